This design comes from an exercise in tuning for small area and a short achievable clock period on the open sky130 flow, not from production work. RTL that was checked went through simulation tests only; none was proved equivalent to the original. Order is by start time. A run may have started before the one above it ended, and the first run may already hold edits. The series may have gaps, and a smaller design here may also do less where the tests do not look. The RTL of runs 3 to 10, 17 to 25, 31 to 37 and 40 was laid out without a check of its function. Power figures rest on the tool's default switching activity, not on a simulated workload.

**design/flow/run.sh**
```bash
#!/bin/bash
# synth_recipe.tcl (not shown) runs the flow's synth.tcl, then flattens the netlist and writes it again
# the make line also repeats each setting of config.mk as NAME=value (left out here)
make -C /OpenROAD-flow-scripts/flow DESIGN_CONFIG=/design/flow/config.mk WORK_HOME=/design/flow/orfs CLKGATE_MAP_FILE= SYNTH_SCRIPT=/design/flow/synth_recipe.tcl finish
```
**design/flow/config.mk**
```make
export PLATFORM = sky130hd
export DESIGN_NAME = cpu
export DESIGN_NICKNAME = cpu
export VERILOG_FILES = /design/flow/design.v
export SDC_FILE = /design/flow/constraint.sdc
export NUM_CORES = 4
export LEC_CHECK = 0
export CAP_MARGIN = 20
export CORE_MARGIN = 2
export CORE_UTILIZATION = 40
export SLEW_MARGIN = 20
```
**design/flow/constraint.sdc**
```tcl
create_clock -name core_clock -period 6.0 [get_ports {clk}]
set_input_delay 1.2000 -clock core_clock [delete_from_list [all_inputs] [get_ports {clk}]]
set_output_delay 1.2000 -clock core_clock [all_outputs]
set_load 0.01 [all_outputs]
```
**design/flow/design.v**
```verilog
`timescale 1ns/1ns
package cpuPkg;
  typedef logic [16-1:0] word_t;
  typedef logic [3:0] regIndex_t;
  typedef enum logic [3:0] {
    OP_NOP   = 4'd0,
    OP_ADD   = 4'd1,
    OP_SUB   = 4'd2,
    OP_AND   = 4'd3,
    OP_OR    = 4'd4,
    OP_XOR   = 4'd5,
    OP_MOVI  = 4'd6,
    OP_ADDI  = 4'd7,
    OP_CMPEQ = 4'd8,
    OP_CMPGT = 4'd9,
    OP_LOAD  = 4'd10,
    OP_BT    = 4'd11,
    OP_BF    = 4'd12,
    OP_JR    = 4'd13
  } opcode_t;
  typedef enum logic [2:0] {
    ALU_PASS, ALU_ADD, ALU_SUB, ALU_AND, ALU_OR, ALU_XOR, ALU_CMPEQ, ALU_CMPGT
  } aluOp_t;
  typedef enum logic [1:0] {MEM_NONE, MEM_LOAD} memOp_t;
  typedef enum logic [2:0] {JUMP_NONE, JUMP_REL, JUMP_REG} jumpOp_t;
  typedef enum logic [1:0] {BYP_FILE, BYP_EX, BYP_ME, BYP_IMM} bypassSel_t;
endpackage
`timescale 1ns/1ns
module fetchUnit (
  input  logic              clk,
  input  logic              reset,
  input  cpuPkg::jumpOp_t   jumpOp,
  input  cpuPkg::word_t     jumpOffset,
  input  cpuPkg::word_t     jumpRegister,
  input  cpuPkg::word_t     bMemRead,
  output cpuPkg::word_t     bAddr,
  output cpuPkg::word_t     ifPc,
  output cpuPkg::word_t     ifIr,
  output cpuPkg::word_t     idPc,
  output cpuPkg::word_t     idIr
);
  cpuPkg::word_t pc;
  cpuPkg::word_t nextPc;
  always_comb begin
    case (jumpOp)
      cpuPkg::JUMP_REL: nextPc = idPc + cpuPkg::word_t'(1) + jumpOffset;
      cpuPkg::JUMP_REG: nextPc = jumpRegister;
      default:  nextPc = pc + cpuPkg::word_t'(1);
    endcase
  end
  always_ff @(posedge clk) begin
    if (reset) begin
      pc   <= cpuPkg::word_t'(0);
      idIr <= '0;
    end else begin
      pc   <= nextPc;
      idIr <= bMemRead;
    end
    idPc <= pc;
  end
  assign bAddr = pc;
  assign ifPc  = pc;
  assign ifIr  = bMemRead;
endmodule
`timescale 1ns/1ns
module controlUnit (
  input  logic               clk,
  input  logic               reset,
  input  cpuPkg::word_t      idIr,
  input  logic               tFlag,
  input  cpuPkg::regIndex_t  exRegisterT,
  input  logic               exWriteEnable,
  input  cpuPkg::regIndex_t  meRegisterT,
  input  logic               meWriteEnable,
  output cpuPkg::aluOp_t     decAluOp,
  output cpuPkg::word_t      decImmediate,
  output cpuPkg::regIndex_t  decRegisterT,
  output logic               decWriteEnable,
  output logic               decTWriteEnable,
  output cpuPkg::memOp_t     decMemOp,
  output cpuPkg::bypassSel_t decBypassS,
  output cpuPkg::bypassSel_t decBypassM,
  output cpuPkg::regIndex_t  registerS,
  output cpuPkg::regIndex_t  registerM,
  output cpuPkg::jumpOp_t    jumpOp,
  output cpuPkg::word_t      jumpOffset
);
  cpuPkg::opcode_t opcode;
  cpuPkg::jumpOp_t jumpRequest;
  logic    useImmediate;
  logic    inDelaySlot;
  function automatic cpuPkg::bypassSel_t pickSource(cpuPkg::regIndex_t index, cpuPkg::regIndex_t exT,
                                                    logic exWe, cpuPkg::regIndex_t meT, logic meWe);
    if (index >= cpuPkg::regIndex_t'(11)) begin
      pickSource = cpuPkg::BYP_FILE;
    end else if (exWe && exT == index) begin
      pickSource = cpuPkg::BYP_EX;
    end else if (meWe && meT == index) begin
      pickSource = cpuPkg::BYP_ME;
    end else begin
      pickSource = cpuPkg::BYP_FILE;
    end
  endfunction
  assign opcode     = cpuPkg::opcode_t'(idIr[15:12]);
  assign registerS  = idIr[7:4];
  assign registerM  = idIr[3:0];
  assign jumpOffset = cpuPkg::word_t'($signed(idIr[7:0]));
  always_comb begin
    decAluOp        = cpuPkg::ALU_PASS;
    decImmediate    = '0;
    decRegisterT    = idIr[11:8];
    decWriteEnable  = 1'b0;
    decTWriteEnable = 1'b0;
    decMemOp        = cpuPkg::MEM_NONE;
    useImmediate     = 1'b0;
    jumpRequest      = cpuPkg::JUMP_NONE;
    case (opcode)
      cpuPkg::OP_ADD: begin
        decAluOp       = cpuPkg::ALU_ADD;
        decWriteEnable = 1'b1;
      end
      cpuPkg::OP_SUB: begin
        decAluOp       = cpuPkg::ALU_SUB;
        decWriteEnable = 1'b1;
      end
      cpuPkg::OP_AND: begin
        decAluOp       = cpuPkg::ALU_AND;
        decWriteEnable = 1'b1;
      end
      cpuPkg::OP_OR: begin
        decAluOp       = cpuPkg::ALU_OR;
        decWriteEnable = 1'b1;
      end
      cpuPkg::OP_XOR: begin
        decAluOp       = cpuPkg::ALU_XOR;
        decWriteEnable = 1'b1;
      end
      cpuPkg::OP_MOVI: begin
        decImmediate   = cpuPkg::word_t'($signed(idIr[7:0]));
        decWriteEnable = 1'b1;
        useImmediate    = 1'b1;
      end
      cpuPkg::OP_ADDI: begin
        decAluOp       = cpuPkg::ALU_ADD;
        decImmediate   = cpuPkg::word_t'($signed(idIr[3:0]));
        decWriteEnable = 1'b1;
        useImmediate    = 1'b1;
      end
      cpuPkg::OP_CMPEQ: begin
        decAluOp        = cpuPkg::ALU_CMPEQ;
        decTWriteEnable = 1'b1;
      end
      cpuPkg::OP_CMPGT: begin
        decAluOp        = cpuPkg::ALU_CMPGT;
        decTWriteEnable = 1'b1;
      end
      cpuPkg::OP_LOAD: begin
        decImmediate   = cpuPkg::word_t'(idIr[3:0]);
        decWriteEnable = 1'b1;
        decMemOp       = cpuPkg::MEM_LOAD;
      end
      cpuPkg::OP_BT: jumpRequest = tFlag ? cpuPkg::JUMP_REL : cpuPkg::JUMP_NONE;
      cpuPkg::OP_BF: jumpRequest = tFlag ? cpuPkg::JUMP_NONE : cpuPkg::JUMP_REL;
      cpuPkg::OP_JR: jumpRequest = cpuPkg::JUMP_REG;
      default: ;
    endcase
    decBypassS = pickSource(registerS, exRegisterT, exWriteEnable,
                             meRegisterT, meWriteEnable);
    decBypassM = useImmediate ? cpuPkg::BYP_IMM
                               : pickSource(registerM, exRegisterT, exWriteEnable,
                                            meRegisterT, meWriteEnable);
  end
  assign jumpOp = inDelaySlot ? cpuPkg::JUMP_NONE : jumpRequest;
  always_ff @(posedge clk) begin
    if (reset) begin
      inDelaySlot <= 1'b0;
    end else begin
      inDelaySlot <= (jumpOp != cpuPkg::JUMP_NONE);
    end
  end
endmodule
`timescale 1ns/1ns
module registerFile (
  input  logic                                      clk,
  input  logic                                      reset,
  input  cpuPkg::regIndex_t                         registerS,
  input  cpuPkg::regIndex_t                         registerM,
  input  logic                                      writeEnable,
  input  cpuPkg::regIndex_t                         registerT,
  input  cpuPkg::word_t                             writeValue,
  input  logic                                      tWriteEnable,
  input  logic                                      tToWrite,
  output cpuPkg::word_t                             originValueS,
  output cpuPkg::word_t                             originValueM,
  output logic                                      tFlag,
  output logic [11*16-1:0] registerValue
);
  localparam cpuPkg::regIndex_t LastIndex = cpuPkg::regIndex_t'(11 - 1);
  cpuPkg::word_t regs [11];
  assign originValueS = (registerS <= LastIndex) ? regs[registerS] : '0;
  assign originValueM = (registerM <= LastIndex) ? regs[registerM] : '0;
  always_ff @(posedge clk) begin
    if (reset) begin
      for (int i = 0; i < 11; i++) begin
        regs[i] <= '0;
      end
      tFlag <= 1'b0;
    end else begin
      if (writeEnable && registerT <= LastIndex) begin
        regs[registerT] <= writeValue;
      end
      if (tWriteEnable) begin
        tFlag <= tToWrite;
      end
    end
  end
  always_comb begin
    for (int i = 0; i < 11; i++) begin
      registerValue[i*16 +: 16] = regs[i];
    end
  end
endmodule
`timescale 1ns/1ns
module alu (
  input  logic          clk,
  input  logic          reset,
  input  cpuPkg::aluOp_t     decAluOp,
  input  cpuPkg::word_t      decImmediate,
  input  cpuPkg::regIndex_t  decRegisterT,
  input  logic               decWriteEnable,
  input  logic               decTWriteEnable,
  input  cpuPkg::bypassSel_t decBypassS,
  input  cpuPkg::bypassSel_t decBypassM,
  input  cpuPkg::word_t originValueS,
  input  cpuPkg::word_t originValueM,
  input  cpuPkg::word_t meCalResult,
  output cpuPkg::word_t      exCalResult,
  output cpuPkg::regIndex_t  exRegisterT,
  output logic               exWriteEnable,
  output cpuPkg::word_t rs,
  output logic          tWriteEnable,
  output logic          tToWrite
);
  cpuPkg::word_t rm;
  cpuPkg::word_t result;
  function automatic cpuPkg::word_t selectOperand(cpuPkg::bypassSel_t sel, cpuPkg::word_t fileValue,
                                                  cpuPkg::word_t exValue, cpuPkg::word_t meValue,
                                                  cpuPkg::word_t immValue);
    case (sel)
      cpuPkg::BYP_EX:  selectOperand = exValue;
      cpuPkg::BYP_ME:  selectOperand = meValue;
      cpuPkg::BYP_IMM: selectOperand = immValue;
      default: selectOperand = fileValue;
    endcase
  endfunction
  assign rs = selectOperand(decBypassS, originValueS, exCalResult, meCalResult,
                            decImmediate);
  assign rm = selectOperand(decBypassM, originValueM, exCalResult, meCalResult,
                            decImmediate);
  always_comb begin
    case (decAluOp)
      cpuPkg::ALU_ADD: result = rs + rm;
      cpuPkg::ALU_SUB: result = rs - rm;
      cpuPkg::ALU_AND: result = rs & rm;
      cpuPkg::ALU_OR:  result = rs | rm;
      cpuPkg::ALU_XOR: result = rs ^ rm;
      default: result = rm;
    endcase
  end
  assign tWriteEnable = decTWriteEnable;
  assign tToWrite     = (decAluOp == cpuPkg::ALU_CMPGT) ? ($signed(rs) > $signed(rm)) : (rs == rm);
  always_ff @(posedge clk) begin
    if (reset) begin
      exWriteEnable <= 1'b0;
    end else begin
      exWriteEnable <= decWriteEnable;
    end
    exCalResult <= result;
    exRegisterT <= decRegisterT;
  end
endmodule
`timescale 1ns/1ns
module memStage (
  input  logic              clk,
  input  logic              reset,
  input  cpuPkg::memOp_t     decMemOp,
  input  cpuPkg::word_t      decImmediate,
  input  cpuPkg::word_t     rs,
  input  cpuPkg::word_t     exCalResult,
  input  cpuPkg::regIndex_t exRegisterT,
  input  logic              exWriteEnable,
  output cpuPkg::memOp_t    exMemControl,
  input  cpuPkg::word_t     aMemRead,
  output cpuPkg::word_t     aAddr,
  output cpuPkg::word_t     meCalResult,
  output cpuPkg::regIndex_t meRegisterT,
  output logic              meWriteEnable
);
  always_ff @(posedge clk) begin
    if (reset) begin
      exMemControl <= cpuPkg::MEM_NONE;
    end else begin
      exMemControl <= decMemOp;
    end
    aAddr <= rs + decImmediate;
  end
  always_ff @(posedge clk) begin
    if (reset) begin
      meWriteEnable <= 1'b0;
    end else begin
      meWriteEnable <= exWriteEnable;
    end
    meRegisterT <= exRegisterT;
    meCalResult <= (exMemControl == cpuPkg::MEM_LOAD) ? aMemRead : exCalResult;
  end
endmodule
`timescale 1ns/1ns
module cpu (
  input  logic                                      clk,
  input  logic                                      reset,
  output cpuPkg::word_t                             bAddr,
  input  cpuPkg::word_t                             bMemRead,
  output cpuPkg::word_t                             aAddr,
  input  cpuPkg::word_t                             aMemRead,
  output cpuPkg::word_t                             ifPc,
  output cpuPkg::word_t                             ifIr,
  output cpuPkg::word_t                             exCalResult,
  output cpuPkg::memOp_t                            exMemControl,
  output cpuPkg::regIndex_t                         meRegisterT,
  output logic                                      meWriteEnable,
  output cpuPkg::word_t                             meCalResult,
  output logic                                      tFlag,
  output logic [11*16-1:0] registerValue
);
  cpuPkg::word_t     idPc;
  cpuPkg::word_t     idIr;
  cpuPkg::word_t     rs;
  cpuPkg::word_t     jumpOffset;
  cpuPkg::jumpOp_t   jumpOp;
  cpuPkg::regIndex_t registerS;
  cpuPkg::regIndex_t registerM;
  cpuPkg::word_t     originValueS;
  cpuPkg::word_t     originValueM;
  logic      tWriteEnable;
  logic      tToWrite;
  cpuPkg::aluOp_t     decAluOp;
  cpuPkg::word_t      decImmediate;
  cpuPkg::regIndex_t  decRegisterT;
  logic       decWriteEnable;
  logic       decTWriteEnable;
  cpuPkg::memOp_t     decMemOp;
  cpuPkg::bypassSel_t decBypassS;
  cpuPkg::bypassSel_t decBypassM;
  cpuPkg::regIndex_t  exRegisterT;
  logic       exWriteEnable;
  fetchUnit fetch (
    .clk          (clk),
    .reset        (reset),
    .jumpOp       (jumpOp),
    .jumpOffset   (jumpOffset),
    .jumpRegister (rs),
    .bMemRead     (bMemRead),
    .bAddr        (bAddr),
    .ifPc         (ifPc),
    .ifIr         (ifIr),
    .idPc         (idPc),
    .idIr         (idIr)
  );
  controlUnit control (
    .clk           (clk),
    .reset         (reset),
    .idIr          (idIr),
    .tFlag         (tFlag),
    .exRegisterT   (exRegisterT),
    .exWriteEnable (exWriteEnable),
    .meRegisterT   (meRegisterT),
    .meWriteEnable (meWriteEnable),
    .decAluOp        (decAluOp),
    .decImmediate    (decImmediate),
    .decRegisterT    (decRegisterT),
    .decWriteEnable  (decWriteEnable),
    .decTWriteEnable (decTWriteEnable),
    .decMemOp        (decMemOp),
    .decBypassS      (decBypassS),
    .decBypassM      (decBypassM),
    .registerS     (registerS),
    .registerM     (registerM),
    .jumpOp        (jumpOp),
    .jumpOffset    (jumpOffset)
  );
  registerFile regFile (
    .clk           (clk),
    .reset         (reset),
    .registerS     (registerS),
    .registerM     (registerM),
    .writeEnable   (meWriteEnable),
    .registerT     (meRegisterT),
    .writeValue    (meCalResult),
    .tWriteEnable  (tWriteEnable),
    .tToWrite      (tToWrite),
    .originValueS  (originValueS),
    .originValueM  (originValueM),
    .tFlag         (tFlag),
    .registerValue (registerValue)
  );
  alu calculator (
    .clk          (clk),
    .reset        (reset),
    .decAluOp        (decAluOp),
    .decImmediate    (decImmediate),
    .decRegisterT    (decRegisterT),
    .decWriteEnable  (decWriteEnable),
    .decTWriteEnable (decTWriteEnable),
    .decBypassS      (decBypassS),
    .decBypassM      (decBypassM),
    .originValueS (originValueS),
    .originValueM (originValueM),
    .meCalResult  (meCalResult),
    .exCalResult  (exCalResult),
    .exRegisterT  (exRegisterT),
    .exWriteEnable (exWriteEnable),
    .rs           (rs),
    .tWriteEnable (tWriteEnable),
    .tToWrite     (tToWrite)
  );
  memStage memory (
    .clk           (clk),
    .reset         (reset),
    .decMemOp      (decMemOp),
    .decImmediate  (decImmediate),
    .rs            (rs),
    .exCalResult   (exCalResult),
    .exRegisterT   (exRegisterT),
    .exWriteEnable (exWriteEnable),
    .exMemControl  (exMemControl),
    .aMemRead      (aMemRead),
    .aAddr         (aAddr),
    .meCalResult   (meCalResult),
    .meRegisterT   (meRegisterT),
    .meWriteEnable (meWriteEnable)
  );
endmodule
```
==> results.yml, run 1 <==
status:
  run_status: "finished clean"
placed_design:
  io_buffers: 312
  routabilityCongestion: 0.978
  hpwl_mm: 52.0
sta:
  hold_viol_final: 0
  grt_setup_unrepaired: "false"
  relSlewSlack_pct: 29.8
  tightest_slew_ps: 1040
  drv_slew: 0
  fin_crit_sh_pct: 89.3
  holdWs_ps: 330
  finalSetupViolCount: 0
  fmax_mhz: 187
  tns_ps: 0
  period_minus_slack_ps: 5360
  skew_ps: 34.0
cts:
  cts_setup_buffers: 0
  numCtsBuffers: 35
  cts-root-buf: "clkbuf_16"
  cts-resized-gates: 0
  clock_latency_ps: 580
  cts_tree: "done"
  clkTransAtPathRegs_ps: 60
  htree_levels: 2
  cts.sinks: 285
  ctsHoldBuffers: 0
  cts_buffer_depth: 3
finish:
  syn_to_final_growth_pct: 26.0
  post-route-util_pct: 51.3
  nFillCells: 3888
  multi_input_area_um2: 8820
  drive_gt1_share_pct: 9.98
  antenna_cells: 0
  layout.nets: 2107
  seqCellArea_um2: 7320
synth:
  netlist_area_um2: 17200
  yosysSeqAreaShare_pct: 42.5
  synthArstFlopShare_pct: 0
  synth_top_cell_by_area: "edfxtp_1"
  synth_nets: 1875
  ys_ff_latch: 285
  synth.distinct_cells: 73
  synth_top_cells_by_area: "edfxtp_1 (28%), dfxtp_1 (15%), mux4_2 (8.4%)"
  yosys_warnings: 5
  postSynthCellCount: 1755
  synth-edff-count: 160
  avgSynthCellArea_um2: 9.80
  synthFlopType: "edfxtp_1"
  synth_top_area_share_pct: 27.9
power:
  seqPwrFrac_pct: 41.1
  swShare_pct: 32.9
  vdd_ir_drop_max_v: 0.000173
  p_clk_share_pct: 34.5
  p_comb_share_pct: 24.4
  p_per_area_nw_per_um2: 279
  leakage_nw: 8.03
  intPower_mw: 4.06
  p_sw_mw: 1.99
hold_path:
  hp-class: "reg -> reg"
setup_path:
  crit_slowest_cell: "o31ai_1"
  crit_chain: "xnor2_1, nand3_1, or3_1, and3_1, a21oi_1, inv_1, ha_1, nor2_1, o221ai_1, a221oi_1, o41ai_1, o31ai_1, a21oi_1, o22a_1, a221oi_1"
  path_class: "reg -> reg"
  required_ps: 6460
  end_kind: "register"
  worst_ep_arrival_time_ps: 5820
  critPathMaxFanout: 13
  slowest_delay_ps: 680
  cp-start-kind: "register"
global_routing:
  grt_max_degree: 52
  grt_first_pass_wirelength_mm: 99.6
  antenna_found_initial: 0
  grt_overflow: 0
  grt_pass1_vias: 14600
  gr-usage-all-layers_pct: 30.5
die:
  start_util_pct: 40.7
  io_pins: 314
  core_um2: 42200
  chipHeight_um: 211
  row_count: 75
  die_w_um: 211
  die_area_um2: 44600
drt:
  avgRoutedWirePerCell_um: 27.1
  viasPerCell: 6.07
  drt_iter0_drc: 1632
  firstDrtPassIters: 7
  routed_wirelength_mm: 69.3
  drc_errors: 0
  vias: 15500
  antenna_left: 0
run:
  maxCapViolCount: 0
[placed cells by master (no fill, tap or decap), drive strengths merged, types with 5 or more instances in the layout]
| master | netlist | routed |
|---|---|---|
| and3 | 7 | 7 |
| o21a | 13 | 13 |
| edfxtp | 160 | 160 |
| nand2 | 96 | 96 |
| a21oi | 126 | 126 |
| inv | 80 | 83 |
| or3 | 13 | 13 |
| a311oi | 6 | 6 |
| o211ai | 12 | 12 |
| o21ai | 62 | 62 |
| ha | 82 | 82 |
| mux4 | 64 | 64 |
| clkdlybuf4s50 | 0 | 311 |
| o21bai | 8 | 8 |
| a2bb2oi | 7 | 7 |
| buf | 70 | 40 |
| dfxtp | 125 | 125 |
| o221ai | 11 | 11 |
| a221o | 9 | 9 |
| nor2 | 309 | 309 |
| clkbuf | 86 | 50 |
| nand4 | 5 | 5 |
| mux2i | 29 | 29 |
| nor3 | 30 | 30 |
| clkinv | 0 | 7 |
| or2 | 8 | 8 |
| xor2 | 19 | 19 |
| a31oi | 5 | 5 |
| nor2b | 37 | 37 |
| mux2 | 25 | 25 |
| a211oi | 43 | 43 |
| xnor2 | 38 | 38 |
| nand2b | 26 | 26 |
| nand3 | 25 | 25 |
| a221oi | 18 | 18 |
| a22oi | 36 | 36 |
| o31ai | 6 | 6 |
[path summary, 6_finish.rpt]
kind	startpoint	slack (ps)	endpoint	depth (start not counted)
min reg2reg	fetch.idIr[9]	330	calculator.exRegisterT[1]	0
min	fetch.idIr[9]	330	calculator.exRegisterT[1]	0
max	fetch.idIr[3]	640	calculator.exCalResult[13]	15
max reg2reg	fetch.idIr[3]	640	calculator.exCalResult[13]	15
[through the flow]
stage	instances	setup slack, ps	total power, mW	area (um^2)
5_1_grt	2553	366	6.26	21700
6_report	2553	642	6.05	21700
4_1_cts	2553	794	6.04	21700
3_5_place_dp	2489	809	3.96	20500
3_3_place_gp	2489	983	3.97	20500
2_1_floorplan	1755	1710	3.22	17200
[critical path: cells and delay by family, from the launching register on]
| kind | cells | cell delay [ps] |
|---|---|---|
| AO/OA/AOI/OAI | 8 | 2730 |
| AND/OR/NAND/NOR | 4 | 1180 |
| flip-flops | 1 | 660 |
| adder cells (fa/ha/maj) | 1 | 370 |
| XOR/XNOR | 1 | 180 |
| buffers and inverters | 1 | 110 |
[synth_stat cells (all sizes together), types with 12 or more instances]
| cell | number |
|---|---|
| nand2b | 26 |
| nor2b | 37 |
| clkbuf | 86 |
| dfxtp | 125 |
| o211ai | 12 |
| mux2i | 29 |
| xnor2 | 38 |
| nor3 | 30 |
| buf | 70 |
| nor2 | 309 |
| mux2 | 25 |
| inv | 80 |
| a22oi | 36 |
| edfxtp | 160 |
| mux4 | 64 |
| a211oi | 43 |
| a221oi | 18 |
| xor2 | 19 |
| nand2 | 96 |
| ha | 82 |
| or3 | 13 |
| a21oi | 126 |
| nand3 | 25 |
| o21ai | 62 |
| o21a | 13 |
[sequential cells by signal, summed over array words and instances (netlist names), 4 cells and up]
signal and flops:
memory.meCalResult 16, fetch.idPc 16, fetch.idIr 16, fetch.pc 16, regFile.regs 176, calculator.exCalResult 16
memory.meRegisterT 4, memory.aAddr 16, calculator.exRegisterT 4
[metal layers]
| metal | share of wire [%] | wire, um | global-route usage (%) | vias up |
|---|---|---|---|---|
| li1 | - | - | - | 6784 |
| met1 | 40 | 28000 | 41.0 | 7595 |
| met2 | 46 | 31900 | 48.1 | 968 |
| met3 | 9.2 | 6360 | 5.79 | 143 |
| met4 | 4.4 | 3030 | 13.4 | 0 |
| met5 | 0 | 0 | 0 | - |
[power by group through the flow]
stage	Combinational, mW	Clock (mW)	Sequential (mW)
after floorplan	0.799	0	2.42
after global routing	1.58	2.19	2.49
after global placement	1.45	0	2.51
after CTS	1.46	2.11	2.47
final	1.48	2.09	2.49
after detailed placement	1.45	0	2.51
[layout make-up]
cell class              count  share of cell area [%]
flip-flops and latches    285                    33.8
well taps                 539                    3.11
clock buffers              50                    4.45
repair buffers            351                    15.9
inverters                  80                    1.39
multi-input cells        1234                    40.7
clock inverters            14                   0.699
[cell families after synthesis]
logic type                 count (synthesis)  share of synthesized area, %
and+or+nand+nor                          572                          14.7
AOI/OAI and AO/OA                        400                          15.5
DFF                                      285                          42.5
buffers and inverters                    236                          6.21
muxes                                    118                          11.7
adders and majority gates                 86                          6.43
xor gates and xnor gates                  57                          2.90
other                                      1                        0.0218
==> run 2, diff against run 1 <==
==> design/flow/design.v (replaced) <==
`timescale 1ns/1ns
package cpuPkg;
  typedef logic [16-1:0] word_t;
  typedef logic [3:0] regIndex_t;
  typedef enum logic [3:0] {
    OP_NOP   = 4'd0,
    OP_ADD   = 4'd1,
    OP_SUB   = 4'd2,
    OP_AND   = 4'd3,
    OP_OR    = 4'd4,
    OP_XOR   = 4'd5,
    OP_MOVI  = 4'd6,
    OP_ADDI  = 4'd7,
    OP_CMPEQ = 4'd8,
    OP_CMPGT = 4'd9,
    OP_LOAD  = 4'd10,
    OP_BT    = 4'd11,
    OP_BF    = 4'd12,
    OP_JR    = 4'd13
  } opcode_t;
  typedef enum logic [2:0] {
    ALU_PASS, ALU_ADD, ALU_SUB, ALU_AND, ALU_OR, ALU_XOR, ALU_CMPEQ, ALU_CMPGT
  } aluOp_t;
  typedef enum logic [1:0] {MEM_NONE, MEM_LOAD} memOp_t;
  typedef enum logic [2:0] {JUMP_NONE, JUMP_REL, JUMP_REG} jumpOp_t;
  typedef enum logic [1:0] {BYP_FILE, BYP_EX, BYP_ME, BYP_IMM} bypassSel_t;
endpackage
`timescale 1ns/1ns
module cpu (
  input  logic          clk,
  input  logic          reset,
  output logic [15:0]   bAddr,
  input  logic [15:0]   bMemRead,
  output logic [15:0]   aAddr,
  input  logic [15:0]   aMemRead,
  output logic [15:0]   ifPc,
  output logic [15:0]   ifIr,
  output logic [15:0]   exCalResult,
  output logic [1:0]    exMemControl,
  output logic [3:0]    meRegisterT,
  output logic          meWriteEnable,
  output logic [15:0]   meCalResult,
  output logic          tFlag,
  output logic [175:0]  registerValue
);
  logic [15:0] pc;
  logic [15:0] idIr;
  logic        inDelaySlot;
  logic [3:0]  exRegisterT;
  logic        exWriteEnable;
  logic        exLoad;
  logic [15:0] regs [11];
  logic [15:0] opS, opM;
  logic        sFromEx, sFromMe, mFromEx, mFromMe;
  logic [3:0] op;
  assign op = idIr[15:12];
  logic isAdd, isSub, isAnd, isOr, isXor, isMovi, isAddi, isCmpEq, isCmpGt, isLoad;
  logic isBt, isBf, isJr;
  assign isAdd   = op == 4'd1;
  assign isSub   = op == 4'd2;
  assign isAnd   = op == 4'd3;
  assign isOr    = op == 4'd4;
  assign isXor   = op == 4'd5;
  assign isMovi  = op == 4'd6;
  assign isAddi  = op == 4'd7;
  assign isCmpEq = op == 4'd8;
  assign isCmpGt = op == 4'd9;
  assign isLoad  = op == 4'd10;
  assign isBt    = op == 4'd11;
  assign isBf    = op == 4'd12;
  assign isJr    = op == 4'd13;
  logic decWriteEnable;
  assign decWriteEnable = (op >= 4'd1 && op <= 4'd7) || isLoad;
  logic [15:0] rs, rm;
  assign rs = sFromEx ? exCalResult : (sFromMe ? meCalResult : opS);
  assign rm = mFromEx ? exCalResult : (mFromMe ? meCalResult : opM);
  logic [15:0] sum, diff, result;
  assign sum  = rs + rm;
  assign diff = rs - rm;
  always_comb begin
    if (isAdd || isAddi) result = sum;
    else if (isSub)      result = diff;
    else if (isAnd)      result = rs & rm;
    else if (isOr)       result = rs | rm;
    else if (isXor)      result = rs ^ rm;
    else                 result = rm;
  end
  logic tNext;
  assign tNext = isCmpGt ? ($signed(rs) > $signed(rm)) : (rs == rm);
  logic [7:0] immA;
  always_comb begin
    if (isMovi)      immA = idIr[7:0];
    else if (isAddi) immA = {{4{idIr[3]}}, idIr[3:0]};
    else if (isLoad) immA = {4'b0, idIr[3:0]};
    else             immA = 8'd0;
  end
  logic jumpRel, jumpReg;
  assign jumpRel = !inDelaySlot && ((isBt && tFlag) || (isBf && !tFlag));
  assign jumpReg = !inDelaySlot && isJr;
  logic [15:0] pcStep, pcAdd;
  assign pcStep = jumpRel ? {{8{idIr[7]}}, idIr[7:0]} : 16'd1;
  assign pcAdd  = pc + pcStep;
  logic [3:0] nS, nM;
  logic       nImm;
  assign nS   = bMemRead[7:4];
  assign nM   = bMemRead[3:0];
  assign nImm = bMemRead[15:13] == 3'b011;   
  logic [15:0] readS, readM, immM;
  assign readS = (nS < 4'd11) ? ((meWriteEnable && meRegisterT == nS) ? meCalResult : regs[nS]) : 16'd0;
  assign readM = (nM < 4'd11) ? ((meWriteEnable && meRegisterT == nM) ? meCalResult : regs[nM]) : 16'd0;
  assign immM  = bMemRead[12] ? {{12{bMemRead[3]}}, bMemRead[3:0]} : {{8{bMemRead[7]}}, bMemRead[7:0]};
  always_ff @(posedge clk) begin
    if (reset) begin
      pc            <= 16'd0;
      idIr          <= 16'd0;
      inDelaySlot   <= 1'b0;
      exWriteEnable <= 1'b0;
      exLoad        <= 1'b0;
      meWriteEnable <= 1'b0;
      tFlag         <= 1'b0;
      opS           <= 16'd0;
      opM           <= 16'd0;
      sFromEx       <= 1'b0;
      sFromMe       <= 1'b0;
      mFromEx       <= 1'b0;
      mFromMe       <= 1'b0;
    end else begin
      pc            <= jumpReg ? rs : pcAdd;
      idIr          <= bMemRead;
      inDelaySlot   <= jumpRel || jumpReg;
      exWriteEnable <= decWriteEnable;
      exLoad        <= isLoad;
      meWriteEnable <= exWriteEnable;
      if (isCmpEq || isCmpGt) tFlag <= tNext;
      opS           <= readS;
      opM           <= nImm ? immM : readM;
      sFromEx       <= nS < 4'd11 && decWriteEnable && idIr[11:8] == nS;
      sFromMe       <= nS < 4'd11 && exWriteEnable && exRegisterT == nS;
      mFromEx       <= !nImm && nM < 4'd11 && decWriteEnable && idIr[11:8] == nM;
      mFromMe       <= !nImm && nM < 4'd11 && exWriteEnable && exRegisterT == nM;
    end
    exCalResult <= result;
    exRegisterT <= idIr[11:8];
    aAddr       <= rs + {{8{immA[7]}}, immA};
    meRegisterT <= exRegisterT;
    meCalResult <= exLoad ? aMemRead : exCalResult;
  end
  logic [15:0] writeValue;
  assign writeValue = reset ? 16'd0 : meCalResult;
  always_ff @(posedge clk) begin
    for (int i = 0; i < 11; i++) begin
      if (reset || (meWriteEnable && meRegisterT == 4'(i))) regs[i] <= writeValue;
    end
  end
  always_comb begin
    for (int i = 0; i < 11; i++) registerValue[16*i +: 16] = regs[i];
  end
  assign bAddr        = pc;
  assign ifPc         = pc;
  assign ifIr         = bMemRead;
  assign exMemControl = {1'b0, exLoad};
endmodule
==> run 2 against run 1 <==
  * Global-route usage grew 1.9 points
  * Still clean
  * Sequential share of layout area grew 1.4 points
  * Clock skew shrank 8.4 ps
  * Worst hold slack gained 64 ps
  * Critical path depth shrank 2
  * Largest cell class unchanged
  * Combinational power grew about 10%
  * Core utilization grew 0.21 points
  * Final cell count grew 6.2%
==> results.yml, run 2 <==
placed_design:
  hpwl_mm: 55.1
  routabilityCongestion: 0.961
  io_buffers: 312
  dp.cells: 2650
die:
  die_w_um: 214
  die_area_um2: 45800
  row_count: 76
  io_pins: 314
  start_util_pct: 40.7
  chipHeight_um: 214
  core_um2: 43400
drt:
  drt_iter0_drc: 2208
  drc_errors: 0
  firstDrtPassIters: 6
  antenna_left: 0
  viasPerCell: 6.20
  routed_wirelength_mm: 76.8
  avgRoutedWirePerCell_um: 28.3
  vias: 16800
power:
  p_per_area_nw_per_um2: 305
  seqPwrFrac_pct: 42.1
  swShare_pct: 31.9
  intPower_mw: 4.65
  p_clk_share_pct: 33.9
  leakage_nw: 8.31
  p_total_mw: 6.82
  p_sw_mw: 2.18
  vdd_ir_drop_max_v: 0.000202
  p_comb_share_pct: 23.9
finish:
  largest_reg_flops: 176
  syn_to_final_growth_pct: 26.5
  regMostFlops: "regs"
  final_cells: 2712
  layout.nets: 2210
  mostFrequentLayoutCells: "clkdlybuf4s50_1 (303), edfxtp_1 (176), a21oi_1 (158)"
  layout_commonest_cell: "clkdlybuf4s50_1"
  drive_gt1_share_pct: 8.47
hold_path:
  min_delay_path_depth: 0
  min_to: "meRegisterT[1]"
  hp-class: "reg -> reg"
  min-delay-start: "exRegisterT[1]"
setup_path:
  path_common_cell: "a21oi_1"
  end_kind: "register"
  slowest_delay_ps: 960
  worst_ep_arrival_time_ps: 4950
  critPathMaxFanout: 16
  crit_slowest_cell: "dfxtp_1"
  critical_path.top_delay_family: "compound AO/OA/AOI/OAI gates"
  cp-start-kind: "register"
  crit_chain: "mux2i_1, nor2_1, a21oi_1, inv_1, ha_1, fa_1, o21bai_1, a21oi_1, a311oi_1, nand2_1, o21ai_0, o221ai_1, a211o_1"
  r2r_cells: 13
  r2r_start: "mFromMe"
  path_class: "reg -> reg"
  required_ps: 6440
  path_buf_inv: 1
  r2r_setup_slack_ps: 1490
  r2r_end: "exCalResult[14]"
global_routing:
  grt_max_degree: 59
  gr-usage-all-layers_pct: 32.5
  grt_first_pass_wirelength_mm: 112
  grt_overflow: 0
  grt_pass1_vias: 16300
  antenna_found_initial: 1
synth:
  synthFlopType: "edfxtp_1"
  netlist_area_um2: 17700
  yosysSeqAreaShare_pct: 44.6
  synth.distinct_cells: 80
  postSynthCellCount: 1862
  ys_ff_latch: 305
  yosys_warnings: 2
  synth_nets: 1971
  synth-edff-count: 176
  synthArstFlopShare_pct: 0
  synth_top_cell_by_area: "edfxtp_1"
  yosys-top-cells-count: "edfxtp_1 (176), a21oi_1 (158), nand2_1 (145)"
  synth_top_cells_by_area: "edfxtp_1 (30%), dfxtp_1 (15%), ha_1 (5.0%)"
  synth_top_area_share_pct: 29.9
  yosysMostFrequentCell: "edfxtp_1"
  avgSynthCellArea_um2: 9.48
cts:
  clock_latency_ps: 560
  cts_tree: "done"
  cts_setup_buffers: 0
  cts-resized-gates: 0
  numCtsBuffers: 34
  htree_levels: 2
  cts-root-buf: "clkbuf_16"
  cts.sinks: 305
  ctsHoldBuffers: 0
  clkTransAtPathRegs_ps: 60
  cts_buffer_depth: 3
sta:
  grt_setup_unrepaired: "false"
  drv_slew: 0
  hold_viol_final: 0
  relSlewSlack_pct: 27.0
  fin_crit_sh_pct: 75.1
  skew_ps: 25.6
  holdWs_ps: 394
  tightest_slew_ps: 1100
  finalSetupViolCount: 0
  period_minus_slack_ps: 4510
  tns_ps: 0
  fmax_mhz: 222
status:
  run_status: "finished clean"
run:
  maxCapViolCount: 0
-- run 2: how the worst max path moves through the flow --
| stage | from | end | slack (ps) | cells after the start |
|---|---|---|---|---|
| floorplan | sFromMe | exCalResult[15] | 2540 | 14 |
| finish | mFromMe | exCalResult[14] | 1490 | 13 |
| global route | mFromMe | exCalResult[14] | 1190 | 13 |
| CTS | mFromMe | exCalResult[14] | 1470 | 13 |
| detailed placement | mFromMe | exCalResult[14] | 1490 | 13 |
| global placement | mFromMe | exCalResult[14] | 1580 | 13 |
-- run 2: cell type report --
cell class | count | area, um^2
fill | 4043 | 21000
multi-input combinational | 1318 | 8760
sequential | 305 | 7870
timing repair buffer | 364 | 3470
clock buffer | 39 | 921
tap | 585 | 732
clock inverter | 22 | 295
inverter | 78 | 293
antenna | 1 | 2.50
-- run 2: kinds of logic after synthesis --
logic type | count (synthesis) | synth area share [%]
AOI/OAI and AO/OA | 598 | 22.4
and+or+nand+nor | 507 | 13.7
DFF | 305 | 44.6
buffers and inverters | 239 | 6.09
muxes | 91 | 5.49
adders and majority gates | 75 | 5.48
xor gates and xnor gates | 46 | 2.28
other | 1 | 0.0212
-- run 2: per-layer routing --
metal	global-route usage (%)	wire length, um	part of all wire, %	vias to the layer above
met2	50.2	33600	44	1203
met3	7.45	8130	11	242
met4	16.9	4490	5.8	0
met1	42.4	30500	40	8017
li1	-	-	-	7365
met5	0	0	0	-
-- run 2: through the flow --
| stage | utilization (%) | setup WS, ps | cell area [um^2] |
|---|---|---|---|
| floorplan | - | 2540 | 17700 |
| global placement | 48.7 | 1580 | 21100 |
| detailed placement | 48.7 | 1490 | 21100 |
| CTS | 51.5 | 1470 | 22300 |
| global route | 51.5 | 1190 | 22300 |
| finish | 51.5 | 1490 | 22300 |
-- run 2: power by group through the flow --
stage               clock, mW  sequential (mW)  combinational [mW]
floorplan                   0             2.81               0.736
global route             2.41             2.89                1.73
finish                   2.31             2.88                1.63
detailed placement          0             2.90                1.60
CTS                      2.33             2.86                1.61
global placement            0             2.91                1.60
==> run 3, diff against run 2 <==
--- a/design/flow/design.v
+++ b/design/flow/design.v
@@ -44,4 +44,52 @@
   output logic [175:0]  registerValue
 );
+  function automatic logic [16:0] carries16(input logic [15:0] a, input logic [15:0] b, input logic cin);
+    logic [15:0] g, p;
+    g = a & b;
+    p = a ^ b;
+    g[0] = g[0] | (p[0] & cin);
+    for (int l = 0; l < 4; l++) begin
+      for (int i = 15; i >= 0; i--) begin
+        if (((i >> l) & 1) == 1) begin
+          g[i] = g[i] | (p[i] & g[((i >> l) << l) - 1]);
+          p[i] = p[i] & p[((i >> l) << l) - 1];
+        end
+      end
+    end
+    carries16 = {g, cin};
+  endfunction
+  function automatic logic [8:0] carries8(input logic [7:0] a, input logic [7:0] b);
+    logic [7:0] g, p;
+    g = a & b;
+    p = a ^ b;
+    for (int l = 0; l < 3; l++) begin
+      for (int i = 7; i >= 0; i--) begin
+        if (((i >> l) & 1) == 1) begin
+          g[i] = g[i] | (p[i] & g[((i >> l) << l) - 1]);
+          p[i] = p[i] & p[((i >> l) << l) - 1];
+        end
+      end
+    end
+    carries8 = {g, 1'b0};
+  endfunction
+  function automatic logic [15:0] addS8(input logic [15:0] a, input logic [7:0] b);
+    logic [8:0] c;
+    logic [7:0] lo, hi, inc, dec;
+    logic       allOnes, allZeros;
+    c  = carries8(a[7:0], b);
+    lo = a[7:0] ^ b ^ c[7:0];
+    hi = a[15:8];
+    allOnes  = 1'b1;
+    allZeros = 1'b1;
+    for (int i = 0; i < 8; i++) begin
+      inc[i]   = hi[i] ^ allOnes;
+      dec[i]   = hi[i] ^ allZeros;
+      allOnes  = allOnes & hi[i];
+      allZeros = allZeros & !hi[i];
+    end
+    if (c[8] && !b[7])      addS8 = {inc, lo};
+    else if (!c[8] && b[7]) addS8 = {dec, lo};
+    else                    addS8 = {hi, lo};
+  endfunction
   logic [15:0] pc;
   logic [15:0] idIr;
@@ -75,17 +123,26 @@
   assign rs = sFromEx ? exCalResult : (sFromMe ? meCalResult : opS);
   assign rm = mFromEx ? exCalResult : (mFromMe ? meCalResult : opM);
-  logic [15:0] sum, diff, result;
-  assign sum  = rs + rm;
-  assign diff = rs - rm;
-  always_comb begin
-    if (isAdd || isAddi) result = sum;
-    else if (isSub)      result = diff;
-    else if (isAnd)      result = rs & rm;
-    else if (isOr)       result = rs | rm;
-    else if (isXor)      result = rs ^ rm;
-    else                 result = rm;
+  logic        invert;
+  logic [15:0] bOp, p, g, sum;
+  logic [16:0] c;
+  assign invert = isSub || isCmpGt;
+  assign bOp    = rm ^ {16{invert}};
+  assign p      = rs ^ bOp;
+  assign g      = rs & bOp;
+  assign c      = carries16(rs, bOp, isSub);
+  assign sum    = p ^ c[15:0];
+  logic gt, eq;
+  assign gt = (!rs[15] && rm[15]) || ((!rs[15] || rm[15]) && c[15]);
+  assign eq = p == 16'd0;
+  logic [15:0] result;
+  always_comb begin
+    if (isAdd || isAddi || isSub) result = sum;
+    else if (isAnd)               result = g;
+    else if (isOr)                result = p | g;
+    else if (isXor)               result = p;
+    else                          result = rm;
   end
   logic tNext;
-  assign tNext = isCmpGt ? ($signed(rs) > $signed(rm)) : (rs == rm);
+  assign tNext = isCmpGt ? gt : eq;
   logic [7:0] immA;
   always_comb begin
@@ -98,51 +155,53 @@
   assign jumpRel = !inDelaySlot && ((isBt && tFlag) || (isBf && !tFlag));
   assign jumpReg = !inDelaySlot && isJr;
-  logic [15:0] pcStep, pcAdd;
-  assign pcStep = jumpRel ? {{8{idIr[7]}}, idIr[7:0]} : 16'd1;
-  assign pcAdd  = pc + pcStep;
+  logic [15:0] pcAdd;
+  assign pcAdd = addS8(pc, jumpRel ? idIr[7:0] : 8'd1);
+  logic [15:0] nxtIr;
+  assign nxtIr = reset ? 16'd0 : bMemRead;
   logic [3:0] nS, nM;
   logic       nImm;
   assign nS   = bMemRead[7:4];
   assign nM   = bMemRead[3:0];
-  assign nImm = bMemRead[15:13] == 3'b011;   
+  assign nImm = nxtIr[15:13] == 3'b011;   
   logic [15:0] readS, readM, immM;
-  assign readS = (nS < 4'd11) ? ((meWriteEnable && meRegisterT == nS) ? meCalResult : regs[nS]) : 16'd0;
-  assign readM = (nM < 4'd11) ? ((meWriteEnable && meRegisterT == nM) ? meCalResult : regs[nM]) : 16'd0;
-  assign immM  = bMemRead[12] ? {{12{bMemRead[3]}}, bMemRead[3:0]} : {{8{bMemRead[7]}}, bMemRead[7:0]};
+  logic sMeHit, mMeHit;
+  assign sMeHit = meWriteEnable && meRegisterT == nS;
+  assign mMeHit = meWriteEnable && meRegisterT == nM;
+  always_comb begin
+    readS = sMeHit && nS < 4'd11 ? meCalResult : 16'd0;
+    readM = mMeHit && nM < 4'd11 ? meCalResult : 16'd0;
+    for (int i = 0; i < 11; i++) begin
+      readS = readS | ({16{nS == 4'(i) && !sMeHit}} & regs[i]);
+      readM = readM | ({16{nM == 4'(i) && !mMeHit}} & regs[i]);
+    end
+  end
+  assign immM = nxtIr[12] ? {{12{nxtIr[3]}}, nxtIr[3:0]} : {{8{nxtIr[7]}}, nxtIr[7:0]};
   always_ff @(posedge clk) begin
     if (reset) begin
       pc            <= 16'd0;
-      idIr          <= 16'd0;
-      inDelaySlot   <= 1'b0;
       exWriteEnable <= 1'b0;
-      exLoad        <= 1'b0;
       meWriteEnable <= 1'b0;
       tFlag         <= 1'b0;
-      opS           <= 16'd0;
-      opM           <= 16'd0;
-      sFromEx       <= 1'b0;
-      sFromMe       <= 1'b0;
-      mFromEx       <= 1'b0;
-      mFromMe       <= 1'b0;
+      meCalResult   <= 16'd0;
     end else begin
       pc            <= jumpReg ? rs : pcAdd;
-      idIr          <= bMemRead;
-      inDelaySlot   <= jumpRel || jumpReg;
       exWriteEnable <= decWriteEnable;
-      exLoad        <= isLoad;
       meWriteEnable <= exWriteEnable;
       if (isCmpEq || isCmpGt) tFlag <= tNext;
-      opS           <= readS;
-      opM           <= nImm ? immM : readM;
-      sFromEx       <= nS < 4'd11 && decWriteEnable && idIr[11:8] == nS;
-      sFromMe       <= nS < 4'd11 && exWriteEnable && exRegisterT == nS;
-      mFromEx       <= !nImm && nM < 4'd11 && decWriteEnable && idIr[11:8] == nM;
-      mFromMe       <= !nImm && nM < 4'd11 && exWriteEnable && exRegisterT == nM;
-    end
+      meCalResult   <= exLoad ? aMemRead : exCalResult;
+    end
+    idIr        <= nxtIr;
+    inDelaySlot <= jumpRel || jumpReg;
+    exLoad      <= isLoad;
+    opS         <= readS;
+    opM         <= nImm ? immM : readM;
+    sFromEx     <= nS < 4'd11 && decWriteEnable && idIr[11:8] == nS;
+    sFromMe     <= nS < 4'd11 && exWriteEnable && exRegisterT == nS;
+    mFromEx     <= !nImm && nM < 4'd11 && decWriteEnable && idIr[11:8] == nM;
+    mFromMe     <= !nImm && nM < 4'd11 && exWriteEnable && exRegisterT == nM;
     exCalResult <= result;
     exRegisterT <= idIr[11:8];
-    aAddr       <= rs + {{8{immA[7]}}, immA};
+    aAddr       <= addS8(rs, immA);
     meRegisterT <= exRegisterT;
-    meCalResult <= exLoad ? aMemRead : exCalResult;
   end
   logic [15:0] writeValue;
--- a/design/flow/config.mk
+++ b/design/flow/config.mk
@@ -9,3 +9,4 @@
 export CORE_MARGIN = 2
 export CORE_UTILIZATION = 40
+export SETUP_SLACK_MARGIN = 2.0
 export SLEW_MARGIN = 20
==> run 3 against run 2 <==
  * Sequential share of layout area is 2.3 points higher
  * Setup slack better by 620 ps
  * Worst hold slack improved by 6.1 ps
  * First-iteration DRC count fell by 17%
  * Maximum frequency rose by 16%
  * Global-route usage decreased by 0.49 points
  * Largest cell class is now registers
==> results.yml, run 3 <==
die:
  start_util_pct: 40.7
  die_w_um: 206
  core_um2: 39900
  chipHeight_um: 206
  die_area_um2: 42300
  io_pins: 314
  row_count: 73
synth:
  synth_nets: 1635
  postSynthCellCount: 1532
  synth_top_area_share_pct: 32.5
  synth_top_cell_by_area: "edfxtp_1"
  synthArstFlopShare_pct: 0
  synth-edff-count: 176
  yosysMostFrequentCell: "edfxtp_1"
  yosysSeqAreaShare_pct: 48.4
  synth.distinct_cells: 78
  synth_top_cells_by_area: "edfxtp_1 (33%), dfxtp_1 (16%), mux2i_1 (5.5%)"
  ys_ff_latch: 305
  netlist_area_um2: 16300
  yosys-top-cells-count: "edfxtp_1 (176), dfxtp_1 (129), nor2_1 (109)"
  yosys_warnings: 2
  avgSynthCellArea_um2: 10.6
  synthFlopType: "edfxtp_1"
global_routing:
  antenna_found_initial: 1
  grt_pass1_vias: 14100
  gr-usage-all-layers_pct: 32.0
  grt_max_degree: 60
  grt_first_pass_wirelength_mm: 97.5
  grt_overflow: 0
sta:
  drv_slew: 0
  fmax_mhz: 257
  finalSetupViolCount: 0
  grt_setup_unrepaired: "false"
  relSlewSlack_pct: 23.5
  tightest_slew_ps: 1150
  period_minus_slack_ps: 3890
  skew_ps: 27.6
  fin_crit_sh_pct: 64.8
  hold_viol_final: 0
  tns_ps: 0
drt:
  routed_wirelength_mm: 68.8
  firstDrtPassIters: 6
  viasPerCell: 6.20
  drt_iter0_drc: 1834
  vias: 14500
  drc_errors: 0
  avgRoutedWirePerCell_um: 29.4
  antenna_left: 0
cts:
  clkTransAtPathRegs_ps: 50
  numCtsBuffers: 36
  cts-root-buf: "clkbuf_16"
  clock_latency_ps: 570
  ctsHoldBuffers: 0
  htree_levels: 2
  cts_tree: "done"
  cts.sinks: 305
  cts_buffer_depth: 3
status:
  run_status: "finished clean"
finish:
  syn_to_final_growth_pct: 29.1
  layout_commonest_cell: "clkdlybuf4s50_1"
  drive_gt1_share_pct: 8.42
  layout.nets: 1893
  post-route-util_pct: 52.6
  largest_reg_flops: 176
  nFillCells: 3523
  antenna_cells: 0
  regMostFlops: "regs"
  multi_input_area_um2: 7710
  mostFrequentLayoutCells: "clkdlybuf4s50_1 (309), edfxtp_1 (176), dfxtp_1 (125)"
  seqCellArea_um2: 7880
setup_path:
  r2r_setup_slack_ps: 2230
  critical_path.top_delay_family: "buffers and inverters"
  path_common_cell: "clkdlybuf4s50_1"
  r2r_start: "sFromMe"
  r2r_end: "exCalResult[8]"
  required_ps: 4800
  cp-start-kind: "input port"
  path_class: "in -> out"
  r2r_cells: 14
  worst_ep_arrival_time_ps: 2690
  path_buf_inv: 2
  slowest_delay_ps: 830
  crit_chain: "clkdlybuf4s50_1, clkdlybuf4s50_1"
  end_kind: "output port"
  critPathMaxFanout: 13
  crit_slowest_cell: "clkdlybuf4s50_1"
power:
  p_per_area_nw_per_um2: 298
  p_total_mw: 6.26
  leakage_nw: 7.79
  vdd_ir_drop_max_v: 0.000180
placed_design:
  io_buffers: 312
  hpwl_mm: 50.0
  routabilityCongestion: 0.967
run:
  maxCapViolCount: 0
hold_path:
  min-delay-start: "idIr[11]"
  hp-class: "reg -> reg"
  min_to: "exRegisterT[3]"
  min_delay_path_depth: 0
run 3: cell types whose count changed after synthesis, moves of 22 or more:
cell / delta
mux2i_1: +37
inv_1: -41
nor2_1: -34
a221oi_1: +32
a22o_1: +27
o21ai_0: -76
a21oi_1: -70
nand2_1: -70
mux2_2: -34
o221ai_1: -22
run 3: kinds of logic after synthesis:
kind of cell | after synthesis | synth area share [%]
and+or+nand+nor | 384 | 12.0
buffers and inverters | 170 | 4.91
DFF | 305 | 48.4
other | 1 | 0.0231
adders and majority gates | 69 | 5.82
AOI/OAI and AO/OA | 433 | 18.9
muxes | 93 | 5.75
xor gates and xnor gates | 77 | 4.15
run 3: per-stage QoR:
stage	area [um^2]	cells	worst slack (ps)	hold slack [ps]
2_1_floorplan	16300	1532	2100	375
3_3_place_gp	19700	2270	1570	383
3_5_place_dp	19700	2272	1540	391
4_1_cts	20900	2337	1990	402
5_1_grt	21000	2342	2010	402
6_report	21000	2342	2110	400
run 3: how the worst max path moves through the flow:
| stage | from | to | slack, ps | cells after the start |
|---|---|---|---|---|
| floorplan | idIr[13] | exCalResult[8] | 2100 | 16 |
| global placement | bMemRead[5] | opS[3] | 1570 | 8 |
| detailed placement | bMemRead[5] | opS[3] | 1540 | 8 |
| CTS | idIr[14] | pc[14] | 1990 | 11 |
| global route | sFromMe | exCalResult[8] | 2010 | 14 |
| finish | bMemRead[4] | ifIr[4] | 2110 | 2 |
run 3: per-layer routing:
layer | routed length, um | global-route usage, %
met2 | 31800 | 51.8
met5 | 15 | 0
met3 | 6270 | 5.62
met4 | 3270 | 14.2
met1 | 27400 | 41.8
run 3: area by class of cell:
type,count,share of cell area [%]
clock inverter,18,0.822
inverter,34,0.608
tap,525,3.13
clock buffer,47,4.73
multi-input combinational,1057,36.7
timing repair buffer,356,16.5
sequential,305,37.5
run 3: repair_timing:
item | CTS | global route
endpoints found under the setup margin | 2 | 19
resized for setup | 3 | 10
setup buffers | 0 | 5
pin swaps | 0 | 2
run 3: power by group:
| group | leakage (nW) | total, mW | switching, mW | internal, mW |
|---|---|---|---|---|
| Clock | 0.577 | 2.18 | 0.917 | 1.27 |
| Combinational | 4.33 | 1.32 | 0.713 | 0.609 |
| Sequential | 2.88 | 2.75 | 0.304 | 2.45 |
==> run 4, diff against run 3 <==
--- a/design/flow/config.mk
+++ b/design/flow/config.mk
@@ -9,4 +9,4 @@
 export CORE_MARGIN = 2
 export CORE_UTILIZATION = 40
-export SETUP_SLACK_MARGIN = 2.0
+export SETUP_SLACK_MARGIN = 3.0
 export SLEW_MARGIN = 20
==> run 4 against run 3 <==
  * Clock skew down 3.6 ps
  * Sequential power about the same
  * Critical path type is now reg -> reg
  * Flip-flop and latch count unchanged
  * Still clean
  * Die area unchanged
==> results.yml, run 4 <==
synth:
  yosys-top-cells-count: "edfxtp_1 (176), dfxtp_1 (129), nor2_1 (109)"
  avgSynthCellArea_um2: 10.6
  synth_top_cells_by_area: "edfxtp_1 (33%), dfxtp_1 (16%), mux2i_1 (5.5%)"
  synthFlopType: "edfxtp_1"
  yosys_warnings: 2
  yosysSeqAreaShare_pct: 48.4
  postSynthCellCount: 1532
  netlist_area_um2: 16300
  synth_nets: 1635
  synth-edff-count: 176
  ys_ff_latch: 305
  synth.distinct_cells: 78
  synth_top_cell_by_area: "edfxtp_1"
  synth_top_area_share_pct: 32.5
  synthArstFlopShare_pct: 0
  yosysMostFrequentCell: "edfxtp_1"
setup_path:
  worst_ep_arrival_time_ps: 3680
  r2r_start: "idIr[12]"
  required_ps: 6460
  slowest_delay_ps: 440
  cp-start-kind: "register"
  critPathMaxFanout: 4
  crit_chain: "inv_4, nand2_2, nor2_2, a21oi_2, nor2_4, buf_12, xnor2_4, fa_2, fa_2, a21o_1, a221o_1, a21oi_2, fa_2, nor2_1, a21oi_1, o21ai_1"
  crit_start: "idIr[12]"
  crit_slowest_cell: "fa_2"
  path_class: "reg -> reg"
  path_buf_inv: 2
  critical_path.top_delay_family: "adder cells"
  end_kind: "register"
  path_common_cell: "fa_2"
power:
  p_per_area_nw_per_um2: 290
  leakage_nw: 8.34
  vdd_ir_drop_max_v: 0.000179
  p_total_mw: 6.47
sta:
  holdWs_ps: 398
  skew_ps: 24.0
  fin_crit_sh_pct: 53.8
  tns_ps: 0
  relSlewSlack_pct: 23.8
  setup_slack_ps: 2770
  tightest_slew_ps: 1140
  fmax_mhz: 310
  hold_viol_final: 0
  finalSetupViolCount: 0
  period_minus_slack_ps: 3230
  drv_slew: 0
  grt_setup_unrepaired: "true"
drt:
  routed.top_layer: "met4"
  dr_wl_met2_mm: 32.2
  avgRoutedWirePerCell_um: 29.0
  antenna_left: 0
  routed_wirelength_mm: 69.7
  viasPerCell: 6.18
  wl_met1_mm: 27.6
  firstDrtPassIters: 6
  drc_errors: 0
  routed-wl-met3_mm: 6.22
  vias: 14900
  drt_iter0_drc: 1617
status:
  run_status: "finished clean"
cts:
  clock_latency_ps: 540
  cts.sinks: 305
  ctsHoldBuffers: 0
  cts-root-buf: "clkbuf_16"
  htree_levels: 2
  clkTransAtPathRegs_ps: 60
  cts_buffer_depth: 3
  numCtsBuffers: 35
  cts_tree: "done"
global_routing:
  grt_first_pass_wirelength_mm: 99.5
  grt_max_degree: 56
  grt_pass1_vias: 14500
  grt_overflow: 0
  gr-usage-all-layers_pct: 32.4
  antenna_found_initial: 0
die:
  io_pins: 314
  die_area_um2: 42300
  row_count: 73
  core_um2: 39900
  start_util_pct: 40.7
  die_w_um: 206
  chipHeight_um: 206
run:
  maxCapViolCount: 0
finish:
  layout.nets: 1961
  syn_to_final_growth_pct: 37.4
  layout_commonest_cell: "clkdlybuf4s50_1"
  drive_gt1_share_pct: 17.6
  largest_reg_flops: 176
  mostFrequentLayoutCells: "clkdlybuf4s50_1 (279), edfxtp_1 (176), dfxtp_1 (117)"
  regMostFlops: "regs"
placed_design:
  hpwl_mm: 49.4
  routabilityCongestion: 0.985
  post-place-ws_ps: 1520
  io_buffers: 312
hold_path:
  hp-class: "reg -> reg"
  min-delay-start: "exRegisterT[3]"
==> run 4: cell counts after synthesis <==
No cell type changed its count.
==> run 4: stage by stage <==
stage / std cells / util, % / area, um^2
2_1_floorplan: 1532 / - / 16400
3_3_place_gp: 2269 / 49.6 / 19800
3_5_place_dp: 2269 / 49.6 / 19800
4_1_cts: 2386 / 54.7 / 21800
5_1_grt: 2408 / 56.0 / 22300
6_report: 2409 / 56.0 / 22300
==> run 4: path summary, 6_finish.rpt <==
path | slack [ps] | cells past startpoint | to
worst max-delay path | 2770 | 16 | exCalResult[8]
worst min-delay path | 400 | 0 | meRegisterT[3]
worst max register to register | 2770 | 16 | exCalResult[8]
worst min register to register | 400 | 0 | meRegisterT[3]
==> run 4: routing by layer <==
layer	GRT usage (%)	up-vias
met5	0	-
met4	14.5	0
met3	5.57	230
met2	52.4	954
met1	42.5	7305
li1	-	6401
==> run 4: power breakdown <==
| group | total, mW | internal [mW] | switching, mW |
|---|---|---|---|
| sequential | 2.75 | 2.45 | 0.299 |
| clock | 2.27 | 1.36 | 0.906 |
| combinational | 1.46 | 0.689 | 0.768 |
==> run 4: cells by family after synthesis <==
kind of cell / count (synthesis) / share of synthesized area (%)
fa+ha+maj: 69 / 5.82
compound gates: 433 / 18.9
other cells: 1 / 0.0231
mux: 93 / 5.75
simple gates: 384 / 12.0
buf+inv: 170 / 4.91
xor+xnor: 77 / 4.15
flops: 305 / 48.4
==> run 4: timing repair <==
action                                  CTS  global route
endpoints found under the setup margin   90            33
pin swaps                                34            25
setup buffers                            52            22
resized for setup                       178            65
cloned                                    3             0
==> run 4: layout make-up <==
cell class / count / area, um^2
Antenna cell: 1 / 2.50
Clock buffer: 42 / 955
Clock inverter: 20 / 249
Fill cell: 3388 / 17600
Inverter: 34 / 134
Multi-Input combinational cell: 1057 / 8260
Sequential cell: 305 / 7900
Tap cell: 525 / 657
Timing Repair Buffer: 425 / 4190
==> run 5, diff against run 4 <==
--- a/design/flow/design.v
+++ b/design/flow/design.v
@@ -123,12 +123,11 @@
   assign rs = sFromEx ? exCalResult : (sFromMe ? meCalResult : opS);
   assign rm = mFromEx ? exCalResult : (mFromMe ? meCalResult : opM);
-  logic        invert;
+  logic        invert, carryIn;
   logic [15:0] bOp, p, g, sum;
   logic [16:0] c;
-  assign invert = isSub || isCmpGt;
   assign bOp    = rm ^ {16{invert}};
   assign p      = rs ^ bOp;
   assign g      = rs & bOp;
-  assign c      = carries16(rs, bOp, isSub);
+  assign c      = carries16(rs, bOp, carryIn);
   assign sum    = p ^ c[15:0];
   logic gt, eq;
@@ -192,4 +191,6 @@
     end
     idIr        <= nxtIr;
+    invert      <= nxtIr[15:12] == 4'd2 || nxtIr[15:12] == 4'd9;
+    carryIn     <= nxtIr[15:12] == 4'd2;
     inDelaySlot <= jumpRel || jumpReg;
     exLoad      <= isLoad;
==> run 5 against run 4 <==
  * Synthesized cell count grew 1.5%
  * Setup slack got worse by 67 ps
  * Die area is 1.1% higher
  * Critical path type unchanged
  * Final area is 0.55% lower
  * Final cell count increased by 0.12%
  * Still clean
==> results.yml, run 5 <==
status:
  run_status: "finished clean"
die:
  row_count: 74
  die_area_um2: 42700
  core_um2: 40700
  io_pins: 314
  chipHeight_um: 207
  die_w_um: 207
  start_util_pct: 40.4
placed_design:
  post-place-ws_ps: 1630
  routabilityCongestion: 0.978
  io_buffers: 312
  hpwl_mm: 51.8
  dpl_cell_area_um2: 19800
  dp.cells: 2289
global_routing:
  grt_max_degree: 51
  grt_first_pass_wirelength_mm: 103
  gr-usage-all-layers_pct: 33.3
  grt_pass1_vias: 14400
  antenna_found_initial: 1
  grt_overflow: 0
power:
  p_per_area_nw_per_um2: 289
  vdd_ir_drop_max_v: 0.000202
  leakage_nw: 8.35
  p_total_mw: 6.42
sta:
  setup_slack_ps: 2710
  relSlewSlack_pct: 25.1
  finalSetupViolCount: 0
  tightest_slew_ps: 1120
  skew_ps: 24.4
  fin_crit_sh_pct: 54.9
  holdWs_ps: 399
  hold_viol_final: 0
  period_minus_slack_ps: 3290
  fmax_mhz: 304
  grt_setup_unrepaired: "true"
  tns_ps: 0
  drv_slew: 0
drt:
  viasPerCell: 6.18
  firstDrtPassIters: 7
  drc_errors: 0
  vias: 14900
  antenna_left: 0
  drt_iter0_drc: 1732
  avgRoutedWirePerCell_um: 29.9
  routed_wirelength_mm: 72.1
hold_path:
  min-delay-start: "exRegisterT[1]"
  hp-class: "reg -> reg"
  min_delay_path_depth: 0
  min_to: "meRegisterT[1]"
synth:
  synth-edff-count: 176
  synth.distinct_cells: 80
  synth_nets: 1658
  yosysMostFrequentCell: "edfxtp_1"
  avgSynthCellArea_um2: 10.6
  synth_top_cells_by_area: "edfxtp_1 (32%), dfxtp_1 (16%), mux2i_1 (4.4%)"
  yosys-top-cells-count: "edfxtp_1 (176), dfxtp_1 (131), nor2_1 (120)"
  yosysSeqAreaShare_pct: 48.1
  synth_top_cell_by_area: "edfxtp_1"
  synthArstFlopShare_pct: 0
  ys_ff_latch: 307
  postSynthCellCount: 1555
  netlist_area_um2: 16400
  yosys_warnings: 2
  synthFlopType: "edfxtp_1"
  synth_top_area_share_pct: 32.1
finish:
  antenna_cells: 0
  syn_to_final_growth_pct: 35.1
  layout.nets: 1958
  mostFrequentLayoutCells: "clkdlybuf4s50_1 (279), edfxtp_1 (176), nor2_1 (115)"
  final_cells: 2412
  layout_commonest_cell: "clkdlybuf4s50_1"
  largest_reg_flops: 176
  design_area_um2: 22200
  regMostFlops: "regs"
  post-route-util_pct: 54.5
  drive_gt1_share_pct: 17.4
setup_path:
  r2r_end: "exCalResult[14]"
  r2r_start: "mFromMe"
  critPathMaxFanout: 10
  worst_ep_arrival_time_ps: 3730
  required_ps: 6440
  r2r_cells: 12
  r2r_setup_slack_ps: 2710
  path_class: "reg -> reg"
  cp-start-kind: "register"
  end_kind: "register"
cts:
  cts.sinks: 307
  clock_latency_ps: 560
  cts-root-buf: "clkbuf_16"
  ctsHoldBuffers: 0
  cts_tree: "done"
  htree_levels: 2
  clkTransAtPathRegs_ps: 60
  cts_buffer_depth: 3
  numCtsBuffers: 34
run:
  maxCapViolCount: 0
## run 5: cell count changes after synthesis, sizes merged, moves of 14 or more
cell,delta
mux2i,-17
a22o,-35
a32oi,+14
inv,+18
mux2,+16
a221oi,-20
xor2,-17
nand2,+21
## run 5: kinds of logic (layout without fill, tap and decap cells)
family,after synthesis,in the layout,synth area share (%)
XOR/XNOR,61,61,3.25
other,1,1,0.0228
adder cells (fa/ha/maj),70,70,5.81
AND/OR/NAND/NOR,424,425,12.9
AO/OA/AOI/OAI,402,402,17.7
buffers and inverters,189,513,5.32
multiplexers,101,101,6.98
flip-flops,307,307,48.1
## run 5: metal layers
metal  wire [um]  global-route usage, %  vias to the layer above  part of all wire (%)
li1            -                      -                     6394                     -
met4        2550                   12.1                        2                   3.5
met3        6680                   5.42                      139                   9.3
met5          26                      0                        -                 0.036
met1       30000                   46.4                     7423                    42
met2       32900                   52.4                      960                    46
## run 5: worst max path at each step
stage                            from         endpoint  slack (ps)  cells after the start
after floorplan               sFromMe   exCalResult[8]        2890                     15
after global placement    bMemRead[5]           opS[6]        1710                      8
after detailed placement  bMemRead[5]           opS[6]        1630                      8
after CTS                 bMemRead[0]          ifIr[0]        2730                      4
after global routing          mFromMe  exCalResult[14]        2610                     12
final                         mFromMe  exCalResult[14]        2710                     12
## run 5: repair_timing
item / 4_1_cts / 5_1_grt
setup buffers: 40 / 16
endpoints found under the setup margin: 88 / 65
cloned: 6 / 0
gates resized for setup: 180 / 63
pin swaps: 27 / 26
## run 5: where the power goes
part	switching, mW	internal, mW
logic	0.755	0.676
registers	0.295	2.46
clock network	0.900	1.34
## run 5: layout make-up
cell class / count / area [um^2]
inverter: 54 / 203
tap: 532 / 666
clock buffer: 45 / 953
multi-input combinational: 1060 / 8260
fill: 3535 / 18500
sequential: 307 / 7950
clock inverter: 16 / 220
timing repair buffer: 398 / 3970
## run 5: worst max-delay path, stage by stage (launching register included)
cell      delay (ps)
dfxtp_4          350
buf_6            160
mux2_2           360
mux2i_1          280
xnor2_2          190
ha_2             360
a211oi_4         300
o211ai_1         130
buf_4            170
a31oi_4          230
o21bai_1         120
a211o_1          300
a31o_2           230
==> run 6, diff against run 5 <==
==> design/flow/flow/run.sh (new file) <==
#!/bin/bash
# The standard layout, with three changes:
#  - synthesis maps with flow/map.abc (area-leaning) and without the
#    full/half adder cells (adders stay plain gates for abc);
#  - ports are buffered with the smallest buffer instead of a delay cell;
# everything else (floorplan, tap cells, power grid, placement, CTS,
# routing) is the standard flow's own flow, run through standard.sh.
set -euo pipefail
here=$(pwd)
bash standard.sh ADDER_MAP_FILE= SYNTH_SCRIPT="$here/flow/my_synth.tcl" \
  "BUFFER_PORTS_ARGS=-buffer_cell sky130_fd_sc_hd__buf_1" finish > "$here/standard_flow.log" 2>&1
==> design/flow/flow/map.abc (new file) <==
strash
&get -n
&fraig -x
&put
scorr
dc2
strash
&get -n
&dch -f
&nf
&put
topo
stime -c
buffer -c
upsize -c
dnsize -c
==> design/flow/flow/my_synth.tcl (new file) <==
# Standard synthesis script with one change: abc maps with the area-leaning
# script next to this file (the flip-flops are mapped before abc, so
# registers, their names and cells are the standard synthesis's).
set ::my_abc_script [file join [file dirname [file normalize [info script]]] map.abc]
proc abc {args} {
  set i [lsearch -exact $args -script]
  if { $i >= 0 } { set args [lreplace $args [expr {$i + 1}] [expr {$i + 1}] $::my_abc_script] }
  yosys abc {*}$args
}
proc synth {args} { yosys synth -nofsm -noshare {*}$args }
source $::env(SCRIPTS_DIR)/synth.tcl
# left out here: clear keep_hierarchy, flatten, clean up, hide names made inside functions, write 1_2_yosys.v
==> design/flow/standard.sh (new file) <==
#!/bin/bash
# synth_recipe.tcl (not shown) runs the flow's synth.tcl, then flattens the netlist and writes it again
# the make line also repeats each setting of config.mk as NAME=value (left out here)
make -C /OpenROAD-flow-scripts/flow DESIGN_CONFIG=/design/flow/config.mk WORK_HOME=/design/flow/orfs CLKGATE_MAP_FILE= SYNTH_SCRIPT=/design/flow/synth_recipe.tcl "${@:-finish}"
removed: design/flow/run.sh
==> run 6 against run 5 <==
  * Still clean on timing, DRC and antenna
  * Sequential power is 2% lower
  * Global-route usage down 2.7 points
  * Clock skew down 6.4 ps
  * Critical path type unchanged
  * Critical endpoint is now aAddr[15]
  * Largest power group unchanged
  * Highest routed layer is now met4
==> results.yml, run 6 <==
synth:
  synth.distinct_cells: 69
  synth_xor_area_share_pct: 6.01
  yosysSeqAreaShare_pct: 54.2
  synthAdderAreaFrac_pct: 0.687
  synth_top_cells_by_area: "edfxtp_1 (36%), dfxtp_1 (18%), a222oi_1 (6.0%)"
  synth_nets: 1396
  synth_top_area_share_pct: 36.3
  synthFlopType: "edfxtp_1"
  avgSynthCellArea_um2: 10.7
  synth_comb_area_leader: "compound AO/OA/AOI/OAI gates"
  netlist_area_um2: 14600
  synth_top_cell_by_area: "edfxtp_1"
  yosysMostFrequentCell: "edfxtp_1"
  synthArstFlopShare_pct: 0
  synthSimpleGateAreaFrac_pct: 13.7
  yosys_warnings: 2
  yosys-top-cells-count: "edfxtp_1 (176), dfxtp_1 (131), nor2_1 (125)"
  ys_ff_latch: 307
  synth_compound_gate_area_share_pct: 17.6
  postSynthCellCount: 1362
  synth.area.mux_share_pct: 3.43
  synth-edff-count: 176
power:
  leakage_nw: 7.10
  p_per_area_nw_per_um2: 316
  vdd_ir_drop_max_v: 0.000243
sta:
  grt_setup_unrepaired: "true"
  relSlewSlack_pct: 28.2
  tns_ps: 0
  period_minus_slack_ps: 4140
  drv_slew: 0
  skew_ps: 18.0
  fmax_mhz: 242
  fin_crit_sh_pct: 69.0
  holdWs_ps: 394
  tightest_slew_ps: 1080
  finalSetupViolCount: 0
  hold_viol_final: 0
  setup_slack_ps: 1860
hold_path:
  hp-class: "reg -> reg"
  min-delay-start: "idIr[11]"
die:
  io_pins: 314
  die_area_um2: 38000
  start_util_pct: 40.8
  die_w_um: 195
  chipHeight_um: 195
  core_um2: 35700
  row_count: 69
placed_design:
  dpl_cell_area_um2: 16300
  hpwl_mm: 38.9
  dp.cells: 2054
  post-place-ws_ps: 1420
  io_buffers: 312
  routabilityCongestion: 0.920
setup_path:
  end_kind: "register"
  path_class: "reg -> reg"
  critPathMaxFanout: 4
  r2r_start: "idIr[13]"
  worst_ep_arrival_time_ps: 4560
  required_ps: 6420
  cp-start-kind: "register"
  crit_start: "idIr[13]"
drt:
  routed_wirelength_mm: 61.1
  drt_iter0_drc: 2055
  drc_errors: 0
  viasPerCell: 6.13
  firstDrtPassIters: 8
  avgRoutedWirePerCell_um: 26.9
  antenna_left: 0
  vias: 13900
finish:
  mostFrequentLayoutCells: "buf_1 (304), edfxtp_1 (176), dfxtp_1 (121)"
  largest_reg_flops: 176
  antenna_cells: 0
  nFillCells: 3108
  final_cells: 2270
  syn_to_final_growth_pct: 35.2
  design_area_um2: 19700
  regMostFlops: "regs"
  layout.nets: 1815
  layout_commonest_cell: "buf_1"
  drive_gt1_share_pct: 22.4
cts:
  cts_buffer_depth: 3
  cts_tree: "done"
  clkTransAtPathRegs_ps: 60
  clock_latency_ps: 560
  cts-root-buf: "clkbuf_16"
  cts.sinks: 307
  htree_levels: 2
  numCtsBuffers: 36
global_routing:
  gr-usage-all-layers_pct: 30.6
  grt_pass1_vias: 13200
  grt_overflow: 0
  antenna_found_initial: 2
  grt_first_pass_wirelength_mm: 86.3
  grt_max_degree: 64
run:
  maxCapViolCount: 0
status:
  run_status: "finished clean"
-- run 6: kinds of logic after synthesis --
group                    after synthesis
AO/OA/AOI/OAI                        352
XOR/XNOR                             100
adder cells (fa/ha/maj)                9
buffers and inverters                130
flip-flops                           307
multiplexers                          50
other                                  1
AND/OR/NAND/NOR                      413
-- run 6: cell type report --
cell class,instances,area [um^2],share of cell area (%)
clock buffer,44,972,4.93
clock inverter,22,304,1.54
inverter,18,90.1,0.457
multi-input combinational,926,6810,34.5
sequential,307,7930,40.2
tap,461,577,2.93
timing repair buffer,492,3030,15.4
-- run 6: final timing paths --
path | end | slack (ps) | depth (start not counted)
worst max-delay path | aAddr[15] | 1860 | 17
worst min-delay path | exRegisterT[3] | 390 | 0
worst max register to register | aAddr[15] | 1860 | 17
worst min register to register | exRegisterT[3] | 390 | 0
-- run 6: worst max-delay path, cell delays in order (launching register included) --
cell,delay (ps)
dfxtp_4,360
buf_4,110
and4bb_2,270
a21o_4,130
nand2_1,90
maj3_2,320
maj3_2,310
maj3_2,310
maj3_2,310
maj3_2,330
nor2_4,110
nor2_4,50
nor3_2,210
nand4_1,240
or3_4,460
mux2i_4,200
nand2_2,80
xnor2_1,120
-- run 6: stage by stage --
| stage | power, mW | util, % |
|---|---|---|
| floorplan | 3.24 | - |
| global placement | 3.65 | 45.6 |
| detailed placement | 3.66 | 45.6 |
| CTS | 6.14 | 53.0 |
| global route | 6.42 | 55.2 |
| finish | 6.24 | 55.2 |
-- run 6: layer usage --
layer  vias to the layer above  global-route usage, %  wire length, um
met5                         -                      0                0
met4                         0                   14.7             2980
met3                       225                   7.76             7550
met2                      1061                   49.0            27800
met1                      6647                   38.7            22700
li1                       5978                      -                -
-- run 6: what timing repair did --
action / 4_1_cts / 5_1_grt
setup buffers: 103 / 42
gates cloned: 1 / 2
hold buffers: 0 / 0
setup endpoints to repair: 69 / 57
resized for setup: 118 / 82
pin swaps: 91 / 83
-- run 6: where the power goes --
group	total (mW)	leakage, nW	switching (mW)	internal [mW]
logic	1.15	3.57	0.703	0.442
registers	2.70	2.90	0.245	2.46
clock network	2.39	0.618	0.923	1.46
==> run 7, diff against run 6 <==
==> design/flow/flow/map.abc (replaced) <==
strash
&get -n
&fraig -x
&put
scorr
dc2
strash
dch -f
map -D 3000
topo
stime -c
buffer -c
upsize -c -D 3000
dnsize -c -D 3000
==> run 7 against run 6 <==
  * Largest power group unchanged
  * Core utilization up 1.0 points
  * Non-clock buffer count up 84
  * Count of clock-buffer cells in the layout unchanged
==> results.yml, run 7 <==
synth:
  netlist_area_um2: 15000
  avgSynthCellArea_um2: 9.04
  ys_ff_latch: 307
  yosysSeqAreaShare_pct: 52.7
  synth.area.mux_share_pct: 1.80
  synth_nets: 1695
  synth.distinct_cells: 56
  yosysMostFrequentCell: "inv_1"
  synth_xor_area_share_pct: 3.33
  synthSimpleGateAreaFrac_pct: 13.6
  yosys-top-cells-count: "inv_1 (220), nand2_1 (206), nor2_1 (182)"
  synth_compound_gate_area_share_pct: 19.5
  postSynthCellCount: 1661
  synthArstFlopShare_pct: 0
  synth_top_cells_by_area: "edfxtp_1 (35%), dfxtp_1 (17%), inv_1 (5.5%)"
  yosys_warnings: 2
  synth_top_area_share_pct: 35.2
  synth_comb_area_leader: "compound AO/OA/AOI/OAI gates"
  synth_top_cell_by_area: "edfxtp_1"
  synthAdderAreaFrac_pct: 0.0750
  synth-edff-count: 176
  synthFlopType: "edfxtp_1"
cts:
  cts-root-buf: "clkbuf_16"
  cts.sinks: 307
  clock_latency_ps: 560
  ctsHoldBuffers: 0
  cts_tree: "done"
  numCtsBuffers: 36
  htree_levels: 2
  cts_buffer_depth: 3
  clkTransAtPathRegs_ps: 70
placed_design:
  dpl_cell_area_um2: 16700
  io_buffers: 312
  hpwl_mm: 44.8
  routabilityCongestion: 0.985
drt:
  avgRoutedWirePerCell_um: 25.4
  drt_iter0_drc: 2077
  viasPerCell: 5.89
  firstDrtPassIters: 7
  vias: 15800
  routed_wirelength_mm: 67.9
  drc_errors: 0
  antenna_left: 0
die:
  row_count: 70
  io_pins: 314
  die_area_um2: 39100
  start_util_pct: 40.8
  die_w_um: 198
  chipHeight_um: 198
  core_um2: 36800
finish:
  layout.nets: 2216
  antenna_cells: 0
  mostFrequentLayoutCells: "buf_1 (303), buf_4 (223), inv_1 (187)"
  drive_gt1_share_pct: 24.8
  largest_reg_flops: 176
  layout_commonest_cell: "buf_1"
  regMostFlops: "regs"
  syn_to_final_growth_pct: 37.7
  post-route-util_pct: 56.2
  design_area_um2: 20700
power:
  p_total_mw: 6.25
  seqPwrFrac_pct: 43.1
  p_sw_mw: 1.96
  p_per_area_nw_per_um2: 302
  leakage_nw: 8.09
  p_comb_share_pct: 20.5
  vdd_ir_drop_max_v: 0.000235
  intPower_mw: 4.29
  swShare_pct: 31.3
  p_clk_share_pct: 36.4
sta:
  relSlewSlack_pct: 28.1
  fmax_mhz: 269
  drv_slew: 0
  finalSetupViolCount: 0
  tightest_slew_ps: 1070
  skew_ps: 16.2
  fin_crit_sh_pct: 61.9
  tns_ps: 0
  period_minus_slack_ps: 3710
  grt_setup_unrepaired: "true"
  hold_viol_final: 0
global_routing:
  grt_max_degree: 37
  grt_pass1_vias: 14800
  gr-usage-all-layers_pct: 33.2
  grt_overflow: 0
  antenna_found_initial: 1
  grt_first_pass_wirelength_mm: 94.9
setup_path:
  critPathMaxFanout: 7
  end_kind: "register"
  slowest_delay_ps: 320
  path_class: "reg -> reg"
  path_common_cell: "nand2_2"
  crit_slowest_cell: "dfxtp_2"
  worst_ep_arrival_time_ps: 4140
  required_ps: 6430
  cp-start-kind: "register"
hold_path:
  hp-class: "reg -> reg"
status:
  run_status: "finished clean"
run:
  maxCapViolCount: 0
-- run 7: cell types whose count changed after synthesis, moves of 39 or more --
cell	delta
a221oi_1	+41
a222oi_1	-88
inv_1	+202
nand2_1	+104
nor2_1	+57
nor2b_1	-43
o21ai_0	+64
o22ai_1	+39
xnor2_1	-61
-- run 7: worst paths after layout --
kind                                from        endpoint  slack [ps]  depth (start not counted)
worst max register to register   mFromMe  exCalResult[7]        2290                         29
worst max-delay path             mFromMe  exCalResult[7]        2290                         29
worst min register to register  idIr[10]  exRegisterT[2]         400                          0
worst min-delay path            idIr[10]  exRegisterT[2]         400                          0
-- run 7: power by group through the flow --
stage	sequential, mW	combinational, mW	clock [mW]
floorplan	2.70	0.520	0
global placement	2.72	0.940	0
detailed placement	2.72	0.947	0
CTS	2.67	1.16	2.31
global route	2.70	1.37	2.38
finish	2.69	1.28	2.28
-- run 7: cell families after synthesis --
| logic type | Yosys count |
|---|---|
| and+or+nand+nor | 487 |
| muxes | 27 |
| DFF | 307 |
| adders and majority gates | 1 |
| buffers and inverters | 321 |
| AOI/OAI and AO/OA | 460 |
| xor gates and xnor gates | 57 |
| other | 1 |
-- run 7: layout make-up --
type | instances | area, um^2
flip-flops and latches | 307 | 7940
clock buffers | 44 | 983
repair inverters | 3 | 18.8
inverters | 225 | 937
repair buffers | 576 | 3410
fillers | 3188 | 16100
multi-input cells | 1033 | 6570
clock inverters | 22 | 231
well taps | 468 | 586
-- run 7: worst max-delay path: cells and delay by family, from the launching register on --
kind,cells,cell delay (ps)
buffers and inverters,11,1350
AND/OR/NAND/NOR,11,980
AO/OA/AOI/OAI,6,720
flip-flops,1,320
XOR/XNOR,1,230
-- run 7: metal layers --
metal,global-route usage [%],up-vias,part of all wire (%)
met2,54.2,1151,46
met3,7.17,282,9.8
met4,16.8,0,6.1
met1,41.6,7472,38
met5,0,-,0
li1,-,6865,-
-- run 7: through the flow --
stage / worst slack, ps / hold slack [ps] / std cells
2_1_floorplan: 2830 / 360 / 1661
5_1_grt: 2120 / 412 / 2678
3_5_place_dp: 1790 / 394 / 2381
3_3_place_gp: 1810 / 398 / 2381
6_report: 2290 / 402 / 2678
4_1_cts: 2440 / 405 / 2625
-- run 7: what timing repair did --
action,in CTS,in global routing
endpoints found under the setup margin,60,63
setup buffers,174,51
hold endpoints to repair,0,0
cloned,4,2
gates resized for setup,139,128
pin swaps,65,81
==> run 8, diff against run 7 <==
--- a/design/flow/config.mk
+++ b/design/flow/config.mk
@@ -8,5 +8,5 @@
 export CAP_MARGIN = 20
 export CORE_MARGIN = 2
-export CORE_UTILIZATION = 40
+export CORE_UTILIZATION = 60
 export SETUP_SLACK_MARGIN = 3.0
 export SLEW_MARGIN = 20
==> run 8 against run 7 <==
  * Synthesized cell count stayed put
  * Area after synthesis stayed put
  * The flow now stops in 5_1_grt
==> results.yml, run 8 <==
die:
  start_util_pct: 61.4
  chipHeight_um: 162
  io_pins: 314
  die_w_um: 162
  row_count: 57
synth:
  yosysSeqAreaShare_pct: 52.7
  synthArstFlopShare_pct: 0
  yosysMostFrequentCell: "inv_1"
  yosys-top-cells-count: "inv_1 (220), nand2_1 (206), nor2_1 (182)"
  synth_nets: 1695
  ys_ff_latch: 307
  synth_top_cell_by_area: "edfxtp_1"
  netlist_area_um2: 15000
  synth.distinct_cells: 56
  synth-edff-count: 176
  yosys_warnings: 2
  postSynthCellCount: 1661
  avgSynthCellArea_um2: 9.04
  synth_top_cells_by_area: "edfxtp_1 (35%), dfxtp_1 (17%), inv_1 (5.5%)"
  synthFlopType: "edfxtp_1"
  synth_top_area_share_pct: 35.2
placed_design:
  hpwl_mm: 39.6
  dp.cells: 2236
  dpl_cell_area_um2: 16500
  io_buffers: 312
  post-place-ws_ps: 1520
  routabilityCongestion: 1.01
global_routing:
  antenna_found_initial: 12
  gr-usage-all-layers_pct: 81.6
  grt_max_degree: 49
  grt_overflow: 10
sta:
  crit_endpoint: "aAddr[15]$_DFF_P_/D"
  worst-ep-kind: "register input"
cts:
  htree_levels: 1
  numCtsBuffers: 31
  ctsHoldBuffers: 0
  cts.sinks: 307
  cts-root-buf: "clkbuf_16"
  cts_buffer_depth: 3
status:
  tool.error: "[ERROR GRT-0232] Routing congestion too high. Check the congestion heatmap in the GUI."
  lastStage: "5_1_grt"
  run_status: "stopped before the end"
==> run 8: cell counts after synthesis <==
No cell type changed its count.
==> run 8: power by group through the flow <==
stage,registers [mW],clock network [mW],logic [mW]
floorplan,2.70,0,0.520
global placement,2.70,0,0.915
CTS,2.66,2.17,1.08
detailed placement,2.70,0,0.930
==> run 8: timing repair <==
item                                    4_1_cts
endpoints found under the setup margin       60
cloned                                        2
gates resized for setup                     152
setup buffers                               168
pin swaps                                    50
==> run 8: logic make-up after synthesis <==
family,count (synthesis),synth area share (%)
simple gates,487,13.6
compound gates,460,19.5
buf+inv,321,8.97
flops,307,52.7
xor+xnor,57,3.33
mux,27,1.80
fa+ha+maj,1,0.0750
other cells,1,0.0250
==> run 8: worst max-delay path by stage <==
stage | start | end | slack, ps | cells after the start
CTS | sFromMe | aAddr[15] | 2450 | 26
global placement | bMemRead[0] | opM[14] | 1670 | 12
detailed placement | bMemRead[2] | opM[14] | 1520 | 10
floorplan | mFromEx | exCalResult[15] | 2830 | 30
==> run 8: routing by layer <==
metal  track usage [%]  GRT overflow
met5              59.7             0
met4              71.3             4
met3              75.7             0
met2              91.8             3
met1              82.9             3
==> run 9, diff against run 8 <==
==> design/flow/flow/map.abc (replaced) <==
&get -n
&st
&dch
&nf
&st
&syn2
&if -g -K 6
&synch2
&nf
&st
&syn2
&if -g -K 6
&synch2
&nf
&st
&syn2
&if -g -K 6
&synch2
&nf
&st
&syn2
&if -g -K 6
&synch2
&nf
&st
&syn2
&if -g -K 6
&synch2
&nf
&put
buffer -c
topo
stime -c
upsize -c
dnsize -c
--- a/design/flow/config.mk
+++ b/design/flow/config.mk
@@ -8,5 +8,5 @@
 export CAP_MARGIN = 20
 export CORE_MARGIN = 2
-export CORE_UTILIZATION = 60
+export CORE_UTILIZATION = 40
 export SETUP_SLACK_MARGIN = 3.0
 export SLEW_MARGIN = 20
==> run 9 against run 8 <==
  * Now clean on timing, DRC and antenna
  * Area after synthesis up 9.0%
  * Synthesized cell count is 7.0% lower
==> results.yml, run 9 <==
status:
  run_status: "finished clean"
global_routing:
  grt_overflow: 0
  grt_pass1_vias: 14200
  antenna_found_initial: 1
  grt_first_pass_wirelength_mm: 94.5
  gr-usage-all-layers_pct: 30.2
  grt_max_degree: 59
drt:
  drt_iter0_drc: 1771
  viasPerCell: 6.25
  antenna_left: 0
  avgRoutedWirePerCell_um: 27.2
  vias: 15200
  drc_errors: 0
  firstDrtPassIters: 9
  routed_wirelength_mm: 66.3
sta:
  grt_setup_unrepaired: "true"
  finalSetupViolCount: 0
  drv_slew: 0
  relSlewSlack_pct: 24.7
  period_minus_slack_ps: 3210
  tns_ps: 0
  hold_viol_final: 0
  fmax_mhz: 312
  holdWs_ps: 393
  tightest_slew_ps: 1130
  fin_crit_sh_pct: 53.4
  skew_ps: 18.5
cts:
  clock_latency_ps: 550
  numCtsBuffers: 35
  cts.sinks: 307
  cts_tree: "done"
  htree_levels: 2
  cts_buffer_depth: 3
  ctsHoldBuffers: 0
  clkTransAtPathRegs_ps: 60
  cts-root-buf: "clkbuf_16"
die:
  row_count: 74
  io_pins: 314
  core_um2: 40600
  chipHeight_um: 206
  die_w_um: 206
  start_util_pct: 40.3
  die_area_um2: 42500
power:
  vdd_ir_drop_max_v: 0.000221
  leakage_nw: 7.31
  p_per_area_nw_per_um2: 300
setup_path:
  critPathMaxFanout: 4
  crit_slowest_cell: "a311oi_4"
  r2r_setup_slack_ps: 2790
  path_common_cell: "maj3_2"
  cp-start-kind: "register"
  worst_ep_arrival_time_ps: 3660
  end_kind: "register"
  slowest_delay_ps: 380
  crit_chain: "mux2_4, o211a_4, maj3_2, maj3_2, maj3_2, a311oi_4, or3_4, nor2_4, a21o_1, xnor2_2"
  required_ps: 6450
  path_class: "reg -> reg"
synth:
  synth_top_cells_by_area: "edfxtp_1 (32%), dfxtp_1 (16%), xnor2_1 (3.9%)"
  ys_ff_latch: 307
  synth_top_area_share_pct: 32.3
  synth.distinct_cells: 81
  synth-edff-count: 176
  netlist_area_um2: 16400
  yosys_warnings: 2
  yosysMostFrequentCell: "edfxtp_1"
  yosysSeqAreaShare_pct: 48.3
  postSynthCellCount: 1544
  synthFlopType: "edfxtp_1"
  synth_top_cell_by_area: "edfxtp_1"
  yosys-top-cells-count: "edfxtp_1 (176), dfxtp_1 (131), nand2_1 (118)"
  avgSynthCellArea_um2: 10.6
  synthArstFlopShare_pct: 0
  synth_nets: 1578
run:
  maxCapViolCount: 0
placed_design:
  hpwl_mm: 44.3
  routabilityCongestion: 0.957
  io_buffers: 312
  dpl_cell_area_um2: 17900
  dp.cells: 2293
finish:
  design_area_um2: 20700
  mostFrequentLayoutCells: "buf_1 (304), edfxtp_1 (176), dfxtp_1 (116)"
  syn_to_final_growth_pct: 26.5
  layout.nets: 1910
  final_cells: 2434
  regMostFlops: "regs"
  drive_gt1_share_pct: 20.3
  largest_reg_flops: 176
  layout_commonest_cell: "buf_1"
hold_path:
  hp-class: "reg -> reg"
## run 9: kinds of logic after synthesis
group / synth area share (%)
muxes: 7.58
AOI/OAI and AO/OA: 20.0
xor gates and xnor gates: 5.35
and+or+nand+nor: 13.2
DFF: 48.3
adders and majority gates: 0.826
buffers and inverters: 4.64
other: 0.0229
## run 9: power breakdown
| part | internal, mW | leakage [nW] | switching (mW) |
|---|---|---|---|
| registers | 2.44 | 2.91 | 0.240 |
| clock network | 1.38 | 0.591 | 0.904 |
| logic | 0.469 | 3.81 | 0.772 |
## run 9: final timing paths
kind | startpoint | end | cells past startpoint
max reg2reg | sFromMe | aAddr[8] | 10
max | sFromMe | aAddr[8] | 10
min | idIr[8] | exRegisterT[0] | 0
min reg2reg | idIr[8] | exRegisterT[0] | 0
## run 9: repair_timing
| action | CTS | global route |
|---|---|---|
| gates resized for setup | 122 | 87 |
| gates cloned | 1 | 1 |
| pin swaps | 45 | 66 |
| endpoints found under the hold margin | 0 | 0 |
| setup buffers | 44 | 32 |
| setup endpoints to repair | 72 | 55 |
## run 9: worst max-delay path: cells and delay by family, from the launching register on
| family | cells | cell delay, ps |
|---|---|---|
| AOI/OAI and AO/OA | 3 | 900 |
| xor gates and xnor gates | 1 | 220 |
| adders and majority gates | 3 | 1020 |
| DFF | 1 | 360 |
| muxes | 1 | 320 |
| and+or+nand+nor | 2 | 290 |
## run 9: stage by stage
stage | utilization, % | total power [mW] | worst slack (ps)
final | 51.0 | 6.21 | 2790
after global routing | 51.0 | 6.40 | 2720
after CTS | 49.4 | 6.12 | 2790
after detailed placement | 44.2 | 3.77 | 1890
after global placement | 44.2 | 3.76 | 1960
after floorplan | - | 3.30 | 2970
## run 9: cell type report
cell class | instances | area (um^2)
timing repair buffer | 432 | 2240
multi-input combinational | 1087 | 8580
inverter | 13 | 55.1
sequential | 307 | 7940
clock buffer | 47 | 993
fill | 3673 | 19900
antenna | 1 | 2.50
clock inverter | 15 | 219
tap | 532 | 666
## run 9: layer usage
metal / track usage, % / vias up / wire length (um)
met1: 38.7 / 7422 / 25100
met5: 0 / - / 0
met2: 47.2 / 1018 / 30100
met3: 9.82 / 175 / 8360
met4: 11.9 / 0 / 2790
li1: - / 6587 / -
==> run 10, diff against run 9 <==
==> design/flow/flow/map.abc (replaced) <==
strash
&get -n
&fraig -x
&put
scorr
dc2
strash
dch -f
map
topo
stime -c
buffer -c
upsize -c
dnsize -c
==> run 10 against run 9 <==
  * Setup slack lost 62 ps
  * Critical endpoint is now exCalResult[15]
  * Final cell count grew 7.9%
  * Critical path depth grew 11
  * Worst hold slack gained 1.3 ps
  * Sequential share of layout area grew 1.0 points
  * Core utilization grew 2.5 points
==> results.yml, run 10 <==
finish:
  nFillCells: 3518
  layout.nets: 2124
  mostFrequentLayoutCells: "buf_1 (303), inv_1 (176), edfxtp_1 (176)"
  final_cells: 2627
  largest_reg_flops: 176
  seqCellArea_um2: 7940
  multi_input_area_um2: 6780
  antenna_cells: 0
  regMostFlops: "regs"
  layout_commonest_cell: "buf_1"
  drive_gt1_share_pct: 21.3
  syn_to_final_growth_pct: 32.0
  post-route-util_pct: 53.5
synth:
  synth_nets: 1697
  avgSynthCellArea_um2: 9.18
  synth_top_cells_by_area: "edfxtp_1 (35%), dfxtp_1 (17%), inv_1 (5.0%)"
  netlist_area_um2: 15300
  postSynthCellCount: 1663
  yosys-top-cells-count: "inv_1 (205), nand2_1 (192), edfxtp_1 (176)"
  yosysSeqAreaShare_pct: 51.8
  synth.distinct_cells: 72
  synth_top_cell_by_area: "edfxtp_1"
  yosysMostFrequentCell: "inv_1"
  synth-edff-count: 176
  yosys_warnings: 2
  synthArstFlopShare_pct: 0
  synth_top_area_share_pct: 34.6
  synthFlopType: "edfxtp_1"
  ys_ff_latch: 307
global_routing:
  antenna_found_initial: 0
  grt_first_pass_wirelength_mm: 94.3
  grt_pass1_vias: 14200
  grt_max_degree: 34
  grt_overflow: 0
  gr-usage-all-layers_pct: 32.8
power:
  leakage_nw: 7.63
  p_per_area_nw_per_um2: 311
  vdd_ir_drop_max_v: 0.000207
hold_path:
  min-delay-start: "idIr[10]"
  hp-class: "reg -> reg"
die:
  io_pins: 314
  row_count: 71
  die_w_um: 199
  chipHeight_um: 199
  core_um2: 37700
  die_area_um2: 39700
  start_util_pct: 40.5
cts:
  clkTransAtPathRegs_ps: 60
  cts_tree: "done"
  htree_levels: 2
  cts-root-buf: "clkbuf_16"
  cts_buffer_depth: 3
  numCtsBuffers: 35
  cts.sinks: 307
  clock_latency_ps: 570
drt:
  vias: 15300
  routed_wirelength_mm: 67.2
  firstDrtPassIters: 8
  drt_iter0_drc: 2127
  avgRoutedWirePerCell_um: 25.6
  antenna_left: 0
  drc_errors: 0
  viasPerCell: 5.84
run:
  maxCapViolCount: 0
sta:
  grt_setup_unrepaired: "true"
  finalSetupViolCount: 0
  hold_viol_final: 0
  tns_ps: 0
  period_minus_slack_ps: 3270
  tightest_slew_ps: 1180
  skew_ps: 30.9
  drv_slew: 0
  fin_crit_sh_pct: 54.5
  fmax_mhz: 306
  relSlewSlack_pct: 21.3
setup_path:
  cp-start-kind: "register"
  critPathMaxFanout: 5
  required_ps: 6430
  worst_ep_arrival_time_ps: 3700
  crit_end: "exCalResult[15]"
  crit_start: "sFromMe"
  r2r_cells: 21
  r2r_setup_slack_ps: 2730
  r2r_start: "sFromMe"
  r2r_end: "exCalResult[15]"
  path_class: "reg -> reg"
  end_kind: "register"
placed_design:
  dp.cells: 2428
  io_buffers: 312
  routabilityCongestion: 0.971
  hpwl_mm: 46.4
status:
  run_status: "finished clean"
==> run 10: cell families after synthesis <==
group                    share of synthesized area (%)
AO/OA/AOI/OAI                                     20.3
XOR/XNOR                                          3.44
adder cells (fa/ha/maj)                         0.0738
buffers and inverters                             8.70
flip-flops                                        51.8
multiplexers                                      1.57
other                                           0.0246
AND/OR/NAND/NOR                                   14.1
==> run 10: through the flow <==
stage	total power [mW]	instance area, um^2	hold WS (ps)	worst slack (ps)
final	6.27	20200	394	2730
after global routing	6.49	20200	405	2630
after CTS	6.21	19400	393	2750
after detailed placement	3.72	17000	384	1580
after global placement	3.72	17000	391	1710
after floorplan	3.25	15300	360	2950
==> run 10: area by class of cell <==
| cell class | instances | share of cell area (%) |
|---|---|---|
| clock buffer | 38 | 4.56 |
| clock inverter | 25 | 1.80 |
| inverter | 213 | 4.43 |
| multi-input combinational | 1050 | 33.6 |
| sequential | 307 | 39.4 |
| tap | 511 | 3.17 |
| timing repair buffer | 479 | 12.9 |
| timing repair inverter | 4 | 0.130 |
==> run 10: how the worst min path moves through the flow <==
stage	end	slack (ps)	cells after the start
3_5_place_dp	exRegisterT[2]	380	0
4_1_cts	exRegisterT[2]	390	0
6_report	exRegisterT[2]	390	0
5_1_grt	meRegisterT[1]	410	0
3_3_place_gp	exRegisterT[2]	390	0
2_1_floorplan	meRegisterT[2]	360	0
==> run 10: routing by layer <==
| metal | wire length [um] | global-route usage (%) |
|---|---|---|
| met5 | 0 | 0 |
| met4 | 2480 | 10.4 |
| met3 | 7040 | 7.31 |
| met2 | 31000 | 53.2 |
| met1 | 26700 | 43.6 |
==> run 10: report_power, final <==
group / total [mW] / switching [mW] / internal (mW)
combinational: 1.16 / 0.765 / 0.394
clock: 2.41 / 0.945 / 1.47
sequential: 2.70 / 0.243 / 2.46
==> run 10: worst max-delay path, stage by stage (launching register included) <==
cell and delay [ps]:
dfxtp_4 360, clkinvlp_4 130, o211ai_1 270, o21a_2 250, buf_4 140, nand3_4 80
nand2_4 90, o21bai_4 70, a21oi_4 170, o21bai_4 80, a21oi_2 180, o21bai_2 110
nand2_2 100, a21oi_4 70, o21bai_4 140, nand3_2 120, nand4_4 120, nand2_4 70
a31oi_4 220, nand2_2 100, a21oi_2 160, o22ai_2 90
==> run 10: timing repair <==
| action | 4_1_cts | 5_1_grt |
|---|---|---|
| pin swaps | 61 | 73 |
| cloned | 6 | 1 |
| setup buffers | 79 | 50 |
| resized for setup | 139 | 102 |
| hold buffers | 0 | 0 |
| setup endpoints to repair | 236 | 48 |
==> run 11, diff against run 10 <==
--- a/design/flow/design.v
+++ b/design/flow/design.v
@@ -27,4 +27,65 @@
 endpackage
 `timescale 1ns/1ns
+module adder16 (
+  input  logic [15:0] a,
+  input  logic [15:0] b,
+  input  logic        cin,
+  output logic [15:0] sum,
+  output logic        c15
+);
+  logic [15:0] g, p, gp;
+  always_comb begin
+    g = a & b;
+    p = a ^ b;
+    g[0] = g[0] | (p[0] & cin);
+    gp = p;
+    for (int l = 0; l < 4; l++) begin
+      for (int i = 15; i >= 0; i--) begin
+        if (((i >> l) & 1) == 1) begin
+          g[i]  = g[i] | (gp[i] & g[((i >> l) << l) - 1]);
+          gp[i] = gp[i] & gp[((i >> l) << l) - 1];
+        end
+      end
+    end
+  end
+  assign sum = p ^ {g[14:0], cin};
+  assign c15 = g[14];
+endmodule
+module addS8 (
+  input  logic [15:0] a,
+  input  logic [7:0]  b,
+  output logic [15:0] y
+);
+  logic [7:0] g, p, gp, hi, inc, dec;
+  logic       allOnes, allZeros, carry;
+  always_comb begin
+    g = a[7:0] & b;
+    p = a[7:0] ^ b;
+    gp = p;
+    for (int l = 0; l < 3; l++) begin
+      for (int i = 7; i >= 0; i--) begin
+        if (((i >> l) & 1) == 1) begin
+          g[i]  = g[i] | (gp[i] & g[((i >> l) << l) - 1]);
+          gp[i] = gp[i] & gp[((i >> l) << l) - 1];
+        end
+      end
+    end
+    carry = g[7];
+    hi = a[15:8];
+    allOnes  = 1'b1;
+    allZeros = 1'b1;
+    for (int i = 0; i < 8; i++) begin
+      inc[i]   = hi[i] ^ allOnes;
+      dec[i]   = hi[i] ^ allZeros;
+      allOnes  = allOnes & hi[i];
+      allZeros = allZeros & !hi[i];
+    end
+    y[7:0] = p ^ {g[6:0], 1'b0};
+    if (carry && !b[7])      y[15:8] = inc;
+    else if (!carry && b[7]) y[15:8] = dec;
+    else                     y[15:8] = hi;
+  end
+endmodule
+`timescale 1ns/1ns
 module cpu (
   input  logic          clk,
@@ -44,52 +105,4 @@
   output logic [175:0]  registerValue
 );
-  function automatic logic [16:0] carries16(input logic [15:0] a, input logic [15:0] b, input logic cin);
-    logic [15:0] g, p;
-    g = a & b;
-    p = a ^ b;
-    g[0] = g[0] | (p[0] & cin);
-    for (int l = 0; l < 4; l++) begin
-      for (int i = 15; i >= 0; i--) begin
-        if (((i >> l) & 1) == 1) begin
-          g[i] = g[i] | (p[i] & g[((i >> l) << l) - 1]);
-          p[i] = p[i] & p[((i >> l) << l) - 1];
-        end
-      end
-    end
-    carries16 = {g, cin};
-  endfunction
-  function automatic logic [8:0] carries8(input logic [7:0] a, input logic [7:0] b);
-    logic [7:0] g, p;
-    g = a & b;
-    p = a ^ b;
-    for (int l = 0; l < 3; l++) begin
-      for (int i = 7; i >= 0; i--) begin
-        if (((i >> l) & 1) == 1) begin
-          g[i] = g[i] | (p[i] & g[((i >> l) << l) - 1]);
-          p[i] = p[i] & p[((i >> l) << l) - 1];
-        end
-      end
-    end
-    carries8 = {g, 1'b0};
-  endfunction
-  function automatic logic [15:0] addS8(input logic [15:0] a, input logic [7:0] b);
-    logic [8:0] c;
-    logic [7:0] lo, hi, inc, dec;
-    logic       allOnes, allZeros;
-    c  = carries8(a[7:0], b);
-    lo = a[7:0] ^ b ^ c[7:0];
-    hi = a[15:8];
-    allOnes  = 1'b1;
-    allZeros = 1'b1;
-    for (int i = 0; i < 8; i++) begin
-      inc[i]   = hi[i] ^ allOnes;
-      dec[i]   = hi[i] ^ allZeros;
-      allOnes  = allOnes & hi[i];
-      allZeros = allZeros & !hi[i];
-    end
-    if (c[8] && !b[7])      addS8 = {inc, lo};
-    else if (!c[8] && b[7]) addS8 = {dec, lo};
-    else                    addS8 = {hi, lo};
-  endfunction
   logic [15:0] pc;
   logic [15:0] idIr;
@@ -125,12 +138,11 @@
   logic        invert, carryIn;
   logic [15:0] bOp, p, g, sum;
-  logic [16:0] c;
+  logic        c15;
   assign bOp    = rm ^ {16{invert}};
   assign p      = rs ^ bOp;
   assign g      = rs & bOp;
-  assign c      = carries16(rs, bOp, carryIn);
-  assign sum    = p ^ c[15:0];
+  adder16 aluAdder (.a(rs), .b(bOp), .cin(carryIn), .sum(sum), .c15(c15));
   logic gt, eq;
-  assign gt = (!rs[15] && rm[15]) || ((!rs[15] || rm[15]) && c[15]);
+  assign gt = (!rs[15] && rm[15]) || ((!rs[15] || rm[15]) && c15);
   assign eq = p == 16'd0;
   logic [15:0] result;
@@ -151,9 +163,11 @@
     else             immA = 8'd0;
   end
+  logic [15:0] addrNext;
+  addS8 addrAdder (.a(rs), .b(immA), .y(addrNext));
   logic jumpRel, jumpReg;
   assign jumpRel = !inDelaySlot && ((isBt && tFlag) || (isBf && !tFlag));
   assign jumpReg = !inDelaySlot && isJr;
   logic [15:0] pcAdd;
-  assign pcAdd = addS8(pc, jumpRel ? idIr[7:0] : 8'd1);
+  addS8 pcAdder (.a(pc), .b(jumpRel ? idIr[7:0] : 8'd1), .y(pcAdd));
   logic [15:0] nxtIr;
   assign nxtIr = reset ? 16'd0 : bMemRead;
@@ -203,5 +217,5 @@
     exCalResult <= result;
     exRegisterT <= idIr[11:8];
-    aAddr       <= addS8(rs, immA);
+    aAddr       <= addrNext;
     meRegisterT <= exRegisterT;
   end
==> design/flow/flow/my_synth.tcl (replaced) <==
# The standard synthesis script (synth_recipe.tcl) with two changes:
#  - abc maps with flow/map.abc instead of ORFS's speed script;
#  - the adder modules keep their own hierarchy while abc maps, so abc sees
#    each adder alone and keeps it shallow; they are flattened at the end,
#    as synth_recipe.tcl does.
# Flip-flops are mapped before abc and all live in the top module, so the
# registers, their names and cells are those of the standard synthesis.
set ::my_dir [file dirname [file normalize [info script]]]
set ::my_keep_done 0
proc abc {args} {
  set i [lsearch -exact $args -script]
  if { $i < 0 } { yosys abc {*}$args; return }
  set j [expr {$i + 1}]
  # the adders: fastest mapping; the rest: area mapping
  yosys abc {*}[lreplace $args $j $j $::my_dir/map.abc] adder16 addS8
  yosys abc {*}[lreplace $args $j $j $::my_dir/top.abc] cpu
}
proc synth {args} {
  if { !$::my_keep_done } {
    set ::my_keep_done 1
    yosys setattr -mod -set keep_hierarchy 1 adder16 addS8
  }
  yosys synth -nofsm -noshare {*}$args
}
source $::env(SCRIPTS_DIR)/synth.tcl
# left out here: clear keep_hierarchy, flatten, clean up, hide names made inside functions, write 1_2_yosys.v
==> design/flow/flow/top.abc (new file) <==
strash
&get -n
&fraig -x
&put
scorr
dc2
strash
&get -n
&dch -f
&nf
&put
topo
stime -c
buffer -c
upsize -c
dnsize -c
==> run 11 against run 10 <==
  * Still clean on timing, DRC and antenna
  * Global-route usage shrank 3.3 points
  * Setup slack worse by 70 ps
  * Sequential share of layout area increased by 1.2 points
  * Via count decreased by 4.4%
  * Wire length is 6.2% lower
  * Largest cell class unchanged
==> results.yml, run 11 <==
finish:
  largest_reg_flops: 176
  seqCellArea_um2: 7940
  layout_commonest_cell: "buf_1"
  nFillCells: 3553
  syn_to_final_growth_pct: 24.0
  mostFrequentLayoutCells: "buf_1 (307), nand2_1 (186), edfxtp_1 (176)"
  regMostFlops: "regs"
  layout.nets: 1933
  multi_input_area_um2: 7270
  drive_gt1_share_pct: 18.2
  post-route-util_pct: 50.4
power:
  leakage_nw: 7.16
  seqPwrFrac_pct: 44.2
  powerSeq_mw: 2.72
  comb_power_mw: 1.11
  p_clk_share_pct: 37.8
  vdd_ir_drop_max_v: 0.000279
  clk-power_mw: 2.33
  swShare_pct: 31.3
  p_sw_mw: 1.93
  p_comb_share_pct: 18.0
  top_power_group: "sequential cells"
  p_per_area_nw_per_um2: 315
  intPower_mw: 4.23
global_routing:
  antenna_found_initial: 0
  grt_overflow: 0
  gr-usage-met1_pct: 38.3
  gr-usage-all-layers_pct: 29.5
  grt_max_degree: 46
  grt_use_met2_pct: 46.1
  grt_first_pass_wirelength_mm: 90.0
  grt.met3_usage_pct: 8.60
  grt_pass1_vias: 13700
  gr-max-usage-layer: "met2"
sta:
  skew_ps: 27.9
  fin_crit_sh_pct: 55.6
  tns_ps: 0
  grt_setup_unrepaired: "true"
  relSlewSlack_pct: 23.7
  period_minus_slack_ps: 3340
  hold_viol_final: 0
  finalSetupViolCount: 0
  drv_slew: 0
  fmax_mhz: 300
  tightest_slew_ps: 1140
cts:
  numCtsBuffers: 36
  ctsHoldBuffers: 0
  cts-root-buf: "clkbuf_16"
  cts.sinks: 307
  htree_levels: 2
  cts_buffer_depth: 3
  clkTransAtPathRegs_ps: 70
  clock_latency_ps: 570
  cts_tree: "done"
status:
  run_status: "finished clean"
setup_path:
  path_class: "reg -> reg"
  cp-start-kind: "register"
  end_kind: "register"
  required_ps: 6460
  critPathMaxFanout: 6
  worst_ep_arrival_time_ps: 3800
synth:
  synth_top_area_share_pct: 33.5
  avgSynthCellArea_um2: 10.2
  ys_ff_latch: 307
  synthFlopType: "edfxtp_1"
  yosysMostFrequentCell: "nand2_1"
  synthArstFlopShare_pct: 0
  synth_top_cell_by_area: "edfxtp_1"
  postSynthCellCount: 1541
  synth-edff-count: 176
  netlist_area_um2: 15800
  yosys_warnings: 4
  synth.distinct_cells: 76
  synth_top_cells_by_area: "edfxtp_1 (33%), dfxtp_1 (17%), a222oi_1 (5.6%)"
  yosysSeqAreaShare_pct: 50.1
  yosys-top-cells-count: "nand2_1 (191), edfxtp_1 (176), nor2_1 (157)"
  synth_nets: 1575
die:
  row_count: 72
  core_um2: 38800
  die_area_um2: 41000
  die_w_um: 203
  start_util_pct: 40.6
  io_pins: 314
  chipHeight_um: 203
drt:
  antenna_left: 0
  vias: 14700
  firstDrtPassIters: 13
  avgRoutedWirePerCell_um: 25.8
  drt_iter0_drc: 2343
  routed_wirelength_mm: 63.1
  drc_errors: 0
  viasPerCell: 6.00
hold_path:
  hp-class: "reg -> reg"
run:
  maxCapViolCount: 0
placed_design:
  routabilityCongestion: 0.907
  io_buffers: 312
  hpwl_mm: 42.7
## run 11: cell count changes in the layout (fill, tap and decap cells not counted), sizes merged, moves of 23 or more
cell,previous run,this run
a221oi,48,5
a21oi,105,60
a222oi,0,88
and2,2,25
mux2i,24,48
o21ai,134,53
nor2b,0,31
buf,478,427
o22ai,46,2
xnor2,20,60
inv,205,75
## run 11: kinds of logic (layout without fill, tap and decap cells)
kind of cell | count (synthesis) | in the layout | share of synthesized area [%]
mux | 51 | 51 | 3.49
simple gates | 583 | 583 | 19.2
flops | 307 | 307 | 50.1
buf+inv | 181 | 567 | 5.68
xor+xnor | 84 | 84 | 4.66
compound gates | 334 | 334 | 16.8
other cells | 1 | 2 | 0.0238
## run 11: area by class of cell
cell class | count | area share, %
well taps | 518 | 3.31
clock inverters | 22 | 1.40
diodes | 1 | 0.0128
inverters | 72 | 1.38
repair buffers | 429 | 11.2
clock buffers | 44 | 4.92
flip-flops and latches | 307 | 40.6
multi-input cells | 1053 | 37.2
## run 11: what timing repair did
item	in CTS	in global routing
setup endpoints to repair	62	52
setup buffers	48	33
cloned	0	1
resized for setup	37	53
pin swaps	23	41
## run 11: per-layer routing
| layer | vias to the layer above | share of wire [%] |
|---|---|---|
| li1 | 6366 | - |
| met5 | - | 0 |
| met3 | 192 | 13 |
| met4 | 0 | 4.0 |
| met1 | 7048 | 38 |
| met2 | 1058 | 45 |
## run 11: per-stage QoR
step	power [mW]	hold WS, ps	setup WS (ps)	std cells	area (um^2)
after CTS	6.11	399	2730	2410	19100
after global routing	6.36	412	2470	2445	19600
final	6.16	398	2660	2446	19600
after floorplan	3.31	373	2770	1541	15800
after detailed placement	3.76	389	1990	2296	17300
after global placement	3.75	392	2040	2295	17300
## run 11: modules after synthesis (local to each module, per instance)
module / cells / flip-flops and latches
adder16: 118 / 0
addS8: 111 / 0
cpu: 1201 / 307
## run 11: final timing paths
| path | from | slack, ps | depth (start not counted) | to |
|---|---|---|---|---|
| max | mFromMe | 2660 | 24 | exCalResult[9] |
| min | exRegisterT[0] | 400 | 0 | meRegisterT[0] |
| max reg2reg | mFromMe | 2660 | 24 | exCalResult[9] |
| min reg2reg | exRegisterT[0] | 400 | 0 | meRegisterT[0] |
## run 11: critical path, cell delays in order, from the launching register on
cell      delay (ps)
dfxtp_4          390
mux2i_1          210
nor2_1            70
a21oi_2          180
xnor2_2          180
nor2_2            90
o21ai_2          170
a21oi_2          100
o21bai_4         160
a21oi_4           80
o211ai_2         170
nand3_2          110
nand2_2           80
nand3_2           80
buf_4            150
buf_6            100
buf_4            110
buf_4            120
buf_4            120
buf_4            120
buf_4            120
nand2_1           70
xnor2_1          120
nand2_1           70
o31ai_1           90
==> run 12, diff against run 11 <==
==> design/flow/flow/top.abc (replaced) <==
strash
&get -n
&fraig -x
&put
scorr
dc2
strash
&get -n
&dch -f
&nf
&put
==> run 12 against run 11 <==
  * Still clean on timing, DRC and antenna
  * Clock power about the same
  * Sequential share of layout area fell by 0.44 points
  * Via count shrank 1.4%
  * Wire length decreased by 6.2%
  * Final cell count about the same
  * Flip-flop and latch count is the same
  * Synthesized cell count shrank 4.7%
  * Count of clock-buffer cells in the layout did not move
  * Total power shrank 0.24%
  * Highest routed layer unchanged
==> results.yml, run 12 <==
sta:
  drv_slew: 0
  finalSetupViolCount: 0
  hold_viol_final: 0
  setup_slack_ps: 2740
  fmax_mhz: 307
  relSlewSlack_pct: 24.0
  fin_crit_sh_pct: 54.3
  grt_setup_unrepaired: "true"
  tns_ps: 0
  skew_ps: 18.8
  tightest_slew_ps: 1140
  period_minus_slack_ps: 3260
drt:
  routed_wirelength_mm: 59.2
  viasPerCell: 5.91
  firstDrtPassIters: 15
  drt_iter0_drc: 2310
  avgRoutedWirePerCell_um: 24.2
  antenna_left: 0
  drc_errors: 0
  vias: 14500
cts:
  cts_buffer_depth: 3
  clkTransAtPathRegs_ps: 60
  ctsHoldBuffers: 0
  numCtsBuffers: 35
  cts_tree: "done"
  htree_levels: 2
  cts-root-buf: "clkbuf_16"
  clock_latency_ps: 530
  cts.sinks: 307
global_routing:
  grt_first_pass_wirelength_mm: 85.4
  gr-usage-met1_pct: 38.3
  grt_pass1_vias: 13700
  gr-usage-all-layers_pct: 29.0
  grt.met3_usage_pct: 6.24
  gr-max-usage-layer: "met2"
  grt_use_met2_pct: 45.4
  grt_max_degree: 51
  grt_overflow: 0
  antenna_found_initial: 0
placed_design:
  routabilityCongestion: 0.929
  hpwl_mm: 39.8
  post-place-ws_ps: 1670
  io_buffers: 312
setup_path:
  crit_cells: 24
  critPathMaxFanout: 4
  r2r_setup_slack_ps: 2740
  r2r_cells: 24
  worst_ep_arrival_time_ps: 3690
  cp-start-kind: "register"
  required_ps: 6430
  path_buf_inv: 6
  critical_path.top_delay_family: "simple AND/OR/NAND/NOR gates"
  crit_chain: "mux2i_1, nor2_1, a21oi_2, xnor2_2, inv_2, nor2_4, a21oi_4, o21bai_4, a21oi_4, o211ai_2, nand3_2, nand2_2, nand3_2, nand3_2, nand3_2, buf_4, buf_4, buf_4, buf_4, buf_4, nand2_2, xnor2_1, nand2_1, o31ai_1"
  r2r_start: "mFromMe"
  r2r_end: "exCalResult[11]"
  crit_slowest_cell: "dfxtp_4"
  path_common_cell: "buf_4"
  crit_end: "exCalResult[11]"
  slowest_delay_ps: 380
  path_class: "reg -> reg"
  end_kind: "register"
  crit_start: "mFromMe"
synth:
  postSynthCellCount: 1468
  synth.distinct_cells: 65
  synthArstFlopShare_pct: 0
  synth_top_area_share_pct: 34.9
  synth_nets: 1502
  synth_top_cell_by_area: "edfxtp_1"
  synth-edff-count: 176
  synth_top_cells_by_area: "edfxtp_1 (35%), dfxtp_1 (17%), a222oi_1 (5.8%)"
  avgSynthCellArea_um2: 10.3
  ys_ff_latch: 307
  synthFlopType: "edfxtp_1"
  yosys-top-cells-count: "nand2_1 (191), edfxtp_1 (176), nor2_1 (163)"
  yosys_warnings: 4
  netlist_area_um2: 15100
  yosysMostFrequentCell: "nand2_1"
  yosysSeqAreaShare_pct: 52.2
die:
  chipHeight_um: 199
  die_area_um2: 39400
  row_count: 71
  io_pins: 314
  die_w_um: 199
  core_um2: 37500
  start_util_pct: 40.4
finish:
  drive_gt1_share_pct: 18.6
  syn_to_final_growth_pct: 30.8
  layout.nets: 1946
  largest_reg_flops: 176
  regMostFlops: "regs"
  antenna_cells: 0
  layout_commonest_cell: "buf_1"
  nFillCells: 3399
  mostFrequentLayoutCells: "buf_1 (304), nand2_1 (185), edfxtp_1 (176)"
power:
  p_clk_share_pct: 38.0
  leakage_nw: 7.23
  p_per_area_nw_per_um2: 310
  swShare_pct: 30.0
  p_comb_share_pct: 17.9
  p_sw_mw: 1.84
  vdd_ir_drop_max_v: 0.000276
  seqPwrFrac_pct: 44.2
  intPower_mw: 4.30
hold_path:
  min_to: "exRegisterT[1]"
  hp-class: "reg -> reg"
  min_delay_path_depth: 0
  min-delay-start: "idIr[9]"
run:
  maxCapViolCount: 0
status:
  run_status: "finished clean"
==> run 12: area by class of cell <==
cell class | count | area [um^2] | area share, %
multi-input combinational | 1054 | 7370 | 37.2
sequential | 307 | 7950 | 40.1
tap | 511 | 639 | 3.23
timing repair buffer | 442 | 2330 | 11.8
inverter | 72 | 275 | 1.39
clock inverter | 17 | 282 | 1.42
clock buffer | 44 | 961 | 4.85
==> run 12: metal layers <==
layer / share of wire [%] / up-vias / wire, um
met2: 44 / 1030 / 26200
li1: - / 6408 / -
met3: 11 / 243 / 6540
met5: 0 / - / 0
met4: 5.5 / 0 / 3270
met1: 39 / 6773 / 23200
==> run 12: stage by stage <==
step / cells / util, % / area (um^2) / hold WS [ps] / total power [mW]
4_1_cts: 2407 / 51.3 / 19200 / 396 / 6.09
5_1_grt: 2447 / 52.8 / 19800 / 406 / 6.36
2_1_floorplan: 1468 / - / 15400 / 373 / 3.27
6_report: 2447 / 52.8 / 19800 / 397 / 6.15
3_5_place_dp: 2289 / 45.8 / 17200 / 387 / 3.72
3_3_place_gp: 2287 / 45.8 / 17200 / 388 / 3.71
==> run 12: Yosys stat by module, one instance, submodules excluded <==
module   times used  cells inside
adder16           1           118
addS8             2           111
cpu               1          1128
==> run 12: worst register-to-register path, cell delays in order (launching register included) <==
cell and delay (ps):
dfxtp_4 380, mux2i_1 210, nor2_1 90, a21oi_2 210, xnor2_2 200, inv_2 100, nor2_4 150, a21oi_4 60
o21bai_4 150, a21oi_4 80, o211ai_2 180, nand3_2 110, nand2_2 90, nand3_2 70, nand3_2 90, nand3_2 80
buf_4 140, buf_4 120, buf_4 120, buf_4 120, buf_4 120, nand2_2 50, xnor2_1 130, nand2_1 70
o31ai_1 70
==> run 12: repair_timing <==
action,4_1_cts,5_1_grt
gates resized for setup,68,69
setup buffers,56,40
endpoints found under the hold margin,0,0
pin swaps,37,54
setup endpoints to repair,59,54
gates cloned,1,0
==> run 12: cell families (layout without fill, tap and decap cells) <==
kind of cell    Yosys count  after routing  share of synthesized area [%]
xor+xnor                 84             84                           4.86
simple gates            583            584                           18.6
mux                      51             51                           3.40
compound gates          334            334                           17.3
other cells               1              1                         0.0248
buf+inv                 108            575                           3.57
flops                   307            307                           52.2
==> run 12: power by group through the flow <==
| stage | clock [mW] | sequential [mW] | combinational (mW) |
|---|---|---|---|
| after detailed placement | 0 | 2.75 | 0.970 |
| after global placement | 0 | 2.76 | 0.956 |
| after floorplan | 0 | 2.70 | 0.568 |
| after CTS | 2.35 | 2.71 | 1.04 |
| final | 2.33 | 2.71 | 1.10 |
| after global routing | 2.44 | 2.72 | 1.19 |
==> run 13, diff against run 12 <==
==> design/flow/flow/map.abc (replaced) <==
strash
map
topo
stime -c
buffer -c
upsize -c
dnsize -c
==> run 13 against run 12 <==
  * Still clean
  * Die area is 3.0% higher
  * Worst hold slack worse by 11 ps
  * Maximum frequency is 11% higher
  * Final area is 0.93% higher
  * Global-route usage is 0.31 points higher
  * Total power is 0.42% higher
  * Highest routed layer is now met5
==> results.yml, run 13 <==
cts:
  ctsHoldBuffers: 0
  cts_tree: "done"
  clkTransAtPathRegs_ps: 60
  cts-root-buf: "clkbuf_16"
  cts_buffer_depth: 3
  numCtsBuffers: 35
  cts.sinks: 307
  clock_latency_ps: 550
  htree_levels: 2
synth:
  netlist_area_um2: 15600
  synth_top_area_share_pct: 33.9
  synth_top_cells_by_area: "edfxtp_1 (34%), dfxtp_1 (17%), a222oi_1 (5.6%)"
  synthFlopType: "edfxtp_1"
  synth-edff-count: 176
  synth.distinct_cells: 76
  yosysSeqAreaShare_pct: 50.6
  synth_nets: 1566
  yosys_warnings: 4
  ys_ff_latch: 307
  synth_top_cell_by_area: "edfxtp_1"
  synthArstFlopShare_pct: 0
  yosysMostFrequentCell: "nand2_1"
  yosys-top-cells-count: "nand2_1 (202), edfxtp_1 (176), nor2_1 (144)"
  postSynthCellCount: 1532
  avgSynthCellArea_um2: 10.2
placed_design:
  io_buffers: 312
  hpwl_mm: 41.7
  post-place-ws_ps: 1580
  dpl_cell_area_um2: 17600
  dp.cells: 2349
  routabilityCongestion: 0.954
finish:
  drive_gt1_share_pct: 15.7
  layout.nets: 1967
  regMostFlops: "regs"
  syn_to_final_growth_pct: 28.0
  layout_commonest_cell: "buf_1"
  final_cells: 2477
  design_area_um2: 20000
  post-route-util_pct: 51.8
  largest_reg_flops: 176
  antenna_cells: 0
  mostFrequentLayoutCells: "buf_1 (304), nand2_1 (199), edfxtp_1 (176)"
die:
  start_util_pct: 40.5
  chipHeight_um: 202
  core_um2: 38600
  io_pins: 314
  row_count: 72
  die_w_um: 202
  die_area_um2: 40600
sta:
  skew_ps: 27.9
  holdWs_ps: 386
  tightest_slew_ps: 1120
  period_minus_slack_ps: 2930
  grt_setup_unrepaired: "true"
  fin_crit_sh_pct: 48.8
  tns_ps: 0
  relSlewSlack_pct: 25.2
  hold_viol_final: 0
  fmax_mhz: 342
  drv_slew: 0
  setup_slack_ps: 3070
  finalSetupViolCount: 0
setup_path:
  r2r_setup_slack_ps: 3160
  r2r_end: "tFlag"
  required_ps: 4800
  critPathMaxFanout: 6
  end_kind: "output port"
  r2r_start: "mFromMe"
  path_common_cell: "buf_1"
  worst_ep_arrival_time_ps: 1730
  critical_path.top_delay_family: "buffers and inverters"
  path_buf_inv: 4
  crit_chain: "buf_1, buf_12, buf_4, buf_1"
  path_class: "in -> out"
  r2r_cells: 15
  cp-start-kind: "input port"
  crit_slowest_cell: "buf_1"
  slowest_delay_ps: 150
drt:
  drc_errors: 0
  viasPerCell: 6.06
  avgRoutedWirePerCell_um: 25.2
  firstDrtPassIters: 10
  routed_wirelength_mm: 62.4
  vias: 15000
  drt_iter0_drc: 2045
  antenna_left: 0
global_routing:
  grt_max_degree: 33
  grt_pass1_vias: 14100
  grt_overflow: 0
  grt_first_pass_wirelength_mm: 90.1
  gr-usage-all-layers_pct: 29.3
  antenna_found_initial: 2
status:
  run_status: "finished clean"
power:
  p_total_mw: 6.17
  vdd_ir_drop_max_v: 0.000212
  p_per_area_nw_per_um2: 309
  leakage_nw: 7.33
hold_path:
  min-delay-start: "idIr[8]"
  min_to: "exRegisterT[0]"
  hp-class: "reg -> reg"
  min_delay_path_depth: 0
run:
  maxCapViolCount: 0
run 13: cell count changes in the layout (fill, tap and decap cells not counted), sizes merged, moves of 16 or more:
cell / before / now
xor2: 24 / 45
o22ai: 2 / 19
nor2: 178 / 149
buf: 438 / 403
nand2: 194 / 210
run 13: layout make-up:
class                   instances  area (um^2)
fillers                      3584        18600
flip-flops and latches        307         7940
multi-input cells            1124         7850
repair buffers                406         2100
clock buffers                  46          968
well taps                     518          648
clock inverters                17          259
inverters                      59          224
run 13: per-module statistics from Yosys, one instance, submodules excluded:
module / area (um^2) / cells / flip-flops and latches / copies in the design
addS8: 791 / 130 / 0 / 2
cpu: 13100 / 1128 / 307 / 1
adder16: 906 / 144 / 0 / 1
run 13: worst reg2reg max path: stages (launching register included):
cell	delay [ps]
dfxtp_4	430
buf_8	160
mux2_1	350
mux2i_2	240
xnor2_2	160
nand2_2	130
inv_1	100
nor2_4	120
nand2_2	100
nor2_4	150
nand2_1	110
o21ai_1	150
clkinv_1	90
a21oi_1	120
o21ai_0	110
a311oi_1	250
run 13: cell families after synthesis:
kind of cell	Yosys count	synth area share, %
other	1	0.0240
AO/OA/AOI/OAI	390	19.2
adder cells (fa/ha/maj)	7	0.473
multiplexers	51	3.29
buffers and inverters	105	3.52
XOR/XNOR	105	6.16
flip-flops	307	50.6
AND/OR/NAND/NOR	566	16.7
run 13: worst max path at each step:
| stage | startpoint | end | slack, ps | cells after the start |
|---|---|---|---|---|
| after floorplan | bMemRead[0] | opM[2] | 2810 | 8 |
| after global placement | bMemRead[0] | opM[6] | 1680 | 9 |
| after detailed placement | bMemRead[0] | opM[6] | 1580 | 9 |
| after CTS | mFromMe | tFlag | 3010 | 14 |
| after global routing | idIr[15] | pc[10] | 2970 | 14 |
| final | bMemRead[1] | ifIr[1] | 3070 | 4 |
run 13: layer usage:
layer	up-vias	part of all wire (%)	track usage, %
li1	6613	-	-
met5	-	0.037	0
met2	1064	46	46.1
met3	232	11	6.74
met4	4	4.8	13.5
met1	7109	38	38.3
run 13: power by group:
group	total (mW)	switching (mW)	internal [mW]	leakage [nW]
clock	2.31	0.899	1.41	0.600
sequential	2.72	0.272	2.45	2.90
combinational	1.14	0.723	0.419	3.82
run 13: what timing repair did:
action	CTS	global route
setup buffers	36	25
resized for setup	57	69
setup endpoints to repair	68	49
gates cloned	2	2
pin swaps	15	20
==> run 14, diff against run 13 <==
==> design/flow/flow/run.sh (replaced) <==
#!/bin/bash
# The standard layout, with these changes:
#  - synthesis: flow/my_synth.tcl (abc scripts flow/map.abc for the adder
#    modules, flow/top.abc for the rest; no full/half adder cells);
#  - ports are buffered with the smallest buffer instead of a delay cell;
#  - clock tree synthesis without dummy loads.
# Everything else (floorplan, tap cells, power grid, placement, CTS,
# routing) is the standard flow's own flow, run through standard.sh.
set -euo pipefail
here=$(pwd)
bash standard.sh ADDER_MAP_FILE= SYNTH_SCRIPT="$here/flow/my_synth.tcl" \
  "BUFFER_PORTS_ARGS=-buffer_cell sky130_fd_sc_hd__buf_1" \
  "CTS_ARGS=-sink_clustering_enable -repair_clock_nets -dont_use_dummy_load -buf_list sky130_fd_sc_hd__clkbuf_8" \
  finish > "$here/standard_flow.log" 2>&1
==> run 14 against run 13 <==
  * Clock power is 32% lower
  * Combinational power about the same
  * Global-route usage hardly changed
  * Sequential share of layout area increased by 1.3 points
  * Critical path depth fell by 1
  * Clock skew grew 54 ps
  * Total power down 12%
  * Non-clock buffer count fell by 6
  * Critical endpoint unchanged
  * Final cell count fell by 0.69%
  * First-iteration DRC count increased by 0.73%
==> results.yml, run 14 <==
finish:
  seqCellArea_um2: 7930
  layout_commonest_cell: "buf_1"
  antenna_cells: 0
  nFillCells: 3649
  mostFrequentLayoutCells: "buf_1 (304), nand2_1 (200), edfxtp_1 (176)"
  layout.nets: 1978
  largest_reg_flops: 176
  drive_gt1_share_pct: 15.2
  regMostFlops: "regs"
  syn_to_final_growth_pct: 24.0
  post-route-util_pct: 50.2
  final_cells: 2460
  multi_input_area_um2: 7820
synth:
  avgSynthCellArea_um2: 10.2
  postSynthCellCount: 1532
  yosys_warnings: 4
  synth_top_area_share_pct: 33.9
  yosysMostFrequentCell: "nand2_1"
  netlist_area_um2: 15600
  synth_top_cell_by_area: "edfxtp_1"
  synth_top_cells_by_area: "edfxtp_1 (34%), dfxtp_1 (17%), a222oi_1 (5.6%)"
  yosysSeqAreaShare_pct: 50.6
  synthFlopType: "edfxtp_1"
  yosys-top-cells-count: "nand2_1 (202), edfxtp_1 (176), nor2_1 (144)"
  synth-edff-count: 176
  synth_nets: 1566
  ys_ff_latch: 307
  synth.distinct_cells: 76
  synthArstFlopShare_pct: 0
setup_path:
  cp-start-kind: "input port"
  end_kind: "output port"
  path_class: "in -> out"
  critPathMaxFanout: 15
  r2r_setup_slack_ps: 3160
  required_ps: 4800
  worst_ep_arrival_time_ps: 1710
cts:
  cts_tree: "done"
  clock_latency_ps: 650
  cts.sinks: 307
  htree_levels: 2
  clkTransAtPathRegs_ps: 60
  cts_buffer_depth: 3
  numCtsBuffers: 53
  cts-root-buf: "clkbuf_8"
sta:
  tns_ps: 0
  relSlewSlack_pct: 25.5
  grt_setup_unrepaired: "false"
  fin_crit_sh_pct: 48.4
  drv_slew: 0
  hold_viol_final: 0
  fmax_mhz: 344
  finalSetupViolCount: 0
  tightest_slew_ps: 1120
  period_minus_slack_ps: 2910
  skew_ps: 82.1
  setup_slack_ps: 3090
placed_design:
  routabilityCongestion: 0.954
  post-place-ws_ps: 1580
  dp.cells: 2349
  io_buffers: 312
  hpwl_mm: 41.7
status:
  run_status: "finished clean"
die:
  chipHeight_um: 202
  io_pins: 314
  die_w_um: 202
  core_um2: 38600
  start_util_pct: 40.5
  die_area_um2: 40600
  row_count: 72
power:
  p_per_area_nw_per_um2: 281
  leakage_nw: 7.05
  vdd_ir_drop_max_v: 0.000219
  p_total_mw: 5.44
global_routing:
  grt_pass1_vias: 14100
  grt_first_pass_wirelength_mm: 89.8
  grt_overflow: 0
  grt_max_degree: 33
  gr-usage-all-layers_pct: 29.3
  antenna_found_initial: 1
drt:
  antenna_left: 0
  avgRoutedWirePerCell_um: 25.2
  drc_errors: 0
  viasPerCell: 6.07
  drt_iter0_drc: 2060
  firstDrtPassIters: 10
  routed_wirelength_mm: 62.0
  vias: 14900
run:
  maxCapViolCount: 0
hold_path:
  hp-class: "reg -> reg"
-- run 14: layout make-up --
cell class	count	share of cell area (%)
Clock buffer	53	3.77
Inverter	59	1.16
Multi-Input combinational cell	1123	40.4
Sequential cell	307	41.0
Tap cell	518	3.35
Timing Repair Buffer	400	10.4
-- run 14: cell families (layout without fill, tap and decap cells) --
logic type	after synthesis	count (layout)	synth area share, %
adders and majority gates	7	7	0.473
and+or+nand+nor	566	568	16.7
xor gates and xnor gates	105	105	6.16
buffers and inverters	105	512	3.52
muxes	51	51	3.29
AOI/OAI and AO/OA	390	391	19.2
DFF	307	307	50.6
other	1	1	0.0240
-- run 14: through the flow --
| step | hold slack (ps) | cell area [um^2] |
|---|---|---|
| 3_3_place_gp | 392 | 17600 |
| 4_1_cts | 384 | 18800 |
| 2_1_floorplan | 373 | 15800 |
| 3_5_place_dp | 386 | 17600 |
| 6_report | 386 | 19400 |
| 5_1_grt | 403 | 19400 |
-- run 14: worst paths after layout --
path | startpoint | to | depth (start not counted)
setup reg to reg | mFromMe | tFlag | 16
setup / recovery | bMemRead[1] | ifIr[1] | 3
hold / removal | exRegisterT[3] | meRegisterT[3] | 0
hold reg to reg | exRegisterT[3] | meRegisterT[3] | 0
-- run 14: worst max-delay path, stage by stage --
cell    delay [ps]
buf_1          140
buf_12         190
buf_1          170
-- run 14: what timing repair did --
item / in CTS / in global routing
setup endpoints to repair: 68 / 51
setup buffers: 32 / 23
resized for setup: 50 / 70
hold buffers: 0 / 0
pin swaps: 15 / 22
gates cloned: 1 / 2
-- run 14: report_power, final --
part	total (mW)	internal, mW	switching, mW
clock	1.57	0.773	0.800
combinational	1.14	0.423	0.720
sequential	2.73	2.46	0.271
-- run 14: modules after synthesis, one instance, submodules excluded --
module	times used	cells	area [um^2]	flip-flops and latches
cpu	1	1128	13100	307
addS8	2	130	791	0
adder16	1	144	906	0
-- run 14: per-layer routing --
layer	track usage [%]	vias up	wire length [um]
met1	38.0	7063	24100
li1	-	6606	-
met2	46.3	1016	28300
met4	12.7	2	2970
met3	7.52	246	6730
met5	0	-	8
==> run 15, diff against run 14 <==
--- a/design/flow/flow/my_synth.tcl
+++ b/design/flow/flow/my_synth.tcl
@@ -1,7 +1,8 @@
 # The standard synthesis script (synth_recipe.tcl) with two changes:
-#  - abc maps with flow/map.abc instead of ORFS's speed script;
+#  - abc maps the adder modules with flow/map.abc (plain mapping of the
+#    prefix trees as written) and the rest with flow/top.abc (area-leaning),
+#    instead of ORFS's speed script;
 #  - the adder modules keep their own hierarchy while abc maps, so abc sees
-#    each adder alone and keeps it shallow; they are flattened at the end,
-#    as synth_recipe.tcl does.
+#    each adder alone; they are flattened at the end, as synth_recipe.tcl does.
 # Flip-flops are mapped before abc and all live in the top module, so the
 # registers, their names and cells are those of the standard synthesis.
@@ -12,5 +13,4 @@
   if { $i < 0 } { yosys abc {*}$args; return }
   set j [expr {$i + 1}]
-  # the adders: fastest mapping; the rest: area mapping
   yosys abc {*}[lreplace $args $j $j $::my_dir/map.abc] adder16 addS8
   yosys abc {*}[lreplace $args $j $j $::my_dir/top.abc] cpu
==> run 15 against run 14 <==
  * Total power did not move
  * Sequential share of layout area did not move
  * Global-route usage unchanged
  * Still clean on timing, DRC and antenna
  * Clock skew unchanged
  * Clock power is essentially flat
  * Critical path depth did not move
==> results.yml, run 15 <==
synth:
  synth-edff-count: 176
  synth_top_cell_by_area: "edfxtp_1"
  netlist_area_um2: 15600
  avgSynthCellArea_um2: 10.2
  yosys_warnings: 4
  synth_nets: 1566
  synth_top_area_share_pct: 33.9
  postSynthCellCount: 1532
  yosysMostFrequentCell: "nand2_1"
  synthFlopType: "edfxtp_1"
  synth.distinct_cells: 76
  ys_ff_latch: 307
  synthArstFlopShare_pct: 0
  yosysSeqAreaShare_pct: 50.6
  yosys-top-cells-count: "nand2_1 (202), edfxtp_1 (176), nor2_1 (144)"
  synth_top_cells_by_area: "edfxtp_1 (34%), dfxtp_1 (17%), a222oi_1 (5.6%)"
global_routing:
  gr-usage-all-layers_pct: 29.3
  grt_first_pass_wirelength_mm: 89.8
  grt_pass1_vias: 14100
  antenna_found_initial: 1
  grt_overflow: 0
  grt_max_degree: 33
drt:
  avgRoutedWirePerCell_um: 25.2
  vias: 14900
  drt_iter0_drc: 2060
  firstDrtPassIters: 10
  antenna_left: 0
  viasPerCell: 6.07
  routed_wirelength_mm: 62.0
  drc_errors: 0
setup_path:
  cp-start-kind: "input port"
  worst_ep_arrival_time_ps: 1710
  crit_chain: "buf_1, buf_12, buf_1"
  path_class: "in -> out"
  path_common_cell: "buf_1"
  crit_slowest_cell: "buf_12"
  path_buf_inv: 3
  required_ps: 4800
  slowest_delay_ps: 190
  critical_path.top_delay_family: "buffers and inverters"
  end_kind: "output port"
  critPathMaxFanout: 15
cts:
  cts.sinks: 307
  htree_levels: 2
  numCtsBuffers: 53
  clock_latency_ps: 650
  cts-root-buf: "clkbuf_8"
  clkTransAtPathRegs_ps: 60
  cts_tree: "done"
  ctsHoldBuffers: 0
  cts_buffer_depth: 3
sta:
  tns_ps: 0
  tightest_slew_ps: 1120
  relSlewSlack_pct: 25.5
  grt_setup_unrepaired: "false"
  skew_ps: 82.1
  fmax_mhz: 344
  fin_crit_sh_pct: 48.4
  period_minus_slack_ps: 2910
  finalSetupViolCount: 0
  hold_viol_final: 0
  drv_slew: 0
power:
  vdd_ir_drop_max_v: 0.000219
  swShare_pct: 32.9
  seqPwrFrac_pct: 50.1
  p_total_mw: 5.44
  leakage_nw: 7.05
  p_sw_mw: 1.79
  intPower_mw: 3.65
  p_comb_share_pct: 21.0
  p_per_area_nw_per_um2: 281
  p_clk_share_pct: 28.9
finish:
  final_cells: 2460
  layout.nets: 1978
  syn_to_final_growth_pct: 24.0
  layout_commonest_cell: "buf_1"
  drive_gt1_share_pct: 15.2
  regMostFlops: "regs"
  mostFrequentLayoutCells: "buf_1 (304), nand2_1 (200), edfxtp_1 (176)"
  post-route-util_pct: 50.2
  largest_reg_flops: 176
  design_area_um2: 19400
  antenna_cells: 0
die:
  row_count: 72
  io_pins: 314
  core_um2: 38600
  chipHeight_um: 202
  start_util_pct: 40.5
  die_w_um: 202
  die_area_um2: 40600
run:
  maxCapViolCount: 0
placed_design:
  dpl_cell_area_um2: 17600
  hpwl_mm: 41.7
  io_buffers: 312
  routabilityCongestion: 0.954
  dp.cells: 2349
status:
  run_status: "finished clean"
hold_path:
  hp-class: "reg -> reg"
==> run 15: cell counts after synthesis <==
Identical to the previous run, type by type.
==> run 15: power by group through the flow <==
stage / clock network (mW) / logic, mW / registers [mW]
6_report: 1.57 / 1.14 / 2.73
5_1_grt: 1.69 / 1.24 / 2.74
4_1_cts: 1.60 / 1.07 / 2.71
3_5_place_dp: 0 / 1.03 / 2.75
3_3_place_gp: 0 / 1.02 / 2.75
2_1_floorplan: 0 / 0.613 / 2.70
==> run 15: cell families (layout without fill, tap and decap cells) <==
group                    Yosys count  after routing  share of synthesized area (%)
AND/OR/NAND/NOR                  566            568                           16.7
multiplexers                      51             51                           3.29
AO/OA/AOI/OAI                    390            391                           19.2
other                              1              1                         0.0240
flip-flops                       307            307                           50.6
buffers and inverters            105            512                           3.52
adder cells (fa/ha/maj)            7              7                          0.473
XOR/XNOR                         105            105                           6.16
==> run 15: worst paths after layout <==
path | cells after the start | startpoint | endpoint | slack [ps]
hold / removal | 0 | exRegisterT[3] | meRegisterT[3] | 390
setup / recovery | 3 | bMemRead[1] | ifIr[1] | 3090
hold reg to reg | 0 | exRegisterT[3] | meRegisterT[3] | 390
setup reg to reg | 16 | mFromMe | tFlag | 3160
==> run 15: Yosys stat by module (local to each module, per instance) <==
module   copies in the design  cells
addS8                       2    130
cpu                         1   1128
adder16                     1    144
==> run 15: timing repair <==
| item | 4_1_cts | 5_1_grt |
|---|---|---|
| pin swaps | 15 | 22 |
| setup buffers | 32 | 23 |
| gates cloned | 1 | 2 |
| endpoints found under the setup margin | 68 | 51 |
| resized for setup | 50 | 70 |
==> run 15: through the flow <==
stage	hold WS (ps)	worst slack [ps]
2_1_floorplan	373	2810
3_3_place_gp	392	1680
3_5_place_dp	386	1580
4_1_cts	384	3000
5_1_grt	403	2970
6_report	386	3090
==> run 15: worst reg2reg max path, cell delays in order (launching register included) <==
cell and delay [ps]:
dfxtp_4 410, buf_6 170, buf_4 120, mux2i_1 180
nor2_1 70, a21oi_2 270, xnor2_4 160, buf_4 160
nand2_1 60, a21boi_1 280, o21bai_2 130, a21oi_1 200
o21ai_1 100, clkinv_1 60, a21oi_1 50, o21ai_0 190
a311oi_1 100
==> run 15: area by class of cell <==
cell class,instances,area [um^2]
timing repair buffer,400,2010
multi-input combinational,1123,7820
fill,3649,19200
inverter,59,224
sequential,307,7930
clock buffer,53,729
tap,518,648
==> run 15: per-layer routing <==
layer	track usage (%)	up-vias	wire length [um]
met5	0	-	8
met1	38.0	7063	24100
met2	46.3	1016	28300
li1	-	6606	-
met4	12.7	2	2970
met3	7.52	246	6730
==> run 16, diff against run 15 <==
--- a/design/flow/config.mk
+++ b/design/flow/config.mk
@@ -9,4 +9,4 @@
 export CORE_MARGIN = 2
 export CORE_UTILIZATION = 40
-export SETUP_SLACK_MARGIN = 3.0
+export SETUP_SLACK_MARGIN = 3.4
 export SLEW_MARGIN = 20
==> run 16 against run 15 <==
  * Wire length is 7.7% higher
  * Final area is 11% higher
  * Via count is 7.1% higher
  * Critical endpoint is now ifIr[0]
  * Critical path type unchanged
  * Total power is 3.2% higher
  * Flip-flop and latch count stayed put
  * Sequential power hardly changed
  * Non-clock buffer count is 122 higher
  * Worst hold slack better by 13 ps
  * Register-to-register slack better by 150 ps
  * Count of clock-buffer cells in the layout is 1 lower
==> results.yml, run 16 <==
synth:
  synth-edff-count: 176
  synth_xor_area_share_pct: 6.16
  synth_nets: 1566
  yosysMostFrequentCell: "nand2_1"
  netlist_area_um2: 15600
  synthArstFlopShare_pct: 0
  yosys_warnings: 4
  synth_top_area_share_pct: 33.9
  synth_top_cell_by_area: "edfxtp_1"
  postSynthCellCount: 1532
  synth_compound_gate_area_share_pct: 19.2
  synthSimpleGateAreaFrac_pct: 16.7
  ys_ff_latch: 307
  synth.distinct_cells: 76
  avgSynthCellArea_um2: 10.2
  yosysSeqAreaShare_pct: 50.6
  synth_top_cells_by_area: "edfxtp_1 (34%), dfxtp_1 (17%), a222oi_1 (5.6%)"
  synth.area.mux_share_pct: 3.29
  yosys-top-cells-count: "nand2_1 (202), edfxtp_1 (176), nor2_1 (144)"
  synthAdderAreaFrac_pct: 0.473
  synthFlopType: "edfxtp_1"
  synth_comb_area_leader: "compound AO/OA/AOI/OAI gates"
hold_path:
  min-delay-start: "exRegisterT[3]"
  min_delay_path_depth: 0
  hp-class: "reg -> reg"
  min_to: "meRegisterT[3]"
placed_design:
  dpl_cell_area_um2: 17700
  hpwl_mm: 41.6
  routabilityCongestion: 0.892
  dp.cells: 2345
  io_buffers: 312
drt:
  routed_wirelength_mm: 66.8
  vias: 16000
  drc_errors: 0
  antenna_left: 0
  drt_iter0_drc: 2544
  firstDrtPassIters: 13
  viasPerCell: 6.19
  avgRoutedWirePerCell_um: 25.9
finish:
  design_area_um2: 21400
  drive_gt1_share_pct: 26.9
  final_cells: 2583
  layout.nets: 2101
  nFillCells: 3417
  syn_to_final_growth_pct: 37.3
  mostFrequentLayoutCells: "buf_1 (280), nand2_1 (192), edfxtp_1 (176)"
  largest_reg_flops: 176
  layout_commonest_cell: "buf_1"
  antenna_cells: 0
  regMostFlops: "regs"
power:
  seqPwrFrac_pct: 48.6
  p_comb_share_pct: 23.6
  p_sw_mw: 1.87
  vdd_ir_drop_max_v: 0.000176
  p_clk_share_pct: 27.8
  intPower_mw: 3.75
  leakage_nw: 8.08
  p_per_area_nw_per_um2: 262
  swShare_pct: 33.2
setup_path:
  worst_ep_arrival_time_ps: 1530
  critPathMaxFanout: 4
  end_kind: "output port"
  r2r_start: "mFromMe"
  required_ps: 4800
  cp-start-kind: "input port"
  r2r_cells: 13
  path_class: "in -> out"
  crit_start: "bMemRead[0]"
  r2r_setup_slack_ps: 3310
  r2r_end: "exCalResult[14]"
die:
  die_area_um2: 40600
  row_count: 72
  die_w_um: 202
  chipHeight_um: 202
  core_um2: 38600
  start_util_pct: 40.5
  io_pins: 314
cts:
  cts.sinks: 307
  cts-root-buf: "clkbuf_8"
  cts_tree: "done"
  numCtsBuffers: 52
  clock_latency_ps: 660
  cts_buffer_depth: 3
  clkTransAtPathRegs_ps: 40
  ctsHoldBuffers: 0
  htree_levels: 2
global_routing:
  grt_pass1_vias: 15200
  antenna_found_initial: 0
  grt_overflow: 0
  grt_first_pass_wirelength_mm: 94.3
  gr-usage-all-layers_pct: 30.5
  grt_max_degree: 33
sta:
  skew_ps: 59.7
  drv_slew: 0
  grt_setup_unrepaired: "true"
  relSlewSlack_pct: 31.4
  fin_crit_sh_pct: 45.6
  tns_ps: 0
  holdWs_ps: 399
  tightest_slew_ps: 1030
  finalSetupViolCount: 0
  period_minus_slack_ps: 2730
  fmax_mhz: 366
  hold_viol_final: 0
run:
  maxCapViolCount: 0
status:
  run_status: "finished clean"
run 16: cell types whose count changed in the layout (fill, tap and decap cells not counted), sizes merged:
cell and delta:
buf +122, clkinv -2, inv +2, nand2 +2, clkbuf -1
run 16: kinds of logic (layout without fill, tap and decap cells):
family / Yosys count / in the layout
DFF: 307 / 307
and+or+nand+nor: 566 / 570
buffers and inverters: 105 / 633
AOI/OAI and AO/OA: 390 / 391
adders and majority gates: 7 / 7
xor gates and xnor gates: 105 / 105
other: 1 / 1
muxes: 51 / 51
run 16: what timing repair did:
| item | 4_1_cts | 5_1_grt |
|---|---|---|
| gates resized for setup | 233 | 129 |
| setup endpoints to repair | 164 | 81 |
| pin swaps | 70 | 92 |
| setup buffers | 108 | 67 |
| gates cloned | 5 | 6 |
| hold endpoints to repair | 0 | 0 |
run 16: worst max-delay path by stage:
stage / to / cells after the start / slack (ps)
5_1_grt: tFlag / 15 / 3140
4_1_cts: ifIr[1] / 3 / 3270
3_5_place_dp: opM[6] / 8 / 1940
2_1_floorplan: opM[2] / 8 / 2810
6_report: ifIr[0] / 3 / 3270
3_3_place_gp: opM[6] / 10 / 2000
run 16: metrics by stage:
| step | power (mW) | setup WS, ps | util, % |
|---|---|---|---|
| 6_report | 5.62 | 3270 | 55.6 |
| 2_1_floorplan | 3.32 | 2810 | - |
| 4_1_cts | 5.49 | 3270 | 52.5 |
| 3_5_place_dp | 3.79 | 1940 | 45.8 |
| 3_3_place_gp | 3.78 | 2000 | 45.8 |
| 5_1_grt | 5.81 | 3140 | 55.6 |
run 16: worst max-delay path: stages:
cell and delay [ps]:
buf_1 90, buf_6 140, buf_6 100
run 16: routing by layer:
| layer | GRT usage, % | share of wire (%) |
|---|---|---|
| met5 | 0 | 0 |
| met4 | 13.2 | 4.8 |
| met3 | 6.56 | 12 |
| met2 | 50.3 | 47 |
| met1 | 38.8 | 37 |
run 16: cell type report:
cell class                 count  area [um^2]  area share (%)
sequential                   307         7950            37.1
tap                          518          648            3.02
clock buffer                  52          716            3.34
timing repair buffer         522         3460            16.2
inverter                      59          260            1.21
multi-input combinational   1125         8390            39.1
run 16: modules after synthesis, one instance, submodules excluded:
module	flops+latches	area, um^2	cells
addS8	0	791	130
adder16	0	906	144
cpu	307	13100	1128
run 16: power groups by stage:
| stage | Combinational (mW) | Clock, mW | Sequential [mW] |
|---|---|---|---|
| global placement | 1.02 | 0 | 2.75 |
| finish | 1.33 | 1.56 | 2.73 |
| floorplan | 0.625 | 0 | 2.70 |
| detailed placement | 1.04 | 0 | 2.75 |
| global route | 1.41 | 1.65 | 2.74 |
| CTS | 1.21 | 1.57 | 2.71 |
==> run 17, diff against run 16 <==
--- a/design/flow/design.v
+++ b/design/flow/design.v
@@ -32,10 +32,14 @@
   input  logic        cin,
   output logic [15:0] sum,
-  output logic        c15
+  output logic        c15,
+  output logic [15:0] andAB,
+  output logic [15:0] xorAB
 );
   logic [15:0] g, p, gp;
-  always_comb begin
-    g = a & b;
-    p = a ^ b;
+  assign andAB = a & b;
+  assign xorAB = a ^ b;
+  always_comb begin
+    g = andAB;
+    p = xorAB;
     g[0] = g[0] | (p[0] & cin);
     gp = p;
@@ -140,18 +144,15 @@
   logic        c15;
   assign bOp    = rm ^ {16{invert}};
-  assign p      = rs ^ bOp;
-  assign g      = rs & bOp;
-  adder16 aluAdder (.a(rs), .b(bOp), .cin(carryIn), .sum(sum), .c15(c15));
+  adder16 aluAdder (.a(rs), .b(bOp), .cin(carryIn), .sum(sum), .c15(c15), .andAB(g), .xorAB(p));
   logic gt, eq;
   assign gt = (!rs[15] && rm[15]) || ((!rs[15] || rm[15]) && c15);
   assign eq = p == 16'd0;
   logic [15:0] result;
-  always_comb begin
-    if (isAdd || isAddi || isSub) result = sum;
-    else if (isAnd)               result = g;
-    else if (isOr)                result = p | g;
-    else if (isXor)               result = p;
-    else                          result = rm;
-  end
+  logic selSum, selG, selP, selRm;
+  assign selSum = isAdd || isAddi || isSub;
+  assign selG   = isAnd || isOr;
+  assign selP   = isXor || isOr;
+  assign selRm  = !(selSum || selG || selP);
+  assign result = ({16{selSum}} & sum) | ({16{selG}} & g) | ({16{selP}} & p) | ({16{selRm}} & rm);
   logic tNext;
   assign tNext = isCmpGt ? gt : eq;
@@ -171,5 +172,5 @@
   addS8 pcAdder (.a(pc), .b(jumpRel ? idIr[7:0] : 8'd1), .y(pcAdd));
   logic [15:0] nxtIr;
-  assign nxtIr = reset ? 16'd0 : bMemRead;
+  assign nxtIr = {reset ? 8'd0 : bMemRead[15:8], bMemRead[7:0]};
   logic [3:0] nS, nM;
   logic       nImm;
--- a/design/flow/flow/run.sh
+++ b/design/flow/flow/run.sh
@@ -11,4 +11,4 @@
 bash standard.sh ADDER_MAP_FILE= SYNTH_SCRIPT="$here/flow/my_synth.tcl" \
   "BUFFER_PORTS_ARGS=-buffer_cell sky130_fd_sc_hd__buf_1" \
-  "CTS_ARGS=-sink_clustering_enable -repair_clock_nets -dont_use_dummy_load -buf_list sky130_fd_sc_hd__clkbuf_8" \
+  "CTS_ARGS=-sink_clustering_enable -repair_clock_nets -dont_use_dummy_load -sink_clustering_size 20 -buf_list sky130_fd_sc_hd__clkbuf_4" \
   finish > "$here/standard_flow.log" 2>&1
--- a/design/flow/config.mk
+++ b/design/flow/config.mk
@@ -9,4 +9,4 @@
 export CORE_MARGIN = 2
 export CORE_UTILIZATION = 40
-export SETUP_SLACK_MARGIN = 3.4
+export SETUP_SLACK_MARGIN = 3.0
 export SLEW_MARGIN = 20
==> run 17 against run 16 <==
  * Clock skew is 29 ps higher
  * Global-route usage is 1.1 points lower
  * Sequential share of layout area is 5.9 points higher
  * Critical endpoint is now opS[0]
  * Largest cell class is now registers
  * Still clean
  * Area after synthesis is 3.7% lower
  * Critical path type is now in -> reg
==> results.yml, run 17 <==
cts:
  numCtsBuffers: 81
  cts_tree: "done"
  clock_latency_ps: 810
  htree_levels: 3
  cts.sinks: 307
  cts-root-buf: "clkbuf_4"
  cts_buffer_depth: 3
  clkTransAtPathRegs_ps: 60
placed_design:
  routabilityCongestion: 0.946
  io_buffers: 312
  dpl_cell_area_um2: 16900
  hpwl_mm: 40.1
  dp.cells: 2192
finish:
  layout.nets: 1896
  syn_to_final_growth_pct: 22.7
  largest_reg_flops: 176
  mostFrequentLayoutCells: "buf_1 (305), edfxtp_1 (176), nand2_1 (134)"
  design_area_um2: 18400
  drive_gt1_share_pct: 16.7
  post-route-util_pct: 50.1
  regMostFlops: "regs"
  final_cells: 2332
  layout_commonest_cell: "buf_1"
synth:
  synthArstFlopShare_pct: 0
  synthFlopType: "edfxtp_1"
  yosysSeqAreaShare_pct: 52.6
  yosys_warnings: 4
  yosysMostFrequentCell: "edfxtp_1"
  avgSynthCellArea_um2: 10.5
  synth.distinct_cells: 70
  ys_ff_latch: 307
  postSynthCellCount: 1427
  yosys-top-cells-count: "edfxtp_1 (176), nand2_1 (139), nor2_1 (134)"
  synth-edff-count: 176
  synth_top_cell_by_area: "edfxtp_1"
  synth_nets: 1461
  synth_top_cells_by_area: "edfxtp_1 (35%), dfxtp_1 (17%), a222oi_1 (6.3%)"
  synth_top_area_share_pct: 35.2
  netlist_area_um2: 15000
setup_path:
  r2r_start: "mFromMe"
  crit_chain: "buf_2, clkinv_1, a221o_1, nor3_4, or3_4, nor2_1, buf_4, a222oi_1, nand3_1"
  path_buf_inv: 3
  critPathMaxFanout: 16
  r2r_setup_slack_ps: 3020
  cp-start-kind: "input port"
  end_kind: "register"
  worst_ep_arrival_time_ps: 3550
  slowest_delay_ps: 500
  r2r_end: "exCalResult[11]"
  critical_path.top_delay_family: "compound AO/OA/AOI/OAI gates"
  r2r_cells: 17
  crit_slowest_cell: "a222oi_1"
  required_ps: 6550
  path_class: "in -> reg"
power:
  p_per_area_nw_per_um2: 285
  leakage_nw: 6.68
  p_total_mw: 5.25
  vdd_ir_drop_max_v: 0.000166
die:
  start_util_pct: 40.9
  io_pins: 314
  die_w_um: 198
  chipHeight_um: 198
  die_area_um2: 39100
  row_count: 70
  core_um2: 36800
global_routing:
  grt_max_degree: 43
  antenna_found_initial: 2
  gr-usage-all-layers_pct: 29.5
  grt_overflow: 0
  grt_pass1_vias: 13600
  grt_first_pass_wirelength_mm: 85.7
drt:
  vias: 14400
  drt_iter0_drc: 1816
  avgRoutedWirePerCell_um: 25.7
  firstDrtPassIters: 13
  drc_errors: 0
  viasPerCell: 6.19
  antenna_left: 0
  routed_wirelength_mm: 59.9
hold_path:
  hp-class: "reg -> reg"
  min_delay_path_depth: 0
  min-delay-start: "idIr[9]"
  min_to: "exRegisterT[1]"
sta:
  tns_ps: 0
  skew_ps: 89.1
  relSlewSlack_pct: 25.4
  fmax_mhz: 333
  grt_setup_unrepaired: "true"
  hold_viol_final: 0
  fin_crit_sh_pct: 50.1
  tightest_slew_ps: 1120
  drv_slew: 0
  period_minus_slack_ps: 3000
  finalSetupViolCount: 0
status:
  run_status: "finished clean"
run:
  maxCapViolCount: 0
run 17: cells by family after synthesis:
family | Yosys count | share of synthesized area [%]
AOI/OAI and AO/OA | 371 | 19.0
xor gates and xnor gates | 88 | 5.46
adders and majority gates | 7 | 0.483
buffers and inverters | 113 | 3.89
DFF | 307 | 52.6
muxes | 48 | 3.20
other | 1 | 0.0250
and+or+nand+nor | 492 | 15.3
run 17: what timing repair did:
action / CTS / global route
gates cloned: 1 / 0
setup buffers: 38 / 16
gates resized for setup: 78 / 60
endpoints found under the setup margin: 67 / 45
hold buffers: 0 / 0
pin swaps: 19 / 22
run 17: worst max path at each step:
stage | startpoint | end | slack [ps] | cells past startpoint
finish | bMemRead[6] | opS[0] | 3000 | 9
global route | mFromMe | exCalResult[14] | 2810 | 15
CTS | mFromMe | tFlag | 3000 | 17
detailed placement | bMemRead[1] | opM[1] | 1550 | 8
global placement | bMemRead[1] | opM[5] | 1700 | 8
floorplan | bMemRead[3] | opM[5] | 2880 | 7
run 17: per-layer routing:
metal  vias to the layer above  routed length, um  part of all wire (%)  track usage (%)
li1                       6340                  -                     -                -
met1                      6848              23000                    38             37.4
met2                      1030              27400                    46             47.1
met3                       213               7090                    12             8.69
met4                         0               2370                   4.0             12.1
met5                         -                  0                     0                0
run 17: per-stage QoR:
step                      hold slack [ps]  setup slack, ps
after global placement                394             1700
after floorplan                       375             2880
after CTS                             398             3000
after detailed placement              388             1550
final                                 395             3000
after global routing                  408             2810
run 17: Yosys stat by module (local to each module, per instance):
module,area (um^2),times used,flip-flops and latches
adder16,887,1,0
cpu,12600,1,307
addS8,791,2,0
run 17: cell type report:
| type | instances | area, um^2 |
|---|---|---|
| Antenna cell | 4 | 10.0 |
| Timing Repair Buffer | 400 | 1950 |
| Clock buffer | 81 | 608 |
| Fill cell | 3417 | 18400 |
| Sequential cell | 307 | 7930 |
| Inverter | 64 | 240 |
| Tap cell | 468 | 586 |
| Multi-Input combinational cell | 1008 | 7110 |
run 17: power by group:
group | switching, mW | internal [mW] | total (mW) | leakage, nW
Clock | 0.786 | 0.610 | 1.40 | 0.373
Combinational | 0.715 | 0.412 | 1.13 | 3.40
Sequential | 0.262 | 2.46 | 2.72 | 2.90
run 17: worst register-to-register path, delay by kind of cell, from the launching register on:
kind	cells	cell delay, ps
flip-flops	1	430
buffers and inverters	3	380
AND/OR/NAND/NOR	4	430
AO/OA/AOI/OAI	8	1340
multiplexers	1	190
XOR/XNOR	1	90
==> run 18, diff against run 17 <==
--- a/design/flow/flow/run.sh
+++ b/design/flow/flow/run.sh
@@ -11,4 +11,4 @@
 bash standard.sh ADDER_MAP_FILE= SYNTH_SCRIPT="$here/flow/my_synth.tcl" \
   "BUFFER_PORTS_ARGS=-buffer_cell sky130_fd_sc_hd__buf_1" \
-  "CTS_ARGS=-sink_clustering_enable -repair_clock_nets -dont_use_dummy_load -sink_clustering_size 20 -buf_list sky130_fd_sc_hd__clkbuf_4" \
+  "CTS_ARGS=-sink_clustering_enable -repair_clock_nets -dont_use_dummy_load -buf_list sky130_fd_sc_hd__clkbuf_8" \
   finish > "$here/standard_flow.log" 2>&1
==> run 18 against run 17 <==
  * Sequential power about the same
  * Clock skew down 36 ps
  * Flip-flop and latch count unchanged
  * Setup slack better by 20 ps
  * Count of clock-buffer cells in the layout down 28
  * Combinational power about the same
  * Core utilization up 0.72 points
  * Sequential share of layout area down 0.61 points
  * Clock power up 11%
  * Synthesized cell count unchanged
  * Via count down 0.53%
  * Largest power group unchanged
==> results.yml, run 18 <==
setup_path:
  path_class: "in -> reg"
  slowest_delay_ps: 410
  critPathMaxFanout: 16
  cp-start-kind: "input port"
  crit_chain: "buf_4, clkinv_1, a221o_1, nor3_4, buf_12, or3_4, nor2_1, buf_6, a222oi_1, and3_1, nand3_1"
  crit_slowest_cell: "a222oi_1"
  end_kind: "register"
  required_ps: 6460
  r2r_cells: 12
  worst_ep_arrival_time_ps: 3440
sta:
  tns_ps: 0
  grt_setup_unrepaired: "true"
  skew_ps: 52.8
  finalSetupViolCount: 0
  relSlewSlack_pct: 29.6
  drv_slew: 0
  fin_crit_sh_pct: 49.7
  period_minus_slack_ps: 2980
  tightest_slew_ps: 1060
  fmax_mhz: 335
  hold_viol_final: 0
cts:
  numCtsBuffers: 53
  cts_tree: "done"
  cts-root-buf: "clkbuf_8"
  clock_latency_ps: 600
  clkTransAtPathRegs_ps: 60
  htree_levels: 2
  cts.sinks: 307
  ctsHoldBuffers: 0
  cts_buffer_depth: 3
hold_path:
  min_delay_path_depth: 0
  hp-class: "reg -> reg"
synth:
  synthFlopType: "edfxtp_1"
  netlist_area_um2: 15000
  synth-edff-count: 176
  synth.distinct_cells: 70
  synth_top_cells_by_area: "edfxtp_1 (35%), dfxtp_1 (17%), a222oi_1 (6.3%)"
  synthArstFlopShare_pct: 0
  postSynthCellCount: 1427
  yosys_warnings: 4
  synth_top_cell_by_area: "edfxtp_1"
  yosysMostFrequentCell: "edfxtp_1"
  synth_nets: 1461
  ys_ff_latch: 307
  avgSynthCellArea_um2: 10.5
  yosysSeqAreaShare_pct: 52.6
  yosys-top-cells-count: "edfxtp_1 (176), nand2_1 (139), nor2_1 (134)"
  synth_top_area_share_pct: 35.2
power:
  p_per_area_nw_per_um2: 289
  vdd_ir_drop_max_v: 0.000209
  p_total_mw: 5.41
  leakage_nw: 6.76
finish:
  syn_to_final_growth_pct: 24.4
  drive_gt1_share_pct: 16.5
  largest_reg_flops: 176
  mostFrequentLayoutCells: "buf_1 (305), edfxtp_1 (176), nand2_1 (131)"
  layout.nets: 1875
  layout_commonest_cell: "buf_1"
  regMostFlops: "regs"
  antenna_cells: 0
  nFillCells: 3385
  final_cells: 2307
global_routing:
  grt_pass1_vias: 13400
  antenna_found_initial: 0
  grt_overflow: 0
  grt_max_degree: 43
  gr-usage-all-layers_pct: 29.1
  grt_first_pass_wirelength_mm: 85.1
run:
  maxCapViolCount: 0
placed_design:
  routabilityCongestion: 0.946
  io_buffers: 312
  hpwl_mm: 40.1
  dp.cells: 2192
die:
  die_w_um: 198
  row_count: 70
  core_um2: 36800
  start_util_pct: 40.9
  io_pins: 314
  chipHeight_um: 198
  die_area_um2: 39100
drt:
  firstDrtPassIters: 13
  antenna_left: 0
  routed_wirelength_mm: 59.7
  drc_errors: 0
  vias: 14400
  avgRoutedWirePerCell_um: 25.9
  viasPerCell: 6.22
  drt_iter0_drc: 2090
status:
  run_status: "finished clean"
run 18: logic make-up (layout without fill, tap and decap cells):
logic type	Yosys count	count (layout)	synth area share (%)
and+or+nand+nor	492	493	15.3
AOI/OAI and AO/OA	371	371	19.0
DFF	307	307	52.6
buffers and inverters	113	524	3.89
xor gates and xnor gates	88	88	5.46
muxes	48	48	3.20
adders and majority gates	7	7	0.483
other	1	1	0.0250
run 18: power by group:
group / internal, mW / total, mW / switching (mW)
Clock: 0.774 / 1.55 / 0.779
Combinational: 0.414 / 1.13 / 0.714
Sequential: 2.46 / 2.73 / 0.264
run 18: layout make-up:
class | count | area (um^2) | share of cell area (%)
Timing Repair Buffer | 407 | 2080 | 11.1
Sequential cell | 307 | 7930 | 42.4
Tap cell | 468 | 586 | 3.13
Clock buffer | 53 | 729 | 3.90
Multi-Input combinational cell | 1008 | 7130 | 38.1
Inverter | 64 | 240 | 1.28
run 18: per-layer routing:
| layer | part of all wire [%] | track usage, % | vias to the layer above |
|---|---|---|---|
| li1 | - | - | 6252 |
| met1 | 39 | 37.8 | 6858 |
| met2 | 46 | 46.5 | 1033 |
| met3 | 11 | 7.09 | 211 |
| met4 | 4.1 | 12.2 | 0 |
| met5 | 0 | 0 | - |
run 18: worst paths after layout:
| kind | slack, ps | end | start |
|---|---|---|---|
| setup / recovery | 3020 | opS[4] | bMemRead[6] |
| hold reg to reg | 390 | exRegisterT[1] | idIr[9] |
| hold / removal | 390 | exRegisterT[1] | idIr[9] |
| setup reg to reg | 3080 | exCalResult[13] | sFromMe |
run 18: worst max-delay path, delay by kind of cell:
family	cells	cell delay [ps]
and+or+nand+nor	5	780
buffers and inverters	4	620
AOI/OAI and AO/OA	2	810
run 18: repair_timing:
action	CTS	global route
pin swaps	22	38
hold endpoints to repair	0	0
gates cloned	0	1
setup buffers	42	19
resized for setup	89	72
endpoints found under the setup margin	66	53
run 18: metrics by stage:
step / worst slack (ps) / hold slack (ps) / cell area (um^2) / utilization [%]
floorplan: 2880 / 375 / 15100 / -
global placement: 1700 / 394 / 16900 / 45.9
detailed placement: 1550 / 388 / 16900 / 45.9
CTS: 3010 / 396 / 18300 / 49.7
global route: 2890 / 407 / 18700 / 50.8
finish: 3020 / 395 / 18700 / 50.8
run 18: Yosys stat by module (local to each module, per instance):
module,cell area [um^2],flip-flops and latches,copies in the design,cells
addS8,791,0,2,130
cpu,12600,307,1,1014
adder16,887,0,1,153
==> run 19, diff against run 18 <==
--- a/design/flow/design.v
+++ b/design/flow/design.v
@@ -179,13 +179,11 @@
   assign nImm = nxtIr[15:13] == 3'b011;   
   logic [15:0] readS, readM, immM;
-  logic sMeHit, mMeHit;
-  assign sMeHit = meWriteEnable && meRegisterT == nS;
-  assign mMeHit = meWriteEnable && meRegisterT == nM;
-  always_comb begin
-    readS = sMeHit && nS < 4'd11 ? meCalResult : 16'd0;
-    readM = mMeHit && nM < 4'd11 ? meCalResult : 16'd0;
+  logic [15:0] regsNext [11];
+  always_comb begin
+    readS = 16'd0;
+    readM = 16'd0;
     for (int i = 0; i < 11; i++) begin
-      readS = readS | ({16{nS == 4'(i) && !sMeHit}} & regs[i]);
-      readM = readM | ({16{nM == 4'(i) && !mMeHit}} & regs[i]);
+      readS = readS | ({16{nS == 4'(i)}} & regsNext[i]);
+      readM = readM | ({16{nM == 4'(i)}} & regsNext[i]);
     end
   end
@@ -223,8 +221,13 @@
   logic [15:0] writeValue;
   assign writeValue = reset ? 16'd0 : meCalResult;
+  always_comb begin
+    for (int i = 0; i < 11; i++) begin
+      logic we;
+      we = reset || (meWriteEnable && meRegisterT == 4'(i));
+      regsNext[i] = ({16{we}} & writeValue) | ({16{!we}} & regs[i]);
+    end
+  end
   always_ff @(posedge clk) begin
-    for (int i = 0; i < 11; i++) begin
-      if (reset || (meWriteEnable && meRegisterT == 4'(i))) regs[i] <= writeValue;
-    end
+    for (int i = 0; i < 11; i++) regs[i] <= regsNext[i];
   end
   always_comb begin
--- a/design/flow/flow/run.sh
+++ b/design/flow/flow/run.sh
@@ -11,4 +11,4 @@
 bash standard.sh ADDER_MAP_FILE= SYNTH_SCRIPT="$here/flow/my_synth.tcl" \
   "BUFFER_PORTS_ARGS=-buffer_cell sky130_fd_sc_hd__buf_1" \
-  "CTS_ARGS=-sink_clustering_enable -repair_clock_nets -dont_use_dummy_load -buf_list sky130_fd_sc_hd__clkbuf_8" \
+  "CTS_ARGS=-sink_clustering_enable -repair_clock_nets -dont_use_dummy_load -sink_clustering_size 20 -buf_list sky130_fd_sc_hd__clkbuf_4" \
   finish > "$here/standard_flow.log" 2>&1
==> run 19 against run 18 <==
  * Core utilization fell by 1.8 points
  * Setup slack got worse by 18 ps
  * Total power shrank 24%
  * Sequential share of layout area is 9.9 points lower
  * Global-route usage up 7.1 points
  * Sequential power is 22% lower
==> results.yml, run 19 <==
cts:
  cts-root-buf: "clkbuf_4"
  cts_buffer_depth: 3
  clock_latency_ps: 800
  clkTransAtPathRegs_ps: 60
  cts_tree: "done"
  htree_levels: 3
  cts.sinks: 307
  numCtsBuffers: 88
synth:
  yosysSeqAreaShare_pct: 39.3
  synth-edff-count: 0
  ys_ff_latch: 307
  synthSimpleGateAreaFrac_pct: 17.8
  synth_comb_area_leader: "compound AO/OA/AOI/OAI gates"
  synth_compound_gate_area_share_pct: 27.7
  synth_top_cell_by_area: "dfxtp_1"
  synth_top_cells_by_area: "dfxtp_1 (39%), a22oi_1 (5.5%), nand2_1 (4.4%)"
  yosysMostFrequentCell: "dfxtp_1"
  synth.distinct_cells: 72
  synthAdderAreaFrac_pct: 0.400
  synth.area.mux_share_pct: 3.07
  avgSynthCellArea_um2: 8.30
  synth_top_area_share_pct: 39.3
  yosys-top-cells-count: "dfxtp_1 (307), nand2_1 (184), nor2_1 (151)"
  postSynthCellCount: 1887
  yosys_warnings: 5
  synthArstFlopShare_pct: 0
  synthFlopType: "dfxtp_1"
  netlist_area_um2: 15700
  synth_nets: 1921
  synth_xor_area_share_pct: 5.19
die:
  die_area_um2: 40700
  io_pins: 314
  core_um2: 38600
  die_w_um: 202
  chipHeight_um: 202
  row_count: 72
  start_util_pct: 40.5
sta:
  hold_viol_final: 0
  holdWs_ps: 382
  finalSetupViolCount: 0
  fmax_mhz: 333
  skew_ps: 64.3
  relSlewSlack_pct: 23.2
  period_minus_slack_ps: 3000
  fin_crit_sh_pct: 50.0
  setup_slack_ps: 3000
  tns_ps: 0
  drv_slew: 0
  tightest_slew_ps: 1150
  grt_setup_unrepaired: "true"
setup_path:
  worst_ep_arrival_time_ps: 3650
  end_kind: "register"
  path_common_cell: "buf_4"
  crit_chain: "clkbuf_2, buf_4, a21oi_1, buf_4, a22oi_1, o221ai_1, nor4_1, a31oi_1"
  r2r_cells: 8
  r2r_setup_slack_ps: 3060
  required_ps: 6650
  path_class: "in -> reg"
  crit_slowest_cell: "nor4_1"
  critPathMaxFanout: 33
  cp-start-kind: "input port"
  slowest_delay_ps: 550
placed_design:
  routabilityCongestion: 1.00
  dp.cells: 2726
  io_buffers: 312
  dpl_cell_area_um2: 17600
  post-place-ws_ps: 1970
  hpwl_mm: 53.0
finish:
  design_area_um2: 19000
  nFillCells: 3895
  regMostFlops: "regs"
  drive_gt1_share_pct: 12.8
  mostFrequentLayoutCells: "buf_1 (304), dfxtp_1 (302), nand2_1 (180)"
  final_cells: 2854
  post-route-util_pct: 49.1
  layout_commonest_cell: "buf_1"
  layout.nets: 2370
  largest_reg_flops: 176
  syn_to_final_growth_pct: 21.1
power:
  vdd_ir_drop_max_v: 0.000121
  p_per_area_nw_per_um2: 217
  leakage_nw: 6.90
  p_total_mw: 4.11
global_routing:
  grt_max_degree: 37
  grt_pass1_vias: 16900
  grt_first_pass_wirelength_mm: 110
  gr-usage-all-layers_pct: 36.2
  grt_overflow: 0
  antenna_found_initial: 6
drt:
  routed_wirelength_mm: 77.0
  firstDrtPassIters: 6
  drc_errors: 0
  vias: 18000
  viasPerCell: 6.30
  drt_iter0_drc: 2208
  avgRoutedWirePerCell_um: 27.0
  antenna_left: 0
hold_path:
  hp-class: "reg -> reg"
  min_delay_path_depth: 0
status:
  run_status: "finished clean"
run:
  maxCapViolCount: 0
-- run 19: cell families (layout without fill, tap and decap cells) --
logic type,count (synthesis),count (layout)
compound gates,609,610
simple gates,598,600
flops,307,307
buf+inv,231,675
xor+xnor,87,87
mux,48,48
fa+ha+maj,6,6
other cells,1,3
-- run 19: cell type report --
class | count | area (um^2) | share of cell area, %
diodes | 2 | 5.00 | 0.0264
clock buffers | 88 | 661 | 3.48
inverters | 182 | 684 | 3.61
multi-input cells | 1352 | 8900 | 46.9
flip-flops and latches | 307 | 6160 | 32.5
well taps | 518 | 648 | 3.42
repair buffers | 405 | 1910 | 10.1
-- run 19: worst max-delay path, delay by kind of cell --
family	cells	cell delay, ps
simple gates	1	550
compound gates	4	990
buf+inv	3	870
-- run 19: timing repair --
action                     in CTS  in global routing
hold buffers                    0                  0
setup endpoints to repair      55                 38
pin swaps                       1                 21
setup buffers                   9                 26
gates resized for setup        43                 69
cloned                          0                  3
-- run 19: power breakdown --
part	switching, mW	internal [mW]
Sequential	0.0543	2.08
Clock	0.855	0.661
Combinational	0.323	0.141
-- run 19: worst paths after layout --
kind / startpoint / endpoint
worst min register to register: exRegisterT[3] / meRegisterT[3]
worst max-delay path: reset / opM[4]
worst min-delay path: exRegisterT[3] / meRegisterT[3]
worst max register to register: meRegisterT[1] / opM[4]
-- run 19: Yosys stat by module (local to each module, per instance) --
module   times used  flops+latches  cell area, um^2
adder16           1              0              887
addS8             2              0              791
cpu               1            307            13200
-- run 19: routing by layer --
metal	share of wire [%]	GRT usage [%]	vias to the layer above
met2	44	55.5	1341
li1	-	-	7805
met3	11	9.50	347
met1	39	46.6	8486
met5	0.030	0	-
met4	6.0	19.8	6
==> run 20, diff against run 19 <==
--- a/design/flow/design.v
+++ b/design/flow/design.v
@@ -179,11 +179,13 @@
   assign nImm = nxtIr[15:13] == 3'b011;   
   logic [15:0] readS, readM, immM;
-  logic [15:0] regsNext [11];
-  always_comb begin
-    readS = 16'd0;
-    readM = 16'd0;
+  logic sMeHit, mMeHit;
+  assign sMeHit = meWriteEnable && meRegisterT == nS;
+  assign mMeHit = meWriteEnable && meRegisterT == nM;
+  always_comb begin
+    readS = sMeHit && nS < 4'd11 ? meCalResult : 16'd0;
+    readM = mMeHit && nM < 4'd11 ? meCalResult : 16'd0;
     for (int i = 0; i < 11; i++) begin
-      readS = readS | ({16{nS == 4'(i)}} & regsNext[i]);
-      readM = readM | ({16{nM == 4'(i)}} & regsNext[i]);
+      readS = readS | ({16{nS == 4'(i) && !sMeHit}} & regs[i]);
+      readM = readM | ({16{nM == 4'(i) && !mMeHit}} & regs[i]);
     end
   end
@@ -221,13 +223,8 @@
   logic [15:0] writeValue;
   assign writeValue = reset ? 16'd0 : meCalResult;
-  always_comb begin
+  always_ff @(posedge clk) begin
     for (int i = 0; i < 11; i++) begin
-      logic we;
-      we = reset || (meWriteEnable && meRegisterT == 4'(i));
-      regsNext[i] = ({16{we}} & writeValue) | ({16{!we}} & regs[i]);
-    end
-  end
-  always_ff @(posedge clk) begin
-    for (int i = 0; i < 11; i++) regs[i] <= regsNext[i];
+      if (reset || (meWriteEnable && meRegisterT == 4'(i))) regs[i] <= writeValue;
+    end
   end
   always_comb begin
--- a/design/flow/config.mk
+++ b/design/flow/config.mk
@@ -9,4 +9,4 @@
 export CORE_MARGIN = 2
 export CORE_UTILIZATION = 40
-export SETUP_SLACK_MARGIN = 3.0
+export SETUP_SLACK_MARGIN = 2.7
 export SLEW_MARGIN = 20
==> run 20 against run 19 <==
  * Final area is 5.4% lower
  * First-iteration DRC count is 4.2% lower
  * Wire length is 22% lower
  * Final cell count is 19% lower
  * Combinational power is 130% higher
  * Clock skew is 34 ps higher
  * Count of clock-buffer cells in the layout is 6 lower
  * Synthesized cell count is 24% lower
  * Core utilization is 0.29 points lower
  * Non-clock buffer count is 30 lower
  * Critical path type is now reg -> reg
  * Highest routed layer is now met4
==> results.yml, run 20 <==
synth:
  yosysMostFrequentCell: "edfxtp_1"
  ys_ff_latch: 307
  synth_top_area_share_pct: 35.2
  synth-edff-count: 176
  avgSynthCellArea_um2: 10.5
  synth_top_cells_by_area: "edfxtp_1 (35%), dfxtp_1 (17%), a222oi_1 (6.3%)"
  synth_nets: 1461
  yosys_warnings: 4
  synth.distinct_cells: 70
  yosysSeqAreaShare_pct: 52.6
  synthArstFlopShare_pct: 0
  synthFlopType: "edfxtp_1"
  postSynthCellCount: 1427
  yosys-top-cells-count: "edfxtp_1 (176), nand2_1 (139), nor2_1 (134)"
  synth_top_cell_by_area: "edfxtp_1"
  netlist_area_um2: 15000
finish:
  final_cells: 2304
  regMostFlops: "regs"
  layout_commonest_cell: "buf_1"
  post-route-util_pct: 48.8
  drive_gt1_share_pct: 13.5
  multi_input_area_um2: 6880
  mostFrequentLayoutCells: "buf_1 (306), edfxtp_1 (176), nand2_1 (138)"
  nFillCells: 3466
  seqCellArea_um2: 7920
  largest_reg_flops: 176
  syn_to_final_growth_pct: 19.4
  layout.nets: 1871
drt:
  viasPerCell: 6.17
  drt_iter0_drc: 2115
  avgRoutedWirePerCell_um: 25.9
  firstDrtPassIters: 13
  antenna_left: 0
  vias: 14200
  drc_errors: 0
  routed_wirelength_mm: 59.7
die:
  chipHeight_um: 198
  row_count: 70
  start_util_pct: 40.9
  core_um2: 36800
  io_pins: 314
  die_area_um2: 39100
  die_w_um: 198
cts:
  clkTransAtPathRegs_ps: 60
  cts-root-buf: "clkbuf_4"
  cts_tree: "done"
  clock_latency_ps: 780
  ctsHoldBuffers: 0
  numCtsBuffers: 82
  cts_buffer_depth: 3
  cts.sinks: 307
  htree_levels: 3
power:
  p_total_mw: 5.20
  p_per_area_nw_per_um2: 290
  vdd_ir_drop_max_v: 0.000182
  leakage_nw: 6.44
global_routing:
  grt_overflow: 0
  grt_first_pass_wirelength_mm: 85.9
  gr-usage-all-layers_pct: 29.6
  antenna_found_initial: 1
  grt_pass1_vias: 13700
  grt_max_degree: 43
setup_path:
  path_class: "reg -> reg"
  worst_ep_arrival_time_ps: 3850
  critPathMaxFanout: 9
  end_kind: "register"
  required_ps: 6630
  cp-start-kind: "register"
placed_design:
  dp.cells: 2192
  routabilityCongestion: 0.906
  io_buffers: 312
  hpwl_mm: 39.9
sta:
  fin_crit_sh_pct: 53.8
  tightest_slew_ps: 1220
  period_minus_slack_ps: 3230
  finalSetupViolCount: 0
  hold_viol_final: 0
  grt_setup_unrepaired: "true"
  skew_ps: 98.4
  drv_slew: 0
  relSlewSlack_pct: 18.8
  tns_ps: 0
  fmax_mhz: 310
  holdWs_ps: 393
status:
  run_status: "finished clean"
run:
  maxCapViolCount: 0
hold_path:
  hp-class: "reg -> reg"
[run 20: path summary, 6_finish.rpt]
| kind | to | cells after the start | from | slack (ps) |
|---|---|---|---|---|
| max | tFlag | 15 | mFromMe | 2770 |
| min | exRegisterT[2] | 0 | idIr[10] | 390 |
| max reg2reg | tFlag | 15 | mFromMe | 2770 |
| min reg2reg | exRegisterT[2] | 0 | idIr[10] | 390 |
[run 20: layout make-up]
type,count,share of cell area (%)
flip-flops and latches,307,44.1
multi-input cells,1007,38.3
repair buffers,375,9.50
clock buffers,82,3.43
well taps,468,3.26
inverters,64,1.34
diodes,1,0.0139
[run 20: per-stage QoR]
stage,setup slack (ps),instance area (um^2)
after detailed placement,1720,16900
final,2770,17900
after global placement,1550,16900
after floorplan,2700,15100
after global routing,2550,17900
after CTS,2620,17600
[run 20: metal layers]
metal / track usage, % / vias up / share of wire (%)
li1: - / 6290 / -
met3: 8.70 / 214 / 12
met5: 0 / - / 0
met4: 13.0 / 0 / 4.1
met2: 46.3 / 989 / 45
met1: 38.0 / 6721 / 39
[run 20: repair_timing]
action | CTS | global route
setup buffers | 5 | 24
endpoints found under the setup margin | 50 | 41
resized for setup | 36 | 40
pin swaps | 2 | 10
[run 20: report_power, final]
part	internal [mW]	leakage, nW	switching, mW
combinational	0.379	3.16	0.697
sequential	2.46	2.90	0.250
clock	0.619	0.377	0.793
[run 20: logic make-up (layout without fill, tap and decap cells)]
group	Yosys count	in the layout	synth area share, %
other cells	1	2	0.0250
compound gates	371	371	19.0
xor+xnor	88	88	5.46
simple gates	492	492	15.3
mux	48	48	3.20
flops	307	307	52.6
buf+inv	113	521	3.89
fa+ha+maj	7	7	0.483
[run 20: modules after synthesis (local to each module, per instance)]
module,copies in the design,cells,flops+latches
adder16,1,153,0
cpu,1,1014,307
addS8,2,130,0
[run 20: worst max-delay path, cell delays in order (launching register included)]
cell and delay, ps:
dfxtp_4 410, clkbuf_8 200, mux2i_1 200, nor2_1 100, a21oi_2 170, xnor2_1 190
xor2_2 340, nand2_1 110, o21ai_2 230, a21oi_4 100, o21ai_1 160, clkinv_1 80
maj3_1 350, a211oi_1 220, o21ai_0 110, a21oi_1 140
==> run 21, diff against run 20 <==
--- a/design/flow/design.v
+++ b/design/flow/design.v
@@ -26,4 +26,22 @@
   typedef enum logic [1:0] {BYP_FILE, BYP_EX, BYP_ME, BYP_IMM} bypassSel_t;
 endpackage
+`timescale 1ns/1ns
+module readPort (
+  input  logic [3:0]   idx,
+  input  logic [175:0] vals,
+  input  logic         wbEnable,
+  input  logic [3:0]   wbIndex,
+  input  logic [15:0]  wbValue,
+  output logic [15:0]  q
+);
+  logic        hit;
+  logic [15:0] fromFile;
+  assign hit = wbEnable && wbIndex == idx && idx < 4'd11;
+  always_comb begin
+    fromFile = 16'd0;
+    for (int i = 0; i < 11; i++) fromFile = fromFile | ({16{idx == 4'(i)}} & vals[16*i +: 16]);
+  end
+  assign q = hit ? wbValue : fromFile;
+endmodule
 `timescale 1ns/1ns
 module adder16 (
@@ -179,15 +197,8 @@
   assign nImm = nxtIr[15:13] == 3'b011;   
   logic [15:0] readS, readM, immM;
-  logic sMeHit, mMeHit;
-  assign sMeHit = meWriteEnable && meRegisterT == nS;
-  assign mMeHit = meWriteEnable && meRegisterT == nM;
-  always_comb begin
-    readS = sMeHit && nS < 4'd11 ? meCalResult : 16'd0;
-    readM = mMeHit && nM < 4'd11 ? meCalResult : 16'd0;
-    for (int i = 0; i < 11; i++) begin
-      readS = readS | ({16{nS == 4'(i) && !sMeHit}} & regs[i]);
-      readM = readM | ({16{nM == 4'(i) && !mMeHit}} & regs[i]);
-    end
-  end
+  readPort portS (.idx(nS), .vals(registerValue), .wbEnable(meWriteEnable), .wbIndex(meRegisterT),
+                  .wbValue(meCalResult), .q(readS));
+  readPort portM (.idx(nM), .vals(registerValue), .wbEnable(meWriteEnable), .wbIndex(meRegisterT),
+                  .wbValue(meCalResult), .q(readM));
   assign immM = nxtIr[12] ? {{12{nxtIr[3]}}, nxtIr[3:0]} : {{8{nxtIr[7]}}, nxtIr[7:0]};
   always_ff @(posedge clk) begin
--- a/design/flow/flow/my_synth.tcl
+++ b/design/flow/flow/my_synth.tcl
@@ -14,4 +14,5 @@
   set j [expr {$i + 1}]
   yosys abc {*}[lreplace $args $j $j $::my_dir/map.abc] adder16 addS8
+  yosys abc {*}[lreplace $args $j $j $::my_dir/port.abc] readPort
   yosys abc {*}[lreplace $args $j $j $::my_dir/top.abc] cpu
 }
@@ -19,5 +20,5 @@
   if { !$::my_keep_done } {
     set ::my_keep_done 1
-    yosys setattr -mod -set keep_hierarchy 1 adder16 addS8
+    yosys setattr -mod -set keep_hierarchy 1 adder16 addS8 readPort
   }
   yosys synth -nofsm -noshare {*}$args
==> design/flow/flow/port.abc (new file) <==
strash
&get -n
&fraig -x
&put
scorr
dc2
strash
dch -f
map -D 3000
topo
stime -c
buffer -c
upsize -c -D 3000
dnsize -c -D 3000
--- a/design/flow/config.mk
+++ b/design/flow/config.mk
@@ -9,4 +9,4 @@
 export CORE_MARGIN = 2
 export CORE_UTILIZATION = 40
-export SETUP_SLACK_MARGIN = 2.7
+export SETUP_SLACK_MARGIN = 3.0
 export SLEW_MARGIN = 20
==> run 21 against run 20 <==
  * Wire length up 7.4%
  * Critical path type is now in -> reg
  * Still clean on timing, DRC and antenna
  * Setup slack better by 210 ps
  * Flip-flop and latch count unchanged
  * Worst hold slack better by 2.0 ps
  * Area after synthesis up 4.4%
  * Largest power group unchanged
  * Final area up 3.3%
  * Count of clock-buffer cells in the layout up 2
  * Critical endpoint is now opM[1]
  * Final cell count up 8.5%
  * Global-route usage up 0.67 points
  * Sequential share of layout area down 1.3 points
  * Critical path depth down 7
==> results.yml, run 21 <==
cts:
  numCtsBuffers: 84
  clkTransAtPathRegs_ps: 70
  cts.sinks: 307
  htree_levels: 3
  clock_latency_ps: 810
  cts_buffer_depth: 3
  cts_tree: "done"
  cts-root-buf: "clkbuf_4"
  ctsHoldBuffers: 0
setup_path:
  slowest_delay_ps: 730
  crit_chain: "buf_1, buf_4, nor2_1, nand2_1, clkinvlp_4, a2111oi_1, a41oi_1, mux2_1"
  path_buf_inv: 3
  crit_start: "bMemRead[3]"
  crit_slowest_cell: "a2111oi_1"
  worst_ep_arrival_time_ps: 3650
  path_class: "in -> reg"
  critPathMaxFanout: 16
  critical_path.top_delay_family: "compound AO/OA/AOI/OAI gates"
  cp-start-kind: "input port"
  required_ps: 6630
  r2r_start: "mFromMe"
  end_kind: "register"
global_routing:
  gr-usage-all-layers_pct: 30.2
  grt_overflow: 0
  grt_first_pass_wirelength_mm: 91.7
  antenna_found_initial: 1
  grt_pass1_vias: 14200
  grt_max_degree: 57
drt:
  firstDrtPassIters: 8
  drt_iter0_drc: 1751
  vias: 14900
  dr_wl_met2_mm: 29.5
  avgRoutedWirePerCell_um: 25.7
  wl_met1_mm: 24.9
  viasPerCell: 5.96
  antenna_left: 0
  routed-wl-met3_mm: 6.90
  drc_errors: 0
  routed.top_layer: "met4"
  routed_wirelength_mm: 64.1
synth:
  synth_top_cells_by_area: "edfxtp_1 (34%), dfxtp_1 (17%), nand2_1 (5.6%)"
  synth_top_cell_by_area: "edfxtp_1"
  yosys_warnings: 5
  yosysSeqAreaShare_pct: 50.4
  synthAdderAreaFrac_pct: 0.399
  synth_comb_area_leader: "compound AO/OA/AOI/OAI gates"
  synthFlopType: "edfxtp_1"
  netlist_area_um2: 15700
  synthSimpleGateAreaFrac_pct: 15.6
  synth_top_area_share_pct: 33.7
  postSynthCellCount: 1609
  synthArstFlopShare_pct: 0
  yosys-top-cells-count: "nand2_1 (233), edfxtp_1 (176), nor2_1 (173)"
  ys_ff_latch: 307
  synth.area.mux_share_pct: 3.35
  synth-edff-count: 176
  synth_compound_gate_area_share_pct: 19.4
  synth_nets: 1643
  synth.distinct_cells: 73
  avgSynthCellArea_um2: 9.75
  yosysMostFrequentCell: "nand2_1"
  synth_xor_area_share_pct: 5.34
finish:
  syn_to_final_growth_pct: 18.2
  post-route-util_pct: 48.0
  layout_commonest_cell: "buf_1"
  design_area_um2: 18500
  regMostFlops: "regs"
  largest_reg_flops: 176
  drive_gt1_share_pct: 13.3
  mostFrequentLayoutCells: "buf_1 (307), nand2_1 (231), edfxtp_1 (176)"
  layout.nets: 2016
placed_design:
  routabilityCongestion: 0.956
  post-place-ws_ps: 1660
  io_buffers: 312
  dpl_cell_area_um2: 17200
  hpwl_mm: 43.8
run:
  maxCapViolCount: 0
die:
  start_util_pct: 40.6
  chipHeight_um: 202
  die_area_um2: 40800
  io_pins: 314
  core_um2: 38600
  row_count: 72
  die_w_um: 202
sta:
  grt_setup_unrepaired: "true"
  relSlewSlack_pct: 23.9
  hold_viol_final: 0
  tightest_slew_ps: 1140
  fmax_mhz: 331
  drv_slew: 0
  skew_ps: 82.2
  fin_crit_sh_pct: 50.4
  period_minus_slack_ps: 3020
  finalSetupViolCount: 0
  setup_slack_ps: 2980
  tns_ps: 0
status:
  run_status: "finished clean"
hold_path:
  min-delay-start: "exRegisterT[2]"
  hp-class: "reg -> reg"
power:
  leakage_nw: 6.95
  p_per_area_nw_per_um2: 287
  vdd_ir_drop_max_v: 0.000167
  p_total_mw: 5.31
run 21: changes by cell type after synthesis, sizes merged, moves of 16 or more:
cell,before,now
nor2,137,176
clkbuf,5,29
a41oi,3,29
xor2,46,62
a221oi,6,42
nand3,50,32
nand2,145,239
inv,55,109
a222oi,95,16
a22oi,56,87
a32o,0,16
run 21: routing by layer:
metal / GRT usage (%) / vias up
li1: - / 6591
met1: 38.7 / 7131
met2: 48.7 / 986
met3: 6.69 / 181
met4: 14.2 / 0
met5: 0 / -
run 21: cell families after synthesis:
kind of cell | after synthesis
buffers and inverters | 187
other | 1
AO/OA/AOI/OAI | 406
XOR/XNOR | 90
flip-flops | 307
adder cells (fa/ha/maj) | 6
AND/OR/NAND/NOR | 560
multiplexers | 52
run 21: through the flow:
stage	hold WS (ps)	instances
2_1_floorplan	373	1609
3_3_place_gp	393	2386
3_5_place_dp	386	2386
4_1_cts	398	2479
5_1_grt	410	2499
6_report	395	2499
run 21: cell type report:
| type | count | area, um^2 |
|---|---|---|
| Tap cell | 518 | 648 |
| Timing Repair Buffer | 357 | 1530 |
| Clock buffer | 84 | 631 |
| Multi-Input combinational cell | 1117 | 7320 |
| Fill cell | 3706 | 20100 |
| Timing Repair inverter | 1 | 7.51 |
| Inverter | 114 | 467 |
| Sequential cell | 307 | 7930 |
| Antenna cell | 1 | 2.50 |
run 21: report_power, final:
group	switching [mW]	internal, mW
clock network	0.807	0.632
logic	0.750	0.395
registers	0.260	2.47
total	1.82	3.49
run 21: modules after synthesis, one instance, submodules excluded:
module | flops+latches | cell area, um^2 | times used | cells
readPort | 0 | 1280 | 2 | 224
cpu | 307 | 10700 | 1 | 748
adder16 | 0 | 887 | 1 | 153
addS8 | 0 | 791 | 2 | 130
run 21: worst paths after layout:
kind / to / slack, ps / depth (start not counted)
setup / recovery: opM[1] / 2980 / 8
hold / removal: meRegisterT[2] / 400 / 0
setup reg to reg: exCalResult[12] / 3080 / 13
hold reg to reg: meRegisterT[2] / 400 / 0
run 21: what timing repair did:
action	in CTS	in global routing
gates resized for setup	61	85
setup buffers	7	18
gates cloned	2	1
pin swaps	3	20
endpoints found under the setup margin	65	52
run 21: worst reg2reg max path, stage by stage (launching register included):
cell and delay, ps:
dfxtp_4 440, mux2i_1 240, nor2_1 60, a21oi_1 220, xnor2_1 190, nor2_1 110
o21ai_2 270, a21oi_4 120, o21ai_4 270, a21oi_4 150, o211ai_1 190, nand2_1 100
a222oi_1 330, nand2_1 100
==> run 22, diff against run 21 <==
==> design/flow/flow/port.abc (replaced) <==
strash
&get -n
&fraig -x
&put
scorr
dc2
strash
&get -n
&dch -f
&nf
&put
topo
stime -c
buffer -c
upsize -c
dnsize -c
==> run 22 against run 21 <==
  * Still clean
  * Critical path depth is 5 lower
  * Sequential share of layout area fell by 0.44 points
  * Sequential power about the same
  * Setup slack better by 50 ps
  * Via count fell by 2.9%
  * Largest cell class unchanged
  * Highest routed layer unchanged
==> results.yml, run 22 <==
finish:
  post-route-util_pct: 47.4
  regMostFlops: "regs"
  layout_commonest_cell: "buf_1"
  drive_gt1_share_pct: 16.6
  largest_reg_flops: 176
  final_cells: 2381
  syn_to_final_growth_pct: 17.7
  layout.nets: 1891
  design_area_um2: 18800
  mostFrequentLayoutCells: "buf_1 (302), edfxtp_1 (176), nand2_1 (170)"
sta:
  skew_ps: 107
  grt_setup_unrepaired: "true"
  fin_crit_sh_pct: 49.5
  relSlewSlack_pct: 22.1
  period_minus_slack_ps: 2970
  hold_viol_final: 0
  drv_slew: 0
  finalSetupViolCount: 0
  tns_ps: 0
  fmax_mhz: 336
  tightest_slew_ps: 1170
die:
  row_count: 73
  io_pins: 314
  core_um2: 39500
  chipHeight_um: 204
  die_w_um: 204
  start_util_pct: 40.3
  die_area_um2: 41400
synth:
  synth.distinct_cells: 77
  netlist_area_um2: 15900
  synth_top_cells_by_area: "edfxtp_1 (33%), dfxtp_1 (16%), a222oi_1 (5.8%)"
  synth_top_area_share_pct: 33.2
  yosysSeqAreaShare_pct: 49.6
  yosys-top-cells-count: "edfxtp_1 (176), nand2_1 (173), dfxtp_1 (131)"
  synth_nets: 1523
  postSynthCellCount: 1489
  yosysMostFrequentCell: "edfxtp_1"
  synth_top_cell_by_area: "edfxtp_1"
  synthArstFlopShare_pct: 0
  yosys_warnings: 5
  synthFlopType: "edfxtp_1"
  synth-edff-count: 176
  ys_ff_latch: 307
  avgSynthCellArea_um2: 10.7
setup_path:
  cp-start-kind: "input port"
  required_ps: 4800
  path_common_cell: "buf_1"
  crit_chain: "buf_1, buf_6, buf_1"
  critPathMaxFanout: 21
  crit_slowest_cell: "buf_6"
  slowest_delay_ps: 260
  end_kind: "output port"
  worst_ep_arrival_time_ps: 1770
  path_buf_inv: 3
  critical_path.top_delay_family: "buffers and inverters"
  path_class: "in -> out"
drt:
  antenna_left: 0
  routed_wirelength_mm: 61.9
  vias: 14500
  viasPerCell: 6.07
  firstDrtPassIters: 10
  drc_errors: 0
  avgRoutedWirePerCell_um: 26.0
  drt_iter0_drc: 1843
status:
  run_status: "finished clean"
power:
  p_comb_share_pct: 21.7
  p_sw_mw: 1.82
  seqPwrFrac_pct: 50.8
  leakage_nw: 6.88
  vdd_ir_drop_max_v: 0.000172
  intPower_mw: 3.52
  p_total_mw: 5.34
  p_per_area_nw_per_um2: 285
  swShare_pct: 34.0
  p_clk_share_pct: 27.5
placed_design:
  hpwl_mm: 41.8
  io_buffers: 312
  routabilityCongestion: 0.929
  dpl_cell_area_um2: 17500
  dp.cells: 2266
run:
  maxCapViolCount: 0
cts:
  clkTransAtPathRegs_ps: 50
  cts_buffer_depth: 3
  numCtsBuffers: 86
  clock_latency_ps: 800
  cts_tree: "done"
  cts-root-buf: "clkbuf_4"
  cts.sinks: 307
  htree_levels: 3
global_routing:
  grt_max_degree: 70
  grt_first_pass_wirelength_mm: 88.6
  grt_overflow: 0
  gr-usage-all-layers_pct: 28.8
  antenna_found_initial: 1
  grt_pass1_vias: 13900
hold_path:
  hp-class: "reg -> reg"
run 22: cell types whose count changed after synthesis, sizes merged, moves of 12 or more:
cell / delta
a222oi: +76
a41oi: -18
nand2: -60
buf: +38
a32o: -16
a22oi: -28
inv: -50
a221oi: -42
o211ai: +12
o22a: +18
clkbuf: -12
nor2: -66
a21oi: -12
run 22: logic make-up after synthesis:
group	Yosys count	share of synthesized area (%)
fa+ha+maj	6	0.393
buf+inv	161	5.82
mux	58	3.72
compound gates	384	19.5
other cells	1	0.0235
simple gates	482	15.6
xor+xnor	90	5.36
flops	307	49.6
run 22: timing repair:
action,4_1_cts,5_1_grt
hold buffers,0,0
gates resized for setup,67,78
pin swaps,2,14
setup buffers,5,19
gates cloned,0,4
endpoints found under the setup margin,41,32
run 22: final timing paths:
kind,from,end,slack (ps),depth (start not counted)
max,bMemRead[3],ifIr[3],3030,3
min reg2reg,idIr[9],exRegisterT[1],400,0
max reg2reg,tFlag,pc[8],3130,12
min,idIr[9],exRegisterT[1],400,0
run 22: layer usage:
layer / track usage [%] / up-vias / routed length, um
li1: - / 6392 / -
met1: 36.4 / 6894 / 23900
met2: 44.1 / 985 / 27600
met3: 9.33 / 192 / 7410
met4: 14.3 / 0 / 3060
met5: 0.714 / - / 0
run 22: area by class of cell:
class | instances | area, um^2
Multi-Input combinational cell | 1025 | 7550
Antenna cell | 1 | 2.50
Timing Repair Buffer | 375 | 1720
Sequential cell | 307 | 7940
Fill cell | 3708 | 20800
Tap cell | 525 | 657
Clock buffer | 86 | 646
Inverter | 62 | 233
run 22: power by group through the flow:
stage	clock, mW	sequential, mW	combinational, mW
6_report	1.47	2.71	1.16
5_1_grt	1.60	2.73	1.25
4_1_cts	1.50	2.71	1.09
3_5_place_dp	0	2.75	1.06
3_3_place_gp	0	2.74	1.05
2_1_floorplan	0	2.72	0.614
run 22: worst reg2reg max path: stages (launching register included):
cell and delay (ps):
dfxtp_1 500, nor2b_1 250, a21oi_2 90, a21oi_4 190, and2_0 230, inv_1 60
maj3_2 350, o21ai_4 250, nand2_4 160, nand2_2 180, xnor3_1 240, nor2_1 120
nor3_1 50
run 22: per-stage QoR:
step                      worst slack, ps  hold WS, ps
final                                3030          398
after CTS                            3000          398
after floorplan                      3030          373
after global placement               2210          390
after global routing                 2960          407
after detailed placement             2030          391
run 22: Yosys stat by module (local to each module, per instance):
module / cells inside / copies in the design / cell area [um^2] / flip-flops and latches
addS8: 130 / 2 / 791 / 0
adder16: 153 / 1 / 887 / 0
cpu: 748 / 1 / 10700 / 307
readPort: 164 / 2 / 1400 / 0
==> run 23, diff against run 22 <==
--- a/design/flow/design.v
+++ b/design/flow/design.v
@@ -26,22 +26,4 @@
   typedef enum logic [1:0] {BYP_FILE, BYP_EX, BYP_ME, BYP_IMM} bypassSel_t;
 endpackage
-`timescale 1ns/1ns
-module readPort (
-  input  logic [3:0]   idx,
-  input  logic [175:0] vals,
-  input  logic         wbEnable,
-  input  logic [3:0]   wbIndex,
-  input  logic [15:0]  wbValue,
-  output logic [15:0]  q
-);
-  logic        hit;
-  logic [15:0] fromFile;
-  assign hit = wbEnable && wbIndex == idx && idx < 4'd11;
-  always_comb begin
-    fromFile = 16'd0;
-    for (int i = 0; i < 11; i++) fromFile = fromFile | ({16{idx == 4'(i)}} & vals[16*i +: 16]);
-  end
-  assign q = hit ? wbValue : fromFile;
-endmodule
 `timescale 1ns/1ns
 module adder16 (
@@ -197,8 +179,15 @@
   assign nImm = nxtIr[15:13] == 3'b011;   
   logic [15:0] readS, readM, immM;
-  readPort portS (.idx(nS), .vals(registerValue), .wbEnable(meWriteEnable), .wbIndex(meRegisterT),
-                  .wbValue(meCalResult), .q(readS));
-  readPort portM (.idx(nM), .vals(registerValue), .wbEnable(meWriteEnable), .wbIndex(meRegisterT),
-                  .wbValue(meCalResult), .q(readM));
+  logic sMeHit, mMeHit;
+  assign sMeHit = meWriteEnable && meRegisterT == nS;
+  assign mMeHit = meWriteEnable && meRegisterT == nM;
+  always_comb begin
+    readS = sMeHit && nS < 4'd11 ? meCalResult : 16'd0;
+    readM = mMeHit && nM < 4'd11 ? meCalResult : 16'd0;
+    for (int i = 0; i < 11; i++) begin
+      readS = readS | ({16{nS == 4'(i) && !sMeHit}} & regs[i]);
+      readM = readM | ({16{nM == 4'(i) && !mMeHit}} & regs[i]);
+    end
+  end
   assign immM = nxtIr[12] ? {{12{nxtIr[3]}}, nxtIr[3:0]} : {{8{nxtIr[7]}}, nxtIr[7:0]};
   always_ff @(posedge clk) begin
--- a/design/flow/flow/run.sh
+++ b/design/flow/flow/run.sh
@@ -11,4 +11,4 @@
 bash standard.sh ADDER_MAP_FILE= SYNTH_SCRIPT="$here/flow/my_synth.tcl" \
   "BUFFER_PORTS_ARGS=-buffer_cell sky130_fd_sc_hd__buf_1" \
-  "CTS_ARGS=-sink_clustering_enable -repair_clock_nets -dont_use_dummy_load -sink_clustering_size 20 -buf_list sky130_fd_sc_hd__clkbuf_4" \
+  "CTS_ARGS=-sink_clustering_enable -repair_clock_nets -dont_use_dummy_load -buf_list sky130_fd_sc_hd__clkbuf_8" \
   finish > "$here/standard_flow.log" 2>&1
--- a/design/flow/flow/my_synth.tcl
+++ b/design/flow/flow/my_synth.tcl
@@ -14,5 +14,4 @@
   set j [expr {$i + 1}]
   yosys abc {*}[lreplace $args $j $j $::my_dir/map.abc] adder16 addS8
-  yosys abc {*}[lreplace $args $j $j $::my_dir/port.abc] readPort
   yosys abc {*}[lreplace $args $j $j $::my_dir/top.abc] cpu
 }
@@ -20,5 +19,5 @@
   if { !$::my_keep_done } {
     set ::my_keep_done 1
-    yosys setattr -mod -set keep_hierarchy 1 adder16 addS8 readPort
+    yosys setattr -mod -set keep_hierarchy 1 adder16 addS8
   }
   yosys synth -nofsm -noshare {*}$args
--- a/design/flow/config.mk
+++ b/design/flow/config.mk
@@ -9,4 +9,4 @@
 export CORE_MARGIN = 2
 export CORE_UTILIZATION = 40
-export SETUP_SLACK_MARGIN = 3.0
+export SETUP_SLACK_MARGIN = 3.15
 export SLEW_MARGIN = 20
removed: design/flow/flow/port.abc
==> run 23 against run 22 <==
  * Core utilization increased by 4.5 points
  * Final cell count shrank 2.5%
  * Critical path depth up 13
  * Final area grew 1.8%
  * First-iteration DRC count grew 29%
  * Highest routed layer unchanged
  * Still clean on timing, DRC and antenna
  * Setup slack better by 65 ps
  * Die area is 5.6% lower
  * Sequential power is essentially flat
  * Combinational power about the same
  * Global-route usage increased by 1.5 points
  * Register-to-register slack lost 40 ps
  * Sequential share of layout area shrank 0.74 points
==> results.yml, run 23 <==
synth:
  avgSynthCellArea_um2: 10.5
  synth-edff-count: 176
  synth_top_cells_by_area: "edfxtp_1 (35%), dfxtp_1 (17%), a222oi_1 (6.3%)"
  netlist_area_um2: 15000
  yosysMostFrequentCell: "edfxtp_1"
  synth_nets: 1461
  yosys-top-cells-count: "edfxtp_1 (176), nand2_1 (139), nor2_1 (134)"
  synth_top_area_share_pct: 35.2
  yosysSeqAreaShare_pct: 52.6
  synthFlopType: "edfxtp_1"
  synthArstFlopShare_pct: 0
  synth.distinct_cells: 70
  ys_ff_latch: 307
  yosys_warnings: 4
  postSynthCellCount: 1427
  synth_top_cell_by_area: "edfxtp_1"
setup_path:
  critPathMaxFanout: 8
  r2r_setup_slack_ps: 3090
  r2r_end: "tFlag"
  path_class: "reg -> reg"
  r2r_cells: 16
  r2r_start: "mFromMe"
  worst_ep_arrival_time_ps: 3390
  required_ps: 6480
  end_kind: "register"
  cp-start-kind: "register"
finish:
  design_area_um2: 19100
  largest_reg_flops: 176
  multi_input_area_um2: 7350
  post-route-util_pct: 51.9
  mostFrequentLayoutCells: "buf_1 (297), edfxtp_1 (176), nand2_1 (132)"
  regMostFlops: "regs"
  layout_commonest_cell: "buf_1"
  layout.nets: 1890
  seqCellArea_um2: 7940
  drive_gt1_share_pct: 19.5
  nFillCells: 3313
  syn_to_final_growth_pct: 27.0
  antenna_cells: 0
status:
  run_status: "finished clean"
global_routing:
  grt_overflow: 0
  grt_first_pass_wirelength_mm: 87.4
  antenna_found_initial: 0
  grt_max_degree: 33
  grt_pass1_vias: 13800
  gr-usage-all-layers_pct: 30.3
cts:
  clock_latency_ps: 620
  cts_tree: "done"
  cts-root-buf: "clkbuf_8"
  cts-resized-gates: 130
  htree_levels: 2
  cts_buffer_depth: 3
  numCtsBuffers: 53
  cts_setup_buffers: 42
  clkTransAtPathRegs_ps: 60
  ctsHoldBuffers: 0
  cts.sinks: 307
drt:
  firstDrtPassIters: 11
  routed_wirelength_mm: 62.0
  antenna_left: 0
  vias: 14500
  drc_errors: 0
  drt_iter0_drc: 2375
  avgRoutedWirePerCell_um: 26.7
  viasPerCell: 6.26
die:
  row_count: 70
  core_um2: 36800
  start_util_pct: 40.9
  chipHeight_um: 198
  die_area_um2: 39100
  die_w_um: 198
  io_pins: 314
placed_design:
  hpwl_mm: 40.1
  dpl_cell_area_um2: 16900
  routabilityCongestion: 0.914
  io_buffers: 312
power:
  p_per_area_nw_per_um2: 287
  vdd_ir_drop_max_v: 0.000159
  leakage_nw: 6.94
hold_path:
  min-delay-start: "idIr[10]"
  min_delay_path_depth: 0
  hp-class: "reg -> reg"
  min_to: "exRegisterT[2]"
sta:
  tightest_slew_ps: 1110
  finalSetupViolCount: 0
  tns_ps: 0
  relSlewSlack_pct: 26.1
  grt_setup_unrepaired: "true"
  skew_ps: 81.9
  hold_viol_final: 0
  fin_crit_sh_pct: 48.5
  period_minus_slack_ps: 2910
  fmax_mhz: 344
  drv_slew: 0
run:
  maxCapViolCount: 0
-- run 23: cell count changes in the layout (fill, tap and decap cells not counted), moves of 17 or more --
| cell | before | now |
|---|---|---|
| buf_4 | 54 | 82 |
| clkbuf_4 | 86 | 1 |
| clkbuf_8 | 0 | 53 |
| nand2_1 | 170 | 132 |
| nand3_1 | 24 | 49 |
| nor2_1 | 96 | 113 |
| o22a_1 | 18 | 0 |
-- run 23: worst max-delay path by stage --
| stage | depth (start not counted) | startpoint | to |
|---|---|---|---|
| floorplan | 7 | bMemRead[3] | opM[5] |
| global placement | 8 | bMemRead[1] | opM[9] |
| detailed placement | 7 | bMemRead[1] | opM[1] |
| CTS | 16 | mFromMe | tFlag |
| global route | 16 | mFromMe | tFlag |
| finish | 16 | mFromMe | tFlag |
-- run 23: critical path, stage by stage, from the launching register on --
cell	delay [ps]
dfxtp_4	410
buf_12	160
mux2i_4	250
nor2_2	50
a21oi_2	170
xnor2_2	160
xor2_2	250
nand2_2	130
nor3_4	170
buf_4	150
a21oi_2	60
o21ai_2	70
clkinv_2	70
maj3_2	330
a211oi_2	180
o21ai_1	80
a21oi_1	130
-- run 23: per-stage QoR --
step / instances / setup slack (ps) / power (mW) / hold WS (ps)
2_1_floorplan: 1427 / 2880 / 3.28 / 375
3_3_place_gp: 2187 / 1420 / 3.73 / 387
3_5_place_dp: 2187 / 1390 / 3.74 / 392
4_1_cts: 2285 / 3100 / 5.39 / 396
5_1_grt: 2322 / 2970 / 5.68 / 407
6_report: 2322 / 3090 / 5.47 / 382
-- run 23: layout make-up --
class                           instances  area share (%)
Clock buffer                           53            3.82
Sequential cell                       307            41.6
Multi-Input combinational cell       1013            38.5
Tap cell                              468            3.07
Timing Repair Buffer                  417            11.7
Inverter                               64            1.29
-- run 23: cells by family (layout without fill, tap and decap cells) --
family | Yosys count | in the layout | synth area share, %
multiplexers | 48 | 48 | 3.20
buffers and inverters | 113 | 534 | 3.89
AO/OA/AOI/OAI | 371 | 371 | 19.0
flip-flops | 307 | 307 | 52.6
AND/OR/NAND/NOR | 492 | 498 | 15.3
other | 1 | 1 | 0.0250
XOR/XNOR | 88 | 88 | 5.46
adder cells (fa/ha/maj) | 7 | 7 | 0.483
-- run 23: where the power goes --
group	internal (mW)	leakage, nW	switching, mW
Clock	0.773	0.381	0.783
Combinational	0.444	3.65	0.742
Sequential	2.47	2.91	0.263
-- run 23: metal layers --
metal | up-vias | routed length (um) | part of all wire, % | global-route usage [%]
met5 | - | 0 | 0 | 0
met4 | 0 | 2450 | 3.9 | 12.8
met3 | 195 | 7360 | 12 | 7.68
met2 | 1053 | 27900 | 45 | 47.3
met1 | 6976 | 24300 | 39 | 40.0
li1 | 6302 | - | - | -
==> run 24, diff against run 23 <==
==> design/flow/flow/map.abc (replaced) <==
strash
map -a
--- a/design/flow/config.mk
+++ b/design/flow/config.mk
@@ -9,4 +9,4 @@
 export CORE_MARGIN = 2
 export CORE_UTILIZATION = 40
-export SETUP_SLACK_MARGIN = 3.15
+export SETUP_SLACK_MARGIN = 3.0
 export SLEW_MARGIN = 20
==> run 24 against run 23 <==
  * Maximum frequency fell by 7.0%
  * Setup slack got worse by 220 ps
  * Flip-flop and latch count did not move
  * Highest routed layer unchanged
  * Final cell count decreased by 2.8%
  * Critical endpoint is now exCalResult[11]
  * Via count fell by 5.6%
  * Register-to-register slack got worse by 220 ps
  * Sequential share of layout area is 2.2 points higher
  * Largest power group unchanged
  * Still clean on timing, DRC and antenna
  * Clock skew fell by 22 ps
  * First-iteration DRC count decreased by 13%
  * Non-clock buffer count decreased by 17
  * Global-route usage is 1.2 points lower
  * Die area decreased by 3.5%
==> results.yml, run 24 <==
status:
  run_status: "finished clean"
cts:
  cts.sinks: 307
  cts_tree: "done"
  ctsHoldBuffers: 0
  htree_levels: 2
  clkTransAtPathRegs_ps: 50
  cts_buffer_depth: 3
  numCtsBuffers: 51
  clock_latency_ps: 630
  cts-root-buf: "clkbuf_8"
synth:
  synth.distinct_cells: 46
  yosys-top-cells-count: "edfxtp_1 (176), nor2_1 (176), dfxtp_1 (131)"
  netlist_area_um2: 14500
  synth_top_cells_by_area: "edfxtp_1 (36%), dfxtp_1 (18%), a222oi_1 (6.6%)"
  ys_ff_latch: 307
  yosysSeqAreaShare_pct: 54.6
  postSynthCellCount: 1380
  synthFlopType: "edfxtp_1"
  synth_top_area_share_pct: 36.5
  yosys_warnings: 4
  synthArstFlopShare_pct: 0
  synth-edff-count: 176
  synth_nets: 1414
  synth_top_cell_by_area: "edfxtp_1"
  avgSynthCellArea_um2: 10.5
finish:
  layout.nets: 1832
  drive_gt1_share_pct: 17.3
  mostFrequentLayoutCells: "buf_1 (304), edfxtp_1 (176), nor2_1 (150)"
  nFillCells: 3323
  seqCellArea_um2: 7950
  antenna_cells: 0
  syn_to_final_growth_pct: 25.2
  largest_reg_flops: 176
  final_cells: 2257
  layout_commonest_cell: "buf_1"
  regMostFlops: "regs"
  multi_input_area_um2: 6670
sta:
  hold_viol_final: 0
  fmax_mhz: 320
  period_minus_slack_ps: 3130
  drv_slew: 0
  finalSetupViolCount: 0
  fin_crit_sh_pct: 52.1
  relSlewSlack_pct: 25.0
  tns_ps: 0
  grt_setup_unrepaired: "true"
  skew_ps: 59.9
  tightest_slew_ps: 1130
placed_design:
  dp.cells: 2141
  io_buffers: 312
  routabilityCongestion: 0.921
  hpwl_mm: 38.0
setup_path:
  path_buf_inv: 2
  path_common_cell: "nand2_2"
  worst_ep_arrival_time_ps: 3570
  crit_slowest_cell: "dfxtp_4"
  critPathMaxFanout: 6
  cp-start-kind: "register"
  required_ps: 6440
  path_class: "reg -> reg"
  end_kind: "register"
  crit_chain: "mux2i_1, nor2_1, a21oi_2, xnor2_2, nand2_1, clkinv_2, nor2_4, nand2_2, nand2_2, a21oi_4, nor2_2, a211oi_2, or3_4, nand2_4, clkinv_1, nor3_2, nor3_1, xor2_1, a222oi_1, o21ai_1"
  slowest_delay_ps: 400
  critical_path.top_delay_family: "simple AND/OR/NAND/NOR gates"
run:
  maxCapViolCount: 0
hold_path:
  hp-class: "reg -> reg"
die:
  chipHeight_um: 194
  io_pins: 314
  core_um2: 35700
  die_area_um2: 37800
  row_count: 69
  start_util_pct: 40.6
  die_w_um: 194
drt:
  viasPerCell: 6.07
  firstDrtPassIters: 28
  vias: 13700
  drc_errors: 0
  avgRoutedWirePerCell_um: 25.3
  routed_wirelength_mm: 57.1
  drt_iter0_drc: 2066
  antenna_left: 0
power:
  p_per_area_nw_per_um2: 294
  leakage_nw: 6.35
  vdd_ir_drop_max_v: 0.000232
global_routing:
  grt_pass1_vias: 13300
  gr-usage-all-layers_pct: 29.1
  grt_first_pass_wirelength_mm: 82.7
  grt_max_degree: 38
  grt_overflow: 0
  antenna_found_initial: 2
[run 24: cell count changes after synthesis, moves of 8 or more]
| cell | delta |
|---|---|
| o21ai_0 | +23 |
| clkinv_1 | +61 |
| and2_1 | -8 |
| inv_1 | -51 |
| o22ai_1 | -18 |
| o2111a_1 | -14 |
| nor2_1 | +42 |
| nand2_1 | -30 |
| and2_2 | +20 |
| nand3_1 | -12 |
| a31oi_1 | -16 |
[run 24: metrics by stage]
stage | power [mW] | hold WS (ps) | utilization, % | setup WS (ps) | instance area [um^2]
finish | 5.33 | 399 | 50.8 | 2870 | 18100
global route | 5.53 | 409 | 50.8 | 2730 | 18100
CTS | 5.29 | 395 | 49.8 | 2930 | 17800
detailed placement | 3.69 | 385 | 45.9 | 1670 | 16400
global placement | 3.68 | 389 | 45.9 | 1740 | 16400
floorplan | 3.25 | 375 | - | 2830 | 14700
[run 24: final cells by class]
cell class | count | area share [%]
clock buffer | 51 | 3.87
inverter | 70 | 1.53
multi-input combinational | 967 | 36.8
sequential | 307 | 43.8
tap | 461 | 3.18
timing repair buffer | 400 | 10.8
timing repair inverter | 1 | 0.0276
[run 24: timing repair]
item,in CTS,in global routing
setup buffers,42,21
gates cloned,1,1
gates resized for setup,113,62
setup endpoints to repair,69,51
pin swaps,33,29
endpoints found under the hold margin,0,0
[run 24: logic make-up (layout without fill, tap and decap cells)]
| logic type | after synthesis | after routing | synth area share (%) |
|---|---|---|---|
| AOI/OAI and AO/OA | 331 | 331 | 16.7 |
| xor gates and xnor gates | 95 | 95 | 5.74 |
| adders and majority gates | 1 | 1 | 0.0691 |
| buffers and inverters | 107 | 522 | 3.73 |
| DFF | 307 | 307 | 54.6 |
| muxes | 48 | 48 | 3.32 |
| other | 1 | 1 | 0.0259 |
| and+or+nand+nor | 490 | 491 | 15.9 |
[run 24: power breakdown]
| group | internal (mW) | total [mW] | switching (mW) |
|---|---|---|---|
| Sequential | 2.47 | 2.75 | 0.279 |
| Combinational | 0.398 | 1.07 | 0.673 |
| Clock | 0.746 | 1.51 | 0.763 |
[run 24: worst paths after layout]
| kind | from | end | slack, ps | cells after the start |
|---|---|---|---|---|
| min reg2reg | idIr[9] | exRegisterT[1] | 400 | 0 |
| max | mFromMe | exCalResult[11] | 2870 | 20 |
| min | idIr[9] | exRegisterT[1] | 400 | 0 |
| max reg2reg | mFromMe | exCalResult[11] | 2870 | 20 |
[run 24: modules after synthesis (local to each module, per instance)]
module | times used | cells | area (um^2)
addS8 | 2 | 126 | 637
cpu | 1 | 1014 | 12600
adder16 | 1 | 114 | 652
[run 24: layer usage]
metal	share of wire, %	routed length [um]	vias to the layer above	global-route usage, %
li1	-	-	6005	-
met5	0	0	-	0
met3	11	6200	203	6.66
met1	39	22000	6516	37.4
met2	46	26200	982	46.5
met4	4.7	2690	0	14.0
==> run 25, diff against run 24 <==
--- a/design/flow/flow/run.sh
+++ b/design/flow/flow/run.sh
@@ -11,4 +11,4 @@
 bash standard.sh ADDER_MAP_FILE= SYNTH_SCRIPT="$here/flow/my_synth.tcl" \
   "BUFFER_PORTS_ARGS=-buffer_cell sky130_fd_sc_hd__buf_1" \
-  "CTS_ARGS=-sink_clustering_enable -repair_clock_nets -dont_use_dummy_load -buf_list sky130_fd_sc_hd__clkbuf_8" \
+  "CTS_ARGS=-sink_clustering_enable -repair_clock_nets -dont_use_dummy_load -sink_clustering_size 16 -buf_list sky130_fd_sc_hd__clkbuf_8" \
   finish > "$here/standard_flow.log" 2>&1
==> design/flow/flow/map.abc (replaced) <==
strash
map
topo
stime -c
buffer -c
upsize -c
dnsize -c
==> run 25 against run 24 <==
  * Count of clock-buffer cells in the layout up 2
  * Final cell count up 2.2%
  * Clock skew up 3.5 ps
  * Sequential share of layout area down 1.4 points
  * Register-to-register slack better by 200 ps
  * Final area up 3.0%
  * Still clean on timing, DRC and antenna
  * Via count up 4.0%
  * Highest routed layer unchanged
  * Clock power up 3%
==> results.yml, run 25 <==
setup_path:
  slowest_delay_ps: 430
  critPathMaxFanout: 16
  r2r_start: "mFromMe"
  cp-start-kind: "input port"
  crit_cells: 11
  path_buf_inv: 4
  critical_path.top_delay_family: "compound AO/OA/AOI/OAI gates"
  end_kind: "register"
  r2r_end: "tFlag"
  required_ps: 6460
  crit_start: "bMemRead[6]"
  crit_chain: "buf_4, clkinv_1, a221o_1, nor3_4, buf_12, or3_4, nor2_1, buf_4, a222oi_1, and3_1, nand3_1"
  crit_slowest_cell: "a222oi_1"
  path_class: "in -> reg"
  r2r_setup_slack_ps: 3070
  crit_end: "opS[4]"
  r2r_cells: 16
  worst_ep_arrival_time_ps: 3470
  path_common_cell: "buf_4"
synth:
  synthFlopType: "edfxtp_1"
  synth.distinct_cells: 70
  synth_nets: 1461
  netlist_area_um2: 15000
  synth_top_cells_by_area: "edfxtp_1 (35%), dfxtp_1 (17%), a222oi_1 (6.3%)"
  synth-edff-count: 176
  synth_top_cell_by_area: "edfxtp_1"
  yosysMostFrequentCell: "edfxtp_1"
  yosys_warnings: 4
  synth_top_area_share_pct: 35.2
  synthArstFlopShare_pct: 0
  yosysSeqAreaShare_pct: 52.6
  postSynthCellCount: 1427
  ys_ff_latch: 307
  yosys-top-cells-count: "edfxtp_1 (176), nand2_1 (139), nor2_1 (134)"
  avgSynthCellArea_um2: 10.5
power:
  p_total_mw: 5.42
  leakage_nw: 6.75
  p_clk_share_pct: 28.7
  seqPwrFrac_pct: 50.4
  swShare_pct: 32.6
  intPower_mw: 3.65
  p_comb_share_pct: 20.8
  p_per_area_nw_per_um2: 290
  p_sw_mw: 1.76
  vdd_ir_drop_max_v: 0.000207
cts:
  cts-root-buf: "clkbuf_8"
  htree_levels: 2
  clkTransAtPathRegs_ps: 60
  clock_latency_ps: 610
  cts.sinks: 307
  ctsHoldBuffers: 0
  numCtsBuffers: 53
  cts_tree: "done"
  cts_buffer_depth: 3
finish:
  drive_gt1_share_pct: 16.3
  layout_commonest_cell: "buf_1"
  largest_reg_flops: 176
  syn_to_final_growth_pct: 24.3
  antenna_cells: 0
  mostFrequentLayoutCells: "buf_1 (305), edfxtp_1 (176), nand2_1 (131)"
  layout.nets: 1874
  design_area_um2: 18700
  regMostFlops: "regs"
  nFillCells: 3399
placed_design:
  routabilityCongestion: 0.946
  hpwl_mm: 40.1
  io_buffers: 312
  dpl_cell_area_um2: 16900
  post-place-ws_ps: 1550
die:
  row_count: 70
  chipHeight_um: 198
  start_util_pct: 40.9
  die_area_um2: 39100
  core_um2: 36800
  io_pins: 314
  die_w_um: 198
sta:
  grt_setup_unrepaired: "true"
  finalSetupViolCount: 0
  relSlewSlack_pct: 26.0
  setup_slack_ps: 2990
  tns_ps: 0
  period_minus_slack_ps: 3010
  tightest_slew_ps: 1110
  hold_viol_final: 0
  drv_slew: 0
  fin_crit_sh_pct: 50.2
  skew_ps: 63.5
  fmax_mhz: 332
global_routing:
  gr-usage-all-layers_pct: 29.2
  grt_overflow: 0
  grt_pass1_vias: 13400
  grt_first_pass_wirelength_mm: 85.4
  grt_max_degree: 43
  antenna_found_initial: 0
hold_path:
  hp-class: "reg -> reg"
  min-delay-start: "exRegisterT[2]"
drt:
  viasPerCell: 6.18
  firstDrtPassIters: 15
  vias: 14300
  routed_wirelength_mm: 59.8
  avgRoutedWirePerCell_um: 25.9
  drt_iter0_drc: 2134
  drc_errors: 0
  antenna_left: 0
status:
  run_status: "finished clean"
run:
  maxCapViolCount: 0
==> run 25: cell count changes in the layout (fill, tap and decap cells not counted), sizes merged, moves of 7 or more <==
cell	previous run	this run
nand2	109	145
clkinv	65	8
a31oi	2	18
and2	36	26
buf	398	405
o2111a	0	14
o22ai	1	19
nand3	38	50
o21bai	7	14
nor2	177	137
inv	6	56
o21ai	77	59
==> run 25: power groups by stage <==
| stage | clock network [mW] | logic [mW] | registers (mW) |
|---|---|---|---|
| after global routing | 1.67 | 1.22 | 2.74 |
| after global placement | 0 | 0.969 | 2.76 |
| final | 1.56 | 1.13 | 2.73 |
| after CTS | 1.59 | 1.06 | 2.71 |
| after floorplan | 0 | 0.560 | 2.72 |
| after detailed placement | 0 | 0.979 | 2.75 |
==> run 25: layout make-up <==
class	instances	area, um^2	share of cell area [%]
Multi-Input combinational cell	1008	7120	38.1
Clock buffer	53	729	3.91
Inverter	64	240	1.29
Timing Repair Buffer	406	2080	11.1
Sequential cell	307	7930	42.5
Tap cell	468	586	3.13
==> run 25: per-layer routing <==
metal  GRT usage (%)  share of wire, %  vias up
met1            38.0                39     6771
met4            12.0               4.1        0
met5               0                 0        -
met2            46.7                46     1007
met3            6.98                11      217
li1                -                 -     6258
==> run 25: cell families after synthesis <==
kind of cell / Yosys count / synth area share, %
compound gates: 371 / 19.0
xor+xnor: 88 / 5.46
fa+ha+maj: 7 / 0.483
buf+inv: 113 / 3.89
flops: 307 / 52.6
mux: 48 / 3.20
other cells: 1 / 0.0250
simple gates: 492 / 15.3
==> run 25: modules after synthesis, one instance, submodules excluded <==
| module | cell area, um^2 | flip-flops and latches |
|---|---|---|
| adder16 | 887 | 0 |
| cpu | 12600 | 307 |
| addS8 | 791 | 0 |
==> run 25: stage by stage <==
| step | std cells | util (%) | hold WS, ps |
|---|---|---|---|
| detailed placement | 2192 | 45.9 | 388 |
| global route | 2306 | 50.8 | 397 |
| floorplan | 1427 | - | 375 |
| finish | 2306 | 50.8 | 377 |
| CTS | 2288 | 49.7 | 392 |
| global placement | 2192 | 45.9 | 394 |
==> run 25: timing repair <==
action / 4_1_cts / 5_1_grt
pin swaps: 23 / 34
hold endpoints to repair: 0 / 0
resized for setup: 90 / 68
endpoints found under the setup margin: 66 / 52
setup buffers: 42 / 18
cloned: 1 / 0
==> run 25: how the worst min path moves through the flow <==
stage	end	cells after the start
CTS	meRegisterT[2]	0
finish	meRegisterT[2]	0
detailed placement	meRegisterT[0]	0
global route	meRegisterT[2]	0
global placement	meRegisterT[0]	0
floorplan	exRegisterT[0]	0
==> run 26, diff against run 25 <==
--- a/design/flow/design.v
+++ b/design/flow/design.v
@@ -179,14 +179,20 @@
   assign nImm = nxtIr[15:13] == 3'b011;   
   logic [15:0] readS, readM, immM;
-  logic sMeHit, mMeHit;
-  assign sMeHit = meWriteEnable && meRegisterT == nS;
-  assign mMeHit = meWriteEnable && meRegisterT == nM;
-  always_comb begin
-    readS = sMeHit && nS < 4'd11 ? meCalResult : 16'd0;
-    readM = mMeHit && nM < 4'd11 ? meCalResult : 16'd0;
+  logic [10:0] hitReg;
+  logic        sHit, mHit;
+  always_comb begin
+    readS = 16'd0;
+    readM = 16'd0;
+    sHit  = 1'b0;
+    mHit  = 1'b0;
     for (int i = 0; i < 11; i++) begin
-      readS = readS | ({16{nS == 4'(i) && !sMeHit}} & regs[i]);
-      readM = readM | ({16{nM == 4'(i) && !mMeHit}} & regs[i]);
-    end
+      hitReg[i] = meWriteEnable && meRegisterT == 4'(i);
+      readS = readS | ({16{nS == 4'(i) && !hitReg[i]}} & regs[i]);
+      readM = readM | ({16{nM == 4'(i) && !hitReg[i]}} & regs[i]);
+      sHit  = sHit | (nS == 4'(i) && hitReg[i]);
+      mHit  = mHit | (nM == 4'(i) && hitReg[i]);
+    end
+    readS = readS | ({16{sHit}} & meCalResult);
+    readM = readM | ({16{mHit}} & meCalResult);
   end
   assign immM = nxtIr[12] ? {{12{nxtIr[3]}}, nxtIr[3:0]} : {{8{nxtIr[7]}}, nxtIr[7:0]};
--- a/design/flow/flow/run.sh
+++ b/design/flow/flow/run.sh
@@ -11,4 +11,4 @@
 bash standard.sh ADDER_MAP_FILE= SYNTH_SCRIPT="$here/flow/my_synth.tcl" \
   "BUFFER_PORTS_ARGS=-buffer_cell sky130_fd_sc_hd__buf_1" \
-  "CTS_ARGS=-sink_clustering_enable -repair_clock_nets -dont_use_dummy_load -sink_clustering_size 16 -buf_list sky130_fd_sc_hd__clkbuf_8" \
+  "CTS_ARGS=-sink_clustering_enable -repair_clock_nets -dont_use_dummy_load -sink_clustering_size 20 -buf_list sky130_fd_sc_hd__clkbuf_4" \
   finish > "$here/standard_flow.log" 2>&1
==> run 26 against run 25 <==
  * Still clean on timing, DRC and antenna
  * Register-to-register slack gained 80 ps
  * First-iteration DRC count is 10% lower
  * Count of clock-buffer cells in the layout is 31 higher
  * Wire length rose by 1.2%
  * Area after synthesis up 2.0%
  * Clock skew increased by 44 ps
  * Final cell count grew 3.9%
  * Sequential power about the same
  * Clock power is 8% lower
  * Synthesized cell count increased by 3.2%
  * Via count rose by 2.9%
  * Non-clock buffer count down 33
==> results.yml, run 26 <==
setup_path:
  path_buf_inv: 2
  path_class: "in -> out"
  critical_path.top_delay_family: "buffers and inverters"
  crit_chain: "buf_2, buf_1"
  crit_slowest_cell: "buf_2"
  required_ps: 4800
  worst_ep_arrival_time_ps: 1760
  cp-start-kind: "input port"
  slowest_delay_ps: 330
  end_kind: "output port"
  critPathMaxFanout: 19
sta:
  period_minus_slack_ps: 2960
  fmax_mhz: 337
  drv_slew: 0
  setup_slack_ps: 3040
  grt_setup_unrepaired: "true"
  finalSetupViolCount: 0
  relSlewSlack_pct: 19.9
  skew_ps: 107
  tns_ps: 0
  hold_viol_final: 0
  fin_crit_sh_pct: 49.4
  tightest_slew_ps: 1200
drt:
  drt_iter0_drc: 1917
  firstDrtPassIters: 10
  antenna_left: 0
  viasPerCell: 6.12
  drc_errors: 0
  routed_wirelength_mm: 60.5
  avgRoutedWirePerCell_um: 25.3
  vias: 14700
cts:
  clock_latency_ps: 810
  numCtsBuffers: 84
  cts-root-buf: "clkbuf_4"
  cts_tree: "done"
  htree_levels: 3
  clkTransAtPathRegs_ps: 40
  cts_buffer_depth: 3
  cts.sinks: 307
global_routing:
  gr-usage-all-layers_pct: 29.5
  grt.met3_usage_pct: 7.98
  grt_overflow: 0
  gr-usage-met1_pct: 38.8
  grt_first_pass_wirelength_mm: 86.6
  grt_max_degree: 33
  grt_use_met2_pct: 44.9
  antenna_found_initial: 1
  gr-max-usage-layer: "met2"
  grt_pass1_vias: 13700
die:
  io_pins: 314
  die_area_um2: 39900
  row_count: 71
  chipHeight_um: 200
  die_w_um: 200
  start_util_pct: 40.7
  core_um2: 37700
placed_design:
  hpwl_mm: 39.6
  io_buffers: 312
  routabilityCongestion: 0.919
  post-place-ws_ps: 2160
  dpl_cell_area_um2: 17200
finish:
  design_area_um2: 18300
  largest_reg_flops: 176
  mostFrequentLayoutCells: "buf_1 (306), edfxtp_1 (176), nand2_1 (158)"
  layout.nets: 1920
  post-route-util_pct: 48.7
  syn_to_final_growth_pct: 19.6
  drive_gt1_share_pct: 13.5
  regMostFlops: "regs"
  layout_commonest_cell: "buf_1"
synth:
  synth_top_cell_by_area: "edfxtp_1"
  synth_nets: 1507
  synth.distinct_cells: 76
  yosysMostFrequentCell: "edfxtp_1"
  avgSynthCellArea_um2: 10.4
  synth_top_area_share_pct: 34.5
  netlist_area_um2: 15300
  synth-edff-count: 176
  yosys_warnings: 4
  yosys-top-cells-count: "edfxtp_1 (176), nand2_1 (161), nor2_1 (134)"
  synthFlopType: "edfxtp_1"
  yosysSeqAreaShare_pct: 51.6
  ys_ff_latch: 307
  synth_top_cells_by_area: "edfxtp_1 (34%), dfxtp_1 (17%), a222oi_1 (6.3%)"
  postSynthCellCount: 1473
  synthArstFlopShare_pct: 0
power:
  leakage_nw: 6.71
  vdd_ir_drop_max_v: 0.000190
  p_total_mw: 5.27
  p_per_area_nw_per_um2: 288
run:
  maxCapViolCount: 0
status:
  run_status: "finished clean"
hold_path:
  hp-class: "reg -> reg"
[run 26: changes by cell type after synthesis, moves of 7 or more]
cell,delta
nand2_1,+22
a22oi_1,-20
a21boi_0,+14
and3_1,-14
a211oi_1,+13
nor3_1,-13
nand2b_1,+9
a21oi_1,+7
xnor2_1,-7
[run 26: final timing paths]
| kind | depth (start not counted) | startpoint | slack, ps | endpoint |
|---|---|---|---|---|
| setup / recovery | 2 | bMemRead[3] | 3040 | ifIr[3] |
| hold / removal | 0 | exRegisterT[3] | 390 | meRegisterT[3] |
| setup reg to reg | 15 | mFromMe | 3150 | exCalResult[12] |
| hold reg to reg | 0 | exRegisterT[3] | 390 | meRegisterT[3] |
[run 26: area by class of cell]
cell class	instances	area, um^2
fillers	3644	19300
clock buffers	84	631
flip-flops and latches	307	7930
well taps	511	639
repair buffers	373	1660
inverters	63	236
diodes	2	5.00
multi-input cells	1057	7240
[run 26: logic make-up after synthesis]
group	share of synthesized area [%]
AOI/OAI and AO/OA	19.2
xor gates and xnor gates	5.30
adders and majority gates	0.408
buffers and inverters	3.79
DFF	51.6
muxes	3.21
other	0.0245
and+or+nand+nor	16.5
[run 26: per-module statistics from Yosys, one instance, submodules excluded]
module   flip-flops and latches  cell area [um^2]  cells inside
adder16                       0               887           153
addS8                         0               791           130
cpu                         307             12900          1060
[run 26: where the power goes]
group / leakage, nW / internal [mW] / switching (mW)
logic: 3.42 / 0.393 / 0.733
registers: 2.91 / 2.47 / 0.247
clock network: 0.386 / 0.632 / 0.802
total: 6.71 / 3.49 / 1.78
[run 26: metrics by stage]
| step | std cells | hold WS [ps] |
|---|---|---|
| after floorplan | 1473 | 373 |
| after global placement | 2286 | 384 |
| after detailed placement | 2286 | 385 |
| after CTS | 2379 | 393 |
| after global routing | 2396 | 406 |
| final | 2397 | 394 |
[run 26: what timing repair did]
item / CTS / global route
setup endpoints to repair: 34 / 29
pin swaps: 4 / 18
setup buffers: 8 / 12
hold buffers: 0 / 0
gates resized for setup: 47 / 61
gates cloned: 1 / 2
[run 26: layer usage]
metal  vias to the layer above  wire, um
met5                         -         0
met4                         0      2720
met3                       190      7510
met2                      1057     27100
met1                      6958     23200
li1                       6457         -
==> run 27, diff against run 26 <==
--- a/design/flow/flow/run.sh
+++ b/design/flow/flow/run.sh
@@ -4,5 +4,7 @@
 #    modules, flow/top.abc for the rest; no full/half adder cells);
 #  - ports are buffered with the smallest buffer instead of a delay cell;
-#  - clock tree synthesis without dummy loads.
+#  - after global placement, flow/split_feedthrough.tcl gives the fetch
+#    logic behind each bMemRead input buffer a buffer of its own;
+#  - clock tree synthesis without dummy loads, with clkbuf_4 only.
 # Everything else (floorplan, tap cells, power grid, placement, CTS,
 # routing) is the standard flow's own flow, run through standard.sh.
@@ -11,4 +13,5 @@
 bash standard.sh ADDER_MAP_FILE= SYNTH_SCRIPT="$here/flow/my_synth.tcl" \
   "BUFFER_PORTS_ARGS=-buffer_cell sky130_fd_sc_hd__buf_1" \
+  "POST_GLOBAL_PLACE_TCL=$here/flow/split_feedthrough.tcl" \
   "CTS_ARGS=-sink_clustering_enable -repair_clock_nets -dont_use_dummy_load -sink_clustering_size 20 -buf_list sky130_fd_sc_hd__clkbuf_4" \
   finish > "$here/standard_flow.log" 2>&1
==> design/flow/flow/split_feedthrough.tcl (new file) <==
# ifIr is bMemRead passed straight through. After port buffering, each
# bMemRead input buffer also drives the fetch-stage logic; give that logic a
# buffer of its own so the pass-through path only sees the output buffer.
foreach i {0 1 2 3 4 5 6 7 8 9 10 11 12 13 14 15} {
  set port_net [get_nets -of_objects [get_ports "bMemRead\[$i\]"]]
  set ibuf_in [get_pins -of_objects $port_net -filter "direction == input"]
  if { [llength $ibuf_in] != 1 } { continue }
  set ibuf [get_cells -of_objects $ibuf_in]
  set ibuf_out [get_pins -of_objects $ibuf -filter "direction == output"]
  set net [get_nets -of_objects $ibuf_out]
  set out_net [get_nets -of_objects [get_ports "ifIr\[$i\]"]]
  set obuf_out [get_pins -of_objects $out_net -filter "direction == output"]
  set obuf_name [get_full_name [get_cells -of_objects $obuf_out]]
  set loads {}
  foreach p [get_pins -of_objects $net -filter "direction == input"] {
    if { [get_full_name [get_cells -of_objects $p]] ne $obuf_name } { lappend loads $p }
  }
  if { [llength $loads] > 0 } {
    insert_buffer -buffer_cell sky130_fd_sc_hd__buf_2 -net $net -load_pins $loads
  }
}
==> run 27 against run 26 <==
  * The run now fails in 3_3_place_gp
  * Synthesized cell count stayed put
  * Area after synthesis stayed put
==> results.yml, run 27 <==
status:
  run_status: "stopped before the end"
  tool.error: "[ERROR STA-0100] unsupported object type Port."
  lastStage: "3_3_place_gp"
synth:
  postSynthCellCount: 1473
  synth_top_cells_by_area: "edfxtp_1 (34%), dfxtp_1 (17%), a222oi_1 (6.3%)"
  ys_ff_latch: 307
  synth.distinct_cells: 76
  synth-edff-count: 176
  synthArstFlopShare_pct: 0
  synth_nets: 1507
  avgSynthCellArea_um2: 10.4
  yosysSeqAreaShare_pct: 51.6
  netlist_area_um2: 15300
  yosys-top-cells-count: "edfxtp_1 (176), nand2_1 (161), nor2_1 (134)"
  synth_top_cell_by_area: "edfxtp_1"
  yosysMostFrequentCell: "edfxtp_1"
  synthFlopType: "edfxtp_1"
  yosys_warnings: 4
  synth_top_area_share_pct: 34.5
placed_design:
  io_buffers: 312
die:
  row_count: 71
  io_pins: 314
  chipHeight_um: 200
  die_w_um: 200
  start_util_pct: 40.7
run 27: cell counts after synthesis:
Identical to the previous run, type by type.
run 27: logic make-up after synthesis:
kind of cell,synth area share (%)
buf+inv,3.79
flops,51.6
simple gates,16.5
fa+ha+maj,0.408
compound gates,19.2
other cells,0.0245
xor+xnor,5.30
mux,3.21
run 27: modules after synthesis, one instance, submodules excluded:
module   cell area (um^2)  times used  cells inside
addS8                 791           2           130
adder16               887           1           153
cpu                 12900           1          1060
==> run 28, diff against run 27 <==
--- a/design/flow/config.mk
+++ b/design/flow/config.mk
@@ -9,4 +9,4 @@
 export CORE_MARGIN = 2
 export CORE_UTILIZATION = 40
-export SETUP_SLACK_MARGIN = 3.0
+export SETUP_SLACK_MARGIN = 3.2
 export SLEW_MARGIN = 20
==> run 28 against run 27 <==
  * The run again fails in 3_3_place_gp
  * Synthesized cell count unchanged
  * Area after synthesis unchanged
==> results.yml, run 28 <==
synth:
  yosysSeqAreaShare_pct: 51.6
  synthFlopType: "edfxtp_1"
  netlist_area_um2: 15300
  ys_ff_latch: 307
  avgSynthCellArea_um2: 10.4
  synth_top_cell_by_area: "edfxtp_1"
  synth_top_area_share_pct: 34.5
  synth-edff-count: 176
  synth_nets: 1507
  yosysMostFrequentCell: "edfxtp_1"
  synth_top_cells_by_area: "edfxtp_1 (34%), dfxtp_1 (17%), a222oi_1 (6.3%)"
  yosys_warnings: 4
  postSynthCellCount: 1473
  synth.distinct_cells: 76
  yosys-top-cells-count: "edfxtp_1 (176), nand2_1 (161), nor2_1 (134)"
  synthArstFlopShare_pct: 0
status:
  run_status: "stopped before the end"
  tool.error: "[ERROR STA-0100] unsupported object type Port."
  lastStage: "3_3_place_gp"
die:
  chipHeight_um: 200
  row_count: 71
  io_pins: 314
  start_util_pct: 40.7
  die_w_um: 200
placed_design:
  io_buffers: 312
-- run 28: cell counts after synthesis --
No cell type changed its count.
-- run 28: logic make-up after synthesis --
logic type	count (synthesis)	share of synthesized area (%)
and+or+nand+nor	526	16.5
adders and majority gates	6	0.408
buffers and inverters	112	3.79
muxes	49	3.21
AOI/OAI and AO/OA	385	19.2
other	1	0.0245
DFF	307	51.6
xor gates and xnor gates	87	5.30
-- run 28: modules after synthesis (local to each module, per instance) --
module / flip-flops and latches / copies in the design / cells inside / cell area (um^2)
cpu: 307 / 1 / 1060 / 12900
adder16: 0 / 1 / 153 / 887
addS8: 0 / 2 / 130 / 791
==> run 29, diff against run 28 <==
==> design/flow/flow/split_feedthrough.tcl (replaced) <==
# ifIr is bMemRead passed straight through. After port buffering, each
# bMemRead input buffer also drives the fetch-stage logic; give that logic a
# buffer of its own so the pass-through path only sees the output buffer.
foreach i {0 1 2 3 4 5 6 7 8 9 10 11 12 13 14 15} {
  set port_net [get_nets "bMemRead\[$i\]"]
  set ibuf_in [get_pins -of_objects $port_net -filter "direction == input"]
  if { [llength $ibuf_in] != 1 } { continue }
  set ibuf [get_cells -of_objects $ibuf_in]
  set ibuf_out [get_pins -of_objects $ibuf -filter "direction == output"]
  set net [get_nets -of_objects $ibuf_out]
  set out_net [get_nets "ifIr\[$i\]"]
  set obuf_out [get_pins -of_objects $out_net -filter "direction == output"]
  set obuf_name [get_full_name [get_cells -of_objects $obuf_out]]
  set loads {}
  foreach p [get_pins -of_objects $net -filter "direction == input"] {
    if { [get_full_name [get_cells -of_objects $p]] ne $obuf_name } { lappend loads $p }
  }
  if { [llength $loads] > 1 } {
    insert_buffer -buffer_cell sky130_fd_sc_hd__buf_2 -net $net -load_pins $loads
  }
}
--- a/design/flow/config.mk
+++ b/design/flow/config.mk
@@ -9,4 +9,4 @@
 export CORE_MARGIN = 2
 export CORE_UTILIZATION = 40
-export SETUP_SLACK_MARGIN = 3.2
+export SETUP_SLACK_MARGIN = 3.0
 export SLEW_MARGIN = 20
==> run 29 against run 28 <==
  * The run now finishes clean
  * Area after synthesis stayed put
  * Synthesized cell count stayed put
==> results.yml, run 29 <==
die:
  start_util_pct: 40.7
  row_count: 71
  io_pins: 314
  die_area_um2: 39900
  core_um2: 37700
  die_w_um: 200
  chipHeight_um: 200
sta:
  fin_crit_sh_pct: 50.5
  skew_ps: 69.9
  period_minus_slack_ps: 3030
  finalSetupViolCount: 0
  grt_setup_unrepaired: "true"
  tightest_slew_ps: 1300
  relSlewSlack_pct: 13.1
  tns_ps: 0
  drv_slew: 0
  hold_viol_final: 0
  fmax_mhz: 330
placed_design:
  io_buffers: 312
  hpwl_mm: 39.9
  dp.cells: 2296
  dpl_cell_area_um2: 17200
global_routing:
  grt_first_pass_wirelength_mm: 86.3
  gr-usage-all-layers_pct: 29.4
  grt_pass1_vias: 13800
  grt_max_degree: 33
  antenna_found_initial: 1
  grt_overflow: 0
drt:
  antenna_left: 0
  avgRoutedWirePerCell_um: 25.2
  viasPerCell: 6.12
  drt_iter0_drc: 2098
  vias: 14700
  firstDrtPassIters: 12
  routed_wirelength_mm: 60.7
  drc_errors: 0
synth:
  yosys-top-cells-count: "edfxtp_1 (176), nand2_1 (161), nor2_1 (134)"
  synth.distinct_cells: 76
  synthArstFlopShare_pct: 0
  yosysMostFrequentCell: "edfxtp_1"
  postSynthCellCount: 1473
  ys_ff_latch: 307
  avgSynthCellArea_um2: 10.4
  netlist_area_um2: 15300
  synth_top_area_share_pct: 34.5
  synth_nets: 1507
  yosysSeqAreaShare_pct: 51.6
  synth_top_cells_by_area: "edfxtp_1 (34%), dfxtp_1 (17%), a222oi_1 (6.3%)"
  synthFlopType: "edfxtp_1"
  synth_top_cell_by_area: "edfxtp_1"
  yosys_warnings: 4
  synth-edff-count: 176
setup_path:
  r2r_end: "exCalResult[12]"
  critPathMaxFanout: 16
  required_ps: 6650
  cp-start-kind: "input port"
  worst_ep_arrival_time_ps: 3680
  r2r_setup_slack_ps: 2980
  end_kind: "register"
  path_class: "in -> reg"
  r2r_cells: 14
  r2r_start: "mFromMe"
cts:
  clkTransAtPathRegs_ps: 60
  cts_buffer_depth: 3
  clock_latency_ps: 770
  cts-root-buf: "clkbuf_4"
  htree_levels: 3
  numCtsBuffers: 83
  ctsHoldBuffers: 0
  cts.sinks: 307
  cts_tree: "done"
run:
  maxCapViolCount: 0
finish:
  regMostFlops: "regs"
  syn_to_final_growth_pct: 19.5
  design_area_um2: 18300
  layout_commonest_cell: "buf_1"
  final_cells: 2405
  nFillCells: 3627
  drive_gt1_share_pct: 13.2
  mostFrequentLayoutCells: "buf_1 (311), edfxtp_1 (176), nand2_1 (159)"
  largest_reg_flops: 176
  layout.nets: 1928
  post-route-util_pct: 48.7
  multi_input_area_um2: 7180
  seqCellArea_um2: 7920
hold_path:
  hp-class: "reg -> reg"
  min-delay-start: "exRegisterT[3]"
  min_to: "meRegisterT[3]"
  min_delay_path_depth: 0
power:
  leakage_nw: 6.71
  p_per_area_nw_per_um2: 287
  p_total_mw: 5.26
  vdd_ir_drop_max_v: 0.000150
status:
  run_status: "finished clean"
[run 29: cell counts after synthesis]
No cell type changed its count.
[run 29: repair_timing]
action	4_1_cts	5_1_grt
setup buffers	6	14
endpoints found under the setup margin	30	27
pin swaps	2	19
endpoints found under the hold margin	0	0
cloned	0	2
resized for setup	35	54
[run 29: cells by family after synthesis]
kind of cell               Yosys count  synth area share, %
AOI/OAI and AO/OA                  385                 19.2
xor gates and xnor gates            87                 5.30
adders and majority gates            6                0.408
buffers and inverters              112                 3.79
DFF                                307                 51.6
muxes                               49                 3.21
other                                1               0.0245
and+or+nand+nor                    526                 16.5
[run 29: metal layers]
| metal | track usage (%) | vias to the layer above | share of wire [%] |
|---|---|---|---|
| li1 | - | 6478 | - |
| met1 | 37.8 | 6964 | 39 |
| met2 | 44.6 | 1087 | 44 |
| met3 | 9.16 | 182 | 13 |
| met4 | 15.0 | 0 | 4.4 |
| met5 | 0 | - | 0 |
[run 29: final cells by class]
class | instances | area share [%]
timing repair buffer | 383 | 9.37
clock buffer | 83 | 3.40
multi-input combinational | 1056 | 39.2
inverter | 63 | 1.29
antenna | 2 | 0.0273
sequential | 307 | 43.2
tap | 511 | 3.49
[run 29: critical path, stage by stage]
cell       delay (ps)
buf_1             180
buf_2             170
buf_4             240
nand2b_1          230
a211oi_4         1050
a22oi_1           250
nand3_1           160
a21oi_1            50
o2111ai_1         140
[run 29: power by group]
group	leakage, nW	internal [mW]	switching [mW]
clock	0.382	0.626	0.804
combinational	3.43	0.387	0.729
sequential	2.90	2.47	0.249
total	6.71	3.48	1.78
[run 29: how the worst max path moves through the flow]
stage / startpoint / endpoint / depth (start not counted)
6_report: bMemRead[6] / opS[6] / 9
5_1_grt: mFromMe / tFlag / 16
4_1_cts: mFromMe / tFlag / 15
3_5_place_dp: idIr[13] / pc[11] / 12
3_3_place_gp: idIr[13] / pc[13] / 12
2_1_floorplan: bMemRead[3] / opM[6] / 6
[run 29: Yosys stat by module, one instance, submodules excluded]
| module | cells | area, um^2 | flops+latches | copies in the design |
|---|---|---|---|---|
| addS8 | 130 | 791 | 0 | 2 |
| adder16 | 153 | 887 | 0 | 1 |
| cpu | 1060 | 12900 | 307 | 1 |
[run 29: stage by stage]
step | worst slack [ps] | hold WS [ps]
floorplan | 3020 | 373
global placement | 2290 | 384
detailed placement | 2140 | 383
CTS | 2980 | 396
global route | 2840 | 411
finish | 2970 | 394
==> run 30, diff against run 29 <==
--- a/design/flow/config.mk
+++ b/design/flow/config.mk
@@ -9,4 +9,4 @@
 export CORE_MARGIN = 2
 export CORE_UTILIZATION = 40
-export SETUP_SLACK_MARGIN = 3.0
+export SETUP_SLACK_MARGIN = 3.2
 export SLEW_MARGIN = 20
==> run 30 against run 29 <==
  * Still clean on timing, DRC and antenna
  * Core utilization is 1.7 points higher
  * Combinational power is 9% higher
  * Register-to-register slack better by 180 ps
  * Critical endpoint is now exCalResult[12]
  * Highest routed layer unchanged
==> results.yml, run 30 <==
cts:
  clock_latency_ps: 810
  ctsHoldBuffers: 0
  htree_levels: 3
  cts-root-buf: "clkbuf_4"
  cts_tree: "done"
  clkTransAtPathRegs_ps: 70
  cts.sinks: 307
  cts_buffer_depth: 3
  numCtsBuffers: 82
setup_path:
  crit_chain: "buf_12, mux2i_2, nor2_1, a21oi_2, xnor2_2, and2_4, buf_4, nand2_1, o21ai_0, o21bai_4, buf_4, a21oi_1, o22ai_1, nand2_1, a222oi_1, o21ai_0"
  crit_start: "mFromMe"
  crit_cells: 16
  worst_ep_arrival_time_ps: 3430
  critical_path.top_delay_family: "compound AO/OA/AOI/OAI gates"
  r2r_cells: 16
  critPathMaxFanout: 7
  crit_slowest_cell: "dfxtp_4"
  required_ps: 6590
  r2r_end: "exCalResult[12]"
  r2r_setup_slack_ps: 3160
  path_buf_inv: 3
  end_kind: "register"
  slowest_delay_ps: 370
  path_class: "reg -> reg"
  crit_end: "exCalResult[12]"
  cp-start-kind: "register"
  r2r_start: "mFromMe"
global_routing:
  grt_overflow: 0
  grt_first_pass_wirelength_mm: 88.9
  grt_max_degree: 33
  gr-usage-all-layers_pct: 30.3
  antenna_found_initial: 1
  grt_pass1_vias: 14100
drt:
  drc_errors: 0
  antenna_left: 0
  drt_iter0_drc: 1991
  routed_wirelength_mm: 62.5
  vias: 15000
  avgRoutedWirePerCell_um: 25.5
  viasPerCell: 6.15
  firstDrtPassIters: 10
synth:
  synth.distinct_cells: 76
  yosysMostFrequentCell: "edfxtp_1"
  synth-edff-count: 176
  ys_ff_latch: 307
  synth_nets: 1507
  synth_top_area_share_pct: 34.5
  yosys-top-cells-count: "edfxtp_1 (176), nand2_1 (161), nor2_1 (134)"
  yosys_warnings: 4
  avgSynthCellArea_um2: 10.4
  postSynthCellCount: 1473
  synthArstFlopShare_pct: 0
  synthFlopType: "edfxtp_1"
  yosysSeqAreaShare_pct: 51.6
  synth_top_cell_by_area: "edfxtp_1"
  synth_top_cells_by_area: "edfxtp_1 (34%), dfxtp_1 (17%), a222oi_1 (6.3%)"
  netlist_area_um2: 15300
power:
  swShare_pct: 33.9
  vdd_ir_drop_max_v: 0.000163
  seqPwrFrac_pct: 50.9
  p_sw_mw: 1.82
  p_per_area_nw_per_um2: 283
  p_clk_share_pct: 26.3
  leakage_nw: 7.05
  intPower_mw: 3.54
  p_comb_share_pct: 22.8
run:
  maxCapViolCount: 0
status:
  run_status: "finished clean"
placed_design:
  io_buffers: 312
  dp.cells: 2294
  dpl_cell_area_um2: 17200
  hpwl_mm: 40.4
die:
  core_um2: 37700
  die_area_um2: 39900
  row_count: 71
  start_util_pct: 40.7
  io_pins: 314
  die_w_um: 200
  chipHeight_um: 200
sta:
  tightest_slew_ps: 1170
  skew_ps: 102
  fmax_mhz: 353
  fin_crit_sh_pct: 47.3
  tns_ps: 0
  finalSetupViolCount: 0
  relSlewSlack_pct: 22.2
  hold_viol_final: 0
  drv_slew: 0
  grt_setup_unrepaired: "true"
  period_minus_slack_ps: 2840
finish:
  mostFrequentLayoutCells: "buf_1 (305), edfxtp_1 (176), nand2_1 (155)"
  syn_to_final_growth_pct: 23.8
  design_area_um2: 19000
  layout_commonest_cell: "buf_1"
  layout.nets: 1970
  drive_gt1_share_pct: 17.8
  regMostFlops: "regs"
  seqCellArea_um2: 7930
  largest_reg_flops: 176
  multi_input_area_um2: 7420
  nFillCells: 3547
  final_cells: 2447
hold_path:
  min-delay-start: "idIr[11]"
  min_to: "exRegisterT[3]"
  hp-class: "reg -> reg"
  min_delay_path_depth: 0
==> run 30: cell types whose count changed in the layout (fill, tap and decap cells not counted), moves of 5 or more <==
| cell | delta |
|---|---|
| xnor2_2 | +5 |
| buf_4 | +37 |
| buf_1 | -6 |
| mux2i_2 | +5 |
| a21oi_1 | -10 |
| mux2i_1 | -6 |
| xnor2_1 | -5 |
| a21oi_2 | +7 |
==> run 30: power groups by stage <==
stage | logic, mW | clock network (mW) | registers, mW
6_report | 1.22 | 1.41 | 2.73
5_1_grt | 1.33 | 1.53 | 2.74
4_1_cts | 1.11 | 1.44 | 2.71
3_5_place_dp | 1.02 | 0 | 2.75
3_3_place_gp | 1.01 | 0 | 2.75
2_1_floorplan | 0.594 | 0 | 2.72
==> run 30: logic make-up after synthesis <==
kind of cell | after synthesis | share of synthesized area (%)
other cells | 1 | 0.0245
xor+xnor | 87 | 5.30
simple gates | 526 | 16.5
mux | 49 | 3.21
buf+inv | 112 | 3.79
compound gates | 385 | 19.2
flops | 307 | 51.6
fa+ha+maj | 6 | 0.408
==> run 30: modules after synthesis (local to each module, per instance) <==
module,flip-flops and latches,copies in the design,area [um^2]
addS8,0,2,791
adder16,0,1,887
cpu,307,1,12900
==> run 30: worst register-to-register path, delay by kind of cell, from the launching register on <==
| family | cells | cell delay, ps |
|---|---|---|
| AOI/OAI and AO/OA | 7 | 1210 |
| xor gates and xnor gates | 1 | 100 |
| buffers and inverters | 3 | 440 |
| DFF | 1 | 370 |
| muxes | 1 | 210 |
| and+or+nand+nor | 4 | 390 |
==> run 30: stage by stage <==
step / util (%) / power (mW) / hold WS (ps) / setup WS (ps)
after floorplan: - / 3.32 / 373 / 3200
after detailed placement: 45.7 / 3.78 / 389 / 2190
after global placement: 45.6 / 3.76 / 390 / 2130
final: 50.4 / 5.36 / 393 / 3160
after global routing: 50.4 / 5.60 / 412 / 3010
after CTS: 48.7 / 5.27 / 399 / 3170
==> run 30: area by class of cell <==
class                   count  share of cell area [%]
inverters                  63                    1.25
multi-input cells        1056                    39.1
repair buffers            426                    11.2
well taps                 511                    3.37
flip-flops and latches    307                    41.8
diodes                      2                  0.0264
clock buffers              82                    3.24
==> run 30: per-layer routing <==
| metal | global-route usage (%) | up-vias | part of all wire (%) |
|---|---|---|---|
| met4 | 15.5 | 0 | 5.0 |
| li1 | - | 6570 | - |
| met3 | 9.96 | 235 | 13 |
| met5 | 0 | - | 0 |
| met1 | 38.7 | 7075 | 38 |
| met2 | 46.1 | 1158 | 44 |
==> run 30: what timing repair did <==
action,4_1_cts,5_1_grt
cloned,1,1
pin swaps,15,32
gates resized for setup,87,72
setup buffers,27,40
setup endpoints to repair,59,52
==> run 31, diff against run 30 <==
--- a/design/flow/design.v
+++ b/design/flow/design.v
@@ -31,10 +31,15 @@
   input  logic [15:0] b,
   input  logic        cin,
-  output logic [15:0] sum,
-  output logic        c15,
+  input  logic        selSum,
+  input  logic [15:0] other,
+  input  logic        rmSign,
+  input  logic        cmpGt,
+  output logic [15:0] result,
+  output logic        tNext,
   output logic [15:0] andAB,
   output logic [15:0] xorAB
 );
-  logic [15:0] g, p, gp;
+  logic [15:0] g, p, gp, sum;
+  logic        eq, tIfCarry, tIfNoCarry;
   assign andAB = a & b;
   assign xorAB = a ^ b;
@@ -53,6 +58,10 @@
     end
   end
-  assign sum = p ^ {g[14:0], cin};
-  assign c15 = g[14];
+  assign sum    = p ^ {g[14:0], cin};
+  assign result = selSum ? sum : other;
+  assign eq         = xorAB == 16'd0;
+  assign tIfCarry   = cmpGt ? (!a[15] || rmSign) : eq;
+  assign tIfNoCarry = cmpGt ? (!a[15] && rmSign) : eq;
+  assign tNext      = g[14] ? tIfCarry : tIfNoCarry;
 endmodule
 module addS8 (
@@ -141,20 +150,15 @@
   assign rm = mFromEx ? exCalResult : (mFromMe ? meCalResult : opM);
   logic        invert, carryIn;
-  logic [15:0] bOp, p, g, sum;
-  logic        c15;
-  assign bOp    = rm ^ {16{invert}};
-  adder16 aluAdder (.a(rs), .b(bOp), .cin(carryIn), .sum(sum), .c15(c15), .andAB(g), .xorAB(p));
-  logic gt, eq;
-  assign gt = (!rs[15] && rm[15]) || ((!rs[15] || rm[15]) && c15);
-  assign eq = p == 16'd0;
-  logic [15:0] result;
-  logic selSum, selG, selP, selRm;
+  logic [15:0] bOp, p, g, other, result;
+  logic        selSum, selG, selP, selRm, tNext;
+  assign bOp = rm ^ {16{invert}};
   assign selSum = isAdd || isAddi || isSub;
   assign selG   = isAnd || isOr;
   assign selP   = isXor || isOr;
   assign selRm  = !(selSum || selG || selP);
-  assign result = ({16{selSum}} & sum) | ({16{selG}} & g) | ({16{selP}} & p) | ({16{selRm}} & rm);
-  logic tNext;
-  assign tNext = isCmpGt ? gt : eq;
+  assign other  = ({16{selG}} & g) | ({16{selP}} & p) | ({16{selRm}} & rm);
+  adder16 aluAdder (.a(rs), .b(bOp), .cin(carryIn), .selSum(selSum), .other(other),
+                    .rmSign(rm[15]), .cmpGt(isCmpGt), .result(result), .tNext(tNext),
+                    .andAB(g), .xorAB(p));
   logic [7:0] immA;
   always_comb begin
@@ -202,11 +206,11 @@
       exWriteEnable <= 1'b0;
       meWriteEnable <= 1'b0;
+      meCalResult   <= 16'd0;
       tFlag         <= 1'b0;
-      meCalResult   <= 16'd0;
     end else begin
+      if (isCmpEq || isCmpGt) tFlag <= tNext;
       pc            <= jumpReg ? rs : pcAdd;
       exWriteEnable <= decWriteEnable;
       meWriteEnable <= exWriteEnable;
-      if (isCmpEq || isCmpGt) tFlag <= tNext;
       meCalResult   <= exLoad ? aMemRead : exCalResult;
     end
--- a/design/flow/config.mk
+++ b/design/flow/config.mk
@@ -9,4 +9,4 @@
 export CORE_MARGIN = 2
 export CORE_UTILIZATION = 40
-export SETUP_SLACK_MARGIN = 3.2
+export SETUP_SLACK_MARGIN = 3.0
 export SLEW_MARGIN = 20
==> run 31 against run 30 <==
  * Still clean on timing, DRC and antenna
  * Worst hold slack improved by 2.8 ps
  * Critical path depth down 8
  * Synthesized cell count up 2.5%
  * Combinational power shrank 14%
  * Critical path type is now in -> reg
==> results.yml, run 31 <==
status:
  run_status: "finished clean"
power:
  swShare_pct: 33.7
  vdd_ir_drop_max_v: 0.000155
  leakage_nw: 6.80
  p_per_area_nw_per_um2: 286
  seqPwrFrac_pct: 51.9
  p_clk_share_pct: 27.9
  p_sw_mw: 1.75
  p_comb_share_pct: 20.2
  intPower_mw: 3.44
synth:
  netlist_area_um2: 15500
  ys_ff_latch: 307
  synth.distinct_cells: 77
  synth_nets: 1544
  postSynthCellCount: 1510
  synth-edff-count: 176
  yosys_warnings: 4
  synth_top_area_share_pct: 34.1
  yosysMostFrequentCell: "nand2_1"
  synth_top_cells_by_area: "edfxtp_1 (34%), dfxtp_1 (17%), a222oi_1 (6.7%)"
  avgSynthCellArea_um2: 10.3
  synthArstFlopShare_pct: 0
  synth_top_cell_by_area: "edfxtp_1"
  yosysSeqAreaShare_pct: 51.0
  synthFlopType: "edfxtp_1"
  yosys-top-cells-count: "nand2_1 (209), edfxtp_1 (176), dfxtp_1 (131)"
finish:
  nFillCells: 3744
  layout_commonest_cell: "buf_1"
  mostFrequentLayoutCells: "buf_1 (311), nand2_1 (208), edfxtp_1 (176)"
  layout.nets: 1951
  largest_reg_flops: 176
  seqCellArea_um2: 7930
  drive_gt1_share_pct: 11.3
  multi_input_area_um2: 7070
  syn_to_final_growth_pct: 17.1
  regMostFlops: "regs"
  post-route-util_pct: 47.2
cts:
  cts-root-buf: "clkbuf_4"
  numCtsBuffers: 84
  cts.sinks: 307
  ctsHoldBuffers: 0
  cts_buffer_depth: 3
  clkTransAtPathRegs_ps: 60
  cts_tree: "done"
  clock_latency_ps: 770
  htree_levels: 3
setup_path:
  r2r_cells: 12
  worst_ep_arrival_time_ps: 3520
  crit_chain: "buf_1, buf_2, nor4_1, nand3_1, nand4_1, or3_2, a222oi_1, a31oi_1"
  critPathMaxFanout: 16
  path_buf_inv: 2
  crit_slowest_cell: "or3_2"
  path_class: "in -> reg"
  critical_path.top_delay_family: "simple AND/OR/NAND/NOR gates"
  required_ps: 6590
  end_kind: "register"
  slowest_delay_ps: 730
  cp-start-kind: "input port"
  crit_cells: 8
sta:
  finalSetupViolCount: 0
  tightest_slew_ps: 1180
  grt_setup_unrepaired: "true"
  hold_viol_final: 0
  fin_crit_sh_pct: 48.8
  relSlewSlack_pct: 21.6
  period_minus_slack_ps: 2930
  tns_ps: 0
  drv_slew: 0
  fmax_mhz: 341
  skew_ps: 103
drt:
  viasPerCell: 6.06
  drc_errors: 0
  routed_wirelength_mm: 61.7
  vias: 14800
  avgRoutedWirePerCell_um: 25.4
  antenna_left: 0
  drt_iter0_drc: 2340
  firstDrtPassIters: 9
global_routing:
  grt_max_degree: 70
  antenna_found_initial: 1
  grt_first_pass_wirelength_mm: 89.7
  grt_overflow: 0
  grt_pass1_vias: 14300
  gr-usage-all-layers_pct: 29.6
die:
  row_count: 72
  die_w_um: 201
  core_um2: 38500
  io_pins: 314
  start_util_pct: 40.3
  die_area_um2: 40300
  chipHeight_um: 201
placed_design:
  hpwl_mm: 41.0
  io_buffers: 312
hold_path:
  min_delay_path_depth: 0
  hp-class: "reg -> reg"
run:
  maxCapViolCount: 0
run 31: layer usage:
layer  GRT usage (%)  part of all wire (%)
met5               0                     0
met4            14.7                   4.8
met3            9.63                    12
met2            44.9                    44
met1            38.0                    39
run 31: metrics by stage:
stage | cell area (um^2) | worst slack [ps] | power, mW | hold slack [ps] | instances
2_1_floorplan | 15500 | 3060 | 3.29 | 373 | 1510
3_3_place_gp | 17200 | 1970 | 3.73 | 389 | 2326
3_5_place_dp | 17300 | 2050 | 3.74 | 384 | 2338
4_1_cts | 18000 | 3020 | 5.19 | 396 | 2423
5_1_grt | 18100 | 2880 | 5.44 | 400 | 2434
6_report | 18100 | 3070 | 5.19 | 396 | 2434
run 31: cell type report:
class,count,share of cell area [%]
flip-flops and latches,307,43.7
multi-input cells,1077,39.0
repair buffers,370,8.71
well taps,518,3.57
clock buffers,84,3.48
inverters,77,1.59
diodes,1,0.0138
run 31: path summary, 6_finish.rpt:
kind                                  start        endpoint  slack, ps
worst max-delay path            bMemRead[1]          opM[5]       3070
worst min-delay path               idIr[11]  exRegisterT[3]        400
worst max register to register      mFromMe           tFlag       3110
worst min register to register     idIr[11]  exRegisterT[3]        400
run 31: power groups by stage:
stage | clock network [mW] | registers [mW] | logic (mW)
3_3_place_gp | 0 | 2.73 | 0.997
4_1_cts | 1.48 | 2.69 | 1.02
3_5_place_dp | 0 | 2.73 | 1.01
2_1_floorplan | 0 | 2.70 | 0.592
6_report | 1.45 | 2.70 | 1.05
5_1_grt | 1.58 | 2.71 | 1.15
run 31: worst register-to-register path, stage by stage, from the launching register on:
cell     delay [ps]
dfxtp_4         540
mux2i_1         150
o21ai_0         280
xor2_1          380
xor2_2          190
buf_4           170
nor4_1          390
nand4_1         190
nor2_1          150
nor2_1           60
o21ai_1         140
nor3_1           70
nor3_1          150
run 31: kinds of logic after synthesis:
kind of cell	synth area share, %
AOI/OAI and AO/OA	18.9
xor gates and xnor gates	5.46
adders and majority gates	0.404
buffers and inverters	4.17
DFF	51.0
muxes	3.10
other	0.0242
and+or+nand+nor	16.9
run 31: repair_timing:
action,in CTS,in global routing
cloned,1,0
setup endpoints to repair,34,41
gates resized for setup,30,30
setup buffers,0,10
pin swaps,1,6
run 31: per-module statistics from Yosys, one instance, submodules excluded:
| module | cells inside | area [um^2] | flops+latches | copies in the design |
|---|---|---|---|---|
| addS8 | 130 | 791 | 0 | 2 |
| adder16 | 212 | 1180 | 0 | 1 |
| cpu | 1038 | 12700 | 307 | 1 |
==> run 32, diff against run 31 <==
--- a/design/flow/config.mk
+++ b/design/flow/config.mk
@@ -9,4 +9,4 @@
 export CORE_MARGIN = 2
 export CORE_UTILIZATION = 40
-export SETUP_SLACK_MARGIN = 3.0
+export SETUP_SLACK_MARGIN = 3.1
 export SLEW_MARGIN = 20
==> run 32 against run 31 <==
  * Still clean
  * Clock skew increased by 5.1 ps
  * Final cell count increased by 0.70%
  * Maximum frequency increased by 2.7%
  * Core utilization increased by 0.62 points
  * Count of clock-buffer cells in the layout unchanged
  * Total power increased by 0.34%
  * Largest cell class unchanged
  * Highest routed layer is now met5
==> results.yml, run 32 <==
power:
  leakage_nw: 6.92
  p_per_area_nw_per_um2: 284
  vdd_ir_drop_max_v: 0.000180
  p_total_mw: 5.21
finish:
  regMostFlops: "regs"
  post-route-util_pct: 47.8
  layout_commonest_cell: "buf_1"
  largest_reg_flops: 176
  layout.nets: 1967
  syn_to_final_growth_pct: 18.7
  drive_gt1_share_pct: 13.3
  final_cells: 2451
  mostFrequentLayoutCells: "buf_1 (311), nand2_1 (208), edfxtp_1 (176)"
die:
  die_w_um: 201
  die_area_um2: 40300
  row_count: 72
  core_um2: 38500
  start_util_pct: 40.3
  chipHeight_um: 201
  io_pins: 314
placed_design:
  post-place-ws_ps: 1970
  io_buffers: 312
  dp.cells: 2334
  hpwl_mm: 40.7
setup_path:
  end_kind: "register"
  r2r_cells: 13
  path_class: "in -> reg"
  slowest_delay_ps: 630
  critPathMaxFanout: 16
  worst_ep_arrival_time_ps: 3480
  cp-start-kind: "input port"
  critical_path.top_delay_family: "compound AO/OA/AOI/OAI gates"
  crit_chain: "buf_1, buf_2, or4b_1, a21oi_4, a222oi_1, nand2_1, a221oi_1, nand3_1"
  crit_slowest_cell: "a21oi_4"
  r2r_setup_slack_ps: 3210
  path_buf_inv: 2
  r2r_end: "tFlag"
  r2r_start: "meCalResult[10]"
  required_ps: 6630
sta:
  drv_slew: 0
  skew_ps: 108
  finalSetupViolCount: 0
  tns_ps: 0
  hold_viol_final: 0
  fin_crit_sh_pct: 47.6
  setup_slack_ps: 3150
  period_minus_slack_ps: 2850
  grt_setup_unrepaired: "true"
  relSlewSlack_pct: 24.8
  tightest_slew_ps: 1130
  fmax_mhz: 351
cts:
  cts_tree: "done"
  ctsHoldBuffers: 0
  cts-root-buf: "clkbuf_4"
  numCtsBuffers: 84
  cts_buffer_depth: 3
  clkTransAtPathRegs_ps: 60
  htree_levels: 3
  cts.sinks: 307
  clock_latency_ps: 790
run:
  maxCapViolCount: 0
global_routing:
  gr-usage-all-layers_pct: 29.2
  gr-max-usage-layer: "met2"
  grt_first_pass_wirelength_mm: 89.7
  grt_use_met2_pct: 45.3
  grt_overflow: 0
  antenna_found_initial: 4
  grt.met3_usage_pct: 8.90
  grt_max_degree: 42
  grt_pass1_vias: 14400
  gr-usage-met1_pct: 38.5
hold_path:
  hp-class: "reg -> reg"
  min_delay_path_depth: 0
  min_to: "exRegisterT[3]"
  min-delay-start: "idIr[11]"
synth:
  avgSynthCellArea_um2: 10.3
  synth_nets: 1544
  synth_top_cell_by_area: "edfxtp_1"
  synthArstFlopShare_pct: 0
  synthFlopType: "edfxtp_1"
  yosys-top-cells-count: "nand2_1 (209), edfxtp_1 (176), dfxtp_1 (131)"
  postSynthCellCount: 1510
  synth-edff-count: 176
  synth_top_cells_by_area: "edfxtp_1 (34%), dfxtp_1 (17%), a222oi_1 (6.7%)"
  netlist_area_um2: 15500
  yosysSeqAreaShare_pct: 51.0
  yosys_warnings: 4
  yosysMostFrequentCell: "nand2_1"
  synth_top_area_share_pct: 34.1
  ys_ff_latch: 307
  synth.distinct_cells: 77
drt:
  avgRoutedWirePerCell_um: 25.1
  drc_errors: 0
  viasPerCell: 6.10
  firstDrtPassIters: 14
  antenna_left: 0
  drt_iter0_drc: 2365
  routed_wirelength_mm: 61.6
  vias: 14900
status:
  run_status: "finished clean"
-- run 32: changes by cell type in the layout (fill, tap and decap cells not counted), sizes merged --
cell	before	now
diode	1	2
clkinvlp	0	2
buf	368	380
clkbuf	86	87
nand2	217	218
clkinv	19	18
nor2	115	116
-- run 32: how the worst max path moves through the flow --
stage / slack (ps) / cells past startpoint / from / endpoint
finish: 3150 / 8 / bMemRead[5] / opS[10]
global route: 3030 / 13 / meCalResult[6] / tFlag
CTS: 3090 / 11 / idIr[15] / aAddr[8]
detailed placement: 1970 / 12 / idIr[13] / pc[9]
global placement: 1970 / 12 / idIr[13] / pc[9]
floorplan: 3070 / 6 / bMemRead[4] / opS[11]
-- run 32: where the power goes --
| part | switching, mW | internal, mW |
|---|---|---|
| combinational | 0.707 | 0.371 |
| clock | 0.804 | 0.633 |
| sequential | 0.242 | 2.45 |
| total | 1.75 | 3.46 |
-- run 32: cell families after synthesis --
logic type | after synthesis | synth area share, %
adder cells (fa/ha/maj) | 6 | 0.404
flip-flops | 307 | 51.0
AO/OA/AOI/OAI | 384 | 18.9
multiplexers | 48 | 3.10
XOR/XNOR | 90 | 5.46
AND/OR/NAND/NOR | 547 | 16.9
buffers and inverters | 127 | 4.17
other | 1 | 0.0242
-- run 32: final cells by class --
type / instances / area (um^2)
clock buffers: 84 / 631
repair inverters: 1 / 5.00
inverters: 77 / 293
fillers: 3696 / 20100
multi-input cells: 1079 / 7160
flip-flops and latches: 307 / 7940
diodes: 2 / 5.00
well taps: 518 / 648
repair buffers: 383 / 1700
-- run 32: what timing repair did --
action                                  CTS  global route
setup buffers                             6            21
gates cloned                              1             3
pin swaps                                 3             9
endpoints found under the setup margin   47            51
gates resized for setup                  37            69
-- run 32: per-module statistics from Yosys, one instance, submodules excluded --
module | times used | flops+latches | area (um^2) | cells inside
adder16 | 1 | 0 | 1180 | 212
cpu | 1 | 307 | 12700 | 1038
addS8 | 2 | 0 | 791 | 130
-- run 32: through the flow --
step                hold slack, ps  instance area [um^2]
floorplan                      373                 15500
global placement               388                 17200
detailed placement             385                 17300
CTS                            394                 18000
global route                   402                 18400
finish                         391                 18400
-- run 32: layer usage --
metal	up-vias	wire length, um
met5	-	22
met4	4	2090
met3	191	7800
met2	1109	27400
met1	7051	24300
li1	6594	-
==> run 33, diff against run 32 <==
--- a/design/flow/config.mk
+++ b/design/flow/config.mk
@@ -9,4 +9,4 @@
 export CORE_MARGIN = 2
 export CORE_UTILIZATION = 40
-export SETUP_SLACK_MARGIN = 3.1
+export SETUP_SLACK_MARGIN = 3.25
 export SLEW_MARGIN = 20
==> run 33 against run 32 <==
  * Still clean
  * Sequential power is essentially flat
  * Flip-flop and latch count is the same
  * Wire length grew 1.9%
  * Non-clock buffer count grew 19
  * Global-route usage grew 0.34 points
  * Combinational power grew 7%
==> results.yml, run 33 <==
status:
  run_status: "finished clean"
die:
  core_um2: 38500
  die_w_um: 201
  io_pins: 314
  start_util_pct: 40.3
  die_area_um2: 40300
  row_count: 72
  chipHeight_um: 201
finish:
  seqCellArea_um2: 7950
  regMostFlops: "regs"
  largest_reg_flops: 176
  final_cells: 2467
  multi_input_area_um2: 7660
  drive_gt1_share_pct: 18.4
  mostFrequentLayoutCells: "buf_1 (298), nand2_1 (205), edfxtp_1 (176)"
  layout_commonest_cell: "buf_1"
  syn_to_final_growth_pct: 24.0
  nFillCells: 3633
  post-route-util_pct: 49.9
  layout.nets: 1984
sta:
  grt_setup_unrepaired: "false"
  relSlewSlack_pct: 24.9
  skew_ps: 123
  hold_viol_final: 0
  drv_slew: 0
  finalSetupViolCount: 0
  tns_ps: 0
  tightest_slew_ps: 1130
  period_minus_slack_ps: 2740
  holdWs_ps: 393
  fin_crit_sh_pct: 45.7
  fmax_mhz: 364
power:
  leakage_nw: 7.19
  p_per_area_nw_per_um2: 275
  vdd_ir_drop_max_v: 0.000153
  p_total_mw: 5.28
setup_path:
  cp-start-kind: "input port"
  critPathMaxFanout: 2
  worst_ep_arrival_time_ps: 1540
  path_common_cell: "buf_2"
  crit_chain: "buf_2, buf_2"
  r2r_start: "meRegisterT[3]"
  slowest_delay_ps: 180
  path_buf_inv: 2
  crit_slowest_cell: "buf_2"
  required_ps: 4800
  r2r_setup_slack_ps: 3330
  r2r_cells: 6
  path_class: "in -> out"
  end_kind: "output port"
  critical_path.top_delay_family: "buffers and inverters"
  r2r_end: "opM[4]"
global_routing:
  grt_overflow: 0
  gr-usage-all-layers_pct: 29.6
  grt_max_degree: 70
  grt_first_pass_wirelength_mm: 89.2
  antenna_found_initial: 1
  grt_pass1_vias: 14100
synth:
  yosys_warnings: 4
  synth_top_area_share_pct: 34.1
  yosysSeqAreaShare_pct: 51.0
  ys_ff_latch: 307
  synth.distinct_cells: 77
  avgSynthCellArea_um2: 10.3
  synth_top_cell_by_area: "edfxtp_1"
  synthArstFlopShare_pct: 0
  yosys-top-cells-count: "nand2_1 (209), edfxtp_1 (176), dfxtp_1 (131)"
  netlist_area_um2: 15500
  synth_top_cells_by_area: "edfxtp_1 (34%), dfxtp_1 (17%), a222oi_1 (6.7%)"
  synth-edff-count: 176
  synthFlopType: "edfxtp_1"
  postSynthCellCount: 1510
  synth_nets: 1544
  yosysMostFrequentCell: "nand2_1"
drt:
  routed_wirelength_mm: 62.8
  viasPerCell: 6.07
  drc_errors: 0
  avgRoutedWirePerCell_um: 25.4
  drt_iter0_drc: 2177
  antenna_left: 0
  vias: 15000
  firstDrtPassIters: 10
cts:
  clkTransAtPathRegs_ps: 60
  htree_levels: 3
  numCtsBuffers: 83
  cts_buffer_depth: 3
  clock_latency_ps: 790
  cts-root-buf: "clkbuf_4"
  cts.sinks: 307
  cts_tree: "done"
hold_path:
  hp-class: "reg -> reg"
  min_delay_path_depth: 0
  min_to: "exRegisterT[3]"
  min-delay-start: "idIr[11]"
placed_design:
  io_buffers: 312
  dp.cells: 2323
  hpwl_mm: 41.1
run:
  maxCapViolCount: 0
-- run 33: worst max-delay path by stage --
stage	start	end	slack [ps]	cells past startpoint
final	bMemRead[1]	ifIr[1]	3260	2
after global routing	mFromMe	tFlag	3220	15
after CTS	meRegisterT[3]	opM[7]	3240	6
after detailed placement	bMemRead[2]	opM[4]	2040	8
after global placement	bMemRead[3]	opM[5]	1900	6
after floorplan	bMemRead[3]	opM[5]	3270	5
-- run 33: area by class of cell --
type / instances / share of cell area [%]
Timing Repair Buffer: 402 / 10.6
Clock buffer: 83 / 3.24
Inverter: 77 / 1.51
Multi-Input combinational cell: 1079 / 39.9
Antenna cell: 1 / 0.0130
Tap cell: 518 / 3.37
Sequential cell: 307 / 41.4
-- run 33: per-module statistics from Yosys, one instance, submodules excluded --
module   cell area [um^2]  flops+latches  cells inside  copies in the design
cpu                 12700            307          1038                     1
adder16              1180              0           212                     1
addS8                 791              0           130                     2
-- run 33: metrics by stage --
stage / cell area [um^2] / setup slack, ps
floorplan: 15600 / 3270
global placement: 17200 / 1900
detailed placement: 17200 / 2040
CTS: 18300 / 3240
global route: 19200 / 3220
finish: 19200 / 3260
-- run 33: report_power, final --
| part | total [mW] | switching [mW] | internal [mW] | leakage (nW) |
|---|---|---|---|---|
| combinational | 1.16 | 0.737 | 0.419 | 3.90 |
| clock | 1.42 | 0.790 | 0.625 | 0.382 |
| sequential | 2.71 | 0.254 | 2.46 | 2.91 |
-- run 33: repair_timing --
item	in CTS	in global routing
endpoints found under the setup margin	83	53
gates resized for setup	101	127
hold buffers	0	0
setup buffers	17	39
pin swaps	8	14
cloned	1	3
-- run 33: cell families (layout without fill, tap and decap cells) --
group / count (synthesis) / after routing / share of synthesized area, %
simple gates: 547 / 550 / 16.9
compound gates: 384 / 384 / 18.9
flops: 307 / 307 / 51.0
buf+inv: 127 / 562 / 4.17
xor+xnor: 90 / 90 / 5.46
mux: 48 / 48 / 3.10
fa+ha+maj: 6 / 6 / 0.404
other cells: 1 / 2 / 0.0242
-- run 33: metal layers --
layer  track usage (%)  vias up  wire length [um]
li1                  -     6638                 -
met1              37.6     7002             24000
met2              45.3     1074             27800
met3              9.14      261              7510
met4              15.7        0              3470
met5                 0        -                 0
==> run 34, diff against run 33 <==
--- a/design/flow/config.mk
+++ b/design/flow/config.mk
@@ -8,5 +8,5 @@
 export CAP_MARGIN = 20
 export CORE_MARGIN = 2
-export CORE_UTILIZATION = 40
-export SETUP_SLACK_MARGIN = 3.25
+export CORE_UTILIZATION = 50
+export SETUP_SLACK_MARGIN = 3.0
 export SLEW_MARGIN = 20
==> run 34 against run 33 <==
  * Still clean on timing, DRC and antenna
  * Clock skew up 1.4 ps
  * Worst hold slack better by 2.6 ps
  * Die area down 20%
  * Flip-flop and latch count unchanged
  * Non-clock buffer count down 11
  * Clock power about the same
  * Core utilization up 10 points
  * Global-route usage up 6.0 points
  * First-iteration DRC count up 20%
  * Final cell count down 5.4%
  * Sequential share of layout area up 1.8 points
  * Highest routed layer unchanged
==> results.yml, run 34 <==
die:
  chipHeight_um: 180
  die_w_um: 180
  core_um2: 30600
  die_area_um2: 32400
  row_count: 64
  io_pins: 314
  start_util_pct: 50.6
synth:
  synth_top_cells_by_area: "edfxtp_1 (34%), dfxtp_1 (17%), a222oi_1 (6.7%)"
  yosysMostFrequentCell: "nand2_1"
  synth_top_area_share_pct: 34.1
  synthArstFlopShare_pct: 0
  postSynthCellCount: 1510
  synth-edff-count: 176
  synth.distinct_cells: 77
  avgSynthCellArea_um2: 10.3
  synth_nets: 1544
  ys_ff_latch: 307
  yosys_warnings: 4
  synthFlopType: "edfxtp_1"
  netlist_area_um2: 15500
  yosys-top-cells-count: "nand2_1 (209), edfxtp_1 (176), dfxtp_1 (131)"
  yosysSeqAreaShare_pct: 51.0
  synth_top_cell_by_area: "edfxtp_1"
sta:
  fmax_mhz: 337
  period_minus_slack_ps: 2970
  relSlewSlack_pct: 18.5
  skew_ps: 124
  grt_setup_unrepaired: "true"
  drv_slew: 0
  fin_crit_sh_pct: 49.5
  tightest_slew_ps: 1220
  finalSetupViolCount: 0
  holdWs_ps: 396
  tns_ps: 0
  hold_viol_final: 0
  setup_slack_ps: 3030
setup_path:
  worst_ep_arrival_time_ps: 3450
  crit_chain: "buf_1, buf_2, nor4b_1, nand3_1, nand3_1, or3_2, a222oi_1, a31oi_1"
  end_kind: "register"
  path_buf_inv: 2
  crit_cells: 8
  slowest_delay_ps: 740
  path_common_cell: "nand3_1"
  critPathMaxFanout: 16
  r2r_cells: 14
  critical_path.top_delay_family: "simple AND/OR/NAND/NOR gates"
  crit_slowest_cell: "or3_2"
  cp-start-kind: "input port"
  path_class: "in -> reg"
  required_ps: 6480
global_routing:
  antenna_found_initial: 1
  grt_max_degree: 70
  gr-usage-all-layers_pct: 35.6
  grt_first_pass_wirelength_mm: 88.3
  grt_pass1_vias: 14200
  grt_overflow: 0
placed_design:
  post-place-ws_ps: 2090
  hpwl_mm: 39.0
  dpl_cell_area_um2: 17200
  io_buffers: 312
drt:
  antenna_left: 0
  firstDrtPassIters: 10
  routed_wirelength_mm: 60.2
  vias: 15000
  routed.top_layer: "met4"
  drc_errors: 0
  viasPerCell: 6.41
  drt_iter0_drc: 2605
  routed-wl-met3_mm: 8.17
  wl_met1_mm: 23.0
  avgRoutedWirePerCell_um: 25.8
  dr_wl_met2_mm: 26.1
cts:
  numCtsBuffers: 84
  clock_latency_ps: 720
  ctsHoldBuffers: 0
  cts.sinks: 307
  clkTransAtPathRegs_ps: 50
  cts_buffer_depth: 3
  htree_levels: 3
  cts_tree: "done"
  cts-root-buf: "clkbuf_4"
finish:
  nFillCells: 2716
  seqCellArea_um2: 7930
  drive_gt1_share_pct: 13.7
  layout_commonest_cell: "buf_1"
  multi_input_area_um2: 7250
  largest_reg_flops: 176
  design_area_um2: 18300
  regMostFlops: "regs"
  layout.nets: 1973
  syn_to_final_growth_pct: 18.4
  mostFrequentLayoutCells: "buf_1 (311), nand2_1 (207), edfxtp_1 (176)"
power:
  vdd_ir_drop_max_v: 0.000202
  intPower_mw: 3.48
  p_comb_share_pct: 21.4
  p_total_mw: 5.21
  p_sw_mw: 1.73
  leakage_nw: 6.94
  p_per_area_nw_per_um2: 284
  swShare_pct: 33.2
  p_clk_share_pct: 27.0
  seqPwrFrac_pct: 51.7
hold_path:
  min_delay_path_depth: 0
  hp-class: "reg -> reg"
run:
  maxCapViolCount: 0
status:
  run_status: "finished clean"
==> run 34: logic make-up (layout without fill, tap and decap cells) <==
| family | Yosys count | after routing | synth area share (%) |
|---|---|---|---|
| AND/OR/NAND/NOR | 547 | 549 | 16.9 |
| AO/OA/AOI/OAI | 384 | 384 | 18.9 |
| flip-flops | 307 | 307 | 51.0 |
| buffers and inverters | 127 | 552 | 4.17 |
| XOR/XNOR | 90 | 90 | 5.46 |
| multiplexers | 48 | 48 | 3.10 |
| adder cells (fa/ha/maj) | 6 | 6 | 0.404 |
| other | 1 | 3 | 0.0242 |
==> run 34: path summary, 6_finish.rpt <==
check                 start              to  slack, ps
max reg2reg         sFromMe           tFlag       3140
max             bMemRead[1]          opM[5]       3030
min reg2reg  exRegisterT[0]  meRegisterT[0]        400
min          exRegisterT[0]  meRegisterT[0]        400
==> run 34: stage by stage <==
step	util, %	cells
floorplan	-	1510
global placement	55.9	2209
detailed placement	56.1	2221
CTS	58.5	2308
global route	60.0	2335
finish	60.0	2335
==> run 34: per-module statistics from Yosys (local to each module, per instance) <==
module	area, um^2	cells inside	times used	flops+latches
adder16	1180	212	1	0
addS8	791	130	2	0
cpu	12700	1038	1	307
==> run 34: repair_timing <==
action,4_1_cts,5_1_grt
setup buffers,2,24
endpoints found under the setup margin,31,37
cloned,1,1
endpoints found under the hold margin,0,0
gates resized for setup,36,75
pin swaps,1,11
==> run 34: power groups by stage <==
stage	registers, mW	logic (mW)	clock network [mW]
2_1_floorplan	2.70	0.592	0
3_3_place_gp	2.72	0.994	0
3_5_place_dp	2.72	1.00	0
4_1_cts	2.68	1.02	1.43
5_1_grt	2.70	1.21	1.54
6_report	2.69	1.11	1.41
==> run 34: area by class of cell <==
| class | count | area share, % |
|---|---|---|
| tap | 396 | 2.70 |
| antenna | 2 | 0.0273 |
| clock buffer | 84 | 3.44 |
| multi-input combinational | 1078 | 39.5 |
| sequential | 307 | 43.2 |
| timing repair buffer | 391 | 9.51 |
| inverter | 77 | 1.58 |
==> run 34: metal layers <==
layer,global-route usage [%],vias up
met1,47.7,7005
li1,-,6589
met5,0,-
met4,15.8,0
met2,53.6,1152
met3,10.7,233
==> run 35, diff against run 34 <==
--- a/design/flow/config.mk
+++ b/design/flow/config.mk
@@ -8,5 +8,5 @@
 export CAP_MARGIN = 20
 export CORE_MARGIN = 2
-export CORE_UTILIZATION = 50
+export CORE_UTILIZATION = 55
 export SETUP_SLACK_MARGIN = 3.0
 export SLEW_MARGIN = 20
==> run 35 against run 34 <==
  * Global-route usage increased by 2.9 points
  * Worst hold slack got worse by 17 ps
  * Synthesized cell count unchanged
  * Largest cell class unchanged
  * Still clean on timing, DRC and antenna
  * Non-clock buffer count decreased by 18
  * Maximum frequency down 3.5%
  * Combinational power shrank 5%
  * Via count hardly changed
  * Core utilization increased by 5.0 points
  * Sequential share of layout area rose by 0.65 points
  * Die area is 8.9% lower
  * Final cell count decreased by 1.7%
  * Setup slack got worse by 110 ps
==> results.yml, run 35 <==
synth:
  yosysMostFrequentCell: "nand2_1"
  synth_nets: 1544
  synth_top_area_share_pct: 34.1
  yosys_warnings: 4
  synthFlopType: "edfxtp_1"
  synthSimpleGateAreaFrac_pct: 16.9
  synthArstFlopShare_pct: 0
  synth_compound_gate_area_share_pct: 18.9
  synth-edff-count: 176
  yosys-top-cells-count: "nand2_1 (209), edfxtp_1 (176), dfxtp_1 (131)"
  ys_ff_latch: 307
  synthAdderAreaFrac_pct: 0.404
  synth_top_cells_by_area: "edfxtp_1 (34%), dfxtp_1 (17%), a222oi_1 (6.7%)"
  synth_top_cell_by_area: "edfxtp_1"
  synth_xor_area_share_pct: 5.46
  avgSynthCellArea_um2: 10.3
  synth.distinct_cells: 77
  netlist_area_um2: 15500
  yosysSeqAreaShare_pct: 51.0
  synth_comb_area_leader: "compound AO/OA/AOI/OAI gates"
  postSynthCellCount: 1510
  synth.area.mux_share_pct: 3.10
die:
  row_count: 61
  io_pins: 314
  die_area_um2: 29500
  die_w_um: 172
  core_um2: 27800
  chipHeight_um: 172
  start_util_pct: 55.8
setup_path:
  crit_end: "opM[7]"
  cp-start-kind: "input port"
  slowest_delay_ps: 690
  r2r_cells: 13
  crit_chain: "buf_1, clkbuf_4, and4b_1, nand3_1, nand4_1, or3_2, a211oi_1, o21ai_0"
  path_buf_inv: 2
  critPathMaxFanout: 16
  end_kind: "register"
  r2r_start: "meCalResult[1]"
  critical_path.top_delay_family: "simple AND/OR/NAND/NOR gates"
  r2r_end: "tFlag"
  worst_ep_arrival_time_ps: 3540
  crit_start: "bMemRead[3]"
  crit_cells: 8
  crit_slowest_cell: "or3_2"
  required_ps: 6470
  r2r_setup_slack_ps: 3110
  path_class: "in -> reg"
placed_design:
  io_buffers: 312
  hpwl_mm: 38.4
  dpl_cell_area_um2: 17100
power:
  p_per_area_nw_per_um2: 284
  vdd_ir_drop_max_v: 0.000224
  p_total_mw: 5.13
  leakage_nw: 6.82
drt:
  routed_wirelength_mm: 58.3
  viasPerCell: 6.53
  vias: 15000
  firstDrtPassIters: 13
  drt_iter0_drc: 2484
  antenna_left: 0
  drc_errors: 0
  avgRoutedWirePerCell_um: 25.4
finish:
  largest_reg_flops: 176
  seqCellArea_um2: 7920
  syn_to_final_growth_pct: 16.6
  layout_commonest_cell: "buf_1"
  multi_input_area_um2: 7120
  nFillCells: 2371
  drive_gt1_share_pct: 11.6
  layout.nets: 1952
  mostFrequentLayoutCells: "buf_1 (311), nand2_1 (208), edfxtp_1 (176)"
  regMostFlops: "regs"
  post-route-util_pct: 65.0
  design_area_um2: 18100
cts:
  ctsHoldBuffers: 0
  cts-root-buf: "clkbuf_4"
  cts_tree: "done"
  cts_buffer_depth: 3
  clock_latency_ps: 770
  cts.sinks: 307
  numCtsBuffers: 82
  htree_levels: 3
  clkTransAtPathRegs_ps: 60
global_routing:
  grt_pass1_vias: 14100
  antenna_found_initial: 1
  grt_first_pass_wirelength_mm: 84.3
  grt_max_degree: 38
  grt_overflow: 0
  gr-usage-all-layers_pct: 38.5
sta:
  fin_crit_sh_pct: 51.2
  finalSetupViolCount: 0
  holdWs_ps: 380
  hold_viol_final: 0
  tns_ps: 0
  skew_ps: 150
  relSlewSlack_pct: 22.5
  fmax_mhz: 325
  grt_setup_unrepaired: "true"
  drv_slew: 0
  tightest_slew_ps: 1160
  period_minus_slack_ps: 3070
run:
  maxCapViolCount: 0
hold_path:
  hp-class: "reg -> reg"
status:
  run_status: "finished clean"
run 35: cell counts after synthesis:
No cell type changed its count.
run 35: logic make-up (layout without fill, tap and decap cells):
logic type      Yosys count  count (layout)
simple gates            547             548
compound gates          384             384
flops                   307             307
buf+inv                 127             532
xor+xnor                 90              90
mux                      48              48
fa+ha+maj                 6               6
other cells               1               2
run 35: metrics by stage:
stage | std cells | setup slack, ps
floorplan | 1510 | 3060
global placement | 2188 | 2050
detailed placement | 2200 | 2100
CTS | 2283 | 2990
global route | 2295 | 2900
finish | 2295 | 2930
run 35: per-layer routing:
metal / vias to the layer above / wire length [um] / track usage, %
li1: 6563 / - / -
met1: 6949 / 21300 / 49.2
met2: 1184 / 25100 / 57.7
met3: 287 / 8520 / 13.3
met4: 0 / 3380 / 20.6
met5: - / 0 / 0
run 35: worst min-delay path by stage:
| stage | from | to | depth (start not counted) |
|---|---|---|---|
| finish | idIr[11] | exRegisterT[3] | 0 |
| global route | idIr[8] | exRegisterT[0] | 0 |
| CTS | idIr[11] | exRegisterT[3] | 0 |
| detailed placement | exRegisterT[1] | meRegisterT[1] | 0 |
| global placement | exRegisterT[1] | meRegisterT[1] | 0 |
| floorplan | exRegisterT[0] | meRegisterT[0] | 0 |
run 35: area by class of cell:
cell class                      instances  area share [%]
Multi-Input combinational cell       1077            39.4
Tap cell                              378            2.62
Timing Repair Buffer                  373            9.03
Inverter                               77            1.62
Sequential cell                       307            43.9
Antenna cell                            1          0.0139
Clock buffer                           82            3.41
run 35: where the power goes:
part           internal (mW)  leakage (nW)  switching, mW
combinational          0.359          3.54          0.696
clock                  0.617         0.377          0.774
sequential              2.45          2.90          0.228
total                   3.43          6.82           1.70
run 35: per-module statistics from Yosys (local to each module, per instance):
module	times used	flip-flops and latches
cpu	1	307
adder16	1	0
addS8	2	0
run 35: timing repair:
action,CTS,global route
pin swaps,1,7
setup endpoints to repair,46,48
gates resized for setup,28,44
cloned,1,0
setup buffers,0,11
==> run 36, diff against run 35 <==
==> design/flow/flow/map.abc (replaced) <==
strash
map
--- a/design/flow/config.mk
+++ b/design/flow/config.mk
@@ -8,5 +8,5 @@
 export CAP_MARGIN = 20
 export CORE_MARGIN = 2
-export CORE_UTILIZATION = 55
-export SETUP_SLACK_MARGIN = 3.0
+export CORE_UTILIZATION = 40
+export SETUP_SLACK_MARGIN = 3.1
 export SLEW_MARGIN = 20
==> run 36 against run 35 <==
  * Register-to-register slack improved by 40 ps
  * Sequential power barely moved
  * Area after synthesis fell by 1.3%
  * Combinational power barely moved
  * Maximum frequency rose by 4.6%
  * Wire length rose by 6.5%
  * Via count fell by 1.1%
  * Sequential share of layout area fell by 0.64 points
  * Count of clock-buffer cells in the layout rose by 1
  * Global-route usage fell by 8.2 points
==> results.yml, run 36 <==
status:
  run_status: "finished clean"
global_routing:
  grt_first_pass_wirelength_mm: 88.6
  antenna_found_initial: 1
  grt_pass1_vias: 14000
  grt_max_degree: 38
  gr-usage-all-layers_pct: 30.4
  grt_overflow: 0
cts:
  cts_tree: "done"
  clock_latency_ps: 800
  clkTransAtPathRegs_ps: 60
  ctsHoldBuffers: 0
  htree_levels: 3
  cts-root-buf: "clkbuf_4"
  cts.sinks: 307
  numCtsBuffers: 83
  cts_buffer_depth: 3
power:
  p_per_area_nw_per_um2: 284
  swShare_pct: 33.7
  p_sw_mw: 1.75
  p_comb_share_pct: 20.8
  intPower_mw: 3.45
  vdd_ir_drop_max_v: 0.000195
  leakage_nw: 6.70
  seqPwrFrac_pct: 51.9
  p_clk_share_pct: 27.3
die:
  row_count: 71
  die_w_um: 199
  core_um2: 37700
  chipHeight_um: 199
  start_util_pct: 40.6
  die_area_um2: 39800
  io_pins: 314
setup_path:
  crit_chain: "buf_1, buf_1"
  cp-start-kind: "input port"
  path_common_cell: "buf_1"
  crit_slowest_cell: "buf_1"
  slowest_delay_ps: 280
  crit_cells: 2
  path_class: "in -> out"
  worst_ep_arrival_time_ps: 1740
  required_ps: 4800
  critPathMaxFanout: 2
  critical_path.top_delay_family: "buffers and inverters"
  r2r_cells: 13
  end_kind: "output port"
  path_buf_inv: 2
synth:
  netlist_area_um2: 15300
  postSynthCellCount: 1497
  synth_top_cell_by_area: "edfxtp_1"
  synth_top_area_share_pct: 34.6
  synth_top_cells_by_area: "edfxtp_1 (35%), dfxtp_1 (17%), a222oi_1 (6.7%)"
  yosysSeqAreaShare_pct: 51.7
  ys_ff_latch: 307
  synth-edff-count: 176
  synthFlopType: "edfxtp_1"
  synth_nets: 1531
  synthArstFlopShare_pct: 0
  yosys-top-cells-count: "nand2_1 (217), edfxtp_1 (176), dfxtp_1 (131)"
  avgSynthCellArea_um2: 10.2
  yosysMostFrequentCell: "nand2_1"
  synth.distinct_cells: 57
  yosys_warnings: 4
drt:
  firstDrtPassIters: 10
  routed_wirelength_mm: 62.1
  drc_errors: 0
  antenna_left: 0
  vias: 14800
  viasPerCell: 6.08
  avgRoutedWirePerCell_um: 25.5
  drt_iter0_drc: 1939
sta:
  drv_slew: 0
  tightest_slew_ps: 1220
  period_minus_slack_ps: 2940
  fin_crit_sh_pct: 49.0
  grt_setup_unrepaired: "true"
  skew_ps: 108
  relSlewSlack_pct: 18.7
  finalSetupViolCount: 0
  hold_viol_final: 0
  tns_ps: 0
  fmax_mhz: 340
  holdWs_ps: 378
finish:
  mostFrequentLayoutCells: "buf_1 (311), nand2_1 (212), edfxtp_1 (176)"
  largest_reg_flops: 176
  regMostFlops: "regs"
  layout_commonest_cell: "buf_1"
  syn_to_final_growth_pct: 20.1
  drive_gt1_share_pct: 12.9
  layout.nets: 1962
placed_design:
  io_buffers: 312
  hpwl_mm: 41.5
run:
  maxCapViolCount: 0
hold_path:
  min_delay_path_depth: 0
  hp-class: "reg -> reg"
## run 36: changes by cell type after synthesis, sizes merged
| cell | previous run | this run |
|---|---|---|
| buf | 43 | 37 |
| clkbuf | 7 | 0 |
| clkinv | 19 | 77 |
| inv | 58 | 0 |
| nand2b | 10 | 9 |
| or2b | 0 | 1 |
## run 36: power groups by stage
stage	Combinational [mW]	Clock [mW]	Sequential, mW
2_1_floorplan	0.568	0	2.70
3_3_place_gp	0.974	0	2.74
3_5_place_dp	0.989	0	2.73
4_1_cts	1.03	1.45	2.69
5_1_grt	1.18	1.55	2.72
6_report	1.08	1.42	2.70
## run 36: Yosys stat by module (local to each module, per instance)
module,area (um^2),flip-flops and latches,copies in the design
addS8,743,0,2
adder16,1070,0,1
cpu,12700,307,1
## run 36: cell type report
type | count | area [um^2]
multi-input cells | 1078 | 7200
flip-flops and latches | 307 | 7940
inverters | 77 | 295
clock buffers | 83 | 623
fillers | 3602 | 19300
repair buffers | 381 | 1670
diodes | 1 | 2.50
well taps | 511 | 639
## run 36: path summary, 6_finish.rpt
| check | startpoint | end | slack, ps |
|---|---|---|---|
| setup / recovery | bMemRead[3] | ifIr[3] | 3060 |
| hold / removal | exRegisterT[1] | meRegisterT[1] | 380 |
| setup reg to reg | meCalResult[7] | tFlag | 3150 |
| hold reg to reg | exRegisterT[1] | meRegisterT[1] | 380 |
## run 36: cell families after synthesis
family	count (synthesis)	synth area share (%)
xor gates and xnor gates	90	5.39
muxes	48	3.14
other	1	0.0245
AOI/OAI and AO/OA	384	18.8
buffers and inverters	114	3.71
adders and majority gates	6	0.393
DFF	307	51.7
and+or+nand+nor	547	16.9
## run 36: layer usage
metal  GRT usage [%]  vias to the layer above  share of wire, %
met5               0                        -             0.090
met4            15.3                        2               4.9
met3            9.15                      231                12
met2            46.9                     1060                44
met1            38.6                     6938                38
li1                -                     6583                 -
## run 36: through the flow
stage | util (%) | cells | total power, mW | setup slack (ps) | cell area (um^2)
2_1_floorplan | - | 1497 | 3.27 | 2990 | 15300
3_3_place_gp | 45.4 | 2318 | 3.71 | 2060 | 17100
3_5_place_dp | 45.6 | 2330 | 3.72 | 2090 | 17200
4_1_cts | 48.1 | 2430 | 5.18 | 3030 | 18100
5_1_grt | 48.7 | 2438 | 5.44 | 3000 | 18400
6_report | 48.7 | 2438 | 5.21 | 3060 | 18400
## run 36: what timing repair did
action                     in CTS  in global routing
gates resized for setup        70                 59
pin swaps                       6                  7
setup buffers                  17                  5
cloned                          0                  2
setup endpoints to repair      56                 41
==> run 37, diff against run 36 <==
--- a/design/flow/design.v
+++ b/design/flow/design.v
@@ -27,4 +27,49 @@
 endpackage
 `timescale 1ns/1ns
+module pcNext (
+  input  logic [15:0] pc,
+  input  logic [7:0]  offset,
+  input  logic        relTaken,
+  input  logic        regTaken,
+  input  logic [15:0] target,
+  input  logic        reset,
+  output logic [15:0] d
+);
+  logic [7:0]  b, g, p, gp, hi, inc, dec, lo;
+  logic        allOnes, allZeros, carry, keepHi, incHi, decHi;
+  logic [15:0] y;
+  always_comb begin
+    b = ({8{relTaken}} & offset) | {7'd0, !relTaken};
+    g = pc[7:0] & b;
+    p = pc[7:0] ^ b;
+    gp = p;
+    for (int l = 0; l < 3; l++) begin
+      for (int i = 7; i >= 0; i--) begin
+        if (((i >> l) & 1) == 1) begin
+          g[i]  = g[i] | (gp[i] & g[((i >> l) << l) - 1]);
+          gp[i] = gp[i] & gp[((i >> l) << l) - 1];
+        end
+      end
+    end
+    carry = g[7];
+    hi = pc[15:8];
+    allOnes  = 1'b1;
+    allZeros = 1'b1;
+    for (int i = 0; i < 8; i++) begin
+      inc[i]   = hi[i] ^ allOnes;
+      dec[i]   = hi[i] ^ allZeros;
+      allOnes  = allOnes & hi[i];
+      allZeros = allZeros & !hi[i];
+    end
+    lo = p ^ {g[6:0], 1'b0};
+    keepHi = !reset & !regTaken;
+    d[7:0]  = ({8{!reset & regTaken}} & target[7:0]) | ({8{keepHi}} & lo);
+    d[15:8] = ({8{carry}} & (({8{!reset & regTaken}} & target[15:8]) |
+                             ({8{keepHi & b[7]}} & hi) | ({8{keepHi & !b[7]}} & inc))) |
+              ({8{!carry}} & (({8{!reset & regTaken}} & target[15:8]) |
+                              ({8{keepHi & b[7]}} & dec) | ({8{keepHi & !b[7]}} & hi)));
+  end
+endmodule
+`timescale 1ns/1ns
 module adder16 (
   input  logic [15:0] a,
@@ -35,4 +80,7 @@
   input  logic        rmSign,
   input  logic        cmpGt,
+  input  logic        tWrite,
+  input  logic        tNow,
+  input  logic        reset,
   output logic [15:0] result,
   output logic        tNext,
@@ -61,7 +109,10 @@
   assign result = selSum ? sum : other;
   assign eq         = xorAB == 16'd0;
-  assign tIfCarry   = cmpGt ? (!a[15] || rmSign) : eq;
-  assign tIfNoCarry = cmpGt ? (!a[15] && rmSign) : eq;
-  assign tNext      = g[14] ? tIfCarry : tIfNoCarry;
+  logic cmpIfCarry, cmpIfNoCarry;
+  assign cmpIfCarry   = (cmpGt & (!a[15] | rmSign)) | (!cmpGt & eq);
+  assign cmpIfNoCarry = (cmpGt & (!a[15] & rmSign)) | (!cmpGt & eq);
+  assign tIfCarry     = !reset & ((tWrite & cmpIfCarry) | (!tWrite & tNow));
+  assign tIfNoCarry   = !reset & ((tWrite & cmpIfNoCarry) | (!tWrite & tNow));
+  assign tNext        = (g[14] & tIfCarry) | (!g[14] & tIfNoCarry);
 endmodule
 module addS8 (
@@ -159,5 +210,6 @@
   assign other  = ({16{selG}} & g) | ({16{selP}} & p) | ({16{selRm}} & rm);
   adder16 aluAdder (.a(rs), .b(bOp), .cin(carryIn), .selSum(selSum), .other(other),
-                    .rmSign(rm[15]), .cmpGt(isCmpGt), .result(result), .tNext(tNext),
+                    .rmSign(rm[15]), .cmpGt(isCmpGt), .tWrite(isCmpEq || isCmpGt), .tNow(tFlag),
+                    .reset(reset), .result(result), .tNext(tNext),
                     .andAB(g), .xorAB(p));
   logic [7:0] immA;
@@ -174,5 +226,6 @@
   assign jumpReg = !inDelaySlot && isJr;
   logic [15:0] pcAdd;
-  addS8 pcAdder (.a(pc), .b(jumpRel ? idIr[7:0] : 8'd1), .y(pcAdd));
+  pcNext pcLogic (.pc(pc), .offset(idIr[7:0]), .relTaken(jumpRel), .regTaken(jumpReg),
+                  .target(rs), .reset(reset), .d(pcAdd));
   logic [15:0] nxtIr;
   assign nxtIr = {reset ? 8'd0 : bMemRead[15:8], bMemRead[7:0]};
@@ -203,12 +256,8 @@
   always_ff @(posedge clk) begin
     if (reset) begin
-      pc            <= 16'd0;
       exWriteEnable <= 1'b0;
       meWriteEnable <= 1'b0;
       meCalResult   <= 16'd0;
-      tFlag         <= 1'b0;
     end else begin
-      if (isCmpEq || isCmpGt) tFlag <= tNext;
-      pc            <= jumpReg ? rs : pcAdd;
       exWriteEnable <= decWriteEnable;
       meWriteEnable <= exWriteEnable;
@@ -216,4 +265,6 @@
     end
     idIr        <= nxtIr;
+    pc          <= pcAdd;
+    tFlag       <= tNext;
     invert      <= nxtIr[15:12] == 4'd2 || nxtIr[15:12] == 4'd9;
     carryIn     <= nxtIr[15:12] == 4'd2;
==> design/flow/flow/map.abc (replaced) <==
strash
map
topo
stime -c
buffer -c
upsize -c
dnsize -c
--- a/design/flow/flow/my_synth.tcl
+++ b/design/flow/flow/my_synth.tcl
@@ -13,5 +13,5 @@
   if { $i < 0 } { yosys abc {*}$args; return }
   set j [expr {$i + 1}]
-  yosys abc {*}[lreplace $args $j $j $::my_dir/map.abc] adder16 addS8
+  yosys abc {*}[lreplace $args $j $j $::my_dir/map.abc] adder16 addS8 pcNext
   yosys abc {*}[lreplace $args $j $j $::my_dir/top.abc] cpu
 }
@@ -19,5 +19,5 @@
   if { !$::my_keep_done } {
     set ::my_keep_done 1
-    yosys setattr -mod -set keep_hierarchy 1 adder16 addS8
+    yosys setattr -mod -set keep_hierarchy 1 adder16 addS8 pcNext
   }
   yosys synth -nofsm -noshare {*}$args
==> run 37 against run 36 <==
  * Area after synthesis up 2.7%
  * Synthesized cell count up 3.7%
  * Largest power group unchanged
  * Critical path type unchanged
  * Setup slack improved by 54 ps
==> results.yml, run 37 <==
global_routing:
  antenna_found_initial: 1
  grt_pass1_vias: 14300
  grt_first_pass_wirelength_mm: 89.1
  gr-usage-all-layers_pct: 29.0
  grt_overflow: 0
  grt_max_degree: 43
run:
  maxCapViolCount: 0
synth:
  yosys_warnings: 5
  netlist_area_um2: 15700
  synthArstFlopShare_pct: 0
  yosysSeqAreaShare_pct: 50.4
  synth-edff-count: 176
  synth.distinct_cells: 83
  synth_top_area_share_pct: 33.7
  postSynthCellCount: 1553
  synth_nets: 1587
  yosysMostFrequentCell: "nand2_1"
  synthFlopType: "edfxtp_1"
  synth_top_cell_by_area: "edfxtp_1"
  avgSynthCellArea_um2: 10.1
  yosys-top-cells-count: "nand2_1 (236), edfxtp_1 (176), dfxtp_1 (131)"
  synth_top_cells_by_area: "edfxtp_1 (34%), dfxtp_1 (17%), nand2_1 (5.6%)"
  ys_ff_latch: 307
setup_path:
  crit_chain: "buf_1, buf_12, buf_1"
  crit_slowest_cell: "buf_12"
  cp-start-kind: "input port"
  worst_ep_arrival_time_ps: 1680
  path_class: "in -> out"
  path_common_cell: "buf_1"
  critPathMaxFanout: 16
  end_kind: "output port"
  required_ps: 4800
  slowest_delay_ps: 180
die:
  die_w_um: 202
  start_util_pct: 40.5
  core_um2: 38700
  die_area_um2: 40900
  io_pins: 314
  row_count: 72
  chipHeight_um: 202
sta:
  hold_viol_final: 0
  relSlewSlack_pct: 20.1
  fmax_mhz: 347
  grt_setup_unrepaired: "true"
  period_minus_slack_ps: 2880
  finalSetupViolCount: 0
  fin_crit_sh_pct: 48.1
  tightest_slew_ps: 1190
  drv_slew: 0
  tns_ps: 0
  skew_ps: 108
  holdWs_ps: 394
  setup_slack_ps: 3120
drt:
  routed_wirelength_mm: 61.3
  avgRoutedWirePerCell_um: 24.7
  viasPerCell: 6.06
  firstDrtPassIters: 8
  vias: 15000
  drc_errors: 0
  drt_iter0_drc: 2178
  antenna_left: 0
power:
  seqPwrFrac_pct: 52.0
  p_sw_mw: 1.74
  swShare_pct: 33.7
  p_per_area_nw_per_um2: 279
  vdd_ir_drop_max_v: 0.000172
  p_total_mw: 5.18
  p_clk_share_pct: 27.8
  leakage_nw: 6.89
  p_comb_share_pct: 20.2
  intPower_mw: 3.43
cts:
  htree_levels: 3
  cts.sinks: 307
  cts-root-buf: "clkbuf_4"
  ctsHoldBuffers: 0
  clkTransAtPathRegs_ps: 60
  cts_tree: "done"
  cts_buffer_depth: 3
  numCtsBuffers: 84
  clock_latency_ps: 800
status:
  run_status: "finished clean"
finish:
  regMostFlops: "regs"
  layout.nets: 1996
  drive_gt1_share_pct: 11.8
  largest_reg_flops: 176
  post-route-util_pct: 47.9
  mostFrequentLayoutCells: "buf_1 (308), nand2_1 (235), edfxtp_1 (176)"
  design_area_um2: 18500
  final_cells: 2479
  syn_to_final_growth_pct: 18.1
  layout_commonest_cell: "buf_1"
placed_design:
  post-place-ws_ps: 2270
  io_buffers: 312
  hpwl_mm: 41.7
  dpl_cell_area_um2: 17600
  dp.cells: 2382
hold_path:
  hp-class: "reg -> reg"
run 37: cell types whose count changed in the layout (fill, tap and decap cells not counted), moves of 13 or more:
cell	change
a222oi_1	-30
a22oi_1	+23
clkinv_1	-47
inv_1	+80
nand2_1	+23
nor2b_1	-13
nor3_1	-27
o21ai_0	+26
run 37: logic make-up after synthesis:
family	Yosys count	share of synthesized area (%)
compound gates	433	20.6
xor+xnor	81	5.04
fa+ha+maj	5	0.335
buf+inv	157	4.87
flops	307	50.4
mux	48	3.06
other cells	1	0.0239
simple gates	521	15.7
run 37: final timing paths:
path	cells past startpoint	start	slack, ps	to
hold / removal	0	exRegisterT[3]	390	meRegisterT[3]
setup reg to reg	10	meCalResult[6]	3260	exCalResult[9]
hold reg to reg	0	exRegisterT[3]	390	meRegisterT[3]
setup / recovery	3	bMemRead[6]	3120	ifIr[6]
run 37: area by class of cell:
class,count,area (um^2)
repair buffers,373,1700
well taps,518,648
multi-input cells,1089,7230
fillers,3737,20200
inverters,107,402
clock buffers,84,631
diodes,1,2.50
flip-flops and latches,307,7930
run 37: Yosys stat by module (local to each module, per instance):
| module | cell area (um^2) | cells inside |
|---|---|---|
| cpu | 12500 | 1006 |
| adder16 | 1270 | 218 |
| pcNext | 1120 | 199 |
| addS8 | 791 | 130 |
run 37: what timing repair did:
action                                  in CTS  in global routing
endpoints found under the setup margin      35                 55
setup buffers                                3                  9
resized for setup                           43                 23
pin swaps                                    0                  3
endpoints found under the hold margin        0                  0
run 37: worst max-delay path: cells and delay by family:
| family | cells | cell delay [ps] |
|---|---|---|
| buffers and inverters | 3 | 470 |
run 37: routing by layer:
layer | up-vias | part of all wire, % | global-route usage [%]
met5 | - | 0 | 0
met4 | 0 | 4.2 | 12.2
met3 | 203 | 12 | 8.35
met2 | 1095 | 44 | 45.0
met1 | 7060 | 39 | 37.9
li1 | 6672 | - | -
run 37: power groups by stage:
stage / Sequential (mW) / Combinational (mW) / Clock, mW
2_1_floorplan: 2.70 / 0.580 / 0
3_3_place_gp: 2.73 / 0.991 / 0
3_5_place_dp: 2.73 / 1.01 / 0
4_1_cts: 2.68 / 1.02 / 1.47
5_1_grt: 2.71 / 1.14 / 1.57
6_report: 2.69 / 1.04 / 1.44
==> run 38, diff against run 37 <==
--- a/design/flow/design.v
+++ b/design/flow/design.v
@@ -26,49 +26,4 @@
   typedef enum logic [1:0] {BYP_FILE, BYP_EX, BYP_ME, BYP_IMM} bypassSel_t;
 endpackage
-`timescale 1ns/1ns
-module pcNext (
-  input  logic [15:0] pc,
-  input  logic [7:0]  offset,
-  input  logic        relTaken,
-  input  logic        regTaken,
-  input  logic [15:0] target,
-  input  logic        reset,
-  output logic [15:0] d
-);
-  logic [7:0]  b, g, p, gp, hi, inc, dec, lo;
-  logic        allOnes, allZeros, carry, keepHi, incHi, decHi;
-  logic [15:0] y;
-  always_comb begin
-    b = ({8{relTaken}} & offset) | {7'd0, !relTaken};
-    g = pc[7:0] & b;
-    p = pc[7:0] ^ b;
-    gp = p;
-    for (int l = 0; l < 3; l++) begin
-      for (int i = 7; i >= 0; i--) begin
-        if (((i >> l) & 1) == 1) begin
-          g[i]  = g[i] | (gp[i] & g[((i >> l) << l) - 1]);
-          gp[i] = gp[i] & gp[((i >> l) << l) - 1];
-        end
-      end
-    end
-    carry = g[7];
-    hi = pc[15:8];
-    allOnes  = 1'b1;
-    allZeros = 1'b1;
-    for (int i = 0; i < 8; i++) begin
-      inc[i]   = hi[i] ^ allOnes;
-      dec[i]   = hi[i] ^ allZeros;
-      allOnes  = allOnes & hi[i];
-      allZeros = allZeros & !hi[i];
-    end
-    lo = p ^ {g[6:0], 1'b0};
-    keepHi = !reset & !regTaken;
-    d[7:0]  = ({8{!reset & regTaken}} & target[7:0]) | ({8{keepHi}} & lo);
-    d[15:8] = ({8{carry}} & (({8{!reset & regTaken}} & target[15:8]) |
-                             ({8{keepHi & b[7]}} & hi) | ({8{keepHi & !b[7]}} & inc))) |
-              ({8{!carry}} & (({8{!reset & regTaken}} & target[15:8]) |
-                              ({8{keepHi & b[7]}} & dec) | ({8{keepHi & !b[7]}} & hi)));
-  end
-endmodule
 `timescale 1ns/1ns
 module adder16 (
@@ -226,6 +181,5 @@
   assign jumpReg = !inDelaySlot && isJr;
   logic [15:0] pcAdd;
-  pcNext pcLogic (.pc(pc), .offset(idIr[7:0]), .relTaken(jumpRel), .regTaken(jumpReg),
-                  .target(rs), .reset(reset), .d(pcAdd));
+  addS8 pcAdder (.a(pc), .b(jumpRel ? idIr[7:0] : 8'd1), .y(pcAdd));
   logic [15:0] nxtIr;
   assign nxtIr = {reset ? 8'd0 : bMemRead[15:8], bMemRead[7:0]};
@@ -256,8 +210,10 @@
   always_ff @(posedge clk) begin
     if (reset) begin
+      pc            <= 16'd0;
       exWriteEnable <= 1'b0;
       meWriteEnable <= 1'b0;
       meCalResult   <= 16'd0;
     end else begin
+      pc            <= jumpReg ? rs : pcAdd;
       exWriteEnable <= decWriteEnable;
       meWriteEnable <= exWriteEnable;
@@ -265,5 +221,4 @@
     end
     idIr        <= nxtIr;
-    pc          <= pcAdd;
     tFlag       <= tNext;
     invert      <= nxtIr[15:12] == 4'd2 || nxtIr[15:12] == 4'd9;
==> design/flow/flow/run.sh (replaced) <==
#!/bin/bash
# The standard layout, with these changes:
#  - synthesis: flow/my_synth.tcl (abc scripts flow/map.abc for the adder
#    modules, flow/top.abc for the rest; no full/half adder cells);
#  - ports are buffered with the smallest buffer instead of a delay cell;
#  - after global placement, flow/feedthrough_buffers.tcl gives the port
#    buffers of the bMemRead -> ifIr pass-through more drive, and
#    flow/split_feedthrough.tcl gives the fetch logic behind each bMemRead
#    input buffer a buffer of its own;
#  - clock tree synthesis without dummy loads, with clkbuf_4 only.
# Everything else (floorplan, tap cells, power grid, placement, CTS,
# routing) is the standard flow's own flow, run through standard.sh.
set -euo pipefail
here=$(pwd)
bash standard.sh ADDER_MAP_FILE= SYNTH_SCRIPT="$here/flow/my_synth.tcl" \
  "BUFFER_PORTS_ARGS=-buffer_cell sky130_fd_sc_hd__buf_1" \
  "POST_GLOBAL_PLACE_TCL=$here/flow/feedthrough_buffers.tcl" \
  "CTS_ARGS=-sink_clustering_enable -repair_clock_nets -dont_use_dummy_load -sink_clustering_size 20 -buf_list sky130_fd_sc_hd__clkbuf_4" \
  finish > "$here/standard_flow.log" 2>&1
==> design/flow/flow/feedthrough_buffers.tcl (new file) <==
# ifIr is bMemRead passed straight through, the one path from an input
# straight to an output. Give its port buffers more drive than the smallest
# buffer the other ports get.
foreach i {0 1 2 3 4 5 6 7 8 9 10 11 12 13 14 15} {
  set in_net [get_nets "bMemRead\[$i\]"]
  foreach pin [get_pins -of_objects $in_net -filter "direction == input"] {
    replace_cell [get_cells -of_objects $pin] sky130_fd_sc_hd__buf_2
  }
  set out_net [get_nets "ifIr\[$i\]"]
  foreach pin [get_pins -of_objects $out_net -filter "direction == output"] {
    replace_cell [get_cells -of_objects $pin] sky130_fd_sc_hd__buf_4
  }
}

# and give the fetch logic behind each bMemRead input buffer a buffer of its
# own, so the pass-through only sees the output buffer
source [file join [file dirname [info script]] split_feedthrough.tcl]
--- a/design/flow/flow/my_synth.tcl
+++ b/design/flow/flow/my_synth.tcl
@@ -13,5 +13,5 @@
   if { $i < 0 } { yosys abc {*}$args; return }
   set j [expr {$i + 1}]
-  yosys abc {*}[lreplace $args $j $j $::my_dir/map.abc] adder16 addS8 pcNext
+  yosys abc {*}[lreplace $args $j $j $::my_dir/map.abc] adder16 addS8
   yosys abc {*}[lreplace $args $j $j $::my_dir/top.abc] cpu
 }
@@ -19,5 +19,5 @@
   if { !$::my_keep_done } {
     set ::my_keep_done 1
-    yosys setattr -mod -set keep_hierarchy 1 adder16 addS8 pcNext
+    yosys setattr -mod -set keep_hierarchy 1 adder16 addS8
   }
   yosys synth -nofsm -noshare {*}$args
==> run 38 against run 37 <==
  * The flow now stops in 3_3_place_gp
  * Synthesized cell count down 1.6%
  * Area after synthesis down 0.61%
==> results.yml, run 38 <==
synth:
  yosys-top-cells-count: "nand2_1 (217), edfxtp_1 (176), dfxtp_1 (131)"
  yosysSeqAreaShare_pct: 50.7
  postSynthCellCount: 1528
  synthArstFlopShare_pct: 0
  yosysMostFrequentCell: "nand2_1"
  synth_top_area_share_pct: 33.9
  netlist_area_um2: 15600
  ys_ff_latch: 307
  synth_top_cells_by_area: "edfxtp_1 (34%), dfxtp_1 (17%), a222oi_1 (6.0%)"
  synth.distinct_cells: 77
  avgSynthCellArea_um2: 10.2
  yosys_warnings: 4
  synth_nets: 1562
  synth-edff-count: 176
  synth_top_cell_by_area: "edfxtp_1"
  synthFlopType: "edfxtp_1"
die:
  chipHeight_um: 202
  die_w_um: 202
  start_util_pct: 40.5
  row_count: 72
  io_pins: 314
status:
  lastStage: "3_3_place_gp"
  tool.error: "[ERROR EST-0104] inconsistent parasitics state"
  run_status: "stopped before the end"
placed_design:
  io_buffers: 312
run 38: cell count changes after synthesis, sizes merged, moves of 8 or more:
cell,delta
nor2,+9
nor2b,+13
a22oi,-18
a22o,-8
a222oi,+21
nand2,-18
xor2,+14
inv,-9
nor3,+25
nand4,-8
o211ai,-12
o21ai,-24
run 38: cells by family after synthesis:
logic type | after synthesis | synth area share (%)
xor+xnor | 94 | 5.79
flops | 307 | 50.7
compound gates | 383 | 18.8
other cells | 1 | 0.0240
mux | 48 | 3.08
fa+ha+maj | 7 | 0.465
buf+inv | 142 | 4.47
simple gates | 546 | 16.7
run 38: modules after synthesis, one instance, submodules excluded:
module	cells	cell area, um^2
cpu	1050	12800
adder16	218	1270
addS8	130	791
==> run 39, diff against run 38 <==
--- a/design/flow/flow/run.sh
+++ b/design/flow/flow/run.sh
@@ -4,5 +4,5 @@
 #    modules, flow/top.abc for the rest; no full/half adder cells);
 #  - ports are buffered with the smallest buffer instead of a delay cell;
-#  - after global placement, flow/feedthrough_buffers.tcl gives the port
+#  - before the resizer, flow/feedthrough_buffers.tcl gives the port
 #    buffers of the bMemRead -> ifIr pass-through more drive, and
 #    flow/split_feedthrough.tcl gives the fetch logic behind each bMemRead
@@ -15,5 +15,5 @@
 bash standard.sh ADDER_MAP_FILE= SYNTH_SCRIPT="$here/flow/my_synth.tcl" \
   "BUFFER_PORTS_ARGS=-buffer_cell sky130_fd_sc_hd__buf_1" \
-  "POST_GLOBAL_PLACE_TCL=$here/flow/feedthrough_buffers.tcl" \
+  "PRE_RESIZE_TCL=$here/flow/feedthrough_buffers.tcl" \
   "CTS_ARGS=-sink_clustering_enable -repair_clock_nets -dont_use_dummy_load -sink_clustering_size 20 -buf_list sky130_fd_sc_hd__clkbuf_4" \
   finish > "$here/standard_flow.log" 2>&1
==> run 39 against run 38 <==
  * Now clean on timing, DRC and antenna
  * Area after synthesis is the same
  * Synthesized cell count stayed put
==> results.yml, run 39 <==
status:
  run_status: "finished clean"
die:
  chipHeight_um: 202
  row_count: 72
  start_util_pct: 40.5
  io_pins: 314
  core_um2: 38600
  die_w_um: 202
  die_area_um2: 40600
global_routing:
  grt_overflow: 0
  grt_first_pass_wirelength_mm: 90.9
  gr-max-usage-layer: "met2"
  grt.met3_usage_pct: 9.44
  grt_use_met2_pct: 45.4
  gr-usage-met1_pct: 38.5
  grt_max_degree: 39
  antenna_found_initial: 1
  gr-usage-all-layers_pct: 29.8
  grt_pass1_vias: 14300
drt:
  drc_errors: 0
  vias: 15000
  viasPerCell: 6.12
  firstDrtPassIters: 10
  routed_wirelength_mm: 62.8
  drt_iter0_drc: 2398
  avgRoutedWirePerCell_um: 25.6
  antenna_left: 0
synth:
  synthArstFlopShare_pct: 0
  synth_nets: 1562
  avgSynthCellArea_um2: 10.2
  ys_ff_latch: 307
  yosysMostFrequentCell: "nand2_1"
  yosysSeqAreaShare_pct: 50.7
  synth-edff-count: 176
  yosys_warnings: 4
  netlist_area_um2: 15600
  synth.distinct_cells: 77
  synth_top_cells_by_area: "edfxtp_1 (34%), dfxtp_1 (17%), a222oi_1 (6.0%)"
  synthFlopType: "edfxtp_1"
  yosys-top-cells-count: "nand2_1 (217), edfxtp_1 (176), dfxtp_1 (131)"
  postSynthCellCount: 1528
  synth_top_area_share_pct: 33.9
  synth_top_cell_by_area: "edfxtp_1"
cts:
  clock_latency_ps: 800
  cts_tree: "done"
  clkTransAtPathRegs_ps: 70
  htree_levels: 3
  cts-root-buf: "clkbuf_4"
  numCtsBuffers: 83
  ctsHoldBuffers: 0
  cts.sinks: 307
  cts_buffer_depth: 3
sta:
  hold_viol_final: 0
  tightest_slew_ps: 1230
  finalSetupViolCount: 0
  period_minus_slack_ps: 2860
  tns_ps: 0
  holdWs_ps: 400
  grt_setup_unrepaired: "true"
  drv_slew: 0
  fmax_mhz: 350
  relSlewSlack_pct: 18.0
  skew_ps: 107
  fin_crit_sh_pct: 47.7
finish:
  largest_reg_flops: 176
  drive_gt1_share_pct: 13.1
  nFillCells: 3741
  layout_commonest_cell: "buf_1"
  regMostFlops: "regs"
  syn_to_final_growth_pct: 17.8
  mostFrequentLayoutCells: "buf_1 (279), nand2_1 (216), edfxtp_1 (176)"
  layout.nets: 1970
  seqCellArea_um2: 7930
  final_cells: 2453
  multi_input_area_um2: 7170
placed_design:
  routabilityCongestion: 0.936
  dp.cells: 2357
  hpwl_mm: 41.8
  io_buffers: 312
setup_path:
  r2r_setup_slack_ps: 3240
  path_class: "in -> reg"
  critPathMaxFanout: 16
  end_kind: "register"
  r2r_cells: 10
  r2r_end: "exCalResult[10]"
  r2r_start: "meCalResult[6]"
  worst_ep_arrival_time_ps: 3540
  required_ps: 6680
  cp-start-kind: "input port"
  crit_start: "bMemRead[4]"
run:
  maxCapViolCount: 0
power:
  p_per_area_nw_per_um2: 287
  vdd_ir_drop_max_v: 0.000163
  leakage_nw: 7.07
hold_path:
  min-delay-start: "idIr[11]"
  hp-class: "reg -> reg"
  min_delay_path_depth: 0
  min_to: "exRegisterT[3]"
-- run 39: cell counts after synthesis --
No cell type changed its count.
-- run 39: worst max-delay path by stage --
| stage | endpoint |
|---|---|
| floorplan | opS[12] |
| global placement | opM[0] |
| detailed placement | pc[11] |
| CTS | pc[8] |
| global route | exCalResult[10] |
| finish | opS[13] |
-- run 39: per-module statistics from Yosys (local to each module, per instance) --
module	cells	cell area [um^2]	times used	flip-flops and latches
cpu	1050	12800	1	307
adder16	218	1270	1	0
addS8	130	791	2	0
-- run 39: per-stage QoR --
stage	cell area [um^2]	total power [mW]	util (%)	setup slack [ps]
2_1_floorplan	15600	3.34	-	3050
3_3_place_gp	17400	3.79	45.1	2070
3_5_place_dp	17500	3.82	45.4	2110
4_1_cts	18200	5.25	47.2	3100
5_1_grt	18400	5.52	47.7	3090
6_report	18400	5.27	47.7	3140
-- run 39: critical path: stages --
cell and delay (ps):
buf_2 130, buf_2 230, or4b_1 590, a21oi_1 610, buf_4 380, a222oi_1 130, nand2_1 90, a21oi_1 40
nand3_1 100
-- run 39: cells by family (layout without fill, tap and decap cells) --
family / Yosys count / in the layout / synth area share [%]
adder cells (fa/ha/maj): 7 / 7 / 0.465
flip-flops: 307 / 307 / 50.7
AND/OR/NAND/NOR: 546 / 549 / 16.7
XOR/XNOR: 94 / 94 / 5.79
buffers and inverters: 142 / 545 / 4.47
multiplexers: 48 / 48 / 3.08
AO/OA/AOI/OAI: 383 / 383 / 18.8
other: 1 / 2 / 0.0240
-- run 39: routing by layer --
layer / routed length (um) / part of all wire, %
met5: 0 / 0
met4: 2780 / 4.4
met3: 8170 / 13
met2: 27400 / 44
met1: 24500 / 39
-- run 39: where the power goes --
part / internal, mW / total, mW / switching (mW)
combinational: 0.382 / 1.11 / 0.729
sequential: 2.46 / 2.72 / 0.257
clock: 0.626 / 1.44 / 0.817
-- run 39: area by class of cell --
class                           instances  area share, %
Sequential cell                       307           43.1
Multi-Input combinational cell       1082           39.0
Timing Repair Buffer                  370           9.08
Tap cell                              518           3.52
Clock buffer                           83           3.39
Inverter                               92           1.88
Antenna cell                            1         0.0136
-- run 39: what timing repair did --
action,CTS,global route
pin swaps,2,7
setup buffers,0,9
resized for setup,24,38
setup endpoints to repair,51,58
cloned,1,2
==> run 40, diff against run 39 <==
==> design/flow/design.v: back to that of run 37 <==
--- a/design/flow/flow/my_synth.tcl
+++ b/design/flow/flow/my_synth.tcl
@@ -13,5 +13,5 @@
   if { $i < 0 } { yosys abc {*}$args; return }
   set j [expr {$i + 1}]
-  yosys abc {*}[lreplace $args $j $j $::my_dir/map.abc] adder16 addS8
+  yosys abc {*}[lreplace $args $j $j $::my_dir/map.abc] adder16 addS8 pcNext
   yosys abc {*}[lreplace $args $j $j $::my_dir/top.abc] cpu
 }
@@ -19,5 +19,5 @@
   if { !$::my_keep_done } {
     set ::my_keep_done 1
-    yosys setattr -mod -set keep_hierarchy 1 adder16 addS8
+    yosys setattr -mod -set keep_hierarchy 1 adder16 addS8 pcNext
   }
   yosys synth -nofsm -noshare {*}$args
==> run 40 against run 39 <==
  * Register-to-register slack improved by 30 ps
  * Combinational power decreased by 5%
  * Still clean
  * Area after synthesis increased by 0.62%
  * Maximum frequency decreased by 1.1%
  * Setup slack got worse by 31 ps
  * Synthesized cell count increased by 1.6%
  * Critical path type is now in -> out
  * Total power decreased by 1.8%
  * Global-route usage decreased by 0.66 points
  * Sequential share of layout area decreased by 0.59 points
==> results.yml, run 40 <==
setup_path:
  path_class: "in -> out"
  crit_start: "bMemRead[5]"
  crit_end: "ifIr[5]"
  required_ps: 4800
  r2r_cells: 12
  end_kind: "output port"
  cp-start-kind: "input port"
  r2r_start: "meCalResult[1]"
  critPathMaxFanout: 2
  r2r_end: "exCalResult[9]"
  worst_ep_arrival_time_ps: 1690
  r2r_setup_slack_ps: 3270
sta:
  grt_setup_unrepaired: "true"
  holdWs_ps: 394
  drv_slew: 0
  relSlewSlack_pct: 25.0
  fin_crit_sh_pct: 48.2
  finalSetupViolCount: 0
  tns_ps: 0
  setup_slack_ps: 3110
  fmax_mhz: 346
  tightest_slew_ps: 1120
  skew_ps: 96.7
  hold_viol_final: 0
  period_minus_slack_ps: 2890
status:
  run_status: "finished clean"
drt:
  antenna_left: 0
  drc_errors: 0
  routed_wirelength_mm: 61.4
  vias: 15100
  firstDrtPassIters: 10
  avgRoutedWirePerCell_um: 24.7
  viasPerCell: 6.07
  drt_iter0_drc: 1897
finish:
  nFillCells: 3698
  largest_reg_flops: 176
  post-route-util_pct: 48.1
  seqCellArea_um2: 7930
  design_area_um2: 18600
  syn_to_final_growth_pct: 18.7
  drive_gt1_share_pct: 13.1
  regMostFlops: "regs"
  layout.nets: 1999
  mostFrequentLayoutCells: "buf_1 (279), nand2_1 (235), edfxtp_1 (176)"
  layout_commonest_cell: "buf_1"
  multi_input_area_um2: 7220
synth:
  synth-edff-count: 176
  synth_top_cells_by_area: "edfxtp_1 (34%), dfxtp_1 (17%), nand2_1 (5.6%)"
  synthArstFlopShare_pct: 0
  yosys-top-cells-count: "nand2_1 (236), edfxtp_1 (176), dfxtp_1 (131)"
  ys_ff_latch: 307
  synthFlopType: "edfxtp_1"
  yosysSeqAreaShare_pct: 50.4
  synth_top_area_share_pct: 33.7
  yosys_warnings: 5
  synth_nets: 1587
  synth.distinct_cells: 83
  synth_top_cell_by_area: "edfxtp_1"
  netlist_area_um2: 15700
  yosysMostFrequentCell: "nand2_1"
  avgSynthCellArea_um2: 10.1
  postSynthCellCount: 1553
global_routing:
  antenna_found_initial: 1
  grt_pass1_vias: 14300
  grt_max_degree: 43
  gr-usage-all-layers_pct: 29.1
  grt_first_pass_wirelength_mm: 89.4
  grt_overflow: 0
die:
  chipHeight_um: 202
  die_area_um2: 40900
  die_w_um: 202
  row_count: 72
  start_util_pct: 40.5
  core_um2: 38700
  io_pins: 314
placed_design:
  io_buffers: 312
  dpl_cell_area_um2: 17700
  hpwl_mm: 41.7
  routabilityCongestion: 0.936
  post-place-ws_ps: 2280
cts:
  htree_levels: 3
  cts_buffer_depth: 3
  cts_tree: "done"
  cts.sinks: 307
  numCtsBuffers: 83
  clock_latency_ps: 770
  cts-root-buf: "clkbuf_4"
  clkTransAtPathRegs_ps: 60
  ctsHoldBuffers: 0
hold_path:
  hp-class: "reg -> reg"
run:
  maxCapViolCount: 0
power:
  p_per_area_nw_per_um2: 277
  vdd_ir_drop_max_v: 0.000189
  leakage_nw: 7.00
## run 40: cell types whose count changed after synthesis, moves of 11 or more
cell	before	now
nor3_1	35	10
a222oi_1	94	73
nand2_1	217	236
o21ai_0	56	75
a22oi_1	38	56
xor2_1	66	51
nor2b_1	28	15
o211ai_1	1	13
nor2_1	102	91
## run 40: modules after synthesis, one instance, submodules excluded
module | cell area (um^2) | flip-flops and latches | times used | cells
addS8 | 791 | 0 | 1 | 130
pcNext | 1120 | 0 | 1 | 199
adder16 | 1270 | 0 | 1 | 218
cpu | 12500 | 307 | 1 | 1006
## run 40: final cells by class
cell class,instances,share of cell area [%]
sequential,307,42.5
multi-input combinational,1089,38.8
timing repair buffer,377,9.72
tap,518,3.48
clock buffer,83,3.34
inverter,107,2.15
antenna,1,0.0134
## run 40: report_power, final
group / internal (mW) / switching, mW / total [mW]
Combinational: 0.362 / 0.697 / 1.06
Sequential: 2.45 / 0.239 / 2.69
Clock: 0.625 / 0.797 / 1.42
Total: 3.44 / 1.73 / 5.17
## run 40: metal layers
| metal | vias to the layer above | wire length [um] | part of all wire (%) | GRT usage [%] |
|---|---|---|---|---|
| met5 | - | 0 | 0 | 0 |
| met4 | 0 | 2820 | 4.6 | 13.7 |
| met3 | 228 | 7710 | 13 | 8.80 |
| met2 | 1091 | 26900 | 44 | 44.0 |
| met1 | 7079 | 24000 | 39 | 38.3 |
| li1 | 6666 | - | - | - |
## run 40: cells by family after synthesis
logic type / Yosys count / share of synthesized area (%)
AOI/OAI and AO/OA: 433 / 20.6
buffers and inverters: 157 / 4.87
xor gates and xnor gates: 81 / 5.04
DFF: 307 / 50.4
muxes: 48 / 3.06
adders and majority gates: 5 / 0.335
and+or+nand+nor: 521 / 15.7
other: 1 / 0.0239
## run 40: worst min path at each step
stage          depth (start not counted)            from              to  slack (ps)
3_5_place_dp                           0  exRegisterT[2]  meRegisterT[2]         380
3_3_place_gp                           0  exRegisterT[3]  meRegisterT[3]         380
4_1_cts                                0  exRegisterT[3]  meRegisterT[3]         390
6_report                               0  exRegisterT[3]  meRegisterT[3]         390
2_1_floorplan                          0  exRegisterT[1]  meRegisterT[1]         370
5_1_grt                                0  exRegisterT[3]  meRegisterT[3]         400
## run 40: what timing repair did
item,in CTS,in global routing
setup buffers,6,9
cloned,0,0
setup endpoints to repair,35,58
resized for setup,34,23
pin swaps,0,3
## run 40: stage by stage
| stage | power, mW | cells |
|---|---|---|
| final | 5.17 | 2482 |
| after global routing | 5.41 | 2482 |
| after CTS | 5.16 | 2471 |
| after detailed placement | 3.74 | 2382 |
| after global placement | 3.72 | 2372 |
| after floorplan | 3.28 | 1553 |
## run 40: worst max-delay path: stages
cell	delay, ps
buf_4	130
buf_8	130
buf_8	120
buf_6	110
==> run 41, diff against run 40 <==
==> design/flow/design.v: back to that of run 38 <==
==> design/flow/flow/run.sh (replaced) <==
#!/bin/bash
# The standard layout, with these changes:
#  - synthesis: flow/my_synth.tcl (abc scripts flow/map.abc for the adder
#    modules, flow/top.abc for the rest; no full/half adder cells);
#  - ports are buffered with the smallest buffer instead of a delay cell;
#  - after global placement, flow/split_feedthrough.tcl gives the fetch
#    logic behind each bMemRead input buffer a buffer of its own;
#  - clock tree synthesis without dummy loads, with clkbuf_4 only.
# Everything else (floorplan, tap cells, power grid, placement, CTS,
# routing) is the standard flow's own flow, run through standard.sh.
set -euo pipefail
here=$(pwd)
bash standard.sh ADDER_MAP_FILE= SYNTH_SCRIPT="$here/flow/my_synth.tcl" \
  "BUFFER_PORTS_ARGS=-buffer_cell sky130_fd_sc_hd__buf_1" \
  "POST_GLOBAL_PLACE_TCL=$here/flow/split_feedthrough.tcl" \
  "CTS_ARGS=-sink_clustering_enable -repair_clock_nets -dont_use_dummy_load -sink_clustering_size 20 -buf_list sky130_fd_sc_hd__clkbuf_4" \
  finish > "$here/standard_flow.log" 2>&1
--- a/design/flow/flow/my_synth.tcl
+++ b/design/flow/flow/my_synth.tcl
@@ -13,5 +13,5 @@
   if { $i < 0 } { yosys abc {*}$args; return }
   set j [expr {$i + 1}]
-  yosys abc {*}[lreplace $args $j $j $::my_dir/map.abc] adder16 addS8 pcNext
+  yosys abc {*}[lreplace $args $j $j $::my_dir/map.abc] adder16 addS8
   yosys abc {*}[lreplace $args $j $j $::my_dir/top.abc] cpu
 }
@@ -19,5 +19,5 @@
   if { !$::my_keep_done } {
     set ::my_keep_done 1
-    yosys setattr -mod -set keep_hierarchy 1 adder16 addS8 pcNext
+    yosys setattr -mod -set keep_hierarchy 1 adder16 addS8
   }
   yosys synth -nofsm -noshare {*}$args
removed: design/flow/flow/feedthrough_buffers.tcl
==> run 41 against run 40 <==
  * Flip-flop and latch count stayed put
  * Final cell count is 1.0% lower
  * Non-clock buffer count is 5 lower
  * Sequential share of layout area is 0.67 points higher
  * Register-to-register slack hardly changed
  * Global-route usage is 0.42 points higher
  * Sequential power hardly changed
  * Worst hold slack worse by 0.51 ps
  * Critical path depth is 2 lower
  * Critical endpoint is now ifIr[0]
==> results.yml, run 41 <==
setup_path:
  critical_path.top_delay_family: "buffers and inverters"
  end_kind: "output port"
  path_common_cell: "buf_1"
  required_ps: 4800
  path_class: "in -> out"
  slowest_delay_ps: 270
  worst_ep_arrival_time_ps: 1680
  crit_chain: "buf_1, buf_1"
  cp-start-kind: "input port"
  r2r_cells: 11
  crit_cells: 2
  path_buf_inv: 2
  critPathMaxFanout: 2
  crit_slowest_cell: "buf_1"
drt:
  vias: 14900
  antenna_left: 0
  routed_wirelength_mm: 62.0
  avgRoutedWirePerCell_um: 25.3
  firstDrtPassIters: 10
  viasPerCell: 6.06
  drt_iter0_drc: 2409
  drc_errors: 0
finish:
  drive_gt1_share_pct: 11.7
  syn_to_final_growth_pct: 17.6
  layout.nets: 1973
  mostFrequentLayoutCells: "buf_1 (310), nand2_1 (216), edfxtp_1 (176)"
  largest_reg_flops: 176
  design_area_um2: 18300
  layout_commonest_cell: "buf_1"
  regMostFlops: "regs"
synth:
  postSynthCellCount: 1528
  synth-edff-count: 176
  synth_top_area_share_pct: 33.9
  synth_top_cell_by_area: "edfxtp_1"
  netlist_area_um2: 15600
  ys_ff_latch: 307
  avgSynthCellArea_um2: 10.2
  yosys-top-cells-count: "nand2_1 (217), edfxtp_1 (176), dfxtp_1 (131)"
  yosysMostFrequentCell: "nand2_1"
  yosysSeqAreaShare_pct: 50.7
  synth_nets: 1562
  synth_top_cells_by_area: "edfxtp_1 (34%), dfxtp_1 (17%), a222oi_1 (6.0%)"
  synthArstFlopShare_pct: 0
  synthFlopType: "edfxtp_1"
  synth.distinct_cells: 77
  yosys_warnings: 4
die:
  die_area_um2: 40600
  start_util_pct: 40.5
  die_w_um: 202
  core_um2: 38600
  row_count: 72
  io_pins: 314
  chipHeight_um: 202
sta:
  hold_viol_final: 0
  grt_setup_unrepaired: "false"
  tns_ps: 0
  period_minus_slack_ps: 2880
  tightest_slew_ps: 1180
  finalSetupViolCount: 0
  drv_slew: 0
  skew_ps: 103
  fin_crit_sh_pct: 48.0
  fmax_mhz: 347
  relSlewSlack_pct: 21.5
power:
  leakage_nw: 7.00
  p_per_area_nw_per_um2: 286
  vdd_ir_drop_max_v: 0.000167
placed_design:
  hpwl_mm: 41.7
  io_buffers: 312
  dpl_cell_area_um2: 17400
cts:
  htree_levels: 3
  cts_tree: "done"
  numCtsBuffers: 85
  clock_latency_ps: 790
  cts_buffer_depth: 3
  cts.sinks: 307
  cts-root-buf: "clkbuf_4"
  clkTransAtPathRegs_ps: 50
run:
  maxCapViolCount: 0
global_routing:
  grt_pass1_vias: 14300
  gr-usage-met1_pct: 38.5
  grt.met3_usage_pct: 8.94
  grt_first_pass_wirelength_mm: 90.2
  gr-usage-all-layers_pct: 29.5
  grt_overflow: 0
  grt_max_degree: 39
  grt_use_met2_pct: 45.5
  gr-max-usage-layer: "met2"
  antenna_found_initial: 1
hold_path:
  hp-class: "reg -> reg"
  min_delay_path_depth: 0
status:
  run_status: "finished clean"
[run 41: cell types whose count changed after synthesis, sizes merged, moves of 12 or more]
cell / before / now
nand2: 244 / 226
a22oi: 56 / 38
xor2: 59 / 73
o211ai: 13 / 1
a222oi: 73 / 94
o21ai: 93 / 69
nor3: 10 / 35
nor2b: 15 / 28
[run 41: final timing paths]
kind / from / endpoint / slack (ps)
worst max-delay path: bMemRead[0] / ifIr[0] / 3120
worst max register to register: meCalResult[5] / exCalResult[10] / 3260
worst min register to register: exRegisterT[3] / meRegisterT[3] / 390
worst min-delay path: exRegisterT[3] / meRegisterT[3] / 390
[run 41: cell families after synthesis]
kind of cell,synth area share [%]
buffers and inverters,4.47
multiplexers,3.08
flip-flops,50.7
adder cells (fa/ha/maj),0.465
other,0.0240
AO/OA/AOI/OAI,18.8
AND/OR/NAND/NOR,16.7
XOR/XNOR,5.79
[run 41: layout make-up]
cell class | instances | area [um^2]
antenna | 1 | 2.50
clock buffer | 85 | 638
fill | 3746 | 20200
inverter | 92 | 345
multi-input combinational | 1081 | 7180
sequential | 307 | 7930
tap | 518 | 648
timing repair buffer | 372 | 1610
[run 41: timing repair]
item,CTS,global route
setup endpoints to repair,50,61
setup buffers,0,11
pin swaps,1,7
hold buffers,0,0
cloned,1,1
resized for setup,25,41
[run 41: Yosys stat by module, one instance, submodules excluded]
module / flops+latches / cells inside / times used / area (um^2)
addS8: 0 / 130 / 2 / 791
adder16: 0 / 218 / 1 / 1270
cpu: 307 / 1050 / 1 / 12800
[run 41: through the flow]
step           utilization (%)  setup WS (ps)  total power [mW]  hold WS (ps)  instances
5_1_grt                   47.6           3080              5.50           409       2456
2_1_floorplan                -           3050              3.34           373       1528
3_3_place_gp              45.1           2070              3.79           389       2347
3_5_place_dp              45.2           2110              3.81           386       2357
6_report                  47.6           3120              5.25           394       2456
4_1_cts                   47.0           3080              5.25           399       2443
[run 41: metal layers]
metal  routed length (um)  vias up
met5                    0        -
met4                 2410        0
met3                 7760      228
met2                27500     1091
met1                24300     6987
li1                     -     6570
[run 41: power breakdown]
part	leakage (nW)	total [mW]	switching, mW	internal, mW
combinational	3.70	1.10	0.722	0.376
clock	0.391	1.43	0.793	0.639
sequential	2.91	2.72	0.257	2.46
total	7.00	5.25	1.77	3.48
==> run 42, diff against run 41 <==
--- a/design/flow/config.mk
+++ b/design/flow/config.mk
@@ -9,4 +9,4 @@
 export CORE_MARGIN = 2
 export CORE_UTILIZATION = 40
-export SETUP_SLACK_MARGIN = 3.1
+export SETUP_SLACK_MARGIN = 3.0
 export SLEW_MARGIN = 20
==> run 42 against run 41 <==
  * Clock skew grew 2.8 ps
  * Largest cell class unchanged
  * Die area unchanged
  * Largest power group unchanged
  * Setup slack got worse by 12 ps
  * Count of clock-buffer cells in the layout fell by 1
  * Still clean
  * Non-clock buffer count is 2 lower
  * Total power up 0.17%
  * Highest routed layer is now met5
  * Core utilization shrank 0.21 points
  * Via count up 0.11%
  * Global-route usage rose by 0.44 points
  * Wire length grew 1.0%
  * Final cell count shrank 0.16%
==> results.yml, run 42 <==
die:
  chipHeight_um: 202
  core_um2: 38600
  row_count: 72
  start_util_pct: 40.5
  die_area_um2: 40600
  io_pins: 314
  die_w_um: 202
synth:
  synth_top_cells_by_area: "edfxtp_1 (34%), dfxtp_1 (17%), a222oi_1 (6.0%)"
  ys_ff_latch: 307
  synth_nets: 1562
  yosysSeqAreaShare_pct: 50.7
  synthFlopType: "edfxtp_1"
  yosys_warnings: 4
  synth-edff-count: 176
  postSynthCellCount: 1528
  synth_top_area_share_pct: 33.9
  yosys-top-cells-count: "nand2_1 (217), edfxtp_1 (176), dfxtp_1 (131)"
  yosysMostFrequentCell: "nand2_1"
  synth.distinct_cells: 77
  synthArstFlopShare_pct: 0
  avgSynthCellArea_um2: 10.2
  netlist_area_um2: 15600
  synth_top_cell_by_area: "edfxtp_1"
run:
  maxCapViolCount: 0
power:
  p_per_area_nw_per_um2: 288
  vdd_ir_drop_max_v: 0.000168
  leakage_nw: 6.97
sta:
  grt_setup_unrepaired: "false"
  period_minus_slack_ps: 2890
  fin_crit_sh_pct: 48.2
  tightest_slew_ps: 1160
  skew_ps: 106
  tns_ps: 0
  setup_slack_ps: 3110
  hold_viol_final: 0
  drv_slew: 0
  fmax_mhz: 346
  finalSetupViolCount: 0
  relSlewSlack_pct: 22.5
drt:
  drt_iter0_drc: 2213
  vias: 14900
  routed_wirelength_mm: 62.7
  antenna_left: 0
  drc_errors: 0
  viasPerCell: 6.07
  avgRoutedWirePerCell_um: 25.6
  firstDrtPassIters: 10
setup_path:
  path_class: "in -> out"
  crit_chain: "buf_1, buf_1"
  crit_slowest_cell: "buf_1"
  critical_path.top_delay_family: "buffers and inverters"
  cp-start-kind: "input port"
  end_kind: "output port"
  slowest_delay_ps: 310
  path_common_cell: "buf_1"
  critPathMaxFanout: 2
  required_ps: 4800
  r2r_setup_slack_ps: 3170
  path_buf_inv: 2
  worst_ep_arrival_time_ps: 1690
global_routing:
  grt_pass1_vias: 14500
  grt_max_degree: 33
  antenna_found_initial: 2
  grt_overflow: 0
  gr-usage-all-layers_pct: 30.0
  grt_first_pass_wirelength_mm: 91.3
hold_path:
  hp-class: "reg -> reg"
cts:
  cts_buffer_depth: 3
  cts-root-buf: "clkbuf_4"
  cts_tree: "done"
  clock_latency_ps: 790
  numCtsBuffers: 84
  clkTransAtPathRegs_ps: 60
  ctsHoldBuffers: 0
  htree_levels: 3
  cts.sinks: 307
placed_design:
  dp.cells: 2359
  hpwl_mm: 42.4
  io_buffers: 312
  post-place-ws_ps: 2010
finish:
  mostFrequentLayoutCells: "buf_1 (311), nand2_1 (216), edfxtp_1 (176)"
  final_cells: 2452
  regMostFlops: "regs"
  layout_commonest_cell: "buf_1"
  largest_reg_flops: 176
  syn_to_final_growth_pct: 17.0
  drive_gt1_share_pct: 11.0
  layout.nets: 1969
  post-route-util_pct: 47.4
status:
  run_status: "finished clean"
run 42: cell counts after synthesis:
Identical to the previous run, type by type.
run 42: final timing paths:
path / endpoint / start / depth (start not counted)
max: ifIr[4] / bMemRead[4] / 2
min: meRegisterT[0] / exRegisterT[0] / 0
max reg2reg: exCalResult[12] / meCalResult[2] / 11
min reg2reg: meRegisterT[0] / exRegisterT[0] / 0
run 42: cell families after synthesis:
group	count (synthesis)	synth area share (%)
compound gates	383	18.8
simple gates	546	16.7
fa+ha+maj	7	0.465
buf+inv	142	4.47
flops	307	50.7
xor+xnor	94	5.79
mux	48	3.08
other cells	1	0.0240
run 42: per-layer routing:
metal / part of all wire (%) / track usage [%] / vias up
met1: 39 / 38.1 / 7024
li1: - / - / 6583
met5: 0.021 / 0 / -
met4: 4.3 / 14.2 / 2
met3: 12 / 9.72 / 215
met2: 44 / 46.2 / 1069
run 42: area by class of cell:
| cell class | instances | area (um^2) |
|---|---|---|
| diodes | 1 | 2.50 |
| well taps | 518 | 648 |
| multi-input cells | 1080 | 7120 |
| flip-flops and latches | 307 | 7920 |
| repair buffers | 370 | 1600 |
| fillers | 3782 | 20300 |
| clock buffers | 84 | 631 |
| inverters | 92 | 345 |
run 42: power by group:
group	switching, mW	internal, mW	leakage, nW
sequential	0.253	2.46	2.90
clock	0.817	0.633	0.386
combinational	0.722	0.371	3.68
run 42: what timing repair did:
item | CTS | global route
pin swaps | 1 | 4
resized for setup | 22 | 25
endpoints found under the setup margin | 53 | 53
setup buffers | 0 | 6
cloned | 1 | 0
run 42: per-module statistics from Yosys (local to each module, per instance):
module	cell area (um^2)	flip-flops and latches	copies in the design
adder16	1270	0	1
cpu	12800	307	1
addS8	791	0	2
run 42: through the flow:
step	total power [mW]	hold WS [ps]	cell area [um^2]
after CTS	5.27	399	18100
after global routing	5.50	406	18300
after floorplan	3.34	373	15600
after global placement	3.80	393	17400
after detailed placement	3.81	391	17400
final	5.26	393	18300
==> run 43, diff against run 42 <==
--- a/design/flow/config.mk
+++ b/design/flow/config.mk
@@ -9,4 +9,4 @@
 export CORE_MARGIN = 2
 export CORE_UTILIZATION = 40
-export SETUP_SLACK_MARGIN = 3.0
+export SETUP_SLACK_MARGIN = 3.2
 export SLEW_MARGIN = 20
==> run 43 against run 42 <==
  * Still clean
  * Core utilization is 1.3 points higher
  * Wire length is 0.94% lower
  * Sequential share of layout area fell by 1.1 points
  * Critical path type is now in -> reg
  * Critical endpoint is now opS[15]
==> results.yml, run 43 <==
status:
  run_status: "finished clean"
synth:
  synthSimpleGateAreaFrac_pct: 16.7
  synthAdderAreaFrac_pct: 0.465
  yosys_warnings: 4
  yosysSeqAreaShare_pct: 50.7
  synth_top_cells_by_area: "edfxtp_1 (34%), dfxtp_1 (17%), a222oi_1 (6.0%)"
  yosys-top-cells-count: "nand2_1 (217), edfxtp_1 (176), dfxtp_1 (131)"
  synth.distinct_cells: 77
  synth_compound_gate_area_share_pct: 18.8
  synthFlopType: "edfxtp_1"
  avgSynthCellArea_um2: 10.2
  netlist_area_um2: 15600
  synth_top_area_share_pct: 33.9
  synthArstFlopShare_pct: 0
  ys_ff_latch: 307
  synth_xor_area_share_pct: 5.79
  synth_top_cell_by_area: "edfxtp_1"
  synth.area.mux_share_pct: 3.08
  synth-edff-count: 176
  postSynthCellCount: 1528
  synth_nets: 1562
  yosysMostFrequentCell: "nand2_1"
  synth_comb_area_leader: "compound AO/OA/AOI/OAI gates"
sta:
  tightest_slew_ps: 1180
  period_minus_slack_ps: 2870
  hold_viol_final: 0
  fin_crit_sh_pct: 47.9
  skew_ps: 109
  tns_ps: 0
  relSlewSlack_pct: 21.0
  finalSetupViolCount: 0
  fmax_mhz: 348
  grt_setup_unrepaired: "true"
  setup_slack_ps: 3130
  holdWs_ps: 403
  drv_slew: 0
setup_path:
  critPathMaxFanout: 16
  crit_chain: "buf_1, buf_2, or4b_1, nor3_1, nor4_1, nand3_2, a211o_1"
  crit_slowest_cell: "nand3_2"
  cp-start-kind: "input port"
  worst_ep_arrival_time_ps: 3490
  r2r_setup_slack_ps: 3340
  end_kind: "register"
  critical_path.top_delay_family: "simple AND/OR/NAND/NOR gates"
  required_ps: 6620
  path_class: "in -> reg"
  slowest_delay_ps: 530
  path_buf_inv: 2
cts:
  numCtsBuffers: 84
  cts-root-buf: "clkbuf_4"
  htree_levels: 3
  cts.sinks: 307
  clkTransAtPathRegs_ps: 60
  clock_latency_ps: 790
  cts_buffer_depth: 3
  cts_tree: "done"
drt:
  vias: 15100
  viasPerCell: 6.10
  avgRoutedWirePerCell_um: 25.1
  drt_iter0_drc: 2225
  firstDrtPassIters: 12
  drc_errors: 0
  routed_wirelength_mm: 62.1
  antenna_left: 0
finish:
  nFillCells: 3665
  largest_reg_flops: 176
  regMostFlops: "regs"
  layout.nets: 1989
  mostFrequentLayoutCells: "buf_1 (302), nand2_1 (216), edfxtp_1 (176)"
  drive_gt1_share_pct: 14.5
  layout_commonest_cell: "buf_1"
  syn_to_final_growth_pct: 20.3
die:
  row_count: 72
  chipHeight_um: 202
  die_area_um2: 40600
  io_pins: 314
  core_um2: 38600
  start_util_pct: 40.5
  die_w_um: 202
power:
  leakage_nw: 7.15
  p_per_area_nw_per_um2: 281
  vdd_ir_drop_max_v: 0.000160
placed_design:
  post-place-ws_ps: 2010
  io_buffers: 312
  hpwl_mm: 41.4
global_routing:
  grt_pass1_vias: 14400
  grt_max_degree: 38
  gr-usage-all-layers_pct: 29.4
  antenna_found_initial: 1
  grt_overflow: 0
  grt_first_pass_wirelength_mm: 90.3
hold_path:
  hp-class: "reg -> reg"
run:
  maxCapViolCount: 0
-- run 43: cell types whose count changed in the layout (fill, tap and decap cells not counted), sizes merged --
cell	before	now
o21a	5	6
nor2	106	107
nand2	226	227
buf	369	386
-- run 43: what timing repair did --
action | CTS | global route
setup buffers | 3 | 30
gates cloned | 1 | 3
pin swaps | 4 | 9
hold buffers | 0 | 0
resized for setup | 53 | 63
endpoints found under the setup margin | 80 | 108
-- run 43: path summary, 6_finish.rpt --
kind	endpoint	cells after the start	start
min reg2reg	meRegisterT[3]	0	exRegisterT[3]
min	meRegisterT[3]	0	exRegisterT[3]
max	opS[15]	7	bMemRead[4]
max reg2reg	opS[10]	7	meRegisterT[1]
-- run 43: per-module statistics from Yosys (local to each module, per instance) --
| module | flops+latches | area, um^2 | cells |
|---|---|---|---|
| adder16 | 0 | 1270 | 218 |
| cpu | 307 | 12800 | 1050 |
| addS8 | 0 | 791 | 130 |
-- run 43: layer usage --
layer  track usage (%)  wire (um)  up-vias
li1                  -          -     6621
met1              38.5      24400     7058
met2              44.3      27000     1166
met3              9.39       7940      243
met4              13.1       2740        0
met5                 0          0        -
-- run 43: kinds of logic (layout without fill, tap and decap cells) --
logic type      count (synthesis)  in the layout
flops                         307            307
simple gates                  546            549
buf+inv                       142            563
fa+ha+maj                       7              7
mux                            48             48
xor+xnor                       94             94
compound gates                383            384
other cells                     1              2
-- run 43: stage by stage --
step	util, %	instance area [um^2]	std cells	power [mW]
2_1_floorplan	-	15600	1528	3.34
3_3_place_gp	45.0	17300	2338	3.79
3_5_place_dp	45.1	17400	2350	3.80
4_1_cts	47.2	18200	2438	5.25
5_1_grt	48.7	18800	2472	5.52
6_report	48.7	18800	2472	5.28
-- run 43: where the power goes --
part	switching [mW]	leakage, nW	total (mW)	internal, mW
combinational	0.732	3.85	1.13	0.395
sequential	0.257	2.91	2.72	2.46
clock	0.806	0.386	1.44	0.633
-- run 43: final cells by class --
type / count / area (um^2) / area share [%]
Multi-Input combinational cell: 1083 / 7390 / 39.4
Clock buffer: 84 / 631 / 3.36
Inverter: 92 / 345 / 1.84
Antenna cell: 1 / 2.50 / 0.0133
Sequential cell: 307 / 7930 / 42.3
Timing Repair Buffer: 387 / 1820 / 9.70
Tap cell: 518 / 648 / 3.45
==> run 44, diff against run 43 <==
--- a/design/flow/config.mk
+++ b/design/flow/config.mk
@@ -6,7 +6,7 @@
 export NUM_CORES = 4
 export LEC_CHECK = 0
-export CAP_MARGIN = 20
+export CAP_MARGIN = 0
 export CORE_MARGIN = 2
 export CORE_UTILIZATION = 40
-export SETUP_SLACK_MARGIN = 3.2
-export SLEW_MARGIN = 20
+export SETUP_SLACK_MARGIN = 3.1
+export SLEW_MARGIN = 0
==> run 44 against run 43 <==
  * Still clean on timing, DRC and antenna
  * Final cell count shrank 0.65%
  * Flip-flop and latch count is the same
  * Critical path depth shrank 5
  * Setup slack lost 13 ps
  * Final area shrank 2.2%
  * Clock power is essentially flat
  * Largest power group unchanged
  * Highest routed layer unchanged
==> results.yml, run 44 <==
status:
  run_status: "finished clean"
synth:
  synth_top_area_share_pct: 33.9
  synth.distinct_cells: 77
  synth_nets: 1562
  yosys-top-cells-count: "nand2_1 (217), edfxtp_1 (176), dfxtp_1 (131)"
  avgSynthCellArea_um2: 10.2
  ys_ff_latch: 307
  synthFlopType: "edfxtp_1"
  synthArstFlopShare_pct: 0
  synth_top_cell_by_area: "edfxtp_1"
  yosysMostFrequentCell: "nand2_1"
  netlist_area_um2: 15600
  synth_top_cells_by_area: "edfxtp_1 (34%), dfxtp_1 (17%), a222oi_1 (6.0%)"
  yosys_warnings: 4
  synth-edff-count: 176
  postSynthCellCount: 1528
  yosysSeqAreaShare_pct: 50.7
finish:
  multi_input_area_um2: 7170
  largest_reg_flops: 176
  mostFrequentLayoutCells: "buf_1 (310), nand2_1 (216), edfxtp_1 (176)"
  syn_to_final_growth_pct: 17.6
  drive_gt1_share_pct: 11.6
  layout.nets: 1973
  design_area_um2: 18300
  layout_commonest_cell: "buf_1"
  regMostFlops: "regs"
  seqCellArea_um2: 7930
  nFillCells: 3747
drt:
  routed-wl-met3_mm: 7.68
  vias: 14900
  routed.top_layer: "met4"
  dr_wl_met2_mm: 27.6
  antenna_left: 0
  firstDrtPassIters: 13
  wl_met1_mm: 24.4
  viasPerCell: 6.06
  avgRoutedWirePerCell_um: 25.3
  routed_wirelength_mm: 62.2
  drc_errors: 0
  drt_iter0_drc: 2409
setup_path:
  critPathMaxFanout: 2
  slowest_delay_ps: 290
  path_class: "in -> out"
  crit_slowest_cell: "buf_1"
  critical_path.top_delay_family: "buffers and inverters"
  crit_chain: "buf_1, buf_1"
  path_buf_inv: 2
  required_ps: 4800
  cp-start-kind: "input port"
  end_kind: "output port"
  worst_ep_arrival_time_ps: 1680
  path_common_cell: "buf_1"
placed_design:
  hpwl_mm: 41.7
  io_buffers: 312
  dpl_cell_area_um2: 17400
sta:
  tightest_slew_ps: 1190
  skew_ps: 104
  grt_setup_unrepaired: "false"
  relSlewSlack_pct: 20.4
  fmax_mhz: 347
  period_minus_slack_ps: 2880
  hold_viol_final: 0
  fin_crit_sh_pct: 48.1
  tns_ps: 0
  drv_slew: 0
  finalSetupViolCount: 0
cts:
  numCtsBuffers: 85
  clock_latency_ps: 800
  cts_tree: "done"
  ctsHoldBuffers: 0
  cts-root-buf: "clkbuf_4"
  clkTransAtPathRegs_ps: 50
  htree_levels: 3
  cts.sinks: 307
  cts_buffer_depth: 3
die:
  chipHeight_um: 202
  row_count: 72
  io_pins: 314
  core_um2: 38600
  start_util_pct: 40.5
  die_w_um: 202
  die_area_um2: 40600
run:
  maxCapViolCount: 0
power:
  leakage_nw: 7.00
  vdd_ir_drop_max_v: 0.000167
  p_per_area_nw_per_um2: 286
global_routing:
  antenna_found_initial: 1
  gr-usage-all-layers_pct: 29.5
  grt_max_degree: 39
  grt_overflow: 0
  grt_first_pass_wirelength_mm: 90.2
  grt_pass1_vias: 14300
hold_path:
  hp-class: "reg -> reg"
run 44: report_power, final:
part | total (mW) | leakage [nW] | internal, mW | switching, mW
clock network | 1.44 | 0.391 | 0.639 | 0.796
logic | 1.10 | 3.70 | 0.376 | 0.723
registers | 2.72 | 2.91 | 2.46 | 0.256
run 44: repair_timing:
action | in CTS | in global routing
gates resized for setup | 25 | 42
pin swaps | 1 | 7
endpoints found under the setup margin | 50 | 62
gates cloned | 1 | 1
setup buffers | 0 | 11
run 44: kinds of logic after synthesis:
group                    count (synthesis)  share of synthesized area, %
XOR/XNOR                                94                          5.79
other                                    1                        0.0240
flip-flops                             307                          50.7
multiplexers                            48                          3.08
AO/OA/AOI/OAI                          383                          18.8
buffers and inverters                  142                          4.47
AND/OR/NAND/NOR                        546                          16.7
adder cells (fa/ha/maj)                  7                         0.465
run 44: final cells by class:
cell class	instances	share of cell area, %
multi-input combinational	1081	39.1
tap	518	3.53
antenna	1	0.0136
clock buffer	85	3.48
inverter	92	1.88
timing repair buffer	372	8.78
sequential	307	43.2
run 44: metal layers:
metal	up-vias	global-route usage, %
li1	6571	-
met5	-	0
met2	1099	45.5
met3	228	8.94
met4	0	12.7
met1	6974	38.5
run 44: path summary, 6_finish.rpt:
kind                        from         endpoint  slack, ps  cells past startpoint
setup / recovery     bMemRead[4]          ifIr[4]       3120                      2
hold / removal    exRegisterT[3]   meRegisterT[3]        390                      0
setup reg to reg  meCalResult[6]  exCalResult[10]       3250                     10
hold reg to reg   exRegisterT[3]   meRegisterT[3]        390                      0
run 44: modules after synthesis (local to each module, per instance):
module   copies in the design  flops+latches  cells inside
cpu                         1            307          1050
addS8                       2              0           130
adder16                     1              0           218
run 44: stage by stage:
stage          utilization [%]  instances  setup WS (ps)  total power [mW]  hold WS (ps)
6_report                  47.6       2456           3120              5.25           394
5_1_grt                   47.6       2456           3080              5.50           409
4_1_cts                   47.0       2443           3080              5.25           399
3_5_place_dp              45.2       2357           2110              3.81           386
3_3_place_gp              45.1       2347           2070              3.79           389
2_1_floorplan                -       1528           3050              3.34           373
==> run 45, diff against run 44 <==
--- a/design/flow/config.mk
+++ b/design/flow/config.mk
@@ -6,7 +6,8 @@
 export NUM_CORES = 4
 export LEC_CHECK = 0
-export CAP_MARGIN = 0
+export CAP_MARGIN = 20
 export CORE_MARGIN = 2
 export CORE_UTILIZATION = 40
+export PLACE_DENSITY = 0.7
 export SETUP_SLACK_MARGIN = 3.1
-export SLEW_MARGIN = 0
+export SLEW_MARGIN = 20
==> run 45 against run 44 <==
  * Critical path type is now reg -> reg
  * Still clean on timing, DRC and antenna
  * Sequential share of layout area rose by 0.15 points
  * Largest cell class unchanged
  * Register-to-register slack got worse by 90 ps
  * Final area fell by 0.40%
==> results.yml, run 45 <==
status:
  run_status: "finished clean"
drt:
  viasPerCell: 6.19
  routed_wirelength_mm: 60.7
  drc_errors: 0
  avgRoutedWirePerCell_um: 24.8
  drt_iter0_drc: 2726
  antenna_left: 0
  vias: 15200
  firstDrtPassIters: 14
synth:
  postSynthCellCount: 1528
  yosys-top-cells-count: "nand2_1 (217), edfxtp_1 (176), dfxtp_1 (131)"
  synth_nets: 1562
  ys_ff_latch: 307
  avgSynthCellArea_um2: 10.2
  synthArstFlopShare_pct: 0
  synthFlopType: "edfxtp_1"
  synth_top_area_share_pct: 33.9
  synth.distinct_cells: 77
  synth_top_cell_by_area: "edfxtp_1"
  synth-edff-count: 176
  yosysMostFrequentCell: "nand2_1"
  yosys_warnings: 4
  netlist_area_um2: 15600
  yosysSeqAreaShare_pct: 50.7
  synth_top_cells_by_area: "edfxtp_1 (34%), dfxtp_1 (17%), a222oi_1 (6.0%)"
die:
  chipHeight_um: 202
  die_area_um2: 40600
  start_util_pct: 40.5
  die_w_um: 202
  core_um2: 38600
  io_pins: 314
  row_count: 72
placed_design:
  hpwl_mm: 41.0
  io_buffers: 312
  dpl_cell_area_um2: 17400
setup_path:
  r2r_end: "exCalResult[10]"
  cp-start-kind: "register"
  r2r_setup_slack_ps: 3160
  critPathMaxFanout: 16
  r2r_start: "sFromMe"
  path_class: "reg -> reg"
  end_kind: "register"
  r2r_cells: 10
  worst_ep_arrival_time_ps: 3360
  required_ps: 6520
global_routing:
  gr-usage-all-layers_pct: 28.4
  antenna_found_initial: 3
  grt_pass1_vias: 14600
  grt_overflow: 0
  grt_max_degree: 33
  grt_first_pass_wirelength_mm: 88.3
run:
  maxCapViolCount: 0
cts:
  cts_tree: "done"
  clkTransAtPathRegs_ps: 60
  cts_buffer_depth: 3
  htree_levels: 3
  cts.sinks: 307
  clock_latency_ps: 740
  cts-root-buf: "clkbuf_4"
  numCtsBuffers: 80
finish:
  post-route-util_pct: 47.4
  syn_to_final_growth_pct: 17.1
  mostFrequentLayoutCells: "buf_1 (311), nand2_1 (216), edfxtp_1 (176)"
  nFillCells: 3694
  drive_gt1_share_pct: 11.1
  layout.nets: 1965
  design_area_um2: 18300
  regMostFlops: "regs"
  multi_input_area_um2: 7170
  largest_reg_flops: 176
  seqCellArea_um2: 7920
  layout_commonest_cell: "buf_1"
sta:
  tns_ps: 0
  fmax_mhz: 352
  fin_crit_sh_pct: 47.3
  period_minus_slack_ps: 2840
  hold_viol_final: 0
  grt_setup_unrepaired: "true"
  drv_slew: 0
  skew_ps: 113
  finalSetupViolCount: 0
  tightest_slew_ps: 1190
  relSlewSlack_pct: 20.7
hold_path:
  hp-class: "reg -> reg"
  min-delay-start: "exRegisterT[0]"
  min_delay_path_depth: 0
  min_to: "meRegisterT[0]"
power:
  vdd_ir_drop_max_v: 0.000192
  p_per_area_nw_per_um2: 285
  leakage_nw: 6.94
## run 45: cell counts after synthesis
Identical to the previous run, type by type.
## run 45: routing by layer
metal  vias to the layer above  wire length [um]  GRT usage, %
li1                       6561                 -             -
met4                         2              3020          12.9
met5                         -                13             0
met3                       265              7980          9.25
met2                      1214             26700          43.8
met1                      7112             23000          36.3
## run 45: how the worst max path moves through the flow
| stage | end | slack, ps | depth (start not counted) | from |
|---|---|---|---|---|
| CTS | opS[13] | 3110 | 8 | bMemRead[4] |
| global placement | opM[0] | 2060 | 7 | bMemRead[3] |
| floorplan | opS[12] | 3050 | 6 | bMemRead[4] |
| detailed placement | pc[14] | 2060 | 12 | idIr[13] |
| finish | exCalResult[10] | 3160 | 10 | sFromMe |
| global route | pc[12] | 3030 | 14 | idIr[15] |
## run 45: report_power, final
group,leakage [nW],switching [mW],internal [mW]
Clock,0.368,0.778,0.605
Sequential,2.90,0.260,2.46
Combinational,3.67,0.726,0.377
## run 45: final cells by class
cell class | instances | share of cell area (%)
Multi-Input combinational cell | 1081 | 39.2
Sequential cell | 307 | 43.4
Clock buffer | 80 | 3.29
Antenna cell | 2 | 0.0274
Tap cell | 518 | 3.55
Timing Repair Buffer | 369 | 8.66
Inverter | 92 | 1.89
## run 45: critical path: stages (launching register included)
cell	delay, ps
dfxtp_1	310
buf_4	300
mux2i_1	130
o21ai_1	650
inv_1	140
maj3_1	420
o21bai_4	170
a21oi_4	80
o211a_1	230
o21bai_1	160
nand2_1	90
## run 45: cells by family after synthesis
group                    after synthesis  share of synthesized area, %
AO/OA/AOI/OAI                        383                          18.8
XOR/XNOR                              94                          5.79
adder cells (fa/ha/maj)                7                         0.465
buffers and inverters                142                          4.47
flip-flops                           307                          50.7
multiplexers                          48                          3.08
other                                  1                        0.0240
AND/OR/NAND/NOR                      546                          16.7
## run 45: stage by stage
stage	cells	worst slack, ps	hold slack, ps	total power [mW]
after floorplan	1528	3050	373	3.34
after global placement	2343	2060	385	3.78
after detailed placement	2355	2060	383	3.80
after CTS	2436	3110	399	5.18
after global routing	2448	3030	411	5.42
final	2449	3160	397	5.21
## run 45: Yosys stat by module (local to each module, per instance)
| module | cells inside | area (um^2) | copies in the design | flip-flops and latches |
|---|---|---|---|---|
| addS8 | 130 | 791 | 2 | 0 |
| adder16 | 218 | 1270 | 1 | 0 |
| cpu | 1050 | 12800 | 1 | 307 |
## run 45: repair_timing
action | CTS | global route
hold buffers | 0 | 0
hold endpoints to repair | 0 | 0
setup endpoints to repair | 50 | 57
setup buffers | 0 | 10
cloned | 1 | 1
pin swaps | 1 | 5
resized for setup | 24 | 33
==> run 46, diff against run 45 <==
--- a/design/flow/config.mk
+++ b/design/flow/config.mk
@@ -9,5 +9,5 @@
 export CORE_MARGIN = 2
 export CORE_UTILIZATION = 40
-export PLACE_DENSITY = 0.7
+export PLACE_DENSITY = 0.8
 export SETUP_SLACK_MARGIN = 3.1
 export SLEW_MARGIN = 20
==> run 46 against run 45 <==
  * Critical endpoint is now opS[0]
  * Total power increased by 0.29%
  * Sequential power hardly changed
  * Maximum frequency about the same
  * Wire length rose by 0.63%
  * Via count increased by 1.3%
  * Critical path type is now in -> reg
  * Clock power about the same
  * Final area rose by 0.27%
  * Area after synthesis did not move
  * Setup slack gained 2.7 ps
  * Highest routed layer unchanged
  * Synthesized cell count stayed put
==> results.yml, run 46 <==
synth:
  ys_ff_latch: 307
  synthArstFlopShare_pct: 0
  yosysMostFrequentCell: "nand2_1"
  synth_top_area_share_pct: 33.9
  synth.distinct_cells: 77
  synth.area.mux_share_pct: 3.08
  synth_comb_area_leader: "compound AO/OA/AOI/OAI gates"
  yosysSeqAreaShare_pct: 50.7
  synthSimpleGateAreaFrac_pct: 16.7
  avgSynthCellArea_um2: 10.2
  synthFlopType: "edfxtp_1"
  synthAdderAreaFrac_pct: 0.465
  synth_top_cell_by_area: "edfxtp_1"
  synth-edff-count: 176
  synth_nets: 1562
  synth_xor_area_share_pct: 5.79
  synth_top_cells_by_area: "edfxtp_1 (34%), dfxtp_1 (17%), a222oi_1 (6.0%)"
  yosys-top-cells-count: "nand2_1 (217), edfxtp_1 (176), dfxtp_1 (131)"
  synth_compound_gate_area_share_pct: 18.8
  postSynthCellCount: 1528
  yosys_warnings: 4
  netlist_area_um2: 15600
sta:
  holdWs_ps: 402
  tns_ps: 0
  relSlewSlack_pct: 21.2
  fin_crit_sh_pct: 47.3
  grt_setup_unrepaired: "true"
  drv_slew: 0
  hold_viol_final: 0
  skew_ps: 96.5
  tightest_slew_ps: 1180
  fmax_mhz: 353
  period_minus_slack_ps: 2840
  finalSetupViolCount: 0
setup_path:
  crit_slowest_cell: "nand3_2"
  r2r_cells: 11
  r2r_start: "meCalResult[0]"
  crit_end: "opS[0]"
  end_kind: "register"
  cp-start-kind: "input port"
  path_buf_inv: 2
  critPathMaxFanout: 16
  crit_chain: "buf_1, buf_2, or4b_1, nor3_1, nor4_1, nand3_2, a21oi_1, nand3_1"
  r2r_setup_slack_ps: 3210
  crit_cells: 8
  r2r_end: "exCalResult[12]"
  path_class: "in -> reg"
  critical_path.top_delay_family: "simple AND/OR/NAND/NOR gates"
  crit_start: "bMemRead[6]"
  slowest_delay_ps: 510
  required_ps: 6570
  worst_ep_arrival_time_ps: 3410
hold_path:
  hp-class: "reg -> reg"
die:
  io_pins: 314
  die_area_um2: 40600
  chipHeight_um: 202
  row_count: 72
  die_w_um: 202
  start_util_pct: 40.5
  core_um2: 38600
cts:
  htree_levels: 3
  cts-root-buf: "clkbuf_4"
  ctsHoldBuffers: 0
  clock_latency_ps: 740
  cts.sinks: 307
  numCtsBuffers: 81
  cts_tree: "done"
  cts_buffer_depth: 3
  clkTransAtPathRegs_ps: 60
global_routing:
  antenna_found_initial: 2
  gr-usage-all-layers_pct: 28.7
  grt_overflow: 0
  grt_max_degree: 33
  grt_first_pass_wirelength_mm: 88.8
  grt_pass1_vias: 14500
finish:
  layout.nets: 1967
  drive_gt1_share_pct: 11.4
  mostFrequentLayoutCells: "buf_1 (311), nand2_1 (216), edfxtp_1 (176)"
  layout_commonest_cell: "buf_1"
  largest_reg_flops: 176
  syn_to_final_growth_pct: 17.4
  regMostFlops: "regs"
drt:
  routed_wirelength_mm: 61.1
  viasPerCell: 6.27
  antenna_left: 0
  vias: 15400
  drc_errors: 0
  avgRoutedWirePerCell_um: 24.9
  drt_iter0_drc: 2867
  firstDrtPassIters: 12
status:
  run_status: "finished clean"
power:
  leakage_nw: 6.98
  vdd_ir_drop_max_v: 0.000166
  p_per_area_nw_per_um2: 285
run:
  maxCapViolCount: 0
placed_design:
  hpwl_mm: 41.8
  io_buffers: 312
[run 46: cell type report]
cell class              instances  area, um^2
multi-input cells            1082        7190
repair buffers                369        1600
diodes                          1        2.50
flip-flops and latches        307        7930
fillers                      3633       20200
clock buffers                  81         608
inverters                      92         345
well taps                     518         648
[run 46: cells by family (layout without fill, tap and decap cells)]
kind of cell,Yosys count,count (layout)
adders and majority gates,7,7
AOI/OAI and AO/OA,383,383
and+or+nand+nor,546,549
muxes,48,48
xor gates and xnor gates,94,94
buffers and inverters,142,542
other,1,2
DFF,307,307
[run 46: metal layers]
layer  up-vias  wire length, um  global-route usage [%]
li1       6573                -                       -
met1      7137            22300                    36.4
met2      1308            26700                    43.7
met3       333             8580                    9.25
met4         2             3490                    14.7
met5         -               13                       0
[run 46: worst min-delay path by stage]
stage,start,to,depth (start not counted)
3_5_place_dp,exRegisterT[2],meRegisterT[2],0
3_3_place_gp,exRegisterT[1],meRegisterT[1],0
2_1_floorplan,idIr[10],exRegisterT[2],0
5_1_grt,exRegisterT[2],meRegisterT[2],0
4_1_cts,exRegisterT[1],meRegisterT[1],0
6_report,exRegisterT[2],meRegisterT[2],0
[run 46: report_power, final]
group          switching (mW)  total (mW)  internal, mW
clock                   0.787        1.40         0.612
combinational           0.729        1.10         0.373
sequential              0.262        2.72          2.46
[run 46: repair_timing]
item	4_1_cts	5_1_grt
resized for setup	27	42
endpoints found under the setup margin	53	51
setup buffers	3	7
gates cloned	0	3
pin swaps	1	7
[run 46: modules after synthesis (local to each module, per instance)]
| module | flops+latches | times used | cell area (um^2) | cells |
|---|---|---|---|---|
| adder16 | 0 | 1 | 1270 | 218 |
| cpu | 307 | 1 | 12800 | 1050 |
| addS8 | 0 | 2 | 791 | 130 |
[run 46: metrics by stage]
| stage | setup slack (ps) | instance area [um^2] | std cells | util [%] | total power, mW |
|---|---|---|---|---|---|
| 2_1_floorplan | 3050 | 15600 | 1528 | - | 3.34 |
| 3_3_place_gp | 2030 | 17300 | 2343 | 45.0 | 3.78 |
| 3_5_place_dp | 2020 | 17400 | 2355 | 45.2 | 3.81 |
| 4_1_cts | 3090 | 18100 | 2439 | 47.0 | 5.19 |
| 5_1_grt | 3060 | 18300 | 2450 | 47.5 | 5.43 |
| 6_report | 3160 | 18300 | 2450 | 47.5 | 5.22 |
==> run 47, diff against run 46 <==
--- a/design/flow/config.mk
+++ b/design/flow/config.mk
@@ -6,8 +6,8 @@
 export NUM_CORES = 4
 export LEC_CHECK = 0
-export CAP_MARGIN = 20
+export CAP_MARGIN = 0
 export CORE_MARGIN = 2
 export CORE_UTILIZATION = 40
-export PLACE_DENSITY = 0.8
+export PLACE_DENSITY = 0.7
 export SETUP_SLACK_MARGIN = 3.1
-export SLEW_MARGIN = 20
+export SLEW_MARGIN = 0
==> run 47 against run 46 <==
  * Still clean on timing, DRC and antenna
  * Area after synthesis stayed put
  * Sequential share of layout area rose by 0.068 points
  * Register-to-register slack worse by 20 ps
  * Synthesized cell count unchanged
  * Highest routed layer unchanged
==> results.yml, run 47 <==
sta:
  relSlewSlack_pct: 14.9
  fmax_mhz: 354
  finalSetupViolCount: 0
  fin_crit_sh_pct: 47.0
  grt_setup_unrepaired: "true"
  tns_ps: 0
  period_minus_slack_ps: 2820
  tightest_slew_ps: 1280
  setup_slack_ps: 3180
  drv_slew: 0
  holdWs_ps: 398
  hold_viol_final: 0
  skew_ps: 121
setup_path:
  end_kind: "output port"
  crit_slowest_cell: "buf_1"
  cp-start-kind: "input port"
  path_buf_inv: 2
  worst_ep_arrival_time_ps: 1620
  slowest_delay_ps: 260
  crit_chain: "buf_1, buf_1"
  critPathMaxFanout: 2
  required_ps: 4800
  critical_path.top_delay_family: "buffers and inverters"
  path_class: "in -> out"
  path_common_cell: "buf_1"
die:
  chipHeight_um: 202
  io_pins: 314
  start_util_pct: 40.5
  row_count: 72
  die_w_um: 202
  die_area_um2: 40600
  core_um2: 38600
finish:
  nFillCells: 3696
  final_cells: 2449
  design_area_um2: 18300
  layout_commonest_cell: "buf_1"
  seqCellArea_um2: 7920
  regMostFlops: "regs"
  mostFrequentLayoutCells: "buf_1 (311), nand2_1 (216), edfxtp_1 (176)"
  layout.nets: 1965
  largest_reg_flops: 176
  multi_input_area_um2: 7170
  drive_gt1_share_pct: 11.1
  syn_to_final_growth_pct: 17.1
power:
  p_per_area_nw_per_um2: 285
  vdd_ir_drop_max_v: 0.000190
  leakage_nw: 6.94
global_routing:
  grt_max_degree: 33
  gr-usage-all-layers_pct: 28.4
  gr-usage-met1_pct: 36.3
  grt_overflow: 0
  grt_pass1_vias: 14600
  grt_use_met2_pct: 43.8
  grt.met3_usage_pct: 9.15
  antenna_found_initial: 3
  gr-max-usage-layer: "met2"
  grt_first_pass_wirelength_mm: 88.2
cts:
  numCtsBuffers: 80
  clock_latency_ps: 750
  htree_levels: 3
  clkTransAtPathRegs_ps: 60
  cts-root-buf: "clkbuf_4"
  ctsHoldBuffers: 0
  cts_tree: "done"
  cts_buffer_depth: 3
  cts.sinks: 307
status:
  run_status: "finished clean"
synth:
  synthAdderAreaFrac_pct: 0.465
  synth_top_cell_by_area: "edfxtp_1"
  yosysMostFrequentCell: "nand2_1"
  synthArstFlopShare_pct: 0
  ys_ff_latch: 307
  yosys-top-cells-count: "nand2_1 (217), edfxtp_1 (176), dfxtp_1 (131)"
  synth_nets: 1562
  synth_top_cells_by_area: "edfxtp_1 (34%), dfxtp_1 (17%), a222oi_1 (6.0%)"
  synth_compound_gate_area_share_pct: 18.8
  yosysSeqAreaShare_pct: 50.7
  synth_comb_area_leader: "compound AO/OA/AOI/OAI gates"
  synth_xor_area_share_pct: 5.79
  synthFlopType: "edfxtp_1"
  postSynthCellCount: 1528
  synth.area.mux_share_pct: 3.08
  netlist_area_um2: 15600
  synth.distinct_cells: 77
  avgSynthCellArea_um2: 10.2
  yosys_warnings: 4
  synth-edff-count: 176
  synthSimpleGateAreaFrac_pct: 16.7
  synth_top_area_share_pct: 33.9
drt:
  antenna_left: 0
  viasPerCell: 6.21
  drt_iter0_drc: 2775
  routed_wirelength_mm: 60.6
  avgRoutedWirePerCell_um: 24.8
  firstDrtPassIters: 14
  drc_errors: 0
  vias: 15200
placed_design:
  dp.cells: 2355
  dpl_cell_area_um2: 17400
  post-place-ws_ps: 2060
  io_buffers: 312
  hpwl_mm: 41.0
run:
  maxCapViolCount: 0
hold_path:
  hp-class: "reg -> reg"
## run 47: path summary, 6_finish.rpt
kind / from / end / slack (ps) / cells past startpoint
min reg2reg: exRegisterT[0] / meRegisterT[0] / 400 / 0
max reg2reg: sFromMe / exCalResult[10] / 3190 / 10
max: bMemRead[7] / ifIr[7] / 3180 / 2
min: exRegisterT[0] / meRegisterT[0] / 400 / 0
## run 47: report_power, final
group | total (mW) | switching, mW | internal, mW
sequential | 2.72 | 0.259 | 2.46
combinational | 1.10 | 0.725 | 0.377
clock | 1.39 | 0.781 | 0.605
total | 5.21 | 1.77 | 3.44
## run 47: logic make-up (layout without fill, tap and decap cells)
group	count (synthesis)	in the layout
and+or+nand+nor	546	548
other	1	3
adders and majority gates	7	7
muxes	48	48
buffers and inverters	142	541
AOI/OAI and AO/OA	383	383
xor gates and xnor gates	94	94
DFF	307	307
## run 47: layer usage
metal | part of all wire, % | up-vias | routed length [um]
met5 | 0.021 | - | 13
met4 | 5.3 | 2 | 3190
met3 | 14 | 284 | 8390
met2 | 44 | 1243 | 26400
met1 | 37 | 7108 | 22700
li1 | - | 6568 | -
## run 47: what timing repair did
item,4_1_cts,5_1_grt
setup endpoints to repair,50,57
pin swaps,1,5
gates cloned,1,1
gates resized for setup,24,33
setup buffers,0,10
## run 47: worst register-to-register path, stage by stage, from the launching register on
cell and delay [ps]:
dfxtp_1 310, buf_4 300, mux2i_1 130, o21ai_1 640
inv_1 140, maj3_1 410, o21bai_4 170, a21oi_4 80
o211a_1 230, o21bai_1 160, nand2_1 90
## run 47: Yosys stat by module, one instance, submodules excluded
| module | cells inside | flops+latches | copies in the design |
|---|---|---|---|
| cpu | 1050 | 307 | 1 |
| addS8 | 130 | 0 | 2 |
| adder16 | 218 | 0 | 1 |
## run 47: area by class of cell
cell class	instances	share of cell area (%)
Sequential cell	307	43.4
Multi-Input combinational cell	1081	39.2
Timing Repair Buffer	369	8.66
Tap cell	518	3.55
Clock buffer	80	3.29
Inverter	92	1.89
Antenna cell	2	0.0274
## run 47: metrics by stage
stage | power (mW) | utilization (%)
2_1_floorplan | 3.34 | -
3_3_place_gp | 3.78 | 45.0
3_5_place_dp | 3.80 | 45.2
4_1_cts | 5.18 | 46.9
5_1_grt | 5.42 | 47.4
6_report | 5.21 | 47.4

## port drivers added, routing unchanged
In the flow no input, the clock included, has a driving cell. The finished layouts below were timed again as built, in two steps. Step 1 sets driving cells, clkbuf_16 on the clock port and buf_2 on the other inputs (assumed; they add their load-dependent delay and slew). Step 2 also shifts input and output timing later by t, the mid clock arrival at the registers, as if the neighbouring blocks saw the same clock. a / b / c = ideal / step 1 / step 2; a / b = the first two.
run	t (ns)	setup slack, ns	worst setup path after step 2
run 1	0.615	0.642 / 0.642 / 0.642	register to register
run 2	0.602	1.493 / 1.493 / 1.493	register to register
run 3	0.610	2.115 / 2.093 / 1.699	input to register
run 4	0.589	2.775 / 2.775 / 2.447	input to register
run 5	0.609	2.708 / 2.708 / 2.481	input to register
run 6	0.605	1.862 / 1.862 / 1.862	register to register
run 7	0.607	2.289 / 2.289 / 2.289	register to register
run 9	0.598	2.794 / 2.794 / 2.519	input to register
run 10	0.612	2.732 / 2.732 / 2.381	input to register
run 11	0.611	2.662 / 2.662 / 2.487	input to register
run 12	0.571	2.740 / 2.740 / 2.493	input to register
run 13	0.588	3.073 / 3.051 / 2.534	input to register
run 14	0.663	3.094 / 3.072 / 2.465	input to register
run 15	0.663	3.094 / 3.072 / 2.465	input to register
run 16	0.680	3.266 / 3.237 / 2.606	input to register
run 17	0.815	2.997 / 3.015 / 2.209	input to register
run 18	0.624	3.017 / 3.022 / 2.418	input to register
run 19	0.826	2.999 / 3.006 / 2.202	input to register
run 20	0.784	2.772 / 2.772 / 2.032	input to register
run 21	0.812	2.978 / 3.007 / 2.195	input to register
run 22	0.801	3.028 / 3.004 / 2.308	input to register
run 23	0.630	3.093 / 3.093 / 2.536	input to register
run 24	0.655	2.874 / 2.874 / 2.449	input to register
run 25	0.629	2.988 / 3.012 / 2.383	input to register
run 26	0.811	3.035 / 3.006 / 2.358	input to register
run 29	0.790	2.968 / 2.979 / 2.202	input to register
run 30	0.798	3.163 / 3.163 / 2.473	input to register
run 31	0.768	3.069 / 3.062 / 2.325	input to register
run 32	0.790	3.147 / 3.124 / 2.378	input to register
run 33	0.778	3.256 / 3.236 / 2.528	input to register
run 34	0.707	3.032 / 3.053 / 2.347	input to register
run 35	0.746	2.925 / 2.952 / 2.206	input to register
run 36	0.803	3.062 / 3.040 / 2.328	input to register
run 37	0.800	3.115 / 3.092 / 2.380	input to register
run 39	0.793	3.140 / 3.110 / 2.371	input to register
run 40	0.779	3.108 / 3.079 / 2.397	input to register
run 41	0.794	3.118 / 3.089 / 2.391	input to register
run 42	0.793	3.106 / 3.084 / 2.388	input to register
run 43	0.779	3.128 / 3.149 / 2.370	input to register
run 44	0.799	3.116 / 3.086 / 2.397	input to register
run 45	0.730	3.162 / 3.153 / 2.518	input to register
run 46	0.736	3.165 / 3.168 / 2.449	input to register
run 47	0.737	3.179 / 3.155 / 2.505	input to register
After both steps setup and hold are still met in every run listed. For run 19, which loses most, drivers alone change the setup slack by +0.007 ns; drivers and shift together by -0.797 ns.
